What follows belongs to an exercise in optimizing a design on an open flow for small area, a short achievable clock period and few clock cycles per item; a production flow would make more cautious choices.
At most, simulation tests tie the RTL to the original design; equivalence was not proved.
The runs stand in the order in which they began. Some may have run side by side, so a run need not build on the results above it, and the first need not be the original design.
Some runs may be left out. An edit can pass the tests and still lose a function that they never use.
No functional check of the RTL was part of runs 5, 7, 9 to 11, 15, 17 to 23, 26 to 28, 39, 44, 45 and 48.

$ cat flow/design.v
package pcc_pkg;
  typedef logic [1:0] pcc_count_t;
  localparam pcc_count_t SEEN_NONE = 2'd0;
  localparam pcc_count_t SEEN_ONE  = 2'd1;
  localparam pcc_count_t SEEN_TWO  = 2'd2;
  localparam pcc_count_t SEEN_FULL = 2'd3;
  typedef struct packed {
    logic has_main;    
    logic is_ref;      
    logic last;        
    logic few;         
  } pcc_flags_t;
endpackage
module polygon_convexity_check #(
  parameter int COORD_WIDTH = 16
) (
  input  logic                          clk,
  input  logic                          rst,
  input  logic                          vertex_valid,
  output logic                          vertex_ready,
  input  logic signed [COORD_WIDTH-1:0] vertex_x,
  input  logic signed [COORD_WIDTH-1:0] vertex_y,
  input  logic                          last_vertex,
  output logic                          result_valid,
  input  logic                          result_ready,
  output logic                          is_convex,
  output logic                          too_few
);
  localparam int DW = COORD_WIDTH + 1;
  localparam int PW = 2 * DW;
  logic signed [COORD_WIDTH-1:0] first_x, first_y, second_x, second_y;
  logic signed [COORD_WIDTH-1:0] older_x, older_y, newer_x, newer_y;
  pcc_pkg::pcc_count_t           seen_count;
  logic                 v1;
  pcc_pkg::pcc_flags_t           f1;
  logic signed [DW-1:0] m_ax, m_ay, m_bx, m_by;
  logic signed [DW-1:0] w1_ax, w1_ay, w1_bx, w1_by;
  logic signed [DW-1:0] w2_ax, w2_ay, w2_bx, w2_by;
  logic                 v2;
  pcc_pkg::pcc_flags_t           f2;
  logic signed [PW-1:0] m_l, m_r, w1_l, w1_r, w2_l, w2_r;
  logic reference_positive;
  logic all_agree;
  logic out_free, ready2, fire_in, adv1;
  logic signed [DW-1:0] cx, cy;
  logic signed [DW-1:0] ex_first, ey_first, ex_second, ey_second;
  logic signed [DW-1:0] ex_older, ey_older, ex_newer, ey_newer;
  pcc_pkg::pcc_flags_t flags_in;
  logic cls_m, cls_w1, cls_w2, ref_next, agree_next, agree_final;
  assign out_free         = !result_valid || result_ready;
  assign ready2           = !v2 || !f2.last || out_free;
  assign adv1             = !v1 || ready2;
  assign vertex_ready     = adv1;
  assign fire_in          = vertex_valid && vertex_ready;
  assign cx        = DW'(vertex_x);
  assign cy        = DW'(vertex_y);
  assign ex_first  = DW'(first_x);
  assign ey_first  = DW'(first_y);
  assign ex_second = DW'(second_x);
  assign ey_second = DW'(second_y);
  assign ex_older  = DW'(older_x);
  assign ey_older  = DW'(older_y);
  assign ex_newer  = DW'(newer_x);
  assign ey_newer  = DW'(newer_y);
  always_comb begin
    flags_in.has_main = (seen_count == pcc_pkg::SEEN_TWO) || (seen_count == pcc_pkg::SEEN_FULL);
    flags_in.is_ref   = (seen_count == pcc_pkg::SEEN_TWO);
    flags_in.last     = last_vertex;
    flags_in.few      = (seen_count == pcc_pkg::SEEN_NONE) || (seen_count == pcc_pkg::SEEN_ONE);
  end
  always_ff @(posedge clk) begin
    if (rst) begin
      seen_count <= pcc_pkg::SEEN_NONE;
    end else if (fire_in) begin
      if (last_vertex) begin
        seen_count <= pcc_pkg::SEEN_NONE;
      end else if (seen_count != pcc_pkg::SEEN_FULL) begin
        seen_count <= seen_count + pcc_pkg::pcc_count_t'(1);
      end
    end
    if (fire_in) begin
      if (seen_count == pcc_pkg::SEEN_NONE) begin
        first_x <= vertex_x;
        first_y <= vertex_y;
      end
      if (seen_count == pcc_pkg::SEEN_ONE) begin
        second_x <= vertex_x;
        second_y <= vertex_y;
      end
      older_x <= newer_x;
      older_y <= newer_y;
      newer_x <= vertex_x;
      newer_y <= vertex_y;
    end
  end
  always_ff @(posedge clk) begin
    if (rst) begin
      v1 <= 1'b0;
    end else if (adv1) begin
      v1 <= vertex_valid;
    end
    if (adv1) begin
      f1    <= flags_in;
      m_ax  <= ex_older - ex_newer;
      m_ay  <= ey_older - ey_newer;
      m_bx  <= ex_newer - cx;
      m_by  <= ey_newer - cy;
      w1_ax <= ex_newer - cx;
      w1_ay <= ey_newer - cy;
      w1_bx <= cx - ex_first;
      w1_by <= cy - ey_first;
      w2_ax <= cx - ex_first;
      w2_ay <= cy - ey_first;
      w2_bx <= ex_first - ex_second;
      w2_by <= ey_first - ey_second;
    end
  end
  always_ff @(posedge clk) begin
    if (rst) begin
      v2 <= 1'b0;
    end else if (ready2) begin
      v2 <= v1;
    end
    if (ready2) begin
      f2   <= f1;
      m_l  <= PW'(m_ax) * PW'(m_by);
      m_r  <= PW'(m_ay) * PW'(m_bx);
      w1_l <= PW'(w1_ax) * PW'(w1_by);
      w1_r <= PW'(w1_ay) * PW'(w1_bx);
      w2_l <= PW'(w2_ax) * PW'(w2_by);
      w2_r <= PW'(w2_ay) * PW'(w2_bx);
    end
  end
  always_comb begin
    cls_m       = m_l > m_r;
    cls_w1      = w1_l > w1_r;
    cls_w2      = w2_l > w2_r;
    ref_next    = f2.is_ref ? cls_m : reference_positive;
    agree_next  = all_agree && (!f2.has_main || f2.is_ref || (cls_m == reference_positive));
    agree_final = agree_next && (cls_w1 == ref_next) && (cls_w2 == ref_next);
  end
  always_ff @(posedge clk) begin
    if (rst) begin
      reference_positive <= 1'b0;
      all_agree          <= 1'b1;
      result_valid      <= 1'b0;
    end else begin
      if (result_ready) begin
        result_valid <= 1'b0;
      end
      if (v2 && ready2) begin
        if (f2.last) begin
          result_valid      <= 1'b1;
          reference_positive <= 1'b0;
          all_agree          <= 1'b1;
        end else begin
          reference_positive <= ref_next;
          all_agree          <= agree_next;
        end
      end
    end
    if (v2 && ready2 && f2.last) begin
      is_convex <= !f2.few && agree_final;
      too_few   <= f2.few;
    end
  end
endmodule
$ cat flow/run.sh
#!/bin/bash
# synth_recipe.tcl (not shown) runs the flow's synth.tcl, then flattens the netlist and writes it again
# the make line also repeats each setting of config.mk as NAME=value (left out here)
make -C /OpenROAD-flow-scripts/flow DESIGN_CONFIG=/design/flow/config.mk WORK_HOME=/design/flow/orfs CLKGATE_MAP_FILE= SYNTH_SCRIPT=/design/flow/synth_recipe.tcl finish
$ cat flow/config.mk
export PLATFORM = sky130hd
export DESIGN_NAME = polygon_convexity_check
export DESIGN_NICKNAME = polygon_convexity_check
export VERILOG_FILES = /design/flow/design.v
export SDC_FILE = /design/flow/constraint.sdc
export NUM_CORES = 4
export LEC_CHECK = 0
export CAP_MARGIN = 20
export CORE_MARGIN = 2
export CORE_UTILIZATION = 40
export PLACE_DENSITY = 0.6
export SLEW_MARGIN = 20
$ cat flow/constraint.sdc
create_clock -name core_clock -period 7.5 [get_ports {clk}]
set_input_delay 1.5000 -clock core_clock [delete_from_list [all_inputs] [get_ports {clk}]]
set_output_delay 1.5000 -clock core_clock [all_outputs]
set_load 0.01 [all_outputs]
==> results of run 1 <==
[logic make-up after synthesis]
group	count (synthesis)	synth area share
multiplexers	5	0.000584
buffers and inverters	2426	0.104
XOR/XNOR	288	0.0287
AND/OR/NAND/NOR	2395	0.136
adder cells (fa/ha/maj)	2528	0.512
flip-flops	485	0.165
AO/OA/AOI/OAI	710	0.0536
[metrics by stage]
| stage | hold WS [ns] | utilization | worst slack (ns) | instance area [µm²] | std cells |
|---|---|---|---|---|---|
| floorplan | 0.400 | - | 0.974 | 87900 | 8837 |
| global placement | 0.405 | 0.423 | 0.343 | 92600 | 11700 |
| detailed placement | 0.413 | 0.423 | 0.358 | 92600 | 11700 |
| CTS | 0.430 | 0.432 | 0.288 | 94600 | 11800 |
| global route | 0.434 | 0.433 | 0.00142 | 94800 | 11800 |
| finish | 0.428 | 0.433 | 0.254 | 94800 | 11800 |
[Yosys cell counts, types with 38 or more instances]
master / n / area share
a21o_1: 127 / 0.011
a21oi_1: 195 / 0.011
and2_1: 882 / 0.063
and3_1: 39 / 0.0028
clkbuf_1: 274 / 0.012
edfxtp_1: 478 / 0.16
fa_1: 1784 / 0.41
ha_1: 744 / 0.11
inv_1: 2147 / 0.092
nand2_1: 891 / 0.038
nand2b_1: 58 / 0.0041
nand3_1: 61 / 0.0035
nor2_1: 283 / 0.012
nor2b_1: 51 / 0.0036
nor3_1: 49 / 0.0028
o21a_1: 38 / 0.0032
o21ai_0: 131 / 0.0075
xnor2_1: 242 / 0.024
xor2_1: 46 / 0.0046
[critical path, stage by stage, from the launching register on]
cell      delay, ns
edfxtp_1       1.04
buf_4          0.38
and2_1         0.17
fa_1           0.45
fa_1           0.52
ha_1           0.21
fa_1           0.48
inv_1          0.05
fa_1           0.49
fa_1           0.49
inv_1          0.04
ha_1           0.33
a21o_1         0.25
nor3_2         0.16
a211oi_1       0.16
nor4b_2        0.24
o21bai_1       0.21
a41o_1         0.34
a221o_1        0.34
a311o_1        0.38
a21oi_2        0.16
xnor2_1        0.08
[routing by layer]
layer	vias up	GRT usage	wire (µm)
met1	31100	0.300	102000
met2	1580	0.376	116000
li1	26800	-	-
met4	8	0.0701	9220
met3	342	0.0231	12400
met5	-	0	58
[path summary, 6_finish.rpt]
| path | startpoint | depth (start not counted) | endpoint | slack [ns] |
|---|---|---|---|---|
| max | m_bx[4] | 21 | w1_l[30] | 0.25 |
| min | f1[2] | 0 | f2[2] | 0.43 |
| max reg2reg | m_bx[4] | 21 | w1_l[30] | 0.25 |
| min reg2reg | f1[2] | 0 | f2[2] | 0.43 |
[placed cells by master (no fill, tap or decap), types with 59 or more instances in the layout]
| cell type | count |
|---|---|
| nor2_1 | 283 |
| ha_1 | 744 |
| and2_1 | 880 |
| inv_1 | 2146 |
| nand2_1 | 890 |
| a21oi_1 | 194 |
| o21ai_0 | 131 |
| fa_1 | 1784 |
| clkbuf_16 | 59 |
| a21o_1 | 127 |
| xnor2_1 | 242 |
| buf_4 | 199 |
| edfxtp_1 | 478 |
| nand3_1 | 61 |
[sequential cells by signal, summed over array words and instances, names as in the netlist, 34 cells and up]
signal	cells
m_l	34
m_r	34
w1_l	34
w1_r	34
w2_l	34
w2_r	34
[final cells by class]
cell class | instances | area (µm²)
Antenna cell | 4 | 10.0
Clock buffer | 67 | 1510
Clock inverter | 39 | 465
Fill cell | 20800 | 124000
Inverter | 2147 | 8070
Multi-Input combinational cell | 5926 | 64300
Sequential cell | 485 | 14500
Tap cell | 2871 | 3590
Timing Repair Buffer | 265 | 2410
[what timing repair did]
action / 4_1_cts / 5_1_grt
resized for setup: 0 / 1
setup endpoints to repair: 0 / 7
hold buffers: 0 / 0
setup buffers: 0 / 17
==> impl_metrics.py, run 1 <==
metrics = {
    "clock_tree": {
        "htreeDepth": 2,
        "cts.clk_slew.worst_paths_ns": 0.06,
        "clk_path_buf_depth": 3,
        "numCtsBuffers": 59,
        "clockRootBuffer": "clkbuf_16",
        "clk_latency_ns": 0.74,
        "clock-sinks": 485,
        "cts_tree": "done",
    },
    "sta": {
        "tightest_slew_ns": 1.17,
        "rsz0062_at_grt": "no",
        "clock.fmax_ghz": 0.138,
        "hold_violations": 0,
        "final_max_slew_viol_count": 0,
        "final-setup-viol-count": 0,
        "timing.setup.tns_ns": 0,
        "period_share": 0.966,
        "finalClockSkew_ns": 0.0674,
        "relSlewSlack": 0.218,
        "period_minus_slack_ns": 7.25,
    },
    "synth": {
        "synthCells": 8837,
        "synth_cell_types": 74,
        "syn-num-nets": 11400,
        "ys_seq_elements": 485,
        "synth_warnings": 1,
        "synth-edff-count": 478,
        "syn_area_per_cell_um2": 9.94,
        "syn_area_um2": 87900,
        "synthArstFlopShare": 0,
        "ys_seq_area_frac": 0.165,
        "ys.flop_type": "edfxtp_1",
    },
    "grt": {
        "grtUsageTotal": 0.222,
        "antenna_found_initial": 13,
        "grt_max_degree": 108,
        "grt_first_pass_wirelength_mm": 382,
        "grt_pass1_vias": 65300,
        "grt-ovfl-total": 0,
    },
    "worst_setup_path": {
        "crit_path_end_kind": "flop",
        "arrival_ns": 7.72,
        "crit_required_ns": 7.97,
        "path_max_fanout": 20,
        "cp-start-kind": "flop",
        "crit_type": "flop to flop",
    },
    "placement": {
        "portBuffers": 40,
        "dp_hpwl_mm": 198,
        "routabilityCongestion": 0.953,
    },
    "drt": {
        "drc": 0,
        "drt_iter0_drc": 4058,
        "ant_nets": 0,
        "avgViaCountPerCell": 5.07,
        "routed_wl_mm": 240,
        "num_vias": 59800,
        "first_pass_iters": 6,
        "avgRoutedWirePerCell_um": 20.3,
    },
    "final_layout": {
        "layout-drive-gt1-share": 0.0394,
        "final_net_count": 11400,
        "areaGrowthSynthToFinish_pct": 7.93,
    },
    "floorplanning": {
        "rows": 172,
        "die_area_um2": 223000,
        "ios": 41,
        "core_area_um2": 219000,
        "start_util": 0.401,
        "dieHeight_um": 473,
        "die_x_um": 473,
    },
    "status": {
        "outcome": "complete, no violations",
    },
    "min_path": {
        "hold_path_class": "flop to flop",
    },
    "flow_run": {
        "drv_cap": 0,
    },
}
Testbench counts, summed over its fixed seeds: cycles 59,290, items 59,266.
Power of run 1 is not shown: default switching activity piles up to over one toggle a cycle in this logic, so the estimate is an artifact.
## Run 2: large edit since run 1, in outline
flow/design.v: 167 -> 2634 lines; modules unchanged: 0
  polygon_convexity_check: edited, 154 -> 148 lines, not shown
  pcc_cross: new, 2473 lines, not shown
==> impl_metrics.py, run 2 <==
metrics = {
    "worst_setup_path": {
        "rrSetupSlack_ns": 3.24,
        "timing.rr.end": "u_cross.rg_19_0",
        "crit_type": "flop to flop",
        "cp-start-kind": "flop",
        "r2r_start": "b_y[1]",
        "cpPeakStageDelay_ns": 0.76,
        "critPathTopFamily": "adder cells",
        "cp.depth": 7,
        "cpMostUsedCell": "fa_1",
        "reg2reg_depth": 7,
        "crit_path_start": "b_y[1]",
        "crit_path_end_kind": "flop",
        "path_cells": "buf_4, inv_1, a21oi_1, mux2i_1, fa_1, fa_1, fa_1",
        "crit_required_ns": 7.97,
        "cp_slowest_cell": "edfxtp_1",
        "crit_end": "u_cross.rg_19_0",
        "path_buf_inv": 2,
        "arrival_ns": 4.73,
        "path_max_fanout": 60,
    },
    "grt": {
        "grt_max_degree": 112,
        "antenna_found_initial": 2,
        "grtUsageTotal": 0.239,
        "grt_first_pass_wirelength_mm": 157,
        "grt-ovfl-total": 0,
        "grt_pass1_vias": 25300,
    },
    "synth": {
        "synth_warnings": 3,
        "synthDominantCellAreaShare": 0.162,
        "ys_seq_area_frac": 0.287,
        "synthCells": 3889,
        "synth_area_leader_cell": "fa_1",
        "synth-edff-count": 176,
        "yosysMostFrequentCell": "inv_1",
        "synth_cell_types": 69,
        "syn_area_um2": 33200,
        "syn-num-nets": 4330,
        "synthArstFlopShare": 0,
        "ys_seq_elements": 388,
        "synth_common_cells": "506 x inv_1, 342 x a21oi_1, 327 x nand2_1",
        "ys.flop_type": "dfxtp_1",
        "synth_area_leaders": "fa_1 16%, edfxtp_1 16%, dfxtp_1 13%",
        "syn_area_per_cell_um2": 8.55,
    },
    "floorplanning": {
        "die_area_um2": 85400,
        "rows": 105,
        "dieHeight_um": 292,
        "die_x_um": 292,
        "ios": 41,
        "start_util": 0.404,
        "core_area_um2": 82200,
    },
    "final_layout": {
        "final_cell_mix": "506 x inv_1, 342 x a21oi_1, 327 x nand2_1",
        "fillers": 8124,
        "layout-drive-gt1-share": 0.0630,
        "final_net_count": 4132,
        "areaGrowthSynthToFinish_pct": 7.75,
        "fin_util": 0.436,
        "diodes": 0,
        "layout_commonest_cell": "inv_1",
    },
    "sta": {
        "whs_ns": 0.326,
        "timing.setup.tns_ns": 0,
        "clock.fmax_ghz": 0.235,
        "final-setup-viol-count": 0,
        "rsz0062_at_grt": "no",
        "worst_slack_ns": 3.24,
        "relSlewSlack": 0.283,
        "finalClockSkew_ns": 0.0291,
        "hold_violations": 0,
        "final_max_slew_viol_count": 0,
        "tightest_slew_ns": 1.08,
        "period_share": 0.568,
        "period_minus_slack_ns": 4.26,
    },
    "min_path": {
        "hold_path_class": "flop to flop",
    },
    "placement": {
        "routabilityCongestion": 0.892,
        "portBuffers": 40,
        "dp_slack_ns": 3.12,
        "dp_hpwl_mm": 73.0,
    },
    "drt": {
        "num_vias": 27300,
        "avgRoutedWirePerCell_um": 21.5,
        "drc": 0,
        "avgViaCountPerCell": 5.69,
        "drt_iter0_drc": 2999,
        "routed_wl_mm": 103,
        "first_pass_iters": 8,
        "ant_nets": 0,
    },
    "status": {
        "outcome": "complete, no violations",
    },
    "flow_run": {
        "drv_cap": 0,
    },
    "clock_tree": {
        "numCtsBuffers": 46,
        "htreeDepth": 2,
        "cts_tree": "done",
        "clk_path_buf_depth": 3,
        "clk_latency_ns": 0.62,
        "clock-sinks": 388,
        "clockRootBuffer": "clkbuf_16",
        "cts.clk_slew.worst_paths_ns": 0.06,
        "cts_resized": 0,
        "cts_setup_buffers": 0,
        "holdBufCountCts": 0,
    },
}
==> run 2: changes by cell type in the layout (fill, tap and decap cells not counted), moves of 107 or more <==
cell and change:
inv_1 -1640, fa_1 -1515, and2_1 -857, ha_1 -609, nand2_1 -563, edfxtp_1 -302, dfxtp_1 +204, xnor2_1 -198
a21oi_1 +148, o22ai_1 +122, o21ai_0 +108, buf_4 -107
==> run 2: worst min-delay path by stage <==
stage,start,end,cells after the start
2_1_floorplan,xend,yend,0
3_3_place_gp,yend,zend,0
3_5_place_dp,yfirst,zfirst,0
4_1_cts,yfirst,zfirst,0
5_1_grt,yfirst,zfirst,0
6_report,yfirst,zfirst,0
==> run 2: final cells by class <==
type,count,area (µm²),area share
Multi-Input combinational cell,2608,20400,0.568
Sequential cell,388,9530,0.266
Inverter,514,1930,0.0539
Tap cell,1070,1340,0.0374
Clock buffer,58,1270,0.0354
Timing Repair Buffer,133,1110,0.0309
Clock inverter,27,290,0.00810
==> run 2: cells by family (layout without fill, tap and decap cells) <==
family | after synthesis | count (layout) | synth area share
fa+ha+maj | 493 | 493 | 0.240
compound gates | 1088 | 1088 | 0.202
xor+xnor | 120 | 120 | 0.0316
buf+inv | 893 | 732 | 0.101
flops | 388 | 388 | 0.287
mux | 104 | 104 | 0.0332
simple gates | 803 | 803 | 0.106
==> run 2: per-layer routing <==
metal | vias up | track usage | share of wire
met5 | - | 0 | 0.00013
met4 | 2 | 0.107 | 0.049
met3 | 193 | 0.0358 | 0.081
met2 | 1139 | 0.382 | 0.45
met1 | 13200 | 0.321 | 0.42
li1 | 12800 | - | -
==> run 2: stage by stage <==
step	instances	area, µm²
floorplan	3889	33200
global placement	4712	34200
detailed placement	4712	34200
CTS	4797	35800
global route	4798	35800
finish	4798	35800
Testbench counts for the RTL of run 2, summed over its fixed seeds: cycles 59,325, items 59,266.
Power of run 2 is not shown: the default activity estimate is doubtful for this run.
==> run 3: changes to the inputs <==
--- a/flow/config.mk
+++ b/flow/config.mk
@@ -5,8 +5,10 @@
 export SDC_FILE = /design/flow/constraint.sdc
 export NUM_CORES = 4
 export LEC_CHECK = 0
+export ABC_AREA = 1
 export CAP_MARGIN = 20
 export CORE_MARGIN = 2
-export CORE_UTILIZATION = 40
-export PLACE_DENSITY = 0.6
+export CORE_UTILIZATION = 55
+export PLACE_DENSITY = 0.7
+export SETUP_SLACK_MARGIN = 4.5
 export SLEW_MARGIN = 20
==> impl_metrics.py, run 3 <==
metrics = {
    "status": {
        "outcome": "complete, no violations",
    },
    "worst_setup_path": {
        "path_cells": "inv_1, fa_1, inv_1, fa_1, fa_1, inv_1, ha_1, nand2_1, nand3_1, nor2_1, nand3_1, nor2_1, nand3_1, nand2_1, nor2_1",
        "path_buf_inv": 3,
        "cpPeakStageDelay_ns": 0.61,
        "cp_slowest_cell": "fa_1",
        "crit_required_ns": 7.97,
        "path_max_fanout": 2,
        "crit_type": "flop to flop",
        "crit_path_end_kind": "flop",
        "cp-start-kind": "flop",
        "critPathTopFamily": "adder cells",
        "arrival_ns": 3.93,
    },
    "synth": {
        "synth_compound_area_frac": 0.110,
        "yosys.area_share.simple": 0.0834,
        "synthArstFlopShare": 0,
        "synth_comb_area_leader": "adder cells",
        "synth_area_leader_cell": "fa_1",
        "synth_mux_area_frac": 0.0100,
        "synth_area_leaders": "fa_1 19%, edfxtp_1 19%, dfxtp_1 15%",
        "ys_seq_area_frac": 0.341,
        "synth_warnings": 3,
        "syn_area_um2": 28000,
        "synthCells": 2918,
        "synth_common_cells": "601 x inv_1, 354 x nand2_1, 295 x xor2_1",
        "synthDominantCellAreaShare": 0.193,
        "ys_seq_elements": 388,
        "yosysMostFrequentCell": "inv_1",
        "synth_cell_types": 44,
        "synth_xor_area_frac": 0.0965,
        "ys.flop_type": "dfxtp_1",
        "synth-edff-count": 176,
        "syn_area_per_cell_um2": 9.58,
        "syn-num-nets": 3359,
        "synth_fa_ha_area_frac": 0.253,
    },
    "sta": {
        "tightest_slew_ns": 0.938,
        "period_minus_slack_ns": 3.46,
        "final-setup-viol-count": 0,
        "period_share": 0.461,
        "final_max_slew_viol_count": 0,
        "rsz0062_at_grt": "yes",
        "hold_violations": 0,
        "worst_slack_ns": 4.04,
        "whs_ns": 0.320,
        "relSlewSlack": 0.374,
        "clock.fmax_ghz": 0.289,
        "timing.setup.tns_ns": 0,
        "finalClockSkew_ns": 0.0423,
    },
    "clock_tree": {
        "htreeDepth": 2,
        "clockRootBuffer": "clkbuf_16",
        "numCtsBuffers": 42,
        "clk_path_buf_depth": 3,
        "clock-sinks": 388,
        "clk_latency_ns": 0.61,
        "cts_tree": "done",
        "cts.clk_slew.worst_paths_ns": 0.07,
    },
    "drt": {
        "avgRoutedWirePerCell_um": 21.5,
        "drt_iter0_drc": 2164,
        "drc": 0,
        "num_vias": 21500,
        "ant_nets": 0,
        "routed_wl_mm": 82.6,
        "first_pass_iters": 6,
        "avgViaCountPerCell": 5.60,
    },
    "min_path": {
        "hold_path_class": "flop to flop",
    },
    "final_layout": {
        "areaGrowthSynthToFinish_pct": 23.9,
        "layout_commonest_cell": "inv_1",
        "final_net_count": 3578,
        "fillers": 3700,
        "layout-drive-gt1-share": 0.237,
        "final_cell_mix": "547 x inv_1, 297 x nand2_1, 271 x xor2_1",
    },
    "floorplanning": {
        "rows": 82,
        "core_area_um2": 50200,
        "ios": 41,
        "start_util": 0.557,
        "dieHeight_um": 229,
        "die_area_um2": 52700,
        "die_x_um": 229,
    },
    "placement": {
        "dp_slack_ns": 3.02,
        "portBuffers": 40,
        "routabilityCongestion": 1.00,
        "dp_hpwl_mm": 57.1,
    },
    "grt": {
        "antenna_found_initial": 0,
        "grt_max_degree": 54,
        "grt-ovfl-total": 0,
        "grt_first_pass_wirelength_mm": 125,
        "grt_pass1_vias": 21700,
        "grtUsageTotal": 0.312,
    },
    "flow_run": {
        "drv_cap": 0,
    },
}
[run 3: worst paths after layout]
kind	from	endpoint	slack, ns	depth (start not counted)
worst max-delay path	u_cross.rg_7_2	zpos	4.04	15
worst min-delay path	xend	yend	0.32	0
worst max register to register	u_cross.rg_7_2	zpos	4.04	15
worst min register to register	xend	yend	0.32	0
[run 3: kinds of logic (layout without fill, tap and decap cells)]
| family | Yosys count | count (layout) |
|---|---|---|
| buffers and inverters | 748 | 995 |
| XOR/XNOR | 308 | 308 |
| AND/OR/NAND/NOR | 556 | 559 |
| multiplexers | 28 | 28 |
| adder cells (fa/ha/maj) | 404 | 404 |
| flip-flops | 388 | 388 |
| other | 0 | 1 |
| AO/OA/AOI/OAI | 486 | 489 |
[run 3: worst reg2reg max path: stages (launching register included)]
cell     delay [ns]
dfxtp_1        0.33
inv_1          0.06
fa_1           0.53
inv_1          0.08
fa_1           0.53
fa_1           0.61
inv_1          0.07
ha_1           0.26
nand2_1        0.32
nand3_1        0.13
nor2_1         0.10
nand3_1        0.07
nor2_1         0.11
nand3_1        0.08
nand2_1        0.06
nor2_1         0.04
[run 3: routing by layer]
layer	vias to the layer above	track usage	wire length, µm
li1	9702	-	-
met1	10400	0.418	33100
met2	1119	0.495	37600
met3	280	0.0537	7430
met4	0	0.150	4420
met5	-	0	0
[run 3: final cells by class]
class	count	area, µm²	share of cell area
multi-input cells	1788	17300	0.501
flip-flops and latches	388	9540	0.275
repair buffers	292	2810	0.0811
inverters	625	2600	0.0751
clock buffers	57	1230	0.0356
well taps	672	841	0.0243
clock inverters	21	270	0.00780
diodes	1	2.50	0.0000723
[run 3: metrics by stage]
| step | std cells | utilization | instance area, µm² |
|---|---|---|---|
| 6_report | 3844 | 0.690 | 34600 |
| 5_1_grt | 3843 | 0.690 | 34600 |
| 4_1_cts | 3778 | 0.662 | 33200 |
| 3_5_place_dp | 3524 | 0.577 | 28900 |
| 3_3_place_gp | 3524 | 0.577 | 28900 |
| 2_1_floorplan | 2918 | - | 28200 |
[run 3: what timing repair did]
| item | CTS | global route |
|---|---|---|
| gates resized for setup | 334 | 202 |
| gates cloned | 5 | 1 |
| pin swaps | 122 | 126 |
| hold buffers | 0 | 0 |
| endpoints found under the setup margin | 316 | 169 |
| setup buffers | 171 | 64 |
Power of run 3 is not shown: the default activity estimate is doubtful for this run.
==> run 4: changes to the inputs <==
--- a/flow/config.mk
+++ b/flow/config.mk
@@ -8,7 +8,7 @@
 export ABC_AREA = 1
 export CAP_MARGIN = 20
 export CORE_MARGIN = 2
-export CORE_UTILIZATION = 55
-export PLACE_DENSITY = 0.7
-export SETUP_SLACK_MARGIN = 4.5
+export CORE_UTILIZATION = 40
+export PLACE_DENSITY = 0.6
+export SETUP_SLACK_MARGIN = 4.0
 export SLEW_MARGIN = 20
==> impl_metrics.py, run 4 <==
metrics = {
    "worst_setup_path": {
        "crit_required_ns": 8.00,
        "crit_type": "flop to flop",
        "cp-start-kind": "flop",
        "crit_path_end_kind": "flop",
        "rrSetupSlack_ns": 4.03,
        "arrival_ns": 3.96,
        "path_max_fanout": 4,
    },
    "synth": {
        "synth-edff-count": 176,
        "syn_area_um2": 28000,
        "synth_area_leader_cell": "fa_1",
        "synthDominantCellAreaShare": 0.193,
        "ys_seq_elements": 388,
        "synth_warnings": 3,
        "synth_common_cells": "601 x inv_1, 354 x nand2_1, 295 x xor2_1",
        "syn-num-nets": 3359,
        "ys_seq_area_frac": 0.341,
        "syn_area_per_cell_um2": 9.58,
        "synth_cell_types": 44,
        "synthArstFlopShare": 0,
        "ys.flop_type": "dfxtp_1",
        "synth_area_leaders": "fa_1 19%, edfxtp_1 19%, dfxtp_1 15%",
        "yosysMostFrequentCell": "inv_1",
        "synthCells": 2918,
    },
    "status": {
        "outcome": "complete, no violations",
    },
    "final_layout": {
        "fillers": 6543,
        "layout_commonest_cell": "inv_1",
        "design_area_um2": 31400,
        "multi_input_area_um2": 15800,
        "diodes": 0,
        "areaGrowthSynthToFinish_pct": 12.2,
        "regArea_um2": 9540,
        "final_cell_mix": "596 x inv_1, 341 x nand2_1, 294 x xor2_1",
        "final_net_count": 3381,
        "layout-drive-gt1-share": 0.0921,
    },
    "grt": {
        "antenna_found_initial": 0,
        "grt_max_degree": 52,
        "grt-ovfl-total": 0,
        "grtUsageTotal": 0.204,
        "grt_first_pass_wirelength_mm": 113,
        "grt_pass1_vias": 19600,
    },
    "clock_tree": {
        "holdBufCountCts": 0,
        "cts_tree": "done",
        "htreeDepth": 2,
        "clk_latency_ns": 0.60,
        "clockRootBuffer": "clkbuf_16",
        "cts.clk_slew.worst_paths_ns": 0.06,
        "clock-sinks": 388,
        "numCtsBuffers": 43,
        "clk_path_buf_depth": 3,
    },
    "floorplanning": {
        "rows": 96,
        "start_util": 0.406,
        "die_area_um2": 72000,
        "die_x_um": 268,
        "dieHeight_um": 268,
        "core_area_um2": 68900,
        "ios": 41,
    },
    "sta": {
        "final_max_slew_viol_count": 0,
        "rsz0062_at_grt": "yes",
        "tightest_slew_ns": 0.983,
        "period_minus_slack_ns": 3.47,
        "hold_violations": 0,
        "final-setup-viol-count": 0,
        "worst_slack_ns": 4.03,
        "period_share": 0.462,
        "timing.setup.tns_ns": 0,
        "finalClockSkew_ns": 0.0256,
        "clock.fmax_ghz": 0.288,
        "relSlewSlack": 0.343,
    },
    "placement": {
        "routabilityCongestion": 0.942,
        "dp_hpwl_mm": 54.0,
        "portBuffers": 40,
        "dp_slack_ns": 2.67,
        "placed_cell_area_um2": 29100,
    },
    "drt": {
        "num_vias": 19500,
        "avgRoutedWirePerCell_um": 18.4,
        "drc": 0,
        "routed_wl_mm": 72.0,
        "ant_nets": 0,
        "drt_iter0_drc": 1520,
        "first_pass_iters": 5,
        "avgViaCountPerCell": 4.99,
    },
    "flow_run": {
        "drv_cap": 0,
    },
    "min_path": {
        "hold_path_class": "flop to flop",
    },
}
run 4: layout make-up:
class,instances,area share
flip-flops and latches,388,0.304
multi-input cells,1785,0.505
clock buffers,57,0.0399
clock inverters,23,0.00969
inverters,625,0.0764
repair buffers,97,0.0275
well taps,931,0.0371
run 4: critical path: stages, from the launching register on:
cell and delay [ns]:
dfxtp_2 0.32, fa_1 0.51, fa_1 0.54, inv_1 0.06
fa_1 0.52, inv_2 0.05, ha_4 0.27, inv_1 0.04
nand2_1 0.04, nand4_1 0.28, nor2_1 0.22, nand3_2 0.17
nor2_2 0.14, nand3_1 0.09, nand2_1 0.07, nor2_1 0.04
run 4: repair_timing:
| item | 4_1_cts | 5_1_grt |
|---|---|---|
| pin swaps | 24 | 15 |
| gates cloned | 3 | 0 |
| setup buffers | 22 | 15 |
| resized for setup | 50 | 43 |
| setup endpoints to repair | 178 | 75 |
run 4: cells by family after synthesis:
logic type      share of synthesized area
compound gates                      0.110
xor+xnor                           0.0965
fa+ha+maj                           0.253
buf+inv                             0.107
flops                               0.341
mux                                0.0100
simple gates                       0.0834
run 4: final timing paths:
kind,startpoint,endpoint,cells after the start
setup / recovery,u_cross.rg_4_0,zpos,15
hold / removal,xend,yend,0
setup reg to reg,u_cross.rg_4_0,zpos,15
hold reg to reg,xend,yend,0
run 4: through the flow:
step,util,hold slack [ns],cells
2_1_floorplan,-,0.310,2918
3_3_place_gp,0.422,0.311,3786
3_5_place_dp,0.422,0.312,3786
4_1_cts,0.451,0.327,3891
5_1_grt,0.455,0.338,3906
6_report,0.455,0.326,3906
run 4: layer usage:
metal | vias to the layer above | part of all wire | wire length (µm) | track usage
li1 | 9296 | - | - | -
met1 | 9322 | 0.44 | 31400 | 0.280
met2 | 735 | 0.44 | 31900 | 0.322
met3 | 150 | 0.082 | 5880 | 0.0395
met4 | 0 | 0.038 | 2760 | 0.0731
met5 | - | 0 | 0 | 0
Power of run 4 is not shown: the default activity estimate is doubtful for this run.
==> run 5: too many edits to list; what changed since run 4 <==
flow/design.v: 2634 -> 2663 lines; modules unchanged: 0
  polygon_convexity_check: edited, 148 -> 156 lines, not shown
  pcc_booth_enc: new, 20 lines
  pcc_cross: edited, 2473 -> 2474 lines, shown in part
==> module pcc_booth_enc as of run 5 <==
module pcc_booth_enc (
  input  logic [16:0] x, y,
  output logic [53:0] enc
);
  logic [18:0] xe, ye;
  assign xe = {x[16], x, 1'b0};
  assign ye = {y[16], y, 1'b0};
  always_comb begin
    for (int j = 0; j < 9; j++) begin
      enc[3*j]      = xe[2*j+1] ^ xe[2*j];
      enc[3*j+1]    = (xe[2*j+2] & ~xe[2*j+1] & ~xe[2*j]) |
                      (~xe[2*j+2] & xe[2*j+1] & xe[2*j]);
      enc[3*j+2]    = xe[2*j+2];
      enc[27+3*j]   = ye[2*j+1] ^ ye[2*j];
      enc[27+3*j+1] = (ye[2*j+2] & ~ye[2*j+1] & ~ye[2*j]) |
                      (~ye[2*j+2] & ye[2*j+1] & ye[2*j]);
      enc[27+3*j+2] = ye[2*j+2];
    end
  end
endmodule
==> module pcc_cross, changes in run 5, first 19 of 789 lines <==
@@ -1,6 +1,7 @@
 module pcc_cross (
   input  logic        clk,
-  input  logic [16:0] ax, ay, bx, by,
+  input  logic [53:0] aenc,
+  input  logic [16:0] bx, by,
   output logic        pos
 );
   wire p_one0;
@@ -1199,401 +1200,401 @@
   logic rg_33_0;
   logic rg_33_1;
   logic [33:0] s, c;
-  assign p_one0 = (by[0]) ^ (1'b0);
-  assign p_two0 = ((by[1]) & ~(by[0]) & ~(1'b0)) | (~(by[1]) & (by[0]) & (1'b0));
-  assign p_neg0 = by[1];
-  assign p_r0_0 = ((p_one0 & ax[0])) ^ p_neg0;
-  assign p_r0_1 = ((p_one0 & ax[1]) | (p_two0 & ax[0])) ^ p_neg0;
-  assign p_r0_2 = ((p_one0 & ax[2]) | (p_two0 & ax[1])) ^ p_neg0;
==> impl_metrics.py, run 5 <==
metrics = {
    "sta": {
        "relSlewSlack": 0.308,
        "whs_ns": 0.325,
        "finalClockSkew_ns": 0.0383,
        "final_max_slew_viol_count": 0,
        "worst_slack_ns": 4.07,
        "clock.fmax_ghz": 0.292,
        "period_share": 0.457,
        "tightest_slew_ns": 1.04,
        "final-setup-viol-count": 0,
        "rsz0062_at_grt": "yes",
        "timing.setup.tns_ns": 0,
        "period_minus_slack_ns": 3.43,
        "hold_violations": 0,
    },
    "synth": {
        "synth_warnings": 4,
        "synthArstFlopShare": 0,
        "ys_seq_area_frac": 0.349,
        "ys.flop_type": "dfxtp_1",
        "synth_common_cells": "620 x inv_1, 387 x nand2_1, 351 x xor2_1",
        "synthDominantCellAreaShare": 0.202,
        "synth_area_leader_cell": "edfxtp_1",
        "ys_seq_elements": 406,
        "synthCells": 3010,
        "yosysMostFrequentCell": "inv_1",
        "synth_cell_types": 42,
        "syn_area_um2": 28900,
        "syn-num-nets": 3451,
        "syn_area_per_cell_um2": 9.59,
        "synth_area_leaders": "edfxtp_1 20%, fa_1 19%, dfxtp_1 15%",
        "synth-edff-count": 194,
    },
    "worst_setup_path": {
        "path_buf_inv": 3,
        "arrival_ns": 3.89,
        "cpPeakStageDelay_ns": 0.54,
        "cpMostUsedCell": "fa_1",
        "crit_type": "flop to flop",
        "path_cells": "clkinvlp_4, o22ai_1, xor2_1, ha_1, inv_1, fa_1, inv_1, fa_1, fa_1",
        "cp-start-kind": "flop",
        "crit_required_ns": 7.96,
        "r2r_start": "a_enc[0]",
        "crit_path_start": "a_enc[0]",
        "cp_slowest_cell": "fa_1",
        "path_max_fanout": 16,
        "crit_path_end_kind": "flop",
        "critPathTopFamily": "adder cells",
    },
    "floorplanning": {
        "die_x_um": 273,
        "start_util": 0.404,
        "ios": 41,
        "die_area_um2": 74400,
        "core_area_um2": 71500,
        "rows": 98,
        "dieHeight_um": 273,
    },
    "grt": {
        "grt-ovfl-total": 0,
        "grt_max_degree": 87,
        "antenna_found_initial": 0,
        "grt_first_pass_wirelength_mm": 115,
        "grtUsageTotal": 0.202,
        "grt_pass1_vias": 19400,
    },
    "final_layout": {
        "fillers": 6762,
        "diodes": 0,
        "design_area_um2": 32000,
        "final_net_count": 3444,
        "regMostFlops": "a_enc",
        "areaGrowthSynthToFinish_pct": 11.0,
        "largest_reg_flops": 52,
        "layout-drive-gt1-share": 0.0833,
        "final_cell_mix": "611 x inv_1, 373 x nand2_1, 348 x xor2_1",
        "layout_commonest_cell": "inv_1",
    },
    "drt": {
        "avgViaCountPerCell": 4.93,
        "first_pass_iters": 6,
        "drt_iter0_drc": 1454,
        "routed_wl_mm": 75.3,
        "drc": 0,
        "num_vias": 19700,
        "avgRoutedWirePerCell_um": 18.9,
        "ant_nets": 0,
    },
    "placement": {
        "placed_cell_area_um2": 30100,
        "dp_hpwl_mm": 58.3,
        "routabilityCongestion": 0.971,
        "portBuffers": 40,
        "dp_slack_ns": 2.96,
    },
    "clock_tree": {
        "holdBufCountCts": 0,
        "numCtsBuffers": 44,
        "clk_path_buf_depth": 3,
        "clockRootBuffer": "clkbuf_16",
        "clk_latency_ns": 0.60,
        "clock-sinks": 406,
        "cts.clk_slew.worst_paths_ns": 0.06,
        "htreeDepth": 2,
        "cts_tree": "done",
    },
    "flow_run": {
        "drv_cap": 0,
    },
    "min_path": {
        "hold_path_class": "flop to flop",
        "worstHoldStart": "yfirst",
    },
    "status": {
        "outcome": "complete, no violations",
    },
}
run 5: cells by family (layout without fill, tap and decap cells):
| kind of cell | count (synthesis) | in the layout | synth area share |
|---|---|---|---|
| fa+ha+maj | 404 | 404 | 0.245 |
| compound gates | 421 | 421 | 0.0961 |
| mux | 30 | 30 | 0.0105 |
| flops | 406 | 406 | 0.349 |
| simple gates | 600 | 601 | 0.0851 |
| xor+xnor | 361 | 361 | 0.109 |
| buf+inv | 788 | 815 | 0.105 |
run 5: path summary, 6_finish.rpt:
check,slack (ns),to,cells after the start
setup / recovery,4.07,u_cross.rg_16_0,9
hold / removal,0.32,zfirst,0
setup reg to reg,4.07,u_cross.rg_16_0,9
hold reg to reg,0.32,zfirst,0
run 5: cell type report:
cell class              count  area (µm²)  area share
multi-input cells        1817       16200       0.506
flip-flops and latches    406       10100       0.314
inverters                 676        2570      0.0803
clock buffers              61        1200      0.0376
well taps                 950        1190      0.0371
repair buffers             58         567      0.0177
clock inverters            20         205     0.00640
run 5: per-layer routing:
metal	part of all wire	global-route usage
met2	0.43	0.312
met3	0.075	0.0367
met5	0	0
met4	0.044	0.0872
met1	0.45	0.277
run 5: per-stage QoR:
stage               cells  utilization
floorplan            3010            -
global placement     3901        0.421
detailed placement   3901        0.421
CTS                  3984        0.444
global route         3988        0.448
finish               3988        0.448
run 5: timing repair:
action / CTS / global route
setup endpoints to repair: 138 / 107
gates resized for setup: 45 / 63
pin swaps: 9 / 46
cloned: 1 / 0
setup buffers: 1 / 4
Power of run 5 is not shown: the default activity estimate is doubtful for this run.
==> run 6: changes to the inputs <==
==> flow/design.v: back to that of run 2 <==
--- a/flow/config.mk
+++ b/flow/config.mk
@@ -10,5 +10,5 @@
 export CORE_MARGIN = 2
 export CORE_UTILIZATION = 40
 export PLACE_DENSITY = 0.6
-export SETUP_SLACK_MARGIN = 4.0
+export SETUP_SLACK_MARGIN = 4.3
 export SLEW_MARGIN = 20
==> impl_metrics.py, run 6 <==
metrics = {
    "final_layout": {
        "design_area_um2": 32200,
        "final_cell_mix": "577 x inv_1, 322 x nand2_1, 287 x xor2_1",
        "layout-drive-gt1-share": 0.136,
        "diodes": 0,
        "final_net_count": 3429,
        "layout_commonest_cell": "inv_1",
        "areaGrowthSynthToFinish_pct": 15.3,
    },
    "drt": {
        "ant_nets": 0,
        "routed_wl_mm": 73.1,
        "avgViaCountPerCell": 5.00,
        "drt_iter0_drc": 1408,
        "num_vias": 19800,
        "avgRoutedWirePerCell_um": 18.5,
        "first_pass_iters": 8,
        "drc": 0,
    },
    "synth": {
        "synth_compound_area_frac": 0.110,
        "synthCells": 2918,
        "synth_fa_ha_area_frac": 0.253,
        "synth_area_leaders": "fa_1 19%, edfxtp_1 19%, dfxtp_1 15%",
        "synth_warnings": 3,
        "syn-num-nets": 3359,
        "ys.flop_type": "dfxtp_1",
        "syn_area_um2": 28000,
        "yosys.area_share.simple": 0.0834,
        "synthArstFlopShare": 0,
        "synth_mux_area_frac": 0.0100,
        "synth_comb_area_leader": "adder cells",
        "synth_cell_types": 44,
        "synth-edff-count": 176,
        "synth_common_cells": "601 x inv_1, 354 x nand2_1, 295 x xor2_1",
        "ys_seq_area_frac": 0.341,
        "synth_xor_area_frac": 0.0965,
        "synthDominantCellAreaShare": 0.193,
        "syn_area_per_cell_um2": 9.58,
        "synth_area_leader_cell": "fa_1",
        "yosysMostFrequentCell": "inv_1",
        "ys_seq_elements": 388,
    },
    "clock_tree": {
        "clockRootBuffer": "clkbuf_16",
        "htreeDepth": 2,
        "clock-sinks": 388,
        "cts_tree": "done",
        "numCtsBuffers": 42,
        "clk_latency_ns": 0.60,
        "clk_path_buf_depth": 3,
        "holdBufCountCts": 0,
        "cts.clk_slew.worst_paths_ns": 0.06,
    },
    "sta": {
        "final-setup-viol-count": 0,
        "relSlewSlack": 0.344,
        "hold_violations": 0,
        "clock.fmax_ghz": 0.283,
        "period_minus_slack_ns": 3.54,
        "period_share": 0.472,
        "timing.setup.tns_ns": 0,
        "final_max_slew_viol_count": 0,
        "rsz0062_at_grt": "yes",
        "whs_ns": 0.327,
        "finalClockSkew_ns": 0.0270,
        "tightest_slew_ns": 0.982,
    },
    "grt": {
        "antenna_found_initial": 0,
        "grtUsageTotal": 0.205,
        "grt-ovfl-total": 0,
        "grt_pass1_vias": 19800,
        "grt_first_pass_wirelength_mm": 113,
        "grt_max_degree": 52,
    },
    "worst_setup_path": {
        "crit_path_end_kind": "flop",
        "path_max_fanout": 4,
        "cp-start-kind": "flop",
        "rrSetupSlack_ns": 3.96,
        "arrival_ns": 4.01,
        "crit_type": "flop to flop",
        "crit_required_ns": 7.98,
    },
    "placement": {
        "placed_cell_area_um2": 29100,
        "routabilityCongestion": 0.955,
        "dp_hpwl_mm": 54.0,
        "portBuffers": 40,
    },
    "status": {
        "outcome": "complete, no violations",
    },
    "floorplanning": {
        "dieHeight_um": 268,
        "ios": 41,
        "start_util": 0.406,
        "core_area_um2": 68900,
        "die_area_um2": 72000,
        "rows": 96,
        "die_x_um": 268,
    },
    "flow_run": {
        "drv_cap": 0,
    },
    "min_path": {
        "hold_path_class": "flop to flop",
    },
}
-- run 6: worst max-delay path, stage by stage, from the launching register on --
cell and delay, ns:
dfxtp_1 0.31, inv_1 0.05, fa_1 0.54, inv_2 0.04, fa_1 0.56, fa_2 0.49, ha_4 0.30, or2_4 0.11
nand4_1 0.22, nor2_1 0.19, nand3_2 0.16, nor2_2 0.17, nand3_1 0.10, nand2_2 0.11, nor2_4 0.05
-- run 6: cell families (layout without fill, tap and decap cells) --
logic type,after synthesis,after routing
buffers and inverters,748,847
and+or+nand+nor,556,560
AOI/OAI and AO/OA,486,487
adders and majority gates,404,404
DFF,388,388
xor gates and xnor gates,308,308
muxes,28,28
-- run 6: per-layer routing --
layer	global-route usage	wire length, µm	vias to the layer above
li1	-	-	9418
met3	0.0445	6020	186
met1	0.274	31500	9443
met4	0.0806	2750	0
met5	0	0	-
met2	0.324	32900	720
-- run 6: path summary, 6_finish.rpt --
check,cells after the start,end,from
min,0,zend,yend
min reg2reg,0,zend,yend
max,14,zpos,u_cross.rg_6_2
max reg2reg,14,zpos,u_cross.rg_6_2
-- run 6: timing repair --
| action | in CTS | in global routing |
|---|---|---|
| pin swaps | 40 | 53 |
| cloned | 4 | 1 |
| setup buffers | 48 | 38 |
| resized for setup | 125 | 127 |
| endpoints found under the setup margin | 224 | 64 |
-- run 6: metrics by stage --
stage	setup WS, ns	std cells	util
6_report	3.96	3953	0.468
5_1_grt	3.77	3953	0.468
4_1_cts	3.92	3914	0.457
3_5_place_dp	2.71	3784	0.422
3_3_place_gp	2.76	3784	0.422
2_1_floorplan	4.12	2918	-
-- run 6: cell type report --
type	instances	area, µm²
Fill cell	6537	36700
Multi-Input combinational cell	1787	16300
Sequential cell	388	9530
Inverter	625	2500
Timing Repair Buffer	144	1320
Clock buffer	57	1220
Tap cell	931	1160
Clock inverter	21	244
Testbench counts for the RTL of run 6, summed over its fixed seeds: cycles 59,325, items 59,266.
Power of run 6 is not shown: the default activity estimate is doubtful for this run.
==> run 7: changes to the inputs <==
==> flow/design.v: back to that of run 5 <==
--- a/flow/config.mk
+++ b/flow/config.mk
@@ -12,3 +12,4 @@
 export PLACE_DENSITY = 0.6
 export SETUP_SLACK_MARGIN = 4.3
 export SLEW_MARGIN = 20
+export TNS_END_PERCENT = 10
==> impl_metrics.py, run 7 <==
metrics = {
    "drt": {
        "avgViaCountPerCell": 4.93,
        "drt_iter0_drc": 1463,
        "avgRoutedWirePerCell_um": 18.7,
        "ant_nets": 0,
        "routed_wl_mm": 74.7,
        "first_pass_iters": 5,
        "drc": 0,
        "num_vias": 19700,
    },
    "synth": {
        "synthCells": 3010,
        "ys_seq_area_frac": 0.349,
        "synth_common_cells": "620 x inv_1, 387 x nand2_1, 351 x xor2_1",
        "yosysMostFrequentCell": "inv_1",
        "ys.flop_type": "dfxtp_1",
        "synth_cell_types": 42,
        "syn_area_per_cell_um2": 9.59,
        "syn_area_um2": 28900,
        "synthDominantCellAreaShare": 0.202,
        "synth_area_leader_cell": "edfxtp_1",
        "syn-num-nets": 3451,
        "synth-edff-count": 194,
        "synth_area_leaders": "edfxtp_1 20%, fa_1 19%, dfxtp_1 15%",
        "synth_warnings": 4,
        "ys_seq_elements": 406,
        "synthArstFlopShare": 0,
    },
    "final_layout": {
        "regMostFlops": "a_enc",
        "diodes": 0,
        "areaGrowthSynthToFinish_pct": 12.1,
        "final_net_count": 3457,
        "fin_cells": 3998,
        "layout_commonest_cell": "inv_1",
        "layout-drive-gt1-share": 0.111,
        "final_cell_mix": "584 x inv_1, 367 x nand2_1, 348 x xor2_1",
        "largest_reg_flops": 52,
    },
    "floorplanning": {
        "core_area_um2": 71500,
        "ios": 41,
        "start_util": 0.404,
        "dieHeight_um": 273,
        "die_x_um": 273,
        "rows": 98,
        "die_area_um2": 74400,
    },
    "clock_tree": {
        "clk_latency_ns": 0.60,
        "numCtsBuffers": 42,
        "cts_tree": "done",
        "clockRootBuffer": "clkbuf_16",
        "cts.clk_slew.worst_paths_ns": 0.06,
        "htreeDepth": 2,
        "clk_path_buf_depth": 3,
        "clock-sinks": 406,
    },
    "worst_setup_path": {
        "r2r_start": "u_cross.rg_28_0",
        "crit_required_ns": 7.99,
        "crit_type": "flop to flop",
        "path_max_fanout": 4,
        "crit_path_start": "u_cross.rg_28_0",
        "crit_end": "zpos",
        "rrSetupSlack_ns": 4.09,
        "arrival_ns": 3.90,
        "cp-start-kind": "flop",
        "timing.rr.end": "zpos",
        "reg2reg_depth": 17,
        "crit_path_end_kind": "flop",
    },
    "sta": {
        "period_minus_slack_ns": 3.41,
        "finalClockSkew_ns": 0.0419,
        "timing.setup.tns_ns": 0,
        "final_max_slew_viol_count": 0,
        "hold_violations": 0,
        "rsz0062_at_grt": "yes",
        "clock.fmax_ghz": 0.293,
        "period_share": 0.454,
        "worst_slack_ns": 4.09,
        "relSlewSlack": 0.304,
        "tightest_slew_ns": 1.04,
        "final-setup-viol-count": 0,
    },
    "grt": {
        "grtUsageTotal": 0.202,
        "grt_max_degree": 87,
        "grt_first_pass_wirelength_mm": 116,
        "grt_pass1_vias": 19800,
        "grt-ovfl-total": 0,
        "antenna_found_initial": 0,
    },
    "placement": {
        "placed_cells": 3901,
        "routabilityCongestion": 0.979,
        "portBuffers": 40,
        "dp_hpwl_mm": 57.9,
        "dp_slack_ns": 2.98,
    },
    "min_path": {
        "hold_path_class": "flop to flop",
    },
    "status": {
        "outcome": "complete, no violations",
    },
    "flow_run": {
        "drv_cap": 0,
    },
}
run 7: cell types whose count changed in the layout (fill, tap and decap cells not counted), sizes merged, moves of 18 or more:
cell	change
edfxtp	+18
xor2	+56
nand2	+22
a21oi	-18
o21ai	-57
nor2	+30
clkinv	+18
buf	-71
inv	+23
run 7: worst min path at each step:
stage          from   end  slack (ns)  depth (start not counted)
2_1_floorplan  xend  yend        0.31                          0
3_3_place_gp   xend  yend        0.31                          0
3_5_place_dp   yend  zend        0.31                          0
4_1_cts        yend  zend        0.32                          0
5_1_grt        xend  yend        0.33                          0
6_report       yend  zend        0.32                          0
run 7: layer usage:
layer  global-route usage  vias to the layer above  routed length, µm
met4                0.104                        0               4150
li1                     -                     9445                  -
met5                    0                        -                  0
met3               0.0383                      197               5740
met1                0.273                     9226              32600
met2                0.310                      827              32200
run 7: critical path, cell delays in order, from the launching register on:
cell and delay (ns):
dfxtp_2 0.33, inv_2 0.04, fa_1 0.56, inv_2 0.04, fa_1 0.49, inv_2 0.04, fa_1 0.59, inv_2 0.06
ha_4 0.24, nand2_4 0.07, o21a_1 0.17, nand3b_1 0.10, nor2_2 0.13, nand3_2 0.08, nor2_2 0.15, nand2_1 0.08
nand2_2 0.09, nor2_4 0.04
run 7: kinds of logic after synthesis:
group / synth area share
buf+inv: 0.105
compound gates: 0.0961
xor+xnor: 0.109
mux: 0.0105
flops: 0.349
simple gates: 0.0851
fa+ha+maj: 0.245
run 7: what timing repair did:
action / CTS / global route
hold buffers: 0 / 0
gates resized for setup: 106 / 81
setup buffers: 9 / 11
setup endpoints to repair: 205 / 82
pin swaps: 63 / 55
cloned: 1 / 0
run 7: per-stage QoR:
stage	cell area (µm²)	hold WS, ns	utilization
2_1_floorplan	28900	0.310	-
3_3_place_gp	30100	0.311	0.421
3_5_place_dp	30100	0.313	0.421
4_1_cts	32000	0.324	0.448
5_1_grt	32400	0.332	0.453
6_report	32400	0.322	0.453
run 7: area by class of cell:
type,count,area [µm²]
fill,6769,39100
sequential,406,10100
tap,950,1190
timing repair buffer,73,683
clock inverter,20,206
clock buffer,56,1200
multi-input combinational,1817,16300
inverter,676,2680
Power of run 7 is not shown: the default activity estimate is doubtful for this run.
==> run 8: changes to the inputs <==
==> flow/design.v: back to that of run 2 <==
--- a/flow/config.mk
+++ b/flow/config.mk
@@ -10,6 +10,6 @@
 export CORE_MARGIN = 2
 export CORE_UTILIZATION = 40
 export PLACE_DENSITY = 0.6
-export SETUP_SLACK_MARGIN = 4.3
+export SETUP_SLACK_MARGIN = 4.0
 export SLEW_MARGIN = 20
 export TNS_END_PERCENT = 10
==> impl_metrics.py, run 8 <==
metrics = {
    "drt": {
        "first_pass_iters": 6,
        "avgViaCountPerCell": 4.99,
        "routed_wl_mm": 71.4,
        "drt_iter0_drc": 1455,
        "avgRoutedWirePerCell_um": 18.4,
        "drc": 0,
        "ant_nets": 0,
        "num_vias": 19400,
    },
    "placement": {
        "portBuffers": 40,
        "dp_slack_ns": 2.65,
        "routabilityCongestion": 0.928,
        "dp_hpwl_mm": 54.0,
    },
    "grt": {
        "grt_first_pass_wirelength_mm": 112,
        "grt_max_degree": 52,
        "antenna_found_initial": 0,
        "grt_pass1_vias": 19300,
        "grtUsageTotal": 0.202,
        "grt-ovfl-total": 0,
    },
    "worst_setup_path": {
        "cp-start-kind": "flop",
        "path_buf_inv": 3,
        "rrSetupSlack_ns": 3.93,
        "path_max_fanout": 16,
        "path_cells": "inv_1, o22ai_1, xor2_1, ha_1, inv_1, fa_1, inv_1, fa_1, fa_1",
        "timing.rr.end": "u_cross.rg_16_0",
        "crit_path_end_kind": "flop",
        "crit_type": "flop to flop",
        "reg2reg_depth": 9,
        "cpPeakStageDelay_ns": 0.56,
        "critPathTopFamily": "adder cells",
        "arrival_ns": 4.04,
        "crit_required_ns": 7.97,
        "cp_slowest_cell": "inv_1",
        "r2r_start": "a_x[13]",
    },
    "sta": {
        "final_max_slew_viol_count": 0,
        "period_minus_slack_ns": 3.57,
        "worst_slack_ns": 3.93,
        "finalClockSkew_ns": 0.0653,
        "timing.setup.tns_ns": 0,
        "tightest_slew_ns": 0.982,
        "period_share": 0.477,
        "whs_ns": 0.325,
        "final-setup-viol-count": 0,
        "rsz0062_at_grt": "yes",
        "hold_violations": 0,
        "clock.fmax_ghz": 0.280,
        "relSlewSlack": 0.344,
    },
    "synth": {
        "syn_area_um2": 28000,
        "synth-edff-count": 176,
        "synth_common_cells": "601 x inv_1, 354 x nand2_1, 295 x xor2_1",
        "synth_cell_types": 44,
        "synth_warnings": 3,
        "ys_seq_elements": 388,
        "syn-num-nets": 3359,
        "ys_seq_area_frac": 0.341,
        "synthDominantCellAreaShare": 0.193,
        "yosysMostFrequentCell": "inv_1",
        "syn_area_per_cell_um2": 9.58,
        "synth_area_leaders": "fa_1 19%, edfxtp_1 19%, dfxtp_1 15%",
        "synth_area_leader_cell": "fa_1",
        "ys.flop_type": "dfxtp_1",
        "synthCells": 2918,
        "synthArstFlopShare": 0,
    },
    "floorplanning": {
        "core_area_um2": 68900,
        "dieHeight_um": 268,
        "die_x_um": 268,
        "die_area_um2": 72000,
        "start_util": 0.406,
        "ios": 41,
        "rows": 96,
    },
    "clock_tree": {
        "cts.clk_slew.worst_paths_ns": 0.06,
        "htreeDepth": 2,
        "clk_path_buf_depth": 3,
        "clockRootBuffer": "clkbuf_16",
        "clk_latency_ns": 0.61,
        "numCtsBuffers": 42,
        "cts_tree": "done",
        "clock-sinks": 388,
    },
    "min_path": {
        "holdPathEnd": "zend",
        "worstHoldStart": "yend",
        "hold_path_class": "flop to flop",
        "hold_path_depth": 0,
    },
    "final_layout": {
        "areaGrowthSynthToFinish_pct": 11.0,
        "final_cell_mix": "601 x inv_1, 345 x nand2_1, 294 x xor2_1",
        "layout_commonest_cell": "inv_1",
        "diodes": 0,
        "final_net_count": 3364,
        "layout-drive-gt1-share": 0.0832,
    },
    "status": {
        "outcome": "complete, no violations",
    },
    "flow_run": {
        "drv_cap": 0,
    },
}
## run 8: per-stage QoR
step / instance area (µm²) / cells / utilization
after CTS: 30800 / 3882 / 0.447
final: 31000 / 3887 / 0.450
after floorplan: 28000 / 2918 / -
after global placement: 29100 / 3785 / 0.422
after detailed placement: 29100 / 3785 / 0.422
after global routing: 31000 / 3887 / 0.450
## run 8: what timing repair did
action	4_1_cts	5_1_grt
pin swaps	8	17
hold buffers	0	0
setup endpoints to repair	180	145
setup buffers	18	4
gates cloned	2	1
resized for setup	24	39
## run 8: final cells by class
type                            count  area (µm²)
Fill cell                        6625       37900
Multi-Input combinational cell   1785       15800
Sequential cell                   388        9530
Inverter                          625        2380
Clock buffer                       55        1270
Tap cell                          931        1160
Timing Repair Buffer               81         721
Clock inverter                     22         218
## run 8: per-layer routing
layer | wire length [µm] | track usage
met1 | 31500 | 0.280
met2 | 32000 | 0.320
met3 | 6060 | 0.0441
met4 | 1900 | 0.0533
met5 | 0 | 0
## run 8: how the worst max path moves through the flow
stage / from / to / slack, ns / depth (start not counted)
2_1_floorplan: rst / e0_x[0] / 3.82 / 4
3_3_place_gp: rst / a_x[9] / 2.76 / 7
3_5_place_dp: rst / a_y[0] / 2.65 / 7
4_1_cts: u_cross.rg_24_1 / zpos / 3.85 / 16
5_1_grt: u_cross.rg_5_2 / zpos / 3.79 / 15
6_report: a_x[13] / u_cross.rg_16_0 / 3.93 / 9
## run 8: cells by family after synthesis
| kind of cell | synth area share |
|---|---|
| DFF | 0.341 |
| adders and majority gates | 0.253 |
| buffers and inverters | 0.107 |
| and+or+nand+nor | 0.0834 |
| xor gates and xnor gates | 0.0965 |
| muxes | 0.0100 |
| AOI/OAI and AO/OA | 0.110 |
Testbench counts for the RTL of run 8, summed over its fixed seeds: cycles 59,325, items 59,266.
Power of run 8 is not shown: the default activity estimate is doubtful for this run.
==> run 9: too many edits to list; what changed since run 8 <==
flow/design.v: 2634 -> 2557 lines; modules unchanged: 0
  polygon_convexity_check: edited, 148 -> 156 lines, not shown
  pcc_booth_enc: new, 20 lines, not shown
  pcc_cross: edited, 2473 -> 2368 lines, not shown
--- a/flow/config.mk
+++ b/flow/config.mk
@@ -10,6 +10,5 @@
 export CORE_MARGIN = 2
 export CORE_UTILIZATION = 40
 export PLACE_DENSITY = 0.6
-export SETUP_SLACK_MARGIN = 4.0
+export SETUP_SLACK_MARGIN = 4.2
 export SLEW_MARGIN = 20
-export TNS_END_PERCENT = 10
==> impl_metrics.py, run 9 <==
metrics = {
    "min_path": {
        "hold_path_class": "flop to flop",
    },
    "synth": {
        "yosysMostFrequentCell": "inv_1",
        "synth_area_leader_cell": "edfxtp_1",
        "syn_area_per_cell_um2": 9.88,
        "synth-edff-count": 194,
        "synth_cell_types": 43,
        "synth_warnings": 4,
        "ys.flop_type": "edfxtp_1",
        "synth_area_leaders": "edfxtp_1 22%, fa_1 20%, dfxtp_1 12%",
        "ys_seq_elements": 353,
        "synthArstFlopShare": 0,
        "syn_area_um2": 27100,
        "synth_common_cells": "441 x inv_1, 358 x xor2_1, 346 x nand2_1",
        "ys_seq_area_frac": 0.333,
        "synthDominantCellAreaShare": 0.215,
        "synthCells": 2738,
        "syn-num-nets": 3179,
    },
    "final_layout": {
        "final_net_count": 3319,
        "multi_input_area_um2": 16200,
        "layout-drive-gt1-share": 0.174,
        "largest_reg_flops": 52,
        "diodes": 0,
        "regArea_um2": 9010,
        "regMostFlops": "a_enc",
        "layout_commonest_cell": "inv_1",
        "final_cell_mix": "400 x inv_1, 348 x xor2_1, 341 x nand2_1",
        "areaGrowthSynthToFinish_pct": 17.2,
        "fillers": 6222,
    },
    "grt": {
        "grtUsageTotal": 0.241,
        "grt_first_pass_wirelength_mm": 127,
        "grt-ovfl-total": 0,
        "antenna_found_initial": 0,
        "grt_max_degree": 87,
        "grt_pass1_vias": 20700,
    },
    "sta": {
        "final_max_slew_viol_count": 0,
        "final-setup-viol-count": 0,
        "hold_violations": 0,
        "timing.setup.tns_ns": 0,
        "period_share": 0.461,
        "relSlewSlack": 0.559,
        "finalClockSkew_ns": 0.0449,
        "clock.fmax_ghz": 0.289,
        "period_minus_slack_ns": 3.46,
        "rsz0062_at_grt": "yes",
        "tightest_slew_ns": 0.661,
    },
    "worst_setup_path": {
        "crit_path_end_kind": "flop",
        "cp-start-kind": "flop",
        "cpMostUsedCell": "fa_1",
        "cpPeakStageDelay_ns": 0.59,
        "path_max_fanout": 7,
        "cp_slowest_cell": "fa_1",
        "path_cells": "clkinvlp_4, buf_4, o22ai_2, xor2_2, fa_1, fa_1, fa_1, fa_2",
        "arrival_ns": 3.99,
        "crit_type": "flop to flop",
        "crit_required_ns": 8.03,
    },
    "floorplanning": {
        "start_util": 0.404,
        "rows": 95,
        "ios": 41,
        "die_x_um": 264,
        "core_area_um2": 67000,
        "die_area_um2": 69700,
        "dieHeight_um": 264,
    },
    "drt": {
        "drc": 0,
        "num_vias": 20100,
        "routed_wl_mm": 83.8,
        "first_pass_iters": 6,
        "avgRoutedWirePerCell_um": 22.1,
        "avgViaCountPerCell": 5.31,
        "ant_nets": 0,
        "drt_iter0_drc": 1676,
    },
    "clock_tree": {
        "clock-sinks": 353,
        "clk_path_buf_depth": 3,
        "cts.clk_slew.worst_paths_ns": 0.06,
        "clockRootBuffer": "clkbuf_16",
        "numCtsBuffers": 40,
        "cts_tree": "done",
        "htreeDepth": 2,
        "clk_latency_ns": 0.61,
    },
    "flow_run": {
        "drv_cap": 0,
    },
    "status": {
        "outcome": "complete, no violations",
    },
    "placement": {
        "portBuffers": 40,
        "routabilityCongestion": 0.977,
        "dp_hpwl_mm": 61.3,
    },
}
## run 9: layer usage
metal,vias to the layer above,global-route usage,wire length [µm]
li1,9087,-,-
met1,9723,0.316,34400
met2,995,0.376,36900
met3,271,0.0496,7100
met4,0,0.130,5380
met5,-,0,0
## run 9: kinds of logic (layout without fill, tap and decap cells)
| family | after synthesis | count (layout) | synth area share |
|---|---|---|---|
| adder cells (fa/ha/maj) | 404 | 404 | 0.261 |
| buffers and inverters | 617 | 788 | 0.0887 |
| XOR/XNOR | 370 | 370 | 0.120 |
| multiplexers | 30 | 30 | 0.0112 |
| flip-flops | 353 | 353 | 0.333 |
| AND/OR/NAND/NOR | 533 | 534 | 0.0815 |
| AO/OA/AOI/OAI | 431 | 431 | 0.104 |
## run 9: area by class of cell
type | count | area share
tap | 873 | 0.0344
timing repair buffer | 212 | 0.0601
timing repair inverter | 2 | 0.000473
clock buffer | 50 | 0.0341
multi-input combinational | 1769 | 0.510
inverter | 500 | 0.0683
sequential | 353 | 0.284
clock inverter | 24 | 0.00868
## run 9: stage by stage
step                      setup WS [ns]  utilization  std cells  hold WS, ns  area, µm²
after floorplan                    4.20            -       2738        0.310      27100
after global placement             3.03        0.421       3556        0.314      28200
after detailed placement           2.95        0.421       3556        0.321      28200
after CTS                          4.06        0.466       3760        0.333      31200
after global routing               4.01        0.473       3783        0.342      31700
final                              4.04        0.473       3783        0.334      31700
## run 9: worst max-delay path, delay by kind of cell, from the launching register on
family | cells | cell delay [ns]
DFF | 1 | 0.47
adders and majority gates | 4 | 2.08
xor gates and xnor gates | 1 | 0.19
AOI/OAI and AO/OA | 1 | 0.16
buffers and inverters | 2 | 0.49
## run 9: what timing repair did
action	CTS	global route
pin swaps	71	37
endpoints found under the setup margin	219	63
resized for setup	188	65
cloned	3	0
hold buffers	0	0
setup buffers	127	23
## run 9: path summary, 6_finish.rpt
| check | startpoint | end | slack (ns) | cells after the start |
|---|---|---|---|---|
| max | a_enc[21] | u_cross.rg_21_0 | 4.04 | 8 |
| min | yfirst | zfirst | 0.33 | 0 |
| max reg2reg | a_enc[21] | u_cross.rg_21_0 | 4.04 | 8 |
| min reg2reg | yfirst | zfirst | 0.33 | 0 |
Power of run 9 is not shown: the default activity estimate is doubtful for this run.
==> run 10: too many edits to list; what changed since run 9 <==
flow/design.v: 2557 -> 2663 lines; modules unchanged: 2
  pcc_cross: edited, 2368 -> 2474 lines, not shown
==> impl_metrics.py, run 10 <==
metrics = {
    "synth": {
        "ys_seq_elements": 406,
        "synth_common_cells": "623 x inv_1, 381 x nand2_1, 354 x xor2_1",
        "syn_area_um2": 28900,
        "synthCells": 3002,
        "ys.flop_type": "dfxtp_1",
        "syn-num-nets": 3445,
        "synth_area_leader_cell": "edfxtp_1",
        "syn_area_per_cell_um2": 9.62,
        "synthArstFlopShare": 0,
        "synth-edff-count": 194,
        "synth_warnings": 4,
        "ys_seq_area_frac": 0.349,
        "yosysMostFrequentCell": "inv_1",
        "synthDominantCellAreaShare": 0.202,
        "synth_cell_types": 43,
        "synth_area_leaders": "edfxtp_1 20%, fa_1 19%, dfxtp_1 15%",
    },
    "sta": {
        "relSlewSlack": 0.280,
        "finalClockSkew_ns": 0.0335,
        "period_share": 0.451,
        "period_minus_slack_ns": 3.38,
        "hold_violations": 0,
        "final-setup-viol-count": 0,
        "clock.fmax_ghz": 0.296,
        "timing.setup.tns_ns": 0,
        "tightest_slew_ns": 1.08,
        "final_max_slew_viol_count": 0,
        "rsz0062_at_grt": "yes",
    },
    "clock_tree": {
        "clock-sinks": 406,
        "clk_latency_ns": 0.61,
        "numCtsBuffers": 46,
        "clockRootBuffer": "clkbuf_16",
        "cts_tree": "done",
        "clk_path_buf_depth": 3,
        "cts.clk_slew.worst_paths_ns": 0.07,
        "htreeDepth": 2,
    },
    "final_layout": {
        "final_cell_mix": "608 x inv_1, 369 x nand2_1, 351 x xor2_1",
        "areaGrowthSynthToFinish_pct": 12.2,
        "multi_input_area_um2": 16200,
        "final_net_count": 3450,
        "regMostFlops": "a_enc",
        "diodes": 0,
        "layout_commonest_cell": "inv_1",
        "layout-drive-gt1-share": 0.0982,
        "largest_reg_flops": 52,
        "regArea_um2": 10100,
        "fillers": 6789,
    },
    "grt": {
        "grtUsageTotal": 0.203,
        "grt_max_degree": 87,
        "antenna_found_initial": 0,
        "grt_first_pass_wirelength_mm": 116,
        "grt-ovfl-total": 0,
        "grt_pass1_vias": 19800,
    },
    "floorplanning": {
        "ios": 41,
        "dieHeight_um": 273,
        "core_area_um2": 71500,
        "die_area_um2": 74300,
        "start_util": 0.404,
        "die_x_um": 273,
        "rows": 98,
    },
    "worst_setup_path": {
        "crit_type": "flop to flop",
        "crit_required_ns": 7.99,
        "arrival_ns": 3.87,
        "path_max_fanout": 2,
        "crit_path_end_kind": "flop",
        "reg2reg_depth": 17,
        "cp-start-kind": "flop",
    },
    "drt": {
        "avgViaCountPerCell": 4.92,
        "first_pass_iters": 5,
        "routed_wl_mm": 75.2,
        "avgRoutedWirePerCell_um": 18.8,
        "drc": 0,
        "num_vias": 19600,
        "drt_iter0_drc": 1620,
        "ant_nets": 0,
    },
    "flow_run": {
        "drv_cap": 0,
    },
    "status": {
        "outcome": "complete, no violations",
    },
    "placement": {
        "dp_hpwl_mm": 58.0,
        "routabilityCongestion": 0.976,
        "portBuffers": 40,
    },
    "min_path": {
        "hold_path_depth": 0,
        "hold_path_class": "flop to flop",
    },
}
[run 10: cell families (layout without fill, tap and decap cells)]
logic type	Yosys count	count (layout)	synth area share
xor gates and xnor gates	362	362	0.110
AOI/OAI and AO/OA	419	419	0.0958
buffers and inverters	789	830	0.105
DFF	406	406	0.349
and+or+nand+nor	590	591	0.0837
muxes	30	30	0.0104
adders and majority gates	406	406	0.246
[run 10: what timing repair did]
item,4_1_cts,5_1_grt
gates cloned,1,0
setup endpoints to repair,182,50
hold buffers,0,0
gates resized for setup,75,65
pin swaps,37,38
setup buffers,8,3
[run 10: area by class of cell]
cell class | count | share of cell area
Timing Repair Buffer | 66 | 0.0192
Clock inverter | 24 | 0.00861
Tap cell | 950 | 0.0367
Sequential cell | 406 | 0.311
Multi-Input combinational cell | 1808 | 0.501
Clock buffer | 61 | 0.0424
Inverter | 679 | 0.0814
[run 10: stage by stage]
step	std cells	setup WS, ns	hold slack, ns	area, µm²	util
2_1_floorplan	3002	4.25	0.310	28900	-
3_3_place_gp	3897	3.04	0.311	30100	0.421
3_5_place_dp	3897	3.01	0.312	30100	0.421
4_1_cts	3991	4.10	0.327	32100	0.450
5_1_grt	3994	4.02	0.337	32400	0.453
6_report	3994	4.12	0.325	32400	0.453
[run 10: worst paths after layout]
path                        start   end  slack (ns)
setup reg to reg  u_cross.rg_21_2  zpos        4.12
hold / removal               yend  zend        0.33
setup / recovery  u_cross.rg_21_2  zpos        4.12
hold reg to reg              yend  zend        0.33
[run 10: worst max-delay path, cell delays in order (launching register included)]
cell	delay, ns
dfxtp_1	0.32
inv_1	0.05
fa_1	0.54
inv_1	0.06
fa_1	0.51
fa_1	0.58
inv_1	0.08
ha_4	0.16
nand2_2	0.10
o21ai_0	0.09
nor2_1	0.11
nand3_1	0.13
nor2_2	0.22
nand2_1	0.07
nor2_1	0.09
nand2_1	0.05
nand2_1	0.05
nor2_1	0.03
[run 10: layer usage]
metal	up-vias	share of wire	GRT usage
met2	745	0.44	0.316
li1	9432	-	-
met5	-	0	0
met4	0	0.045	0.0862
met1	9278	0.44	0.277
met3	186	0.073	0.0380
Power of run 10 is not shown: the default activity estimate is doubtful for this run.
--- run 11: outline of the changes from run 10 ---
flow/design.v: 2663 -> 2593 lines; modules unchanged: 0
  polygon_convexity_check: edited, 156 -> 148 lines, not shown
  pcc_cross: edited, 2474 -> 2432 lines, not shown
  removed: pcc_booth_enc
==> impl_metrics.py, run 11 <==
metrics = {
    "drt": {
        "first_pass_iters": 7,
        "avgViaCountPerCell": 5.36,
        "drc": 0,
        "avgRoutedWirePerCell_um": 21.6,
        "routed_wl_mm": 80.2,
        "ant_nets": 0,
        "drt_iter0_drc": 2022,
        "num_vias": 19900,
    },
    "floorplanning": {
        "die_x_um": 257,
        "core_area_um2": 63200,
        "ios": 41,
        "dieHeight_um": 257,
        "rows": 92,
        "die_area_um2": 66100,
        "start_util": 0.406,
    },
    "worst_setup_path": {
        "rrSetupSlack_ns": 3.88,
        "r2r_start": "b_x[5]",
        "arrival_ns": 4.07,
        "crit_required_ns": 7.95,
        "reg2reg_depth": 12,
        "path_max_fanout": 8,
        "crit_end": "u_cross.rg_20_0",
        "crit_path_start": "b_x[5]",
        "cp-start-kind": "flop",
        "timing.rr.end": "u_cross.rg_20_0",
        "crit_path_end_kind": "flop",
        "crit_type": "flop to flop",
    },
    "synth": {
        "syn-num-nets": 3052,
        "synth_area_leaders": "fa_1 21%, edfxtp_1 21%, dfxtp_1 12%",
        "ys_seq_area_frac": 0.330,
        "synth_cell_types": 44,
        "synthDominantCellAreaShare": 0.214,
        "syn_area_per_cell_um2": 9.76,
        "ys.flop_type": "edfxtp_1",
        "yosysMostFrequentCell": "inv_1",
        "syn_area_um2": 25600,
        "synth_warnings": 3,
        "synth-edff-count": 176,
        "synthCells": 2627,
        "synth_area_leader_cell": "fa_1",
        "synth_common_cells": "457 x inv_1, 344 x nand2_1, 278 x xor2_1",
        "ys_seq_elements": 334,
        "synthArstFlopShare": 0,
    },
    "sta": {
        "period_minus_slack_ns": 3.62,
        "final_max_slew_viol_count": 0,
        "finalClockSkew_ns": 0.0353,
        "final-setup-viol-count": 0,
        "rsz0062_at_grt": "yes",
        "period_share": 0.483,
        "tightest_slew_ns": 0.855,
        "hold_violations": 0,
        "relSlewSlack": 0.424,
        "timing.setup.tns_ns": 0,
        "clock.fmax_ghz": 0.276,
    },
    "placement": {
        "dp_hpwl_mm": 54.3,
        "placed_cells": 3410,
        "routabilityCongestion": 0.986,
        "portBuffers": 40,
    },
    "grt": {
        "grt_pass1_vias": 20300,
        "grt_first_pass_wirelength_mm": 121,
        "grtUsageTotal": 0.239,
        "grt-ovfl-total": 0,
        "grt_max_degree": 42,
        "antenna_found_initial": 1,
    },
    "final_layout": {
        "layout-drive-gt1-share": 0.230,
        "fin_util": 0.508,
        "multi_input_area_um2": 16300,
        "regArea_um2": 8450,
        "layout_commonest_cell": "inv_1",
        "final_cell_mix": "388 x inv_1, 305 x nand2_1, 256 x xor2_1",
        "diodes": 0,
        "fillers": 5581,
        "fin_cells": 3720,
        "areaGrowthSynthToFinish_pct": 25.3,
        "final_net_count": 3270,
    },
    "clock_tree": {
        "cts_tree": "done",
        "clk_latency_ns": 0.59,
        "holdBufCountCts": 0,
        "clockRootBuffer": "clkbuf_16",
        "htreeDepth": 2,
        "clk_path_buf_depth": 3,
        "cts.clk_slew.worst_paths_ns": 0.06,
        "clock-sinks": 334,
        "numCtsBuffers": 38,
    },
    "status": {
        "outcome": "complete, no violations",
    },
    "min_path": {
        "worstHoldStart": "yfirst",
        "hold_path_class": "flop to flop",
    },
    "flow_run": {
        "drv_cap": 0,
    },
}
## run 11: changes by cell type in the layout (fill, tap and decap cells not counted), moves of 62 or more
cell,previous run,this run
buf_4,24,185
nand2_1,369,305
o22ai_1,256,177
o21ai_0,44,125
o22ai_2,0,62
xor2_1,351,256
inv_1,608,388
## run 11: logic make-up after synthesis
family | synth area share
buffers and inverters | 0.0958
AOI/OAI and AO/OA | 0.111
and+or+nand+nor | 0.0836
adders and majority gates | 0.270
DFF | 0.330
muxes | 0.0113
xor gates and xnor gates | 0.0988
## run 11: how the worst min path moves through the flow
stage	cells after the start	slack (ns)	to
after global routing	0	0.33	zfirst
after detailed placement	0	0.31	yend
after floorplan	0	0.31	yend
final	0	0.33	zfirst
after CTS	0	0.33	zfirst
after global placement	0	0.32	yend
## run 11: metrics by stage
stage | setup slack, ns | instance area, µm² | hold WS, ns
after global placement | 2.80 | 27000 | 0.317
after floorplan | 4.08 | 26200 | 0.310
after global routing | 3.80 | 32100 | 0.333
final | 3.88 | 32100 | 0.326
after CTS | 3.97 | 31200 | 0.330
after detailed placement | 2.65 | 27000 | 0.315
## run 11: layout make-up
cell class / count / area share
multi-input cells: 1699 / 0.507
repair buffers: 296 / 0.0943
flip-flops and latches: 334 / 0.263
clock buffers: 51 / 0.0330
well taps: 846 / 0.0330
inverters: 476 / 0.0654
clock inverters: 18 / 0.00425
## run 11: critical path, cell delays in order, from the launching register on
cell and delay [ns]:
edfxtp_1 0.42, buf_12 0.17, buf_12 0.14, nor2_4 0.16
o21ai_4 0.07, buf_12 0.15, o22ai_2 0.15, xor2_2 0.18
fa_1 0.47, fa_2 0.61, inv_2 0.05, fa_2 0.52
fa_1 0.40
## run 11: layer usage
layer,wire (µm),global-route usage,part of all wire,up-vias
met1,32100,0.310,0.40,9649
met2,35700,0.379,0.44,1044
met5,9,0,0.00011,-
li1,-,-,-,8939
met3,7110,0.0501,0.089,312
met4,5300,0.123,0.066,2
## run 11: repair_timing
action,CTS,global route
setup endpoints to repair,224,96
gates cloned,11,1
setup buffers,203,26
pin swaps,99,73
gates resized for setup,257,143
Power of run 11 is not shown: the default activity estimate is doubtful for this run.
--- run 12: outline of the changes from run 11 ---
flow/design.v: 2593 -> 2622 lines; modules unchanged: 0
  polygon_convexity_check: edited, 148 -> 156 lines, not shown
  pcc_booth_enc: new, 20 lines
  pcc_cross: edited, 2432 -> 2433 lines, shown in part
==> module pcc_booth_enc as of run 12 <==
module pcc_booth_enc (
  input  logic [16:0] x, y,
  output logic [53:0] enc
);
  logic [18:0] xe, ye;
  assign xe = {x[16], x, 1'b0};
  assign ye = {y[16], y, 1'b0};
  always_comb begin
    for (int j = 0; j < 9; j++) begin
      enc[3*j]      = xe[2*j+1] ^ xe[2*j];
      enc[3*j+1]    = (xe[2*j+2] & ~xe[2*j+1] & ~xe[2*j]) |
                      (~xe[2*j+2] & xe[2*j+1] & xe[2*j]);
      enc[3*j+2]    = xe[2*j+2];
      enc[27+3*j]   = ye[2*j+1] ^ ye[2*j];
      enc[27+3*j+1] = (ye[2*j+2] & ~ye[2*j+1] & ~ye[2*j]) |
                      (~ye[2*j+2] & ye[2*j+1] & ye[2*j]);
      enc[27+3*j+2] = ye[2*j+2];
    end
  end
endmodule
==> module pcc_cross, changes in run 12, first 19 of 789 lines <==
@@ -1,6 +1,7 @@
 module pcc_cross (
   input  logic        clk,
-  input  logic [16:0] ax, ay, bx, by,
+  input  logic [53:0] aenc,
+  input  logic [16:0] bx, by,
   output logic        pos
 );
   wire p_one0;
@@ -1180,401 +1181,401 @@
   logic rg_33_0;
   logic rg_33_1;
   logic [33:0] s, c;
-  assign p_one0 = (by[0]) ^ (1'b0);
-  assign p_two0 = ((by[1]) & ~(by[0]) & ~(1'b0)) | (~(by[1]) & (by[0]) & (1'b0));
-  assign p_neg0 = by[1];
-  assign p_r0_0 = ((p_one0 & ax[0])) ^ p_neg0;
-  assign p_r0_1 = ((p_one0 & ax[1]) | (p_two0 & ax[0])) ^ p_neg0;
-  assign p_r0_2 = ((p_one0 & ax[2]) | (p_two0 & ax[1])) ^ p_neg0;
==> impl_metrics.py, run 12 <==
metrics = {
    "clock_tree": {
        "htreeDepth": 2,
        "cts.clk_slew.worst_paths_ns": 0.06,
        "numCtsBuffers": 42,
        "clockRootBuffer": "clkbuf_16",
        "clock-sinks": 352,
        "holdBufCountCts": 0,
        "clk_path_buf_depth": 3,
        "cts_tree": "done",
        "clk_latency_ns": 0.59,
    },
    "sta": {
        "finalClockSkew_ns": 0.0144,
        "tightest_slew_ns": 0.922,
        "period_minus_slack_ns": 3.45,
        "rsz0062_at_grt": "yes",
        "final-setup-viol-count": 0,
        "final_max_slew_viol_count": 0,
        "period_share": 0.460,
        "hold_violations": 0,
        "timing.setup.tns_ns": 0,
        "relSlewSlack": 0.384,
        "clock.fmax_ghz": 0.290,
    },
    "placement": {
        "placed_cells": 3417,
        "routabilityCongestion": 0.977,
        "portBuffers": 40,
        "placed_cell_area_um2": 27400,
        "dp_hpwl_mm": 54.4,
    },
    "grt": {
        "grt_pass1_vias": 20000,
        "grt_first_pass_wirelength_mm": 119,
        "grtUsageTotal": 0.231,
        "grt-ovfl-total": 0,
        "antenna_found_initial": 0,
        "grt_max_degree": 66,
    },
    "synth": {
        "synth_area_leader_cell": "edfxtp_1",
        "yosysMostFrequentCell": "inv_1",
        "ys_seq_area_frac": 0.343,
        "synth_area_leaders": "edfxtp_1 22%, fa_1 21%, dfxtp_1 12%",
        "synthDominantCellAreaShare": 0.222,
        "synth_cell_types": 39,
        "synth_common_cells": "416 x inv_1, 342 x xor2_1, 339 x nand2_1",
        "synth-edff-count": 194,
        "ys.flop_type": "edfxtp_1",
        "syn_area_per_cell_um2": 10.0,
        "synth_warnings": 4,
        "syn-num-nets": 3033,
        "synthCells": 2613,
        "syn_area_um2": 26200,
        "synthArstFlopShare": 0,
        "ys_seq_elements": 352,
    },
    "drt": {
        "num_vias": 19300,
        "ant_nets": 0,
        "routed_wl_mm": 76.9,
        "first_pass_iters": 6,
        "drt_iter0_drc": 1738,
        "drc": 0,
        "avgRoutedWirePerCell_um": 21.1,
        "avgViaCountPerCell": 5.31,
    },
    "flow_run": {
        "drv_cap": 0,
    },
    "final_layout": {
        "largest_reg_flops": 52,
        "layout_commonest_cell": "inv_1",
        "final_cell_mix": "369 x inv_1, 335 x nand2_1, 331 x xor2_1",
        "areaGrowthSynthToFinish_pct": 17.7,
        "regMostFlops": "a_enc",
        "layout-drive-gt1-share": 0.171,
        "fin_cells": 3637,
        "design_area_um2": 30800,
        "diodes": 0,
        "final_net_count": 3168,
    },
    "floorplanning": {
        "ios": 41,
        "die_x_um": 260,
        "start_util": 0.406,
        "die_area_um2": 67600,
        "dieHeight_um": 260,
        "core_area_um2": 64600,
        "rows": 93,
    },
    "worst_setup_path": {
        "cp-start-kind": "flop",
        "cpPeakStageDelay_ns": 0.56,
        "path_max_fanout": 7,
        "arrival_ns": 3.92,
        "path_cells": "clkinvlp_4, buf_12, buf_4, o22ai_4, xor2_1, fa_1, fa_1, inv_2, fa_2, fa_2",
        "crit_type": "flop to flop",
        "crit_required_ns": 7.97,
        "cp_slowest_cell": "fa_1",
        "crit_path_end_kind": "flop",
    },
    "min_path": {
        "hold_path_class": "flop to flop",
    },
    "status": {
        "outcome": "complete, no violations",
    },
}
[run 12: changes by cell type after synthesis, sizes merged, moves of 10 or more]
| cell | previous run | this run |
|---|---|---|
| buf | 81 | 30 |
| clkbuf | 44 | 85 |
| clkinv | 3 | 36 |
| edfxtp | 176 | 194 |
| inv | 473 | 430 |
| nand2 | 360 | 350 |
| nand3 | 55 | 42 |
| nor2 | 67 | 85 |
| o21ai | 141 | 82 |
| xor2 | 278 | 342 |
[run 12: stage by stage]
step / hold slack, ns / worst slack (ns) / utilization
global placement: 0.311 / 2.79 / 0.424
CTS: 0.334 / 4.02 / 0.472
finish: 0.328 / 4.05 / 0.478
global route: 0.346 / 4.01 / 0.478
floorplan: 0.310 / 4.20 / -
detailed placement: 0.322 / 2.69 / 0.424
[run 12: cells by family after synthesis]
group,share of synthesized area
AO/OA/AOI/OAI,0.103
AND/OR/NAND/NOR,0.0785
XOR/XNOR,0.117
adder cells (fa/ha/maj),0.261
buffers and inverters,0.0859
flip-flops,0.343
multiplexers,0.0111
[run 12: area by class of cell]
cell class,instances,area (µm²)
clock buffer,53,1140
clock inverter,25,320
fill,5976,33700
inverter,466,2010
multi-input combinational,1681,15500
sequential,352,8990
tap,855,1070
timing repair buffer,204,1800
timing repair inverter,1,7.51
[run 12: final timing paths]
check	startpoint	to	slack [ns]	depth (start not counted)
worst max register to register	a_enc[12]	u_cross.rg_12_0	4.05	10
worst min register to register	yfirst	zfirst	0.33	0
worst max-delay path	a_enc[12]	u_cross.rg_12_0	4.05	10
worst min-delay path	yfirst	zfirst	0.33	0
[run 12: metal layers]
layer / GRT usage / up-vias / wire length, µm / share of wire
met1: 0.307 / 9426 / 31700 / 0.41
met4: 0.0999 / 0 / 3960 / 0.052
met2: 0.363 / 942 / 34300 / 0.45
met5: 0 / - / 0 / 0
met3: 0.0520 / 245 / 6840 / 0.089
li1: - / 8716 / - / -
[run 12: repair_timing]
| item | CTS | global route |
|---|---|---|
| setup endpoints to repair | 286 | 88 |
| setup buffers | 124 | 16 |
| pin swaps | 73 | 28 |
| gates cloned | 2 | 0 |
| resized for setup | 156 | 62 |
| endpoints found under the hold margin | 0 | 0 |
[run 12: worst max-delay path, delay by kind of cell, from the launching register on]
kind | cells | cell delay [ns]
buf+inv | 4 | 0.52
fa+ha+maj | 4 | 1.97
xor+xnor | 1 | 0.20
compound gates | 1 | 0.15
flops | 1 | 0.49
Testbench counts for the RTL of run 12, summed over its fixed seeds: cycles 59,325, items 59,266.
Power of run 12 is not shown: the default activity estimate is doubtful for this run.
==> run 13: changes to the inputs <==
--- a/flow/config.mk
+++ b/flow/config.mk
@@ -8,7 +8,7 @@
 export ABC_AREA = 1
 export CAP_MARGIN = 20
 export CORE_MARGIN = 2
-export CORE_UTILIZATION = 40
-export PLACE_DENSITY = 0.6
+export CORE_UTILIZATION = 55
+export PLACE_DENSITY = 0.72
 export SETUP_SLACK_MARGIN = 4.2
 export SLEW_MARGIN = 20
==> impl_metrics.py, run 13 <==
metrics = {
    "status": {
        "outcome": "complete, no violations",
    },
    "synth": {
        "synthArstFlopShare": 0,
        "synth_common_cells": "416 x inv_1, 342 x xor2_1, 339 x nand2_1",
        "synthDominantCellAreaShare": 0.222,
        "synth_area_leaders": "edfxtp_1 22%, fa_1 21%, dfxtp_1 12%",
        "syn_area_um2": 26200,
        "yosysMostFrequentCell": "inv_1",
        "ys_seq_elements": 352,
        "synthCells": 2613,
        "syn_area_per_cell_um2": 10.0,
        "synth_cell_types": 39,
        "synth_warnings": 4,
        "ys.flop_type": "edfxtp_1",
        "syn-num-nets": 3033,
        "synth-edff-count": 194,
        "synth_area_leader_cell": "edfxtp_1",
        "ys_seq_area_frac": 0.343,
    },
    "final_layout": {
        "largest_reg_flops": 52,
        "areaGrowthSynthToFinish_pct": 16.1,
        "regMostFlops": "a_enc",
        "layout-drive-gt1-share": 0.164,
        "final_cell_mix": "377 x inv_1, 335 x nand2_1, 333 x xor2_1",
        "fillers": 3688,
        "layout_commonest_cell": "inv_1",
        "diodes": 0,
        "final_net_count": 3165,
    },
    "sta": {
        "tightest_slew_ns": 1.01,
        "finalClockSkew_ns": 0.0279,
        "timing.setup.tns_ns": 0,
        "final_max_slew_viol_count": 0,
        "hold_violations": 0,
        "rsz0062_at_grt": "yes",
        "final-setup-viol-count": 0,
        "relSlewSlack": 0.316,
        "clock.fmax_ghz": 0.290,
        "period_minus_slack_ns": 3.45,
        "period_share": 0.460,
    },
    "clock_tree": {
        "htreeDepth": 2,
        "clk_latency_ns": 0.59,
        "cts.clk_slew.worst_paths_ns": 0.06,
        "clk_path_buf_depth": 3,
        "clock-sinks": 352,
        "cts_tree": "done",
        "clockRootBuffer": "clkbuf_16",
        "numCtsBuffers": 40,
    },
    "grt": {
        "grtUsageTotal": 0.306,
        "met3_usage": 0.0718,
        "grt-ovfl-total": 0,
        "grt_use_met1": 0.383,
        "grt_pass1_vias": 20300,
        "busiest_layer": "met2",
        "grt_max_degree": 62,
        "grt_first_pass_wirelength_mm": 115,
        "antenna_found_initial": 1,
        "met2_usage": 0.492,
    },
    "worst_setup_path": {
        "r2r_start": "a_enc[12]",
        "crit_type": "flop to flop",
        "arrival_ns": 3.92,
        "path_max_fanout": 12,
        "cp-start-kind": "flop",
        "crit_path_end_kind": "flop",
        "crit_required_ns": 7.96,
        "timing.rr.end": "u_cross.rg_12_0",
        "reg2reg_depth": 10,
        "rrSetupSlack_ns": 4.05,
    },
    "floorplanning": {
        "start_util": 0.554,
        "die_x_um": 222,
        "dieHeight_um": 222,
        "core_area_um2": 47300,
        "ios": 41,
        "rows": 80,
        "die_area_um2": 49400,
    },
    "min_path": {
        "hold_path_depth": 0,
        "holdPathEnd": "zend",
        "hold_path_class": "flop to flop",
        "worstHoldStart": "yend",
    },
    "drt": {
        "drt_iter0_drc": 2170,
        "routed_wl_mm": 74.4,
        "drc": 0,
        "first_pass_iters": 8,
        "ant_nets": 0,
        "avgRoutedWirePerCell_um": 21.9,
        "num_vias": 19500,
        "avgViaCountPerCell": 5.76,
    },
    "placement": {
        "dp_hpwl_mm": 52.3,
        "routabilityCongestion": 0.992,
        "portBuffers": 40,
    },
    "flow_run": {
        "drv_cap": 0,
    },
}
[run 13: kinds of logic (layout without fill, tap and decap cells)]
| logic type | count (synthesis) | in the layout | synth area share |
|---|---|---|---|
| compound gates | 413 | 413 | 0.103 |
| xor+xnor | 351 | 351 | 0.117 |
| fa+ha+maj | 383 | 383 | 0.261 |
| buf+inv | 581 | 744 | 0.0859 |
| flops | 352 | 352 | 0.343 |
| mux | 29 | 29 | 0.0111 |
| simple gates | 504 | 505 | 0.0785 |
[run 13: worst max path at each step]
stage / from / end / slack (ns)
after floorplan: vertex_valid / outstanding[2] / 4.20
after global placement: rst / a_enc[7] / 2.84
after detailed placement: rst / a_enc[7] / 2.67
after CTS: a_enc[12] / u_cross.rg_19_0 / 4.09
after global routing: a_enc[0] / u_cross.rg_16_0 / 3.99
final: a_enc[12] / u_cross.rg_12_0 / 4.05
[run 13: what timing repair did]
| item | in CTS | in global routing |
|---|---|---|
| setup buffers | 121 | 21 |
| hold buffers | 0 | 0 |
| pin swaps | 19 | 24 |
| setup endpoints to repair | 297 | 124 |
| gates resized for setup | 121 | 60 |
| cloned | 3 | 1 |
[run 13: stage by stage]
stage	setup slack, ns	cell area [µm²]	util	instances	hold slack [ns]
finish	4.05	30400	0.643	3392	0.326
global route	3.99	30400	0.643	3392	0.335
CTS	4.09	30000	0.634	3370	0.328
detailed placement	2.67	27100	0.572	3172	0.313
global placement	2.84	27100	0.572	3172	0.312
floorplan	4.20	26300	-	2613	0.310
[run 13: layout make-up]
class,count,area [µm²],area share
Sequential cell,352,8990,0.295
Timing Repair inverter,3,22.5,0.000740
Inverter,466,2000,0.0657
Clock inverter,16,170,0.00559
Tap cell,615,769,0.0253
Clock buffer,58,1250,0.0411
Timing Repair Buffer,201,1810,0.0595
Multi-Input combinational cell,1681,15400,0.507
[run 13: metal layers]
layer  up-vias  part of all wire
met1      9446              0.38
met5         -           0.00015
met3       331              0.10
met4         2             0.064
met2      1077              0.46
li1       8693                 -
[run 13: critical path, stage by stage, from the launching register on]
cell and delay (ns):
edfxtp_1 0.49, clkinvlp_4 0.17, buf_12 0.17, buf_4 0.15
o22ai_4 0.17, xor2_2 0.19, fa_1 0.47, fa_1 0.55
inv_2 0.06, fa_2 0.54, fa_1 0.39
Power of run 13 is not shown: the default activity estimate is doubtful for this run.
==> run 14: changes to the inputs <==
--- a/flow/config.mk
+++ b/flow/config.mk
@@ -8,7 +8,7 @@
 export ABC_AREA = 1
 export CAP_MARGIN = 20
 export CORE_MARGIN = 2
-export CORE_UTILIZATION = 55
-export PLACE_DENSITY = 0.72
-export SETUP_SLACK_MARGIN = 4.2
+export CORE_UTILIZATION = 40
+export PLACE_DENSITY = 0.6
+export SETUP_SLACK_MARGIN = 4.0
 export SLEW_MARGIN = 20
==> impl_metrics.py, run 14 <==
metrics = {
    "synth": {
        "synthCells": 2613,
        "syn_area_um2": 26200,
        "syn_area_per_cell_um2": 10.0,
        "synth-edff-count": 194,
        "synth_area_leaders": "edfxtp_1 22%, fa_1 21%, dfxtp_1 12%",
        "synth_cell_types": 39,
        "synth_area_leader_cell": "edfxtp_1",
        "ys.flop_type": "edfxtp_1",
        "yosysMostFrequentCell": "inv_1",
        "synth_warnings": 4,
        "ys_seq_area_frac": 0.343,
        "synthDominantCellAreaShare": 0.222,
        "ys_seq_elements": 352,
        "syn-num-nets": 3033,
        "synth_common_cells": "416 x inv_1, 342 x xor2_1, 339 x nand2_1",
        "synthArstFlopShare": 0,
    },
    "worst_setup_path": {
        "path_cells": "clkinv_4, o22ai_1, xor2_1, fa_1, fa_1, inv_1, fa_2, fa_1",
        "cp_slowest_cell": "fa_1",
        "crit_type": "flop to flop",
        "cp-start-kind": "flop",
        "arrival_ns": 3.96,
        "crit_path_end_kind": "flop",
        "reg2reg_depth": 8,
        "cp.depth": 8,
        "path_buf_inv": 2,
        "rrSetupSlack_ns": 4.00,
        "timing.rr.end": "u_cross.rg_14_0",
        "crit_required_ns": 7.96,
        "path_max_fanout": 17,
        "cpPeakStageDelay_ns": 0.62,
        "cpMostUsedCell": "fa_1",
        "r2r_start": "b_y[4]",
        "critPathTopFamily": "adder cells",
    },
    "drt": {
        "avgRoutedWirePerCell_um": 20.5,
        "avgViaCountPerCell": 5.25,
        "drt_iter0_drc": 1788,
        "drc": 0,
        "first_pass_iters": 6,
        "num_vias": 18900,
        "ant_nets": 0,
        "routed_wl_mm": 73.8,
    },
    "sta": {
        "finalClockSkew_ns": 0.0228,
        "final_max_slew_viol_count": 0,
        "relSlewSlack": 0.385,
        "clock.fmax_ghz": 0.285,
        "tightest_slew_ns": 0.921,
        "timing.setup.tns_ns": 0,
        "final-setup-viol-count": 0,
        "period_share": 0.467,
        "hold_violations": 0,
        "period_minus_slack_ns": 3.50,
        "rsz0062_at_grt": "yes",
    },
    "final_layout": {
        "final_net_count": 3126,
        "regMostFlops": "a_enc",
        "fin_cells": 3594,
        "final_cell_mix": "382 x inv_1, 339 x nand2_1, 335 x xor2_1",
        "layout-drive-gt1-share": 0.132,
        "largest_reg_flops": 52,
        "layout_commonest_cell": "inv_1",
        "fillers": 5932,
        "areaGrowthSynthToFinish_pct": 15.1,
    },
    "clock_tree": {
        "numCtsBuffers": 40,
        "htreeDepth": 2,
        "clock-sinks": 352,
        "clk_latency_ns": 0.60,
        "cts_tree": "done",
        "clk_path_buf_depth": 3,
        "clockRootBuffer": "clkbuf_16",
        "cts.clk_slew.worst_paths_ns": 0.06,
    },
    "grt": {
        "grt_first_pass_wirelength_mm": 114,
        "grtUsageTotal": 0.221,
        "grt_max_degree": 65,
        "grt-ovfl-total": 0,
        "grt_pass1_vias": 19600,
        "antenna_found_initial": 0,
    },
    "placement": {
        "dp_hpwl_mm": 53.8,
        "portBuffers": 40,
        "routabilityCongestion": 0.972,
        "placed_cells": 3418,
    },
    "status": {
        "outcome": "complete, no violations",
    },
    "floorplanning": {
        "rows": 93,
        "ios": 41,
        "die_x_um": 260,
        "start_util": 0.406,
        "core_area_um2": 64600,
        "dieHeight_um": 260,
        "die_area_um2": 67600,
    },
    "flow_run": {
        "drv_cap": 0,
    },
    "min_path": {
        "hold_path_depth": 0,
        "holdPathEnd": "yend",
        "hold_path_class": "flop to flop",
        "worstHoldStart": "xend",
    },
}
## run 14: cell type report
cell class / count / area, µm² / share of cell area
Antenna cell: 1 / 2.50 / 0.0000830
Multi-Input combinational cell: 1681 / 15200 / 0.505
Tap cell: 855 / 1070 / 0.0355
Timing Repair inverter: 2 / 15.0 / 0.000498
Inverter: 466 / 1930 / 0.0641
Clock inverter: 25 / 243 / 0.00805
Timing Repair Buffer: 163 / 1580 / 0.0525
Clock buffer: 49 / 1080 / 0.0360
Sequential cell: 352 / 8990 / 0.298
## run 14: timing repair
item / in CTS / in global routing
pin swaps: 6 / 37
resized for setup: 71 / 50
setup buffers: 58 / 40
gates cloned: 3 / 0
setup endpoints to repair: 240 / 62
hold buffers: 0 / 0
## run 14: kinds of logic after synthesis
family	share of synthesized area
compound gates	0.103
flops	0.343
simple gates	0.0785
buf+inv	0.0859
fa+ha+maj	0.261
xor+xnor	0.117
mux	0.0111
## run 14: metrics by stage
| stage | cell area (µm²) | util | setup slack [ns] | hold WS, ns |
|---|---|---|---|---|
| detailed placement | 27400 | 0.424 | 2.69 | 0.314 |
| finish | 30200 | 0.467 | 4.00 | 0.334 |
| floorplan | 26200 | - | 4.00 | 0.310 |
| CTS | 29500 | 0.457 | 3.96 | 0.341 |
| global route | 30200 | 0.467 | 3.93 | 0.350 |
| global placement | 27400 | 0.424 | 2.81 | 0.317 |
## run 14: how the worst max path moves through the flow
stage	from	end	slack [ns]
4_1_cts	a_enc[6]	u_cross.rg_20_0	3.96
2_1_floorplan	rst	first_x[0]	4.00
3_3_place_gp	rst	a_enc[7]	2.81
5_1_grt	a_enc[6]	u_cross.rg_15_0	3.93
6_report	b_y[4]	u_cross.rg_14_0	4.00
3_5_place_dp	rst	a_enc[7]	2.69
## run 14: layer usage
layer	global-route usage	routed length (µm)	vias up
met2	0.355	33700	826
met3	0.0456	5840	191
met1	0.290	30900	9252
met4	0.0942	3340	0
li1	-	-	8616
met5	0	0	-
## run 14: worst reg2reg max path: cells and delay by family, from the launching register on
kind	cells	cell delay, ns
AO/OA/AOI/OAI	1	0.26
XOR/XNOR	1	0.22
adder cells (fa/ha/maj)	4	2.05
buffers and inverters	2	0.35
flip-flops	1	0.51
Power of run 14 is not shown: the default activity estimate is doubtful for this run.
==> run 15: too many edits to list; what changed since run 14 <==
flow/design.v: 2622 -> 2586 lines; modules unchanged: 2
  pcc_cross: edited, 2433 -> 2397 lines, shown in part
==> module pcc_cross, changes in run 15, first 79 of 739 lines <==
@@ -1049,15 +1049,15 @@
   wire c647;
   wire s648;
   wire c649;
-  logic rg_0_0;
   logic rg_0_1;
   logic rg_0_2;
-  logic rg_1_0;
+  logic rg_0_3;
   logic rg_1_1;
+  logic rg_1_2;
   logic rg_1_3;
-  logic rg_2_0;
   logic rg_2_1;
   logic rg_2_2;
+  logic rg_2_3;
   logic rg_3_0;
   logic rg_3_1;
   logic rg_3_2;
@@ -1072,28 +1072,23 @@
   logic rg_5_3;
   logic rg_6_0;
   logic rg_6_1;
-  logic rg_6_2;
-  logic rg_6_3;
   logic rg_7_0;
   logic rg_7_1;
   logic rg_7_2;
-  logic rg_7_3;
   logic rg_8_0;
   logic rg_8_1;
   logic rg_8_2;
-  logic rg_8_3;
   logic rg_9_0;
   logic rg_9_1;
   logic rg_9_2;
-  logic rg_9_3;
   logic rg_10_0;
   logic rg_10_1;
   logic rg_10_2;
-  logic rg_10_3;
   logic rg_11_0;
   logic rg_11_1;
   logic rg_11_2;
   logic rg_11_3;
+  logic rg_11_4;
   logic rg_12_0;
   logic rg_12_1;
   logic rg_12_2;
@@ -1152,34 +1147,21 @@
   logic rg_25_3;
   logic rg_26_0;
   logic rg_26_1;
-  logic rg_26_2;
-  logic rg_26_3;
   logic rg_27_0;
   logic rg_27_1;
   logic rg_27_2;
-  logic rg_27_3;
   logic rg_28_0;
   logic rg_28_1;
   logic rg_28_2;
-  logic rg_28_3;
   logic rg_29_0;
   logic rg_29_1;
   logic rg_29_2;
-  logic rg_29_3;
   logic rg_30_0;
-  logic rg_30_1;
-  logic rg_30_2;
-  logic rg_30_3;
   logic rg_31_0;
   logic rg_31_1;
-  logic rg_31_2;
-  logic rg_31_3;
   logic rg_32_0;
   logic rg_32_1;
-  logic rg_32_2;
-  logic rg_32_3;
==> impl_metrics.py, run 15 <==
metrics = {
    "synth": {
        "synthDominantCellAreaShare": 0.225,
        "syn_area_per_cell_um2": 9.79,
        "ys_seq_elements": 334,
        "yosysMostFrequentCell": "inv_1",
        "syn-num-nets": 3060,
        "synth-edff-count": 194,
        "syn_area_um2": 25900,
        "synth_common_cells": "429 x inv_1, 380 x nand2_1, 340 x xor2_1",
        "ys_seq_area_frac": 0.334,
        "synth_area_leaders": "edfxtp_1 23%, fa_1 21%, xor2_1 12%",
        "synth_cell_types": 40,
        "synthCells": 2641,
        "ys.flop_type": "edfxtp_1",
        "synthArstFlopShare": 0,
        "synth_warnings": 4,
        "synth_area_leader_cell": "edfxtp_1",
    },
    "final_layout": {
        "regMostFlops": "a_enc",
        "areaGrowthSynthToFinish_pct": 15.9,
        "final_net_count": 3168,
        "diodes": 0,
        "layout_commonest_cell": "inv_1",
        "largest_reg_flops": 52,
        "layout-drive-gt1-share": 0.128,
        "fin_util": 0.467,
        "fin_cells": 3635,
        "final_cell_mix": "397 x inv_1, 379 x nand2_1, 337 x xor2_1",
    },
    "clock_tree": {
        "clock-sinks": 334,
        "holdBufCountCts": 0,
        "clockRootBuffer": "clkbuf_16",
        "clk_path_buf_depth": 3,
        "clk_latency_ns": 0.60,
        "cts_tree": "done",
        "numCtsBuffers": 39,
        "cts.clk_slew.worst_paths_ns": 0.06,
        "htreeDepth": 2,
    },
    "min_path": {
        "hold_path_class": "flop to flop",
    },
    "drt": {
        "ant_nets": 0,
        "num_vias": 19200,
        "drt_iter0_drc": 1884,
        "first_pass_iters": 5,
        "avgViaCountPerCell": 5.29,
        "avgRoutedWirePerCell_um": 21.2,
        "drc": 0,
        "routed_wl_mm": 77.1,
    },
    "status": {
        "outcome": "complete, no violations",
    },
    "sta": {
        "rsz0062_at_grt": "yes",
        "final_max_slew_viol_count": 0,
        "relSlewSlack": 0.380,
        "period_minus_slack_ns": 3.49,
        "hold_violations": 0,
        "period_share": 0.466,
        "tightest_slew_ns": 0.927,
        "final-setup-viol-count": 0,
        "clock.fmax_ghz": 0.286,
        "timing.setup.tns_ns": 0,
        "finalClockSkew_ns": 0.0386,
    },
    "floorplanning": {
        "rows": 93,
        "ios": 41,
        "die_x_um": 258,
        "core_area_um2": 64200,
        "die_area_um2": 66700,
        "dieHeight_um": 258,
        "start_util": 0.403,
    },
    "placement": {
        "routabilityCongestion": 0.991,
        "dp_hpwl_mm": 54.8,
        "placed_cells": 3438,
        "portBuffers": 40,
    },
    "grt": {
        "grt_pass1_vias": 19600,
        "grt_first_pass_wirelength_mm": 117,
        "grt_max_degree": 58,
        "grt-ovfl-total": 0,
        "antenna_found_initial": 0,
        "grtUsageTotal": 0.232,
    },
    "worst_setup_path": {
        "arrival_ns": 3.96,
        "crit_path_end_kind": "flop",
        "cp-start-kind": "flop",
        "rrSetupSlack_ns": 4.01,
        "crit_type": "flop to flop",
        "path_max_fanout": 5,
        "crit_required_ns": 7.96,
    },
    "flow_run": {
        "drv_cap": 0,
    },
}
## run 15: what timing repair did
| action | in CTS | in global routing |
|---|---|---|
| gates resized for setup | 66 | 44 |
| setup buffers | 86 | 36 |
| setup endpoints to repair | 250 | 64 |
| gates cloned | 2 | 1 |
| pin swaps | 1 | 22 |
## run 15: kinds of logic after synthesis
family,after synthesis,synth area share
buffers and inverters,604,0.0905
muxes,30,0.0117
and+or+nand+nor,552,0.0869
AOI/OAI and AO/OA,393,0.0959
adders and majority gates,382,0.264
xor gates and xnor gates,346,0.117
DFF,334,0.334
## run 15: worst paths after layout
kind | start | to | cells after the start
max | a_enc[0] | u_cross.rg_15_2 | 9
min | xend | yend | 0
min reg2reg | xend | yend | 0
max reg2reg | a_enc[0] | u_cross.rg_15_2 | 9
## run 15: critical path, cell delays in order (launching register included)
cell,delay [ns]
edfxtp_1,0.48
clkinvlp_4,0.25
o22ai_1,0.24
xor2_1,0.12
fa_1,0.55
inv_1,0.08
fa_1,0.59
inv_1,0.07
fa_1,0.51
fa_1,0.48
## run 15: layout make-up
| type | instances | area (µm²) |
|---|---|---|
| Timing Repair inverter | 2 | 13.8 |
| Sequential cell | 334 | 8630 |
| Multi-Input combinational cell | 1704 | 15100 |
| Inverter | 484 | 2020 |
| Fill cell | 6092 | 34300 |
| Tap cell | 855 | 1070 |
| Timing Repair Buffer | 184 | 1860 |
| Clock buffer | 54 | 1190 |
| Clock inverter | 18 | 139 |
## run 15: metal layers
layer	track usage	share of wire	vias to the layer above
met5	0	0	-
met3	0.0513	0.089	231
li1	-	-	8720
met2	0.361	0.44	897
met1	0.304	0.41	9382
met4	0.119	0.057	0
## run 15: metrics by stage
| step | area [µm²] | setup WS, ns | hold WS, ns |
|---|---|---|---|
| floorplan | 25900 | 4.01 | 0.310 |
| global placement | 27000 | 2.86 | 0.317 |
| detailed placement | 27000 | 2.77 | 0.313 |
| CTS | 29400 | 4.00 | 0.330 |
| global route | 30000 | 3.96 | 0.334 |
| finish | 30000 | 4.01 | 0.329 |
Power of run 15 is not shown: the default activity estimate is doubtful for this run.
==> run 16: changes to the inputs <==
==> flow/design.v: back to that of run 12 <==
--- a/flow/config.mk
+++ b/flow/config.mk
@@ -6,9 +6,9 @@
 export NUM_CORES = 4
 export LEC_CHECK = 0
 export ABC_AREA = 1
-export CAP_MARGIN = 20
+export CAP_MARGIN = 5
 export CORE_MARGIN = 2
 export CORE_UTILIZATION = 40
 export PLACE_DENSITY = 0.6
 export SETUP_SLACK_MARGIN = 4.0
-export SLEW_MARGIN = 20
+export SLEW_MARGIN = 5
==> impl_metrics.py, run 16 <==
metrics = {
    "status": {
        "outcome": "complete, no violations",
    },
    "sta": {
        "finalClockSkew_ns": 0.0228,
        "period_share": 0.467,
        "rsz0062_at_grt": "yes",
        "final-setup-viol-count": 0,
        "final_max_slew_viol_count": 0,
        "clock.fmax_ghz": 0.285,
        "hold_violations": 0,
        "tightest_slew_ns": 0.921,
        "period_minus_slack_ns": 3.50,
        "relSlewSlack": 0.385,
        "timing.setup.tns_ns": 0,
    },
    "synth": {
        "synthCells": 2613,
        "yosysMostFrequentCell": "inv_1",
        "ys_seq_elements": 352,
        "synth_cell_types": 39,
        "synth_warnings": 4,
        "synth_area_leader_cell": "edfxtp_1",
        "ys.flop_type": "edfxtp_1",
        "synth-edff-count": 194,
        "syn_area_um2": 26200,
        "ys_seq_area_frac": 0.343,
        "synth_common_cells": "416 x inv_1, 342 x xor2_1, 339 x nand2_1",
        "syn-num-nets": 3033,
        "synthDominantCellAreaShare": 0.222,
        "synthArstFlopShare": 0,
        "syn_area_per_cell_um2": 10.0,
        "synth_area_leaders": "edfxtp_1 22%, fa_1 21%, dfxtp_1 12%",
    },
    "final_layout": {
        "regArea_um2": 8990,
        "largest_reg_flops": 52,
        "fin_cells": 3594,
        "layout_commonest_cell": "inv_1",
        "layout-drive-gt1-share": 0.132,
        "areaGrowthSynthToFinish_pct": 15.1,
        "multi_input_area_um2": 15200,
        "final_cell_mix": "382 x inv_1, 339 x nand2_1, 335 x xor2_1",
        "design_area_um2": 30200,
        "regMostFlops": "a_enc",
        "fillers": 5932,
        "final_net_count": 3126,
    },
    "grt": {
        "busiest_layer": "met2",
        "grt_use_met1": 0.290,
        "grt_max_degree": 65,
        "grtUsageTotal": 0.221,
        "grt-ovfl-total": 0,
        "antenna_found_initial": 0,
        "grt_first_pass_wirelength_mm": 114,
        "grt_pass1_vias": 19600,
        "met3_usage": 0.0456,
        "met2_usage": 0.355,
    },
    "worst_setup_path": {
        "cpPeakStageDelay_ns": 0.62,
        "path_max_fanout": 17,
        "cpMostUsedCell": "fa_1",
        "crit_required_ns": 7.96,
        "cp-start-kind": "flop",
        "crit_path_end_kind": "flop",
        "crit_type": "flop to flop",
        "path_cells": "clkinv_4, o22ai_1, xor2_1, fa_1, fa_1, inv_1, fa_2, fa_1",
        "cp_slowest_cell": "fa_1",
        "arrival_ns": 3.96,
        "path_buf_inv": 2,
        "critPathTopFamily": "adder cells",
    },
    "placement": {
        "portBuffers": 40,
        "dp_hpwl_mm": 53.8,
        "routabilityCongestion": 0.972,
        "placed_cell_area_um2": 27400,
        "placed_cells": 3418,
    },
    "clock_tree": {
        "cts.clk_slew.worst_paths_ns": 0.06,
        "cts_tree": "done",
        "htreeDepth": 2,
        "clock-sinks": 352,
        "numCtsBuffers": 40,
        "clk_path_buf_depth": 3,
        "clk_latency_ns": 0.60,
        "clockRootBuffer": "clkbuf_16",
    },
    "floorplanning": {
        "rows": 93,
        "dieHeight_um": 260,
        "die_x_um": 260,
        "start_util": 0.406,
        "ios": 41,
        "core_area_um2": 64600,
        "die_area_um2": 67600,
    },
    "drt": {
        "first_pass_iters": 6,
        "avgViaCountPerCell": 5.25,
        "drc": 0,
        "num_vias": 18900,
        "routed_wl_mm": 73.8,
        "ant_nets": 0,
        "avgRoutedWirePerCell_um": 20.5,
        "drt_iter0_drc": 1788,
    },
    "min_path": {
        "hold_path_class": "flop to flop",
    },
    "flow_run": {
        "drv_cap": 0,
    },
}
==> run 16: cell types whose count changed in the layout (fill, tap and decap cells not counted), sizes merged, moves of 4 or more <==
cell    previous run  this run
nand2            381       350
inv              433       411
buf              144       123
dfxtp            140       158
clkinv            35        46
o21ai             71        82
a21oi             43        52
nand3             50        42
clkbuf            54        49
and2              16        12
==> run 16: what timing repair did <==
item | 4_1_cts | 5_1_grt
hold buffers | 0 | 0
endpoints found under the setup margin | 240 | 62
gates resized for setup | 71 | 50
setup buffers | 58 | 40
gates cloned | 3 | 0
pin swaps | 6 | 37
==> run 16: path summary, 6_finish.rpt <==
path	startpoint	end	slack, ns	cells past startpoint
max reg2reg	b_y[4]	u_cross.rg_14_0	4.00	8
max	b_y[4]	u_cross.rg_14_0	4.00	8
min	xend	yend	0.33	0
min reg2reg	xend	yend	0.33	0
==> run 16: logic make-up (layout without fill, tap and decap cells) <==
family / Yosys count / after routing / share of synthesized area
other: 0 / 1 / 0
and+or+nand+nor: 504 / 505 / 0.0785
muxes: 29 / 29 / 0.0111
DFF: 352 / 352 / 0.343
AOI/OAI and AO/OA: 413 / 413 / 0.103
adders and majority gates: 383 / 383 / 0.261
xor gates and xnor gates: 351 / 351 / 0.117
buffers and inverters: 581 / 705 / 0.0859
==> run 16: cell type report <==
class,count,area share
Multi-Input combinational cell,1681,0.505
Sequential cell,352,0.298
Inverter,466,0.0641
Timing Repair Buffer,163,0.0525
Clock buffer,49,0.0360
Tap cell,855,0.0355
Clock inverter,25,0.00805
Timing Repair inverter,2,0.000498
Antenna cell,1,0.0000830
==> run 16: per-stage QoR <==
step	worst slack, ns	util	hold WS, ns
after global routing	3.93	0.467	0.350
final	4.00	0.467	0.334
after detailed placement	2.69	0.424	0.314
after floorplan	4.00	-	0.310
after CTS	3.96	0.457	0.341
after global placement	2.81	0.424	0.317
==> run 16: layer usage <==
layer	wire length, µm	vias to the layer above
met5	0	-
met4	3340	0
met3	5840	191
met2	33700	826
met1	30900	9252
li1	-	8616
Testbench counts for the RTL of run 16, summed over its fixed seeds: cycles 59,325, items 59,266.
Power of run 16 is not shown: the default activity estimate is doubtful for this run.
## Run 17: large edit since run 16, in outline
flow/design.v: 2622 -> 2825 lines; modules unchanged: 1
  polygon_convexity_check: edited, 156 -> 161 lines, not shown
  pcc_cross: edited, 2433 -> 2631 lines, not shown
--- a/flow/config.mk
+++ b/flow/config.mk
@@ -6,9 +6,9 @@
 export NUM_CORES = 4
 export LEC_CHECK = 0
 export ABC_AREA = 1
-export CAP_MARGIN = 5
+export CAP_MARGIN = 20
 export CORE_MARGIN = 2
 export CORE_UTILIZATION = 40
 export PLACE_DENSITY = 0.6
-export SETUP_SLACK_MARGIN = 4.0
-export SLEW_MARGIN = 5
+export SETUP_SLACK_MARGIN = 4.6
+export SLEW_MARGIN = 20
==> impl_metrics.py, run 17 <==
metrics = {
    "worst_setup_path": {
        "crit_type": "flop to flop",
        "critPathTopFamily": "adder cells",
        "timing.rr.end": "u_cross.rg_15_3",
        "rrSetupSlack_ns": 4.43,
        "r2r_start": "a_enc[15]",
        "cp_slowest_cell": "fa_2",
        "crit_required_ns": 7.98,
        "crit_path_end_kind": "flop",
        "cpMostUsedCell": "fa_1",
        "reg2reg_depth": 7,
        "path_buf_inv": 2,
        "path_max_fanout": 8,
        "cpPeakStageDelay_ns": 0.62,
        "path_cells": "clkinvlp_4, clkbuf_16, o22ai_4, xor2_2, fa_1, fa_2, fa_1",
        "arrival_ns": 3.55,
        "cp-start-kind": "flop",
    },
    "placement": {
        "portBuffers": 40,
        "dp_hpwl_mm": 55.2,
        "placed_cell_area_um2": 30100,
        "routabilityCongestion": 0.950,
    },
    "final_layout": {
        "design_area_um2": 34300,
        "diodes": 0,
        "multi_input_area_um2": 16000,
        "fillers": 6400,
        "final_net_count": 3426,
        "final_cell_mix": "429 x inv_1, 389 x nand2_1, 329 x xor2_1",
        "fin_util": 0.489,
        "largest_reg_flops": 52,
        "layout_commonest_cell": "inv_1",
        "regMostFlops": "a_enc",
        "areaGrowthSynthToFinish_pct": 20.6,
        "layout-drive-gt1-share": 0.186,
        "regArea_um2": 11100,
    },
    "floorplanning": {
        "core_area_um2": 70100,
        "rows": 97,
        "start_util": 0.405,
        "ios": 41,
        "dieHeight_um": 271,
        "die_area_um2": 73200,
        "die_x_um": 271,
    },
    "clock_tree": {
        "cts.clk_slew.worst_paths_ns": 0.06,
        "cts_tree": "done",
        "numCtsBuffers": 50,
        "clock-sinks": 454,
        "htreeDepth": 2,
        "clk_latency_ns": 0.63,
        "clk_path_buf_depth": 3,
        "clockRootBuffer": "clkbuf_16",
    },
    "grt": {
        "grt-ovfl-total": 0,
        "grt_max_degree": 87,
        "grtUsageTotal": 0.216,
        "grt_pass1_vias": 21100,
        "grt_first_pass_wirelength_mm": 122,
        "antenna_found_initial": 1,
    },
    "synth": {
        "ys_seq_elements": 454,
        "synth_common_cells": "477 x inv_1, 439 x nand2_1, 342 x xor2_1",
        "synth_warnings": 4,
        "synth_cell_types": 34,
        "yosysMostFrequentCell": "inv_1",
        "synth_area_leaders": "edfxtp_1 21%, fa_1 19%, dfxtp_1 18%",
        "synthDominantCellAreaShare": 0.207,
        "synthArstFlopShare": 0,
        "syn-num-nets": 3260,
        "synth_area_leader_cell": "edfxtp_1",
        "syn_area_um2": 28400,
        "ys.flop_type": "dfxtp_1",
        "synthCells": 2840,
        "ys_seq_area_frac": 0.389,
        "synth-edff-count": 196,
        "syn_area_per_cell_um2": 10.0,
    },
    "min_path": {
        "holdPathEnd": "wfirst",
        "hold_path_depth": 0,
        "hold_path_class": "flop to flop",
        "worstHoldStart": "yfirst",
    },
    "flow_run": {
        "drv_cap": 0,
    },
    "drt": {
        "avgRoutedWirePerCell_um": 20.0,
        "ant_nets": 0,
        "num_vias": 20400,
        "first_pass_iters": 5,
        "routed_wl_mm": 79.7,
        "avgViaCountPerCell": 5.14,
        "drc": 0,
        "drt_iter0_drc": 1735,
    },
    "sta": {
        "hold_violations": 0,
        "clock.fmax_ghz": 0.326,
        "tightest_slew_ns": 0.970,
        "relSlewSlack": 0.353,
        "final_max_slew_viol_count": 0,
        "period_minus_slack_ns": 3.07,
        "final-setup-viol-count": 0,
        "rsz0062_at_grt": "yes",
        "period_share": 0.409,
        "timing.setup.tns_ns": 0,
        "finalClockSkew_ns": 0.0301,
        "whs_ns": 0.321,
    },
    "status": {
        "outcome": "complete, no violations",
    },
}
-- run 17: changes by cell type after synthesis, moves of 10 or more --
cell,before,now
a211oi_2,14,0
dfxtp_1,158,258
inv_1,416,477
nand2_1,339,439
nand2_2,10,0
nor2_1,84,54
o21ai_0,50,38
o21ai_1,0,29
o21ai_4,10,0
-- run 17: final cells by class --
class / count / area share
inverter: 530 / 0.0655
clock inverter: 25 / 0.00733
clock buffer: 60 / 0.0388
multi-input combinational: 1735 / 0.466
sequential: 454 / 0.322
tap: 940 / 0.0343
timing repair buffer: 234 / 0.0651
timing repair inverter: 1 / 0.000219
-- run 17: per-layer routing --
| metal | part of all wire | vias up | track usage |
|---|---|---|---|
| li1 | - | 9363 | - |
| met1 | 0.41 | 9985 | 0.277 |
| met2 | 0.45 | 823 | 0.347 |
| met3 | 0.080 | 263 | 0.0488 |
| met4 | 0.054 | 2 | 0.104 |
| met5 | 0.00015 | - | 0 |
-- run 17: timing repair --
item,CTS,global route
setup buffers,112,56
gates cloned,5,1
pin swaps,41,89
endpoints found under the setup margin,380,209
gates resized for setup,141,160
hold buffers,0,0
-- run 17: worst max-delay path by stage --
| stage | to | start | slack, ns | cells past startpoint |
|---|---|---|---|---|
| global route | u_cross.rg_17_3 | a_enc[12] | 4.44 | 7 |
| floorplan | a_enc[0] | vertex_valid | 4.16 | 4 |
| global placement | a_enc[49] | rst | 2.60 | 10 |
| detailed placement | a_enc[49] | rst | 2.54 | 10 |
| finish | u_cross.rg_15_3 | a_enc[15] | 4.43 | 7 |
| CTS | u_cross.rg_18_3 | a_enc[9] | 4.45 | 8 |
-- run 17: metrics by stage --
stage | instances | setup slack (ns)
2_1_floorplan | 2840 | 4.16
3_3_place_gp | 3720 | 2.60
3_5_place_dp | 3720 | 2.54
4_1_cts | 3922 | 4.45
5_1_grt | 3979 | 4.44
6_report | 3979 | 4.43
-- run 17: cell families (layout without fill, tap and decap cells) --
logic type / after synthesis / count (layout) / synth area share
xor+xnor: 350 / 350 / 0.108
simple gates: 582 / 585 / 0.0832
fa+ha+maj: 384 / 384 / 0.240
buf+inv: 654 / 850 / 0.0879
compound gates: 387 / 387 / 0.0818
flops: 454 / 454 / 0.389
mux: 29 / 29 / 0.0102
-- run 17: worst reg2reg max path: stages, from the launching register on --
cell        delay [ns]
edfxtp_1          0.57
clkinvlp_4        0.29
clkbuf_16         0.24
o22ai_4           0.17
xor2_2            0.17
fa_1              0.46
fa_2              0.62
fa_1              0.42
Power of run 17 is not shown: the default activity estimate is doubtful for this run.
==> run 18: changes to the inputs <==
==> flow/design.v: back to that of run 15 <==
==> flow/flow/run.sh (new file) <==
#!/bin/bash
# Layout flow: the standard flow (standard.sh) unchanged except for one step in
# synthesis. Before Yosys's fine-grained synthesis runs ABC, the adder trees of the RTL
# (plain XOR / majority gates) are mapped to full- and half-adder cells, so ABC cannot
# restructure them first; extracting them afterwards leaves inverters between the adder
# cells. Everything else, including the registers, is the standard synthesis.
set -euo pipefail
HERE=$(pwd)
FL=$HERE/flow

# synthesis script: ORFS's synth.tcl with the early adder extraction inserted
python3 - "$FLOW_HOME/scripts/synth.tcl" "$HERE/synth_fa.tcl" <<'PYEOF'
import sys
src = open(sys.argv[1]).read()
anchor = """if {
  [env_var_exists_and_non_empty SYNTH_WRAPPED_OPERATORS] ||
  [env_var_exists_and_non_empty SWAP_ARITH_OPERATORS]
} {
  source $::env(SCRIPTS_DIR)/synth_wrap_operators.tcl
} else {"""
early = """# early full-adder extraction (this flow's only change to synthesis)
opt -fast -full
memory_map
opt -full
techmap -map +/techmap.v -map $::env(FLOW_HOME)/platforms/common/lcu_kogge_stone.v
opt -fast
extract_fa {*}[dont_use_extract_fa_args]
techmap -map $::env(ADDER_MAP_FILE)
opt -fast

"""
assert src.count(anchor) == 1, "synth.tcl anchor not found"
open(sys.argv[2], "w").write(src.replace(anchor, early + anchor))
PYEOF
# The standard flow's synthesis wrapper, sourcing the script above instead of synth.tcl
sed "s|\$::env(SCRIPTS_DIR)/synth.tcl|$HERE/synth_fa.tcl|" synth_recipe.tcl > synth_recipe_fa.tcl
grep -q "synth_fa.tcl" synth_recipe_fa.tcl
# standard.sh with that synthesis wrapper, for the synth target only
sed "s|SYNTH_SCRIPT=[^ ]*|SYNTH_SCRIPT=$HERE/synth_recipe_fa.tcl|" standard.sh > standard_fa.sh
grep -q "synth_recipe_fa.tcl" standard_fa.sh

bash standard_fa.sh synth > synth.log 2>&1
bash standard.sh finish > finish.log 2>&1
==> flow/standard.sh (new file) <==
#!/bin/bash
# synth_recipe.tcl (not shown) runs the flow's synth.tcl, then flattens the netlist and writes it again
# the make line also repeats each setting of config.mk as NAME=value (left out here)
make -C /OpenROAD-flow-scripts/flow DESIGN_CONFIG=/design/flow/config.mk WORK_HOME=/design/flow/orfs CLKGATE_MAP_FILE= SYNTH_SCRIPT=/design/flow/synth_recipe.tcl "${@:-finish}"
--- a/flow/config.mk
+++ b/flow/config.mk
@@ -10,5 +10,5 @@
 export CORE_MARGIN = 2
 export CORE_UTILIZATION = 40
 export PLACE_DENSITY = 0.6
-export SETUP_SLACK_MARGIN = 4.6
+export SETUP_SLACK_MARGIN = 4.0
 export SLEW_MARGIN = 20
removed: flow/run.sh
==> impl_metrics.py, run 18 <==
metrics = {
    "synth": {
        "synthDominantCellAreaShare": 0.227,
        "synthArstFlopShare": 0,
        "synth_fa_ha_area_frac": 0.281,
        "syn_area_um2": 25700,
        "synth_mux_area_frac": 0.0113,
        "synth_compound_area_frac": 0.0967,
        "synth_warnings": 4,
        "yosys.area_share.simple": 0.0885,
        "synthCells": 2493,
        "synth_xor_area_frac": 0.117,
        "synth_common_cells": "378 x nand2_1, 336 x xor2_1, 279 x fa_1",
        "syn-num-nets": 2938,
        "synth-edff-count": 194,
        "syn_area_per_cell_um2": 10.3,
        "ys_seq_elements": 334,
        "ys_seq_area_frac": 0.336,
        "synth_cell_types": 40,
        "synth_area_leaders": "edfxtp_1 23%, fa_1 22%, xor2_1 11%",
        "yosysMostFrequentCell": "nand2_1",
        "synth_comb_area_leader": "adder cells",
        "ys.flop_type": "edfxtp_1",
        "synth_area_leader_cell": "edfxtp_1",
    },
    "sta": {
        "period_share": 0.467,
        "timing.setup.tns_ns": 0,
        "final-setup-viol-count": 0,
        "tightest_slew_ns": 0.929,
        "period_minus_slack_ns": 3.51,
        "rsz0062_at_grt": "yes",
        "final_max_slew_viol_count": 0,
        "hold_violations": 0,
        "relSlewSlack": 0.379,
        "whs_ns": 0.331,
        "finalClockSkew_ns": 0.0218,
        "clock.fmax_ghz": 0.285,
    },
    "placement": {
        "routabilityCongestion": 0.954,
        "portBuffers": 40,
        "placed_cell_area_um2": 26700,
        "dp_hpwl_mm": 52.4,
    },
    "final_layout": {
        "areaGrowthSynthToFinish_pct": 13.3,
        "largest_reg_flops": 52,
        "multi_input_area_um2": 15300,
        "diodes": 0,
        "regMostFlops": "a_enc",
        "regArea_um2": 8630,
        "final_cell_mix": "378 x nand2_1, 335 x xor2_1, 279 x fa_1",
        "fillers": 5843,
        "layout_commonest_cell": "nand2_1",
        "final_net_count": 3001,
        "design_area_um2": 29100,
        "layout-drive-gt1-share": 0.115,
    },
    "worst_setup_path": {
        "timing.rr.end": "u_cross.rg_9_2",
        "crit_required_ns": 7.95,
        "crit_path_end_kind": "flop",
        "r2r_start": "b_y[1]",
        "arrival_ns": 3.95,
        "cp-start-kind": "flop",
        "rrSetupSlack_ns": 3.99,
        "path_max_fanout": 17,
        "reg2reg_depth": 9,
        "crit_type": "flop to flop",
    },
    "floorplanning": {
        "die_area_um2": 66200,
        "die_x_um": 257,
        "core_area_um2": 63200,
        "ios": 41,
        "start_util": 0.406,
        "rows": 92,
        "dieHeight_um": 257,
    },
    "grt": {
        "grt_pass1_vias": 18900,
        "antenna_found_initial": 0,
        "grt_use_met1": 0.288,
        "busiest_layer": "met2",
        "met2_usage": 0.345,
        "grt_max_degree": 58,
        "grt_first_pass_wirelength_mm": 111,
        "grt-ovfl-total": 0,
        "met3_usage": 0.0427,
        "grtUsageTotal": 0.217,
    },
    "min_path": {
        "hold_path_class": "flop to flop",
        "holdPathEnd": "zend",
        "worstHoldStart": "yend",
        "hold_path_depth": 0,
    },
    "drt": {
        "drc": 0,
        "drt_iter0_drc": 1801,
        "ant_nets": 0,
        "routed_wl_mm": 72.0,
        "first_pass_iters": 6,
        "avgRoutedWirePerCell_um": 21.0,
        "avgViaCountPerCell": 5.38,
        "num_vias": 18500,
    },
    "clock_tree": {
        "clockRootBuffer": "clkbuf_16",
        "htreeDepth": 2,
        "clk_latency_ns": 0.58,
        "cts_tree": "done",
        "clock-sinks": 334,
        "numCtsBuffers": 39,
        "clk_path_buf_depth": 3,
        "cts.clk_slew.worst_paths_ns": 0.06,
    },
    "status": {
        "outcome": "complete, no violations",
    },
    "flow_run": {
        "drv_cap": 0,
    },
}
run 18: per-stage QoR:
stage,setup slack [ns],instances,util
6_report,3.99,3432,0.460
5_1_grt,3.90,3432,0.460
4_1_cts,4.00,3368,0.448
3_5_place_dp,2.63,3272,0.423
3_3_place_gp,2.72,3272,0.423
2_1_floorplan,4.04,2493,-
run 18: how the worst max path moves through the flow:
stage / from / to / slack (ns) / cells past startpoint
floorplan: rst / outstanding[2] / 4.04 / 10
global placement: rst / a_enc[22] / 2.72 / 9
detailed placement: rst / a_enc[22] / 2.63 / 9
CTS: a_enc[41] / u_cross.rg_20_2 / 4.00 / 6
global route: b_y[1] / u_cross.rg_9_2 / 3.90 / 9
finish: b_y[1] / u_cross.rg_9_2 / 3.99 / 9
run 18: area by class of cell:
type	count	share of cell area
Clock buffer	53	0.0375
Sequential cell	334	0.297
Tap cell	846	0.0364
Multi-Input combinational cell	1714	0.527
Clock inverter	18	0.00478
Inverter	326	0.0490
Timing Repair Buffer	141	0.0484
run 18: layer usage:
metal	routed length, µm	share of wire
met2	33100	0.46
met3	6200	0.086
met4	3190	0.044
met5	102	0.0014
met1	29300	0.41
run 18: worst max-delay path, stage by stage, from the launching register on:
cell	delay [ns]
edfxtp_1	0.44
clkinv_2	0.31
o22ai_1	0.31
xor2_1	0.26
fa_1	0.48
fa_1	0.52
inv_1	0.05
fa_1	0.47
inv_1	0.05
fa_1	0.46
run 18: kinds of logic (layout without fill, tap and decap cells):
logic type      Yosys count  after routing
simple gates            546            548
flops                   334            334
compound gates          385            385
fa+ha+maj               408            408
mux                      29             29
buf+inv                 447            538
xor+xnor                344            344
run 18: repair_timing:
action	4_1_cts	5_1_grt
cloned	1	1
setup endpoints to repair	296	56
pin swaps	1	1
setup buffers	24	63
hold buffers	0	0
resized for setup	57	41
hold endpoints to repair	0	0
Power of run 18 is not shown: the default activity estimate is doubtful for this run.
==> run 19: changes to the inputs <==
--- a/flow/config.mk
+++ b/flow/config.mk
@@ -10,5 +10,5 @@
 export CORE_MARGIN = 2
 export CORE_UTILIZATION = 40
 export PLACE_DENSITY = 0.6
-export SETUP_SLACK_MARGIN = 4.0
+export SETUP_SLACK_MARGIN = 4.2
 export SLEW_MARGIN = 20
==> impl_metrics.py, run 19 <==
metrics = {
    "drt": {
        "first_pass_iters": 7,
        "met1_length_mm": 29.8,
        "drt_iter0_drc": 1947,
        "topRoutingLayerUsed": "met4",
        "num_vias": 19200,
        "wl_met2_mm": 33.9,
        "avgViaCountPerCell": 5.42,
        "ant_nets": 0,
        "avgRoutedWirePerCell_um": 21.4,
        "dr_wl_met3_mm": 7.52,
        "routed_wl_mm": 75.5,
        "drc": 0,
    },
    "sta": {
        "final_max_slew_viol_count": 0,
        "timing.setup.tns_ns": 0,
        "period_minus_slack_ns": 3.35,
        "finalClockSkew_ns": 0.0248,
        "period_share": 0.447,
        "relSlewSlack": 0.371,
        "hold_violations": 0,
        "clock.fmax_ghz": 0.298,
        "final-setup-viol-count": 0,
        "worst_slack_ns": 4.15,
        "rsz0062_at_grt": "yes",
        "whs_ns": 0.327,
        "tightest_slew_ns": 0.941,
    },
    "final_layout": {
        "multi_input_area_um2": 15600,
        "regMostFlops": "a_enc",
        "final_net_count": 3100,
        "regArea_um2": 8630,
        "layout_commonest_cell": "nand2_1",
        "final_cell_mix": "372 x nand2_1, 332 x xor2_1, 270 x fa_1",
        "layout-drive-gt1-share": 0.169,
        "largest_reg_flops": 52,
        "fillers": 5718,
        "areaGrowthSynthToFinish_pct": 17.9,
    },
    "grt": {
        "grt_max_degree": 87,
        "grt-ovfl-total": 0,
        "grt_first_pass_wirelength_mm": 113,
        "grt_pass1_vias": 19400,
        "grtUsageTotal": 0.223,
        "antenna_found_initial": 0,
    },
    "synth": {
        "synth_warnings": 4,
        "synth_compound_area_frac": 0.0967,
        "syn_area_per_cell_um2": 10.3,
        "synth_fa_ha_area_frac": 0.281,
        "synthDominantCellAreaShare": 0.227,
        "synth_xor_area_frac": 0.117,
        "synthCells": 2493,
        "yosysMostFrequentCell": "nand2_1",
        "synth_area_leader_cell": "edfxtp_1",
        "ys_seq_area_frac": 0.336,
        "syn_area_um2": 25700,
        "synth_cell_types": 40,
        "synth_common_cells": "378 x nand2_1, 336 x xor2_1, 279 x fa_1",
        "synth_comb_area_leader": "adder cells",
        "ys.flop_type": "edfxtp_1",
        "synth_area_leaders": "edfxtp_1 23%, fa_1 22%, xor2_1 11%",
        "syn-num-nets": 2938,
        "ys_seq_elements": 334,
        "synthArstFlopShare": 0,
        "synth-edff-count": 194,
        "yosys.area_share.simple": 0.0885,
        "synth_mux_area_frac": 0.0113,
    },
    "worst_setup_path": {
        "crit_type": "flop to flop",
        "reg2reg_depth": 9,
        "cp_slowest_cell": "fa_1",
        "crit_path_end_kind": "flop",
        "cpMostUsedCell": "fa_1",
        "cpPeakStageDelay_ns": 0.55,
        "cp-start-kind": "flop",
        "path_cells": "clkinvlp_4, o22ai_1, xor2_1, fa_1, fa_1, fa_1, inv_1, fa_1, inv_1",
        "crit_required_ns": 7.97,
        "arrival_ns": 3.83,
        "path_max_fanout": 4,
    },
    "status": {
        "outcome": "complete, no violations",
    },
    "floorplanning": {
        "core_area_um2": 63200,
        "dieHeight_um": 257,
        "ios": 41,
        "die_area_um2": 66200,
        "die_x_um": 257,
        "rows": 92,
        "start_util": 0.406,
    },
    "placement": {
        "routabilityCongestion": 0.959,
        "portBuffers": 40,
        "dp_slack_ns": 2.58,
        "dp_hpwl_mm": 52.0,
    },
    "clock_tree": {
        "clk_latency_ns": 0.59,
        "cts_tree": "done",
        "clockRootBuffer": "clkbuf_16",
        "holdBufCountCts": 0,
        "clk_path_buf_depth": 3,
        "numCtsBuffers": 41,
        "clock-sinks": 334,
        "htreeDepth": 2,
        "cts.clk_slew.worst_paths_ns": 0.06,
    },
    "flow_run": {
        "drv_cap": 0,
    },
    "min_path": {
        "hold_path_depth": 0,
        "hold_path_class": "flop to flop",
    },
}
run 19: worst max-delay path, delay by kind of cell (launching register included):
family / cells / cell delay, ns
AOI/OAI and AO/OA: 1 / 0.22
buffers and inverters: 3 / 0.30
adders and majority gates: 4 / 2.04
DFF: 1 / 0.41
xor gates and xnor gates: 1 / 0.27
run 19: timing repair:
item	4_1_cts	5_1_grt
setup buffers	130	46
resized for setup	108	64
gates cloned	2	7
endpoints found under the setup margin	313	73
pin swaps	2	35
run 19: logic make-up (layout without fill, tap and decap cells):
group           count (synthesis)  count (layout)
simple gates                  546             548
fa+ha+maj                     408             408
mux                            29              29
other cells                     0               1
buf+inv                       447             639
flops                         334             334
compound gates                385             385
xor+xnor                      344             344
run 19: routing by layer:
| metal | vias to the layer above | track usage |
|---|---|---|
| li1 | 8515 | - |
| met1 | 9314 | 0.289 |
| met2 | 1054 | 0.349 |
| met3 | 284 | 0.0524 |
| met4 | 0 | 0.114 |
| met5 | - | 0 |
run 19: cell type report:
cell class,count,share of cell area
sequential,334,0.285
clock buffer,59,0.0386
timing repair inverter,7,0.00132
inverter,326,0.0497
clock inverter,16,0.00467
tap,846,0.0350
antenna,1,0.0000827
timing repair buffer,231,0.0703
multi-input combinational,1714,0.515
run 19: stage by stage:
stage               std cells  utilization  cell area (µm²)
detailed placement       3273        0.423            26700
finish                   3534        0.479            30200
global route             3533        0.479            30200
global placement         3273        0.423            26700
CTS                      3480        0.467            29500
floorplan                2493            -            25700
run 19: final timing paths:
kind,endpoint,slack (ns),from
hold / removal,yend,0.33,xend
setup / recovery,u_cross.rg_10_1,4.15,a_enc[0]
hold reg to reg,yend,0.33,xend
setup reg to reg,u_cross.rg_10_1,4.15,a_enc[0]
Power of run 19 is not shown: the default activity estimate is doubtful for this run.
==> run 20: changes to the inputs <==
==> flow/design.v: back to that of run 17 <==
--- a/flow/config.mk
+++ b/flow/config.mk
@@ -10,5 +10,5 @@
 export CORE_MARGIN = 2
 export CORE_UTILIZATION = 40
 export PLACE_DENSITY = 0.6
-export SETUP_SLACK_MARGIN = 4.2
+export SETUP_SLACK_MARGIN = 4.6
 export SLEW_MARGIN = 20
==> impl_metrics.py, run 20 <==
metrics = {
    "clock_tree": {
        "clock-sinks": 454,
        "holdBufCountCts": 0,
        "cts_tree": "done",
        "clockRootBuffer": "clkbuf_16",
        "cts.clk_slew.worst_paths_ns": 0.06,
        "clk_path_buf_depth": 3,
        "clk_latency_ns": 0.64,
        "numCtsBuffers": 51,
        "htreeDepth": 2,
    },
    "synth": {
        "synthArstFlopShare": 0,
        "syn-num-nets": 3095,
        "synth_area_leader_cell": "edfxtp_1",
        "ys_seq_area_frac": 0.394,
        "synth-edff-count": 196,
        "syn_area_um2": 28000,
        "yosysMostFrequentCell": "nand2_1",
        "ys_seq_elements": 454,
        "synth_common_cells": "424 x nand2_1, 327 x xor2_1, 293 x inv_1",
        "synth_cell_types": 36,
        "ys.flop_type": "dfxtp_1",
        "synth_area_leaders": "edfxtp_1 21%, fa_1 20%, dfxtp_1 18%",
        "syn_area_per_cell_um2": 10.6,
        "synth_warnings": 4,
        "synthCells": 2651,
        "synthDominantCellAreaShare": 0.210,
    },
    "worst_setup_path": {
        "crit_path_start": "a_enc[6]",
        "cpMostUsedCell": "fa_1",
        "crit_required_ns": 7.95,
        "cp.depth": 7,
        "path_max_fanout": 6,
        "arrival_ns": 3.41,
        "r2r_start": "a_enc[6]",
        "cp-start-kind": "flop",
        "path_cells": "clkinvlp_4, buf_4, o22ai_1, xor2_1, fa_1, fa_1, fa_1",
        "critPathTopFamily": "adder cells",
        "crit_type": "flop to flop",
        "cp_slowest_cell": "fa_1",
        "path_buf_inv": 2,
        "crit_path_end_kind": "flop",
        "cpPeakStageDelay_ns": 0.55,
        "reg2reg_depth": 7,
    },
    "sta": {
        "final-setup-viol-count": 0,
        "finalClockSkew_ns": 0.0646,
        "hold_violations": 0,
        "relSlewSlack": 0.613,
        "clock.fmax_ghz": 0.338,
        "period_minus_slack_ns": 2.96,
        "period_share": 0.394,
        "timing.setup.tns_ns": 0,
        "final_max_slew_viol_count": 0,
        "rsz0062_at_grt": "yes",
        "tightest_slew_ns": 0.581,
    },
    "placement": {
        "routabilityCongestion": 0.943,
        "dp_hpwl_mm": 55.2,
        "portBuffers": 40,
        "placed_cells": 3525,
    },
    "grt": {
        "grt_first_pass_wirelength_mm": 125,
        "grtUsageTotal": 0.230,
        "antenna_found_initial": 0,
        "grt-ovfl-total": 0,
        "grt_pass1_vias": 20900,
        "grt_max_degree": 48,
    },
    "drt": {
        "drt_iter0_drc": 1802,
        "num_vias": 20100,
        "avgRoutedWirePerCell_um": 21.6,
        "wl_met2_mm": 39.0,
        "routed_wl_mm": 82.4,
        "first_pass_iters": 8,
        "avgViaCountPerCell": 5.26,
        "topRoutingLayerUsed": "met4",
        "ant_nets": 0,
        "met1_length_mm": 33.0,
        "dr_wl_met3_mm": 5.88,
        "drc": 0,
    },
    "min_path": {
        "worstHoldStart": "wend",
        "hold_path_class": "flop to flop",
        "hold_path_depth": 0,
    },
    "floorplanning": {
        "dieHeight_um": 269,
        "ios": 41,
        "die_x_um": 269,
        "start_util": 0.402,
        "die_area_um2": 72200,
        "rows": 97,
        "core_area_um2": 69700,
    },
    "final_layout": {
        "layout-drive-gt1-share": 0.190,
        "final_net_count": 3279,
        "largest_reg_flops": 52,
        "regMostFlops": "a_enc",
        "layout_commonest_cell": "nand2_1",
        "fin_cells": 3818,
        "areaGrowthSynthToFinish_pct": 21.6,
        "diodes": 0,
        "final_cell_mix": "380 x nand2_1, 317 x xor2_1, 268 x fa_1",
        "fillers": 6292,
    },
    "flow_run": {
        "drv_cap": 0,
    },
    "status": {
        "outcome": "complete, no violations",
    },
}
-- run 20: cell types whose count changed after synthesis, moves of 14 or more --
cell	change
nand2_1	+46
inv_1	+22
o21ai_1	+14
nor2_1	-14
dfxtp_1	+118
-- run 20: through the flow --
stage               setup slack [ns]   util  hold slack [ns]  area [µm²]
global placement                2.92  0.424            0.314       29500
floorplan                       4.09      -            0.310       28400
finish                          4.54  0.489            0.325       34100
detailed placement              2.84  0.424            0.315       29500
CTS                             4.60  0.477            0.326       33200
global route                    4.53  0.489            0.330       34100
-- run 20: logic make-up after synthesis --
family                     after synthesis  share of synthesized area
muxes                                   28                     0.0100
DFF                                    454                      0.394
xor gates and xnor gates               346                      0.108
adders and majority gates              407                      0.256
and+or+nand+nor                        574                     0.0839
AOI/OAI and AO/OA                      386                     0.0839
buffers and inverters                  456                     0.0640
-- run 20: cell type report --
cell class,instances,area [µm²],area share
timing repair buffer,243,2400,0.0704
clock buffer,79,1600,0.0470
tap,940,1180,0.0345
sequential,454,11100,0.325
multi-input combinational,1746,16000,0.469
clock inverter,17,245,0.00720
timing repair inverter,2,23.8,0.000698
inverter,337,1580,0.0464
-- run 20: metal layers --
metal / vias up / GRT usage
li1: 9022 / -
met3: 244 / 0.0414
met4: 0 / 0.120
met5: - / 0
met1: 9937 / 0.292
met2: 890 / 0.376
-- run 20: what timing repair did --
action	in CTS	in global routing
setup endpoints to repair	349	83
setup buffers	136	52
pin swaps	15	93
gates resized for setup	138	128
cloned	8	1
-- run 20: path summary, 6_finish.rpt --
kind | to | slack, ns
min reg2reg | zend | 0.33
max | u_cross.rg_20_3 | 4.54
min | zend | 0.33
max reg2reg | u_cross.rg_20_3 | 4.54
-- run 20: worst reg2reg max path, stage by stage (launching register included) --
cell and delay [ns]:
edfxtp_1 0.45, clkinvlp_4 0.23, buf_4 0.19, o22ai_1 0.18
xor2_1 0.24, fa_1 0.51, fa_1 0.55, fa_1 0.43
Power of run 20 is not shown: the default activity estimate is doubtful for this run.
--- run 21: outline of the changes from run 20 ---
flow/design.v: 2825 -> 2694 lines; modules unchanged: 1
  polygon_convexity_check: edited, 161 -> 156 lines, not shown
  pcc_cross: edited, 2631 -> 2397 lines, not shown
  pcc_sub: new, 108 lines, not shown
--- a/flow/config.mk
+++ b/flow/config.mk
@@ -10,5 +10,5 @@
 export CORE_MARGIN = 2
 export CORE_UTILIZATION = 40
 export PLACE_DENSITY = 0.6
-export SETUP_SLACK_MARGIN = 4.6
+export SETUP_SLACK_MARGIN = 4.2
 export SLEW_MARGIN = 20
==> impl_metrics.py, run 21 <==
metrics = {
    "clock_tree": {
        "clk_latency_ns": 0.58,
        "cts_tree": "done",
        "holdBufCountCts": 0,
        "cts.clk_slew.worst_paths_ns": 0.06,
        "numCtsBuffers": 38,
        "clock-sinks": 334,
        "clockRootBuffer": "clkbuf_16",
        "htreeDepth": 2,
        "clk_path_buf_depth": 3,
    },
    "synth": {
        "synthArstFlopShare": 0,
        "syn_area_um2": 25100,
        "ys.flop_type": "edfxtp_1",
        "synth_area_leaders": "fa_1 23%, edfxtp_1 23%, xor2_1 11%",
        "synth_warnings": 4,
        "ys_seq_area_frac": 0.344,
        "ys_seq_elements": 334,
        "synth_area_leader_cell": "fa_1",
        "synthDominantCellAreaShare": 0.234,
        "synth-edff-count": 194,
        "syn-num-nets": 2778,
        "yosysMostFrequentCell": "xor2_1",
        "synthCells": 2321,
        "synth_cell_types": 43,
        "syn_area_per_cell_um2": 10.8,
        "synth_common_cells": "325 x xor2_1, 293 x fa_1, 263 x inv_1",
    },
    "final_layout": {
        "final_cell_mix": "321 x xor2_1, 272 x fa_1, 240 x nand2_1",
        "design_area_um2": 30200,
        "areaGrowthSynthToFinish_pct": 20.7,
        "multi_input_area_um2": 15100,
        "regMostFlops": "a_enc",
        "fillers": 5462,
        "final_net_count": 2986,
        "largest_reg_flops": 52,
        "regArea_um2": 8630,
        "layout_commonest_cell": "xor2_1",
        "layout-drive-gt1-share": 0.218,
    },
    "grt": {
        "grt_first_pass_wirelength_mm": 111,
        "grt_pass1_vias": 18700,
        "antenna_found_initial": 1,
        "grt-ovfl-total": 0,
        "grtUsageTotal": 0.227,
        "grt_max_degree": 58,
    },
    "min_path": {
        "hold_path_class": "flop to flop",
        "hold_path_depth": 0,
    },
    "drt": {
        "drt_iter0_drc": 1904,
        "ant_nets": 0,
        "avgRoutedWirePerCell_um": 21.7,
        "drc": 0,
        "avgViaCountPerCell": 5.36,
        "routed_wl_mm": 73.7,
        "first_pass_iters": 6,
        "num_vias": 18200,
    },
    "sta": {
        "period_minus_slack_ns": 3.39,
        "period_share": 0.452,
        "relSlewSlack": 0.382,
        "tightest_slew_ns": 0.925,
        "hold_violations": 0,
        "timing.setup.tns_ns": 0,
        "rsz0062_at_grt": "yes",
        "clock.fmax_ghz": 0.295,
        "whs_ns": 0.323,
        "final-setup-viol-count": 0,
        "finalClockSkew_ns": 0.0195,
        "final_max_slew_viol_count": 0,
    },
    "worst_setup_path": {
        "crit_path_end_kind": "flop",
        "reg2reg_depth": 8,
        "crit_required_ns": 7.94,
        "cp-start-kind": "flop",
        "path_max_fanout": 6,
        "arrival_ns": 3.83,
        "crit_type": "flop to flop",
    },
    "floorplanning": {
        "rows": 91,
        "ios": 41,
        "dieHeight_um": 254,
        "start_util": 0.405,
        "die_x_um": 254,
        "die_area_um2": 64700,
        "core_area_um2": 61800,
    },
    "placement": {
        "dp_hpwl_mm": 49.5,
        "routabilityCongestion": 0.972,
        "placed_cell_area_um2": 26100,
        "portBuffers": 40,
    },
    "status": {
        "outcome": "complete, no violations",
    },
    "flow_run": {
        "drv_cap": 0,
    },
}
[run 21: cell types whose count changed after synthesis, sizes merged, moves of 6 or more]
cell	delta
mux2i	-14
nand3	-30
a21o	+6
inv	-19
fa	+17
or2	+13
and2	-21
a21oi	-16
a211oi	+12
nand2	-170
nand3b	-10
dfxtp	-118
[run 21: metal layers]
layer	global-route usage	part of all wire	up-vias
li1	-	-	8077
met2	0.349	0.45	905
met4	0.119	0.056	0
met3	0.0501	0.089	204
met1	0.301	0.41	9010
met5	0	0	-
[run 21: final timing paths]
check                 from         endpoint  slack (ns)
setup / recovery  a_enc[9]  u_cross.rg_15_2        4.11
setup reg to reg  a_enc[9]  u_cross.rg_15_2        4.11
hold / removal        yend             zend        0.32
hold reg to reg       yend             zend        0.32
[run 21: stage by stage]
step,utilization,setup slack (ns),std cells
global route,0.489,4.05,3396
floorplan,-,4.13,2321
CTS,0.475,4.17,3330
finish,0.489,4.11,3397
detailed placement,0.422,2.73,3087
global placement,0.422,2.76,3087
[run 21: cell type report]
type,instances,share of cell area
Multi-Input combinational cell,1546,0.500
Sequential cell,334,0.285
Timing Repair inverter,5,0.00116
Inverter,319,0.0495
Tap cell,837,0.0346
Antenna cell,1,0.0000827
Clock buffer,56,0.0379
Timing Repair Buffer,285,0.0854
Clock inverter,14,0.00563
[run 21: cells by family (layout without fill, tap and decap cells)]
| group | after synthesis | after routing | share of synthesized area |
|---|---|---|---|
| xor gates and xnor gates | 345 | 345 | 0.121 |
| buffers and inverters | 442 | 679 | 0.0703 |
| DFF | 334 | 334 | 0.344 |
| adders and majority gates | 420 | 420 | 0.298 |
| AOI/OAI and AO/OA | 403 | 403 | 0.102 |
| and+or+nand+nor | 363 | 364 | 0.0593 |
| other | 0 | 1 | 0 |
| muxes | 14 | 14 | 0.00559 |
[run 21: what timing repair did]
action	CTS	global route
setup buffers	170	62
gates cloned	3	4
setup endpoints to repair	332	76
pin swaps	38	58
resized for setup	169	86
[run 21: worst max-delay path, stage by stage, from the launching register on]
cell and delay [ns]:
edfxtp_1 0.45, clkinvlp_4 0.22, buf_6 0.18, o22ai_2 0.18, xor2_1 0.22, fa_1 0.47
fa_1 0.61, fa_1 0.45, fa_1 0.46
Power of run 21 is not shown: the default activity estimate is doubtful for this run.
==> run 22: too many edits to list; what changed since run 21 <==
flow/design.v: 2694 -> 2933 lines; modules unchanged: 2
  polygon_convexity_check: edited, 156 -> 161 lines, not shown
  pcc_cross: edited, 2397 -> 2631 lines, not shown
--- a/flow/config.mk
+++ b/flow/config.mk
@@ -10,5 +10,5 @@
 export CORE_MARGIN = 2
 export CORE_UTILIZATION = 40
 export PLACE_DENSITY = 0.6
-export SETUP_SLACK_MARGIN = 4.2
+export SETUP_SLACK_MARGIN = 4.6
 export SLEW_MARGIN = 20
==> impl_metrics.py, run 22 <==
metrics = {
    "sta": {
        "period_minus_slack_ns": 3.09,
        "tightest_slew_ns": 0.973,
        "hold_violations": 0,
        "final_max_slew_viol_count": 0,
        "clock.fmax_ghz": 0.324,
        "period_share": 0.412,
        "finalClockSkew_ns": 0.0320,
        "relSlewSlack": 0.351,
        "timing.setup.tns_ns": 0,
        "rsz0062_at_grt": "yes",
        "final-setup-viol-count": 0,
    },
    "clock_tree": {
        "clk_latency_ns": 0.62,
        "clock-sinks": 454,
        "holdBufCountCts": 0,
        "htreeDepth": 2,
        "cts_tree": "done",
        "clk_path_buf_depth": 3,
        "numCtsBuffers": 47,
        "cts.clk_slew.worst_paths_ns": 0.06,
        "clockRootBuffer": "clkbuf_16",
    },
    "synth": {
        "ys_seq_area_frac": 0.403,
        "synth_warnings": 4,
        "synthCells": 2461,
        "synth-edff-count": 196,
        "synthArstFlopShare": 0,
        "synth_cell_types": 38,
        "syn-num-nets": 2917,
        "synth_common_cells": "314 x xor2_1, 290 x fa_1, 284 x inv_1",
        "synth_area_leader_cell": "edfxtp_1",
        "yosysMostFrequentCell": "xor2_1",
        "syn_area_per_cell_um2": 11.1,
        "syn_area_um2": 27400,
        "ys.flop_type": "dfxtp_1",
        "synth_area_leaders": "edfxtp_1 21%, fa_1 21%, dfxtp_1 19%",
        "ys_seq_elements": 454,
        "synthDominantCellAreaShare": 0.215,
    },
    "grt": {
        "grt_pass1_vias": 19400,
        "grt-ovfl-total": 0,
        "antenna_found_initial": 0,
        "grt_max_degree": 87,
        "grt_first_pass_wirelength_mm": 116,
        "grtUsageTotal": 0.216,
    },
    "drt": {
        "routed_wl_mm": 76.5,
        "num_vias": 18900,
        "drc": 0,
        "drt_iter0_drc": 1788,
        "first_pass_iters": 6,
        "avgRoutedWirePerCell_um": 21.5,
        "ant_nets": 0,
        "avgViaCountPerCell": 5.32,
    },
    "worst_setup_path": {
        "path_max_fanout": 3,
        "cpMostUsedCell": "nand2_1",
        "critPathTopFamily": "adder cells",
        "crit_required_ns": 7.82,
        "cp-start-kind": "primary input",
        "path_buf_inv": 4,
        "path_cells": "buf_6, mux2i_1, ha_1, inv_1, o211ai_1, nand2_1, nand2_4, inv_2, buf_4, fa_2, xnor2_4, nand2_1, o21ai_1",
        "arrival_ns": 3.41,
        "cpPeakStageDelay_ns": 0.37,
        "crit_path_end_kind": "flop",
        "cp_slowest_cell": "fa_2",
        "crit_type": "primary input to flop",
    },
    "placement": {
        "portBuffers": 40,
        "dp_hpwl_mm": 51.6,
        "routabilityCongestion": 0.941,
    },
    "floorplanning": {
        "die_area_um2": 70600,
        "ios": 41,
        "rows": 95,
        "die_x_um": 266,
        "core_area_um2": 67500,
        "start_util": 0.406,
        "dieHeight_um": 266,
    },
    "final_layout": {
        "fillers": 5988,
        "final_net_count": 3103,
        "diodes": 0,
        "final_cell_mix": "308 x xor2_1, 267 x fa_1, 256 x dfxtp_1",
        "regMostFlops": "a_enc",
        "layout-drive-gt1-share": 0.211,
        "areaGrowthSynthToFinish_pct": 20.9,
        "largest_reg_flops": 52,
        "layout_commonest_cell": "xor2_1",
    },
    "flow_run": {
        "drv_cap": 0,
    },
    "status": {
        "outcome": "complete, no violations",
    },
    "min_path": {
        "hold_path_class": "flop to flop",
    },
}
run 22: cell types whose count changed in the layout (fill, tap and decap cells not counted), sizes merged, moves of 6 or more:
cell / change
xnor2: +12
a211oi: -12
clkinv: -8
nor2: -12
inv: +24
clkdlybuf4s50: -12
dfxtp: +118
nand2: +13
clkinvlp: -6
buf: -25
clkbuf: +14
o21ai: +27
a21oi: +7
xor2: -11
run 22: cells by family (layout without fill, tap and decap cells):
group,Yosys count,after routing,synth area share
DFF,454,454,0.403
buffers and inverters,449,669,0.0643
AOI/OAI and AO/OA,425,425,0.0940
adders and majority gates,419,419,0.271
and+or+nand+nor,354,359,0.0520
xor gates and xnor gates,346,346,0.111
muxes,14,14,0.00511
run 22: area by class of cell:
class                   instances  area [µm²]  share of cell area
repair inverters                3        31.3            0.000944
flip-flops and latches        454       11100               0.334
multi-input cells            1563       15500               0.466
clock buffers                  70        1450              0.0438
clock inverters                18         186             0.00563
inverters                     328        1510              0.0457
well taps                     873        1090              0.0330
repair buffers                250        2340              0.0708
run 22: path summary, 6_finish.rpt:
kind                     endpoint  slack [ns]         from  cells past startpoint
hold / removal             zfirst        0.32       wfirst                      0
setup reg to reg  u_cross.rg_17_3        4.53       b_y[2]                      7
setup / recovery           b_x[8]        4.41  vertex_x[2]                     13
hold reg to reg            zfirst        0.32       wfirst                      0
run 22: repair_timing:
item,4_1_cts,5_1_grt
pin swaps,58,53
cloned,9,2
setup buffers,114,80
resized for setup,231,88
setup endpoints to repair,366,179
run 22: metrics by stage:
stage               hold WS, ns  instance area, µm²  cells  worst slack (ns)   util
floorplan                 0.310               27800   2461              4.07      -
global placement          0.316               28900   3266              2.94  0.428
detailed placement        0.315               28900   3266              2.85  0.428
CTS                       0.324               32200   3477              4.35  0.476
global route              0.326               33100   3559              4.30  0.491
finish                    0.320               33100   3559              4.41  0.491
run 22: routing by layer:
layer  track usage  vias up  share of wire
li1              -     8441              -
met1         0.282     9461           0.41
met2         0.351      860           0.47
met3        0.0431      180          0.080
met4        0.0922        0          0.041
met5             0        -              0
Power of run 22 is not shown: the default activity estimate is doubtful for this run.
==> run 23: changes to the inputs <==
--- a/flow/design.v
+++ b/flow/design.v
@@ -2819,9 +2819,103 @@
   assign c[32] = rg1_32_1;
   assign s[33] = rg1_33_0;
   assign c[33] = rg1_33_1;
-  logic [33:0] lo;
-  assign lo  = {1'b0, s[32:0]} + {1'b0, c[32:0]};
-  assign pos = !(s[33] ^ c[33] ^ lo[33]);
+  logic cg0, ct0;
+  assign cg0 = (s[1] & c[1]) | ((s[1] | c[1]) & (s[0] & c[0]));
+  assign ct0 = (s[1] | c[1]) & (s[0] | c[0]);
+  logic cg1, ct1;
+  assign cg1 = (s[3] & c[3]) | ((s[3] | c[3]) & (s[2] & c[2]));
+  assign ct1 = (s[3] | c[3]) & (s[2] | c[2]);
+  logic cg2, ct2;
+  assign cg2 = (s[5] & c[5]) | ((s[5] | c[5]) & (s[4] & c[4]));
+  assign ct2 = (s[5] | c[5]) & (s[4] | c[4]);
+  logic cg3, ct3;
+  assign cg3 = (s[7] & c[7]) | ((s[7] | c[7]) & (s[6] & c[6]));
+  assign ct3 = (s[7] | c[7]) & (s[6] | c[6]);
+  logic cg4, ct4;
+  assign cg4 = (s[9] & c[9]) | ((s[9] | c[9]) & (s[8] & c[8]));
+  assign ct4 = (s[9] | c[9]) & (s[8] | c[8]);
+  logic cg5, ct5;
+  assign cg5 = (s[11] & c[11]) | ((s[11] | c[11]) & (s[10] & c[10]));
+  assign ct5 = (s[11] | c[11]) & (s[10] | c[10]);
+  logic cg6, ct6;
+  assign cg6 = (s[13] & c[13]) | ((s[13] | c[13]) & (s[12] & c[12]));
+  assign ct6 = (s[13] | c[13]) & (s[12] | c[12]);
+  logic cg7, ct7;
+  assign cg7 = (s[15] & c[15]) | ((s[15] | c[15]) & (s[14] & c[14]));
+  assign ct7 = (s[15] | c[15]) & (s[14] | c[14]);
+  logic cg8, ct8;
+  assign cg8 = (s[17] & c[17]) | ((s[17] | c[17]) & (s[16] & c[16]));
+  assign ct8 = (s[17] | c[17]) & (s[16] | c[16]);
+  logic cg9, ct9;
+  assign cg9 = (s[19] & c[19]) | ((s[19] | c[19]) & (s[18] & c[18]));
+  assign ct9 = (s[19] | c[19]) & (s[18] | c[18]);
+  logic cg10, ct10;
+  assign cg10 = (s[21] & c[21]) | ((s[21] | c[21]) & (s[20] & c[20]));
+  assign ct10 = (s[21] | c[21]) & (s[20] | c[20]);
+  logic cg11, ct11;
+  assign cg11 = (s[23] & c[23]) | ((s[23] | c[23]) & (s[22] & c[22]));
+  assign ct11 = (s[23] | c[23]) & (s[22] | c[22]);
+  logic cg12, ct12;
+  assign cg12 = (s[25] & c[25]) | ((s[25] | c[25]) & (s[24] & c[24]));
+  assign ct12 = (s[25] | c[25]) & (s[24] | c[24]);
+  logic cg13, ct13;
+  assign cg13 = (s[27] & c[27]) | ((s[27] | c[27]) & (s[26] & c[26]));
+  assign ct13 = (s[27] | c[27]) & (s[26] | c[26]);
+  logic cg14, ct14;
+  assign cg14 = (s[29] & c[29]) | ((s[29] | c[29]) & (s[28] & c[28]));
+  assign ct14 = (s[29] | c[29]) & (s[28] | c[28]);
+  logic cg15, ct15;
+  assign cg15 = (s[31] & c[31]) | ((s[31] | c[31]) & (s[30] & c[30]));
+  assign ct15 = (s[31] | c[31]) & (s[30] | c[30]);
+  logic cg16, ct16;
+  assign cg16 = cg1 | (ct1 & cg0);
+  assign ct16 = ct1 & ct0;
+  logic cg17, ct17;
+  assign cg17 = cg3 | (ct3 & cg2);
+  assign ct17 = ct3 & ct2;
+  logic cg18, ct18;
+  assign cg18 = cg5 | (ct5 & cg4);
+  assign ct18 = ct5 & ct4;
+  logic cg19, ct19;
+  assign cg19 = cg7 | (ct7 & cg6);
+  assign ct19 = ct7 & ct6;
+  logic cg20, ct20;
+  assign cg20 = cg9 | (ct9 & cg8);
+  assign ct20 = ct9 & ct8;
+  logic cg21, ct21;
+  assign cg21 = cg11 | (ct11 & cg10);
+  assign ct21 = ct11 & ct10;
+  logic cg22, ct22;
+  assign cg22 = cg13 | (ct13 & cg12);
+  assign ct22 = ct13 & ct12;
+  logic cg23, ct23;
+  assign cg23 = cg15 | (ct15 & cg14);
+  assign ct23 = ct15 & ct14;
+  logic cg24, ct24;
+  assign cg24 = cg17 | (ct17 & cg16);
+  assign ct24 = ct17 & ct16;
+  logic cg25, ct25;
+  assign cg25 = cg19 | (ct19 & cg18);
+  assign ct25 = ct19 & ct18;
+  logic cg26, ct26;
+  assign cg26 = cg21 | (ct21 & cg20);
+  assign ct26 = ct21 & ct20;
+  logic cg27, ct27;
+  assign cg27 = cg23 | (ct23 & cg22);
+  assign ct27 = ct23 & ct22;
+  logic cg28, ct28;
+  assign cg28 = cg25 | (ct25 & cg24);
+  assign ct28 = ct25 & ct24;
+  logic cg29, ct29;
+  assign cg29 = cg27 | (ct27 & cg26);
+  assign ct29 = ct27 & ct26;
+  logic cg30, ct30;
+  assign cg30 = cg29 | (ct29 & cg28);
+  assign ct30 = ct29 & ct28;
+  logic cg31, ct31;
+  assign cg31 = (s[32] & c[32]) | ((s[32] | c[32]) & cg30);
+  assign ct31 = (s[32] | c[32]) & ct30;
+  assign pos = !(s[33] ^ c[33] ^ cg31);
 endmodule
 module pcc_sub (
   input  logic [16:0] a, b,
@@ -2857,6 +2951,12 @@
   logic G25, P25;
   logic G26, P26;
   logic G27, P27;
+  logic G28, P28;
+  logic G29, P29;
+  logic G30, P30;
+  logic G31, P31;
+  logic G32, P32;
+  logic G33, P33;
   assign G1 = g[0] | (p[0] & 1'b1);
   assign P1 = p[0] & 1'b0;
   assign G2 = g[2] | (p[2] & g[1]);
@@ -2873,61 +2973,73 @@
   assign P7 = p[12] & p[11];
   assign G8 = g[14] | (p[14] & g[13]);
   assign P8 = p[14] & p[13];
-  assign G9 = G2 | (P2 & G1);
-  assign P9 = P2 & P1;
-  assign G10 = G4 | (P4 & G3);
-  assign P10 = P4 & P3;
-  assign G11 = G6 | (P6 & G5);
-  assign P11 = P6 & P5;
-  assign G12 = G8 | (P8 & G7);
-  assign P12 = P8 & P7;
-  assign G13 = G10 | (P10 & G9);
-  assign P13 = P10 & P9;
-  assign G14 = G12 | (P12 & G11);
-  assign P14 = P12 & P11;
-  assign G15 = G14 | (P14 & G13);
-  assign P15 = P14 & P13;
-  assign G16 = G11 | (P11 & G13);
-  assign P16 = P11 & P13;
-  assign G17 = G3 | (P3 & G9);
-  assign P17 = P3 & P9;
-  assign G18 = G5 | (P5 & G13);
-  assign P18 = P5 & P13;
-  assign G19 = G7 | (P7 & G16);
-  assign P19 = P7 & P16;
-  assign G20 = g[1] | (p[1] & G1);
-  assign P20 = p[1] & P1;
-  assign G21 = g[3] | (p[3] & G9);
-  assign P21 = p[3] & P9;
-  assign G22 = g[5] | (p[5] & G17);
-  assign P22 = p[5] & P17;
-  assign G23 = g[7] | (p[7] & G13);
-  assign P23 = p[7] & P13;
-  assign G24 = g[9] | (p[9] & G18);
-  assign P24 = p[9] & P18;
-  assign G25 = g[11] | (p[11] & G16);
-  assign P25 = p[11] & P16;
-  assign G26 = g[13] | (p[13] & G19);
-  assign P26 = p[13] & P19;
-  assign G27 = g[15] | (p[15] & G15);
-  assign P27 = p[15] & P15;
+  assign G9 = g[1] | (p[1] & G1);
+  assign P9 = p[1] & P1;
+  assign G10 = G2 | (P2 & G1);
+  assign P10 = P2 & P1;
+  assign G11 = g[5] | (p[5] & G3);
+  assign P11 = p[5] & P3;
+  assign G12 = G4 | (P4 & G3);
+  assign P12 = P4 & P3;
+  assign G13 = g[9] | (p[9] & G5);
+  assign P13 = p[9] & P5;
+  assign G14 = G6 | (P6 & G5);
+  assign P14 = P6 & P5;
+  assign G15 = g[13] | (p[13] & G7);
+  assign P15 = p[13] & P7;
+  assign G16 = G8 | (P8 & G7);
+  assign P16 = P8 & P7;
+  assign G17 = g[3] | (p[3] & G10);
+  assign P17 = p[3] & P10;
+  assign G18 = G3 | (P3 & G10);
+  assign P18 = P3 & P10;
+  assign G19 = G11 | (P11 & G10);
+  assign P19 = P11 & P10;
+  assign G20 = G12 | (P12 & G10);
+  assign P20 = P12 & P10;
+  assign G21 = g[11] | (p[11] & G14);
+  assign P21 = p[11] & P14;
+  assign G22 = G7 | (P7 & G14);
+  assign P22 = P7 & P14;
+  assign G23 = G15 | (P15 & G14);
+  assign P23 = P15 & P14;
+  assign G24 = G16 | (P16 & G14);
+  assign P24 = P16 & P14;
+  assign G25 = g[7] | (p[7] & G20);
+  assign P25 = p[7] & P20;
+  assign G26 = G5 | (P5 & G20);
+  assign P26 = P5 & P20;
+  assign G27 = G13 | (P13 & G20);
+  assign P27 = P13 & P20;
+  assign G28 = G14 | (P14 & G20);
+  assign P28 = P14 & P20;
+  assign G29 = G21 | (P21 & G20);
+  assign P29 = P21 & P20;
+  assign G30 = G22 | (P22 & G20);
+  assign P30 = P22 & P20;
+  assign G31 = G23 | (P23 & G20);
+  assign P31 = P23 & P20;
+  assign G32 = G24 | (P24 & G20);
+  assign P32 = P24 & P20;
+  assign G33 = g[15] | (p[15] & G32);
+  assign P33 = p[15] & P32;
   logic [16:0] c;
   assign c[0] = 1'b1;
   assign c[1] = G1;
-  assign c[2] = G20;
-  assign c[3] = G9;
-  assign c[4] = G21;
-  assign c[5] = G17;
-  assign c[6] = G22;
-  assign c[7] = G13;
-  assign c[8] = G23;
-  assign c[9] = G18;
-  assign c[10] = G24;
-  assign c[11] = G16;
-  assign c[12] = G25;
-  assign c[13] = G19;
-  assign c[14] = G26;
-  assign c[15] = G15;
-  assign c[16] = G27;
+  assign c[2] = G9;
+  assign c[3] = G10;
+  assign c[4] = G17;
+  assign c[5] = G18;
+  assign c[6] = G19;
+  assign c[7] = G20;
+  assign c[8] = G25;
+  assign c[9] = G26;
+  assign c[10] = G27;
+  assign c[11] = G28;
+  assign c[12] = G29;
+  assign c[13] = G30;
+  assign c[14] = G31;
+  assign c[15] = G32;
+  assign c[16] = G33;
   assign d = p ^ c;
 endmodule
==> impl_metrics.py, run 23 <==
metrics = {
    "worst_setup_path": {
        "cp_slowest_cell": "ha_1",
        "crit_required_ns": 7.99,
        "crit_path_end_kind": "flop",
        "r2r_start": "a_enc[18]",
        "cpMostUsedCell": "buf_4",
        "path_cells": "buf_6, mux2i_1, ha_1, inv_1, o211ai_1, nand3_1, nand2_4, nand3_4, buf_4, buf_6, buf_4, buf_4, buf_4, buf_6, nand3_4, nand3_2, nand2_2",
        "crit_path_start": "vertex_x[2]",
        "reg2reg_depth": 8,
        "cp-start-kind": "primary input",
        "cpPeakStageDelay_ns": 0.33,
        "arrival_ns": 3.64,
        "path_buf_inv": 8,
        "path_max_fanout": 3,
        "cp.depth": 17,
        "critPathTopFamily": "buffers and inverters",
        "crit_end": "b_x[14]",
        "timing.rr.end": "u_cross.rg_27_3",
        "rrSetupSlack_ns": 4.54,
        "crit_type": "primary input to flop",
    },
    "floorplanning": {
        "dieHeight_um": 266,
        "ios": 41,
        "rows": 96,
        "die_x_um": 266,
        "start_util": 0.402,
        "die_area_um2": 70800,
        "core_area_um2": 68300,
    },
    "sta": {
        "whs_ns": 0.325,
        "clock.fmax_ghz": 0.317,
        "period_share": 0.420,
        "period_minus_slack_ns": 3.15,
        "hold_violations": 0,
        "final_max_slew_viol_count": 0,
        "finalClockSkew_ns": 0.0239,
        "tightest_slew_ns": 0.918,
        "timing.setup.tns_ns": 0,
        "rsz0062_at_grt": "yes",
        "relSlewSlack": 0.387,
        "final-setup-viol-count": 0,
    },
    "synth": {
        "synthCells": 2523,
        "ys_seq_area_frac": 0.402,
        "synth_area_leader_cell": "edfxtp_1",
        "syn-num-nets": 2941,
        "yosysMostFrequentCell": "xor2_1",
        "syn_area_um2": 27500,
        "synth-edff-count": 196,
        "ys_seq_elements": 454,
        "ys.flop_type": "dfxtp_1",
        "synthDominantCellAreaShare": 0.214,
        "syn_area_per_cell_um2": 10.9,
        "synth_area_leaders": "edfxtp_1 21%, fa_1 21%, dfxtp_1 19%",
        "synth_warnings": 4,
        "synth_common_cells": "332 x xor2_1, 308 x nand2_1, 282 x fa_1",
        "synthArstFlopShare": 0,
        "synth_cell_types": 39,
    },
    "grt": {
        "grt_max_degree": 87,
        "grtUsageTotal": 0.220,
        "grt-ovfl-total": 0,
        "grt_pass1_vias": 20200,
        "antenna_found_initial": 2,
        "grt_first_pass_wirelength_mm": 119,
    },
    "min_path": {
        "hold_path_class": "flop to flop",
    },
    "final_layout": {
        "regMostFlops": "a_enc",
        "largest_reg_flops": 52,
        "fillers": 5878,
        "layout-drive-gt1-share": 0.212,
        "fin_cells": 3667,
        "final_cell_mix": "325 x xor2_1, 288 x nand2_1, 272 x fa_1",
        "final_net_count": 3163,
        "areaGrowthSynthToFinish_pct": 21.9,
        "design_area_um2": 33500,
        "layout_commonest_cell": "xor2_1",
    },
    "clock_tree": {
        "clock-sinks": 454,
        "clk_path_buf_depth": 3,
        "numCtsBuffers": 48,
        "clockRootBuffer": "clkbuf_16",
        "htreeDepth": 2,
        "cts_tree": "done",
        "cts.clk_slew.worst_paths_ns": 0.06,
        "holdBufCountCts": 0,
        "clk_latency_ns": 0.62,
    },
    "drt": {
        "ant_nets": 0,
        "first_pass_iters": 6,
        "routed_wl_mm": 78.9,
        "drc": 0,
        "avgRoutedWirePerCell_um": 21.5,
        "drt_iter0_drc": 2189,
        "num_vias": 19700,
        "avgViaCountPerCell": 5.37,
    },
    "placement": {
        "placed_cell_area_um2": 28600,
        "dp_hpwl_mm": 51.5,
        "placed_cells": 3337,
        "routabilityCongestion": 0.938,
        "portBuffers": 40,
    },
    "status": {
        "outcome": "complete, no violations",
    },
    "flow_run": {
        "drv_cap": 0,
    },
}
[run 23: cell types whose count changed in the layout (fill, tap and decap cells not counted), moves of 14 or more]
cell	before	now
buf_6	7	30
xnor2_1	23	6
nor2_1	47	85
nand2_1	242	288
xor2_1	308	325
buf_4	176	190
o21ai_2	35	17
o22ai_1	245	227
o21ai_1	29	13
ha_1	124	96
nand3_1	11	40
[run 23: area by class of cell]
class | count | area (µm²) | area share
multi-input cells | 1631 | 15400 | 0.461
repair inverters | 4 | 28.8 | 0.000860
diodes | 1 | 2.50 | 0.0000747
repair buffers | 284 | 2630 | 0.0787
well taps | 882 | 1100 | 0.0330
clock buffers | 70 | 1470 | 0.0438
flip-flops and latches | 454 | 11100 | 0.330
clock inverters | 19 | 260 | 0.00777
inverters | 322 | 1500 | 0.0448
[run 23: worst min path at each step]
stage                   start               to  slack (ns)  cells past startpoint
3_5_place_dp           yfirst           wfirst        0.31                      0
5_1_grt        u_cross.rg_2_7  u_cross.rg1_2_0        0.34                      0
3_3_place_gp           yfirst           wfirst        0.31                      0
6_report               yfirst           wfirst        0.32                      0
4_1_cts                yfirst           wfirst        0.32                      0
2_1_floorplan  u_cross.rg_2_7  u_cross.rg1_2_0        0.31                      0
[run 23: metrics by stage]
stage,setup slack [ns],util
final,4.35,0.490
after detailed placement,2.92,0.419
after global routing,4.21,0.490
after CTS,4.41,0.473
after global placement,3.02,0.419
after floorplan,4.06,-
[run 23: cells by family (layout without fill, tap and decap cells)]
family | count (synthesis) | in the layout | share of synthesized area
AND/OR/NAND/NOR | 483 | 487 | 0.0721
flip-flops | 454 | 454 | 0.402
buffers and inverters | 442 | 699 | 0.0628
AO/OA/AOI/OAI | 398 | 398 | 0.0949
adder cells (fa/ha/maj) | 381 | 381 | 0.251
XOR/XNOR | 342 | 342 | 0.109
multiplexers | 23 | 23 | 0.00838
other | 0 | 1 | 0
[run 23: timing repair]
item	CTS	global route
setup buffers	169	62
gates cloned	2	7
gates resized for setup	239	136
pin swaps	74	92
endpoints found under the setup margin	352	198
[run 23: per-layer routing]
layer / wire, µm / track usage / vias up
li1: - / - / 8719
met1: 32100 / 0.293 / 9643
met2: 36000 / 0.343 / 1080
met3: 7380 / 0.0532 / 235
met4: 3430 / 0.0911 / 2
met5: 13 / 0 / -
Power of run 23 is not shown: the default activity estimate is doubtful for this run.
## Run 24: large edit since run 23, in outline
flow/design.v: 3045 -> 2806 lines; modules unchanged: 2
  polygon_convexity_check: edited, 161 -> 156 lines, not shown
  pcc_cross: edited, 2725 -> 2491 lines, not shown
--- a/flow/config.mk
+++ b/flow/config.mk
@@ -10,5 +10,5 @@
 export CORE_MARGIN = 2
 export CORE_UTILIZATION = 40
 export PLACE_DENSITY = 0.6
-export SETUP_SLACK_MARGIN = 4.6
+export SETUP_SLACK_MARGIN = 4.0
 export SLEW_MARGIN = 20
==> impl_metrics.py, run 24 <==
metrics = {
    "synth": {
        "syn_area_um2": 25100,
        "yosysMostFrequentCell": "xor2_1",
        "synthDominantCellAreaShare": 0.232,
        "syn_area_per_cell_um2": 10.5,
        "synth_area_leaders": "edfxtp_1 23%, fa_1 23%, xor2_1 11%",
        "synth-edff-count": 194,
        "syn-num-nets": 2813,
        "ys_seq_elements": 334,
        "synth_cell_types": 43,
        "ys_seq_area_frac": 0.344,
        "synth_area_leader_cell": "edfxtp_1",
        "synthCells": 2396,
        "ys.flop_type": "edfxtp_1",
        "synthArstFlopShare": 0,
        "synth_warnings": 4,
        "synth_common_cells": "324 x xor2_1, 308 x nand2_1, 285 x fa_1",
    },
    "clock_tree": {
        "clock-sinks": 334,
        "cts_tree": "done",
        "cts.clk_slew.worst_paths_ns": 0.07,
        "clockRootBuffer": "clkbuf_16",
        "clk_latency_ns": 0.58,
        "htreeDepth": 2,
        "clk_path_buf_depth": 3,
        "numCtsBuffers": 38,
    },
    "floorplanning": {
        "ios": 41,
        "core_area_um2": 61800,
        "die_area_um2": 64700,
        "rows": 91,
        "start_util": 0.406,
        "dieHeight_um": 254,
        "die_x_um": 254,
    },
    "worst_setup_path": {
        "path_cells": "clkinvlp_4, buf_4, o22ai_1, xor2_1, fa_1, fa_1, fa_1, fa_1",
        "cpMostUsedCell": "fa_1",
        "crit_type": "flop to flop",
        "path_buf_inv": 2,
        "crit_path_end_kind": "flop",
        "cp.depth": 8,
        "cp_slowest_cell": "fa_1",
        "critPathTopFamily": "adder cells",
        "path_max_fanout": 9,
        "cp-start-kind": "flop",
        "crit_required_ns": 7.94,
        "cpPeakStageDelay_ns": 0.63,
        "reg2reg_depth": 8,
        "arrival_ns": 3.91,
    },
    "grt": {
        "grt_max_degree": 87,
        "antenna_found_initial": 0,
        "grt_pass1_vias": 18500,
        "grtUsageTotal": 0.220,
        "grt_first_pass_wirelength_mm": 109,
        "grt-ovfl-total": 0,
    },
    "final_layout": {
        "diodes": 0,
        "regMostFlops": "a_enc",
        "areaGrowthSynthToFinish_pct": 15.5,
        "layout-drive-gt1-share": 0.152,
        "layout_commonest_cell": "xor2_1",
        "fin_cells": 3363,
        "final_net_count": 2913,
        "fin_util": 0.469,
        "largest_reg_flops": 52,
        "final_cell_mix": "324 x xor2_1, 294 x nand2_1, 283 x fa_1",
    },
    "sta": {
        "hold_violations": 0,
        "whs_ns": 0.321,
        "finalClockSkew_ns": 0.0280,
        "relSlewSlack": 0.349,
        "period_minus_slack_ns": 3.47,
        "final_max_slew_viol_count": 0,
        "clock.fmax_ghz": 0.288,
        "timing.setup.tns_ns": 0,
        "final-setup-viol-count": 0,
        "rsz0062_at_grt": "yes",
        "period_share": 0.463,
        "tightest_slew_ns": 0.974,
    },
    "drt": {
        "first_pass_iters": 5,
        "drt_iter0_drc": 1759,
        "num_vias": 17900,
        "routed_wl_mm": 70.1,
        "avgViaCountPerCell": 5.31,
        "drc": 0,
        "avgRoutedWirePerCell_um": 20.8,
        "ant_nets": 0,
    },
    "placement": {
        "dp_hpwl_mm": 49.8,
        "portBuffers": 40,
        "placed_cells": 3165,
        "routabilityCongestion": 0.970,
    },
    "min_path": {
        "hold_path_class": "flop to flop",
        "hold_path_depth": 0,
    },
    "status": {
        "outcome": "complete, no violations",
    },
    "flow_run": {
        "drv_cap": 0,
    },
}
## run 24: cell count changes in the layout (fill, tap and decap cells not counted), sizes merged, moves of 8 or more
cell           before  now
clkinv             42   29
dfxtp             258  140
nand3              48   37
xor2              332  324
buf               257  140
clkdlybuf4s50       6   28
inv               266  277
dlygate4sd2        14    4
clkbuf             71   54
## run 24: what timing repair did
item	CTS	global route
endpoints found under the setup margin	222	52
hold buffers	0	0
gates resized for setup	69	76
setup buffers	60	67
pin swaps	12	19
gates cloned	0	1
## run 24: area by class of cell
cell class                      count  area [µm²]
Fill cell                        5665       32900
Tap cell                          837        1050
Inverter                          326        1430
Clock inverter                     16         176
Multi-Input combinational cell   1615       14800
Timing Repair Buffer              180        1730
Sequential cell                   334        8630
Clock buffer                       54        1110
Timing Repair inverter              1        5.00
## run 24: stage by stage
stage	worst slack [ns]	area (µm²)
final	4.03	29000
after global routing	3.95	29000
after CTS	4.00	28100
after detailed placement	2.94	26100
after global placement	3.04	26100
after floorplan	4.01	25100
## run 24: worst paths after layout
check                           slack, ns       from              end
worst max-delay path                 4.03  a_enc[12]  u_cross.rg_16_2
worst min-delay path                 0.32       yend             zend
worst max register to register       4.03  a_enc[12]  u_cross.rg_16_2
worst min register to register       0.32       yend             zend
## run 24: logic make-up after synthesis
family | share of synthesized area
buffers and inverters | 0.0703
adders and majority gates | 0.275
and+or+nand+nor | 0.0794
muxes | 0.00878
AOI/OAI and AO/OA | 0.105
xor gates and xnor gates | 0.118
DFF | 0.344
## run 24: layer usage
metal	routed length, µm	track usage	share of wire
met3	5920	0.0508	0.084
met4	3170	0.0976	0.045
met5	0	0	0
met2	31100	0.337	0.44
met1	29800	0.298	0.43
Testbench counts for the RTL of run 24, summed over its fixed seeds: cycles 59,325, items 59,266.
Power of run 24 is not shown: the default activity estimate is doubtful for this run.
==> run 25: changes to the inputs <==
--- a/flow/config.mk
+++ b/flow/config.mk
@@ -9,6 +9,8 @@
 export CAP_MARGIN = 20
 export CORE_MARGIN = 2
 export CORE_UTILIZATION = 40
+export CTS_CLUSTER_DIAMETER = 80
+export CTS_CLUSTER_SIZE = 30
 export PLACE_DENSITY = 0.6
 export SETUP_SLACK_MARGIN = 4.0
 export SLEW_MARGIN = 20
==> impl_metrics.py, run 25 <==
metrics = {
    "status": {
        "outcome": "complete, no violations",
    },
    "final_layout": {
        "areaGrowthSynthToFinish_pct": 13.3,
        "final_net_count": 2894,
        "layout-drive-gt1-share": 0.144,
        "layout_commonest_cell": "xor2_1",
        "diodes": 0,
        "final_cell_mix": "324 x xor2_1, 296 x nand2_1, 283 x fa_1",
        "fillers": 5719,
        "largest_reg_flops": 52,
        "regMostFlops": "a_enc",
    },
    "placement": {
        "portBuffers": 40,
        "routabilityCongestion": 0.970,
        "dp_hpwl_mm": 49.8,
    },
    "worst_setup_path": {
        "critPathTopFamily": "adder cells",
        "cp-start-kind": "flop",
        "cpPeakStageDelay_ns": 0.64,
        "crit_type": "flop to flop",
        "cp_slowest_cell": "edfxtp_1",
        "path_cells": "clkinv_1, o22ai_1, xor2_1, fa_1, fa_1, fa_1",
        "crit_path_end_kind": "flop",
        "arrival_ns": 3.95,
        "cpMostUsedCell": "fa_1",
        "crit_required_ns": 7.95,
        "path_max_fanout": 10,
        "path_buf_inv": 1,
    },
    "synth": {
        "synth_common_cells": "324 x xor2_1, 308 x nand2_1, 285 x fa_1",
        "ys.flop_type": "edfxtp_1",
        "syn_area_um2": 25100,
        "synthArstFlopShare": 0,
        "ys_seq_elements": 334,
        "syn_area_per_cell_um2": 10.5,
        "yosysMostFrequentCell": "xor2_1",
        "synth_area_leaders": "edfxtp_1 23%, fa_1 23%, xor2_1 11%",
        "synth_area_leader_cell": "edfxtp_1",
        "synthDominantCellAreaShare": 0.232,
        "synthCells": 2396,
        "synth_warnings": 4,
        "synth-edff-count": 194,
        "syn-num-nets": 2813,
        "synth_cell_types": 43,
        "ys_seq_area_frac": 0.344,
    },
    "floorplanning": {
        "start_util": 0.406,
        "rows": 91,
        "die_area_um2": 64700,
        "dieHeight_um": 254,
        "core_area_um2": 61800,
        "die_x_um": 254,
        "ios": 41,
    },
    "clock_tree": {
        "htreeDepth": 1,
        "cts_tree": "done",
        "numCtsBuffers": 21,
        "clockRootBuffer": "clkbuf_16",
        "clk_path_buf_depth": 3,
        "holdBufCountCts": 0,
        "clk_latency_ns": 0.58,
        "cts.clk_slew.worst_paths_ns": 0.11,
        "clock-sinks": 334,
    },
    "grt": {
        "grt_pass1_vias": 18300,
        "grt-ovfl-total": 0,
        "grt_first_pass_wirelength_mm": 108,
        "antenna_found_initial": 0,
        "grt_max_degree": 87,
        "grtUsageTotal": 0.218,
    },
    "drt": {
        "drt_iter0_drc": 1913,
        "avgViaCountPerCell": 5.34,
        "num_vias": 17800,
        "routed_wl_mm": 69.9,
        "ant_nets": 0,
        "drc": 0,
        "first_pass_iters": 5,
        "avgRoutedWirePerCell_um": 21.0,
    },
    "sta": {
        "period_minus_slack_ns": 3.50,
        "rsz0062_at_grt": "yes",
        "finalClockSkew_ns": 0.0261,
        "final_max_slew_viol_count": 0,
        "relSlewSlack": 0.343,
        "clock.fmax_ghz": 0.285,
        "whs_ns": 0.337,
        "final-setup-viol-count": 0,
        "tightest_slew_ns": 0.983,
        "timing.setup.tns_ns": 0,
        "period_share": 0.467,
        "hold_violations": 0,
    },
    "flow_run": {
        "drv_cap": 0,
    },
    "min_path": {
        "hold_path_class": "flop to flop",
    },
}
==> run 25: cell counts after synthesis <==
Identical to the previous run, type by type.
==> run 25: timing repair <==
item                       4_1_cts  5_1_grt
gates resized for setup         69       75
setup endpoints to repair      219       49
gates cloned                     0        2
setup buffers                   70       54
pin swaps                       12       15
==> run 25: logic make-up (layout without fill, tap and decap cells) <==
logic type | after synthesis | after routing | synth area share
fa+ha+maj | 380 | 380 | 0.275
mux | 22 | 22 | 0.00878
compound gates | 396 | 396 | 0.105
flops | 334 | 334 | 0.344
simple gates | 479 | 480 | 0.0794
buf+inv | 447 | 542 | 0.0703
xor+xnor | 338 | 338 | 0.118
==> run 25: metrics by stage <==
stage | worst slack [ns] | instances | util | cell area, µm²
global route | 3.91 | 3329 | 0.460 | 28400
floorplan | 4.01 | 2396 | - | 25100
global placement | 3.04 | 3164 | 0.423 | 26100
detailed placement | 2.94 | 3165 | 0.423 | 26100
finish | 4.00 | 3329 | 0.460 | 28400
CTS | 4.00 | 3273 | 0.448 | 27700
==> run 25: final cells by class <==
class                      instances  area, µm²  share of cell area
clock inverter                    17        244             0.00859
tap                              837       1050              0.0369
sequential                       334       8630               0.304
inverter                         326       1440              0.0506
clock buffer                      21        526              0.0185
timing repair buffer             177       1690              0.0595
timing repair inverter             1       5.00            0.000176
multi-input combinational       1616      14800               0.522
==> run 25: final timing paths <==
kind / from / slack [ns] / cells after the start / endpoint
setup / recovery: b_x[0] / 4.00 / 6 / u_cross.rg_13_2
hold / removal: yend / 0.34 / 0 / zend
setup reg to reg: b_x[0] / 4.00 / 6 / u_cross.rg_13_2
hold reg to reg: yend / 0.34 / 0 / zend
==> run 25: routing by layer <==
| layer | vias up | share of wire | track usage | wire length, µm |
|---|---|---|---|---|
| met5 | - | 0 | 0 | 0 |
| met4 | 0 | 0.044 | 0.0892 | 3050 |
| met3 | 191 | 0.085 | 0.0433 | 5930 |
| met2 | 860 | 0.45 | 0.337 | 31200 |
| met1 | 8737 | 0.43 | 0.299 | 29800 |
| li1 | 7999 | - | - | - |
Power of run 25 is not shown: the default activity estimate is doubtful for this run.
==> run 26: too many edits to list; what changed since run 25 <==
flow/design.v: 2806 -> 2919 lines; modules unchanged: 1
  polygon_convexity_check: edited, 156 -> 161 lines, not shown
  pcc_cross: edited, 2491 -> 2725 lines, not shown
  removed: pcc_sub
--- a/flow/config.mk
+++ b/flow/config.mk
@@ -12,5 +12,5 @@
 export CTS_CLUSTER_DIAMETER = 80
 export CTS_CLUSTER_SIZE = 30
 export PLACE_DENSITY = 0.6
-export SETUP_SLACK_MARGIN = 4.0
+export SETUP_SLACK_MARGIN = 4.6
 export SLEW_MARGIN = 20
==> impl_metrics.py, run 26 <==
metrics = {
    "status": {
        "outcome": "complete, no violations",
    },
    "grt": {
        "grtUsageTotal": 0.212,
        "grt_first_pass_wirelength_mm": 117,
        "grt-ovfl-total": 0,
        "antenna_found_initial": 0,
        "grt_pass1_vias": 19900,
        "grt_max_degree": 87,
    },
    "flow_run": {
        "drv_cap": 0,
    },
    "final_layout": {
        "largest_reg_flops": 52,
        "regMostFlops": "a_enc",
        "areaGrowthSynthToFinish_pct": 18.5,
        "final_net_count": 3165,
        "diodes": 0,
        "final_cell_mix": "335 x xor2_1, 297 x nand2_1, 271 x fa_1",
        "multi_input_area_um2": 16000,
        "regArea_um2": 11100,
        "layout_commonest_cell": "xor2_1",
        "layout-drive-gt1-share": 0.205,
        "fillers": 6290,
    },
    "floorplanning": {
        "start_util": 0.405,
        "rows": 96,
        "die_area_um2": 71700,
        "die_x_um": 268,
        "ios": 41,
        "core_area_um2": 68700,
        "dieHeight_um": 268,
    },
    "clock_tree": {
        "numCtsBuffers": 26,
        "htreeDepth": 1,
        "cts_tree": "done",
        "cts.clk_slew.worst_paths_ns": 0.10,
        "clock-sinks": 454,
        "clk_latency_ns": 0.61,
        "clockRootBuffer": "clkbuf_16",
        "holdBufCountCts": 0,
        "clk_path_buf_depth": 3,
    },
    "synth": {
        "ys_seq_area_frac": 0.397,
        "ys_seq_elements": 454,
        "yosysMostFrequentCell": "xor2_1",
        "syn-num-nets": 2996,
        "synth-edff-count": 196,
        "synthDominantCellAreaShare": 0.212,
        "synth_area_leader_cell": "edfxtp_1",
        "ys.flop_type": "dfxtp_1",
        "syn_area_per_cell_um2": 10.8,
        "synthArstFlopShare": 0,
        "synthCells": 2582,
        "synth_cell_types": 40,
        "synth_area_leaders": "edfxtp_1 21%, fa_1 20%, dfxtp_1 19%",
        "synth_common_cells": "341 x xor2_1, 338 x nand2_1, 276 x fa_1",
        "synth_warnings": 4,
        "syn_area_um2": 27800,
    },
    "drt": {
        "avgViaCountPerCell": 5.24,
        "avgRoutedWirePerCell_um": 20.6,
        "drc": 0,
        "num_vias": 19400,
        "routed_wl_mm": 76.2,
        "ant_nets": 0,
        "first_pass_iters": 7,
        "drt_iter0_drc": 1681,
    },
    "worst_setup_path": {
        "path_buf_inv": 1,
        "cpMostUsedCell": "fa_1",
        "critPathTopFamily": "adder cells",
        "crit_type": "flop to flop",
        "crit_required_ns": 7.99,
        "crit_path_end_kind": "flop",
        "cp-start-kind": "flop",
        "arrival_ns": 3.41,
        "cpPeakStageDelay_ns": 0.67,
        "path_cells": "clkinv_4, o22ai_1, xor2_1, fa_1, fa_1, fa_1",
        "cp_slowest_cell": "fa_1",
        "path_max_fanout": 17,
    },
    "sta": {
        "period_minus_slack_ns": 2.92,
        "hold_violations": 0,
        "rsz0062_at_grt": "yes",
        "period_share": 0.389,
        "relSlewSlack": 0.321,
        "finalClockSkew_ns": 0.0342,
        "final_max_slew_viol_count": 0,
        "clock.fmax_ghz": 0.343,
        "final-setup-viol-count": 0,
        "timing.setup.tns_ns": 0,
        "tightest_slew_ns": 1.02,
        "worst_slack_ns": 4.58,
    },
    "min_path": {
        "hold_path_class": "flop to flop",
    },
    "placement": {
        "dp_slack_ns": 3.01,
        "portBuffers": 40,
        "routabilityCongestion": 0.977,
        "dp_hpwl_mm": 53.6,
    },
}
==> run 26: cell types whose count changed in the layout (fill, tap and decap cells not counted), moves of 13 or more <==
cell	previous run	this run
clkdlybuf4s50_1	29	6
nor2_1	81	95
clkinv_4	2	19
o21ai_2	22	8
inv_1	241	206
o22ai_1	255	242
o21ai_4	10	30
buf_4	114	187
o22ai_2	1	14
a21oi_2	2	26
inv_2	8	24
nand2_4	3	24
dfxtp_1	140	257
==> run 26: path summary, 6_finish.rpt <==
kind                from               to  slack (ns)  depth (start not counted)
hold / removal      xend             yend        0.34                          0
hold reg to reg     xend             yend        0.34                          0
setup reg to reg  b_y[1]  u_cross.rg_16_3        4.58                          6
setup / recovery  b_y[1]  u_cross.rg_16_3        4.58                          6
==> run 26: through the flow <==
step           hold slack (ns)  utilization  area [µm²]  std cells
2_1_floorplan            0.310            -       28300       2582
3_3_place_gp             0.312        0.427       29400       3450
3_5_place_dp             0.312        0.427       29400       3450
4_1_cts                  0.338        0.462       31700       3614
5_1_grt                  0.342        0.480       33000       3702
6_report                 0.336        0.480       33000       3702
==> run 26: kinds of logic after synthesis <==
logic type | synth area share
simple gates | 0.0776
xor+xnor | 0.110
flops | 0.397
compound gates | 0.0989
mux | 0.0104
fa+ha+maj | 0.244
buf+inv | 0.0615
==> run 26: layer usage <==
layer / wire length (µm) / global-route usage / part of all wire / vias up
li1: - / - / - / 8822
met1: 32200 / 0.283 / 0.42 / 9536
met2: 35100 / 0.341 / 0.46 / 857
met3: 5760 / 0.0397 / 0.076 / 191
met4: 3140 / 0.0852 / 0.041 / 0
met5: 0 / 0 / 0 / -
==> run 26: layout make-up <==
class                      count  share of cell area
timing repair buffer         256              0.0719
timing repair inverter         1            0.000228
tap                          931              0.0354
multi-input combinational   1705               0.484
clock buffer                  27              0.0199
sequential                   454               0.335
clock inverter                21             0.00881
inverter                     307              0.0440
==> run 26: what timing repair did <==
item,CTS,global route
endpoints found under the setup margin,348,119
gates cloned,3,3
resized for setup,140,141
pin swaps,37,92
setup buffers,113,85
Power of run 26 is not shown: the default activity estimate is doubtful for this run.
## Run 27: large edit since run 26, in outline
flow/design.v: 2919 -> 2806 lines; modules unchanged: 1
  polygon_convexity_check: edited, 161 -> 156 lines, not shown
  pcc_cross: edited, 2725 -> 2491 lines, not shown
  pcc_sub: new, 126 lines, not shown
--- a/flow/config.mk
+++ b/flow/config.mk
@@ -12,5 +12,5 @@
 export CTS_CLUSTER_DIAMETER = 80
 export CTS_CLUSTER_SIZE = 30
 export PLACE_DENSITY = 0.6
-export SETUP_SLACK_MARGIN = 4.6
+export SETUP_SLACK_MARGIN = 4.0
 export SLEW_MARGIN = 20
==> impl_metrics.py, run 27 <==
metrics = {
    "status": {
        "outcome": "complete, no violations",
    },
    "clock_tree": {
        "clk_path_buf_depth": 3,
        "htreeDepth": 1,
        "cts.clk_slew.worst_paths_ns": 0.10,
        "numCtsBuffers": 21,
        "clock-sinks": 334,
        "clk_latency_ns": 0.59,
        "cts_tree": "done",
        "clockRootBuffer": "clkbuf_16",
    },
    "final_layout": {
        "largest_reg_flops": 52,
        "final_cell_mix": "324 x xor2_1, 292 x nand2_1, 285 x fa_1",
        "layout-drive-gt1-share": 0.121,
        "fin_util": 0.452,
        "regMostFlops": "a_enc",
        "final_net_count": 2839,
        "fillers": 5623,
        "multi_input_area_um2": 14800,
        "fin_cells": 3219,
        "layout_commonest_cell": "xor2_1",
        "diodes": 0,
        "areaGrowthSynthToFinish_pct": 11.3,
        "regArea_um2": 8120,
    },
    "worst_setup_path": {
        "rrSetupSlack_ns": 4.02,
        "crit_required_ns": 7.96,
        "path_max_fanout": 16,
        "timing.rr.end": "u_cross.rg_16_2",
        "crit_path_start": "a_enc[44]",
        "reg2reg_depth": 6,
        "crit_type": "flop to flop",
        "cp-start-kind": "flop",
        "crit_path_end_kind": "flop",
        "crit_end": "u_cross.rg_16_2",
        "arrival_ns": 3.94,
        "r2r_start": "a_enc[44]",
    },
    "synth": {
        "syn-num-nets": 2812,
        "synthArstFlopShare": 0,
        "synth-edff-count": 142,
        "syn_area_um2": 24500,
        "ys_seq_area_frac": 0.330,
        "yosysMostFrequentCell": "xor2_1",
        "synth_area_leader_cell": "fa_1",
        "ys.flop_type": "dfxtp_1",
        "synth_warnings": 4,
        "synth_area_leaders": "fa_1 23%, edfxtp_1 17%, dfxtp_1 16%",
        "synthDominantCellAreaShare": 0.232,
        "synth_common_cells": "324 x xor2_1, 304 x nand2_1, 285 x fa_1",
        "ys_seq_elements": 334,
        "synth_cell_types": 43,
        "syn_area_per_cell_um2": 10.2,
        "synthCells": 2395,
    },
    "sta": {
        "final-setup-viol-count": 0,
        "period_share": 0.464,
        "clock.fmax_ghz": 0.287,
        "timing.setup.tns_ns": 0,
        "whs_ns": 0.335,
        "finalClockSkew_ns": 0.0318,
        "final_max_slew_viol_count": 0,
        "relSlewSlack": 0.451,
        "tightest_slew_ns": 0.818,
        "period_minus_slack_ns": 3.48,
        "rsz0062_at_grt": "yes",
        "hold_violations": 0,
    },
    "grt": {
        "grt-ovfl-total": 0,
        "grt_first_pass_wirelength_mm": 105,
        "grt_pass1_vias": 17700,
        "antenna_found_initial": 0,
        "grtUsageTotal": 0.214,
        "grt_max_degree": 62,
    },
    "drt": {
        "drt_iter0_drc": 1623,
        "routed_wl_mm": 67.3,
        "avgRoutedWirePerCell_um": 20.9,
        "avgViaCountPerCell": 5.34,
        "first_pass_iters": 5,
        "ant_nets": 0,
        "num_vias": 17200,
        "drc": 0,
    },
    "placement": {
        "portBuffers": 40,
        "placed_cells": 3114,
        "routabilityCongestion": 0.957,
        "dp_hpwl_mm": 50.0,
    },
    "flow_run": {
        "drv_cap": 0,
    },
    "floorplanning": {
        "dieHeight_um": 252,
        "die_area_um2": 63400,
        "core_area_um2": 60500,
        "ios": 41,
        "die_x_um": 252,
        "start_util": 0.406,
        "rows": 90,
    },
    "min_path": {
        "worstHoldStart": "yend",
        "hold_path_class": "flop to flop",
    },
}
-- run 27: cell types whose count changed after synthesis, moves of 17 or more --
cell | before | now
xor2_1 | 341 | 324
inv_1 | 249 | 276
edfxtp_1 | 196 | 142
dfxtp_1 | 258 | 192
a21oi_1 | 46 | 25
nand2_1 | 338 | 304
nor2_1 | 104 | 87
-- run 27: layout make-up --
| type | instances | area share |
|---|---|---|
| Tap cell | 782 | 0.0358 |
| Sequential cell | 334 | 0.297 |
| Multi-Input combinational cell | 1612 | 0.541 |
| Inverter | 328 | 0.0505 |
| Timing Repair Buffer | 125 | 0.0465 |
| Clock inverter | 14 | 0.00719 |
| Clock buffer | 24 | 0.0212 |
-- run 27: worst min-delay path by stage --
stage / slack, ns / depth (start not counted) / to
after global placement: 0.32 / 0 / yend
after floorplan: 0.31 / 0 / yend
after detailed placement: 0.31 / 0 / zend
final: 0.33 / 0 / zend
after CTS: 0.34 / 0 / zend
after global routing: 0.35 / 0 / zend
-- run 27: routing by layer --
metal  global-route usage  share of wire  vias to the layer above
met3               0.0340          0.067                      134
met4               0.0757          0.038                        0
met5                    0              0                        -
met2                0.350           0.47                      689
met1                0.288           0.43                     8535
li1                     -              -                     7838
-- run 27: logic make-up after synthesis --
group | after synthesis | synth area share
AO/OA/AOI/OAI | 397 | 0.107
XOR/XNOR | 338 | 0.121
adder cells (fa/ha/maj) | 380 | 0.281
buffers and inverters | 449 | 0.0721
flip-flops | 334 | 0.330
multiplexers | 22 | 0.00897
AND/OR/NAND/NOR | 475 | 0.0801
-- run 27: repair_timing --
action / CTS / global route
gates resized for setup: 48 / 81
cloned: 0 / 0
endpoints found under the setup margin: 153 / 46
pin swaps: 11 / 21
hold endpoints to repair: 0 / 0
hold buffers: 0 / 0
setup buffers: 26 / 41
-- run 27: critical path, cell delays in order (launching register included) --
cell	delay (ns)
dfxtp_1	0.67
inv_2	0.38
xor2_1	0.28
fa_1	0.59
fa_1	0.44
fa_1	0.54
fa_1	0.42
-- run 27: through the flow --
| stage | setup slack, ns | cell area (µm²) |
|---|---|---|
| global route | 3.92 | 27300 |
| detailed placement | 3.16 | 25500 |
| global placement | 3.21 | 25500 |
| floorplan | 4.01 | 24600 |
| CTS | 4.00 | 26600 |
| finish | 4.02 | 27300 |
Power of run 27 is not shown: the default activity estimate is doubtful for this run.
--- run 28: outline of the changes from run 27 ---
flow/design.v: 2806 -> 2913 lines; modules unchanged: 1
  polygon_convexity_check: edited, 156 -> 155 lines, not shown
  pcc_cross: edited, 2491 -> 2725 lines, not shown
  removed: pcc_sub
--- a/flow/config.mk
+++ b/flow/config.mk
@@ -12,5 +12,5 @@
 export CTS_CLUSTER_DIAMETER = 80
 export CTS_CLUSTER_SIZE = 30
 export PLACE_DENSITY = 0.6
-export SETUP_SLACK_MARGIN = 4.0
+export SETUP_SLACK_MARGIN = 4.6
 export SLEW_MARGIN = 20
==> impl_metrics.py, run 28 <==
metrics = {
    "clock_tree": {
        "clockRootBuffer": "clkbuf_16",
        "htreeDepth": 1,
        "cts_tree": "done",
        "cts.clk_slew.worst_paths_ns": 0.09,
        "clk_latency_ns": 0.62,
        "numCtsBuffers": 27,
        "holdBufCountCts": 0,
        "clk_path_buf_depth": 3,
        "clock-sinks": 446,
    },
    "worst_setup_path": {
        "arrival_ns": 3.40,
        "crit_required_ns": 7.99,
        "reg2reg_depth": 7,
        "timing.rr.end": "u_cross.rg_19_3",
        "cp-start-kind": "flop",
        "cp_slowest_cell": "fa_1",
        "path_max_fanout": 10,
        "cpMostUsedCell": "fa_1",
        "path_buf_inv": 2,
        "crit_type": "flop to flop",
        "r2r_start": "b_x[16]",
        "critPathTopFamily": "adder cells",
        "cpPeakStageDelay_ns": 0.60,
        "path_cells": "buf_4, o21ai_0, xor2_1, fa_1, inv_1, fa_1, fa_1",
        "crit_path_end_kind": "flop",
        "rrSetupSlack_ns": 4.59,
    },
    "drt": {
        "avgViaCountPerCell": 5.32,
        "num_vias": 18400,
        "drc": 0,
        "ant_nets": 0,
        "routed_wl_mm": 72.8,
        "avgRoutedWirePerCell_um": 21.1,
        "first_pass_iters": 6,
        "drt_iter0_drc": 1784,
    },
    "placement": {
        "placed_cells": 3282,
        "routabilityCongestion": 0.966,
        "portBuffers": 40,
        "dp_hpwl_mm": 51.3,
    },
    "floorplanning": {
        "core_area_um2": 65900,
        "dieHeight_um": 262,
        "start_util": 0.405,
        "die_area_um2": 68800,
        "rows": 94,
        "die_x_um": 262,
        "ios": 41,
    },
    "synth": {
        "ys.flop_type": "dfxtp_1",
        "ys_seq_area_frac": 0.388,
        "syn-num-nets": 2900,
        "synth_cell_types": 51,
        "yosysMostFrequentCell": "xor2_1",
        "synth_warnings": 4,
        "synth-edff-count": 142,
        "synthDominantCellAreaShare": 0.228,
        "synth_common_cells": "344 x xor2_1, 311 x nand2_1, 304 x dfxtp_1",
        "ys_seq_elements": 446,
        "synthArstFlopShare": 0,
        "synth_area_leader_cell": "dfxtp_1",
        "synth_area_leaders": "dfxtp_1 23%, fa_1 21%, edfxtp_1 16%",
        "syn_area_per_cell_um2": 10.7,
        "synthCells": 2486,
        "syn_area_um2": 26700,
    },
    "final_layout": {
        "layout_commonest_cell": "xor2_1",
        "regMostFlops": "a_enc",
        "layout-drive-gt1-share": 0.165,
        "diodes": 0,
        "fin_cells": 3459,
        "final_net_count": 2988,
        "areaGrowthSynthToFinish_pct": 15.4,
        "fillers": 5990,
        "largest_reg_flops": 52,
        "final_cell_mix": "336 x xor2_1, 296 x nand2_1, 292 x dfxtp_1",
        "fin_util": 0.468,
    },
    "min_path": {
        "holdPathEnd": "yend",
        "hold_path_class": "flop to flop",
        "hold_path_depth": 0,
        "worstHoldStart": "xend",
    },
    "grt": {
        "grt_first_pass_wirelength_mm": 111,
        "grtUsageTotal": 0.205,
        "grt-ovfl-total": 0,
        "grt_pass1_vias": 18900,
        "grt_max_degree": 40,
        "antenna_found_initial": 1,
    },
    "sta": {
        "rsz0062_at_grt": "yes",
        "timing.setup.tns_ns": 0,
        "period_share": 0.389,
        "final_max_slew_viol_count": 0,
        "final-setup-viol-count": 0,
        "hold_violations": 0,
        "period_minus_slack_ns": 2.91,
        "tightest_slew_ns": 0.974,
        "clock.fmax_ghz": 0.343,
        "relSlewSlack": 0.349,
        "finalClockSkew_ns": 0.0320,
    },
    "status": {
        "outcome": "complete, no violations",
    },
    "flow_run": {
        "drv_cap": 0,
    },
}
## run 28: stage by stage
step,hold WS (ns),worst slack [ns],area [µm²]
after CTS,0.339,4.51,29700
after global routing,0.346,4.51,30800
after global placement,0.317,3.35,27800
final,0.334,4.59,30800
after detailed placement,0.316,3.28,27800
after floorplan,0.310,4.20,26800
## run 28: worst register-to-register path: stages, from the launching register on
cell,delay (ns)
edfxtp_1,0.48
buf_4,0.26
o21ai_0,0.14
xor2_1,0.21
fa_1,0.57
inv_1,0.09
fa_1,0.61
fa_1,0.43
## run 28: metal layers
metal	GRT usage	up-vias	wire [µm]
met4	0.0732	2	2760
met1	0.278	9055	30400
met3	0.0351	185	5920
met2	0.333	852	33700
li1	-	8314	-
met5	0	-	12
## run 28: worst max-delay path by stage
stage,end,cells after the start,startpoint,slack [ns]
final,u_cross.rg_19_3,7,b_x[16],4.59
after global routing,b_y[14],12,vertex_y[5],4.51
after CTS,b_x[12],11,vertex_x[7],4.51
after detailed placement,b_y[1],6,rst,3.28
after global placement,a_enc[7],8,rst,3.35
after floorplan,e0_x[16],12,vertex_x[0],4.20
## run 28: cell type report
type	instances	area (µm²)	area share
Sequential cell	446	10400	0.337
Tap cell	864	1080	0.0351
Timing Repair Buffer	175	1740	0.0566
Multi-Input combinational cell	1638	15300	0.496
Clock buffer	29	683	0.0222
Inverter	286	1310	0.0426
Clock inverter	21	340	0.0110
## run 28: logic make-up after synthesis
kind of cell	Yosys count	share of synthesized area
mux	28	0.0105
buf+inv	404	0.0601
fa+ha+maj	377	0.254
simple gates	460	0.0705
xor+xnor	360	0.118
compound gates	411	0.0987
flops	446	0.388
## run 28: repair_timing
action	in CTS	in global routing
resized for setup	150	137
setup endpoints to repair	297	99
pin swaps	55	78
setup buffers	70	54
gates cloned	2	1
Power of run 28 is not shown: the default activity estimate is doubtful for this run.
==> run 29: changes to the inputs <==
--- a/flow/design.v
+++ b/flow/design.v
@@ -27,7 +27,7 @@
   output logic                          too_few
 );
   localparam int DW     = COORD_WIDTH + 1;
-  localparam int QDEPTH = 4;
+  localparam int QDEPTH = 5;
   logic [COORD_WIDTH-1:0] prev_x, prev_y;      
   logic [COORD_WIDTH-1:0] first_x, first_y;    
   logic [DW-1:0]          e0_x, e0_y;          
@@ -41,6 +41,7 @@
   logic          xv, xfirst, xend, xfew;
   logic          yv, yfirst, yend, yfew;
   logic          wv, wfirst, wend, wfew;
+  logic          zv, zfirst, zend, zfew, zpos;
   logic          pos;
   logic          seen_pos, seen_neg;
   logic [QDEPTH-1:0] qv, qc, qf;
@@ -103,10 +104,12 @@
       xv <= 1'b0; xfew <= 1'b0;
       yv <= 1'b0; yfew <= 1'b0;
       wv <= 1'b0; wfew <= 1'b0;
+      zv <= 1'b0; zfew <= 1'b0;
     end else begin
       xv <= load;  xfew <= few2;
       yv <= xv;    yfew <= xfew;
       wv <= yv;    wfew <= yfew;
+      zv <= wv;    zfew <= wfew;
     end
     xfirst <= fire && seen == 2'd2;
     xend   <= close2;
@@ -114,6 +117,9 @@
     yend   <= xend;
     wfirst <= yfirst;
     wend   <= yend;
+    zfirst <= wfirst;
+    zend   <= wend;
+    zpos   <= pos;
   end
   pcc_cross u_cross (
     .clk (clk),
@@ -123,17 +129,17 @@
     .pos (pos)
   );
   logic sp_next, sn_next;
-  assign sp_next = (seen_pos && !wfirst) || pos;
-  assign sn_next = (seen_neg && !wfirst) || !pos;
+  assign sp_next = (seen_pos && !zfirst) || zpos;
+  assign sn_next = (seen_neg && !zfirst) || !zpos;
   always_ff @(posedge clk) begin
-    if (wv) begin
+    if (zv) begin
       seen_pos <= sp_next;
       seen_neg <= sn_next;
     end
   end
-  assign push   = (wv && wend) || wfew;
-  assign push_c = !wfew && !(sp_next && sn_next);
-  assign push_f = wfew;
+  assign push   = (zv && zend) || zfew;
+  assign push_c = !zfew && !(sp_next && sn_next);
+  assign push_f = zfew;
   logic [QDEPTH-1:0] q_wr, q_shv, q_shc, q_shf;
   logic [2:0] outstanding_next;
   always_comb begin
==> impl_metrics.py, run 29 <==
metrics = {
    "status": {
        "outcome": "complete, no violations",
    },
    "min_path": {
        "hold_path_class": "flop to flop",
    },
    "placement": {
        "dp_hpwl_mm": 53.0,
        "routabilityCongestion": 0.984,
        "portBuffers": 40,
    },
    "worst_setup_path": {
        "cpMostUsedCell": "fa_1",
        "arrival_ns": 3.39,
        "crit_end": "u_cross.rg_21_3",
        "rrSetupSlack_ns": 4.60,
        "critPathTopFamily": "adder cells",
        "crit_path_start": "b_y[16]",
        "r2r_start": "b_y[16]",
        "path_buf_inv": 3,
        "path_max_fanout": 8,
        "crit_path_end_kind": "flop",
        "timing.rr.end": "u_cross.rg_21_3",
        "cp-start-kind": "flop",
        "reg2reg_depth": 8,
        "crit_required_ns": 7.99,
        "cp.depth": 8,
        "cpPeakStageDelay_ns": 0.50,
        "cp_slowest_cell": "fa_1",
        "crit_type": "flop to flop",
        "path_cells": "buf_4, buf_4, o21ai_0, xor2_1, fa_1, inv_1, fa_1, fa_1",
    },
    "clock_tree": {
        "holdBufCountCts": 0,
        "cts_tree": "done",
        "htreeDepth": 1,
        "cts.clk_slew.worst_paths_ns": 0.10,
        "clk_latency_ns": 0.61,
        "numCtsBuffers": 27,
        "clockRootBuffer": "clkbuf_16",
        "clock-sinks": 454,
        "clk_path_buf_depth": 3,
    },
    "sta": {
        "rsz0062_at_grt": "yes",
        "relSlewSlack": 0.370,
        "hold_violations": 0,
        "tightest_slew_ns": 0.943,
        "timing.setup.tns_ns": 0,
        "final_max_slew_viol_count": 0,
        "final-setup-viol-count": 0,
        "finalClockSkew_ns": 0.0376,
        "period_share": 0.387,
        "clock.fmax_ghz": 0.345,
        "period_minus_slack_ns": 2.90,
    },
    "drt": {
        "avgViaCountPerCell": 5.29,
        "avgRoutedWirePerCell_um": 20.7,
        "routed_wl_mm": 74.2,
        "drc": 0,
        "drt_iter0_drc": 1798,
        "dr_wl_met3_mm": 5.72,
        "num_vias": 19000,
        "first_pass_iters": 6,
        "met1_length_mm": 31.6,
        "wl_met2_mm": 33.9,
        "topRoutingLayerUsed": "met4",
        "ant_nets": 0,
    },
    "synth": {
        "synth_common_cells": "353 x nand2_1, 342 x xor2_1, 310 x dfxtp_1",
        "synth_area_leaders": "dfxtp_1 23%, fa_1 20%, edfxtp_1 16%",
        "synthDominantCellAreaShare": 0.229,
        "synth_area_leader_cell": "dfxtp_1",
        "synth_warnings": 4,
        "ys_seq_elements": 454,
        "yosysMostFrequentCell": "nand2_1",
        "synth_cell_types": 37,
        "ys.flop_type": "dfxtp_1",
        "syn_area_per_cell_um2": 10.5,
        "syn-num-nets": 3006,
        "ys_seq_area_frac": 0.389,
        "synthCells": 2592,
        "synthArstFlopShare": 0,
        "syn_area_um2": 27100,
        "synth-edff-count": 144,
    },
    "floorplanning": {
        "core_area_um2": 67200,
        "die_x_um": 264,
        "die_area_um2": 69900,
        "dieHeight_um": 264,
        "start_util": 0.404,
        "rows": 95,
        "ios": 41,
    },
    "final_layout": {
        "diodes": 0,
        "largest_reg_flops": 52,
        "layout_commonest_cell": "xor2_1",
        "final_net_count": 3110,
        "final_cell_mix": "340 x xor2_1, 334 x nand2_1, 297 x dfxtp_1",
        "layout-drive-gt1-share": 0.159,
        "areaGrowthSynthToFinish_pct": 15.0,
        "regMostFlops": "a_enc",
    },
    "grt": {
        "grtUsageTotal": 0.208,
        "grt_max_degree": 66,
        "grt_first_pass_wirelength_mm": 113,
        "antenna_found_initial": 0,
        "grt_pass1_vias": 19400,
        "grt-ovfl-total": 0,
    },
    "flow_run": {
        "drv_cap": 0,
    },
}
-- run 29: cell count changes after synthesis, sizes merged, moves of 9 or more --
| cell | change |
|---|---|
| a21oi | +9 |
| inv | +27 |
| nand2 | +38 |
| nor2 | +9 |
| nand3 | +20 |
-- run 29: kinds of logic (layout without fill, tap and decap cells) --
family | count (synthesis) | count (layout) | synth area share
XOR/XNOR | 350 | 350 | 0.113
adder cells (fa/ha/maj) | 377 | 377 | 0.250
multiplexers | 29 | 29 | 0.0107
buffers and inverters | 432 | 557 | 0.0623
AND/OR/NAND/NOR | 537 | 537 | 0.0803
AO/OA/AOI/OAI | 413 | 413 | 0.0945
flip-flops | 454 | 454 | 0.389
-- run 29: what timing repair did --
action | CTS | global route
cloned | 0 | 5
endpoints found under the setup margin | 293 | 101
pin swaps | 41 | 50
resized for setup | 137 | 103
setup buffers | 63 | 68
-- run 29: stage by stage --
| step | hold slack [ns] | setup slack (ns) | cells | area, µm² | util |
|---|---|---|---|---|---|
| after floorplan | 0.310 | 4.41 | 2592 | 27200 | - |
| after global placement | 0.313 | 3.20 | 3404 | 28300 | 0.422 |
| after detailed placement | 0.315 | 3.11 | 3404 | 28300 | 0.422 |
| after CTS | 0.338 | 4.46 | 3517 | 30200 | 0.449 |
| after global routing | 0.343 | 4.55 | 3590 | 31200 | 0.464 |
| final | 0.336 | 4.60 | 3590 | 31200 | 0.464 |
-- run 29: worst reg2reg max path: stages (launching register included) --
cell and delay, ns:
edfxtp_1 0.37, buf_4 0.18, buf_4 0.18, o21ai_0 0.11
xor2_1 0.42, fa_1 0.50, inv_1 0.08, fa_1 0.49
fa_1 0.45
-- run 29: layer usage --
layer	track usage	vias up
li1	-	8670
met1	0.281	9253
met2	0.333	867
met3	0.0387	185
met4	0.0823	0
met5	0	-
-- run 29: how the worst min path moves through the flow --
stage	from	end	depth (start not counted)
final	yend	wend	0
after global routing	yend	wend	0
after CTS	yfirst	wfirst	0
after detailed placement	yend	wend	0
after global placement	xend	yend	0
after floorplan	u_cross.rg_2_7	u_cross.rg1_2_0	0
-- run 29: final cells by class --
| class | count | area (µm²) |
|---|---|---|
| Timing Repair inverter | 3 | 18.8 |
| Clock inverter | 21 | 298 |
| Inverter | 312 | 1390 |
| Sequential cell | 454 | 10600 |
| Multi-Input combinational cell | 1706 | 15300 |
| Clock buffer | 29 | 704 |
| Timing Repair Buffer | 192 | 1800 |
| Tap cell | 873 | 1090 |
| Fill cell | 6090 | 36000 |
Testbench counts for the RTL of run 29, summed over its fixed seeds: cycles 59,322, items 59,266.
Power of run 29 is not shown: the default activity estimate is doubtful for this run.
--- run 30: outline of the changes from run 29 ---
flow/design.v: 2919 -> 2803 lines; modules unchanged: 1
  polygon_convexity_check: edited, 161 -> 155 lines, not shown
  pcc_cross: edited, 2725 -> 2615 lines, not shown
==> impl_metrics.py, run 30 <==
metrics = {
    "sta": {
        "period_share": 0.394,
        "clock.fmax_ghz": 0.339,
        "tightest_slew_ns": 0.948,
        "relSlewSlack": 0.367,
        "finalClockSkew_ns": 0.0409,
        "final-setup-viol-count": 0,
        "rsz0062_at_grt": "yes",
        "timing.setup.tns_ns": 0,
        "final_max_slew_viol_count": 0,
        "hold_violations": 0,
        "period_minus_slack_ns": 2.95,
    },
    "final_layout": {
        "largest_reg_flops": 52,
        "final_cell_mix": "322 x xor2_1, 270 x fa_1, 266 x nand2_1",
        "fin_cells": 3461,
        "layout_commonest_cell": "xor2_1",
        "fillers": 5920,
        "areaGrowthSynthToFinish_pct": 16.0,
        "regMostFlops": "a_enc",
        "regArea_um2": 9310,
        "final_net_count": 3003,
        "diodes": 0,
        "multi_input_area_um2": 15500,
        "layout-drive-gt1-share": 0.181,
    },
    "worst_setup_path": {
        "crit_end": "u_cross.rg_12_4",
        "crit_path_start": "b_y[4]",
        "path_max_fanout": 10,
        "crit_path_end_kind": "flop",
        "rrSetupSlack_ns": 4.55,
        "cp-start-kind": "flop",
        "cpPeakStageDelay_ns": 0.61,
        "cp_slowest_cell": "fa_1",
        "r2r_start": "b_y[4]",
        "path_cells": "clkinvlp_4, o22ai_1, xor2_1, fa_1, fa_1, fa_1",
        "crit_type": "flop to flop",
        "cpMostUsedCell": "fa_1",
        "reg2reg_depth": 6,
        "arrival_ns": 3.41,
        "crit_required_ns": 7.96,
        "timing.rr.end": "u_cross.rg_12_4",
    },
    "status": {
        "outcome": "complete, no violations",
    },
    "min_path": {
        "hold_path_class": "flop to flop",
        "worstHoldStart": "yfirst",
    },
    "drt": {
        "drt_iter0_drc": 1838,
        "routed_wl_mm": 73.2,
        "avgViaCountPerCell": 5.41,
        "avgRoutedWirePerCell_um": 21.1,
        "ant_nets": 0,
        "num_vias": 18700,
        "first_pass_iters": 6,
        "drc": 0,
    },
    "grt": {
        "grt_max_degree": 40,
        "antenna_found_initial": 0,
        "met2_usage": 0.347,
        "busiest_layer": "met2",
        "grt-ovfl-total": 0,
        "grt_use_met1": 0.280,
        "met3_usage": 0.0507,
        "grtUsageTotal": 0.215,
        "grt_first_pass_wirelength_mm": 111,
        "grt_pass1_vias": 19000,
    },
    "synth": {
        "synth-edff-count": 142,
        "ys.flop_type": "dfxtp_1",
        "syn-num-nets": 2905,
        "synth_warnings": 4,
        "synth_area_leaders": "fa_1 21%, dfxtp_1 19%, edfxtp_1 16%",
        "synth_cell_types": 48,
        "syn_area_um2": 25900,
        "synthCells": 2491,
        "synth_area_leader_cell": "fa_1",
        "ys_seq_elements": 392,
        "yosysMostFrequentCell": "xor2_1",
        "ys_seq_area_frac": 0.358,
        "synthArstFlopShare": 0,
        "syn_area_per_cell_um2": 10.4,
        "synthDominantCellAreaShare": 0.214,
        "synth_common_cells": "323 x xor2_1, 300 x nand2_1, 276 x fa_1, 276 x inv_1, 262 x o22ai_1",
    },
    "placement": {
        "placed_cells": 3272,
        "portBuffers": 40,
        "dp_hpwl_mm": 51.9,
        "routabilityCongestion": 0.969,
    },
    "floorplanning": {
        "dieHeight_um": 258,
        "ios": 41,
        "core_area_um2": 64200,
        "start_util": 0.403,
        "die_x_um": 258,
        "rows": 93,
        "die_area_um2": 66700,
    },
    "clock_tree": {
        "cts_tree": "done",
        "clock-sinks": 392,
        "clk_latency_ns": 0.59,
        "clk_path_buf_depth": 3,
        "holdBufCountCts": 0,
        "htreeDepth": 1,
        "cts.clk_slew.worst_paths_ns": 0.11,
        "numCtsBuffers": 23,
        "clockRootBuffer": "clkbuf_16",
    },
    "flow_run": {
        "drv_cap": 0,
    },
}
run 30: cell types whose count changed after synthesis, moves of 11 or more:
cell      change
inv_1        +23
inv_2        -13
xnor2_1      +13
nand2_1      -53
nor2_1       -13
clkinv_1     -11
dfxtp_1      -60
a211oi_1     -13
a211oi_2     +14
xor2_1       -19
run 30: cells by family (layout without fill, tap and decap cells):
group | Yosys count | in the layout | synth area share
mux | 28 | 28 | 0.0108
xor+xnor | 344 | 344 | 0.116
flops | 392 | 392 | 0.358
buf+inv | 430 | 543 | 0.0654
simple gates | 485 | 487 | 0.0787
compound gates | 435 | 435 | 0.108
fa+ha+maj | 377 | 377 | 0.262
run 30: worst min-delay path by stage:
stage / slack [ns] / cells past startpoint / to
floorplan: 0.31 / 0 / wend
global placement: 0.31 / 0 / yend
detailed placement: 0.31 / 0 / wfirst
CTS: 0.34 / 0 / wfirst
global route: 0.34 / 0 / wfirst
finish: 0.34 / 0 / wfirst
run 30: area by class of cell:
| type | instances | area share |
|---|---|---|
| Inverter | 312 | 0.0475 |
| Timing Repair Buffer | 187 | 0.0606 |
| Sequential cell | 392 | 0.310 |
| Tap cell | 855 | 0.0356 |
| Clock buffer | 25 | 0.0194 |
| Timing Repair inverter | 2 | 0.000417 |
| Multi-Input combinational cell | 1671 | 0.517 |
| Clock inverter | 17 | 0.00875 |
run 30: layer usage:
metal  share of wire  routed length (µm)
met5               0                   0
met2            0.46               33800
met3           0.087                6370
met1            0.41               29900
met4           0.043                3140
run 30: critical path, delay by kind of cell, from the launching register on:
| family | cells | cell delay, ns |
|---|---|---|
| adders and majority gates | 3 | 1.52 |
| xor gates and xnor gates | 1 | 0.23 |
| buffers and inverters | 1 | 0.32 |
| AOI/OAI and AO/OA | 1 | 0.24 |
| DFF | 1 | 0.52 |
run 30: timing repair:
action / CTS / global route
setup buffers: 85 / 58
gates resized for setup: 119 / 179
cloned: 1 / 3
setup endpoints to repair: 287 / 104
pin swaps: 28 / 65
run 30: stage by stage:
step	hold slack, ns	worst slack, ns	utilization	area (µm²)
after global placement	0.314	3.19	0.419	26900
after global routing	0.344	4.50	0.467	30000
after detailed placement	0.312	3.01	0.419	26900
after CTS	0.336	4.59	0.449	28900
after floorplan	0.310	4.43	-	25900
final	0.336	4.55	0.467	30000
Testbench counts for the RTL of run 30, summed over its fixed seeds: cycles 59,325, items 59,266.
Power of run 30 is not shown: the default activity estimate is doubtful for this run.
==> run 31: changes to the inputs <==
--- a/flow/config.mk
+++ b/flow/config.mk
@@ -12,5 +12,5 @@
 export CTS_CLUSTER_DIAMETER = 80
 export CTS_CLUSTER_SIZE = 30
 export PLACE_DENSITY = 0.6
-export SETUP_SLACK_MARGIN = 4.6
+export SETUP_SLACK_MARGIN = 4.8
 export SLEW_MARGIN = 20
==> impl_metrics.py, run 31 <==
metrics = {
    "final_layout": {
        "layout-drive-gt1-share": 0.323,
        "regMostFlops": "a_enc",
        "largest_reg_flops": 52,
        "fillers": 5554,
        "areaGrowthSynthToFinish_pct": 27.3,
        "final_cell_mix": "284 x xor2_1, 234 x buf_4, 227 x fa_1",
        "final_net_count": 3156,
        "layout_commonest_cell": "xor2_1",
    },
    "worst_setup_path": {
        "crit_required_ns": 8.01,
        "reg2reg_depth": 7,
        "rrSetupSlack_ns": 4.61,
        "timing.rr.end": "u_cross.rg_14_3",
        "crit_path_end_kind": "flop",
        "cpPeakStageDelay_ns": 0.60,
        "path_cells": "clkinvlp_4, buf_8, o22ai_2, xor2_1, fa_2, fa_2, fa_2",
        "path_max_fanout": 12,
        "cp_slowest_cell": "fa_2",
        "critPathTopFamily": "adder cells",
        "crit_type": "flop to flop",
        "path_buf_inv": 2,
        "crit_end": "u_cross.rg_14_3",
        "cpMostUsedCell": "fa_2",
        "arrival_ns": 3.40,
        "cp-start-kind": "flop",
        "crit_path_start": "b_x[12]",
        "r2r_start": "b_x[12]",
        "cp.depth": 7,
    },
    "sta": {
        "period_share": 0.386,
        "relSlewSlack": 0.230,
        "finalClockSkew_ns": 0.0237,
        "final_max_slew_viol_count": 0,
        "hold_violations": 0,
        "tightest_slew_ns": 1.15,
        "final-setup-viol-count": 0,
        "timing.setup.tns_ns": 0,
        "rsz0062_at_grt": "yes",
        "clock.fmax_ghz": 0.346,
        "period_minus_slack_ns": 2.89,
    },
    "grt": {
        "grt_max_degree": 41,
        "antenna_found_initial": 3,
        "grt-ovfl-total": 0,
        "grtUsageTotal": 0.239,
        "met2_usage": 0.385,
        "busiest_layer": "met2",
        "grt_first_pass_wirelength_mm": 122,
        "met3_usage": 0.0514,
        "grt_pass1_vias": 20500,
        "grt_use_met1": 0.311,
    },
    "clock_tree": {
        "clockRootBuffer": "clkbuf_16",
        "cts_tree": "done",
        "holdBufCountCts": 0,
        "clk_path_buf_depth": 3,
        "numCtsBuffers": 26,
        "clock-sinks": 392,
        "cts.clk_slew.worst_paths_ns": 0.10,
        "clk_latency_ns": 0.63,
        "htreeDepth": 1,
    },
    "floorplanning": {
        "ios": 41,
        "dieHeight_um": 258,
        "rows": 93,
        "core_area_um2": 64200,
        "die_x_um": 258,
        "start_util": 0.403,
        "die_area_um2": 66700,
    },
    "drt": {
        "routed_wl_mm": 81.7,
        "num_vias": 19900,
        "drc": 0,
        "ant_nets": 0,
        "avgRoutedWirePerCell_um": 22.6,
        "first_pass_iters": 6,
        "drt_iter0_drc": 1867,
        "avgViaCountPerCell": 5.49,
    },
    "flow_run": {
        "drv_cap": 0,
    },
    "synth": {
        "synth_warnings": 4,
        "yosysMostFrequentCell": "xor2_1",
        "ys_seq_area_frac": 0.358,
        "ys_seq_elements": 392,
        "synthCells": 2491,
        "syn_area_um2": 25900,
        "synth_area_leader_cell": "fa_1",
        "synth_area_leaders": "fa_1 21%, dfxtp_1 19%, edfxtp_1 16%",
        "synth-edff-count": 142,
        "syn_area_per_cell_um2": 10.4,
        "ys.flop_type": "dfxtp_1",
        "synth_common_cells": "323 x xor2_1, 300 x nand2_1, 276 x fa_1, 276 x inv_1, 262 x o22ai_1",
        "syn-num-nets": 2905,
        "synth_cell_types": 48,
        "synthArstFlopShare": 0,
        "synthDominantCellAreaShare": 0.214,
    },
    "placement": {
        "routabilityCongestion": 0.936,
        "portBuffers": 40,
        "dp_hpwl_mm": 53.1,
    },
    "min_path": {
        "hold_path_class": "flop to flop",
    },
    "status": {
        "outcome": "complete, no violations",
    },
}
-- run 31: changes by cell type in the layout (fill, tap and decap cells not counted), sizes merged, moves of 2 or more --
cell           before  now
clkbuf             26   36
clkdlybuf4s15       1    5
nand2             304  307
inv               264  261
clkinvlp           45   43
buf               147  295
diode               0    2
clkdlybuf4s50       5    1
clkinv             22   35
nand3              50   53
dlymetal6s2s       21    3
-- run 31: how the worst min path moves through the flow --
| stage | to | slack [ns] | cells past startpoint | from |
|---|---|---|---|---|
| after floorplan | wend | 0.31 | 0 | yend |
| after global placement | yend | 0.32 | 0 | xend |
| after detailed placement | yfirst | 0.32 | 0 | xfirst |
| after CTS | yend | 0.34 | 0 | xend |
| after global routing | yend | 0.35 | 0 | xend |
| final | yend | 0.33 | 0 | xend |
-- run 31: routing by layer --
layer  up-vias  wire length [µm]
met1      9900             32300
li1       8678                 -
met2      1045             37800
met4         2              4290
met3       257              7340
met5         -                13
-- run 31: area by class of cell --
cell class | instances | area [µm²] | share of cell area
diodes | 2 | 5.00 | 0.000152
clock buffers | 26 | 651 | 0.0198
clock inverters | 22 | 420 | 0.0128
inverters | 312 | 1470 | 0.0447
multi-input cells | 1678 | 17000 | 0.515
flip-flops and latches | 392 | 9330 | 0.283
well taps | 855 | 1070 | 0.0325
repair buffers | 326 | 2950 | 0.0897
repair inverters | 6 | 53.8 | 0.00163
-- run 31: cells by family after synthesis --
group	synth area share
AO/OA/AOI/OAI	0.108
XOR/XNOR	0.116
adder cells (fa/ha/maj)	0.262
buffers and inverters	0.0654
flip-flops	0.358
multiplexers	0.0108
AND/OR/NAND/NOR	0.0787
-- run 31: what timing repair did --
| action | CTS | global route |
|---|---|---|
| pin swaps | 113 | 187 |
| setup endpoints to repair | 333 | 211 |
| setup buffers | 212 | 66 |
| gates cloned | 11 | 4 |
| gates resized for setup | 303 | 345 |
-- run 31: metrics by stage --
step | util | area, µm² | hold WS [ns] | setup WS, ns | std cells
after floorplan | - | 26200 | 0.310 | 4.43 | 2491
after global placement | 0.422 | 27100 | 0.321 | 3.41 | 3276
after detailed placement | 0.422 | 27100 | 0.315 | 3.34 | 3276
after CTS | 0.484 | 31100 | 0.338 | 4.70 | 3547
after global routing | 0.513 | 32900 | 0.353 | 4.59 | 3617
final | 0.513 | 32900 | 0.334 | 4.61 | 3619
Power of run 31 is not shown: the default activity estimate is doubtful for this run.
==> run 32: changes to the inputs <==
--- a/flow/config.mk
+++ b/flow/config.mk
@@ -8,9 +8,9 @@
 export ABC_AREA = 1
 export CAP_MARGIN = 20
 export CORE_MARGIN = 2
-export CORE_UTILIZATION = 40
+export CORE_UTILIZATION = 55
 export CTS_CLUSTER_DIAMETER = 80
 export CTS_CLUSTER_SIZE = 30
-export PLACE_DENSITY = 0.6
-export SETUP_SLACK_MARGIN = 4.8
+export PLACE_DENSITY = 0.7
+export SETUP_SLACK_MARGIN = 4.6
 export SLEW_MARGIN = 20
==> impl_metrics.py, run 32 <==
metrics = {
    "synth": {
        "synth_area_leaders": "fa_1 21%, dfxtp_1 19%, edfxtp_1 16%",
        "yosysMostFrequentCell": "xor2_1",
        "synth_cell_types": 48,
        "synth_area_leader_cell": "fa_1",
        "synth_common_cells": "323 x xor2_1, 300 x nand2_1, 276 x fa_1, 276 x inv_1, 262 x o22ai_1",
        "ys.flop_type": "dfxtp_1",
        "syn_area_um2": 25900,
        "synth_warnings": 4,
        "syn-num-nets": 2905,
        "syn_area_per_cell_um2": 10.4,
        "synthArstFlopShare": 0,
        "ys_seq_elements": 392,
        "ys_seq_area_frac": 0.358,
        "synthDominantCellAreaShare": 0.214,
        "synthCells": 2491,
        "synth-edff-count": 142,
    },
    "final_layout": {
        "diodes": 0,
        "areaGrowthSynthToFinish_pct": 16.5,
        "regMostFlops": "a_enc",
        "final_net_count": 3043,
        "final_cell_mix": "316 x xor2_1, 272 x fa_1, 271 x nand2_1",
        "layout_commonest_cell": "xor2_1",
        "layout-drive-gt1-share": 0.191,
        "largest_reg_flops": 52,
    },
    "drt": {
        "drc": 0,
        "first_pass_iters": 6,
        "routed_wl_mm": 73.8,
        "avgRoutedWirePerCell_um": 22.7,
        "ant_nets": 0,
        "num_vias": 19300,
        "avgViaCountPerCell": 5.93,
        "drt_iter0_drc": 2299,
    },
    "clock_tree": {
        "holdBufCountCts": 0,
        "cts.clk_slew.worst_paths_ns": 0.11,
        "numCtsBuffers": 24,
        "clockRootBuffer": "clkbuf_16",
        "cts_tree": "done",
        "clk_latency_ns": 0.61,
        "clk_path_buf_depth": 3,
        "clock-sinks": 392,
        "htreeDepth": 1,
    },
    "sta": {
        "timing.setup.tns_ns": 0,
        "period_minus_slack_ns": 2.99,
        "rsz0062_at_grt": "yes",
        "tightest_slew_ns": 0.948,
        "relSlewSlack": 0.367,
        "clock.fmax_ghz": 0.335,
        "final-setup-viol-count": 0,
        "finalClockSkew_ns": 0.0347,
        "period_share": 0.398,
        "final_max_slew_viol_count": 0,
        "hold_violations": 0,
    },
    "min_path": {
        "hold_path_class": "flop to flop",
    },
    "placement": {
        "dp_hpwl_mm": 50.0,
        "routabilityCongestion": 1.00,
        "portBuffers": 40,
    },
    "worst_setup_path": {
        "crit_required_ns": 7.99,
        "cp-start-kind": "flop",
        "arrival_ns": 3.48,
        "crit_type": "flop to flop",
        "crit_path_end_kind": "flop",
        "path_max_fanout": 14,
    },
    "floorplanning": {
        "die_x_um": 221,
        "dieHeight_um": 221,
        "core_area_um2": 46500,
        "rows": 79,
        "ios": 41,
        "die_area_um2": 48800,
        "start_util": 0.557,
    },
    "flow_run": {
        "drv_cap": 0,
    },
    "grt": {
        "grtUsageTotal": 0.291,
        "grt_max_degree": 62,
        "grt_pass1_vias": 19600,
        "grt_first_pass_wirelength_mm": 111,
        "grt-ovfl-total": 0,
        "antenna_found_initial": 0,
    },
    "status": {
        "outcome": "complete, no violations",
    },
}
[run 32: kinds of logic (layout without fill, tap and decap cells)]
logic type / Yosys count / in the layout / share of synthesized area
AOI/OAI and AO/OA: 435 / 435 / 0.108
xor gates and xnor gates: 344 / 344 / 0.116
adders and majority gates: 377 / 377 / 0.262
buffers and inverters: 430 / 584 / 0.0654
DFF: 392 / 392 / 0.358
muxes: 28 / 28 / 0.0108
and+or+nand+nor: 485 / 487 / 0.0787
[run 32: worst paths after layout]
check | startpoint | depth (start not counted) | slack (ns) | to
hold / removal | xend | 0 | 0.34 | yend
hold reg to reg | xend | 0 | 0.34 | yend
setup / recovery | b_y[10] | 7 | 4.51 | u_cross.rg_12_4
setup reg to reg | b_y[10] | 7 | 4.51 | u_cross.rg_12_4
[run 32: critical path: stages (launching register included)]
cell and delay (ns):
edfxtp_1 0.52, clkinvlp_4 0.18, buf_12 0.18, o22ai_1 0.15, xor2_1 0.27, fa_1 0.52, fa_2 0.61, fa_1 0.42
[run 32: layout make-up]
type / count / area [µm²]
clock buffers: 26 / 608
clock inverters: 18 / 338
fillers: 3561 / 16300
inverters: 312 / 1440
multi-input cells: 1671 / 15500
flip-flops and latches: 392 / 9310
well taps: 607 / 759
repair buffers: 225 / 2110
repair inverters: 3 / 17.5
[run 32: metrics by stage]
step | hold WS, ns | cells | setup WS, ns | utilization | area, µm²
finish | 0.338 | 3254 | 4.51 | 0.648 | 30100
global route | 0.343 | 3254 | 4.51 | 0.648 | 30100
CTS | 0.338 | 3174 | 4.58 | 0.620 | 28800
detailed placement | 0.314 | 3027 | 3.09 | 0.573 | 26600
global placement | 0.312 | 3027 | 3.22 | 0.573 | 26600
floorplan | 0.310 | 2491 | 4.43 | - | 25900
[run 32: what timing repair did]
item,CTS,global route
endpoints found under the setup margin,258,117
endpoints found under the hold margin,0,0
cloned,1,4
pin swaps,25,74
setup buffers,102,76
resized for setup,119,175
[run 32: routing by layer]
metal,global-route usage,share of wire
met2,0.462,0.46
met1,0.380,0.38
met3,0.0653,0.11
met4,0.134,0.054
met5,0,0
Power of run 32 is not shown: the default activity estimate is doubtful for this run.
==> run 33: changes to the inputs <==
--- a/flow/config.mk
+++ b/flow/config.mk
@@ -8,9 +8,9 @@
 export ABC_AREA = 1
 export CAP_MARGIN = 20
 export CORE_MARGIN = 2
-export CORE_UTILIZATION = 55
-export CTS_CLUSTER_DIAMETER = 80
-export CTS_CLUSTER_SIZE = 30
-export PLACE_DENSITY = 0.7
+export CORE_UTILIZATION = 40
+export CTS_CLUSTER_DIAMETER = 70
+export CTS_CLUSTER_SIZE = 26
+export PLACE_DENSITY = 0.6
 export SETUP_SLACK_MARGIN = 4.6
 export SLEW_MARGIN = 20
==> impl_metrics.py, run 33 <==
metrics = {
    "status": {
        "outcome": "complete, no violations",
    },
    "clock_tree": {
        "htreeDepth": 1,
        "clock-sinks": 392,
        "clk_latency_ns": 0.60,
        "cts.clk_slew.worst_paths_ns": 0.10,
        "numCtsBuffers": 25,
        "clockRootBuffer": "clkbuf_16",
        "cts_tree": "done",
        "clk_path_buf_depth": 3,
    },
    "sta": {
        "period_share": 0.390,
        "relSlewSlack": 0.373,
        "final_max_slew_viol_count": 0,
        "period_minus_slack_ns": 2.93,
        "hold_violations": 0,
        "tightest_slew_ns": 0.938,
        "clock.fmax_ghz": 0.342,
        "rsz0062_at_grt": "yes",
        "final-setup-viol-count": 0,
        "finalClockSkew_ns": 0.0255,
        "timing.setup.tns_ns": 0,
    },
    "floorplanning": {
        "die_x_um": 258,
        "rows": 93,
        "dieHeight_um": 258,
        "die_area_um2": 66700,
        "ios": 41,
        "start_util": 0.403,
        "core_area_um2": 64200,
    },
    "drt": {
        "avgRoutedWirePerCell_um": 21.2,
        "num_vias": 18700,
        "drt_iter0_drc": 1744,
        "routed_wl_mm": 73.5,
        "drc": 0,
        "first_pass_iters": 6,
        "avgViaCountPerCell": 5.38,
        "ant_nets": 0,
    },
    "worst_setup_path": {
        "crit_path_end_kind": "flop",
        "r2r_start": "a_enc[47]",
        "path_max_fanout": 17,
        "crit_type": "flop to flop",
        "critPathTopFamily": "adder cells",
        "cpMostUsedCell": "fa_1",
        "crit_required_ns": 7.98,
        "path_buf_inv": 1,
        "cpPeakStageDelay_ns": 0.61,
        "cp-start-kind": "flop",
        "crit_path_start": "a_enc[47]",
        "path_cells": "inv_2, xor2_2, fa_1, fa_1, fa_1",
        "arrival_ns": 3.40,
        "cp_slowest_cell": "dfxtp_1",
    },
    "min_path": {
        "hold_path_class": "flop to flop",
        "worstHoldStart": "xend",
    },
    "placement": {
        "placed_cell_area_um2": 26900,
        "routabilityCongestion": 0.969,
        "portBuffers": 40,
        "dp_hpwl_mm": 51.9,
    },
    "synth": {
        "synth_common_cells": "323 x xor2_1, 300 x nand2_1, 276 x fa_1, 276 x inv_1, 262 x o22ai_1",
        "synthCells": 2491,
        "syn-num-nets": 2905,
        "synth_area_leader_cell": "fa_1",
        "synth_area_leaders": "fa_1 21%, dfxtp_1 19%, edfxtp_1 16%",
        "synthArstFlopShare": 0,
        "synth-edff-count": 142,
        "ys_seq_area_frac": 0.358,
        "ys_seq_elements": 392,
        "synth_warnings": 4,
        "synthDominantCellAreaShare": 0.214,
        "synth_cell_types": 48,
        "yosysMostFrequentCell": "xor2_1",
        "ys.flop_type": "dfxtp_1",
        "syn_area_um2": 25900,
        "syn_area_per_cell_um2": 10.4,
    },
    "final_layout": {
        "layout-drive-gt1-share": 0.176,
        "largest_reg_flops": 52,
        "final_net_count": 3009,
        "areaGrowthSynthToFinish_pct": 16.2,
        "final_cell_mix": "322 x xor2_1, 273 x nand2_1, 270 x fa_1",
        "diodes": 0,
        "fin_util": 0.468,
        "regMostFlops": "a_enc",
        "design_area_um2": 30100,
        "layout_commonest_cell": "xor2_1",
    },
    "grt": {
        "grt_max_degree": 40,
        "grt_first_pass_wirelength_mm": 112,
        "grt-ovfl-total": 0,
        "grtUsageTotal": 0.216,
        "antenna_found_initial": 0,
        "grt_pass1_vias": 19000,
    },
    "flow_run": {
        "drv_cap": 0,
    },
}
-- run 33: cell counts after synthesis --
No cell type changed its count.
-- run 33: final timing paths --
check,end,slack [ns],cells past startpoint
worst max-delay path,u_cross.rg_18_3,4.57,5
worst min-delay path,yend,0.34,0
worst max register to register,u_cross.rg_18_3,4.57,5
worst min register to register,yend,0.34,0
-- run 33: cell type report --
cell class	instances	area [µm²]
Timing Repair inverter	3	17.5
Sequential cell	392	9310
Inverter	312	1430
Clock buffer	27	633
Fill cell	5916	34200
Timing Repair Buffer	190	1860
Tap cell	855	1070
Clock inverter	19	250
Multi-Input combinational cell	1671	15500
-- run 33: kinds of logic (layout without fill, tap and decap cells) --
kind of cell | after synthesis | in the layout | share of synthesized area
simple gates | 485 | 487 | 0.0787
compound gates | 435 | 435 | 0.108
buf+inv | 430 | 551 | 0.0654
flops | 392 | 392 | 0.358
fa+ha+maj | 377 | 377 | 0.262
xor+xnor | 344 | 344 | 0.116
mux | 28 | 28 | 0.0108
-- run 33: stage by stage --
step | hold slack [ns] | instances | worst slack (ns)
4_1_cts | 0.336 | 3398 | 4.60
2_1_floorplan | 0.310 | 2491 | 4.43
5_1_grt | 0.345 | 3469 | 4.50
3_3_place_gp | 0.314 | 3272 | 3.19
6_report | 0.335 | 3469 | 4.57
3_5_place_dp | 0.312 | 3272 | 3.01
-- run 33: what timing repair did --
item / CTS / global route
pin swaps: 23 / 66
gates cloned: 1 / 4
resized for setup: 114 / 160
hold buffers: 0 / 0
setup buffers: 79 / 67
endpoints found under the setup margin: 286 / 111
-- run 33: metal layers --
| layer | global-route usage | wire length [µm] |
|---|---|---|
| met2 | 0.347 | 33600 |
| met5 | 0 | 0 |
| met4 | 0.0827 | 3350 |
| met3 | 0.0538 | 6480 |
| met1 | 0.281 | 30100 |
Power of run 33 is not shown: the default activity estimate is doubtful for this run.
==> run 34: changes to the inputs <==
--- a/flow/config.mk
+++ b/flow/config.mk
@@ -12,5 +12,5 @@
 export CTS_CLUSTER_DIAMETER = 70
 export CTS_CLUSTER_SIZE = 26
 export PLACE_DENSITY = 0.6
-export SETUP_SLACK_MARGIN = 4.6
+export SETUP_SLACK_MARGIN = 4.2
 export SLEW_MARGIN = 20
==> impl_metrics.py, run 34 <==
metrics = {
    "synth": {
        "ys_seq_area_frac": 0.358,
        "synth_cell_types": 48,
        "synth_area_leader_cell": "fa_1",
        "synth_mux_area_frac": 0.0108,
        "synth_common_cells": "323 x xor2_1, 300 x nand2_1, 276 x fa_1, 276 x inv_1, 262 x o22ai_1",
        "synth_fa_ha_area_frac": 0.262,
        "synth_area_leaders": "fa_1 21%, dfxtp_1 19%, edfxtp_1 16%",
        "synthCells": 2491,
        "synth_compound_area_frac": 0.108,
        "ys_seq_elements": 392,
        "yosys.area_share.simple": 0.0787,
        "synth_warnings": 4,
        "syn-num-nets": 2905,
        "ys.flop_type": "dfxtp_1",
        "synth_comb_area_leader": "adder cells",
        "synthDominantCellAreaShare": 0.214,
        "syn_area_per_cell_um2": 10.4,
        "yosysMostFrequentCell": "xor2_1",
        "synth-edff-count": 142,
        "syn_area_um2": 25900,
        "synth_xor_area_frac": 0.116,
        "synthArstFlopShare": 0,
    },
    "sta": {
        "rsz0062_at_grt": "yes",
        "final_max_slew_viol_count": 0,
        "clock.fmax_ghz": 0.304,
        "final-setup-viol-count": 0,
        "finalClockSkew_ns": 0.0450,
        "period_share": 0.438,
        "relSlewSlack": 0.353,
        "timing.setup.tns_ns": 0,
        "tightest_slew_ns": 0.970,
        "hold_violations": 0,
        "period_minus_slack_ns": 3.28,
    },
    "final_layout": {
        "regMostFlops": "a_enc",
        "fillers": 6107,
        "areaGrowthSynthToFinish_pct": 8.17,
        "layout-drive-gt1-share": 0.0651,
        "diodes": 0,
        "layout_commonest_cell": "xor2_1",
        "final_net_count": 2867,
        "final_cell_mix": "323 x xor2_1, 297 x nand2_1, 275 x fa_1",
        "largest_reg_flops": 52,
    },
    "clock_tree": {
        "clockRootBuffer": "clkbuf_16",
        "htreeDepth": 1,
        "clk_latency_ns": 0.62,
        "numCtsBuffers": 26,
        "clock-sinks": 392,
        "cts.clk_slew.worst_paths_ns": 0.10,
        "cts_tree": "done",
        "clk_path_buf_depth": 3,
    },
    "floorplanning": {
        "die_x_um": 258,
        "ios": 41,
        "dieHeight_um": 258,
        "die_area_um2": 66700,
        "core_area_um2": 64200,
        "start_util": 0.403,
        "rows": 93,
    },
    "grt": {
        "antenna_found_initial": 0,
        "grt_pass1_vias": 18600,
        "grt-ovfl-total": 0,
        "grt_max_degree": 62,
        "grt_first_pass_wirelength_mm": 109,
        "grtUsageTotal": 0.210,
    },
    "worst_setup_path": {
        "path_cells": "clkinvlp_4, o22ai_1, xor2_1, fa_1, fa_1, fa_1",
        "cp_slowest_cell": "edfxtp_1",
        "cp-start-kind": "flop",
        "crit_type": "flop to flop",
        "crit_path_end_kind": "flop",
        "cpMostUsedCell": "fa_1",
        "rrSetupSlack_ns": 4.22,
        "arrival_ns": 3.77,
        "crit_required_ns": 7.99,
        "path_max_fanout": 10,
        "cpPeakStageDelay_ns": 0.68,
    },
    "status": {
        "outcome": "complete, no violations",
    },
    "min_path": {
        "hold_path_class": "flop to flop",
    },
    "flow_run": {
        "drv_cap": 0,
    },
    "drt": {
        "drt_iter0_drc": 1991,
        "avgViaCountPerCell": 5.38,
        "first_pass_iters": 5,
        "num_vias": 17900,
        "drc": 0,
        "avgRoutedWirePerCell_um": 20.8,
        "routed_wl_mm": 69.4,
        "ant_nets": 0,
    },
    "placement": {
        "routabilityCongestion": 0.978,
        "dp_hpwl_mm": 51.6,
        "portBuffers": 40,
    },
}
## run 34: cell families (layout without fill, tap and decap cells)
group | count (synthesis) | count (layout)
multiplexers | 28 | 28
AND/OR/NAND/NOR | 485 | 485
adder cells (fa/ha/maj) | 377 | 377
flip-flops | 392 | 392
buffers and inverters | 430 | 412
AO/OA/AOI/OAI | 435 | 435
XOR/XNOR | 344 | 344
## run 34: per-layer routing
metal  vias to the layer above  global-route usage  wire length [µm]
met3                       176              0.0360              5540
met2                       817               0.337             31800
met1                      8802               0.284             29400
met4                         0              0.0796              2670
li1                       8112                   -                 -
met5                         -                   0                 0
## run 34: stage by stage
step           hold slack (ns)  std cells  utilization  instance area (µm²)  worst slack (ns)
2_1_floorplan            0.310       2491            -                25900              4.28
3_3_place_gp             0.315       3275        0.419                26900              3.23
3_5_place_dp             0.314       3275        0.419                26900              3.13
4_1_cts                  0.330       3323        0.433                27800              4.20
5_1_grt                  0.341       3328        0.436                28000              4.20
6_report                 0.329       3328        0.436                28000              4.22
## run 34: repair_timing
action / in CTS / in global routing
setup buffers: 0 / 5
gates resized for setup: 12 / 30
setup endpoints to repair: 123 / 99
hold buffers: 0 / 0
gates cloned: 0 / 0
## run 34: final cells by class
class / count / area (µm²) / area share
Multi-Input combinational cell: 1669 / 14900 / 0.534
Sequential cell: 392 / 9280 / 0.332
Inverter: 312 / 1260 / 0.0449
Tap cell: 855 / 1070 / 0.0382
Clock buffer: 29 / 682 / 0.0244
Timing Repair Buffer: 52 / 505 / 0.0181
Clock inverter: 19 / 245 / 0.00876
## run 34: critical path: cells and delay by family (launching register included)
family / cells / cell delay, ns
buffers and inverters: 1 / 0.44
adders and majority gates: 3 / 1.50
DFF: 1 / 0.68
xor gates and xnor gates: 1 / 0.26
AOI/OAI and AO/OA: 1 / 0.29
## run 34: path summary, 6_finish.rpt
kind	startpoint	end	cells after the start
setup / recovery	b_y[16]	u_cross.rg_22_3	6
hold reg to reg	yfirst	wfirst	0
setup reg to reg	b_y[16]	u_cross.rg_22_3	6
hold / removal	yfirst	wfirst	0
Power of run 34 is not shown: the default activity estimate is doubtful for this run.
==> run 35: changes to the inputs <==
--- a/flow/config.mk
+++ b/flow/config.mk
@@ -12,5 +12,5 @@
 export CTS_CLUSTER_DIAMETER = 70
 export CTS_CLUSTER_SIZE = 26
 export PLACE_DENSITY = 0.6
-export SETUP_SLACK_MARGIN = 4.2
+export SETUP_SLACK_MARGIN = 4.4
 export SLEW_MARGIN = 20
==> impl_metrics.py, run 35 <==
metrics = {
    "min_path": {
        "holdPathEnd": "yend",
        "hold_path_depth": 0,
        "worstHoldStart": "xend",
        "hold_path_class": "flop to flop",
    },
    "synth": {
        "ys_seq_area_frac": 0.358,
        "synth_cell_types": 48,
        "ys.flop_type": "dfxtp_1",
        "synthArstFlopShare": 0,
        "yosysMostFrequentCell": "xor2_1",
        "synth-edff-count": 142,
        "synth_area_leader_cell": "fa_1",
        "syn_area_per_cell_um2": 10.4,
        "syn_area_um2": 25900,
        "synth_common_cells": "323 x xor2_1, 300 x nand2_1, 276 x fa_1, 276 x inv_1, 262 x o22ai_1",
        "synthCells": 2491,
        "synth_warnings": 4,
        "synth_area_leaders": "fa_1 21%, dfxtp_1 19%, edfxtp_1 16%",
        "ys_seq_elements": 392,
        "synthDominantCellAreaShare": 0.214,
        "syn-num-nets": 2905,
    },
    "sta": {
        "tightest_slew_ns": 0.882,
        "rsz0062_at_grt": "yes",
        "final-setup-viol-count": 0,
        "clock.fmax_ghz": 0.316,
        "final_max_slew_viol_count": 0,
        "period_minus_slack_ns": 3.16,
        "relSlewSlack": 0.412,
        "finalClockSkew_ns": 0.0256,
        "hold_violations": 0,
        "period_share": 0.422,
        "timing.setup.tns_ns": 0,
    },
    "clock_tree": {
        "cts.clk_slew.worst_paths_ns": 0.09,
        "clock-sinks": 392,
        "clk_path_buf_depth": 3,
        "htreeDepth": 1,
        "clockRootBuffer": "clkbuf_16",
        "cts_tree": "done",
        "clk_latency_ns": 0.59,
        "numCtsBuffers": 25,
    },
    "final_layout": {
        "final_cell_mix": "322 x xor2_1, 294 x nand2_1, 274 x fa_1",
        "design_area_um2": 28300,
        "regMostFlops": "a_enc",
        "areaGrowthSynthToFinish_pct": 9.49,
        "layout-drive-gt1-share": 0.0929,
        "diodes": 0,
        "multi_input_area_um2": 15000,
        "fillers": 6104,
        "layout_commonest_cell": "xor2_1",
        "final_net_count": 2902,
        "regArea_um2": 9280,
        "largest_reg_flops": 52,
    },
    "worst_setup_path": {
        "reg2reg_depth": 7,
        "timing.rr.end": "u_cross.rg_17_3",
        "arrival_ns": 3.62,
        "r2r_start": "a_enc[30]",
        "crit_path_end_kind": "flop",
        "cp-start-kind": "flop",
        "crit_type": "flop to flop",
        "rrSetupSlack_ns": 4.34,
        "path_max_fanout": 16,
        "crit_required_ns": 7.96,
    },
    "drt": {
        "num_vias": 18100,
        "dr_wl_met3_mm": 5.76,
        "topRoutingLayerUsed": "met4",
        "first_pass_iters": 6,
        "drt_iter0_drc": 1912,
        "avgRoutedWirePerCell_um": 20.7,
        "wl_met2_mm": 31.8,
        "ant_nets": 0,
        "drc": 0,
        "met1_length_mm": 29.1,
        "routed_wl_mm": 69.7,
        "avgViaCountPerCell": 5.39,
    },
    "placement": {
        "dp_hpwl_mm": 51.6,
        "routabilityCongestion": 0.968,
        "placed_cell_area_um2": 26900,
        "portBuffers": 40,
    },
    "floorplanning": {
        "die_x_um": 258,
        "rows": 93,
        "dieHeight_um": 258,
        "core_area_um2": 64200,
        "ios": 41,
        "start_util": 0.403,
        "die_area_um2": 66700,
    },
    "grt": {
        "grt_max_degree": 62,
        "grt_pass1_vias": 18600,
        "grt-ovfl-total": 0,
        "grtUsageTotal": 0.206,
        "grt_first_pass_wirelength_mm": 107,
        "antenna_found_initial": 0,
    },
    "flow_run": {
        "drv_cap": 0,
    },
    "status": {
        "outcome": "complete, no violations",
    },
}
## run 35: cell count changes in the layout (fill, tap and decap cells not counted), moves of 8 or more
cell / previous run / this run
dlymetal6s2s_1: 0 / 8
clkdlybuf4s50_1: 39 / 31
a21oi_1: 49 / 39
buf_4: 10 / 44
a21oi_2: 0 / 10
clkinv_2: 6 / 21
inv_1: 273 / 260
## run 35: critical path, cell delays in order (launching register included)
cell and delay, ns:
dfxtp_1 0.34, inv_1 0.64, o22ai_1 0.18, xor2_1 0.19
fa_1 0.66, inv_1 0.09, fa_1 0.51, fa_1 0.42
## run 35: worst max-delay path by stage
stage | cells past startpoint | start | end | slack, ns
after global routing | 11 | vertex_y[6] | b_y[15] | 4.31
after floorplan | 12 | vertex_y[0] | e0_y[16] | 4.40
after CTS | 6 | b_x[2] | u_cross.rg_17_3 | 4.33
after global placement | 9 | rst | a_enc[43] | 3.22
final | 7 | a_enc[30] | u_cross.rg_17_3 | 4.34
after detailed placement | 9 | rst | a_enc[31] | 3.08
## run 35: timing repair
action,in CTS,in global routing
pin swaps,1,26
resized for setup,42,53
cloned,0,1
hold endpoints to repair,0,0
setup endpoints to repair,181,95
hold buffers,0,0
setup buffers,4,36
## run 35: final cells by class
cell class              count  area share
flip-flops and latches    392       0.328
well taps                 855      0.0378
clock buffers              29      0.0234
repair buffers             87      0.0281
clock inverters            17     0.00680
inverters                 312      0.0448
multi-input cells        1670       0.531
## run 35: cell families after synthesis
kind of cell / Yosys count / share of synthesized area
fa+ha+maj: 377 / 0.262
buf+inv: 430 / 0.0654
xor+xnor: 344 / 0.116
mux: 28 / 0.0108
simple gates: 485 / 0.0787
compound gates: 435 / 0.108
flops: 392 / 0.358
## run 35: metrics by stage
step                 util  setup WS (ns)  std cells  hold WS (ns)
floorplan               -           4.40       2491         0.310
global placement    0.419           3.22       3275         0.314
detailed placement  0.419           3.08       3275         0.314
CTS                 0.434           4.33       3325         0.335
global route        0.441           4.31       3362         0.343
finish              0.441           4.34       3362         0.332
## run 35: per-layer routing
layer,vias to the layer above,GRT usage
li1,8191,-
met1,8864,0.276
met2,875,0.329
met3,199,0.0382
met4,0,0.0898
met5,-,0
Power of run 35 is not shown: the default activity estimate is doubtful for this run.
==> run 36: changes to the inputs <==
--- a/flow/config.mk
+++ b/flow/config.mk
@@ -9,8 +9,8 @@
 export CAP_MARGIN = 20
 export CORE_MARGIN = 2
 export CORE_UTILIZATION = 40
-export CTS_CLUSTER_DIAMETER = 70
-export CTS_CLUSTER_SIZE = 26
+export CTS_CLUSTER_DIAMETER = 80
+export CTS_CLUSTER_SIZE = 30
 export PLACE_DENSITY = 0.6
 export SETUP_SLACK_MARGIN = 4.4
 export SLEW_MARGIN = 20
==> impl_metrics.py, run 36 <==
metrics = {
    "status": {
        "outcome": "complete, no violations",
    },
    "final_layout": {
        "areaGrowthSynthToFinish_pct": 9.49,
        "final_net_count": 2901,
        "largest_reg_flops": 52,
        "regMostFlops": "a_enc",
        "layout_commonest_cell": "xor2_1",
        "diodes": 0,
        "design_area_um2": 28300,
        "final_cell_mix": "322 x xor2_1, 294 x nand2_1, 274 x fa_1",
        "layout-drive-gt1-share": 0.0935,
        "fin_util": 0.441,
    },
    "floorplanning": {
        "die_x_um": 258,
        "start_util": 0.403,
        "dieHeight_um": 258,
        "core_area_um2": 64200,
        "rows": 93,
        "die_area_um2": 66700,
        "ios": 41,
    },
    "sta": {
        "tightest_slew_ns": 0.891,
        "clock.fmax_ghz": 0.327,
        "timing.setup.tns_ns": 0,
        "hold_violations": 0,
        "finalClockSkew_ns": 0.0367,
        "period_minus_slack_ns": 3.06,
        "final_max_slew_viol_count": 0,
        "relSlewSlack": 0.405,
        "rsz0062_at_grt": "yes",
        "final-setup-viol-count": 0,
        "period_share": 0.408,
    },
    "synth": {
        "synthArstFlopShare": 0,
        "syn-num-nets": 2905,
        "synth_warnings": 4,
        "synth_compound_area_frac": 0.108,
        "syn_area_um2": 25900,
        "ys.flop_type": "dfxtp_1",
        "yosys.area_share.simple": 0.0787,
        "syn_area_per_cell_um2": 10.4,
        "synth_cell_types": 48,
        "synthCells": 2491,
        "synth_area_leaders": "fa_1 21%, dfxtp_1 19%, edfxtp_1 16%",
        "yosysMostFrequentCell": "xor2_1",
        "synth_comb_area_leader": "adder cells",
        "synth_common_cells": "323 x xor2_1, 300 x nand2_1, 276 x fa_1, 276 x inv_1, 262 x o22ai_1",
        "synth_fa_ha_area_frac": 0.262,
        "ys_seq_area_frac": 0.358,
        "synth_mux_area_frac": 0.0108,
        "synthDominantCellAreaShare": 0.214,
        "synth-edff-count": 142,
        "synth_area_leader_cell": "fa_1",
        "synth_xor_area_frac": 0.116,
        "ys_seq_elements": 392,
    },
    "placement": {
        "portBuffers": 40,
        "placed_cell_area_um2": 26900,
        "routabilityCongestion": 0.968,
        "dp_hpwl_mm": 51.6,
    },
    "drt": {
        "drt_iter0_drc": 1889,
        "wl_met2_mm": 32.1,
        "num_vias": 18000,
        "met1_length_mm": 29.2,
        "dr_wl_met3_mm": 5.72,
        "ant_nets": 0,
        "avgViaCountPerCell": 5.37,
        "first_pass_iters": 8,
        "drc": 0,
        "topRoutingLayerUsed": "met4",
        "routed_wl_mm": 69.9,
        "avgRoutedWirePerCell_um": 20.8,
    },
    "worst_setup_path": {
        "crit_type": "flop to flop",
        "cpPeakStageDelay_ns": 0.54,
        "arrival_ns": 3.51,
        "crit_path_end_kind": "flop",
        "cp-start-kind": "flop",
        "rrSetupSlack_ns": 4.44,
        "timing.rr.end": "u_cross.rg_17_3",
        "path_cells": "clkinvlp_4, o22ai_1, xor2_1, fa_1, fa_1, fa_1",
        "critPathTopFamily": "adder cells",
        "path_buf_inv": 1,
        "path_max_fanout": 16,
        "reg2reg_depth": 6,
        "crit_required_ns": 7.95,
        "r2r_start": "b_x[8]",
        "cpMostUsedCell": "fa_1",
        "cp_slowest_cell": "fa_1",
    },
    "clock_tree": {
        "clk_latency_ns": 0.58,
        "cts_tree": "done",
        "clk_path_buf_depth": 3,
        "holdBufCountCts": 0,
        "cts.clk_slew.worst_paths_ns": 0.11,
        "htreeDepth": 1,
        "numCtsBuffers": 22,
        "clock-sinks": 392,
        "clockRootBuffer": "clkbuf_16",
    },
    "min_path": {
        "hold_path_class": "flop to flop",
        "holdPathEnd": "yend",
        "hold_path_depth": 0,
        "worstHoldStart": "xend",
    },
    "flow_run": {
        "drv_cap": 0,
    },
    "grt": {
        "grtUsageTotal": 0.207,
        "antenna_found_initial": 0,
        "grt_max_degree": 62,
        "grt_first_pass_wirelength_mm": 107,
        "grt_pass1_vias": 18600,
        "grt-ovfl-total": 0,
    },
}
run 36: area by class of cell:
cell class              count  area (µm²)
clock inverters            16         268
repair buffers             89         806
clock buffers              24         579
flip-flops and latches    392        9290
well taps                 855        1070
multi-input cells        1670       15000
inverters                 312        1270
fillers                  6109       35900
run 36: per-layer routing:
layer / up-vias / GRT usage
met5: - / 0
li1: 8184 / -
met4: 0 / 0.0886
met3: 173 / 0.0401
met2: 846 / 0.331
met1: 8840 / 0.276
run 36: logic make-up after synthesis:
family                     Yosys count
and+or+nand+nor                    485
AOI/OAI and AO/OA                  435
buffers and inverters              430
DFF                                392
adders and majority gates          377
xor gates and xnor gates           344
muxes                               28
run 36: timing repair:
item | in CTS | in global routing
setup buffers | 6 | 36
cloned | 0 | 1
pin swaps | 3 | 18
setup endpoints to repair | 182 | 89
hold endpoints to repair | 0 | 0
resized for setup | 46 | 49
run 36: metrics by stage:
step / setup slack [ns] / hold WS (ns) / std cells
global route: 4.30 / 0.347 / 3358
detailed placement: 3.08 / 0.314 / 3275
CTS: 4.40 / 0.341 / 3321
finish: 4.44 / 0.338 / 3358
global placement: 3.22 / 0.314 / 3275
floorplan: 4.40 / 0.310 / 2491
run 36: how the worst max path moves through the flow:
stage	endpoint	cells after the start	from
finish	u_cross.rg_17_3	6	b_x[8]
CTS	a_enc[31]	9	rst
floorplan	e0_y[16]	12	vertex_y[0]
global route	b_y[11]	11	vertex_y[6]
detailed placement	a_enc[31]	9	rst
global placement	a_enc[43]	9	rst
Power of run 36 is not shown: the default activity estimate is doubtful for this run.
==> run 37: changes to the inputs <==
==> flow/run.sh (new file) <==
#!/bin/bash
# synth_recipe.tcl (not shown) runs the flow's synth.tcl, then flattens the netlist and writes it again
# the make line also repeats each setting of config.mk as NAME=value (left out here)
make -C /OpenROAD-flow-scripts/flow DESIGN_CONFIG=/design/flow/config.mk WORK_HOME=/design/flow/orfs CLKGATE_MAP_FILE= SYNTH_SCRIPT=/design/flow/synth_recipe.tcl finish
removed: flow/flow/run.sh
removed: flow/standard.sh
==> impl_metrics.py, run 37 <==
metrics = {
    "status": {
        "outcome": "complete, no violations",
    },
    "synth": {
        "syn-num-nets": 3168,
        "synthDominantCellAreaShare": 0.203,
        "yosysMostFrequentCell": "inv_1",
        "syn_area_per_cell_um2": 9.63,
        "ys_seq_area_frac": 0.347,
        "synth_cell_types": 45,
        "ys.flop_type": "dfxtp_1",
        "ys_seq_elements": 392,
        "synth_area_leaders": "fa_1 20%, dfxtp_1 19%, edfxtp_1 16%",
        "synthArstFlopShare": 0,
        "synth_area_leader_cell": "fa_1",
        "synth_warnings": 4,
        "synth-edff-count": 142,
        "synthCells": 2778,
        "synth_common_cells": "527 x inv_1, 363 x nand2_1, 339 x xor2_1",
        "syn_area_um2": 26700,
    },
    "sta": {
        "relSlewSlack": 0.401,
        "period_minus_slack_ns": 3.10,
        "period_share": 0.413,
        "clock.fmax_ghz": 0.323,
        "tightest_slew_ns": 0.898,
        "hold_violations": 0,
        "final_max_slew_viol_count": 0,
        "final-setup-viol-count": 0,
        "timing.setup.tns_ns": 0,
        "rsz0062_at_grt": "yes",
        "finalClockSkew_ns": 0.0255,
    },
    "floorplanning": {
        "die_x_um": 263,
        "start_util": 0.405,
        "rows": 94,
        "ios": 41,
        "core_area_um2": 66000,
        "dieHeight_um": 263,
        "die_area_um2": 68900,
    },
    "drt": {
        "num_vias": 19000,
        "ant_nets": 0,
        "drc": 0,
        "drt_iter0_drc": 1617,
        "first_pass_iters": 8,
        "avgViaCountPerCell": 5.18,
        "avgRoutedWirePerCell_um": 20.4,
        "routed_wl_mm": 74.5,
    },
    "worst_setup_path": {
        "r2r_start": "a_enc[35]",
        "arrival_ns": 3.57,
        "crit_type": "flop to flop",
        "crit_required_ns": 7.97,
        "cp-start-kind": "flop",
        "crit_path_end_kind": "flop",
        "path_max_fanout": 15,
        "crit_path_start": "a_enc[35]",
    },
    "min_path": {
        "hold_path_class": "flop to flop",
        "worstHoldStart": "yfirst",
    },
    "grt": {
        "grtUsageTotal": 0.216,
        "antenna_found_initial": 0,
        "grt_first_pass_wirelength_mm": 116,
        "grt_max_degree": 62,
        "grt-ovfl-total": 0,
        "grt_pass1_vias": 19500,
    },
    "clock_tree": {
        "cts.clk_slew.worst_paths_ns": 0.10,
        "numCtsBuffers": 24,
        "clk_path_buf_depth": 3,
        "htreeDepth": 1,
        "clockRootBuffer": "clkbuf_16",
        "holdBufCountCts": 0,
        "cts_tree": "done",
        "clock-sinks": 392,
        "clk_latency_ns": 0.61,
    },
    "final_layout": {
        "layout-drive-gt1-share": 0.0901,
        "final_cell_mix": "514 x inv_1, 354 x nand2_1, 339 x xor2_1",
        "regMostFlops": "a_enc",
        "final_net_count": 3168,
        "areaGrowthSynthToFinish_pct": 9.74,
        "diodes": 0,
        "largest_reg_flops": 52,
        "layout_commonest_cell": "inv_1",
    },
    "placement": {
        "portBuffers": 40,
        "dp_hpwl_mm": 55.5,
        "routabilityCongestion": 0.981,
    },
    "flow_run": {
        "drv_cap": 0,
    },
}
run 37: kinds of logic after synthesis:
| logic type | Yosys count | synth area share |
|---|---|---|
| xor+xnor | 347 | 0.114 |
| fa+ha+maj | 354 | 0.242 |
| compound gates | 411 | 0.102 |
| buf+inv | 696 | 0.100 |
| mux | 29 | 0.0109 |
| simple gates | 549 | 0.0851 |
| flops | 392 | 0.347 |
run 37: layout make-up:
cell class | instances | area [µm²]
multi-input combinational | 1693 | 15000
inverter | 579 | 2280
clock inverter | 18 | 272
tap | 864 | 1080
timing repair buffer | 88 | 862
fill | 6253 | 36600
sequential | 392 | 9280
clock buffer | 26 | 608
run 37: critical path: stages, from the launching register on:
cell and delay [ns]:
dfxtp_1 0.68, inv_2 0.38, xor2_1 0.38, fa_1 0.49
fa_1 0.58, fa_1 0.43
run 37: through the flow:
| step | area [µm²] | hold slack, ns | cells | util | setup WS, ns |
|---|---|---|---|---|---|
| after floorplan | 26800 | 0.310 | 2778 | - | 4.38 |
| after global placement | 27900 | 0.318 | 3582 | 0.423 | 2.90 |
| after detailed placement | 27900 | 0.317 | 3582 | 0.423 | 2.80 |
| after CTS | 28900 | 0.344 | 3636 | 0.438 | 4.42 |
| after global routing | 29300 | 0.346 | 3660 | 0.445 | 4.34 |
| final | 29300 | 0.338 | 3660 | 0.445 | 4.40 |
run 37: layer usage:
layer,share of wire,up-vias,GRT usage
li1,-,8775,-
met5,0,-,0
met1,0.43,9259,0.291
met2,0.46,775,0.348
met3,0.075,163,0.0359
met4,0.041,0,0.0809
run 37: repair_timing:
action	in CTS	in global routing
setup endpoints to repair	243	42
gates resized for setup	53	51
setup buffers	7	24
gates cloned	3	0
pin swaps	3	13
run 37: final timing paths:
kind,end,depth (start not counted),slack [ns]
max,u_cross.rg_18_3,5,4.40
min reg2reg,wfirst,0,0.34
max reg2reg,u_cross.rg_18_3,5,4.40
min,wfirst,0,0.34
Power of run 37 is not shown: the default activity estimate is doubtful for this run.
==> run 38: changes to the inputs <==
==> flow/flow/run.sh (new file) <==
#!/bin/bash
# Layout flow: the standard flow (standard.sh) unchanged except for one step in
# synthesis. Before Yosys's fine-grained synthesis runs ABC, the adder trees of the RTL
# (plain XOR / majority gates) are mapped to full- and half-adder cells, so ABC cannot
# restructure them first; extracting them afterwards leaves inverters between the adder
# cells. Everything else, including the registers, is the standard synthesis.
set -euo pipefail
HERE=$(pwd)
FL=$HERE/flow

# synthesis script: ORFS's synth.tcl with the early adder extraction inserted
python3 - "$FLOW_HOME/scripts/synth.tcl" "$HERE/synth_fa.tcl" <<'PYEOF'
import sys
src = open(sys.argv[1]).read()
anchor = """if {
  [env_var_exists_and_non_empty SYNTH_WRAPPED_OPERATORS] ||
  [env_var_exists_and_non_empty SWAP_ARITH_OPERATORS]
} {
  source $::env(SCRIPTS_DIR)/synth_wrap_operators.tcl
} else {"""
early = """# early full-adder extraction (this flow's only change to synthesis)
opt -fast -full
memory_map
opt -full
techmap -map +/techmap.v -map $::env(FLOW_HOME)/platforms/common/lcu_kogge_stone.v
opt -fast
extract_fa {*}[dont_use_extract_fa_args]
techmap -map $::env(ADDER_MAP_FILE)
opt -fast

"""
assert src.count(anchor) == 1, "synth.tcl anchor not found"
open(sys.argv[2], "w").write(src.replace(anchor, early + anchor))
PYEOF
# The standard flow's synthesis wrapper, sourcing the script above instead of synth.tcl
sed "s|\$::env(SCRIPTS_DIR)/synth.tcl|$HERE/synth_fa.tcl|" synth_recipe.tcl > synth_recipe_fa.tcl
grep -q "synth_fa.tcl" synth_recipe_fa.tcl
# standard.sh with that synthesis wrapper, for the synth target only
sed "s|SYNTH_SCRIPT=[^ ]*|SYNTH_SCRIPT=$HERE/synth_recipe_fa.tcl|" standard.sh > standard_fa.sh
grep -q "synth_recipe_fa.tcl" standard_fa.sh

bash standard_fa.sh synth > synth.log 2>&1
bash standard.sh finish > finish.log 2>&1
==> flow/standard.sh (new file) <==
#!/bin/bash
# synth_recipe.tcl (not shown) runs the flow's synth.tcl, then flattens the netlist and writes it again
# the make line also repeats each setting of config.mk as NAME=value (left out here)
make -C /OpenROAD-flow-scripts/flow DESIGN_CONFIG=/design/flow/config.mk WORK_HOME=/design/flow/orfs CLKGATE_MAP_FILE= SYNTH_SCRIPT=/design/flow/synth_recipe.tcl "${@:-finish}"
--- a/flow/config.mk
+++ b/flow/config.mk
@@ -11,6 +11,6 @@
 export CORE_UTILIZATION = 40
 export CTS_CLUSTER_DIAMETER = 80
 export CTS_CLUSTER_SIZE = 30
-export PLACE_DENSITY = 0.6
+export PLACE_DENSITY = 0.7
 export SETUP_SLACK_MARGIN = 4.4
 export SLEW_MARGIN = 20
removed: flow/run.sh
==> impl_metrics.py, run 38 <==
metrics = {
    "placement": {
        "dp_hpwl_mm": 51.9,
        "placed_cells": 3279,
        "portBuffers": 40,
        "routabilityCongestion": 0.978,
    },
    "sta": {
        "tightest_slew_ns": 1.02,
        "final_max_slew_viol_count": 0,
        "relSlewSlack": 0.322,
        "rsz0062_at_grt": "yes",
        "hold_violations": 0,
        "clock.fmax_ghz": 0.328,
        "final-setup-viol-count": 0,
        "period_minus_slack_ns": 3.04,
        "timing.setup.tns_ns": 0,
        "finalClockSkew_ns": 0.0243,
        "period_share": 0.406,
    },
    "final_layout": {
        "largest_reg_flops": 52,
        "regMostFlops": "a_enc",
        "layout_commonest_cell": "xor2_1",
        "fillers": 5963,
        "multi_input_area_um2": 15100,
        "diodes": 0,
        "final_cell_mix": "321 x xor2_1, 294 x nand2_1, 274 x fa_1",
        "final_net_count": 2910,
        "layout-drive-gt1-share": 0.0931,
        "fin_cells": 3369,
        "areaGrowthSynthToFinish_pct": 10.2,
        "regArea_um2": 9280,
    },
    "worst_setup_path": {
        "crit_type": "flop to flop",
        "crit_path_end_kind": "flop",
        "reg2reg_depth": 6,
        "crit_required_ns": 7.98,
        "arrival_ns": 3.52,
        "cp-start-kind": "flop",
        "path_max_fanout": 16,
    },
    "grt": {
        "grt_max_degree": 62,
        "antenna_found_initial": 1,
        "grt_pass1_vias": 18900,
        "grt-ovfl-total": 0,
        "grt_first_pass_wirelength_mm": 109,
        "grtUsageTotal": 0.209,
    },
    "synth": {
        "ys.flop_type": "dfxtp_1",
        "synth-edff-count": 142,
        "synthCells": 2491,
        "yosysMostFrequentCell": "xor2_1",
        "syn_area_per_cell_um2": 10.4,
        "synth_common_cells": "323 x xor2_1, 300 x nand2_1, 276 x fa_1, 276 x inv_1, 262 x o22ai_1",
        "ys_seq_elements": 392,
        "syn_area_um2": 25900,
        "synth_area_leaders": "fa_1 21%, dfxtp_1 19%, edfxtp_1 16%",
        "synthArstFlopShare": 0,
        "syn-num-nets": 2905,
        "ys_seq_area_frac": 0.358,
        "synthDominantCellAreaShare": 0.214,
        "synth_warnings": 4,
        "synth_area_leader_cell": "fa_1",
        "synth_cell_types": 48,
    },
    "drt": {
        "avgViaCountPerCell": 5.45,
        "ant_nets": 0,
        "num_vias": 18400,
        "first_pass_iters": 6,
        "drc": 0,
        "avgRoutedWirePerCell_um": 21.0,
        "drt_iter0_drc": 1778,
        "routed_wl_mm": 70.8,
    },
    "floorplanning": {
        "rows": 93,
        "ios": 41,
        "core_area_um2": 64200,
        "dieHeight_um": 258,
        "die_area_um2": 66700,
        "start_util": 0.403,
        "die_x_um": 258,
    },
    "clock_tree": {
        "clk_latency_ns": 0.60,
        "cts_tree": "done",
        "clk_path_buf_depth": 3,
        "htreeDepth": 1,
        "clock-sinks": 392,
        "numCtsBuffers": 24,
        "clockRootBuffer": "clkbuf_16",
        "cts.clk_slew.worst_paths_ns": 0.11,
    },
    "min_path": {
        "hold_path_depth": 0,
        "hold_path_class": "flop to flop",
    },
    "status": {
        "outcome": "complete, no violations",
    },
    "flow_run": {
        "drv_cap": 0,
    },
}
[run 38: final timing paths]
check	slack, ns	end	from
worst min-delay path	0.34	yend	xend
worst max-delay path	4.46	u_cross.rg_17_4	a_enc[42]
worst max register to register	4.46	u_cross.rg_17_4	a_enc[42]
worst min register to register	0.34	yend	xend
[run 38: area by class of cell]
class	instances	share of cell area
Multi-Input combinational cell	1670	0.529
Clock inverter	17	0.0106
Timing Repair Buffer	96	0.0316
Sequential cell	392	0.326
Inverter	312	0.0442
Tap cell	855	0.0375
Clock buffer	27	0.0218
[run 38: through the flow]
step                hold slack, ns  cell area, µm²  worst slack [ns]   util
floorplan                    0.310           25900              4.40      -
global placement             0.318           26900              3.22  0.419
detailed placement           0.318           26900              3.09  0.419
CTS                          0.345           28100              4.40  0.437
global route                 0.354           28500              4.39  0.444
finish                       0.339           28500              4.46  0.444
[run 38: worst max-delay path, stage by stage (launching register included)]
cell	delay, ns
dfxtp_1	0.37
inv_1	0.60
o22ai_1	0.21
xor2_1	0.21
fa_1	0.49
fa_1	0.52
fa_1	0.49
[run 38: repair_timing]
| item | CTS | global route |
|---|---|---|
| setup buffers | 14 | 31 |
| hold buffers | 0 | 0 |
| pin swaps | 3 | 14 |
| endpoints found under the setup margin | 210 | 88 |
| gates resized for setup | 47 | 41 |
| cloned | 0 | 1 |
[run 38: logic make-up (layout without fill, tap and decap cells)]
group / count (synthesis) / after routing / share of synthesized area
buffers and inverters: 430 / 452 / 0.0654
DFF: 392 / 392 / 0.358
xor gates and xnor gates: 344 / 344 / 0.116
AOI/OAI and AO/OA: 435 / 435 / 0.108
adders and majority gates: 377 / 377 / 0.262
and+or+nand+nor: 485 / 486 / 0.0787
muxes: 28 / 28 / 0.0108
[run 38: routing by layer]
| layer | vias up | GRT usage | wire length [µm] |
|---|---|---|---|
| li1 | 8195 | - | - |
| met2 | 951 | 0.336 | 32700 |
| met3 | 173 | 0.0458 | 6290 |
| met5 | - | 0 | 13 |
| met4 | 2 | 0.0711 | 2590 |
| met1 | 9034 | 0.280 | 29200 |
Power of run 38 is not shown: the default activity estimate is doubtful for this run.
==> run 39: changes to the inputs <==
--- a/flow/design.v
+++ b/flow/design.v
@@ -53,8 +53,8 @@
   assign pop          = qv[0] && result_ready;
   assign sub_x = close1 ? {first_x[COORD_WIDTH-1], first_x} : {vertex_x[COORD_WIDTH-1], vertex_x};
   assign sub_y = close1 ? {first_y[COORD_WIDTH-1], first_y} : {vertex_y[COORD_WIDTH-1], vertex_y};
-  assign e_x   = {prev_x[COORD_WIDTH-1], prev_x} - sub_x;
-  assign e_y   = {prev_y[COORD_WIDTH-1], prev_y} - sub_y;
+  pcc_sub u_sub_x (.a({prev_x[COORD_WIDTH-1], prev_x}), .b(sub_x), .d(e_x));
+  pcc_sub u_sub_y (.a({prev_y[COORD_WIDTH-1], prev_y}), .b(sub_y), .d(e_y));
   assign a_src_x = (fire && seen == 2'd2) ? e0_x : b_x;
   assign a_src_y = (fire && seen == 2'd2) ? e0_y : b_y;
   pcc_booth_enc u_enc (
@@ -2801,3 +2801,129 @@
   assign kt3 = rg1_t4 & kt2;
   assign pos = !(rg1_x33 ^ kg3);
 endmodule
+module pcc_sub (
+  input  logic [16:0] a, b,
+  output logic [16:0] d
+);
+  logic [16:0] g, p;
+  assign g = a & ~b;
+  assign p = a ^ ~b;
+  logic G1, P1;
+  logic G2, P2;
+  logic G3, P3;
+  logic G4, P4;
+  logic G5, P5;
+  logic G6, P6;
+  logic G7, P7;
+  logic G8, P8;
+  logic G9, P9;
+  logic G10, P10;
+  logic G11, P11;
+  logic G12, P12;
+  logic G13, P13;
+  logic G14, P14;
+  logic G15, P15;
+  logic G16, P16;
+  logic G17, P17;
+  logic G18, P18;
+  logic G19, P19;
+  logic G20, P20;
+  logic G21, P21;
+  logic G22, P22;
+  logic G23, P23;
+  logic G24, P24;
+  logic G25, P25;
+  logic G26, P26;
+  logic G27, P27;
+  logic G28, P28;
+  logic G29, P29;
+  logic G30, P30;
+  logic G31, P31;
+  logic G32, P32;
+  logic G33, P33;
+  assign G1 = g[0] | (p[0] & 1'b1);
+  assign P1 = p[0] & 1'b0;
+  assign G2 = g[2] | (p[2] & g[1]);
+  assign P2 = p[2] & p[1];
+  assign G3 = g[4] | (p[4] & g[3]);
+  assign P3 = p[4] & p[3];
+  assign G4 = g[6] | (p[6] & g[5]);
+  assign P4 = p[6] & p[5];
+  assign G5 = g[8] | (p[8] & g[7]);
+  assign P5 = p[8] & p[7];
+  assign G6 = g[10] | (p[10] & g[9]);
+  assign P6 = p[10] & p[9];
+  assign G7 = g[12] | (p[12] & g[11]);
+  assign P7 = p[12] & p[11];
+  assign G8 = g[14] | (p[14] & g[13]);
+  assign P8 = p[14] & p[13];
+  assign G9 = g[1] | (p[1] & G1);
+  assign P9 = p[1] & P1;
+  assign G10 = G2 | (P2 & G1);
+  assign P10 = P2 & P1;
+  assign G11 = g[5] | (p[5] & G3);
+  assign P11 = p[5] & P3;
+  assign G12 = G4 | (P4 & G3);
+  assign P12 = P4 & P3;
+  assign G13 = g[9] | (p[9] & G5);
+  assign P13 = p[9] & P5;
+  assign G14 = G6 | (P6 & G5);
+  assign P14 = P6 & P5;
+  assign G15 = g[13] | (p[13] & G7);
+  assign P15 = p[13] & P7;
+  assign G16 = G8 | (P8 & G7);
+  assign P16 = P8 & P7;
+  assign G17 = g[3] | (p[3] & G10);
+  assign P17 = p[3] & P10;
+  assign G18 = G3 | (P3 & G10);
+  assign P18 = P3 & P10;
+  assign G19 = G11 | (P11 & G10);
+  assign P19 = P11 & P10;
+  assign G20 = G12 | (P12 & G10);
+  assign P20 = P12 & P10;
+  assign G21 = g[11] | (p[11] & G14);
+  assign P21 = p[11] & P14;
+  assign G22 = G7 | (P7 & G14);
+  assign P22 = P7 & P14;
+  assign G23 = G15 | (P15 & G14);
+  assign P23 = P15 & P14;
+  assign G24 = G16 | (P16 & G14);
+  assign P24 = P16 & P14;
+  assign G25 = g[7] | (p[7] & G20);
+  assign P25 = p[7] & P20;
+  assign G26 = G5 | (P5 & G20);
+  assign P26 = P5 & P20;
+  assign G27 = G13 | (P13 & G20);
+  assign P27 = P13 & P20;
+  assign G28 = G14 | (P14 & G20);
+  assign P28 = P14 & P20;
+  assign G29 = G21 | (P21 & G20);
+  assign P29 = P21 & P20;
+  assign G30 = G22 | (P22 & G20);
+  assign P30 = P22 & P20;
+  assign G31 = G23 | (P23 & G20);
+  assign P31 = P23 & P20;
+  assign G32 = G24 | (P24 & G20);
+  assign P32 = P24 & P20;
+  assign G33 = g[15] | (p[15] & G32);
+  assign P33 = p[15] & P32;
+  logic [16:0] c;
+  assign c[0] = 1'b1;
+  assign c[1] = G1;
+  assign c[2] = G9;
+  assign c[3] = G10;
+  assign c[4] = G17;
+  assign c[5] = G18;
+  assign c[6] = G19;
+  assign c[7] = G20;
+  assign c[8] = G25;
+  assign c[9] = G26;
+  assign c[10] = G27;
+  assign c[11] = G28;
+  assign c[12] = G29;
+  assign c[13] = G30;
+  assign c[14] = G31;
+  assign c[15] = G32;
+  assign c[16] = G33;
+  assign d = p ^ c;
+endmodule
--- a/flow/config.mk
+++ b/flow/config.mk
@@ -11,6 +11,6 @@
 export CORE_UTILIZATION = 40
 export CTS_CLUSTER_DIAMETER = 80
 export CTS_CLUSTER_SIZE = 30
-export PLACE_DENSITY = 0.7
+export PLACE_DENSITY = 0.6
 export SETUP_SLACK_MARGIN = 4.4
 export SLEW_MARGIN = 20
==> impl_metrics.py, run 39 <==
metrics = {
    "floorplanning": {
        "start_util": 0.405,
        "ios": 41,
        "dieHeight_um": 257,
        "rows": 92,
        "die_area_um2": 65900,
        "die_x_um": 257,
        "core_area_um2": 63100,
    },
    "grt": {
        "met3_usage": 0.0278,
        "grt-ovfl-total": 0,
        "grt_use_met1": 0.297,
        "grt_pass1_vias": 18400,
        "busiest_layer": "met2",
        "met2_usage": 0.333,
        "grt_max_degree": 62,
        "grtUsageTotal": 0.210,
        "grt_first_pass_wirelength_mm": 108,
        "antenna_found_initial": 1,
    },
    "sta": {
        "relSlewSlack": 0.361,
        "final-setup-viol-count": 0,
        "finalClockSkew_ns": 0.0566,
        "worst_slack_ns": 4.37,
        "clock.fmax_ghz": 0.320,
        "period_minus_slack_ns": 3.13,
        "timing.setup.tns_ns": 0,
        "hold_violations": 0,
        "final_max_slew_viol_count": 0,
        "period_share": 0.417,
        "tightest_slew_ns": 0.956,
        "rsz0062_at_grt": "yes",
    },
    "worst_setup_path": {
        "cpMostUsedCell": "nand2_2",
        "crit_type": "primary input to flop",
        "path_buf_inv": 1,
        "arrival_ns": 3.50,
        "path_cells": "dlygate4sd2_1, mux2i_1, ha_1, nand2_4, nor2_1, a21oi_2, nand2_2, nand2_2, nand2_2, fa_1, nand2_1, nand2_1",
        "rrSetupSlack_ns": 4.46,
        "cpPeakStageDelay_ns": 0.47,
        "timing.rr.end": "b_y[14]",
        "path_max_fanout": 4,
        "crit_required_ns": 7.87,
        "crit_path_end_kind": "flop",
        "reg2reg_depth": 19,
        "cp-start-kind": "primary input",
        "r2r_start": "close1",
        "cp_slowest_cell": "fa_1",
        "critPathTopFamily": "adder cells",
    },
    "synth": {
        "synth_area_leader_cell": "fa_1",
        "yosysMostFrequentCell": "xor2_1",
        "synth_cell_types": 43,
        "synth_area_leaders": "fa_1 22%, dfxtp_1 20%, edfxtp_1 17%",
        "syn_area_um2": 25600,
        "synthCells": 2420,
        "ys_seq_area_frac": 0.363,
        "ys.flop_type": "dfxtp_1",
        "synthDominantCellAreaShare": 0.221,
        "synth-edff-count": 142,
        "synth_warnings": 4,
        "syn-num-nets": 2838,
        "synth_common_cells": "314 x xor2_1, 289 x inv_1, 282 x fa_1",
        "synthArstFlopShare": 0,
        "ys_seq_elements": 392,
        "syn_area_per_cell_um2": 10.6,
    },
    "min_path": {
        "hold_path_class": "flop to flop",
        "hold_path_depth": 0,
        "holdPathEnd": "yend",
        "worstHoldStart": "xend",
    },
    "flow_run": {
        "drv_cap": 0,
    },
    "final_layout": {
        "regArea_um2": 9280,
        "multi_input_area_um2": 14800,
        "design_area_um2": 28800,
        "areaGrowthSynthToFinish_pct": 12.6,
        "fillers": 5864,
        "final_cell_mix": "314 x xor2_1, 279 x fa_1, 260 x inv_1",
        "layout-drive-gt1-share": 0.147,
        "layout_commonest_cell": "xor2_1",
        "largest_reg_flops": 52,
        "final_net_count": 2914,
        "regMostFlops": "a_enc",
        "diodes": 0,
    },
    "drt": {
        "avgViaCountPerCell": 5.27,
        "num_vias": 17700,
        "first_pass_iters": 6,
        "routed_wl_mm": 69.6,
        "drc": 0,
        "ant_nets": 0,
        "avgRoutedWirePerCell_um": 20.7,
        "drt_iter0_drc": 1700,
    },
    "placement": {
        "portBuffers": 40,
        "dp_hpwl_mm": 49.9,
        "placed_cell_area_um2": 26700,
        "dp_slack_ns": 2.99,
        "routabilityCongestion": 0.952,
    },
    "clock_tree": {
        "cts_tree": "done",
        "clk_latency_ns": 0.61,
        "holdBufCountCts": 0,
        "clk_path_buf_depth": 3,
        "cts.clk_slew.worst_paths_ns": 0.11,
        "htreeDepth": 1,
        "clock-sinks": 392,
        "clockRootBuffer": "clkbuf_16",
        "numCtsBuffers": 22,
    },
    "status": {
        "outcome": "complete, no violations",
    },
}
-- run 39: cell families after synthesis --
family	after synthesis	synth area share
muxes	22	0.00862
AOI/OAI and AO/OA	416	0.104
xor gates and xnor gates	339	0.116
buffers and inverters	443	0.0680
DFF	392	0.363
adders and majority gates	381	0.269
and+or+nand+nor	427	0.0709
-- run 39: repair_timing --
item / 4_1_cts / 5_1_grt
endpoints found under the setup margin: 245 / 66
pin swaps: 57 / 62
gates resized for setup: 112 / 86
gates cloned: 1 / 1
setup buffers: 64 / 50
-- run 39: layout make-up --
class / count / area share
clock buffer: 22 / 0.0191
tap: 846 / 0.0368
clock inverter: 18 / 0.00900
timing repair buffer: 170 / 0.0506
inverter: 324 / 0.0467
sequential: 392 / 0.322
multi-input combinational: 1586 / 0.515
-- run 39: metal layers --
layer,vias to the layer above,wire (µm)
li1,8057,-
met1,8718,30500
met2,787,31600
met3,145,4980
met4,2,2440
met5,-,13
-- run 39: worst reg2reg max path, delay by kind of cell, from the launching register on --
family,cells,cell delay (ns)
buffers and inverters,8,1.07
adders and majority gates,1,0.17
DFF,1,0.40
AOI/OAI and AO/OA,1,0.12
and+or+nand+nor,9,1.16
-- run 39: how the worst max path moves through the flow --
stage / cells past startpoint / endpoint / slack (ns) / start
2_1_floorplan: 13 / b_y[15] / 4.13 / vertex_y[4]
3_3_place_gp: 7 / a_enc[10] / 3.07 / rst
6_report: 12 / b_y[15] / 4.37 / vertex_y[11]
3_5_place_dp: 6 / a_enc[13] / 2.99 / rst
4_1_cts: 17 / b_x[15] / 4.40 / close1
5_1_grt: 16 / b_y[14] / 4.28 / vertex_y[8]
-- run 39: stage by stage --
step | util | hold slack [ns] | std cells
floorplan | - | 0.310 | 2420
global placement | 0.423 | 0.312 | 3202
detailed placement | 0.423 | 0.313 | 3202
CTS | 0.445 | 0.348 | 3307
global route | 0.456 | 0.359 | 3358
finish | 0.456 | 0.344 | 3358
Power of run 39 is not shown: the default activity estimate is doubtful for this run.
==> run 40: changes to the inputs <==
--- a/flow/design.v
+++ b/flow/design.v
@@ -53,10 +53,10 @@
   assign pop          = qv[0] && result_ready;
   assign sub_x = close1 ? {first_x[COORD_WIDTH-1], first_x} : {vertex_x[COORD_WIDTH-1], vertex_x};
   assign sub_y = close1 ? {first_y[COORD_WIDTH-1], first_y} : {vertex_y[COORD_WIDTH-1], vertex_y};
-  pcc_sub u_sub_x (.a({prev_x[COORD_WIDTH-1], prev_x}), .b(sub_x), .d(e_x));
-  pcc_sub u_sub_y (.a({prev_y[COORD_WIDTH-1], prev_y}), .b(sub_y), .d(e_y));
-  assign a_src_x = (fire && seen == 2'd2) ? e0_x : b_x;
-  assign a_src_y = (fire && seen == 2'd2) ? e0_y : b_y;
+  assign e_x   = {prev_x[COORD_WIDTH-1], prev_x} - sub_x;
+  assign e_y   = {prev_y[COORD_WIDTH-1], prev_y} - sub_y;
+  assign a_src_x = ((fire && seen == 2'd2) || close2) ? e0_x : b_x;
+  assign a_src_y = ((fire && seen == 2'd2) || close2) ? e0_y : b_y;
   pcc_booth_enc u_enc (
     .x   (a_src_x),
     .y   (a_src_y),
@@ -93,9 +93,9 @@
       e0_y <= e_y;
     end
     a_enc <= a_enc_next;
-    if (load) begin
-      b_x <= close2 ? e0_x : e_x;
-      b_y <= close2 ? e0_y : e_y;
+    if ((fire && seen[1]) || close1) begin
+      b_x <= e_x;
+      b_y <= e_y;
     end
   end
   always_ff @(posedge clk) begin
@@ -120,11 +120,14 @@
     .aenc(a_enc),
     .bx  (b_x),
     .by  (b_y),
+    .nm  (xend),
     .pos (pos)
   );
   logic sp_next, sn_next;
-  assign sp_next = (seen_pos && !wfirst) || pos;
-  assign sn_next = (seen_neg && !wfirst) || !pos;
+  logic cls;
+  assign cls     = pos ^ wend;
+  assign sp_next = (seen_pos && !wfirst) || cls;
+  assign sn_next = (seen_neg && !wfirst) || !cls;
   always_ff @(posedge clk) begin
     if (wv) begin
       seen_pos <= sp_next;
@@ -190,6 +193,7 @@
   input  logic        clk,
   input  logic [53:0] aenc,
   input  logic [16:0] bx, by,
+  input  logic        nm,
   output logic        pos
 );
   wire p_one0;
@@ -1238,6 +1242,7 @@
   wire s648;
   wire c649;
   logic rg_0_0;
+  logic rg_0_1;
   logic rg_1_0;
   logic rg_2_1;
   logic rg_2_2;
@@ -2191,14 +2196,14 @@
   assign c391 = (p_rn6 & p_r7_15) | (p_rn6 & p_r8_13) | (p_r7_15 & p_r8_13);
   assign s392 = q_rn6 ^ q_r7_15;
   assign c393 = q_rn6 & q_r7_15;
-  assign s394 = 1'b1 ^ p_neg0 ^ p_r0_0;
-  assign c395 = (1'b1 & p_neg0) | (1'b1 & p_r0_0) | (p_neg0 & p_r0_0);
-  assign s396 = q_neg0 ^ q_r0_0 ^ s394;
-  assign c397 = (q_neg0 & q_r0_0) | (q_neg0 & s394) | (q_r0_0 & s394);
+  assign s394 = 1'b1 ^ nm ^ p_neg0;
+  assign c395 = (1'b1 & nm) | (1'b1 & p_neg0) | (nm & p_neg0);
+  assign s396 = p_r0_0 ^ q_neg0 ^ q_r0_0;
+  assign c397 = (p_r0_0 & q_neg0) | (p_r0_0 & q_r0_0) | (q_neg0 & q_r0_0);
   assign s398 = 1'b1 ^ p_r0_1 ^ q_r0_1;
   assign c399 = (1'b1 & p_r0_1) | (1'b1 & q_r0_1) | (p_r0_1 & q_r0_1);
-  assign s400 = c395 ^ s398 ^ c397;
-  assign c401 = (c395 & s398) | (c395 & c397) | (s398 & c397);
+  assign s400 = c395 ^ c397 ^ s398;
+  assign c401 = (c395 & c397) | (c395 & s398) | (c397 & s398);
   assign s402 = s370 ^ c363 ^ c367;
   assign c403 = (s370 & c363) | (s370 & c367) | (c363 & c367);
   assign s404 = c371 ^ s376 ^ c369;
@@ -2448,7 +2453,8 @@
   assign s648 = rg_33_0 ^ rg_33_1;
   assign c649 = rg_33_0 & rg_33_1;
   always_ff @(posedge clk) begin
-    rg_0_0 <= s396;
+    rg_0_0 <= s394;
+    rg_0_1 <= s396;
     rg_1_0 <= s400;
     rg_2_1 <= p_neg1;
     rg_2_2 <= q_neg1;
@@ -2614,7 +2620,7 @@
     rg_33_1 <= c435;
   end
   assign s[0] = rg_0_0;
-  assign c[0] = 1'b0;
+  assign c[0] = rg_0_1;
   assign s[1] = rg_1_0;
   assign c[1] = 1'b0;
   assign s[2] = rg_2_7;
@@ -2801,129 +2807,3 @@
   assign kt3 = rg1_t4 & kt2;
   assign pos = !(rg1_x33 ^ kg3);
 endmodule
-module pcc_sub (
-  input  logic [16:0] a, b,
-  output logic [16:0] d
-);
-  logic [16:0] g, p;
-  assign g = a & ~b;
-  assign p = a ^ ~b;
-  logic G1, P1;
-  logic G2, P2;
-  logic G3, P3;
-  logic G4, P4;
-  logic G5, P5;
-  logic G6, P6;
-  logic G7, P7;
-  logic G8, P8;
-  logic G9, P9;
-  logic G10, P10;
-  logic G11, P11;
-  logic G12, P12;
-  logic G13, P13;
-  logic G14, P14;
-  logic G15, P15;
-  logic G16, P16;
-  logic G17, P17;
-  logic G18, P18;
-  logic G19, P19;
-  logic G20, P20;
-  logic G21, P21;
-  logic G22, P22;
-  logic G23, P23;
-  logic G24, P24;
-  logic G25, P25;
-  logic G26, P26;
-  logic G27, P27;
-  logic G28, P28;
-  logic G29, P29;
-  logic G30, P30;
-  logic G31, P31;
-  logic G32, P32;
-  logic G33, P33;
-  assign G1 = g[0] | (p[0] & 1'b1);
-  assign P1 = p[0] & 1'b0;
-  assign G2 = g[2] | (p[2] & g[1]);
-  assign P2 = p[2] & p[1];
-  assign G3 = g[4] | (p[4] & g[3]);
-  assign P3 = p[4] & p[3];
-  assign G4 = g[6] | (p[6] & g[5]);
-  assign P4 = p[6] & p[5];
-  assign G5 = g[8] | (p[8] & g[7]);
-  assign P5 = p[8] & p[7];
-  assign G6 = g[10] | (p[10] & g[9]);
-  assign P6 = p[10] & p[9];
-  assign G7 = g[12] | (p[12] & g[11]);
-  assign P7 = p[12] & p[11];
-  assign G8 = g[14] | (p[14] & g[13]);
-  assign P8 = p[14] & p[13];
-  assign G9 = g[1] | (p[1] & G1);
-  assign P9 = p[1] & P1;
-  assign G10 = G2 | (P2 & G1);
-  assign P10 = P2 & P1;
-  assign G11 = g[5] | (p[5] & G3);
-  assign P11 = p[5] & P3;
-  assign G12 = G4 | (P4 & G3);
-  assign P12 = P4 & P3;
-  assign G13 = g[9] | (p[9] & G5);
-  assign P13 = p[9] & P5;
-  assign G14 = G6 | (P6 & G5);
-  assign P14 = P6 & P5;
-  assign G15 = g[13] | (p[13] & G7);
-  assign P15 = p[13] & P7;
-  assign G16 = G8 | (P8 & G7);
-  assign P16 = P8 & P7;
-  assign G17 = g[3] | (p[3] & G10);
-  assign P17 = p[3] & P10;
-  assign G18 = G3 | (P3 & G10);
-  assign P18 = P3 & P10;
-  assign G19 = G11 | (P11 & G10);
-  assign P19 = P11 & P10;
-  assign G20 = G12 | (P12 & G10);
-  assign P20 = P12 & P10;
-  assign G21 = g[11] | (p[11] & G14);
-  assign P21 = p[11] & P14;
-  assign G22 = G7 | (P7 & G14);
-  assign P22 = P7 & P14;
-  assign G23 = G15 | (P15 & G14);
-  assign P23 = P15 & P14;
-  assign G24 = G16 | (P16 & G14);
-  assign P24 = P16 & P14;
-  assign G25 = g[7] | (p[7] & G20);
-  assign P25 = p[7] & P20;
-  assign G26 = G5 | (P5 & G20);
-  assign P26 = P5 & P20;
-  assign G27 = G13 | (P13 & G20);
-  assign P27 = P13 & P20;
-  assign G28 = G14 | (P14 & G20);
-  assign P28 = P14 & P20;
-  assign G29 = G21 | (P21 & G20);
-  assign P29 = P21 & P20;
-  assign G30 = G22 | (P22 & G20);
-  assign P30 = P22 & P20;
-  assign G31 = G23 | (P23 & G20);
-  assign P31 = P23 & P20;
-  assign G32 = G24 | (P24 & G20);
-  assign P32 = P24 & P20;
-  assign G33 = g[15] | (p[15] & G32);
-  assign P33 = p[15] & P32;
-  logic [16:0] c;
-  assign c[0] = 1'b1;
-  assign c[1] = G1;
-  assign c[2] = G9;
-  assign c[3] = G10;
-  assign c[4] = G17;
-  assign c[5] = G18;
-  assign c[6] = G19;
-  assign c[7] = G20;
-  assign c[8] = G25;
-  assign c[9] = G26;
-  assign c[10] = G27;
-  assign c[11] = G28;
-  assign c[12] = G29;
-  assign c[13] = G30;
-  assign c[14] = G31;
-  assign c[15] = G32;
-  assign c[16] = G33;
-  assign d = p ^ c;
-endmodule
==> impl_metrics.py, run 40 <==
metrics = {
    "status": {
        "outcome": "complete, no violations",
    },
    "worst_setup_path": {
        "path_max_fanout": 17,
        "critPathTopFamily": "adder cells",
        "arrival_ns": 3.55,
        "path_buf_inv": 1,
        "cp_slowest_cell": "dfxtp_1",
        "cpMostUsedCell": "fa_1",
        "cp-start-kind": "flop",
        "crit_path_end_kind": "flop",
        "crit_required_ns": 7.95,
        "path_cells": "inv_2, xor2_1, fa_1, fa_1, fa_1",
        "crit_type": "flop to flop",
        "cpPeakStageDelay_ns": 0.71,
    },
    "flow_run": {
        "drv_cap": 0,
    },
    "synth": {
        "synthCells": 2359,
        "synth-edff-count": 142,
        "synthDominantCellAreaShare": 0.220,
        "ys_seq_elements": 395,
        "syn-num-nets": 2774,
        "synthArstFlopShare": 0,
        "ys.flop_type": "dfxtp_1",
        "synth_common_cells": "337 x xor2_1, 278 x fa_1, 271 x inv_1",
        "synth_warnings": 4,
        "synth_area_leader_cell": "fa_1",
        "ys_seq_area_frac": 0.369,
        "synth_area_leaders": "fa_1 22%, dfxtp_1 20%, edfxtp_1 17%",
        "yosysMostFrequentCell": "xor2_1",
        "syn_area_per_cell_um2": 10.7,
        "synth_cell_types": 39,
        "syn_area_um2": 25300,
    },
    "sta": {
        "period_share": 0.412,
        "hold_violations": 0,
        "final_max_slew_viol_count": 0,
        "clock.fmax_ghz": 0.323,
        "timing.setup.tns_ns": 0,
        "tightest_slew_ns": 0.889,
        "rsz0062_at_grt": "yes",
        "period_minus_slack_ns": 3.09,
        "final-setup-viol-count": 0,
        "finalClockSkew_ns": 0.0380,
        "relSlewSlack": 0.407,
    },
    "drt": {
        "routed_wl_mm": 70.6,
        "avgViaCountPerCell": 5.40,
        "ant_nets": 0,
        "drt_iter0_drc": 1620,
        "drc": 0,
        "first_pass_iters": 6,
        "num_vias": 17600,
        "avgRoutedWirePerCell_um": 21.7,
    },
    "clock_tree": {
        "cts.clk_slew.worst_paths_ns": 0.11,
        "clockRootBuffer": "clkbuf_16",
        "cts_tree": "done",
        "numCtsBuffers": 24,
        "clk_latency_ns": 0.60,
        "clk_path_buf_depth": 3,
        "htreeDepth": 1,
        "clock-sinks": 395,
    },
    "final_layout": {
        "layout-drive-gt1-share": 0.0993,
        "largest_reg_flops": 52,
        "fillers": 5889,
        "regMostFlops": "a_enc",
        "layout_commonest_cell": "xor2_1",
        "areaGrowthSynthToFinish_pct": 11.8,
        "diodes": 0,
        "final_cell_mix": "336 x xor2_1, 275 x fa_1, 259 x o22ai_1",
        "final_net_count": 2803,
    },
    "floorplanning": {
        "die_x_um": 256,
        "dieHeight_um": 256,
        "die_area_um2": 65300,
        "core_area_um2": 62900,
        "ios": 41,
        "rows": 92,
        "start_util": 0.403,
    },
    "placement": {
        "routabilityCongestion": 0.924,
        "dp_hpwl_mm": 51.0,
        "portBuffers": 40,
    },
    "grt": {
        "antenna_found_initial": 0,
        "grt_max_degree": 35,
        "grt_first_pass_wirelength_mm": 107,
        "grt-ovfl-total": 0,
        "grt_pass1_vias": 18300,
        "grtUsageTotal": 0.212,
    },
    "min_path": {
        "hold_path_class": "flop to flop",
    },
}
## run 40: cell types whose count changed after synthesis, moves of 5 or more
cell	delta
o21ai_1	+12
nand3_1	-10
a211oi_2	-7
nor2_1	-12
mux2i_1	+7
clkbuf_1	-5
nand2_1	-36
a211oi_1	-6
inv_1	-18
a21oi_1	+23
and2_1	-14
xor2_1	+23
## run 40: what timing repair did
action,4_1_cts,5_1_grt
gates resized for setup,49,26
cloned,3,2
hold buffers,0,0
pin swaps,5,10
setup buffers,30,23
setup endpoints to repair,283,71
## run 40: worst reg2reg max path: stages (launching register included)
cell,delay (ns)
dfxtp_1,0.71
inv_2,0.41
xor2_1,0.34
fa_1,0.50
fa_1,0.58
fa_1,0.42
## run 40: logic make-up (layout without fill, tap and decap cells)
group | Yosys count | after routing | share of synthesized area
AO/OA/AOI/OAI | 433 | 433 | 0.105
XOR/XNOR | 359 | 359 | 0.124
adder cells (fa/ha/maj) | 378 | 378 | 0.269
buffers and inverters | 415 | 458 | 0.0644
flip-flops | 395 | 395 | 0.369
multiplexers | 29 | 29 | 0.0115
AND/OR/NAND/NOR | 350 | 354 | 0.0568
## run 40: per-layer routing
metal	global-route usage	vias to the layer above	part of all wire
met3	0.0382	186	0.065
met1	0.270	8828	0.41
met2	0.353	719	0.48
met5	0	-	0
met4	0.0965	0	0.050
li1	-	7838	-
## run 40: worst paths after layout
| kind | from | end | slack (ns) | cells past startpoint |
|---|---|---|---|---|
| worst max-delay path | a_enc[47] | u_cross.rg_17_3 | 4.41 | 5 |
| worst min-delay path | yfirst | wfirst | 0.34 | 0 |
| worst max register to register | a_enc[47] | u_cross.rg_17_3 | 4.41 | 5 |
| worst min register to register | yfirst | wfirst | 0.34 | 0 |
## run 40: metrics by stage
step | hold WS (ns) | instances | util | area [µm²] | setup slack, ns
after global placement | 0.313 | 3149 | 0.421 | 26500 | 2.91
after detailed placement | 0.315 | 3150 | 0.422 | 26500 | 2.97
after CTS | 0.342 | 3227 | 0.444 | 27900 | 4.40
after floorplan | 0.310 | 2359 | - | 25400 | 3.82
final | 0.338 | 3252 | 0.450 | 28300 | 4.41
after global routing | 0.351 | 3252 | 0.450 | 28300 | 4.38
## run 40: area by class of cell
class	count	area (µm²)	area share
multi-input cells	1553	14600	0.514
flip-flops and latches	395	9340	0.330
inverters	304	1240	0.0438
repair buffers	110	1150	0.0406
well taps	846	1060	0.0374
clock buffers	27	664	0.0235
clock inverters	17	290	0.0103
Testbench counts for the RTL of run 40, summed over its fixed seeds: cycles 59,325, items 59,266.
Power of run 40 is not shown: the default activity estimate is doubtful for this run.
==> run 41: changes to the inputs <==
--- a/flow/config.mk
+++ b/flow/config.mk
@@ -12,5 +12,5 @@
 export CTS_CLUSTER_DIAMETER = 80
 export CTS_CLUSTER_SIZE = 30
 export PLACE_DENSITY = 0.6
-export SETUP_SLACK_MARGIN = 4.4
+export SETUP_SLACK_MARGIN = 4.6
 export SLEW_MARGIN = 20
==> impl_metrics.py, run 41 <==
metrics = {
    "synth": {
        "syn-num-nets": 2774,
        "synth_warnings": 4,
        "synth_area_leader_cell": "fa_1",
        "synth_common_cells": "337 x xor2_1, 278 x fa_1, 271 x inv_1",
        "ys.flop_type": "dfxtp_1",
        "ys_seq_area_frac": 0.369,
        "synth_cell_types": 39,
        "synth-edff-count": 142,
        "synth_area_leaders": "fa_1 22%, dfxtp_1 20%, edfxtp_1 17%",
        "synthArstFlopShare": 0,
        "syn_area_um2": 25300,
        "syn_area_per_cell_um2": 10.7,
        "synthCells": 2359,
        "yosysMostFrequentCell": "xor2_1",
        "ys_seq_elements": 395,
        "synthDominantCellAreaShare": 0.220,
    },
    "clock_tree": {
        "cts_tree": "done",
        "clock-sinks": 395,
        "cts.clk_slew.worst_paths_ns": 0.10,
        "clk_latency_ns": 0.62,
        "clockRootBuffer": "clkbuf_16",
        "numCtsBuffers": 25,
        "clk_path_buf_depth": 3,
        "htreeDepth": 1,
    },
    "final_layout": {
        "layout_commonest_cell": "xor2_1",
        "regArea_um2": 9360,
        "fillers": 5786,
        "largest_reg_flops": 52,
        "diodes": 0,
        "multi_input_area_um2": 15000,
        "final_net_count": 2915,
        "design_area_um2": 29800,
        "fin_util": 0.475,
        "regMostFlops": "a_enc",
        "final_cell_mix": "326 x xor2_1, 272 x fa_1, 246 x o22ai_1",
        "layout-drive-gt1-share": 0.196,
        "areaGrowthSynthToFinish_pct": 17.8,
    },
    "drt": {
        "drt_iter0_drc": 1499,
        "ant_nets": 0,
        "num_vias": 18100,
        "met1_length_mm": 30.6,
        "wl_met2_mm": 35.2,
        "avgViaCountPerCell": 5.38,
        "drc": 0,
        "topRoutingLayerUsed": "met4",
        "first_pass_iters": 5,
        "avgRoutedWirePerCell_um": 22.2,
        "routed_wl_mm": 74.9,
        "dr_wl_met3_mm": 5.33,
    },
    "sta": {
        "period_minus_slack_ns": 2.90,
        "period_share": 0.386,
        "whs_ns": 0.337,
        "clock.fmax_ghz": 0.345,
        "rsz0062_at_grt": "yes",
        "tightest_slew_ns": 1.02,
        "timing.setup.tns_ns": 0,
        "final-setup-viol-count": 0,
        "finalClockSkew_ns": 0.0237,
        "hold_violations": 0,
        "relSlewSlack": 0.318,
        "final_max_slew_viol_count": 0,
    },
    "placement": {
        "dp_hpwl_mm": 51.0,
        "portBuffers": 40,
        "routabilityCongestion": 0.964,
        "placed_cell_area_um2": 26600,
    },
    "status": {
        "outcome": "complete, no violations",
    },
    "worst_setup_path": {
        "path_cells": "clkinvlp_4, buf_12, o22ai_1, xor2_1, fa_1, fa_1, fa_1",
        "reg2reg_depth": 7,
        "cpMostUsedCell": "fa_1",
        "crit_path_end_kind": "flop",
        "cp_slowest_cell": "fa_1",
        "cpPeakStageDelay_ns": 0.62,
        "arrival_ns": 3.40,
        "crit_required_ns": 8.01,
        "cp-start-kind": "flop",
        "crit_type": "flop to flop",
        "path_max_fanout": 16,
    },
    "grt": {
        "grt_pass1_vias": 18400,
        "grt-ovfl-total": 0,
        "antenna_found_initial": 0,
        "grt_first_pass_wirelength_mm": 111,
        "grtUsageTotal": 0.222,
        "grt_max_degree": 35,
    },
    "floorplanning": {
        "ios": 41,
        "die_area_um2": 65300,
        "core_area_um2": 62900,
        "die_x_um": 256,
        "dieHeight_um": 256,
        "start_util": 0.403,
        "rows": 92,
    },
    "min_path": {
        "hold_path_class": "flop to flop",
        "hold_path_depth": 0,
    },
    "flow_run": {
        "drv_cap": 0,
    },
}
[run 41: cell types whose count changed in the layout (fill, tap and decap cells not counted), moves of 14 or more]
cell	previous run	this run
clkdlybuf4s50_1	36	15
inv_1	251	216
nand2_1	209	179
clkinvlp_4	20	42
clkinv_2	18	4
nand2_2	5	31
buf_4	54	153
[run 41: worst paths after layout]
check	slack [ns]	start	end
worst max-delay path	4.60	b_y[9]	u_cross.rg_21_3
worst min-delay path	0.34	yfirst	wfirst
worst max register to register	4.60	b_y[9]	u_cross.rg_21_3
worst min register to register	0.34	yfirst	wfirst
[run 41: layer usage]
| layer | vias to the layer above | track usage |
|---|---|---|
| li1 | 8056 | - |
| met5 | - | 0 |
| met2 | 835 | 0.365 |
| met1 | 8995 | 0.293 |
| met3 | 203 | 0.0317 |
| met4 | 0 | 0.0984 |
[run 41: cells by family after synthesis]
kind of cell / count (synthesis) / synth area share
xor+xnor: 359 / 0.124
fa+ha+maj: 378 / 0.269
simple gates: 350 / 0.0568
flops: 395 / 0.369
compound gates: 433 / 0.105
mux: 29 / 0.0115
buf+inv: 415 / 0.0644
[run 41: critical path, delay by kind of cell (launching register included)]
kind | cells | cell delay, ns
compound gates | 1 | 0.20
xor+xnor | 1 | 0.26
fa+ha+maj | 3 | 1.54
buf+inv | 2 | 0.30
flops | 1 | 0.47
[run 41: stage by stage]
step / worst slack, ns / cells
after detailed placement: 2.45 / 3148
after CTS: 4.59 / 3291
final: 4.60 / 3365
after global routing: 4.52 / 3365
after floorplan: 3.82 / 2359
after global placement: 2.39 / 3147
[run 41: what timing repair did]
| item | CTS | global route |
|---|---|---|
| setup endpoints to repair | 350 | 146 |
| resized for setup | 108 | 131 |
| setup buffers | 93 | 72 |
| hold buffers | 0 | 0 |
| endpoints found under the hold margin | 0 | 0 |
| pin swaps | 16 | 52 |
| cloned | 4 | 2 |
[run 41: area by class of cell]
type	instances	area share
timing repair inverter	1	0.000168
timing repair buffer	219	0.0693
tap	846	0.0355
sequential	395	0.314
inverter	304	0.0465
multi-input combinational	1554	0.502
clock buffer	25	0.0210
clock inverter	21	0.0116
Power of run 41 is not shown: the default activity estimate is doubtful for this run.
==> run 42: changes to the inputs <==
--- a/flow/config.mk
+++ b/flow/config.mk
@@ -11,6 +11,7 @@
 export CORE_UTILIZATION = 40
 export CTS_CLUSTER_DIAMETER = 80
 export CTS_CLUSTER_SIZE = 30
+export GPL_ROUTABILITY_DRIVEN = 0
 export PLACE_DENSITY = 0.6
 export SETUP_SLACK_MARGIN = 4.6
 export SLEW_MARGIN = 20
==> impl_metrics.py, run 42 <==
metrics = {
    "worst_setup_path": {
        "cp_slowest_cell": "fa_1",
        "crit_path_start": "b_y[11]",
        "cpPeakStageDelay_ns": 0.61,
        "path_buf_inv": 2,
        "timing.rr.end": "u_cross.rg_12_4",
        "path_cells": "clkinvlp_4, buf_12, o22ai_2, xor2_1, fa_1, fa_1, fa_1",
        "cp.depth": 7,
        "cp-start-kind": "flop",
        "crit_path_end_kind": "flop",
        "arrival_ns": 3.40,
        "crit_type": "flop to flop",
        "crit_required_ns": 7.97,
        "cpMostUsedCell": "fa_1",
        "critPathTopFamily": "adder cells",
        "rrSetupSlack_ns": 4.57,
        "r2r_start": "b_y[11]",
        "reg2reg_depth": 7,
        "path_max_fanout": 16,
    },
    "grt": {
        "met2_usage": 0.343,
        "grt-ovfl-total": 0,
        "grt_pass1_vias": 18400,
        "met3_usage": 0.0383,
        "grt_max_degree": 35,
        "grt_use_met1": 0.280,
        "grt_first_pass_wirelength_mm": 107,
        "busiest_layer": "met2",
        "antenna_found_initial": 0,
        "grtUsageTotal": 0.213,
    },
    "clock_tree": {
        "clockRootBuffer": "clkbuf_16",
        "numCtsBuffers": 22,
        "htreeDepth": 1,
        "clock-sinks": 395,
        "clk_latency_ns": 0.61,
        "cts_tree": "done",
        "cts.clk_slew.worst_paths_ns": 0.11,
        "clk_path_buf_depth": 3,
    },
    "sta": {
        "finalClockSkew_ns": 0.0549,
        "rsz0062_at_grt": "yes",
        "timing.setup.tns_ns": 0,
        "final_max_slew_viol_count": 0,
        "relSlewSlack": 0.393,
        "period_share": 0.391,
        "clock.fmax_ghz": 0.341,
        "final-setup-viol-count": 0,
        "hold_violations": 0,
        "tightest_slew_ns": 0.909,
        "period_minus_slack_ns": 2.93,
    },
    "floorplanning": {
        "rows": 92,
        "core_area_um2": 62900,
        "die_x_um": 256,
        "dieHeight_um": 256,
        "ios": 41,
        "start_util": 0.403,
        "die_area_um2": 65300,
    },
    "final_layout": {
        "diodes": 0,
        "largest_reg_flops": 52,
        "areaGrowthSynthToFinish_pct": 17.0,
        "layout_commonest_cell": "xor2_1",
        "fillers": 5766,
        "layout-drive-gt1-share": 0.193,
        "regMostFlops": "a_enc",
        "final_cell_mix": "324 x xor2_1, 273 x fa_1, 234 x o22ai_1",
        "final_net_count": 2881,
    },
    "synth": {
        "synthDominantCellAreaShare": 0.220,
        "syn_area_per_cell_um2": 10.7,
        "synth_area_leaders": "fa_1 22%, dfxtp_1 20%, edfxtp_1 17%",
        "synth_area_leader_cell": "fa_1",
        "ys_seq_elements": 395,
        "syn_area_um2": 25300,
        "synth_cell_types": 39,
        "ys_seq_area_frac": 0.369,
        "synth-edff-count": 142,
        "synth_common_cells": "337 x xor2_1, 278 x fa_1, 271 x inv_1",
        "yosysMostFrequentCell": "xor2_1",
        "syn-num-nets": 2774,
        "synthArstFlopShare": 0,
        "synthCells": 2359,
        "ys.flop_type": "dfxtp_1",
        "synth_warnings": 4,
    },
    "drt": {
        "num_vias": 18200,
        "first_pass_iters": 6,
        "drc": 0,
        "avgRoutedWirePerCell_um": 21.4,
        "ant_nets": 0,
        "routed_wl_mm": 71.4,
        "avgViaCountPerCell": 5.46,
        "drt_iter0_drc": 1784,
    },
    "min_path": {
        "hold_path_class": "flop to flop",
        "holdPathEnd": "yfirst",
        "worstHoldStart": "xfirst",
        "hold_path_depth": 0,
    },
    "placement": {
        "dp_hpwl_mm": 49.8,
        "portBuffers": 40,
    },
    "status": {
        "outcome": "complete, no violations",
    },
    "flow_run": {
        "drv_cap": 0,
    },
}
==> run 42: cell counts after synthesis <==
Identical to the previous run, type by type.
==> run 42: logic make-up after synthesis <==
logic type	after synthesis	share of synthesized area
AO/OA/AOI/OAI	433	0.105
buffers and inverters	415	0.0644
multiplexers	29	0.0115
XOR/XNOR	359	0.124
flip-flops	395	0.369
AND/OR/NAND/NOR	350	0.0568
adder cells (fa/ha/maj)	378	0.269
==> run 42: how the worst max path moves through the flow <==
stage,endpoint
6_report,u_cross.rg_12_4
2_1_floorplan,outstanding[2]
3_5_place_dp,e0_x[9]
3_3_place_gp,b_x[11]
5_1_grt,u_cross.rg_12_4
4_1_cts,outstanding[2]
==> run 42: layout make-up <==
| class | count | area [µm²] | area share |
|---|---|---|---|
| timing repair inverter | 2 | 10.0 | 0.000338 |
| sequential | 395 | 9370 | 0.316 |
| multi-input combinational | 1554 | 15100 | 0.510 |
| inverter | 304 | 1380 | 0.0466 |
| clock buffer | 24 | 558 | 0.0188 |
| clock inverter | 16 | 265 | 0.00896 |
| timing repair buffer | 187 | 1870 | 0.0631 |
| tap | 846 | 1060 | 0.0357 |
==> run 42: per-stage QoR <==
step	utilization	setup slack, ns	cells	cell area (µm²)	hold slack (ns)
CTS	0.453	4.55	3268	28500	0.341
global placement	0.422	2.42	3142	26500	0.312
floorplan	-	3.82	2359	25500	0.310
global route	0.471	4.54	3328	29600	0.351
detailed placement	0.422	2.50	3143	26500	0.314
finish	0.471	4.57	3328	29600	0.337
==> run 42: layer usage <==
metal  vias to the layer above  share of wire
met3                       253          0.075
met2                       881           0.46
met4                         0          0.056
li1                       7990              -
met1                      9038           0.40
met5                         -              0
==> run 42: timing repair <==
| action | CTS | global route |
|---|---|---|
| endpoints found under the setup margin | 338 | 145 |
| setup buffers | 80 | 58 |
| resized for setup | 107 | 153 |
| cloned | 5 | 2 |
| hold buffers | 0 | 0 |
| pin swaps | 13 | 59 |
Power of run 42 is not shown: the default activity estimate is doubtful for this run.
==> run 43: changes to the inputs <==
--- a/flow/flow/run.sh
+++ b/flow/flow/run.sh
@@ -4,6 +4,8 @@
 # (plain XOR / majority gates) are mapped to full- and half-adder cells, so ABC cannot
 # restructure them first; extracting them afterwards leaves inverters between the adder
 # cells. Everything else, including the registers, is the standard synthesis.
+# Placement buffers every input and output port as the standard flow does, but with a
+# plain buffer cell (buf_2) instead of the delay cell buffer_ports picks by default.
 set -euo pipefail
 HERE=$(pwd)
 FL=$HERE/flow
@@ -40,4 +42,5 @@
 grep -q "synth_recipe_fa.tcl" standard_fa.sh
 
 bash standard_fa.sh synth > synth.log 2>&1
+export BUFFER_PORTS_ARGS="-buffer_cell sky130_fd_sc_hd__buf_2"
 bash standard.sh finish > finish.log 2>&1
--- a/flow/config.mk
+++ b/flow/config.mk
@@ -11,7 +11,6 @@
 export CORE_UTILIZATION = 40
 export CTS_CLUSTER_DIAMETER = 80
 export CTS_CLUSTER_SIZE = 30
-export GPL_ROUTABILITY_DRIVEN = 0
 export PLACE_DENSITY = 0.6
-export SETUP_SLACK_MARGIN = 4.6
+export SETUP_SLACK_MARGIN = 4.8
 export SLEW_MARGIN = 20
==> impl_metrics.py, run 43 <==
metrics = {
    "status": {
        "outcome": "complete, no violations",
    },
    "grt": {
        "grt_first_pass_wirelength_mm": 113,
        "grtUsageTotal": 0.226,
        "grt_max_degree": 69,
        "antenna_found_initial": 2,
        "grt_pass1_vias": 18900,
        "grt-ovfl-total": 0,
    },
    "synth": {
        "ys.flop_type": "dfxtp_1",
        "synth_comb_area_leader": "adder cells",
        "synth_mux_area_frac": 0.0115,
        "syn_area_um2": 25300,
        "synth_area_leaders": "fa_1 22%, dfxtp_1 20%, edfxtp_1 17%",
        "synth_compound_area_frac": 0.105,
        "syn_area_per_cell_um2": 10.7,
        "synthCells": 2359,
        "synth_fa_ha_area_frac": 0.269,
        "synth_cell_types": 39,
        "synthArstFlopShare": 0,
        "synth_area_leader_cell": "fa_1",
        "yosysMostFrequentCell": "xor2_1",
        "synth_xor_area_frac": 0.124,
        "synth-edff-count": 142,
        "synth_common_cells": "337 x xor2_1, 278 x fa_1, 271 x inv_1",
        "ys_seq_elements": 395,
        "synth_warnings": 4,
        "synthDominantCellAreaShare": 0.220,
        "syn-num-nets": 2774,
        "yosys.area_share.simple": 0.0568,
        "ys_seq_area_frac": 0.369,
    },
    "sta": {
        "finalClockSkew_ns": 0.0290,
        "tightest_slew_ns": 0.983,
        "rsz0062_at_grt": "yes",
        "hold_violations": 0,
        "final-setup-viol-count": 0,
        "relSlewSlack": 0.344,
        "final_max_slew_viol_count": 0,
        "clock.fmax_ghz": 0.345,
        "timing.setup.tns_ns": 0,
        "period_minus_slack_ns": 2.90,
        "period_share": 0.387,
    },
    "drt": {
        "drt_iter0_drc": 1871,
        "met1_length_mm": 30.7,
        "routed_wl_mm": 76.4,
        "avgViaCountPerCell": 5.44,
        "topRoutingLayerUsed": "met5",
        "first_pass_iters": 6,
        "avgRoutedWirePerCell_um": 22.5,
        "ant_nets": 0,
        "wl_met2_mm": 35.3,
        "dr_wl_met3_mm": 6.92,
        "drc": 0,
        "num_vias": 18500,
    },
    "floorplanning": {
        "ios": 41,
        "core_area_um2": 62900,
        "rows": 92,
        "die_area_um2": 65300,
        "dieHeight_um": 256,
        "start_util": 0.403,
        "die_x_um": 256,
    },
    "clock_tree": {
        "numCtsBuffers": 24,
        "clk_latency_ns": 0.62,
        "cts.clk_slew.worst_paths_ns": 0.10,
        "cts_tree": "done",
        "clk_path_buf_depth": 3,
        "clockRootBuffer": "clkbuf_16",
        "clock-sinks": 395,
        "htreeDepth": 1,
    },
    "worst_setup_path": {
        "crit_path_end_kind": "flop",
        "crit_required_ns": 7.99,
        "cp-start-kind": "flop",
        "path_max_fanout": 7,
        "arrival_ns": 3.39,
        "crit_type": "flop to flop",
    },
    "final_layout": {
        "final_cell_mix": "308 x xor2_1, 224 x dfxtp_1, 219 x fa_1",
        "largest_reg_flops": 52,
        "layout-drive-gt1-share": 0.276,
        "diodes": 0,
        "layout_commonest_cell": "xor2_1",
        "final_net_count": 2942,
        "regMostFlops": "a_enc",
        "areaGrowthSynthToFinish_pct": 21.4,
        "fillers": 5666,
    },
    "placement": {
        "routabilityCongestion": 0.960,
        "dp_hpwl_mm": 51.1,
        "portBuffers": 40,
    },
    "min_path": {
        "hold_path_class": "flop to flop",
    },
    "flow_run": {
        "drv_cap": 0,
    },
}
## run 43: timing repair
item	in CTS	in global routing
endpoints found under the hold margin	0	0
pin swaps	79	94
hold buffers	0	0
setup buffers	138	48
gates resized for setup	222	165
endpoints found under the setup margin	338	102
cloned	6	7
## run 43: layer usage
layer,vias to the layer above,global-route usage
met1,9129,0.298
met3,248,0.0482
met5,-,0
li1,8106,-
met2,965,0.367
met4,4,0.0866
## run 43: critical path: stages, from the launching register on
cell,delay [ns]
edfxtp_1,0.53
clkinv_4,0.16
buf_12,0.18
o22ai_1,0.21
xor2_1,0.21
fa_1,0.48
fa_2,0.57
fa_2,0.42
## run 43: cell families after synthesis
family,Yosys count
compound gates,433
buf+inv,415
mux,29
simple gates,350
xor+xnor,359
flops,395
fa+ha+maj,378
## run 43: worst paths after layout
path,depth (start not counted),slack [ns],end,startpoint
max,7,4.60,u_cross.rg_20_3,b_y[14]
min,0,0.34,wfirst,yfirst
max reg2reg,7,4.60,u_cross.rg_20_3,b_y[14]
min reg2reg,0,0.34,wfirst,yfirst
## run 43: layout make-up
type / count / area (µm²) / share of cell area
Clock inverter: 17 / 295 / 0.00960
Timing Repair Buffer: 243 / 2200 / 0.0716
Multi-Input combinational cell: 1554 / 15800 / 0.513
Timing Repair inverter: 5 / 25.0 / 0.000814
Tap cell: 846 / 1060 / 0.0344
Clock buffer: 27 / 612 / 0.0199
Sequential cell: 395 / 9380 / 0.305
Inverter: 304 / 1410 / 0.0459
## run 43: metrics by stage
stage / std cells / area (µm²) / hold slack (ns) / setup WS [ns] / utilization
2_1_floorplan: 2359 / 25600 / 0.310 / 3.82 / -
3_3_place_gp: 3148 / 26500 / 0.315 / 3.05 / 0.421
3_5_place_dp: 3148 / 26500 / 0.315 / 2.93 / 0.421
4_1_cts: 3336 / 29500 / 0.341 / 4.58 / 0.470
5_1_grt: 3391 / 30700 / 0.352 / 4.55 / 0.489
6_report: 3391 / 30700 / 0.338 / 4.60 / 0.489
Power of run 43 is not shown: the default activity estimate is doubtful for this run.
==> run 44: changes to the inputs <==
--- a/flow/design.v
+++ b/flow/design.v
@@ -2694,83 +2694,71 @@
   assign b0g1 = (s[3] & c[3]) | ((s[3] | c[3]) & (s[2] & c[2]));
   assign b0t1 = (s[3] | c[3]) & (s[2] | c[2]);
   logic b0g2, b0t2;
-  assign b0g2 = (s[5] & c[5]) | ((s[5] | c[5]) & (s[4] & c[4]));
-  assign b0t2 = (s[5] | c[5]) & (s[4] | c[4]);
-  logic b0g3, b0t3;
-  assign b0g3 = (s[7] & c[7]) | ((s[7] | c[7]) & (s[6] & c[6]));
-  assign b0t3 = (s[7] | c[7]) & (s[6] | c[6]);
-  logic b0g4, b0t4;
-  assign b0g4 = b0g1 | (b0t1 & b0g0);
-  assign b0t4 = b0t1 & b0t0;
-  logic b0g5, b0t5;
-  assign b0g5 = b0g3 | (b0t3 & b0g2);
-  assign b0t5 = b0t3 & b0t2;
-  logic b0g6, b0t6;
-  assign b0g6 = b0g5 | (b0t5 & b0g4);
-  assign b0t6 = b0t5 & b0t4;
+  assign b0g2 = b0g1 | (b0t1 & b0g0);
+  assign b0t2 = b0t1 & b0t0;
   logic b1g0, b1t0;
-  assign b1g0 = (s[9] & c[9]) | ((s[9] | c[9]) & (s[8] & c[8]));
-  assign b1t0 = (s[9] | c[9]) & (s[8] | c[8]);
+  assign b1g0 = (s[5] & c[5]) | ((s[5] | c[5]) & (s[4] & c[4]));
+  assign b1t0 = (s[5] | c[5]) & (s[4] | c[4]);
   logic b1g1, b1t1;
-  assign b1g1 = (s[11] & c[11]) | ((s[11] | c[11]) & (s[10] & c[10]));
-  assign b1t1 = (s[11] | c[11]) & (s[10] | c[10]);
+  assign b1g1 = (s[7] & c[7]) | ((s[7] | c[7]) & (s[6] & c[6]));
+  assign b1t1 = (s[7] | c[7]) & (s[6] | c[6]);
   logic b1g2, b1t2;
-  assign b1g2 = (s[13] & c[13]) | ((s[13] | c[13]) & (s[12] & c[12]));
-  assign b1t2 = (s[13] | c[13]) & (s[12] | c[12]);
-  logic b1g3, b1t3;
-  assign b1g3 = (s[15] & c[15]) | ((s[15] | c[15]) & (s[14] & c[14]));
-  assign b1t3 = (s[15] | c[15]) & (s[14] | c[14]);
-  logic b1g4, b1t4;
-  assign b1g4 = b1g1 | (b1t1 & b1g0);
-  assign b1t4 = b1t1 & b1t0;
-  logic b1g5, b1t5;
-  assign b1g5 = b1g3 | (b1t3 & b1g2);
-  assign b1t5 = b1t3 & b1t2;
-  logic b1g6, b1t6;
-  assign b1g6 = b1g5 | (b1t5 & b1g4);
-  assign b1t6 = b1t5 & b1t4;
+  assign b1g2 = b1g1 | (b1t1 & b1g0);
+  assign b1t2 = b1t1 & b1t0;
   logic b2g0, b2t0;
-  assign b2g0 = (s[17] & c[17]) | ((s[17] | c[17]) & (s[16] & c[16]));
-  assign b2t0 = (s[17] | c[17]) & (s[16] | c[16]);
+  assign b2g0 = (s[9] & c[9]) | ((s[9] | c[9]) & (s[8] & c[8]));
+  assign b2t0 = (s[9] | c[9]) & (s[8] | c[8]);
   logic b2g1, b2t1;
-  assign b2g1 = (s[19] & c[19]) | ((s[19] | c[19]) & (s[18] & c[18]));
-  assign b2t1 = (s[19] | c[19]) & (s[18] | c[18]);
+  assign b2g1 = (s[11] & c[11]) | ((s[11] | c[11]) & (s[10] & c[10]));
+  assign b2t1 = (s[11] | c[11]) & (s[10] | c[10]);
   logic b2g2, b2t2;
-  assign b2g2 = (s[21] & c[21]) | ((s[21] | c[21]) & (s[20] & c[20]));
-  assign b2t2 = (s[21] | c[21]) & (s[20] | c[20]);
-  logic b2g3, b2t3;
-  assign b2g3 = (s[23] & c[23]) | ((s[23] | c[23]) & (s[22] & c[22]));
-  assign b2t3 = (s[23] | c[23]) & (s[22] | c[22]);
-  logic b2g4, b2t4;
-  assign b2g4 = b2g1 | (b2t1 & b2g0);
-  assign b2t4 = b2t1 & b2t0;
-  logic b2g5, b2t5;
-  assign b2g5 = b2g3 | (b2t3 & b2g2);
-  assign b2t5 = b2t3 & b2t2;
-  logic b2g6, b2t6;
-  assign b2g6 = b2g5 | (b2t5 & b2g4);
-  assign b2t6 = b2t5 & b2t4;
+  assign b2g2 = b2g1 | (b2t1 & b2g0);
+  assign b2t2 = b2t1 & b2t0;
   logic b3g0, b3t0;
-  assign b3g0 = (s[25] & c[25]) | ((s[25] | c[25]) & (s[24] & c[24]));
-  assign b3t0 = (s[25] | c[25]) & (s[24] | c[24]);
+  assign b3g0 = (s[13] & c[13]) | ((s[13] | c[13]) & (s[12] & c[12]));
+  assign b3t0 = (s[13] | c[13]) & (s[12] | c[12]);
   logic b3g1, b3t1;
-  assign b3g1 = (s[27] & c[27]) | ((s[27] | c[27]) & (s[26] & c[26]));
-  assign b3t1 = (s[27] | c[27]) & (s[26] | c[26]);
+  assign b3g1 = (s[15] & c[15]) | ((s[15] | c[15]) & (s[14] & c[14]));
+  assign b3t1 = (s[15] | c[15]) & (s[14] | c[14]);
   logic b3g2, b3t2;
-  assign b3g2 = (s[29] & c[29]) | ((s[29] | c[29]) & (s[28] & c[28]));
-  assign b3t2 = (s[29] | c[29]) & (s[28] | c[28]);
-  logic b3g3, b3t3;
-  assign b3g3 = (s[31] & c[31]) | ((s[31] | c[31]) & (s[30] & c[30]));
-  assign b3t3 = (s[31] | c[31]) & (s[30] | c[30]);
-  logic b3g4, b3t4;
-  assign b3g4 = b3g1 | (b3t1 & b3g0);
-  assign b3t4 = b3t1 & b3t0;
-  logic b3g5, b3t5;
-  assign b3g5 = b3g3 | (b3t3 & b3g2);
-  assign b3t5 = b3t3 & b3t2;
-  logic b3g6, b3t6;
-  assign b3g6 = b3g5 | (b3t5 & b3g4);
-  assign b3t6 = b3t5 & b3t4;
+  assign b3g2 = b3g1 | (b3t1 & b3g0);
+  assign b3t2 = b3t1 & b3t0;
+  logic b4g0, b4t0;
+  assign b4g0 = (s[17] & c[17]) | ((s[17] | c[17]) & (s[16] & c[16]));
+  assign b4t0 = (s[17] | c[17]) & (s[16] | c[16]);
+  logic b4g1, b4t1;
+  assign b4g1 = (s[19] & c[19]) | ((s[19] | c[19]) & (s[18] & c[18]));
+  assign b4t1 = (s[19] | c[19]) & (s[18] | c[18]);
+  logic b4g2, b4t2;
+  assign b4g2 = b4g1 | (b4t1 & b4g0);
+  assign b4t2 = b4t1 & b4t0;
+  logic b5g0, b5t0;
+  assign b5g0 = (s[21] & c[21]) | ((s[21] | c[21]) & (s[20] & c[20]));
+  assign b5t0 = (s[21] | c[21]) & (s[20] | c[20]);
+  logic b5g1, b5t1;
+  assign b5g1 = (s[23] & c[23]) | ((s[23] | c[23]) & (s[22] & c[22]));
+  assign b5t1 = (s[23] | c[23]) & (s[22] | c[22]);
+  logic b5g2, b5t2;
+  assign b5g2 = b5g1 | (b5t1 & b5g0);
+  assign b5t2 = b5t1 & b5t0;
+  logic b6g0, b6t0;
+  assign b6g0 = (s[25] & c[25]) | ((s[25] | c[25]) & (s[24] & c[24]));
+  assign b6t0 = (s[25] | c[25]) & (s[24] | c[24]);
+  logic b6g1, b6t1;
+  assign b6g1 = (s[27] & c[27]) | ((s[27] | c[27]) & (s[26] & c[26]));
+  assign b6t1 = (s[27] | c[27]) & (s[26] | c[26]);
+  logic b6g2, b6t2;
+  assign b6g2 = b6g1 | (b6t1 & b6g0);
+  assign b6t2 = b6t1 & b6t0;
+  logic b7g0, b7t0;
+  assign b7g0 = (s[29] & c[29]) | ((s[29] | c[29]) & (s[28] & c[28]));
+  assign b7t0 = (s[29] | c[29]) & (s[28] | c[28]);
+  logic b7g1, b7t1;
+  assign b7g1 = (s[31] & c[31]) | ((s[31] | c[31]) & (s[30] & c[30]));
+  assign b7t1 = (s[31] | c[31]) & (s[30] | c[30]);
+  logic b7g2, b7t2;
+  assign b7g2 = b7g1 | (b7t1 & b7g0);
+  assign b7t2 = b7t1 & b7t0;
   logic rg1_g0;
   logic rg1_g1;
   logic rg1_t1;
@@ -2780,17 +2768,33 @@
   logic rg1_t3;
   logic rg1_g4;
   logic rg1_t4;
+  logic rg1_g5;
+  logic rg1_t5;
+  logic rg1_g6;
+  logic rg1_t6;
+  logic rg1_g7;
+  logic rg1_t7;
+  logic rg1_g8;
+  logic rg1_t8;
   logic rg1_x33;
   always_ff @(posedge clk) begin
-    rg1_g0 <= b0g6;
-    rg1_g1 <= b1g6;
-    rg1_t1 <= b1t6;
-    rg1_g2 <= b2g6;
-    rg1_t2 <= b2t6;
-    rg1_g3 <= b3g6;
-    rg1_t3 <= b3t6;
-    rg1_g4 <= (s[32] & c[32]);
-    rg1_t4 <= (s[32] | c[32]);
+    rg1_g0 <= b0g2;
+    rg1_g1 <= b1g2;
+    rg1_t1 <= b1t2;
+    rg1_g2 <= b2g2;
+    rg1_t2 <= b2t2;
+    rg1_g3 <= b3g2;
+    rg1_t3 <= b3t2;
+    rg1_g4 <= b4g2;
+    rg1_t4 <= b4t2;
+    rg1_g5 <= b5g2;
+    rg1_t5 <= b5t2;
+    rg1_g6 <= b6g2;
+    rg1_t6 <= b6t2;
+    rg1_g7 <= b7g2;
+    rg1_t7 <= b7t2;
+    rg1_g8 <= (s[32] & c[32]);
+    rg1_t8 <= (s[32] | c[32]);
     rg1_x33 <= s[33] ^ c[33];
   end
   logic kg0, kt0;
@@ -2800,10 +2804,22 @@
   assign kg1 = rg1_g3 | (rg1_t3 & rg1_g2);
   assign kt1 = rg1_t3 & rg1_t2;
   logic kg2, kt2;
-  assign kg2 = kg1 | (kt1 & kg0);
-  assign kt2 = kt1 & kt0;
+  assign kg2 = rg1_g5 | (rg1_t5 & rg1_g4);
+  assign kt2 = rg1_t5 & rg1_t4;
   logic kg3, kt3;
-  assign kg3 = rg1_g4 | (rg1_t4 & kg2);
-  assign kt3 = rg1_t4 & kt2;
-  assign pos = !(rg1_x33 ^ kg3);
+  assign kg3 = rg1_g7 | (rg1_t7 & rg1_g6);
+  assign kt3 = rg1_t7 & rg1_t6;
+  logic kg4, kt4;
+  assign kg4 = kg1 | (kt1 & kg0);
+  assign kt4 = kt1 & kt0;
+  logic kg5, kt5;
+  assign kg5 = kg3 | (kt3 & kg2);
+  assign kt5 = kt3 & kt2;
+  logic kg6, kt6;
+  assign kg6 = kg5 | (kt5 & kg4);
+  assign kt6 = kt5 & kt4;
+  logic kg7, kt7;
+  assign kg7 = rg1_g8 | (rg1_t8 & kg6);
+  assign kt7 = rg1_t8 & kt6;
+  assign pos = !(rg1_x33 ^ kg7);
 endmodule
--- a/flow/config.mk
+++ b/flow/config.mk
@@ -12,5 +12,5 @@
 export CTS_CLUSTER_DIAMETER = 80
 export CTS_CLUSTER_SIZE = 30
 export PLACE_DENSITY = 0.6
-export SETUP_SLACK_MARGIN = 4.8
+export SETUP_SLACK_MARGIN = 4.6
 export SLEW_MARGIN = 20
==> impl_metrics.py, run 44 <==
metrics = {
    "drt": {
        "drt_iter0_drc": 1863,
        "avgRoutedWirePerCell_um": 22.3,
        "avgViaCountPerCell": 5.42,
        "routed_wl_mm": 73.4,
        "drc": 0,
        "num_vias": 17800,
        "ant_nets": 0,
        "first_pass_iters": 7,
    },
    "sta": {
        "timing.setup.tns_ns": 0,
        "finalClockSkew_ns": 0.0419,
        "whs_ns": 0.323,
        "rsz0062_at_grt": "yes",
        "relSlewSlack": 0.391,
        "final_max_slew_viol_count": 0,
        "clock.fmax_ghz": 0.342,
        "final-setup-viol-count": 0,
        "period_minus_slack_ns": 2.92,
        "period_share": 0.389,
        "hold_violations": 0,
        "tightest_slew_ns": 0.912,
    },
    "final_layout": {
        "areaGrowthSynthToFinish_pct": 13.3,
        "fin_util": 0.458,
        "largest_reg_flops": 52,
        "layout-drive-gt1-share": 0.148,
        "diodes": 0,
        "layout_commonest_cell": "xor2_1",
        "regMostFlops": "a_enc",
        "final_cell_mix": "340 x xor2_1, 275 x fa_1, 262 x o22ai_1",
        "fin_cells": 3285,
        "final_net_count": 2837,
    },
    "clock_tree": {
        "holdBufCountCts": 0,
        "clockRootBuffer": "clkbuf_16",
        "cts_tree": "done",
        "clk_path_buf_depth": 3,
        "clock-sinks": 403,
        "cts.clk_slew.worst_paths_ns": 0.11,
        "htreeDepth": 1,
        "numCtsBuffers": 24,
        "clk_latency_ns": 0.62,
    },
    "synth": {
        "synthDominantCellAreaShare": 0.219,
        "synthCells": 2347,
        "synth_common_cells": "341 x xor2_1, 278 x fa_1, 267 x inv_1",
        "syn_area_um2": 25400,
        "yosysMostFrequentCell": "xor2_1",
        "synth-edff-count": 142,
        "ys_seq_elements": 403,
        "synth_area_leaders": "fa_1 22%, dfxtp_1 21%, edfxtp_1 17%",
        "ys.flop_type": "dfxtp_1",
        "synth_area_leader_cell": "fa_1",
        "synth_warnings": 4,
        "syn-num-nets": 2762,
        "ys_seq_area_frac": 0.373,
        "synthArstFlopShare": 0,
        "syn_area_per_cell_um2": 10.8,
        "synth_cell_types": 40,
    },
    "worst_setup_path": {
        "cp_slowest_cell": "fa_1",
        "cp-start-kind": "flop",
        "crit_type": "flop to flop",
        "critPathTopFamily": "adder cells",
        "crit_required_ns": 7.97,
        "path_max_fanout": 7,
        "path_buf_inv": 2,
        "path_cells": "buf_4, o21ai_0, xor2_1, fa_1, inv_1, fa_1, fa_1",
        "cpPeakStageDelay_ns": 0.51,
        "crit_path_end_kind": "flop",
        "cpMostUsedCell": "fa_1",
        "arrival_ns": 3.39,
    },
    "placement": {
        "portBuffers": 40,
        "placed_cells": 3131,
        "dp_hpwl_mm": 51.3,
        "routabilityCongestion": 0.940,
    },
    "min_path": {
        "hold_path_class": "flop to flop",
    },
    "grt": {
        "antenna_found_initial": 1,
        "grt_pass1_vias": 18500,
        "grtUsageTotal": 0.220,
        "grt_max_degree": 36,
        "grt-ovfl-total": 0,
        "grt_first_pass_wirelength_mm": 110,
    },
    "floorplanning": {
        "ios": 41,
        "dieHeight_um": 256,
        "rows": 92,
        "die_area_um2": 65600,
        "die_x_um": 256,
        "core_area_um2": 63000,
        "start_util": 0.404,
    },
    "status": {
        "outcome": "complete, no violations",
    },
    "flow_run": {
        "drv_cap": 0,
    },
}
run 44: what timing repair did:
item                                    4_1_cts  5_1_grt
hold endpoints to repair                      0        0
pin swaps                                     0        0
setup buffers                                63       42
gates resized for setup                      89       34
endpoints found under the setup margin      212       58
cloned                                        3        2
run 44: cell type report:
class	count	area [µm²]
well taps	846	1060
repair inverters	2	10.0
flip-flops and latches	403	9520
multi-input cells	1522	14600
clock inverters	18	307
inverters	313	1410
clock buffers	25	626
fillers	5767	34100
repair buffers	156	1310
run 44: final timing paths:
check | cells past startpoint | from | slack [ns] | end
setup / recovery | 7 | b_x[16] | 4.58 | u_cross.rg_19_3
hold / removal | 0 | xfirst | 0.32 | yfirst
hold reg to reg | 0 | xfirst | 0.32 | yfirst
setup reg to reg | 7 | b_x[16] | 4.58 | u_cross.rg_19_3
run 44: logic make-up after synthesis:
group | synth area share
buf+inv | 0.0641
compound gates | 0.105
mux | 0.0114
flops | 0.373
xor+xnor | 0.125
simple gates | 0.0532
fa+ha+maj | 0.268
run 44: layer usage:
metal | vias to the layer above | track usage | wire [µm]
li1 | 7856 | - | -
met1 | 8854 | 0.285 | 29800
met2 | 889 | 0.362 | 34200
met3 | 214 | 0.0444 | 5970
met4 | 2 | 0.0845 | 3420
met5 | - | 0 | 13
run 44: per-stage QoR:
step | setup slack (ns) | instance area [µm²]
floorplan | 4.39 | 25600
global placement | 3.60 | 26500
detailed placement | 3.49 | 26500
CTS | 4.60 | 28300
global route | 4.56 | 28800
finish | 4.58 | 28800
Power of run 44 is not shown: the default activity estimate is doubtful for this run.
==> run 45: changes to the inputs <==
--- a/flow/config.mk
+++ b/flow/config.mk
@@ -12,5 +12,5 @@
 export CTS_CLUSTER_DIAMETER = 80
 export CTS_CLUSTER_SIZE = 30
 export PLACE_DENSITY = 0.6
-export SETUP_SLACK_MARGIN = 4.6
+export SETUP_SLACK_MARGIN = 4.7
 export SLEW_MARGIN = 20
==> impl_metrics.py, run 45 <==
metrics = {
    "synth": {
        "ys_seq_area_frac": 0.373,
        "synthCells": 2347,
        "synth-edff-count": 142,
        "synthArstFlopShare": 0,
        "yosysMostFrequentCell": "xor2_1",
        "ys_seq_elements": 403,
        "ys.flop_type": "dfxtp_1",
        "syn_area_per_cell_um2": 10.8,
        "syn_area_um2": 25400,
        "syn-num-nets": 2762,
        "synth_common_cells": "341 x xor2_1, 278 x fa_1, 267 x inv_1",
        "synth_warnings": 4,
        "synth_area_leader_cell": "fa_1",
        "synth_cell_types": 40,
        "synth_area_leaders": "fa_1 22%, dfxtp_1 21%, edfxtp_1 17%",
        "synthDominantCellAreaShare": 0.219,
    },
    "floorplanning": {
        "die_area_um2": 65600,
        "dieHeight_um": 256,
        "die_x_um": 256,
        "start_util": 0.404,
        "rows": 92,
        "ios": 41,
        "core_area_um2": 63000,
    },
    "clock_tree": {
        "htreeDepth": 1,
        "clock-sinks": 403,
        "clk_path_buf_depth": 3,
        "clk_latency_ns": 0.62,
        "holdBufCountCts": 0,
        "numCtsBuffers": 22,
        "clockRootBuffer": "clkbuf_16",
        "cts.clk_slew.worst_paths_ns": 0.11,
        "cts_tree": "done",
    },
    "drt": {
        "ant_nets": 0,
        "drt_iter0_drc": 1713,
        "avgRoutedWirePerCell_um": 23.0,
        "first_pass_iters": 8,
        "num_vias": 18400,
        "met1_length_mm": 30.7,
        "topRoutingLayerUsed": "met4",
        "dr_wl_met3_mm": 6.36,
        "routed_wl_mm": 77.5,
        "drc": 0,
        "avgViaCountPerCell": 5.45,
        "wl_met2_mm": 36.2,
    },
    "sta": {
        "timing.setup.tns_ns": 0,
        "tightest_slew_ns": 0.934,
        "period_share": 0.379,
        "hold_violations": 0,
        "period_minus_slack_ns": 2.85,
        "relSlewSlack": 0.376,
        "final_max_slew_viol_count": 0,
        "final-setup-viol-count": 0,
        "clock.fmax_ghz": 0.351,
        "worst_slack_ns": 4.65,
        "rsz0062_at_grt": "yes",
        "finalClockSkew_ns": 0.0233,
    },
    "grt": {
        "grt_pass1_vias": 19000,
        "grt-ovfl-total": 0,
        "grt_max_degree": 36,
        "antenna_found_initial": 0,
        "grt_first_pass_wirelength_mm": 113,
        "grtUsageTotal": 0.226,
    },
    "worst_setup_path": {
        "crit_type": "flop to flop",
        "cp-start-kind": "flop",
        "crit_required_ns": 7.98,
        "reg2reg_depth": 7,
        "cp_slowest_cell": "fa_1",
        "crit_path_end_kind": "flop",
        "arrival_ns": 3.33,
        "path_cells": "buf_12, clkinv_2, o22ai_1, xor2_1, fa_1, fa_1, fa_1",
        "path_max_fanout": 8,
        "cpPeakStageDelay_ns": 0.54,
        "cpMostUsedCell": "fa_1",
    },
    "status": {
        "outcome": "complete, no violations",
    },
    "flow_run": {
        "drv_cap": 0,
    },
    "final_layout": {
        "final_net_count": 2929,
        "final_cell_mix": "330 x xor2_1, 275 x fa_1, 246 x o22ai_1",
        "layout-drive-gt1-share": 0.203,
        "areaGrowthSynthToFinish_pct": 17.4,
        "largest_reg_flops": 52,
        "regMostFlops": "a_enc",
        "fillers": 5735,
        "layout_commonest_cell": "xor2_1",
        "fin_util": 0.474,
        "diodes": 0,
    },
    "placement": {
        "routabilityCongestion": 0.959,
        "portBuffers": 40,
        "dp_hpwl_mm": 51.7,
        "dp_slack_ns": 3.38,
    },
    "min_path": {
        "hold_path_class": "flop to flop",
        "hold_path_depth": 0,
    },
}
-- run 45: cell count changes in the layout (fill, tap and decap cells not counted), moves of 5 or more --
cell and change:
buf_4 +67, o22ai_1 -16, buf_6 +9, buf_12 +6, clkinv_4 +14, xor2_2 +10, dfxtp_2 +8, o22ai_2 +15
xor2_1 -10, dfxtp_4 +8, dfxtp_1 -16, inv_1 -5
-- run 45: timing repair --
item | CTS | global route
endpoints found under the hold margin | 0 | 0
resized for setup | 121 | 103
pin swaps | 3 | 41
setup buffers | 100 | 83
gates cloned | 3 | 15
endpoints found under the setup margin | 219 | 88
-- run 45: path summary, 6_finish.rpt --
check / startpoint / endpoint / slack (ns)
min: yfirst / wfirst / 0.33
max reg2reg: b_y[11] / u_cross.rg_17_3 / 4.65
max: b_y[11] / u_cross.rg_17_3 / 4.65
min reg2reg: yfirst / wfirst / 0.33
-- run 45: cells by family after synthesis --
| family | count (synthesis) | synth area share |
|---|---|---|
| buffers and inverters | 425 | 0.0641 |
| AO/OA/AOI/OAI | 422 | 0.105 |
| flip-flops | 403 | 0.373 |
| adder cells (fa/ha/maj) | 378 | 0.268 |
| XOR/XNOR | 362 | 0.125 |
| AND/OR/NAND/NOR | 328 | 0.0532 |
| multiplexers | 29 | 0.0114 |
-- run 45: final cells by class --
type | instances | area [µm²] | share of cell area
multi-input cells | 1525 | 14900 | 0.499
flip-flops and latches | 403 | 9560 | 0.320
repair buffers | 237 | 2030 | 0.0681
inverters | 313 | 1460 | 0.0489
well taps | 846 | 1060 | 0.0355
clock buffers | 22 | 551 | 0.0184
clock inverters | 18 | 233 | 0.00780
repair inverters | 12 | 68.8 | 0.00231
-- run 45: through the flow --
stage	instance area [µm²]	std cells	hold WS [ns]
floorplan	25600	2347	0.310
detailed placement	26500	3134	0.321
global placement	26500	3134	0.313
finish	29900	3376	0.330
global route	29900	3376	0.344
CTS	28600	3277	0.339
-- run 45: critical path, delay by kind of cell, from the launching register on --
kind | cells | cell delay, ns
buffers and inverters | 2 | 0.40
XOR/XNOR | 1 | 0.22
adder cells (fa/ha/maj) | 3 | 1.43
AO/OA/AOI/OAI | 1 | 0.28
flip-flops | 1 | 0.39
-- run 45: metal layers --
layer,up-vias,GRT usage
met5,-,0
met4,0,0.115
met3,257,0.0336
met2,966,0.366
met1,9138,0.295
li1,8040,-
Power of run 45 is not shown: the default activity estimate is doubtful for this run.
==> run 46: changes to the inputs <==
==> flow/design.v: back to that of run 40 <==
--- a/flow/config.mk
+++ b/flow/config.mk
@@ -12,5 +12,5 @@
 export CTS_CLUSTER_DIAMETER = 80
 export CTS_CLUSTER_SIZE = 30
 export PLACE_DENSITY = 0.6
-export SETUP_SLACK_MARGIN = 4.7
+export SETUP_SLACK_MARGIN = 4.6
 export SLEW_MARGIN = 20
==> impl_metrics.py, run 46 <==
metrics = {
    "status": {
        "outcome": "complete, no violations",
    },
    "grt": {
        "grt_use_met1": 0.286,
        "met2_usage": 0.355,
        "busiest_layer": "met2",
        "grt_pass1_vias": 18400,
        "grt_first_pass_wirelength_mm": 109,
        "met3_usage": 0.0361,
        "antenna_found_initial": 1,
        "grtUsageTotal": 0.218,
        "grt-ovfl-total": 0,
        "grt_max_degree": 69,
    },
    "flow_run": {
        "drv_cap": 0,
    },
    "placement": {
        "portBuffers": 40,
        "dp_hpwl_mm": 50.5,
        "placed_cell_area_um2": 26400,
        "routabilityCongestion": 0.926,
    },
    "final_layout": {
        "layout_commonest_cell": "xor2_1",
        "design_area_um2": 28900,
        "regMostFlops": "a_enc",
        "largest_reg_flops": 52,
        "final_net_count": 2877,
        "multi_input_area_um2": 14700,
        "final_cell_mix": "334 x xor2_1, 271 x fa_1, 250 x o22ai_1",
        "layout-drive-gt1-share": 0.175,
        "regArea_um2": 9360,
        "fillers": 5832,
        "areaGrowthSynthToFinish_pct": 14.3,
    },
    "floorplanning": {
        "dieHeight_um": 256,
        "die_area_um2": 65300,
        "core_area_um2": 62900,
        "die_x_um": 256,
        "start_util": 0.403,
        "rows": 92,
        "ios": 41,
    },
    "clock_tree": {
        "clk_path_buf_depth": 3,
        "clock-sinks": 395,
        "clockRootBuffer": "clkbuf_16",
        "htreeDepth": 1,
        "numCtsBuffers": 23,
        "cts.clk_slew.worst_paths_ns": 0.11,
        "holdBufCountCts": 0,
        "clk_latency_ns": 0.61,
        "cts_tree": "done",
    },
    "sta": {
        "final_max_slew_viol_count": 0,
        "timing.setup.tns_ns": 0,
        "period_minus_slack_ns": 2.91,
        "hold_violations": 0,
        "rsz0062_at_grt": "yes",
        "clock.fmax_ghz": 0.343,
        "final-setup-viol-count": 0,
        "whs_ns": 0.331,
        "relSlewSlack": 0.440,
        "finalClockSkew_ns": 0.0384,
        "period_share": 0.388,
        "tightest_slew_ns": 0.838,
    },
    "synth": {
        "synth_area_leader_cell": "fa_1",
        "synthArstFlopShare": 0,
        "ys_seq_area_frac": 0.369,
        "synth_area_leaders": "fa_1 22%, dfxtp_1 20%, edfxtp_1 17%",
        "ys_seq_elements": 395,
        "synth-edff-count": 142,
        "syn_area_um2": 25300,
        "synth_warnings": 4,
        "syn-num-nets": 2774,
        "synth_cell_types": 39,
        "syn_area_per_cell_um2": 10.7,
        "synth_common_cells": "337 x xor2_1, 278 x fa_1, 271 x inv_1",
        "ys.flop_type": "dfxtp_1",
        "synthDominantCellAreaShare": 0.220,
        "yosysMostFrequentCell": "xor2_1",
        "synthCells": 2359,
    },
    "worst_setup_path": {
        "crit_path_start": "b_y[9]",
        "crit_path_end_kind": "flop",
        "r2r_start": "b_y[9]",
        "cp-start-kind": "flop",
        "path_max_fanout": 15,
        "crit_required_ns": 7.98,
        "crit_type": "flop to flop",
        "arrival_ns": 3.40,
    },
    "drt": {
        "avgRoutedWirePerCell_um": 21.7,
        "avgViaCountPerCell": 5.37,
        "drc": 0,
        "num_vias": 17900,
        "routed_wl_mm": 72.2,
        "first_pass_iters": 5,
        "drt_iter0_drc": 1756,
        "ant_nets": 0,
    },
    "min_path": {
        "worstHoldStart": "xfirst",
        "hold_path_class": "flop to flop",
    },
}
run 46: changes by cell type after synthesis, sizes merged, moves of 4 or more:
cell    previous run  this run
clkbuf            83        79
dfxtp            261       253
a22o               0         6
clkinv            35        23
xor2             341       337
nor3               6        13
o21ai             74        95
a21oi             64        58
nand3b            12         8
nand3             23        30
o22ai            263       259
nand2            202       216
o211ai             7         1
run 46: worst max-delay path: stages, from the launching register on:
cell and delay [ns]:
edfxtp_1 0.47, clkinvlp_4 0.15, buf_12 0.17, o22ai_1 0.19
xor2_1 0.25, fa_1 0.51, fa_2 0.62, fa_1 0.42
run 46: area by class of cell:
class,count,share of cell area
multi-input cells,1552,0.507
flip-flops and latches,395,0.324
clock buffers,27,0.0218
inverters,304,0.0475
diodes,1,0.0000865
clock inverters,15,0.00787
well taps,846,0.0366
repair buffers,183,0.0549
repair inverters,3,0.000605
run 46: final timing paths:
check        cells past startpoint              end  slack [ns]
max reg2reg                      7  u_cross.rg_21_3        4.59
max                              7  u_cross.rg_21_3        4.59
min                              0           yfirst        0.33
min reg2reg                      0           yfirst        0.33
run 46: layer usage:
metal / vias up / share of wire
li1: 7980 / -
met1: 8812 / 0.41
met2: 855 / 0.46
met3: 216 / 0.076
met4: 0 / 0.053
met5: - / 0
run 46: cells by family after synthesis:
logic type,after synthesis,synth area share
compound gates,433,0.105
xor+xnor,359,0.124
fa+ha+maj,378,0.269
buf+inv,415,0.0644
flops,395,0.369
mux,29,0.0115
simple gates,350,0.0568
run 46: metrics by stage:
step / util / instances / worst slack, ns
after detailed placement: 0.420 / 3147 / 3.08
after global placement: 0.419 / 3145 / 2.99
final: 0.461 / 3326 / 4.59
after CTS: 0.450 / 3270 / 4.58
after floorplan: - / 2359 / 3.82
after global routing: 0.461 / 3325 / 4.55
run 46: what timing repair did:
action	in CTS	in global routing
setup endpoints to repair	315	74
resized for setup	80	55
cloned	3	3
setup buffers	78	52
pin swaps	3	14
Testbench counts for the RTL of run 46, summed over its fixed seeds: cycles 59,325, items 59,266.
Power of run 46 is not shown: the default activity estimate is doubtful for this run.
==> run 47: changes to the inputs <==
--- a/flow/config.mk
+++ b/flow/config.mk
@@ -8,9 +8,9 @@
 export ABC_AREA = 1
 export CAP_MARGIN = 20
 export CORE_MARGIN = 2
-export CORE_UTILIZATION = 40
+export CORE_UTILIZATION = 45
 export CTS_CLUSTER_DIAMETER = 80
 export CTS_CLUSTER_SIZE = 30
-export PLACE_DENSITY = 0.6
+export PLACE_DENSITY = 0.65
 export SETUP_SLACK_MARGIN = 4.6
 export SLEW_MARGIN = 20
==> impl_metrics.py, run 47 <==
metrics = {
    "status": {
        "outcome": "complete, no violations",
    },
    "sta": {
        "final-setup-viol-count": 0,
        "rsz0062_at_grt": "yes",
        "period_share": 0.388,
        "clock.fmax_ghz": 0.344,
        "timing.setup.tns_ns": 0,
        "finalClockSkew_ns": 0.0266,
        "hold_violations": 0,
        "relSlewSlack": 0.559,
        "tightest_slew_ns": 0.660,
        "period_minus_slack_ns": 2.91,
        "final_max_slew_viol_count": 0,
    },
    "synth": {
        "synthArstFlopShare": 0,
        "syn_area_um2": 25300,
        "syn_area_per_cell_um2": 10.7,
        "synthDominantCellAreaShare": 0.220,
        "ys_seq_elements": 395,
        "yosysMostFrequentCell": "xor2_1",
        "synth_area_leaders": "fa_1 22%, dfxtp_1 20%, edfxtp_1 17%",
        "ys.flop_type": "dfxtp_1",
        "synthCells": 2359,
        "synth-edff-count": 142,
        "synth_common_cells": "337 x xor2_1, 278 x fa_1, 271 x inv_1",
        "synth_cell_types": 39,
        "ys_seq_area_frac": 0.369,
        "synth_area_leader_cell": "fa_1",
        "syn-num-nets": 2774,
        "synth_warnings": 4,
    },
    "worst_setup_path": {
        "arrival_ns": 3.39,
        "cp-start-kind": "flop",
        "crit_path_end_kind": "flop",
        "crit_required_ns": 7.98,
        "cp_slowest_cell": "fa_1",
        "path_cells": "inv_1, o22ai_1, xor2_1, fa_1, fa_1, fa_1",
        "crit_path_start": "a_enc[3]",
        "r2r_start": "a_enc[3]",
        "path_max_fanout": 16,
        "cpPeakStageDelay_ns": 0.58,
        "crit_end": "u_cross.rg_18_3",
        "timing.rr.end": "u_cross.rg_18_3",
        "crit_type": "flop to flop",
        "cpMostUsedCell": "fa_1",
        "reg2reg_depth": 6,
        "rrSetupSlack_ns": 4.59,
    },
    "drt": {
        "routed_wl_mm": 70.7,
        "ant_nets": 0,
        "drc": 0,
        "first_pass_iters": 6,
        "avgViaCountPerCell": 5.61,
        "avgRoutedWirePerCell_um": 21.8,
        "num_vias": 18200,
        "drt_iter0_drc": 2077,
    },
    "grt": {
        "antenna_found_initial": 1,
        "grt_max_degree": 69,
        "grt_first_pass_wirelength_mm": 107,
        "grt_pass1_vias": 18400,
        "grtUsageTotal": 0.245,
        "grt-ovfl-total": 0,
    },
    "clock_tree": {
        "numCtsBuffers": 22,
        "clk_path_buf_depth": 3,
        "clock-sinks": 395,
        "clk_latency_ns": 0.60,
        "cts_tree": "done",
        "cts.clk_slew.worst_paths_ns": 0.11,
        "clockRootBuffer": "clkbuf_16",
        "holdBufCountCts": 0,
        "htreeDepth": 1,
    },
    "floorplanning": {
        "die_area_um2": 58200,
        "ios": 41,
        "dieHeight_um": 241,
        "core_area_um2": 55300,
        "die_x_um": 241,
        "rows": 86,
        "start_util": 0.458,
    },
    "flow_run": {
        "drv_cap": 0,
    },
    "placement": {
        "routabilityCongestion": 0.982,
        "placed_cells": 3043,
        "portBuffers": 40,
        "dp_hpwl_mm": 49.5,
    },
    "min_path": {
        "worstHoldStart": "xfirst",
        "hold_path_class": "flop to flop",
    },
    "final_layout": {
        "regMostFlops": "a_enc",
        "areaGrowthSynthToFinish_pct": 14.7,
        "largest_reg_flops": 52,
        "multi_input_area_um2": 14700,
        "final_net_count": 2887,
        "regArea_um2": 9360,
        "fin_cells": 3237,
        "final_cell_mix": "333 x xor2_1, 274 x fa_1, 245 x o22ai_1",
        "layout_commonest_cell": "xor2_1",
        "layout-drive-gt1-share": 0.179,
        "fillers": 4826,
    },
}
-- run 47: metrics by stage --
stage,setup slack (ns),hold slack [ns],util,area (µm²)
6_report,4.59,0.320,0.525,29000
5_1_grt,4.51,0.330,0.525,29000
4_1_cts,4.59,0.323,0.507,28100
3_3_place_gp,3.11,0.314,0.474,26200
2_1_floorplan,3.82,0.310,-,25500
3_5_place_dp,2.97,0.315,0.474,26200
-- run 47: critical path: cells and delay by family, from the launching register on --
kind,cells,cell delay (ns)
buf+inv,1,0.49
compound gates,1,0.18
xor+xnor,1,0.29
flops,1,0.33
fa+ha+maj,3,1.51
-- run 47: layer usage --
layer	share of wire	global-route usage
met4	0.048	0.0926
met5	0	0
met1	0.40	0.329
met2	0.45	0.392
met3	0.095	0.0498
-- run 47: kinds of logic (layout without fill, tap and decap cells) --
kind of cell    Yosys count  count (layout)  share of synthesized area
compound gates          433             434                      0.105
xor+xnor                359             359                      0.124
fa+ha+maj               378             378                      0.269
buf+inv                 415             540                     0.0644
flops                   395             395                      0.369
mux                      29              29                     0.0115
other cells               0               1                          0
simple gates            350             353                     0.0568
-- run 47: timing repair --
| item | 4_1_cts | 5_1_grt |
|---|---|---|
| setup endpoints to repair | 310 | 61 |
| cloned | 4 | 1 |
| setup buffers | 80 | 68 |
| pin swaps | 4 | 23 |
| gates resized for setup | 77 | 65 |
-- run 47: worst min path at each step --
stage,endpoint,slack [ns],cells after the start
6_report,yfirst,0.32,0
5_1_grt,yfirst,0.33,0
4_1_cts,yfirst,0.32,0
3_5_place_dp,yfirst,0.31,0
3_3_place_gp,wend,0.31,0
2_1_floorplan,wend,0.31,0
-- run 47: layout make-up --
class                           instances  share of cell area
Antenna cell                            1           0.0000862
Clock buffer                           25              0.0197
Clock inverter                         15             0.00896
Inverter                              304              0.0479
Multi-Input combinational cell       1553               0.507
Sequential cell                       395               0.322
Tap cell                              748              0.0322
Timing Repair Buffer                  195              0.0615
Timing Repair inverter                  1            0.000172
Power of run 47 is not shown: the default activity estimate is doubtful for this run.
--- run 48: outline of the changes from run 47 ---
flow/design.v: 2809 -> 2815 lines; modules unchanged: 1
  polygon_convexity_check: edited, 158 -> 163 lines, not shown
  pcc_cross: edited, 2618 -> 2619 lines, shown in part
==> module pcc_cross, changes in run 48, first 22 of 334 lines <==
@@ -2,6 +2,7 @@
   input  logic        clk,
   input  logic [53:0] aenc,
   input  logic [16:0] bx, by,
+  input  logic [16:0] bmx, bmy,
   input  logic        nm,
   output logic        pos
 );
@@ -1329,90 +1330,90 @@
   assign p_one5 = aenc[15];
   assign p_two5 = aenc[16];
   assign p_neg5 = aenc[17];
-  assign p_r5_0 = ((p_one5 & by[0])) ^ p_neg5;
-  assign p_r5_1 = ((p_one5 & by[1]) | (p_two5 & by[0])) ^ p_neg5;
-  assign p_r5_2 = ((p_one5 & by[2]) | (p_two5 & by[1])) ^ p_neg5;
-  assign p_r5_3 = ((p_one5 & by[3]) | (p_two5 & by[2])) ^ p_neg5;
-  assign p_r5_4 = ((p_one5 & by[4]) | (p_two5 & by[3])) ^ p_neg5;
-  assign p_r5_5 = ((p_one5 & by[5]) | (p_two5 & by[4])) ^ p_neg5;
-  assign p_r5_6 = ((p_one5 & by[6]) | (p_two5 & by[5])) ^ p_neg5;
-  assign p_r5_7 = ((p_one5 & by[7]) | (p_two5 & by[6])) ^ p_neg5;
-  assign p_r5_8 = ((p_one5 & by[8]) | (p_two5 & by[7])) ^ p_neg5;
-  assign p_r5_9 = ((p_one5 & by[9]) | (p_two5 & by[8])) ^ p_neg5;
--- a/flow/config.mk
+++ b/flow/config.mk
@@ -8,9 +8,9 @@
 export ABC_AREA = 1
 export CAP_MARGIN = 20
 export CORE_MARGIN = 2
-export CORE_UTILIZATION = 45
+export CORE_UTILIZATION = 40
 export CTS_CLUSTER_DIAMETER = 80
 export CTS_CLUSTER_SIZE = 30
-export PLACE_DENSITY = 0.65
+export PLACE_DENSITY = 0.6
 export SETUP_SLACK_MARGIN = 4.6
 export SLEW_MARGIN = 20
==> impl_metrics.py, run 48 <==
metrics = {
    "status": {
        "outcome": "complete, no violations",
    },
    "worst_setup_path": {
        "crit_path_end_kind": "flop",
        "arrival_ns": 3.43,
        "crit_type": "flop to flop",
        "timing.rr.end": "u_cross.rg_17_3",
        "path_max_fanout": 5,
        "rrSetupSlack_ns": 4.55,
        "r2r_start": "b_x[5]",
        "cp-start-kind": "flop",
        "reg2reg_depth": 6,
        "crit_required_ns": 7.98,
    },
    "synth": {
        "synth_area_leader_cell": "fa_1",
        "synthCells": 2384,
        "synth_area_leaders": "fa_1 22%, dfxtp_1 20%, edfxtp_1 17%",
        "yosysMostFrequentCell": "xor2_1",
        "synth_warnings": 4,
        "synth_cell_types": 38,
        "syn_area_per_cell_um2": 10.7,
        "syn-num-nets": 2799,
        "ys.flop_type": "dfxtp_1",
        "synth-edff-count": 142,
        "synthArstFlopShare": 0,
        "ys_seq_elements": 395,
        "syn_area_um2": 25500,
        "ys_seq_area_frac": 0.366,
        "synthDominantCellAreaShare": 0.218,
        "synth_common_cells": "330 x xor2_1, 278 x fa_1, 274 x inv_1",
    },
    "grt": {
        "grt_max_degree": 69,
        "grt_pass1_vias": 18700,
        "grt_first_pass_wirelength_mm": 114,
        "grt-ovfl-total": 0,
        "grtUsageTotal": 0.227,
        "antenna_found_initial": 0,
    },
    "final_layout": {
        "final_net_count": 2914,
        "layout-drive-gt1-share": 0.173,
        "regMostFlops": "a_enc",
        "largest_reg_flops": 52,
        "final_cell_mix": "321 x xor2_1, 273 x fa_1, 251 x o22ai_1",
        "diodes": 0,
        "areaGrowthSynthToFinish_pct": 14.8,
        "layout_commonest_cell": "xor2_1",
    },
    "drt": {
        "routed_wl_mm": 75.4,
        "ant_nets": 0,
        "num_vias": 18100,
        "avgRoutedWirePerCell_um": 22.4,
        "drc": 0,
        "first_pass_iters": 6,
        "avgViaCountPerCell": 5.37,
        "drt_iter0_drc": 1715,
    },
    "placement": {
        "portBuffers": 40,
        "routabilityCongestion": 0.988,
        "dp_hpwl_mm": 51.8,
        "dp_slack_ns": 3.47,
    },
    "clock_tree": {
        "clk_latency_ns": 0.62,
        "clock-sinks": 395,
        "cts_tree": "done",
        "htreeDepth": 1,
        "clk_path_buf_depth": 3,
        "numCtsBuffers": 26,
        "cts.clk_slew.worst_paths_ns": 0.11,
        "clockRootBuffer": "clkbuf_16",
    },
    "sta": {
        "timing.setup.tns_ns": 0,
        "final_max_slew_viol_count": 0,
        "rsz0062_at_grt": "yes",
        "period_share": 0.394,
        "period_minus_slack_ns": 2.95,
        "whs_ns": 0.340,
        "clock.fmax_ghz": 0.339,
        "worst_slack_ns": 4.55,
        "hold_violations": 0,
        "relSlewSlack": 0.589,
        "finalClockSkew_ns": 0.0311,
        "final-setup-viol-count": 0,
        "tightest_slew_ns": 0.616,
    },
    "floorplanning": {
        "ios": 41,
        "core_area_um2": 63100,
        "die_x_um": 256,
        "start_util": 0.404,
        "die_area_um2": 65700,
        "rows": 92,
        "dieHeight_um": 256,
    },
    "min_path": {
        "worstHoldStart": "xfirst",
        "hold_path_depth": 0,
        "hold_path_class": "flop to flop",
        "holdPathEnd": "yfirst",
    },
    "flow_run": {
        "drv_cap": 0,
    },
}
run 48: logic make-up after synthesis:
group / share of synthesized area
AOI/OAI and AO/OA: 0.106
buffers and inverters: 0.0663
DFF: 0.366
adders and majority gates: 0.268
and+or+nand+nor: 0.0605
xor gates and xnor gates: 0.122
muxes: 0.0110
run 48: final cells by class:
class                   count  area [µm²]
repair buffers            191        1620
clock inverters            22         339
repair inverters            5        32.5
clock buffers              26         651
fillers                  5844       33800
flip-flops and latches    395        9360
inverters                 307        1390
well taps                 846        1060
multi-input cells        1573       14800
run 48: how the worst max path moves through the flow:
| stage | from | end | slack, ns | cells past startpoint |
|---|---|---|---|---|
| floorplan | rst | outstanding[2] | 4.06 | 10 |
| detailed placement | rst | e0_x[11] | 3.47 | 4 |
| global route | b_x[5] | u_cross.rg_17_3 | 4.52 | 6 |
| CTS | b_y[3] | u_cross.rg_17_3 | 4.53 | 6 |
| global placement | rst | e0_x[11] | 3.54 | 4 |
| finish | b_x[5] | u_cross.rg_17_3 | 4.55 | 6 |
run 48: worst max-delay path, stage by stage, from the launching register on:
cell and delay [ns]:
edfxtp_1 0.55, clkinvlp_4 0.31, o22ai_1 0.25, xor2_1 0.21
fa_1 0.48, fa_1 0.58, fa_1 0.43
run 48: per-stage QoR:
step	util	cell area, µm²	instances
final	0.464	29200	3365
after global routing	0.464	29200	3365
after CTS	0.452	28500	3310
after detailed placement	0.419	26400	3170
after global placement	0.419	26400	3170
after floorplan	-	25600	2384
run 48: per-layer routing:
metal,wire (µm),track usage,up-vias,part of all wire
li1,-,-,8074,-
met4,4380,0.107,0,0.058
met5,0,0,-,0
met1,30300,0.290,8925,0.40
met3,5910,0.0449,220,0.078
met2,34900,0.372,867,0.46
run 48: timing repair:
item / 4_1_cts / 5_1_grt
hold buffers: 0 / 0
setup endpoints to repair: 308 / 63
gates resized for setup: 75 / 67
hold endpoints to repair: 0 / 0
setup buffers: 89 / 50
cloned: 3 / 5
pin swaps: 8 / 18
Power of run 48 is not shown: the default activity estimate is doubtful for this run.
==> run 49: changes to the inputs <==
==> flow/design.v: back to that of run 40 <==
--- a/flow/config.mk
+++ b/flow/config.mk
@@ -12,5 +12,5 @@
 export CTS_CLUSTER_DIAMETER = 80
 export CTS_CLUSTER_SIZE = 30
 export PLACE_DENSITY = 0.6
-export SETUP_SLACK_MARGIN = 4.6
+export SETUP_SLACK_MARGIN = 4.5
 export SLEW_MARGIN = 20
==> impl_metrics.py, run 49 <==
metrics = {
    "status": {
        "outcome": "complete, no violations",
    },
    "sta": {
        "rsz0062_at_grt": "yes",
        "period_minus_slack_ns": 2.96,
        "tightest_slew_ns": 0.999,
        "clock.fmax_ghz": 0.337,
        "relSlewSlack": 0.333,
        "timing.setup.tns_ns": 0,
        "final-setup-viol-count": 0,
        "finalClockSkew_ns": 0.0309,
        "period_share": 0.395,
        "hold_violations": 0,
        "final_max_slew_viol_count": 0,
    },
    "drt": {
        "num_vias": 17700,
        "drc": 0,
        "routed_wl_mm": 71.1,
        "avgViaCountPerCell": 5.41,
        "drt_iter0_drc": 1593,
        "avgRoutedWirePerCell_um": 21.7,
        "first_pass_iters": 5,
        "ant_nets": 0,
    },
    "synth": {
        "synthDominantCellAreaShare": 0.220,
        "synth_area_leader_cell": "fa_1",
        "synth_area_leaders": "fa_1 22%, dfxtp_1 20%, edfxtp_1 17%",
        "synth_common_cells": "337 x xor2_1, 278 x fa_1, 271 x inv_1",
        "ys_seq_elements": 395,
        "ys.flop_type": "dfxtp_1",
        "syn-num-nets": 2774,
        "ys_seq_area_frac": 0.369,
        "syn_area_per_cell_um2": 10.7,
        "synthArstFlopShare": 0,
        "synthCells": 2359,
        "synth_cell_types": 39,
        "yosysMostFrequentCell": "xor2_1",
        "synth-edff-count": 142,
        "synth_warnings": 4,
        "syn_area_um2": 25300,
    },
    "grt": {
        "antenna_found_initial": 1,
        "grtUsageTotal": 0.216,
        "grt_first_pass_wirelength_mm": 109,
        "grt_max_degree": 69,
        "grt_pass1_vias": 18400,
        "grt-ovfl-total": 0,
    },
    "final_layout": {
        "multi_input_area_um2": 14500,
        "largest_reg_flops": 52,
        "regArea_um2": 9340,
        "final_cell_mix": "336 x xor2_1, 275 x fa_1, 259 x o22ai_1",
        "areaGrowthSynthToFinish_pct": 11.6,
        "final_net_count": 2825,
        "fillers": 5938,
        "layout-drive-gt1-share": 0.133,
        "regMostFlops": "a_enc",
        "layout_commonest_cell": "xor2_1",
    },
    "floorplanning": {
        "dieHeight_um": 256,
        "ios": 41,
        "start_util": 0.403,
        "die_area_um2": 65300,
        "core_area_um2": 62900,
        "die_x_um": 256,
        "rows": 92,
    },
    "placement": {
        "dp_hpwl_mm": 50.6,
        "routabilityCongestion": 0.945,
        "portBuffers": 40,
    },
    "worst_setup_path": {
        "crit_type": "flop to flop",
        "crit_required_ns": 7.98,
        "rrSetupSlack_ns": 4.54,
        "arrival_ns": 3.44,
        "cp-start-kind": "flop",
        "path_max_fanout": 5,
        "crit_path_end_kind": "flop",
    },
    "clock_tree": {
        "clk_latency_ns": 0.61,
        "numCtsBuffers": 22,
        "htreeDepth": 1,
        "cts.clk_slew.worst_paths_ns": 0.11,
        "clock-sinks": 395,
        "cts_tree": "done",
        "clockRootBuffer": "clkbuf_16",
        "clk_path_buf_depth": 3,
        "holdBufCountCts": 0,
    },
    "flow_run": {
        "drv_cap": 0,
    },
    "min_path": {
        "hold_path_class": "flop to flop",
    },
}
==> run 49: cell types whose count changed in the layout (fill, tap and decap cells not counted), moves of 8 or more <==
cell | before | now
buf_4 | 127 | 76
clkinv_4 | 9 | 1
clkinvlp_4 | 49 | 34
dfxtp_1 | 234 | 247
dfxtp_2 | 15 | 5
inv_1 | 229 | 237
nand2_1 | 224 | 195
nand2_2 | 7 | 18
o22ai_1 | 251 | 259
o22ai_2 | 8 | 0
xor2_1 | 321 | 336
xor2_2 | 9 | 1
==> run 49: area by class of cell <==
class                      instances  area share
antenna                            1   0.0000886
clock buffer                      26      0.0215
clock inverter                    14     0.00784
inverter                         304      0.0465
multi-input combinational       1552       0.515
sequential                       395       0.331
tap                              846      0.0375
timing repair buffer             135      0.0410
==> run 49: per-layer routing <==
metal	GRT usage	wire length [µm]	vias to the layer above
met3	0.0270	4780	190
met2	0.356	33400	829
li1	-	-	7870
met4	0.0898	3620	0
met1	0.288	29400	8834
met5	0	0	-
==> run 49: final timing paths <==
path | from | endpoint | cells past startpoint
max reg2reg | b_x[5] | u_cross.rg_16_3 | 6
max | b_x[5] | u_cross.rg_16_3 | 6
min reg2reg | yend | wend | 0
min | yend | wend | 0
==> run 49: cell families after synthesis <==
family                     share of synthesized area
AOI/OAI and AO/OA                              0.105
xor gates and xnor gates                       0.124
adders and majority gates                      0.269
buffers and inverters                         0.0644
DFF                                            0.369
muxes                                         0.0115
and+or+nand+nor                               0.0568
==> run 49: what timing repair did <==
| item | CTS | global route |
|---|---|---|
| hold endpoints to repair | 0 | 0 |
| endpoints found under the setup margin | 299 | 57 |
| pin swaps | 3 | 2 |
| setup buffers | 47 | 34 |
| resized for setup | 48 | 33 |
| gates cloned | 3 | 0 |
==> run 49: worst max-delay path, cell delays in order (launching register included) <==
cell	delay (ns)
edfxtp_1	0.55
clkinvlp_4	0.30
o22ai_1	0.26
xor2_1	0.28
fa_1	0.47
fa_1	0.54
fa_1	0.42
==> run 49: through the flow <==
stage               utilization  cell area [µm²]  instances  worst slack (ns)  hold WS, ns
global placement          0.419            26300       3148              3.12        0.311
global route              0.449            28200       3273              4.48        0.350
CTS                       0.442            27800       3238              4.50        0.338
detailed placement        0.419            26300       3148              3.07        0.312
finish                    0.449            28200       3273              4.54        0.337
floorplan                     -            25500       2359              3.82        0.310
Testbench counts for the RTL of run 49, summed over its fixed seeds: cycles 59,325, items 59,266.
Power of run 49 is not shown: the default activity estimate is doubtful for this run.
==> run 50: changes to the inputs <==
--- a/flow/config.mk
+++ b/flow/config.mk
@@ -12,5 +12,6 @@
 export CTS_CLUSTER_DIAMETER = 80
 export CTS_CLUSTER_SIZE = 30
 export PLACE_DENSITY = 0.6
-export SETUP_SLACK_MARGIN = 4.5
+export SETUP_SLACK_MARGIN = 4.6
 export SLEW_MARGIN = 20
+export TNS_END_PERCENT = 50
==> impl_metrics.py, run 50 <==
metrics = {
    "worst_setup_path": {
        "critPathTopFamily": "adder cells",
        "reg2reg_depth": 6,
        "crit_end": "u_cross.rg_18_3",
        "cp.depth": 6,
        "cpMostUsedCell": "fa_1",
        "cp_slowest_cell": "fa_1",
        "crit_path_start": "a_enc[3]",
        "cpPeakStageDelay_ns": 0.57,
        "path_buf_inv": 1,
        "cp-start-kind": "flop",
        "arrival_ns": 3.41,
        "timing.rr.end": "u_cross.rg_18_3",
        "path_max_fanout": 6,
        "crit_path_end_kind": "flop",
        "path_cells": "clkinvlp_2, o22ai_1, xor2_1, fa_1, fa_1, fa_1",
        "crit_required_ns": 7.98,
        "crit_type": "flop to flop",
        "rrSetupSlack_ns": 4.57,
        "r2r_start": "a_enc[3]",
    },
    "synth": {
        "ys_seq_area_frac": 0.369,
        "synthDominantCellAreaShare": 0.220,
        "synthCells": 2359,
        "synth_area_leader_cell": "fa_1",
        "synth-edff-count": 142,
        "syn_area_per_cell_um2": 10.7,
        "ys_seq_elements": 395,
        "ys.flop_type": "dfxtp_1",
        "synth_cell_types": 39,
        "synth_common_cells": "337 x xor2_1, 278 x fa_1, 271 x inv_1",
        "syn-num-nets": 2774,
        "synthArstFlopShare": 0,
        "yosysMostFrequentCell": "xor2_1",
        "synth_warnings": 4,
        "synth_area_leaders": "fa_1 22%, dfxtp_1 20%, edfxtp_1 17%",
        "syn_area_um2": 25300,
    },
    "floorplanning": {
        "die_x_um": 256,
        "die_area_um2": 65300,
        "dieHeight_um": 256,
        "start_util": 0.403,
        "ios": 41,
        "core_area_um2": 62900,
        "rows": 92,
    },
    "sta": {
        "clock.fmax_ghz": 0.341,
        "rsz0062_at_grt": "yes",
        "period_share": 0.391,
        "final-setup-viol-count": 0,
        "period_minus_slack_ns": 2.93,
        "whs_ns": 0.339,
        "finalClockSkew_ns": 0.0263,
        "tightest_slew_ns": 1.05,
        "final_max_slew_viol_count": 0,
        "hold_violations": 0,
        "timing.setup.tns_ns": 0,
        "relSlewSlack": 0.301,
    },
    "status": {
        "outcome": "complete, no violations",
    },
    "clock_tree": {
        "clock-sinks": 395,
        "clockRootBuffer": "clkbuf_16",
        "cts_tree": "done",
        "clk_latency_ns": 0.61,
        "numCtsBuffers": 22,
        "cts.clk_slew.worst_paths_ns": 0.11,
        "holdBufCountCts": 0,
        "htreeDepth": 1,
        "clk_path_buf_depth": 3,
    },
    "drt": {
        "first_pass_iters": 7,
        "avgViaCountPerCell": 5.44,
        "routed_wl_mm": 73.6,
        "avgRoutedWirePerCell_um": 22.1,
        "drt_iter0_drc": 1676,
        "num_vias": 18100,
        "drc": 0,
        "ant_nets": 0,
    },
    "final_layout": {
        "final_cell_mix": "327 x xor2_1, 272 x fa_1, 234 x dfxtp_1",
        "layout-drive-gt1-share": 0.171,
        "regMostFlops": "a_enc",
        "areaGrowthSynthToFinish_pct": 14.7,
        "layout_commonest_cell": "xor2_1",
        "largest_reg_flops": 52,
        "diodes": 0,
        "final_net_count": 2884,
    },
    "min_path": {
        "hold_path_class": "flop to flop",
    },
    "grt": {
        "grtUsageTotal": 0.218,
        "grt_pass1_vias": 18600,
        "grt_first_pass_wirelength_mm": 110,
        "grt-ovfl-total": 0,
        "grt_max_degree": 69,
        "antenna_found_initial": 0,
    },
    "flow_run": {
        "drv_cap": 0,
    },
    "placement": {
        "portBuffers": 40,
        "routabilityCongestion": 0.927,
        "dp_hpwl_mm": 50.8,
    },
}
[run 50: timing repair]
item,CTS,global route
gates resized for setup,72,105
pin swaps,4,28
gates cloned,4,5
endpoints found under the setup margin,312,70
setup buffers,70,66
[run 50: metal layers]
metal	vias up	track usage	wire [µm]
li1	7988	-	-
met1	8987	0.278	29400
met2	903	0.355	33900
met3	256	0.0385	5420
met4	0	0.116	4890
met5	-	0	0
[run 50: worst register-to-register path, cell delays in order, from the launching register on]
cell,delay (ns)
dfxtp_1,0.48
clkinvlp_2,0.37
o22ai_1,0.25
xor2_1,0.22
fa_1,0.50
fa_1,0.57
fa_1,0.42
[run 50: through the flow]
step	util	worst slack, ns	std cells	instance area [µm²]
after floorplan	-	3.81	2359	25400
after global placement	0.417	3.03	3146	26200
after detailed placement	0.417	2.97	3146	26200
after CTS	0.445	4.48	3260	28000
after global routing	0.462	4.53	3331	29000
final	0.462	4.57	3331	29000
[run 50: area by class of cell]
cell class | instances | area (µm²)
tap | 846 | 1060
clock buffer | 25 | 593
fill | 5869 | 33800
timing repair buffer | 188 | 1600
sequential | 395 | 9360
multi-input combinational | 1553 | 14800
timing repair inverter | 5 | 25.0
inverter | 304 | 1380
clock inverter | 15 | 238
[run 50: how the worst min path moves through the flow]
stage / startpoint / end / slack [ns] / depth (start not counted)
6_report: yfirst / wfirst / 0.34 / 0
5_1_grt: yfirst / wfirst / 0.35 / 0
4_1_cts: yfirst / wfirst / 0.34 / 0
3_5_place_dp: yfirst / wfirst / 0.32 / 0
3_3_place_gp: xfirst / yfirst / 0.31 / 0
2_1_floorplan: yend / wend / 0.31 / 0
[run 50: logic make-up after synthesis]
| kind of cell | after synthesis | share of synthesized area |
|---|---|---|
| AOI/OAI and AO/OA | 433 | 0.105 |
| xor gates and xnor gates | 359 | 0.124 |
| adders and majority gates | 378 | 0.269 |
| buffers and inverters | 415 | 0.0644 |
| DFF | 395 | 0.369 |
| muxes | 29 | 0.0115 |
| and+or+nand+nor | 350 | 0.0568 |
Power of run 50 is not shown: the default activity estimate is doubtful for this run.
==> run 51: changes to the inputs <==
--- a/flow/config.mk
+++ b/flow/config.mk
@@ -14,4 +14,4 @@
 export PLACE_DENSITY = 0.6
 export SETUP_SLACK_MARGIN = 4.6
 export SLEW_MARGIN = 20
-export TNS_END_PERCENT = 50
+export TNS_END_PERCENT = 25
==> impl_metrics.py, run 51 <==
metrics = {
    "sta": {
        "period_minus_slack_ns": 2.92,
        "final_max_slew_viol_count": 0,
        "tightest_slew_ns": 0.931,
        "timing.setup.tns_ns": 0,
        "hold_violations": 0,
        "final-setup-viol-count": 0,
        "relSlewSlack": 0.379,
        "finalClockSkew_ns": 0.0200,
        "period_share": 0.389,
        "clock.fmax_ghz": 0.343,
        "rsz0062_at_grt": "yes",
    },
    "grt": {
        "grt_pass1_vias": 18000,
        "grtUsageTotal": 0.211,
        "antenna_found_initial": 0,
        "grt-ovfl-total": 0,
        "grt_first_pass_wirelength_mm": 106,
        "grt_max_degree": 69,
    },
    "synth": {
        "synth_cell_types": 39,
        "synth_comb_area_leader": "adder cells",
        "synth_mux_area_frac": 0.0115,
        "syn_area_per_cell_um2": 10.7,
        "syn_area_um2": 25300,
        "ys_seq_elements": 395,
        "synth-edff-count": 142,
        "synth_xor_area_frac": 0.124,
        "yosys.area_share.simple": 0.0568,
        "ys.flop_type": "dfxtp_1",
        "synth_warnings": 4,
        "synthDominantCellAreaShare": 0.220,
        "yosysMostFrequentCell": "xor2_1",
        "synth_common_cells": "337 x xor2_1, 278 x fa_1, 271 x inv_1",
        "synthCells": 2359,
        "syn-num-nets": 2774,
        "synth_area_leader_cell": "fa_1",
        "synthArstFlopShare": 0,
        "synth_area_leaders": "fa_1 22%, dfxtp_1 20%, edfxtp_1 17%",
        "synth_fa_ha_area_frac": 0.269,
        "ys_seq_area_frac": 0.369,
        "synth_compound_area_frac": 0.105,
    },
    "worst_setup_path": {
        "arrival_ns": 3.44,
        "crit_path_end_kind": "flop",
        "path_max_fanout": 18,
        "crit_type": "flop to flop",
        "cp-start-kind": "flop",
        "crit_required_ns": 8.03,
    },
    "final_layout": {
        "diodes": 0,
        "final_cell_mix": "333 x xor2_1, 276 x fa_1, 242 x o22ai_1",
        "regMostFlops": "a_enc",
        "layout_commonest_cell": "xor2_1",
        "final_net_count": 2844,
        "largest_reg_flops": 52,
        "areaGrowthSynthToFinish_pct": 13.4,
        "layout-drive-gt1-share": 0.145,
    },
    "clock_tree": {
        "numCtsBuffers": 22,
        "clk_latency_ns": 0.59,
        "holdBufCountCts": 0,
        "htreeDepth": 1,
        "cts.clk_slew.worst_paths_ns": 0.11,
        "cts_tree": "done",
        "clockRootBuffer": "clkbuf_16",
        "clock-sinks": 395,
        "clk_path_buf_depth": 3,
    },
    "placement": {
        "portBuffers": 40,
        "dp_hpwl_mm": 50.6,
        "routabilityCongestion": 0.919,
    },
    "min_path": {
        "hold_path_class": "flop to flop",
    },
    "drt": {
        "avgRoutedWirePerCell_um": 21.6,
        "avgViaCountPerCell": 5.39,
        "topRoutingLayerUsed": "met4",
        "dr_wl_met3_mm": 4.91,
        "ant_nets": 0,
        "drc": 0,
        "num_vias": 17700,
        "wl_met2_mm": 33.2,
        "drt_iter0_drc": 1496,
        "routed_wl_mm": 71.0,
        "met1_length_mm": 29.2,
        "first_pass_iters": 7,
    },
    "floorplanning": {
        "die_area_um2": 65300,
        "dieHeight_um": 256,
        "rows": 92,
        "ios": 41,
        "core_area_um2": 62900,
        "die_x_um": 256,
        "start_util": 0.403,
    },
    "flow_run": {
        "drv_cap": 0,
    },
    "status": {
        "outcome": "complete, no violations",
    },
}
[run 51: cell type report]
type                            count  area (µm²)
Tap cell                          846        1060
Sequential cell                   395        9350
Multi-Input combinational cell   1553       14600
Clock buffer                       24         579
Timing Repair inverter              3        17.5
Timing Repair Buffer              150        1430
Clock inverter                     15         278
Fill cell                        5827       34100
Inverter                          304        1350
[run 51: logic make-up after synthesis]
logic type                 Yosys count
xor gates and xnor gates           359
buffers and inverters              415
AOI/OAI and AO/OA                  433
adders and majority gates          378
muxes                               29
DFF                                395
and+or+nand+nor                    350
[run 51: worst paths after layout]
check / start / to / slack (ns) / cells past startpoint
setup / recovery: a_enc[20] / u_cross.rg_29_1 / 4.58 / 6
hold / removal: yfirst / wfirst / 0.34 / 0
setup reg to reg: a_enc[20] / u_cross.rg_29_1 / 4.58 / 6
hold reg to reg: yfirst / wfirst / 0.34 / 0
[run 51: what timing repair did]
item | 4_1_cts | 5_1_grt
gates resized for setup | 40 | 101
setup buffers | 14 | 83
cloned | 4 | 4
pin swaps | 4 | 26
setup endpoints to repair | 319 | 113
[run 51: through the flow]
step | hold slack (ns) | cell area, µm² | util | worst slack (ns) | cells
2_1_floorplan | 0.310 | 25400 | - | 3.81 | 2359
3_3_place_gp | 0.311 | 26200 | 0.417 | 3.03 | 3146
3_5_place_dp | 0.312 | 26200 | 0.417 | 3.02 | 3146
4_1_cts | 0.338 | 27400 | 0.435 | 4.36 | 3203
5_1_grt | 0.348 | 28700 | 0.457 | 4.49 | 3290
6_report | 0.337 | 28700 | 0.457 | 4.58 | 3290
[run 51: per-layer routing]
layer,vias to the layer above,global-route usage
met1,8858,0.278
met5,-,0
met2,773,0.342
li1,7929,-
met4,0,0.0986
met3,180,0.0334
[run 51: worst max-delay path: stages (launching register included)]
cell and delay, ns:
dfxtp_2 0.77, inv_1 0.18, xor2_1 0.23, fa_1 0.55, inv_1 0.07, fa_1 0.50
fa_1 0.54
Power of run 51 is not shown: the default activity estimate is doubtful for this run.

[static timing again, ports no longer ideal]
The results above use ideal ports. As a check the final layouts listed here were re-extracted and re-timed, cells and wires unchanged. Step 1 assumes that a clkbuf_16 drives the clock port and a buf_2 every other input. Step 2 adds t to the input delays and takes it off the output delays; t is the mean of the earliest and latest rising clock arrival at the registers after step 1. Input paths then give back, and output paths get back, about the clock's delay inside the block. Slacks: no drivers / after step 1 / after step 2; pairs: no drivers / after step 1.
run | t, ns | slack for setup (ns) | worst register clock-pin slew, ns | pins driven straight from the clock port
run 1 | 0.781 | 0.254 / 0.254 / 0.254 | 0.09 / 0.09 | 1
run 2 | 0.664 | 3.242 / 3.242 / 3.150 | 0.07 / 0.07 | 1
run 3 | 0.647 | 4.045 / 4.045 / 3.982 | 0.08 / 0.08 | 1
run 4 | 0.645 | 4.033 / 4.033 / 3.609 | 0.07 / 0.07 | 1
run 5 | 0.643 | 4.070 / 4.070 / 3.649 | 0.07 / 0.07 | 1
run 6 | 0.645 | 3.963 / 3.963 / 3.789 | 0.07 / 0.07 | 1
run 7 | 0.643 | 4.092 / 4.092 / 3.614 | 0.06 / 0.06 | 1
run 8 | 0.643 | 3.925 / 3.925 / 3.517 | 0.07 / 0.07 | 1
run 9 | 0.649 | 4.042 / 4.042 / 3.707 | 0.06 / 0.06 | 1
run 10 | 0.657 | 4.121 / 4.121 / 3.782 | 0.07 / 0.07 | 1
run 11 | 0.627 | 3.878 / 3.878 / 3.750 | 0.06 / 0.06 | 1
run 12 | 0.637 | 4.050 / 4.050 / 3.746 | 0.06 / 0.06 | 1
run 13 | 0.638 | 4.046 / 4.046 / 3.742 | 0.07 / 0.07 | 1
run 14 | 0.647 | 3.995 / 3.995 / 3.546 | 0.06 / 0.06 | 1
run 15 | 0.637 | 4.008 / 4.008 / 3.561 | 0.07 / 0.07 | 1
run 16 | 0.647 | 3.995 / 3.995 / 3.546 | 0.06 / 0.06 | 1
run 17 | 0.677 | 4.434 / 4.434 / 4.081 | 0.06 / 0.06 | 1
run 18 | 0.629 | 3.995 / 3.995 / 3.575 | 0.06 / 0.06 | 1
run 19 | 0.630 | 4.145 / 4.145 / 3.708 | 0.07 / 0.07 | 1
run 20 | 0.673 | 4.545 / 4.545 / 4.020 | 0.08 / 0.08 | 1
run 21 | 0.637 | 4.109 / 4.109 / 3.654 | 0.06 / 0.06 | 1
run 22 | 0.660 | 4.410 / 4.431 / 3.771 | 0.07 / 0.07 | 1
run 23 | 0.670 | 4.347 / 4.370 / 3.700 | 0.07 / 0.07 | 1
run 24 | 0.629 | 4.031 / 4.031 / 3.492 | 0.07 / 0.07 | 1
run 25 | 0.633 | 3.997 / 3.997 / 3.498 | 0.11 / 0.11 | 1
run 26 | 0.661 | 4.584 / 4.584 / 3.964 | 0.11 / 0.11 | 1
run 27 | 0.639 | 4.020 / 4.020 / 3.506 | 0.11 / 0.11 | 1
run 28 | 0.665 | 4.585 / 4.585 / 3.970 | 0.11 / 0.11 | 1
run 29 | 0.661 | 4.598 / 4.598 / 4.040 | 0.11 / 0.11 | 1
run 30 | 0.633 | 4.548 / 4.548 / 4.072 | 0.12 / 0.12 | 1
run 31 | 0.676 | 4.608 / 4.608 / 4.148 | 0.11 / 0.11 | 1
run 32 | 0.654 | 4.514 / 4.514 / 4.015 | 0.11 / 0.11 | 1
run 33 | 0.649 | 4.574 / 4.574 / 4.020 | 0.10 / 0.10 | 1
run 34 | 0.655 | 4.215 / 4.215 / 3.730 | 0.10 / 0.10 | 1
run 35 | 0.635 | 4.337 / 4.337 / 3.888 | 0.10 / 0.10 | 1
run 36 | 0.619 | 4.438 / 4.424 / 3.879 | 0.11 / 0.11 | 1
run 37 | 0.661 | 4.402 / 4.402 / 3.878 | 0.11 / 0.11 | 1
run 38 | 0.647 | 4.455 / 4.437 / 3.875 | 0.11 / 0.11 | 1
run 39 | 0.640 | 4.373 / 4.413 / 3.773 | 0.11 / 0.11 | 1
run 40 | 0.634 | 4.408 / 4.408 / 3.879 | 0.11 / 0.11 | 1
run 41 | 0.669 | 4.604 / 4.604 / 3.996 | 0.11 / 0.11 | 1
run 42 | 0.645 | 4.566 / 4.566 / 4.039 | 0.11 / 0.11 | 1
run 43 | 0.657 | 4.600 / 4.600 / 4.170 | 0.11 / 0.11 | 1
run 44 | 0.657 | 4.580 / 4.580 / 4.047 | 0.11 / 0.11 | 1
run 45 | 0.667 | 4.654 / 4.654 / 4.077 | 0.11 / 0.11 | 1
run 46 | 0.649 | 4.586 / 4.586 / 4.125 | 0.12 / 0.12 | 1
run 47 | 0.645 | 4.591 / 4.591 / 4.118 | 0.11 / 0.11 | 1
run 48 | 0.660 | 4.547 / 4.547 / 4.091 | 0.11 / 0.11 | 1
run 49 | 0.656 | 4.536 / 4.536 / 4.078 | 0.11 / 0.11 | 1
run 50 | 0.651 | 4.569 / 4.569 / 4.090 | 0.11 / 0.11 | 1
run 51 | 0.636 | 4.584 / 4.584 / 4.098 | 0.11 / 0.11 | 1
After both steps setup and hold are still met in every run listed. For run 23, which loses most, drivers alone change the setup slack by +0.023 ns; drivers and shift together by -0.647 ns.
